Background: an optimization exercise with open tools, aiming at small area, a short achievable clock period and few clock cycles per item. Do not read the settings as production practice. RTL that was checked went through simulation tests only; none was proved equivalent to the original. Order is by start time. A run may have started before the one above it ended, and the first run may already hold edits. The series may have gaps, and a smaller design here may also do less where the tests do not look. For runs 8, 9, 11 to 13, 15, 16 and 19, only the layout was checked, not whether the RTL still works. Power figures rest on the tool's default switching activity, not on a simulated workload.

$ cat flow/design.v
package tpu_pkg;
    localparam int N          = 4;
    localparam int DATA_W     = 8;
    localparam int ACC_W      = 18;   
    localparam int RUN_CYCLES = 3 * N;
    localparam int STEP_W     = $clog2(RUN_CYCLES);
    localparam int ADDR_W = 8;
    localparam logic [ADDR_W-1:0] CTRL_ADDR   = 8'h00;
    localparam logic [ADDR_W-1:0] STATUS_ADDR = 8'h04;
    localparam logic [ADDR_W-1:0] FEAT_BASE   = 8'h40;   
    localparam logic [ADDR_W-1:0] WGT_BASE    = 8'h80;
    localparam logic [ADDR_W-1:0] RES_BASE    = 8'hC0;
endpackage
`timescale 1ns/1ps
module tpu_mac_array
(
    input  logic                                         clk,
    input  logic                                         rst,
    input  logic                                         clear,
    input  logic [tpu_pkg::N*tpu_pkg::DATA_W-1:0]        west,
    input  logic [tpu_pkg::N*tpu_pkg::DATA_W-1:0]        north,
    output logic [tpu_pkg::N*tpu_pkg::N*tpu_pkg::ACC_W-1:0] acc
);
    localparam int N  = tpu_pkg::N;
    localparam int DW = tpu_pkg::DATA_W;
    localparam int AW = tpu_pkg::ACC_W;
    logic [N*N*DW-1:0] west_in;    
    logic [N*N*DW-1:0] north_in;
    logic [N*N*DW-1:0] west_q;     
    logic [N*N*DW-1:0] north_q;    
    logic [N*N*AW-1:0] acc_q;
    for (genvar i = 0; i < N; i++) begin : g_row
        for (genvar j = 0; j < N; j++) begin : g_col
            if (j == 0) begin : g_west_edge
                assign west_in[(i*N + j)*DW +: DW] = west[i*DW +: DW];
            end else begin : g_west_fwd
                assign west_in[(i*N + j)*DW +: DW] = west_q[(i*N + j - 1)*DW +: DW];
            end
            if (i == 0) begin : g_north_edge
                assign north_in[(i*N + j)*DW +: DW] = north[j*DW +: DW];
            end else begin : g_north_fwd
                assign north_in[(i*N + j)*DW +: DW] = north_q[((i-1)*N + j)*DW +: DW];
            end
        end
    end
    always_ff @(posedge clk) begin
        if (rst || clear) begin
            acc_q   <= '0;
            west_q  <= '0;
            north_q <= '0;
        end else begin
            for (int e = 0; e < N*N; e++) begin
                acc_q[e*AW +: AW] <= $signed(acc_q[e*AW +: AW])
                                   + $signed(west_in[e*DW +: DW]) * $signed(north_in[e*DW +: DW]);
            end
            west_q  <= west_in;
            north_q <= north_in;
        end
    end
    assign acc = acc_q;
endmodule
`timescale 1ns/1ps
module tpu_sequencer
(
    input  logic                                            clk,
    input  logic                                            rst,
    input  logic                                            start,
    input  logic [tpu_pkg::N*tpu_pkg::N*tpu_pkg::DATA_W-1:0] feat,
    input  logic [tpu_pkg::N*tpu_pkg::N*tpu_pkg::DATA_W-1:0] wgt,
    input  logic [tpu_pkg::N*tpu_pkg::N*tpu_pkg::ACC_W-1:0]  acc,
    output logic                                            clear,
    output logic [tpu_pkg::N*tpu_pkg::DATA_W-1:0]           west,
    output logic [tpu_pkg::N*tpu_pkg::DATA_W-1:0]           north,
    output logic [tpu_pkg::N*tpu_pkg::N*tpu_pkg::DATA_W-1:0] result,
    output logic                                            done
);
    localparam int N  = tpu_pkg::N;
    localparam int DW = tpu_pkg::DATA_W;
    localparam int AW = tpu_pkg::ACC_W;
    localparam int SW = tpu_pkg::STEP_W;
    localparam logic [SW-1:0] LAST_STEP = SW'(tpu_pkg::RUN_CYCLES - 1);
    logic          running;
    logic [SW-1:0] step;
    logic          last;
    assign last = running && (step == LAST_STEP);
    always_ff @(posedge clk) begin
        if (rst) begin
            running <= 1'b0;
            step    <= '0;
        end else if (start) begin
            running <= 1'b1;
            step    <= '0;
        end else if (last) begin
            running <= 1'b0;
        end else if (running) begin
            step <= step + 1'b1;
        end
    end
    assign clear = start;
    always_comb begin
        west  = '0;
        north = '0;
        for (int i = 0; i < N; i++) begin
            for (int k = 0; k < N; k++) begin
                if (running && (step == SW'(i + k))) begin
                    west[i*DW +: DW]  = feat[(i*N + k)*DW +: DW];   
                    north[i*DW +: DW] = wgt[(k*N + i)*DW +: DW];    
                end
            end
        end
    end
    for (genvar e = 0; e < N*N; e++) begin : g_act
        logic [AW-1:0] x;
        assign x = acc[e*AW +: AW];
        assign result[e*DW +: DW] = x[AW-1]          ? DW'(0)   :
                                    (|x[AW-2:DW-1])  ? DW'(127) :
                                                       x[DW-1:0];
    end
    assign done = last;
endmodule
`timescale 1ns/1ps
module tpu_regs
(
    input  logic                                            clk,
    input  logic                                            rst,
    input  logic                                            psel,
    input  logic                                            penable,
    input  logic                                            pwrite,
    input  logic [tpu_pkg::ADDR_W-1:0]                      paddr,
    input  logic [31:0]                                     pwdata,
    output logic [31:0]                                     prdata,
    output logic                                            pready,
    output logic                                            pslverr,
    output logic                                            start,
    output logic [tpu_pkg::N*tpu_pkg::N*tpu_pkg::DATA_W-1:0] feat,
    output logic [tpu_pkg::N*tpu_pkg::N*tpu_pkg::DATA_W-1:0] wgt,
    input  logic [tpu_pkg::N*tpu_pkg::N*tpu_pkg::DATA_W-1:0] result,
    input  logic                                            done
);
    localparam int N  = tpu_pkg::N;
    localparam int DW = tpu_pkg::DATA_W;
    localparam int AW = tpu_pkg::ADDR_W;
    localparam int IW = $clog2(N*N);
    logic                access;
    logic [IW-1:0]       idx;
    logic [1:0]          region;
    logic                aligned;
    logic                is_ctrl;
    logic                is_status;
    logic                is_feat;
    logic                is_wgt;
    logic                is_res;
    logic                err;
    logic                wr_ok;
    logic                go;
    logic                busy;
    logic                done_flag;
    logic [N*N*DW-1:0]   res_q;
    logic [31:0]         rdata;
    logic [DW-1:0]       feat_rd;
    logic [DW-1:0]       wgt_rd;
    logic [DW-1:0]       res_rd;
    assign access  = psel && penable;
    assign idx     = paddr[2 +: IW];   
    assign region  = paddr[AW-1 -: 2];
    assign aligned = (paddr[1:0] == 2'b00);
    assign is_ctrl   = (paddr == tpu_pkg::CTRL_ADDR);
    assign is_status = (paddr == tpu_pkg::STATUS_ADDR);
    assign is_feat   = aligned && (region == tpu_pkg::FEAT_BASE[AW-1 -: 2]);
    assign is_wgt    = aligned && (region == tpu_pkg::WGT_BASE[AW-1 -: 2]);
    assign is_res    = aligned && (region == tpu_pkg::RES_BASE[AW-1 -: 2]);
    always_comb begin
        err = 1'b0;
        if (access) begin
            if (!(is_ctrl || is_status || is_feat || is_wgt || is_res)) begin
                err = 1'b1;   
            end else if (pwrite) begin
                if (is_status || is_res) begin
                    err = 1'b1;   
                end else if ((is_feat || is_wgt) && busy) begin
                    err = 1'b1;   
                end else if (is_ctrl && pwdata[0] && busy) begin
                    err = 1'b1;
                end
            end
        end
    end
    assign wr_ok = access && pwrite && !err;
    assign go    = wr_ok && is_ctrl && pwdata[0];
    always_ff @(posedge clk) begin
        if (rst) begin
            start     <= 1'b0;
            busy      <= 1'b0;
            done_flag <= 1'b0;
            feat      <= '0;
            wgt       <= '0;
            res_q     <= '0;
        end else begin
            start <= go;
            if (wr_ok && is_feat) begin
                feat[idx*DW +: DW] <= pwdata[DW-1:0];
            end
            if (wr_ok && is_wgt) begin
                wgt[idx*DW +: DW] <= pwdata[DW-1:0];
            end
            if (go) begin
                busy      <= 1'b1;
                done_flag <= 1'b0;
            end else if (done) begin
                busy      <= 1'b0;
                done_flag <= 1'b1;
                res_q     <= result;   
            end
        end
    end
    assign feat_rd = feat[idx*DW +: DW];
    assign wgt_rd  = wgt[idx*DW +: DW];
    assign res_rd  = res_q[idx*DW +: DW];
    always_comb begin
        rdata = '0;
        if (is_status) begin
            rdata = {30'd0, done_flag, busy};
        end else if (is_feat) begin
            rdata = {{(32 - DW){feat_rd[DW-1]}}, feat_rd};
        end else if (is_wgt) begin
            rdata = {{(32 - DW){wgt_rd[DW-1]}}, wgt_rd};
        end else if (is_res) begin
            rdata = {{(32 - DW){res_rd[DW-1]}}, res_rd};
        end
    end
    assign prdata  = err ? '0 : rdata;
    assign pready  = 1'b1;   
    assign pslverr = err;
endmodule
`timescale 1ns/1ps
module tpu_top
(
    input  logic        clk,
    input  logic        rst,
    input  logic        psel,
    input  logic        penable,
    input  logic        pwrite,
    input  logic [7:0]  paddr,
    input  logic [31:0] pwdata,
    output logic [31:0] prdata,
    output logic        pready,
    output logic        pslverr
);
    localparam int N  = tpu_pkg::N;
    localparam int DW = tpu_pkg::DATA_W;
    localparam int AW = tpu_pkg::ACC_W;
    logic              start;
    logic              done;
    logic              clear;
    logic [N*N*DW-1:0] feat;
    logic [N*N*DW-1:0] wgt;
    logic [N*N*DW-1:0] result;
    logic [N*DW-1:0]   west;
    logic [N*DW-1:0]   north;
    logic [N*N*AW-1:0] acc;
    tpu_regs i_regs (
        .clk     (clk),
        .rst     (rst),
        .psel    (psel),
        .penable (penable),
        .pwrite  (pwrite),
        .paddr   (paddr),
        .pwdata  (pwdata),
        .prdata  (prdata),
        .pready  (pready),
        .pslverr (pslverr),
        .start   (start),
        .feat    (feat),
        .wgt     (wgt),
        .result  (result),
        .done    (done)
    );
    tpu_sequencer i_seq (
        .clk    (clk),
        .rst    (rst),
        .start  (start),
        .feat   (feat),
        .wgt    (wgt),
        .acc    (acc),
        .clear  (clear),
        .west   (west),
        .north  (north),
        .result (result),
        .done   (done)
    );
    tpu_mac_array i_array (
        .clk   (clk),
        .rst   (rst),
        .clear (clear),
        .west  (west),
        .north (north),
        .acc   (acc)
    );
endmodule
$ cat flow/run.sh
#!/bin/bash
# synth_recipe.tcl (not shown) runs the flow's synth.tcl, then flattens the netlist and writes it again
# the make line also repeats each setting of config.mk as NAME=value (left out here)
make -C /OpenROAD-flow-scripts/flow DESIGN_CONFIG=/design/flow/config.mk WORK_HOME=/design/flow/orfs CLKGATE_MAP_FILE= SYNTH_SCRIPT=/design/flow/synth_recipe.tcl finish
$ cat flow/config.mk
export PLATFORM = sky130hd
export DESIGN_NAME = tpu_top
export DESIGN_NICKNAME = tpu_top
export VERILOG_FILES = /design/flow/design.v
export SDC_FILE = /design/flow/constraint.sdc
export NUM_CORES = 4
export LEC_CHECK = 0
export CAP_MARGIN = 20
export CORE_MARGIN = 2
export CORE_UTILIZATION = 40
export SLEW_MARGIN = 20
$ cat flow/constraint.sdc
create_clock -name core_clock -period 10.0 [get_ports {clk}]
set_input_delay 2.0000 -clock core_clock [delete_from_list [all_inputs] [get_ports {clk}]]
set_output_delay 2.0000 -clock core_clock [all_outputs]
set_load 0.01 [all_outputs]
==> flow_summary.ini, run 1 <==
[outcome]
status = no timing/DRC/antenna violations

[logic_synthesis]
synth_area_leaders = fa_1, dfxtp_1, ha_1
syn_inst = 9176
netlist_area_sq_mm = 0.0818
synth_edf_count = 0
syn_avg_cell_area_sq_um = 8.91
yosys.area.top_type = fa_1
synth_ff_type = dfxtp_1
syn-num-nets = 10864
ys.warnings.count = 3
synthDistinctLibCells = 98
ys_seq_area_share_pct = 21.3
synth_async_sr_flop_share_pct = 0
synth.top_cell.area_share_pct = 21.9
ys_ff_latch = 872
synthTopCellsByCount = inv_1, fa_1, dfxtp_1
yosys.cell_count.top_type = inv_1

[floorplanning]
rows = 165
die-height_um = 456
die_width_um = 456
io_pins = 79
start_util_pct = 40.3
dieArea_sq_mm = 0.208
core-area_sq_mm = 0.203

[pwr]
leakagePower_uw = 0.0405
ir_drop_mv = 0.152
power_density_mw_per_mm2 = 86.5

[route]
wl_met1_mm = 95.1
drtIter0Drc = 4124
drc = 0
ant_nets = 0
wl_met3_mm = 12.9
routed_via_density = 5.27
wl_met2_mm = 102
wl_per_cell_um = 18.4
drtPass1Iterations = 8
highest_layer = met5
wirelength_mm = 219
dr_total_vias = 62769

[setup_path]
cpPeakStageDelay_ns = 0.72
slowest_stage = o21ai_1
path_class = flop to flop
rr_worst_depth = 31
start_kind = flop
cp_data_arrival_time_ns = 9.29
worstPathMaxFanout = 12
reg2reg_to = i_array.acc_q[89]
r2r-start = i_seq.running
worstPathRequired_ns = 10.59
critPathMostFrequentCell = ha_1
rrSetupSlack_ns = 1.30
cp-end-kind = flop

[sta]
fin_hold_ws_ns = 0.454
rsz0062_at_grt = false
final-hold-violation-count = 0
fin_crit_sh_pct = 87.0
setup_viol_count_final = 0
fin_skew_ns = 0.0845
slew_headroom_pct = 23.0
fmax_mhz = 115
setup_tns_ns = 0
drv_slew = 0
period_minus_slack_ns = 8.70
worstMarginPinSlew_ns = 1.15

[clock_network]
cts.sinks = 872
cts_hold_buf = 0
clock_path_buffers = 3
insertion_delay_ns = 0.78
cts_tree = built
cts_made_buffers = 99
path_clk_slew_ns = 0.06
cts_resized = 0
h-tree-depth = 3
postCtsSetupRepairBufs = 0
root_buffer = clkbuf_16

[placed_design]
hpwl_mm = 167
io_buffers = 53
place_congestion = 0.903

[grt]
antenna_found_initial = 15
grt_pass1_wl_mm = 354
grt.total_usage_pct = 21.2
grt_max_degree = 169
grt-ovfl-total = 0
grt_pass1_vias = 64557

[min_path]
hold_path_startpoint = i_regs.res_q[63]
whs_endpoint = i_regs.res_q[63]
min_path_cells = 1
hold_class = flop to flop

[finish]
area_delta_synth_final_pct = 8.41
drive_above_1_share_pct = 4.87
final_nets = 10833

[job]
drv_cap = 0
## worst max-delay path by stage
stage                  start                end  slack (ns)  cells after the start
3_3_place_gp   i_seq.step[0]  i_array.acc_q[71]        1.53                     32
2_1_floorplan       paddr[3]         prdata[10]        2.25                     14
4_1_cts        i_seq.running  i_array.acc_q[89]        1.42                     31
5_1_grt        i_seq.running  i_array.acc_q[89]        0.89                     30
3_5_place_dp   i_seq.running  i_array.acc_q[89]        1.51                     31
6_report       i_seq.running  i_array.acc_q[89]        1.30                     31
## power breakdown
part | switching, uW | internal (uW) | leakage, uW
logic | 190 | 63.2 | 0.0317
clock network | 1680 | 2250 | 0.00170
registers | 5.61 | 3480 | 0.00702
total | 1880 | 5790 | 0.0405
## per-stage QoR
stage	std cells	setup WS, ns	util, %	area [sq um]	total power, uW
5_1_grt	11900	0.888	43.7	88600	7890
6_report	11906	1.30	43.7	88600	7670
4_1_cts	11898	1.42	43.7	88600	7740
2_1_floorplan	9176	2.25	-	81800	3710
3_5_place_dp	11715	1.51	42.0	85100	3810
3_3_place_gp	11715	1.53	42.0	85100	3810
## flip-flops by register name, summed over array words and instances, names as in the netlist
name and count:
i_regs.res_q 128, i_array.acc_q 288, i_seq.step 4, i_regs.wgt 128
i_regs.busy 1, i_regs.start 1, i_seq.running 1, i_array.north_q 96
i_array.west_q 96, i_regs.done_flag 1, i_regs.feat 128
## metal layers
layer  vias to the layer above  global-route usage [%]
met1                     30823                    27.7
met2                      1563                    35.3
met5                         -                       0
met3                       413                    3.26
met4                        12                    7.85
li1                      29958                       -
## worst max-delay path: cells and delay by family, from the launching register on
family	cells	cell delay [ns]
AND/OR/NAND/NOR	9	2.07
buffers and inverters	4	0.68
adder cells (fa/ha/maj)	7	2.54
AO/OA/AOI/OAI	9	2.45
flip-flops	1	0.45
XOR/XNOR	2	0.34
## layout make-up
cell class / instances / area, sq um
clock buffer: 132 / 2790
sequential: 872 / 17500
timing repair buffer: 135 / 1190
antenna: 7 / 17.5
inverter: 1260 / 4730
multi-input combinational: 6777 / 58400
clock inverter: 51 / 713
fill: 19839 / 114000
tap: 2672 / 3340
## layout by cell type, fill, tap and decap left out, drive strengths merged, types with 14 or more instances in the layout
cell              n
and2            816
a222oi           17
o21bai           53
nor2b            45
nand2b          103
xnor2           325
a31oi            18
clkdlybuf4s50    50
or2              30
o31ai            14
a21oi           531
a21o            145
mux2i            29
o21a             82
inv            1266
and3             21
mux4            116
nand2           765
o211ai           18
a221oi           18
clkbuf          132
nor2            786
a211oi           69
nor4             47
dfxtp           872
o21ai           429
a22oi            57
clkinv           29
or4              17
ha              747
buf              85
xor2            128
nand3            70
fa              896
nor3            197
## cells by family after synthesis
logic type                 Yosys count  synth area share [%]
AOI/OAI and AO/OA                 1574                  11.8
and+or+nand+nor                   2951                  17.6
DFF                                872                  21.3
adders and majority gates         1643                  33.4
buffers and inverters             1527                  7.27
other                                1               0.00459
xor gates and xnor gates           456                  4.93
muxes                              152                  3.65
Testbench counts, summed over its fixed seeds: cycles 17,088, jobs 192.
==> run 2: changes to the inputs <==
==> flow/design.v (replaced) <==
package tpu_pkg;
    localparam int N      = 4;
    localparam int DATA_W = 8;
    localparam int ACC_W  = 18;   
    localparam int ADDR_W = 8;
    localparam logic [ADDR_W-1:0] CTRL_ADDR   = 8'h00;
    localparam logic [ADDR_W-1:0] STATUS_ADDR = 8'h04;
endpackage
`timescale 1ns/1ps
module tpu_dot4_a
(
    input  logic [7:0]  a0, a1, a2, a3,
    input  logic [7:0]  w0, w1, w2, w3,
    output logic [63:0] m
);
    wire s1 = ~(a0[0] & w0[7]) ^ (a0[1] & w0[6]) ^ (a0[2] & w0[5]);
    wire c2 = (~(a0[0] & w0[7]) & (a0[1] & w0[6])) | (~(a0[0] & w0[7]) & (a0[2] & w0[5])) | ((a0[1] & w0[6]) & (a0[2] & w0[5]));
    wire s3 = (a0[3] & w0[4]) ^ (a0[4] & w0[3]) ^ (a0[5] & w0[2]);
    wire c4 = ((a0[3] & w0[4]) & (a0[4] & w0[3])) | ((a0[3] & w0[4]) & (a0[5] & w0[2])) | ((a0[4] & w0[3]) & (a0[5] & w0[2]));
    wire s5 = ~(a0[1] & w0[7]) ^ (a0[2] & w0[6]) ^ (a0[3] & w0[5]);
    wire c6 = (~(a0[1] & w0[7]) & (a0[2] & w0[6])) | (~(a0[1] & w0[7]) & (a0[3] & w0[5])) | ((a0[2] & w0[6]) & (a0[3] & w0[5]));
    wire s7 = (a0[0] & w0[4]) ^ (a0[1] & w0[3]);
    wire c8 = (a0[0] & w0[4]) & (a0[1] & w0[3]);
    wire s9 = (a0[0] & w0[5]) ^ (a0[1] & w0[4]) ^ (a0[2] & w0[3]);
    wire c10 = ((a0[0] & w0[5]) & (a0[1] & w0[4])) | ((a0[0] & w0[5]) & (a0[2] & w0[3])) | ((a0[1] & w0[4]) & (a0[2] & w0[3]));
    wire s11 = (a0[3] & w0[2]) ^ (a0[4] & w0[1]) ^ (a0[5] & w0[0]);
    wire c12 = ((a0[3] & w0[2]) & (a0[4] & w0[1])) | ((a0[3] & w0[2]) & (a0[5] & w0[0])) | ((a0[4] & w0[1]) & (a0[5] & w0[0]));
    wire s13 = (a1[0] & w1[5]) ^ (a1[1] & w1[4]) ^ (a1[2] & w1[3]);
    wire c14 = ((a1[0] & w1[5]) & (a1[1] & w1[4])) | ((a1[0] & w1[5]) & (a1[2] & w1[3])) | ((a1[1] & w1[4]) & (a1[2] & w1[3]));
    wire s15 = (a0[0] & w0[6]) ^ (a0[1] & w0[5]) ^ (a0[2] & w0[4]);
    wire c16 = ((a0[0] & w0[6]) & (a0[1] & w0[5])) | ((a0[0] & w0[6]) & (a0[2] & w0[4])) | ((a0[1] & w0[5]) & (a0[2] & w0[4]));
    wire s17 = (a0[3] & w0[3]) ^ (a0[4] & w0[2]) ^ (a0[5] & w0[1]);
    wire c18 = ((a0[3] & w0[3]) & (a0[4] & w0[2])) | ((a0[3] & w0[3]) & (a0[5] & w0[1])) | ((a0[4] & w0[2]) & (a0[5] & w0[1]));
    wire s19 = (a0[6] & w0[0]) ^ (a1[0] & w1[6]) ^ (a1[1] & w1[5]);
    wire c20 = ((a0[6] & w0[0]) & (a1[0] & w1[6])) | ((a0[6] & w0[0]) & (a1[1] & w1[5])) | ((a1[0] & w1[6]) & (a1[1] & w1[5]));
    wire s21 = (a1[2] & w1[4]) ^ (a1[3] & w1[3]) ^ (a1[4] & w1[2]);
    wire c22 = ((a1[2] & w1[4]) & (a1[3] & w1[3])) | ((a1[2] & w1[4]) & (a1[4] & w1[2])) | ((a1[3] & w1[3]) & (a1[4] & w1[2]));
    wire s23 = (a1[5] & w1[1]) ^ (a1[6] & w1[0]) ^ (a2[0] & w2[6]);
    wire c24 = ((a1[5] & w1[1]) & (a1[6] & w1[0])) | ((a1[5] & w1[1]) & (a2[0] & w2[6])) | ((a1[6] & w1[0]) & (a2[0] & w2[6]));
    wire s25 = (a2[1] & w2[5]) ^ (a2[2] & w2[4]) ^ (a2[3] & w2[3]);
    wire c26 = ((a2[1] & w2[5]) & (a2[2] & w2[4])) | ((a2[1] & w2[5]) & (a2[3] & w2[3])) | ((a2[2] & w2[4]) & (a2[3] & w2[3]));
    wire s27 = (a0[6] & w0[1]) ^ ~(a0[7] & w0[0]) ^ ~(a1[0] & w1[7]);
    wire c28 = ((a0[6] & w0[1]) & ~(a0[7] & w0[0])) | ((a0[6] & w0[1]) & ~(a1[0] & w1[7])) | (~(a0[7] & w0[0]) & ~(a1[0] & w1[7]));
    wire s29 = (a1[1] & w1[6]) ^ (a1[2] & w1[5]) ^ (a1[3] & w1[4]);
    wire c30 = ((a1[1] & w1[6]) & (a1[2] & w1[5])) | ((a1[1] & w1[6]) & (a1[3] & w1[4])) | ((a1[2] & w1[5]) & (a1[3] & w1[4]));
    wire s31 = (a1[4] & w1[3]) ^ (a1[5] & w1[2]) ^ (a1[6] & w1[1]);
    wire c32 = ((a1[4] & w1[3]) & (a1[5] & w1[2])) | ((a1[4] & w1[3]) & (a1[6] & w1[1])) | ((a1[5] & w1[2]) & (a1[6] & w1[1]));
    wire s33 = ~(a1[7] & w1[0]) ^ ~(a2[0] & w2[7]) ^ (a2[1] & w2[6]);
    wire c34 = (~(a1[7] & w1[0]) & ~(a2[0] & w2[7])) | (~(a1[7] & w1[0]) & (a2[1] & w2[6])) | (~(a2[0] & w2[7]) & (a2[1] & w2[6]));
    wire s35 = (a2[2] & w2[5]) ^ (a2[3] & w2[4]) ^ (a2[4] & w2[3]);
    wire c36 = ((a2[2] & w2[5]) & (a2[3] & w2[4])) | ((a2[2] & w2[5]) & (a2[4] & w2[3])) | ((a2[3] & w2[4]) & (a2[4] & w2[3]));
    wire s37 = (a2[5] & w2[2]) ^ (a2[6] & w2[1]) ^ ~(a2[7] & w2[0]);
    wire c38 = ((a2[5] & w2[2]) & (a2[6] & w2[1])) | ((a2[5] & w2[2]) & ~(a2[7] & w2[0])) | ((a2[6] & w2[1]) & ~(a2[7] & w2[0]));
    wire s39 = ~(a3[0] & w3[7]) ^ (a3[1] & w3[6]) ^ (a3[2] & w3[5]);
    wire c40 = (~(a3[0] & w3[7]) & (a3[1] & w3[6])) | (~(a3[0] & w3[7]) & (a3[2] & w3[5])) | ((a3[1] & w3[6]) & (a3[2] & w3[5]));
    wire s41 = (a3[3] & w3[4]) ^ (a3[4] & w3[3]);
    wire c42 = (a3[3] & w3[4]) & (a3[4] & w3[3]);
    wire s43 = (a0[4] & w0[4]) ^ (a0[5] & w0[3]) ^ (a0[6] & w0[2]);
    wire c44 = ((a0[4] & w0[4]) & (a0[5] & w0[3])) | ((a0[4] & w0[4]) & (a0[6] & w0[2])) | ((a0[5] & w0[3]) & (a0[6] & w0[2]));
    wire s45 = ~(a0[7] & w0[1]) ^ ~(a1[1] & w1[7]) ^ (a1[2] & w1[6]);
    wire c46 = (~(a0[7] & w0[1]) & ~(a1[1] & w1[7])) | (~(a0[7] & w0[1]) & (a1[2] & w1[6])) | (~(a1[1] & w1[7]) & (a1[2] & w1[6]));
    wire s47 = (a1[3] & w1[5]) ^ (a1[4] & w1[4]) ^ (a1[5] & w1[3]);
    wire c48 = ((a1[3] & w1[5]) & (a1[4] & w1[4])) | ((a1[3] & w1[5]) & (a1[5] & w1[3])) | ((a1[4] & w1[4]) & (a1[5] & w1[3]));
    wire s49 = (a1[6] & w1[2]) ^ ~(a1[7] & w1[1]) ^ ~(a2[1] & w2[7]);
    wire c50 = ((a1[6] & w1[2]) & ~(a1[7] & w1[1])) | ((a1[6] & w1[2]) & ~(a2[1] & w2[7])) | (~(a1[7] & w1[1]) & ~(a2[1] & w2[7]));
    wire s51 = (a2[2] & w2[6]) ^ (a2[3] & w2[5]) ^ (a2[4] & w2[4]);
    wire c52 = ((a2[2] & w2[6]) & (a2[3] & w2[5])) | ((a2[2] & w2[6]) & (a2[4] & w2[4])) | ((a2[3] & w2[5]) & (a2[4] & w2[4]));
    wire s53 = (a2[5] & w2[3]) ^ (a2[6] & w2[2]) ^ ~(a2[7] & w2[1]);
    wire c54 = ((a2[5] & w2[3]) & (a2[6] & w2[2])) | ((a2[5] & w2[3]) & ~(a2[7] & w2[1])) | ((a2[6] & w2[2]) & ~(a2[7] & w2[1]));
    wire s55 = ~(a3[1] & w3[7]) ^ (a3[2] & w3[6]) ^ (a3[3] & w3[5]);
    wire c56 = (~(a3[1] & w3[7]) & (a3[2] & w3[6])) | (~(a3[1] & w3[7]) & (a3[3] & w3[5])) | ((a3[2] & w3[6]) & (a3[3] & w3[5]));
    wire s57 = (a3[4] & w3[4]) ^ (a3[5] & w3[3]) ^ (a3[6] & w3[2]);
    wire c58 = ((a3[4] & w3[4]) & (a3[5] & w3[3])) | ((a3[4] & w3[4]) & (a3[6] & w3[2])) | ((a3[5] & w3[3]) & (a3[6] & w3[2]));
    wire s59 = ~(a3[7] & w3[1]) ^ s5;
    wire c60 = ~(a3[7] & w3[1]) & s5;
    wire s61 = ~(a0[2] & w0[7]) ^ (a0[3] & w0[6]) ^ (a0[4] & w0[5]);
    wire c62 = (~(a0[2] & w0[7]) & (a0[3] & w0[6])) | (~(a0[2] & w0[7]) & (a0[4] & w0[5])) | ((a0[3] & w0[6]) & (a0[4] & w0[5]));
    wire s63 = (a0[5] & w0[4]) ^ (a0[6] & w0[3]) ^ ~(a0[7] & w0[2]);
    wire c64 = ((a0[5] & w0[4]) & (a0[6] & w0[3])) | ((a0[5] & w0[4]) & ~(a0[7] & w0[2])) | ((a0[6] & w0[3]) & ~(a0[7] & w0[2]));
    wire s65 = ~(a1[2] & w1[7]) ^ (a1[3] & w1[6]) ^ (a1[4] & w1[5]);
    wire c66 = (~(a1[2] & w1[7]) & (a1[3] & w1[6])) | (~(a1[2] & w1[7]) & (a1[4] & w1[5])) | ((a1[3] & w1[6]) & (a1[4] & w1[5]));
    wire s67 = (a1[5] & w1[4]) ^ (a1[6] & w1[3]) ^ ~(a1[7] & w1[2]);
    wire c68 = ((a1[5] & w1[4]) & (a1[6] & w1[3])) | ((a1[5] & w1[4]) & ~(a1[7] & w1[2])) | ((a1[6] & w1[3]) & ~(a1[7] & w1[2]));
    wire s69 = ~(a2[2] & w2[7]) ^ (a2[3] & w2[6]) ^ (a2[4] & w2[5]);
    wire c70 = (~(a2[2] & w2[7]) & (a2[3] & w2[6])) | (~(a2[2] & w2[7]) & (a2[4] & w2[5])) | ((a2[3] & w2[6]) & (a2[4] & w2[5]));
    wire s71 = (a2[5] & w2[4]) ^ (a2[6] & w2[3]) ^ ~(a2[7] & w2[2]);
    wire c72 = ((a2[5] & w2[4]) & (a2[6] & w2[3])) | ((a2[5] & w2[4]) & ~(a2[7] & w2[2])) | ((a2[6] & w2[3]) & ~(a2[7] & w2[2]));
    wire s73 = ~(a3[2] & w3[7]) ^ (a3[3] & w3[6]) ^ (a3[4] & w3[5]);
    wire c74 = (~(a3[2] & w3[7]) & (a3[3] & w3[6])) | (~(a3[2] & w3[7]) & (a3[4] & w3[5])) | ((a3[3] & w3[6]) & (a3[4] & w3[5]));
    wire s75 = (a3[5] & w3[4]) ^ (a3[6] & w3[3]);
    wire c76 = (a3[5] & w3[4]) & (a3[6] & w3[3]);
    wire s77 = ~(a0[3] & w0[7]) ^ (a0[4] & w0[6]) ^ (a0[5] & w0[5]);
    wire c78 = (~(a0[3] & w0[7]) & (a0[4] & w0[6])) | (~(a0[3] & w0[7]) & (a0[5] & w0[5])) | ((a0[4] & w0[6]) & (a0[5] & w0[5]));
    wire s79 = (a0[6] & w0[4]) ^ ~(a0[7] & w0[3]) ^ ~(a1[3] & w1[7]);
    wire c80 = ((a0[6] & w0[4]) & ~(a0[7] & w0[3])) | ((a0[6] & w0[4]) & ~(a1[3] & w1[7])) | (~(a0[7] & w0[3]) & ~(a1[3] & w1[7]));
    wire s81 = (a1[4] & w1[6]) ^ (a1[5] & w1[5]) ^ (a1[6] & w1[4]);
    wire c82 = ((a1[4] & w1[6]) & (a1[5] & w1[5])) | ((a1[4] & w1[6]) & (a1[6] & w1[4])) | ((a1[5] & w1[5]) & (a1[6] & w1[4]));
    wire s83 = ~(a1[7] & w1[3]) ^ ~(a2[3] & w2[7]) ^ (a2[4] & w2[6]);
    wire c84 = (~(a1[7] & w1[3]) & ~(a2[3] & w2[7])) | (~(a1[7] & w1[3]) & (a2[4] & w2[6])) | (~(a2[3] & w2[7]) & (a2[4] & w2[6]));
    wire s85 = (a2[5] & w2[5]) ^ (a2[6] & w2[4]) ^ ~(a2[7] & w2[3]);
    wire c86 = ((a2[5] & w2[5]) & (a2[6] & w2[4])) | ((a2[5] & w2[5]) & ~(a2[7] & w2[3])) | ((a2[6] & w2[4]) & ~(a2[7] & w2[3]));
    wire s87 = ~(a0[4] & w0[7]) ^ (a0[5] & w0[6]) ^ (a0[6] & w0[5]);
    wire c88 = (~(a0[4] & w0[7]) & (a0[5] & w0[6])) | (~(a0[4] & w0[7]) & (a0[6] & w0[5])) | ((a0[5] & w0[6]) & (a0[6] & w0[5]));
    wire s89 = (a0[0] & w0[3]) ^ (a0[1] & w0[2]) ^ (a0[2] & w0[1]);
    wire c90 = ((a0[0] & w0[3]) & (a0[1] & w0[2])) | ((a0[0] & w0[3]) & (a0[2] & w0[1])) | ((a0[1] & w0[2]) & (a0[2] & w0[1]));
    wire s91 = (a0[3] & w0[0]) ^ (a1[0] & w1[3]);
    wire c92 = (a0[3] & w0[0]) & (a1[0] & w1[3]);
    wire s93 = (a0[2] & w0[2]) ^ (a0[3] & w0[1]) ^ (a0[4] & w0[0]);
    wire c94 = ((a0[2] & w0[2]) & (a0[3] & w0[1])) | ((a0[2] & w0[2]) & (a0[4] & w0[0])) | ((a0[3] & w0[1]) & (a0[4] & w0[0]));
    wire s95 = (a1[0] & w1[4]) ^ (a1[1] & w1[3]) ^ (a1[2] & w1[2]);
    wire c96 = ((a1[0] & w1[4]) & (a1[1] & w1[3])) | ((a1[0] & w1[4]) & (a1[2] & w1[2])) | ((a1[1] & w1[3]) & (a1[2] & w1[2]));
    wire s97 = (a1[3] & w1[1]) ^ (a1[4] & w1[0]) ^ (a2[0] & w2[4]);
    wire c98 = ((a1[3] & w1[1]) & (a1[4] & w1[0])) | ((a1[3] & w1[1]) & (a2[0] & w2[4])) | ((a1[4] & w1[0]) & (a2[0] & w2[4]));
    wire s99 = (a2[1] & w2[3]) ^ (a2[2] & w2[2]) ^ (a2[3] & w2[1]);
    wire c100 = ((a2[1] & w2[3]) & (a2[2] & w2[2])) | ((a2[1] & w2[3]) & (a2[3] & w2[1])) | ((a2[2] & w2[2]) & (a2[3] & w2[1]));
    wire s101 = (a1[3] & w1[2]) ^ (a1[4] & w1[1]) ^ (a1[5] & w1[0]);
    wire c102 = ((a1[3] & w1[2]) & (a1[4] & w1[1])) | ((a1[3] & w1[2]) & (a1[5] & w1[0])) | ((a1[4] & w1[1]) & (a1[5] & w1[0]));
    wire s103 = (a2[0] & w2[5]) ^ (a2[1] & w2[4]) ^ (a2[2] & w2[3]);
    wire c104 = ((a2[0] & w2[5]) & (a2[1] & w2[4])) | ((a2[0] & w2[5]) & (a2[2] & w2[3])) | ((a2[1] & w2[4]) & (a2[2] & w2[3]));
    wire s105 = (a2[3] & w2[2]) ^ (a2[4] & w2[1]) ^ (a2[5] & w2[0]);
    wire c106 = ((a2[3] & w2[2]) & (a2[4] & w2[1])) | ((a2[3] & w2[2]) & (a2[5] & w2[0])) | ((a2[4] & w2[1]) & (a2[5] & w2[0]));
    wire s107 = (a3[0] & w3[5]) ^ (a3[1] & w3[4]) ^ (a3[2] & w3[3]);
    wire c108 = ((a3[0] & w3[5]) & (a3[1] & w3[4])) | ((a3[0] & w3[5]) & (a3[2] & w3[3])) | ((a3[1] & w3[4]) & (a3[2] & w3[3]));
    wire s109 = (a3[3] & w3[2]) ^ (a3[4] & w3[1]) ^ (a3[5] & w3[0]);
    wire c110 = ((a3[3] & w3[2]) & (a3[4] & w3[1])) | ((a3[3] & w3[2]) & (a3[5] & w3[0])) | ((a3[4] & w3[1]) & (a3[5] & w3[0]));
    wire s111 = (a2[4] & w2[2]) ^ (a2[5] & w2[1]) ^ (a2[6] & w2[0]);
    wire c112 = ((a2[4] & w2[2]) & (a2[5] & w2[1])) | ((a2[4] & w2[2]) & (a2[6] & w2[0])) | ((a2[5] & w2[1]) & (a2[6] & w2[0]));
    wire s113 = (a3[0] & w3[6]) ^ (a3[1] & w3[5]) ^ (a3[2] & w3[4]);
    wire c114 = ((a3[0] & w3[6]) & (a3[1] & w3[5])) | ((a3[0] & w3[6]) & (a3[2] & w3[4])) | ((a3[1] & w3[5]) & (a3[2] & w3[4]));
    wire s115 = (a3[3] & w3[3]) ^ (a3[4] & w3[2]) ^ (a3[5] & w3[1]);
    wire c116 = ((a3[3] & w3[3]) & (a3[4] & w3[2])) | ((a3[3] & w3[3]) & (a3[5] & w3[1])) | ((a3[4] & w3[2]) & (a3[5] & w3[1]));
    wire s117 = (a3[6] & w3[0]) ^ s15 ^ s17;
    wire c118 = ((a3[6] & w3[0]) & s15) | ((a3[6] & w3[0]) & s17) | (s15 & s17);
    wire s119 = s19 ^ s21 ^ s23;
    wire c120 = (s19 & s21) | (s19 & s23) | (s21 & s23);
    wire s121 = s25 ^ c10;
    wire c122 = s25 & c10;
    wire s123 = (a3[5] & w3[2]) ^ (a3[6] & w3[1]) ^ ~(a3[7] & w3[0]);
    wire c124 = ((a3[5] & w3[2]) & (a3[6] & w3[1])) | ((a3[5] & w3[2]) & ~(a3[7] & w3[0])) | ((a3[6] & w3[1]) & ~(a3[7] & w3[0]));
    wire s125 = s1 ^ s3 ^ s27;
    wire c126 = (s1 & s3) | (s1 & s27) | (s3 & s27);
    wire s127 = s29 ^ s31 ^ s33;
    wire c128 = (s29 & s31) | (s29 & s33) | (s31 & s33);
    wire s129 = s35 ^ s37 ^ s39;
    wire c130 = (s35 & s37) | (s35 & s39) | (s37 & s39);
    wire s131 = s41 ^ c16 ^ c18;
    wire c132 = (s41 & c16) | (s41 & c18) | (c16 & c18);
    wire s133 = c20 ^ c22 ^ c24;
    wire c134 = (c20 & c22) | (c20 & c24) | (c22 & c24);
    wire s135 = c2 ^ c4 ^ s43;
    wire c136 = (c2 & c4) | (c2 & s43) | (c4 & s43);
    wire s137 = s45 ^ s47 ^ s49;
    wire c138 = (s45 & s47) | (s45 & s49) | (s47 & s49);
    wire s139 = s51 ^ s53 ^ s55;
    wire c140 = (s51 & s53) | (s51 & s55) | (s53 & s55);
    wire s141 = s57 ^ s59 ^ c28;
    wire c142 = (s57 & s59) | (s57 & c28) | (s59 & c28);
    wire s143 = c30 ^ c32 ^ c34;
    wire c144 = (c30 & c32) | (c30 & c34) | (c32 & c34);
    wire s145 = c36 ^ c38 ^ c40;
    wire c146 = (c36 & c38) | (c36 & c40) | (c38 & c40);
    wire s147 = ~(a3[7] & w3[2]) ^ c6 ^ s61;
    wire c148 = (~(a3[7] & w3[2]) & c6) | (~(a3[7] & w3[2]) & s61) | (c6 & s61);
    wire s149 = s63 ^ s65 ^ s67;
    wire c150 = (s63 & s65) | (s63 & s67) | (s65 & s67);
    wire s151 = s69 ^ s71 ^ s73;
    wire c152 = (s69 & s71) | (s69 & s73) | (s71 & s73);
    wire s153 = s75 ^ c44 ^ c46;
    wire c154 = (s75 & c44) | (s75 & c46) | (c44 & c46);
    wire s155 = c48 ^ c50 ^ c52;
    wire c156 = (c48 & c50) | (c48 & c52) | (c50 & c52);
    wire s157 = c54 ^ c56 ^ c58;
    wire c158 = (c54 & c56) | (c54 & c58) | (c56 & c58);
    wire s159 = ~(a3[3] & w3[7]) ^ (a3[4] & w3[6]) ^ (a3[5] & w3[5]);
    wire c160 = (~(a3[3] & w3[7]) & (a3[4] & w3[6])) | (~(a3[3] & w3[7]) & (a3[5] & w3[5])) | ((a3[4] & w3[6]) & (a3[5] & w3[5]));
    wire s161 = (a3[6] & w3[4]) ^ ~(a3[7] & w3[3]) ^ 1'b1;
    wire c162 = ((a3[6] & w3[4]) & ~(a3[7] & w3[3])) | ((a3[6] & w3[4]) & 1'b1) | (~(a3[7] & w3[3]) & 1'b1);
    wire s163 = s77 ^ s79 ^ s81;
    wire c164 = (s77 & s79) | (s77 & s81) | (s79 & s81);
    wire s165 = s83 ^ s85 ^ c62;
    wire c166 = (s83 & s85) | (s83 & c62) | (s85 & c62);
    wire s167 = c64 ^ c66 ^ c68;
    wire c168 = (c64 & c66) | (c64 & c68) | (c66 & c68);
    wire s169 = c70 ^ c72 ^ c74;
    wire c170 = (c70 & c72) | (c70 & c74) | (c72 & c74);
    wire s171 = ~(a0[7] & w0[4]) ^ ~(a1[4] & w1[7]) ^ (a1[5] & w1[6]);
    wire c172 = (~(a0[7] & w0[4]) & ~(a1[4] & w1[7])) | (~(a0[7] & w0[4]) & (a1[5] & w1[6])) | (~(a1[4] & w1[7]) & (a1[5] & w1[6]));
    wire s173 = (a1[6] & w1[5]) ^ ~(a1[7] & w1[4]) ^ ~(a2[4] & w2[7]);
    wire c174 = ((a1[6] & w1[5]) & ~(a1[7] & w1[4])) | ((a1[6] & w1[5]) & ~(a2[4] & w2[7])) | (~(a1[7] & w1[4]) & ~(a2[4] & w2[7]));
    wire s175 = (a2[5] & w2[6]) ^ (a2[6] & w2[5]) ^ ~(a2[7] & w2[4]);
    wire c176 = ((a2[5] & w2[6]) & (a2[6] & w2[5])) | ((a2[5] & w2[6]) & ~(a2[7] & w2[4])) | ((a2[6] & w2[5]) & ~(a2[7] & w2[4]));
    wire s177 = ~(a3[4] & w3[7]) ^ (a3[5] & w3[6]) ^ (a3[6] & w3[5]);
    wire c178 = (~(a3[4] & w3[7]) & (a3[5] & w3[6])) | (~(a3[4] & w3[7]) & (a3[6] & w3[5])) | ((a3[5] & w3[6]) & (a3[6] & w3[5]));
    wire s179 = ~(a3[7] & w3[4]) ^ s87 ^ c78;
    wire c180 = (~(a3[7] & w3[4]) & s87) | (~(a3[7] & w3[4]) & c78) | (s87 & c78);
    wire s181 = c80 ^ c82 ^ c84;
    wire c182 = (c80 & c82) | (c80 & c84) | (c82 & c84);
    wire s183 = ~(a0[5] & w0[7]) ^ (a0[6] & w0[6]) ^ ~(a0[7] & w0[5]);
    wire c184 = (~(a0[5] & w0[7]) & (a0[6] & w0[6])) | (~(a0[5] & w0[7]) & ~(a0[7] & w0[5])) | ((a0[6] & w0[6]) & ~(a0[7] & w0[5]));
    wire s185 = ~(a1[5] & w1[7]) ^ (a1[6] & w1[6]) ^ ~(a1[7] & w1[5]);
    wire c186 = (~(a1[5] & w1[7]) & (a1[6] & w1[6])) | (~(a1[5] & w1[7]) & ~(a1[7] & w1[5])) | ((a1[6] & w1[6]) & ~(a1[7] & w1[5]));
    wire s187 = ~(a2[5] & w2[7]) ^ (a2[6] & w2[6]) ^ ~(a2[7] & w2[5]);
    wire c188 = (~(a2[5] & w2[7]) & (a2[6] & w2[6])) | (~(a2[5] & w2[7]) & ~(a2[7] & w2[5])) | ((a2[6] & w2[6]) & ~(a2[7] & w2[5]));
    wire s189 = (a0[0] & w0[2]) ^ (a0[1] & w0[1]) ^ (a0[2] & w0[0]);
    wire c190 = ((a0[0] & w0[2]) & (a0[1] & w0[1])) | ((a0[0] & w0[2]) & (a0[2] & w0[0])) | ((a0[1] & w0[1]) & (a0[2] & w0[0]));
    wire s191 = (a1[0] & w1[2]) ^ (a1[1] & w1[1]);
    wire c192 = (a1[0] & w1[2]) & (a1[1] & w1[1]);
    wire s193 = (a1[1] & w1[2]) ^ (a1[2] & w1[1]) ^ (a1[3] & w1[0]);
    wire c194 = ((a1[1] & w1[2]) & (a1[2] & w1[1])) | ((a1[1] & w1[2]) & (a1[3] & w1[0])) | ((a1[2] & w1[1]) & (a1[3] & w1[0]));
    wire s195 = (a2[0] & w2[3]) ^ (a2[1] & w2[2]) ^ (a2[2] & w2[1]);
    wire c196 = ((a2[0] & w2[3]) & (a2[1] & w2[2])) | ((a2[0] & w2[3]) & (a2[2] & w2[1])) | ((a2[1] & w2[2]) & (a2[2] & w2[1]));
    wire s197 = (a2[3] & w2[0]) ^ (a3[0] & w3[3]) ^ (a3[1] & w3[2]);
    wire c198 = ((a2[3] & w2[0]) & (a3[0] & w3[3])) | ((a2[3] & w2[0]) & (a3[1] & w3[2])) | ((a3[0] & w3[3]) & (a3[1] & w3[2]));
    wire s199 = (a2[4] & w2[0]) ^ (a3[0] & w3[4]) ^ (a3[1] & w3[3]);
    wire c200 = ((a2[4] & w2[0]) & (a3[0] & w3[4])) | ((a2[4] & w2[0]) & (a3[1] & w3[3])) | ((a3[0] & w3[4]) & (a3[1] & w3[3]));
    wire s201 = (a3[2] & w3[2]) ^ (a3[3] & w3[1]) ^ (a3[4] & w3[0]);
    wire c202 = ((a3[2] & w3[2]) & (a3[3] & w3[1])) | ((a3[2] & w3[2]) & (a3[4] & w3[0])) | ((a3[3] & w3[1]) & (a3[4] & w3[0]));
    wire s203 = s7 ^ s93 ^ s95;
    wire c204 = (s7 & s93) | (s7 & s95) | (s93 & s95);
    wire s205 = s97 ^ s99;
    wire c206 = s97 & s99;
    wire s207 = s9 ^ s11 ^ s13;
    wire c208 = (s9 & s11) | (s9 & s13) | (s11 & s13);
    wire s209 = c8 ^ s101 ^ s103;
    wire c210 = (c8 & s101) | (c8 & s103) | (s101 & s103);
    wire s211 = s105 ^ s107 ^ s109;
    wire c212 = (s105 & s107) | (s105 & s109) | (s107 & s109);
    wire s213 = c94 ^ c96 ^ c98;
    wire c214 = (c94 & c96) | (c94 & c98) | (c96 & c98);
    wire s215 = c12 ^ c14 ^ s111;
    wire c216 = (c12 & c14) | (c12 & s111) | (c14 & s111);
    wire s217 = s113 ^ s115 ^ s117;
    wire c218 = (s113 & s115) | (s113 & s117) | (s115 & s117);
    wire s219 = s119 ^ s121 ^ c102;
    wire c220 = (s119 & s121) | (s119 & c102) | (s121 & c102);
    wire s221 = c104 ^ c106 ^ c108;
    wire c222 = (c104 & c106) | (c104 & c108) | (c106 & c108);
    wire s223 = c26 ^ s123 ^ s125;
    wire c224 = (c26 & s123) | (c26 & s125) | (s123 & s125);
    wire s225 = s127 ^ s129 ^ s131;
    wire c226 = (s127 & s129) | (s127 & s131) | (s129 & s131);
    wire s227 = s133 ^ c112 ^ c114;
    wire c228 = (s133 & c112) | (s133 & c114) | (c112 & c114);
    wire s229 = c116 ^ c118 ^ c120;
    wire c230 = (c116 & c118) | (c116 & c120) | (c118 & c120);
    wire s231 = c42 ^ s135 ^ s137;
    wire c232 = (c42 & s135) | (c42 & s137) | (s135 & s137);
    wire s233 = s139 ^ s141 ^ s143;
    wire c234 = (s139 & s141) | (s139 & s143) | (s141 & s143);
    wire s235 = s145 ^ c124 ^ c126;
    wire c236 = (s145 & c124) | (s145 & c126) | (c124 & c126);
    wire s237 = c128 ^ c130 ^ c132;
    wire c238 = (c128 & c130) | (c128 & c132) | (c130 & c132);
    wire s239 = c60 ^ s147 ^ s149;
    wire c240 = (c60 & s147) | (c60 & s149) | (s147 & s149);
    wire s241 = s151 ^ s153 ^ s155;
    wire c242 = (s151 & s153) | (s151 & s155) | (s153 & s155);
    wire s243 = s157 ^ c136 ^ c138;
    wire c244 = (s157 & c136) | (s157 & c138) | (c136 & c138);
    wire s245 = c140 ^ c142 ^ c144;
    wire c246 = (c140 & c142) | (c140 & c144) | (c142 & c144);
    wire s247 = c76 ^ s159 ^ s161;
    wire c248 = (c76 & s159) | (c76 & s161) | (s159 & s161);
    wire s249 = s163 ^ s165 ^ s167;
    wire c250 = (s163 & s165) | (s163 & s167) | (s165 & s167);
    wire s251 = s169 ^ c148 ^ c150;
    wire c252 = (s169 & c148) | (s169 & c150) | (c148 & c150);
    wire s253 = c152 ^ c154 ^ c156;
    wire c254 = (c152 & c154) | (c152 & c156) | (c154 & c156);
    wire s255 = c86 ^ s171 ^ s173;
    wire c256 = (c86 & s171) | (c86 & s173) | (s171 & s173);
    wire s257 = s175 ^ s177 ^ s179;
    wire c258 = (s175 & s177) | (s175 & s179) | (s177 & s179);
    wire s259 = s181 ^ c160 ^ c162;
    wire c260 = (s181 & c160) | (s181 & c162) | (c160 & c162);
    wire s261 = c164 ^ c166 ^ c168;
    wire c262 = (c164 & c166) | (c164 & c168) | (c166 & c168);
    wire s263 = ~(a3[5] & w3[7]) ^ (a3[6] & w3[6]) ^ ~(a3[7] & w3[5]);
    wire c264 = (~(a3[5] & w3[7]) & (a3[6] & w3[6])) | (~(a3[5] & w3[7]) & ~(a3[7] & w3[5])) | ((a3[6] & w3[6]) & ~(a3[7] & w3[5]));
    wire s265 = c88 ^ s183 ^ s185;
    wire c266 = (c88 & s183) | (c88 & s185) | (s183 & s185);
    wire s267 = s187 ^ c172 ^ c174;
    wire c268 = (s187 & c172) | (s187 & c174) | (c172 & c174);
    wire s269 = c176 ^ c178 ^ c180;
    wire c270 = (c176 & c178) | (c176 & c180) | (c178 & c180);
    wire s271 = ~(a0[6] & w0[7]) ^ ~(a0[7] & w0[6]) ^ ~(a1[6] & w1[7]);
    wire c272 = (~(a0[6] & w0[7]) & ~(a0[7] & w0[6])) | (~(a0[6] & w0[7]) & ~(a1[6] & w1[7])) | (~(a0[7] & w0[6]) & ~(a1[6] & w1[7]));
    wire s273 = ~(a1[7] & w1[6]) ^ ~(a2[6] & w2[7]) ^ ~(a2[7] & w2[6]);
    wire c274 = (~(a1[7] & w1[6]) & ~(a2[6] & w2[7])) | (~(a1[7] & w1[6]) & ~(a2[7] & w2[6])) | (~(a2[6] & w2[7]) & ~(a2[7] & w2[6]));
    wire s275 = ~(a3[6] & w3[7]) ^ ~(a3[7] & w3[6]) ^ c184;
    wire c276 = (~(a3[6] & w3[7]) & ~(a3[7] & w3[6])) | (~(a3[6] & w3[7]) & c184) | (~(a3[7] & w3[6]) & c184);
    wire s277 = (a0[0] & w0[1]) ^ (a0[1] & w0[0]) ^ (a1[0] & w1[1]);
    wire c278 = ((a0[0] & w0[1]) & (a0[1] & w0[0])) | ((a0[0] & w0[1]) & (a1[0] & w1[1])) | ((a0[1] & w0[0]) & (a1[0] & w1[1]));
    wire s279 = (a1[2] & w1[0]) ^ (a2[0] & w2[2]) ^ (a2[1] & w2[1]);
    wire c280 = ((a1[2] & w1[0]) & (a2[0] & w2[2])) | ((a1[2] & w1[0]) & (a2[1] & w2[1])) | ((a2[0] & w2[2]) & (a2[1] & w2[1]));
    wire s281 = (a2[2] & w2[0]) ^ (a3[0] & w3[2]) ^ (a3[1] & w3[1]);
    wire c282 = ((a2[2] & w2[0]) & (a3[0] & w3[2])) | ((a2[2] & w2[0]) & (a3[1] & w3[1])) | ((a3[0] & w3[2]) & (a3[1] & w3[1]));
    wire s283 = (a3[2] & w3[1]) ^ (a3[3] & w3[0]) ^ s89;
    wire c284 = ((a3[2] & w3[1]) & (a3[3] & w3[0])) | ((a3[2] & w3[1]) & s89) | ((a3[3] & w3[0]) & s89);
    wire s285 = s91 ^ s193 ^ s195;
    wire c286 = (s91 & s193) | (s91 & s195) | (s193 & s195);
    wire s287 = s197 ^ c190;
    wire c288 = s197 & c190;
    wire s289 = c90 ^ c92 ^ s199;
    wire c290 = (c90 & c92) | (c90 & s199) | (c92 & s199);
    wire s291 = s201 ^ s203 ^ s205;
    wire c292 = (s201 & s203) | (s201 & s205) | (s203 & s205);
    wire s293 = c194 ^ c196 ^ c198;
    wire c294 = (c194 & c196) | (c194 & c198) | (c196 & c198);
    wire s295 = c100 ^ s207 ^ s209;
    wire c296 = (c100 & s207) | (c100 & s209) | (s207 & s209);
    wire s297 = s211 ^ s213 ^ c200;
    wire c298 = (s211 & s213) | (s211 & c200) | (s213 & c200);
    wire s299 = c202 ^ c204 ^ c206;
    wire c300 = (c202 & c204) | (c202 & c206) | (c204 & c206);
    wire s301 = c110 ^ s215 ^ s217;
    wire c302 = (c110 & s215) | (c110 & s217) | (s215 & s217);
    wire s303 = s219 ^ s221 ^ c208;
    wire c304 = (s219 & s221) | (s219 & c208) | (s221 & c208);
    wire s305 = c210 ^ c212 ^ c214;
    wire c306 = (c210 & c212) | (c210 & c214) | (c212 & c214);
    wire s307 = c122 ^ s223 ^ s225;
    wire c308 = (c122 & s223) | (c122 & s225) | (s223 & s225);
    wire s309 = s227 ^ s229 ^ c216;
    wire c310 = (s227 & s229) | (s227 & c216) | (s229 & c216);
    wire s311 = c218 ^ c220 ^ c222;
    wire c312 = (c218 & c220) | (c218 & c222) | (c220 & c222);
    wire s313 = c134 ^ s231 ^ s233;
    wire c314 = (c134 & s231) | (c134 & s233) | (s231 & s233);
    wire s315 = s235 ^ s237 ^ c224;
    wire c316 = (s235 & s237) | (s235 & c224) | (s237 & c224);
    wire s317 = c226 ^ c228 ^ c230;
    wire c318 = (c226 & c228) | (c226 & c230) | (c228 & c230);
    wire s319 = c146 ^ s239 ^ s241;
    wire c320 = (c146 & s239) | (c146 & s241) | (s239 & s241);
    wire s321 = s243 ^ s245 ^ c232;
    wire c322 = (s243 & s245) | (s243 & c232) | (s245 & c232);
    wire s323 = c234 ^ c236 ^ c238;
    wire c324 = (c234 & c236) | (c234 & c238) | (c236 & c238);
    wire s325 = c158 ^ s247 ^ s249;
    wire c326 = (c158 & s247) | (c158 & s249) | (s247 & s249);
    wire s327 = s251 ^ s253 ^ c240;
    wire c328 = (s251 & s253) | (s251 & c240) | (s253 & c240);
    wire s329 = c242 ^ c244 ^ c246;
    wire c330 = (c242 & c244) | (c242 & c246) | (c244 & c246);
    wire s331 = c170 ^ s255 ^ s257;
    wire c332 = (c170 & s255) | (c170 & s257) | (s255 & s257);
    wire s333 = s259 ^ s261 ^ c248;
    wire c334 = (s259 & s261) | (s259 & c248) | (s261 & c248);
    wire s335 = c250 ^ c252 ^ c254;
    wire c336 = (c250 & c252) | (c250 & c254) | (c252 & c254);
    wire s337 = c182 ^ s263 ^ s265;
    wire c338 = (c182 & s263) | (c182 & s265) | (s263 & s265);
    wire s339 = s267 ^ s269 ^ c256;
    wire c340 = (s267 & s269) | (s267 & c256) | (s269 & c256);
    wire s341 = c258 ^ c260 ^ c262;
    wire c342 = (c258 & c260) | (c258 & c262) | (c260 & c262);
    wire s343 = c186 ^ c188 ^ s271;
    wire c344 = (c186 & c188) | (c186 & s271) | (c188 & s271);
    wire s345 = s273 ^ s275 ^ c264;
    wire c346 = (s273 & s275) | (s273 & c264) | (s275 & c264);
    wire s347 = c266 ^ c268 ^ c270;
    wire c348 = (c266 & c268) | (c266 & c270) | (c268 & c270);
    wire s349 = (a0[7] & w0[7]) ^ (a1[7] & w1[7]) ^ (a2[7] & w2[7]);
    wire c350 = ((a0[7] & w0[7]) & (a1[7] & w1[7])) | ((a0[7] & w0[7]) & (a2[7] & w2[7])) | ((a1[7] & w1[7]) & (a2[7] & w2[7]));
    wire s351 = (a3[7] & w3[7]) ^ c272 ^ c274;
    wire c352 = ((a3[7] & w3[7]) & c272) | ((a3[7] & w3[7]) & c274) | (c272 & c274);
    wire s353 = (a1[1] & w1[0]) ^ (a2[0] & w2[1]) ^ (a2[1] & w2[0]);
    wire c354 = ((a1[1] & w1[0]) & (a2[0] & w2[1])) | ((a1[1] & w1[0]) & (a2[1] & w2[0])) | ((a2[0] & w2[1]) & (a2[1] & w2[0]));
    wire s355 = (a3[2] & w3[0]) ^ s189 ^ s191;
    wire c356 = ((a3[2] & w3[0]) & s189) | ((a3[2] & w3[0]) & s191) | (s189 & s191);
    wire s357 = s279 ^ s281;
    wire c358 = s279 & s281;
    wire s359 = c192 ^ s283 ^ s285;
    wire c360 = (c192 & s283) | (c192 & s285) | (s283 & s285);
    wire s361 = s287 ^ c280 ^ c282;
    wire c362 = (s287 & c280) | (s287 & c282) | (c280 & c282);
    wire s363 = s289 ^ s291 ^ s293;
    wire c364 = (s289 & s291) | (s289 & s293) | (s291 & s293);
    wire s365 = c284 ^ c286 ^ c288;
    wire c366 = (c284 & c286) | (c284 & c288) | (c286 & c288);
    wire s367 = s295 ^ s297 ^ s299;
    wire c368 = (s295 & s297) | (s295 & s299) | (s297 & s299);
    wire s369 = c290 ^ c292 ^ c294;
    wire c370 = (c290 & c292) | (c290 & c294) | (c292 & c294);
    wire s371 = s301 ^ s303 ^ s305;
    wire c372 = (s301 & s303) | (s301 & s305) | (s303 & s305);
    wire s373 = c296 ^ c298 ^ c300;
    wire c374 = (c296 & c298) | (c296 & c300) | (c298 & c300);
    wire s375 = s307 ^ s309 ^ s311;
    wire c376 = (s307 & s309) | (s307 & s311) | (s309 & s311);
    wire s377 = c302 ^ c304 ^ c306;
    wire c378 = (c302 & c304) | (c302 & c306) | (c304 & c306);
    wire s379 = s313 ^ s315 ^ s317;
    wire c380 = (s313 & s315) | (s313 & s317) | (s315 & s317);
    wire s381 = c308 ^ c310 ^ c312;
    wire c382 = (c308 & c310) | (c308 & c312) | (c310 & c312);
    wire s383 = s319 ^ s321 ^ s323;
    wire c384 = (s319 & s321) | (s319 & s323) | (s321 & s323);
    wire s385 = c314 ^ c316 ^ c318;
    wire c386 = (c314 & c316) | (c314 & c318) | (c316 & c318);
    wire s387 = s325 ^ s327 ^ s329;
    wire c388 = (s325 & s327) | (s325 & s329) | (s327 & s329);
    wire s389 = c320 ^ c322 ^ c324;
    wire c390 = (c320 & c322) | (c320 & c324) | (c322 & c324);
    wire s391 = s331 ^ s333 ^ s335;
    wire c392 = (s331 & s333) | (s331 & s335) | (s333 & s335);
    wire s393 = c326 ^ c328 ^ c330;
    wire c394 = (c326 & c328) | (c326 & c330) | (c328 & c330);
    wire s395 = s337 ^ s339 ^ s341;
    wire c396 = (s337 & s339) | (s337 & s341) | (s339 & s341);
    wire s397 = c332 ^ c334 ^ c336;
    wire c398 = (c332 & c334) | (c332 & c336) | (c334 & c336);
    wire s399 = s343 ^ s345 ^ s347;
    wire c400 = (s343 & s345) | (s343 & s347) | (s345 & s347);
    wire s401 = c338 ^ c340 ^ c342;
    wire c402 = (c338 & c340) | (c338 & c342) | (c340 & c342);
    wire s403 = c276 ^ s349 ^ s351;
    wire c404 = (c276 & s349) | (c276 & s351) | (s349 & s351);
    wire s405 = c344 ^ c346 ^ c348;
    wire c406 = (c344 & c346) | (c344 & c348) | (c346 & c348);
    assign m[0] = (a0[0] & w0[0]);
    assign m[1] = (a1[0] & w1[0]);
    assign m[2] = (a2[0] & w2[0]);
    assign m[3] = (a3[0] & w3[0]);
    assign m[4] = (a3[0] & w3[1]);
    assign m[5] = (a3[1] & w3[0]);
    assign m[6] = s277;
    assign m[7] = s353;
    assign m[8] = c278;
    assign m[9] = s355;
    assign m[10] = s357;
    assign m[11] = c354;
    assign m[12] = s359;
    assign m[13] = s361;
    assign m[14] = c356;
    assign m[15] = c358;
    assign m[16] = s363;
    assign m[17] = s365;
    assign m[18] = c360;
    assign m[19] = c362;
    assign m[20] = s367;
    assign m[21] = s369;
    assign m[22] = c364;
    assign m[23] = c366;
    assign m[24] = s371;
    assign m[25] = s373;
    assign m[26] = c368;
    assign m[27] = c370;
    assign m[28] = s375;
    assign m[29] = s377;
    assign m[30] = c372;
    assign m[31] = c374;
    assign m[32] = s379;
    assign m[33] = s381;
    assign m[34] = c376;
    assign m[35] = c378;
    assign m[36] = s383;
    assign m[37] = s385;
    assign m[38] = c380;
    assign m[39] = c382;
    assign m[40] = s387;
    assign m[41] = s389;
    assign m[42] = c384;
    assign m[43] = c386;
    assign m[44] = s391;
    assign m[45] = s393;
    assign m[46] = c388;
    assign m[47] = c390;
    assign m[48] = s395;
    assign m[49] = s397;
    assign m[50] = c392;
    assign m[51] = c394;
    assign m[52] = s399;
    assign m[53] = s401;
    assign m[54] = c396;
    assign m[55] = c398;
    assign m[56] = s403;
    assign m[57] = s405;
    assign m[58] = c400;
    assign m[59] = c402;
    assign m[60] = c350;
    assign m[61] = c352;
    assign m[62] = c404;
    assign m[63] = c406;
endmodule
module tpu_dot4_b
(
    input  logic [63:0] m,
    output logic [17:0] r0,
    output logic [17:0] r1
);
    wire s407 = m[0] ^ m[1];
    wire c408 = m[0] & m[1];
    wire s409 = m[4] ^ m[5] ^ m[6];
    wire c410 = (m[4] & m[5]) | (m[4] & m[6]) | (m[5] & m[6]);
    wire s411 = m[8] ^ m[9] ^ m[10];
    wire c412 = (m[8] & m[9]) | (m[8] & m[10]) | (m[9] & m[10]);
    wire s413 = m[12] ^ m[13] ^ m[14];
    wire c414 = (m[12] & m[13]) | (m[12] & m[14]) | (m[13] & m[14]);
    wire s415 = m[16] ^ m[17] ^ m[18];
    wire c416 = (m[16] & m[17]) | (m[16] & m[18]) | (m[17] & m[18]);
    wire s417 = m[20] ^ m[21] ^ m[22];
    wire c418 = (m[20] & m[21]) | (m[20] & m[22]) | (m[21] & m[22]);
    wire s419 = m[24] ^ m[25] ^ m[26];
    wire c420 = (m[24] & m[25]) | (m[24] & m[26]) | (m[25] & m[26]);
    wire s421 = m[28] ^ m[29] ^ m[30];
    wire c422 = (m[28] & m[29]) | (m[28] & m[30]) | (m[29] & m[30]);
    wire s423 = m[32] ^ m[33] ^ m[34];
    wire c424 = (m[32] & m[33]) | (m[32] & m[34]) | (m[33] & m[34]);
    wire s425 = m[36] ^ m[37] ^ m[38];
    wire c426 = (m[36] & m[37]) | (m[36] & m[38]) | (m[37] & m[38]);
    wire s427 = m[40] ^ m[41] ^ m[42];
    wire c428 = (m[40] & m[41]) | (m[40] & m[42]) | (m[41] & m[42]);
    wire s429 = m[44] ^ m[45] ^ m[46];
    wire c430 = (m[44] & m[45]) | (m[44] & m[46]) | (m[45] & m[46]);
    wire s431 = m[48] ^ m[49] ^ m[50];
    wire c432 = (m[48] & m[49]) | (m[48] & m[50]) | (m[49] & m[50]);
    wire s433 = m[52] ^ m[53] ^ m[54];
    wire c434 = (m[52] & m[53]) | (m[52] & m[54]) | (m[53] & m[54]);
    wire s435 = m[56] ^ m[57] ^ m[58];
    wire c436 = (m[56] & m[57]) | (m[56] & m[58]) | (m[57] & m[58]);
    wire s437 = m[60] ^ m[61] ^ m[62];
    wire c438 = (m[60] & m[61]) | (m[60] & m[62]) | (m[61] & m[62]);
    wire s439 = m[2] ^ m[3];
    wire c440 = m[2] & m[3];
    wire s441 = m[7] ^ s409 ^ c408;
    wire c442 = (m[7] & s409) | (m[7] & c408) | (s409 & c408);
    wire s443 = m[11] ^ s411 ^ c410;
    wire c444 = (m[11] & s411) | (m[11] & c410) | (s411 & c410);
    wire s445 = m[15] ^ s413 ^ c412;
    wire c446 = (m[15] & s413) | (m[15] & c412) | (s413 & c412);
    wire s447 = m[19] ^ s415 ^ c414;
    wire c448 = (m[19] & s415) | (m[19] & c414) | (s415 & c414);
    wire s449 = m[23] ^ s417 ^ c416;
    wire c450 = (m[23] & s417) | (m[23] & c416) | (s417 & c416);
    wire s451 = m[27] ^ s419 ^ c418;
    wire c452 = (m[27] & s419) | (m[27] & c418) | (s419 & c418);
    wire s453 = m[31] ^ s421 ^ c420;
    wire c454 = (m[31] & s421) | (m[31] & c420) | (s421 & c420);
    wire s455 = m[35] ^ s423 ^ c422;
    wire c456 = (m[35] & s423) | (m[35] & c422) | (s423 & c422);
    wire s457 = m[39] ^ s425 ^ c424;
    wire c458 = (m[39] & s425) | (m[39] & c424) | (s425 & c424);
    wire s459 = m[43] ^ s427 ^ c426;
    wire c460 = (m[43] & s427) | (m[43] & c426) | (s427 & c426);
    wire s461 = m[47] ^ s429 ^ c428;
    wire c462 = (m[47] & s429) | (m[47] & c428) | (s429 & c428);
    wire s463 = m[51] ^ s431 ^ c430;
    wire c464 = (m[51] & s431) | (m[51] & c430) | (s431 & c430);
    wire s465 = m[55] ^ s433 ^ c432;
    wire c466 = (m[55] & s433) | (m[55] & c432) | (s433 & c432);
    wire s467 = m[59] ^ s435 ^ c434;
    wire c468 = (m[59] & s435) | (m[59] & c434) | (s435 & c434);
    wire s469 = m[63] ^ s437 ^ c436;
    wire c470 = (m[63] & s437) | (m[63] & c436) | (s437 & c436);
    assign r0[0] = s407;
    assign r1[0] = s439;
    assign r0[1] = s441;
    assign r1[1] = c440;
    assign r0[2] = s443;
    assign r1[2] = c442;
    assign r0[3] = s445;
    assign r1[3] = c444;
    assign r0[4] = s447;
    assign r1[4] = c446;
    assign r0[5] = s449;
    assign r1[5] = c448;
    assign r0[6] = s451;
    assign r1[6] = c450;
    assign r0[7] = s453;
    assign r1[7] = c452;
    assign r0[8] = s455;
    assign r1[8] = c454;
    assign r0[9] = s457;
    assign r1[9] = c456;
    assign r0[10] = s459;
    assign r1[10] = c458;
    assign r0[11] = s461;
    assign r1[11] = c460;
    assign r0[12] = s463;
    assign r1[12] = c462;
    assign r0[13] = s465;
    assign r1[13] = c464;
    assign r0[14] = s467;
    assign r1[14] = c466;
    assign r0[15] = s469;
    assign r1[15] = c468;
    assign r0[16] = c438;
    assign r1[16] = c470;
    assign r0[17] = 1'b0;
    assign r1[17] = 1'b0;
endmodule
`timescale 1ns/1ps
module tpu_top
(
    input  logic        clk,
    input  logic        rst,
    input  logic        psel,
    input  logic        penable,
    input  logic        pwrite,
    input  logic [7:0]  paddr,
    input  logic [31:0] pwdata,
    output logic [31:0] prdata,
    output logic        pready,
    output logic        pslverr
);
    localparam int MW = 64;   
    logic [7:0] feat [16];       
    logic [7:0] wq   [4][4];     
    logic [6:0] res  [16];       
    logic       res_ok;          
    logic       busy;
    logic       done;
    logic       go_q;            
    logic       wact;            
    logic [3:0] wcnt;            
    logic [3:0] t;               
    logic [3:0] idx;
    logic       aligned, is_ctrl, is_status, is_feat, is_wgt, is_res, mapped;
    assign idx       = paddr[5:2];
    assign aligned   = (paddr[1:0] == 2'b00);
    assign is_ctrl   = (paddr == 8'h00);
    assign is_status = (paddr == 8'h04);
    assign is_feat   = aligned && (paddr[7:6] == 2'd1);
    assign is_wgt    = aligned && (paddr[7:6] == 2'd2);
    assign is_res    = aligned && (paddr[7:6] == 2'd3);
    assign mapped    = is_ctrl || is_status || is_feat || is_wgt || is_res;
    logic [7:0]    arow [4];     
    logic [MW-1:0] m, mq;
    logic [17:0]   r0, r1, sum;
    logic [6:0]    act, act_q;
    logic [6:0]    act_w;        
    logic          pz1, pz2, pz3;   
    logic [3:0]    e3;           
    logic          res_we;       
    tpu_dot4_a i_dot_a (
        .a0 (arow[0]),  .a1 (arow[1]),  .a2 (arow[2]),  .a3 (arow[3]),
        .w0 (wq[0][0]), .w1 (wq[1][0]), .w2 (wq[2][0]), .w3 (wq[3][0]),
        .m  (m)
    );
    tpu_dot4_b i_dot_b (
        .m  (mq),
        .r0 (r0),
        .r1 (r1)
    );
    assign sum    = r0 + r1 + 18'h20000;
    assign act    = sum[17] ? 7'd0 : (|sum[16:7]) ? 7'd127 : sum[6:0];
    assign act_w  = pz3 ? 7'd0 : act_q;
    assign e3     = t - 4'd3;
    assign res_we = wact;
    logic fin;                 
    logic busy_nx, done_nx;    
    logic err_setup;           
    assign fin     = wact && (wcnt == 4'd15);
    assign busy_nx = busy && !fin;
    assign done_nx = done || fin;
    assign err_setup = !mapped || (pwrite && (is_status || is_res))
                    || (pwrite && busy_nx && (is_feat || is_wgt || (is_ctrl && pwdata[0])));
    logic       setup, wr_ok, go_s, we_feat, we_wgt;
    logic [1:0] wcol_wr;         
    assign setup   = psel && !penable;
    assign wr_ok   = setup && pwrite && aligned && !busy_nx;
    assign go_s    = setup && pwrite && is_ctrl && pwdata[0] && !busy_nx;
    assign we_feat = wr_ok && (paddr[7:6] == 2'd1);
    assign we_wgt  = wr_ok && (paddr[7:6] == 2'd2);
    assign wcol_wr = paddr[3:2] - t[1:0];
    logic [7:0] pa_q;            
    always_ff @(posedge clk) pa_q <= paddr;
    logic [6:0] rd_r;
    logic [7:0] rd_fast;
    always_comb begin
        rd_r = 7'd0;
        for (int q = 0; q < 16; q++) begin
            if (idx == 4'(t - 4'd4 - 4'(q))) rd_r = rd_r | res[q];
        end
        if (res_we && e3 == idx) rd_r = act_w;
        rd_fast = ({8{is_res && res_ok}} & {1'b0, rd_r})
                | ({8{is_status}} & {6'd0, done_nx, busy_nx});
    end
    logic [1:0] lc [4];          
    logic [7:0] rd_w;
    logic [7:0] rd_slow;
    always_comb begin
        for (int c = 0; c < 4; c++) lc[c] = 2'(c) + t[1:0] - 2'd1;
        rd_w = 8'd0;
        for (int k = 0; k < 4; k++) begin
            for (int c = 0; c < 4; c++) begin
                if (pa_q[5:4] == 2'(k) && pa_q[3:2] == lc[c]) rd_w = rd_w | wq[k][c];
            end
        end
        rd_slow = pa_q[7] ? rd_w : feat[pa_q[5:2]];
    end
    logic       op_rd;           
    logic [7:0] rd_q;
    logic       err_q;
    logic       rdy_q;
    assign op_rd = !pwrite && aligned && (paddr[7:6] == 2'd1 || paddr[7:6] == 2'd2);
    always_ff @(posedge clk) begin
        rd_q  <= rdy_q ? rd_fast : rd_slow;
        err_q <= err_setup;
        rdy_q <= !(psel && !penable && op_rd);
    end
    assign prdata  = {{24{rd_q[7]}}, rd_q};
    assign pslverr = err_q;
    assign pready  = rdy_q;
    always_ff @(posedge clk) begin
        for (int e = 0; e < 16; e++) begin
            if (rst) feat[e] <= 8'd0;
            else if (we_feat && idx == 4'(e)) feat[e] <= pwdata[7:0];
        end
        for (int k = 0; k < 4; k++) begin
            for (int c = 0; c < 4; c++) begin
                if (rst) wq[k][c] <= 8'd0;
                else if (we_wgt && paddr[5:4] == 2'(k) && wcol_wr == 2'(c)) wq[k][c] <= pwdata[7:0];
                else wq[k][c] <= wq[k][(c + 1) % 4];
            end
        end
    end
    always_ff @(posedge clk) begin
        if (rst) begin
            busy   <= 1'b0;
            done   <= 1'b0;
            res_ok <= 1'b0;
            go_q   <= 1'b0;
            wact   <= 1'b0;
            wcnt   <= 4'd0;
            t      <= 4'd0;
        end else begin
            go_q <= go_s;
            if (go_q) begin
                busy <= 1'b1;
                done <= 1'b0;
            end else if (fin) begin
                busy   <= 1'b0;
                done   <= 1'b1;
                res_ok <= 1'b1;
            end
            if (go_s) begin
                wact <= 1'b1;
                wcnt <= 4'd0;
            end else if (wact) begin
                if (wcnt == 4'd15) wact <= 1'b0;
                wcnt <= wcnt + 4'd1;
            end
            t <= t + 4'd1;
        end
    end
    always_ff @(posedge clk) begin
        res[0] <= res_we ? act_w : res[15];
        for (int q = 1; q < 16; q++) res[q] <= res[q-1];
    end
    always_ff @(posedge clk) begin
        for (int k = 0; k < 4; k++) begin
            if (we_feat && idx == {t[3:2], 2'(k)}) arow[k] <= pwdata[7:0];
            else arow[k] <= feat[{t[3:2], 2'(k)}];
        end
        mq    <= m;
        act_q <= act;
        pz1   <= rst;
        pz2   <= pz1 || rst;
        pz3   <= pz2;
    end
endmodule
--- a/flow/config.mk
+++ b/flow/config.mk
@@ -7,5 +7,7 @@
 export LEC_CHECK = 0
+export ABC_CLOCK_PERIOD_IN_PS = 3400
 export CAP_MARGIN = 20
 export CORE_MARGIN = 2
-export CORE_UTILIZATION = 40
+export CORE_UTILIZATION = 55
+export SETUP_SLACK_MARGIN = 5
 export SLEW_MARGIN = 20
==> run 2 against run 1 <==
Net effect:
- worst setup slack improved by 4.0 ns
- synthesized cell count decreased by 68%
- first-iteration DRC count shrank 33%
- final area decreased by 66%
- worst hold slack got worse by 0.13 ns
- non-clock buffer count is 32 lower
- final cell count down 70%
- via count decreased by 65%
- critical endpoint is now rd_q[0]
- highest routed layer unchanged
==> flow_summary.ini, run 2 <==
[clock_network]
cts_resized = 0
insertion_delay_ns = 0.64
clock_path_buffers = 3
postCtsSetupRepairBufs = 0
cts_hold_buf = 0
cts.sinks = 502
path_clk_slew_ns = 0.06
h-tree-depth = 2
root_buffer = clkbuf_16
cts_tree = built
cts_made_buffers = 52

[logic_synthesis]
ys_ff_latch = 502
ys_seq_area_share_pct = 37.0
netlist_area_sq_mm = 0.0272
synth_async_sr_flop_share_pct = 0
yosys.area.top_type = dfxtp_1
yosys.cell_count.top_type = dfxtp_1
syn-num-nets = 3287
synth_area_leaders = dfxtp_1, fa_1, nand2_1
synth_edf_count = 0
ys.warnings.count = 11
syn_inst = 2972
syn_avg_cell_area_sq_um = 9.14
synthDistinctLibCells = 83
synth_ff_type = dfxtp_1
synthTopCellsByCount = dfxtp_1, nand2_1, a21oi_1
synth.top_cell.area_share_pct = 37.0

[route]
highest_layer = met5
wl_met3_mm = 9.11
wl_met1_mm = 35.7
ant_nets = 0
dr_total_vias = 22171
wl_per_cell_um = 24.2
wirelength_mm = 87.6
wl_met2_mm = 38.7
routed_via_density = 6.12
drtIter0Drc = 2770
drc = 0
drtPass1Iterations = 6

[grt]
grt_pass1_wl_mm = 132
grt_max_degree = 105
grt.total_usage_pct = 34.5
antenna_found_initial = 3
grt-ovfl-total = 0
grt_pass1_vias = 21524

[sta]
fin_crit_sh_pct = 47.3
rsz0062_at_grt = false
worstMarginPinSlew_ns = 1.09
period_minus_slack_ns = 4.73
drv_slew = 0
final-hold-violation-count = 0
setup_viol_count_final = 0
slew_headroom_pct = 27.1
setup_tns_ns = 0
fmax_mhz = 211
fin_skew_ns = 0.0408

[job]
drv_cap = 0

[outcome]
status = no timing/DRC/antenna violations

[floorplanning]
core-area_sq_mm = 0.0488
rows = 81
dieArea_sq_mm = 0.0512
die-height_um = 226
io_pins = 79
start_util_pct = 55.6
die_width_um = 226

[placed_design]
post-place-cells = 3526
place_congestion = 0.979
io_buffers = 54
hpwl_mm = 61.3

[setup_path]
worstPathRequired_ns = 10.57
start_kind = primary input
path_class = primary input to flop
cp_data_arrival_time_ns = 5.30
cp-end-kind = flop
worstPathMaxFanout = 12

[pwr]
seq_power_share_pct = 46.3
ir_drop_mv = 0.156
p_comb_share_pct = 7.1
swShare_pct = 25.5
internal_power_uw = 3330
power_density_mw_per_mm2 = 149
leakagePower_uw = 0.0116
clock_power_share_pct = 46.6
power_switching_uw = 1140

[finish]
mostFrequentLayoutCells = dfxtp_1, nand2_1, a21oi_1
layout_commonest_cell = dfxtp_1
final_nets = 3231
reg_top3 = feat (128), wq (128), res (112)
area_delta_synth_final_pct = 9.91
final-instance-count-excl-fill = 3623
drive_above_1_share_pct = 6.22

[min_path]
hold_class = flop to flop
==> run 2: per-layer routing <==
metal / vias to the layer above / global-route usage [%]
li1: 9884 / -
met1: 10807 / 46.3
met2: 1263 / 53.4
met3: 211 / 7.61
met4: 6 / 15.2
met5: - / 1.76
==> run 2: layout make-up <==
class,count,area (sq um)
fill,4268,19000
tap,664,831
timing repair buffer,103,912
antenna,1,2.50
inverter,206,773
clock inverter,20,320
multi-input combinational,2051,15500
clock buffer,76,1530
sequential,502,10100
==> run 2: worst paths after layout <==
path | from | endpoint | slack [ns] | cells past startpoint
worst min-delay path | pz2 | pz3 | 0.33 | 0
worst max register to register | mq[16] | act_q[0] | 5.38 | 10
worst min register to register | pz2 | pz3 | 0.33 | 0
worst max-delay path | paddr[2] | rd_q[0] | 5.27 | 9
==> run 2: per-stage QoR <==
| step | cell area [sq um] | util (%) | hold WS, ns | total power [uW] | worst slack [ns] |
|---|---|---|---|---|---|
| floorplan | 27200 | - | 0.310 | 2280 | 6.05 |
| global placement | 28000 | 57.4 | 0.316 | 2410 | 4.73 |
| detailed placement | 28000 | 57.4 | 0.313 | 2420 | 4.68 |
| CTS | 29900 | 61.1 | 0.328 | 4470 | 5.33 |
| global route | 29900 | 61.1 | 0.334 | 4570 | 5.08 |
| finish | 29900 | 61.2 | 0.325 | 4460 | 5.27 |
==> run 2: power groups by stage <==
stage	Clock, uW	Sequential (uW)	Combinational (uW)
floorplan	0	2080	198
global placement	0	2110	307
detailed placement	0	2110	309
CTS	2100	2060	309
global route	2180	2070	331
finish	2080	2070	319
==> run 2: critical path: stages <==
cell and delay (ns):
clkdlybuf4s50_1 0.53, clkinv_1 0.32, ha_1 0.55, nor3b_1 0.47, nor2b_1 0.74, a221oi_1 0.21, nand4b_1 0.16, a21oi_1 0.07
o21ba_1 0.25
==> run 2: cell families after synthesis <==
kind of cell             share of synthesized area [%]
AND/OR/NAND/NOR                                   17.9
XOR/XNOR                                          1.58
flip-flops                                        37.0
buffers and inverters                             6.27
AO/OA/AOI/OAI                                     13.6
multiplexers                                      5.16
adder cells (fa/ha/maj)                           18.6
Testbench counts for the RTL of run 2, summed over its fixed seeds: cycles 17,472, jobs 192.
==> run 3: changes to the inputs <==
==> flow/flow/run.sh (new file) <==
#!/bin/bash
set -euo pipefail
bash standard.sh SETUP_SLACK_MARGIN=6.5 finish > flow_make.log 2>&1
==> flow/standard.sh (new file) <==
#!/bin/bash
# synth_recipe.tcl (not shown) runs the flow's synth.tcl, then flattens the netlist and writes it again
# the make line also repeats each setting of config.mk as NAME=value (left out here)
make -C /OpenROAD-flow-scripts/flow DESIGN_CONFIG=/design/flow/config.mk WORK_HOME=/design/flow/orfs CLKGATE_MAP_FILE= SYNTH_SCRIPT=/design/flow/synth_recipe.tcl "${@:-finish}"
--- a/flow/config.mk
+++ b/flow/config.mk
@@ -7,3 +7,2 @@
 export LEC_CHECK = 0
-export ABC_CLOCK_PERIOD_IN_PS = 3400
 export CAP_MARGIN = 20
@@ -11,3 +10,2 @@
 export CORE_UTILIZATION = 55
-export SETUP_SLACK_MARGIN = 5
 export SLEW_MARGIN = 20
removed: flow/run.sh
==> run 3 against run 2 <==
Net effect:
- worst hold slack better by 0.011 ns
- sequential cell count did not move
- sequential share of layout area is 1.8 points lower
- synthesized cell count stayed put
- combinational power is about 30% higher
- clock power up 2%
- clock skew fell by 0.0078 ns
- die area did not move
- fmax rose by 24%
- non-clock buffer count up 104
- largest power group unchanged
==> flow_summary.ini, run 3 <==
[clock_network]
path_clk_slew_ns = 0.06
root_buffer = clkbuf_16
cts_tree = built
h-tree-depth = 2
cts.sinks = 502
cts_made_buffers = 54
clock_path_buffers = 3
insertion_delay_ns = 0.64

[sta]
fmax_mhz = 262
setup_tns_ns = 0
rsz0062_at_grt = true
fin_skew_ns = 0.0330
final-hold-violation-count = 0
fin_hold_ws_ns = 0.337
period_minus_slack_ns = 3.82
worstMarginPinSlew_ns = 1.09
fin_crit_sh_pct = 38.2
drv_slew = 0
setup_viol_count_final = 0
slew_headroom_pct = 26.9

[logic_synthesis]
synth_async_sr_flop_share_pct = 0
synth_ff_type = dfxtp_1
syn_inst = 2972
synth_area_leaders = dfxtp_1, fa_1, nand2_1
synth_edf_count = 0
ys.warnings.count = 11
netlist_area_sq_mm = 0.0272
yosys.cell_count.top_type = dfxtp_1
synth.top_cell.area_share_pct = 37.0
synthTopCellsByCount = dfxtp_1, nand2_1, a21oi_1
yosys.area.top_type = dfxtp_1
ys_ff_latch = 502
syn-num-nets = 3287
synthDistinctLibCells = 83
syn_avg_cell_area_sq_um = 9.14
ys_seq_area_share_pct = 37.0

[floorplanning]
io_pins = 79
core-area_sq_mm = 0.0488
die-height_um = 226
rows = 81
start_util_pct = 55.6
die_width_um = 226
dieArea_sq_mm = 0.0512

[grt]
use_met2_pct = 56.2
met1_usage_pct = 47.1
gr-usage-met3_pct = 6.61
grt-busiest-layer = met2
grt.total_usage_pct = 35.6
grt_max_degree = 112
grt_pass1_vias = 22398
grt-ovfl-total = 0
antenna_found_initial = 3
grt_pass1_wl_mm = 136

[job]
drv_cap = 0

[setup_path]
worstPathMaxFanout = 5
path_buf_inv = 3
cp_data_arrival_time_ns = 4.32
cp-end-kind = flop
path_class = flop to flop
worstPathRequired_ns = 10.51
critPathTopFamily = adder cells
cpPeakStageDelay_ns = 0.52
slowest_stage = fa_1
start_kind = flop
worstPathCellList = fa_1 > fa_1 > ha_1 > and3_1 > a221oi_4 > buf_12 > buf_6 > a211o_1 > a32oi_2 > mux2i_2 > nor4_4 > buf_6 > a31oi_4

[route]
wl_per_cell_um = 24.5
drtIter0Drc = 2946
routed_via_density = 6.13
wirelength_mm = 91.5
drtPass1Iterations = 8
drc = 0
ant_nets = 0
dr_total_vias = 22902

[finish]
layout_commonest_cell = dfxtp_1
final_nets = 3340
area_delta_synth_final_pct = 17.7
mostFrequentLayoutCells = dfxtp_1, nand2_1, a21oi_1
reg_top3 = feat (128), wq (128), res (112)
final_cell_area_sq_mm = 0.0320
drive_above_1_share_pct = 14.9

[placed_design]
io_buffers = 54
place_area_sq_mm = 0.0281
place_congestion = 0.929
hpwl_mm = 60.5

[pwr]
p_total_uw = 4600
power_density_mw_per_mm2 = 144
ir_drop_mv = 0.152
leakagePower_uw = 0.0128

[min_path]
hold_class = flop to flop

[outcome]
status = no timing/DRC/antenna violations
run 3: cell counts after synthesis:
No cell type changed its count.
run 3: kinds of logic (layout without fill, tap and decap cells):
| kind of cell | count (synthesis) | in the layout | share of synthesized area, % |
|---|---|---|---|
| buffers and inverters | 419 | 513 | 6.27 |
| adder cells (fa/ha/maj) | 270 | 270 | 18.6 |
| multiplexers | 135 | 135 | 5.16 |
| XOR/XNOR | 36 | 36 | 1.58 |
| flip-flops | 502 | 502 | 37.0 |
| other | 0 | 3 | 0 |
| AND/OR/NAND/NOR | 1025 | 1028 | 17.9 |
| AO/OA/AOI/OAI | 585 | 585 | 13.6 |
run 3: where the power goes:
group | internal, uW | total, uW | switching [uW]
clock network | 1260 | 2130 | 862
logic | 141 | 414 | 273
registers | 2020 | 2060 | 48.0
total | 3420 | 4600 | 1180
run 3: layer usage:
layer / vias to the layer above / share of wire (%) / routed length (um)
met5: - / 0.025 / 23
met4: 4 / 5.2 / 4740
met3: 314 / 10 / 9110
met2: 1284 / 46 / 42200
met1: 11197 / 39 / 35500
li1: 10103 / - / -
run 3: final timing paths:
kind           from       end  slack, ns  cells after the start
max          mq[12]  act_q[0]       6.18                     13
min             pz2       pz3       0.34                      0
max reg2reg  mq[12]  act_q[0]       6.18                     13
min reg2reg     pz2       pz3       0.34                      0
run 3: cell type report:
type                    instances  area (sq um)
fillers                      4114         16900
multi-input cells            2054         16100
flip-flops and latches        502         10200
repair buffers                207          2110
clock buffers                  75          1580
well taps                     664           831
inverters                     206           800
clock inverters                25           327
diodes                          3          7.51
run 3: timing repair:
action | CTS | global route
resized for setup | 204 | 105
hold buffers | 0 | 0
pin swaps | 40 | 31
setup buffers | 71 | 31
setup endpoints to repair | 355 | 249
cloned | 4 | 2
run 3: metrics by stage:
stage	worst slack [ns]	instances	utilization [%]
2_1_floorplan	6.43	2972	-
3_3_place_gp	4.84	3525	57.6
3_5_place_dp	4.87	3525	57.6
4_1_cts	6.20	3700	64.3
5_1_grt	6.08	3734	65.5
6_report	6.18	3736	65.5
## Run 4: large edit since run 3, in outline
flow/design.v: 764 -> 784 lines; modules unchanged: 0
  tpu_dot4_a: edited, 477 -> 449 lines, shown in part
  tpu_dot4_b: edited, 107 -> 161 lines
  tpu_top: edited, 170 -> 164 lines
==> module tpu_dot4_a as of run 4, first 23 of 449 lines <==
module tpu_dot4_a
(
    input  logic [7:0]  a0, a1, a2, a3,
    input  logic [7:0]  w0, w1, w2, w3,
    output logic [89:0] m
);
    wire s1 = ~(a0[0] & w0[7]) ^ ~(a0[7] & w0[0]) ^ ~(a1[0] & w1[7]);
    wire c2 = (~(a0[0] & w0[7]) & ~(a0[7] & w0[0])) | (~(a0[0] & w0[7]) & ~(a1[0] & w1[7])) | (~(a0[7] & w0[0]) & ~(a1[0] & w1[7]));
    wire s3 = ~(a0[1] & w0[6]) ^ ~(a0[2] & w0[5]) ^ ~(a0[3] & w0[4]);
    wire c4 = (~(a0[1] & w0[6]) & ~(a0[2] & w0[5])) | (~(a0[1] & w0[6]) & ~(a0[3] & w0[4])) | (~(a0[2] & w0[5]) & ~(a0[3] & w0[4]));
    wire s5 = ~(a0[1] & w0[7]) ^ ~(a0[7] & w0[1]) ^ ~(a1[1] & w1[7]);
    wire c6 = (~(a0[1] & w0[7]) & ~(a0[7] & w0[1])) | (~(a0[1] & w0[7]) & ~(a1[1] & w1[7])) | (~(a0[7] & w0[1]) & ~(a1[1] & w1[7]));
    wire s7 = ~(a0[0] & w0[4]) ^ ~(a0[1] & w0[3]);
    wire c8 = ~(~(a0[0] & w0[4]) | ~(a0[1] & w0[3]));
    wire s9 = ~(a0[0] & w0[5]) ^ ~(a0[1] & w0[4]) ^ ~(a0[2] & w0[3]);
    wire c10 = (~(a0[0] & w0[5]) & ~(a0[1] & w0[4])) | (~(a0[0] & w0[5]) & ~(a0[2] & w0[3])) | (~(a0[1] & w0[4]) & ~(a0[2] & w0[3]));
    wire s11 = ~(a0[3] & w0[2]) ^ ~(a0[4] & w0[1]) ^ ~(a0[5] & w0[0]);
    wire c12 = (~(a0[3] & w0[2]) & ~(a0[4] & w0[1])) | (~(a0[3] & w0[2]) & ~(a0[5] & w0[0])) | (~(a0[4] & w0[1]) & ~(a0[5] & w0[0]));
    wire s13 = ~(a1[0] & w1[5]) ^ ~(a1[1] & w1[4]) ^ ~(a1[2] & w1[3]);
    wire c14 = (~(a1[0] & w1[5]) & ~(a1[1] & w1[4])) | (~(a1[0] & w1[5]) & ~(a1[2] & w1[3])) | (~(a1[1] & w1[4]) & ~(a1[2] & w1[3]));
    wire s15 = ~(a0[0] & w0[6]) ^ ~(a0[1] & w0[5]) ^ ~(a0[2] & w0[4]);
    wire c16 = (~(a0[0] & w0[6]) & ~(a0[1] & w0[5])) | (~(a0[0] & w0[6]) & ~(a0[2] & w0[4])) | (~(a0[1] & w0[5]) & ~(a0[2] & w0[4]));
    wire s17 = ~(a0[3] & w0[3]) ^ ~(a0[4] & w0[2]) ^ ~(a0[5] & w0[1]);
==> module tpu_dot4_b as of run 4 <==
module tpu_dot4_b
(
    input  logic [89:0] m,
    output logic [17:0] r0,
    output logic [17:0] r1
);
    wire s353 = m[4] ^ m[5] ^ m[6];
    wire c354 = (m[4] & m[5]) | (m[4] & m[6]) | (m[5] & m[6]);
    wire s355 = m[10] ^ m[11] ^ m[13];
    wire c356 = (m[10] & m[11]) | (m[10] & m[13]) | (m[11] & m[13]);
    wire s357 = m[12] ^ ~m[14];
    wire c358 = m[12] & ~m[14];
    wire s359 = m[16] ^ m[18] ^ m[19];
    wire c360 = (m[16] & m[18]) | (m[16] & m[19]) | (m[18] & m[19]);
    wire s361 = m[17] ^ m[20] ^ m[21];
    wire c362 = (m[17] & m[20]) | (m[17] & m[21]) | (m[20] & m[21]);
    wire s363 = m[22] ^ m[24] ^ m[25];
    wire c364 = (m[22] & m[24]) | (m[22] & m[25]) | (m[24] & m[25]);
    wire s365 = m[23] ^ m[26] ^ m[27];
    wire c366 = (m[23] & m[26]) | (m[23] & m[27]) | (m[26] & m[27]);
    wire s367 = m[28] ^ m[30] ^ m[31];
    wire c368 = (m[28] & m[30]) | (m[28] & m[31]) | (m[30] & m[31]);
    wire s369 = m[29] ^ m[32] ^ ~m[33];
    wire c370 = (m[29] & m[32]) | (m[29] & ~m[33]) | (m[32] & ~m[33]);
    wire s371 = m[34] ^ m[35] ^ m[37];
    wire c372 = (m[34] & m[35]) | (m[34] & m[37]) | (m[35] & m[37]);
    wire s373 = m[36] ^ m[38] ^ ~m[39];
    wire c374 = (m[36] & m[38]) | (m[36] & ~m[39]) | (m[38] & ~m[39]);
    wire s375 = m[40] ^ ~m[41] ^ ~m[42];
    wire c376 = (m[40] & ~m[41]) | (m[40] & ~m[42]) | (~m[41] & ~m[42]);
    wire s377 = ~m[43] ^ ~m[44] ^ m[45];
    wire c378 = (~m[43] & ~m[44]) | (~m[43] & m[45]) | (~m[44] & m[45]);
    wire s379 = m[46] ^ ~m[47] ^ ~m[48];
    wire c380 = (m[46] & ~m[47]) | (m[46] & ~m[48]) | (~m[47] & ~m[48]);
    wire s381 = m[49] ^ ~m[50] ^ ~m[51];
    wire c382 = (m[49] & ~m[50]) | (m[49] & ~m[51]) | (~m[50] & ~m[51]);
    wire s383 = m[52] ^ m[54] ^ m[56];
    wire c384 = (m[52] & m[54]) | (m[52] & m[56]) | (m[54] & m[56]);
    wire s385 = m[53] ^ m[55] ^ ~m[57];
    wire c386 = (m[53] & m[55]) | (m[53] & ~m[57]) | (m[55] & ~m[57]);
    wire s387 = m[58] ^ m[61] ^ m[63];
    wire c388 = (m[58] & m[61]) | (m[58] & m[63]) | (m[61] & m[63]);
    wire s389 = m[59] ^ m[60] ^ m[62];
    wire c390 = (m[59] & m[60]) | (m[59] & m[62]) | (m[60] & m[62]);
    wire s391 = ~m[64] ^ m[65] ^ m[66];
    wire c392 = (~m[64] & m[65]) | (~m[64] & m[66]) | (m[65] & m[66]);
    wire s393 = ~m[67] ^ m[68] ^ m[69];
    wire c394 = (~m[67] & m[68]) | (~m[67] & m[69]) | (m[68] & m[69]);
    wire s395 = m[70] ^ m[72] ^ m[74];
    wire c396 = (m[70] & m[72]) | (m[70] & m[74]) | (m[72] & m[74]);
    wire s397 = ~m[71] ^ ~m[73] ^ m[75];
    wire c398 = (~m[71] & ~m[73]) | (~m[71] & m[75]) | (~m[73] & m[75]);
    wire s399 = m[76] ^ m[77] ^ m[78];
    wire c400 = (m[76] & m[77]) | (m[76] & m[78]) | (m[77] & m[78]);
    wire s401 = m[79] ^ ~m[80] ^ m[81];
    wire c402 = (m[79] & ~m[80]) | (m[79] & m[81]) | (~m[80] & m[81]);
    wire s403 = m[82] ^ m[84] ^ m[85];
    wire c404 = (m[82] & m[84]) | (m[82] & m[85]) | (m[84] & m[85]);
    wire s405 = ~m[83] ^ m[86] ^ m[87];
    wire c406 = (~m[83] & m[86]) | (~m[83] & m[87]) | (m[86] & m[87]);
    wire s407 = m[0] ^ m[1];
    wire c408 = ~(m[0] | m[1]);
    wire s409 = m[7] ^ m[8] ^ m[9];
    wire c410 = (m[7] & m[8]) | (m[7] & m[9]) | (m[8] & m[9]);
    wire s411 = m[15] ^ s355 ^ c354;
    wire c412 = (m[15] & s355) | (m[15] & c354) | (s355 & c354);
    wire s413 = s359 ^ ~s361 ^ ~c356;
    wire c414 = (s359 & ~s361) | (s359 & ~c356) | (~s361 & ~c356);
    wire s415 = ~s363 ^ s365 ^ c360;
    wire c416 = (~s363 & s365) | (~s363 & c360) | (s365 & c360);
    wire s417 = ~s367 ^ s369 ^ ~c364;
    wire c418 = (~s367 & s369) | (~s367 & ~c364) | (s369 & ~c364);
    wire s419 = ~s371 ^ s373 ^ ~c368;
    wire c420 = (~s371 & s373) | (~s371 & ~c368) | (s373 & ~c368);
    wire s421 = s375 ^ s377 ^ c374;
    wire c422 = (s375 & s377) | (s375 & c374) | (s377 & c374);
    wire s423 = s379 ^ s381 ^ c376;
    wire c424 = (s379 & s381) | (s379 & c376) | (s381 & c376);
    wire s425 = ~s383 ^ s385 ^ c380;
    wire c426 = (~s383 & s385) | (~s383 & c380) | (s385 & c380);
    wire s427 = ~s387 ^ s389 ^ ~c384;
    wire c428 = (~s387 & s389) | (~s387 & ~c384) | (s389 & ~c384);
    wire s429 = s391 ^ s393 ^ c390;
    wire c430 = (s391 & s393) | (s391 & c390) | (s393 & c390);
    wire s431 = s395 ^ s397 ^ c392;
    wire c432 = (s395 & s397) | (s395 & c392) | (s397 & c392);
    wire s433 = s399 ^ s401 ^ c396;
    wire c434 = (s399 & s401) | (s399 & c396) | (s401 & c396);
    wire s435 = s403 ^ s405 ^ c400;
    wire c436 = (s403 & s405) | (s403 & c400) | (s405 & c400);
    wire s437 = ~m[88] ^ m[89] ^ c404;
    wire c438 = (~m[88] & m[89]) | (~m[88] & c404) | (m[89] & c404);
    wire s439 = m[2] ^ m[3];
    wire c440 = ~(m[2] | m[3]);
    wire s441 = ~s353 ^ ~s409 ^ c408;
    wire c442 = (~s353 & ~s409) | (~s353 & c408) | (~s409 & c408);
    wire s443 = s357 ^ ~s411 ^ ~c410;
    wire c444 = (s357 & ~s411) | (s357 & ~c410) | (~s411 & ~c410);
    wire s445 = c358 ^ s413 ^ ~c412;
    wire c446 = (c358 & s413) | (c358 & ~c412) | (s413 & ~c412);
    wire s447 = ~c362 ^ s415 ^ c414;
    wire c448 = (~c362 & s415) | (~c362 & c414) | (s415 & c414);
    wire s449 = c366 ^ s417 ^ c416;
    wire c450 = (c366 & s417) | (c366 & c416) | (s417 & c416);
    wire s451 = c370 ^ s419 ^ c418;
    wire c452 = (c370 & s419) | (c370 & c418) | (s419 & c418);
    wire s453 = ~c372 ^ s421 ^ c420;
    wire c454 = (~c372 & s421) | (~c372 & c420) | (s421 & c420);
    wire s455 = c378 ^ s423 ^ c422;
    wire c456 = (c378 & s423) | (c378 & c422) | (s423 & c422);
    wire s457 = c382 ^ s425 ^ c424;
    wire c458 = (c382 & s425) | (c382 & c424) | (s425 & c424);
    wire s459 = c386 ^ s427 ^ c426;
    wire c460 = (c386 & s427) | (c386 & c426) | (s427 & c426);
    wire s461 = ~c388 ^ s429 ^ c428;
    wire c462 = (~c388 & s429) | (~c388 & c428) | (s429 & c428);
    wire s463 = c394 ^ s431 ^ c430;
    wire c464 = (c394 & s431) | (c394 & c430) | (s431 & c430);
    wire s465 = c398 ^ s433 ^ c432;
    wire c466 = (c398 & s433) | (c398 & c432) | (s433 & c432);
    wire s467 = c402 ^ s435 ^ c434;
    wire c468 = (c402 & s435) | (c402 & c434) | (s435 & c434);
    wire s469 = c406 ^ s437 ^ c436;
    wire c470 = (c406 & s437) | (c406 & c436) | (s437 & c436);
    assign r0[0] = s407;
    assign r1[0] = s439;
    assign r0[1] = s441;
    assign r1[1] = c440;
    assign r0[2] = s443;
    assign r1[2] = c442;
    assign r0[3] = s445;
    assign r1[3] = c444;
    assign r0[4] = s447;
    assign r1[4] = c446;
    assign r0[5] = s449;
    assign r1[5] = c448;
    assign r0[6] = s451;
    assign r1[6] = c450;
    assign r0[7] = s453;
    assign r1[7] = c452;
    assign r0[8] = s455;
    assign r1[8] = c454;
    assign r0[9] = s457;
    assign r1[9] = c456;
    assign r0[10] = s459;
    assign r1[10] = c458;
    assign r0[11] = s461;
    assign r1[11] = c460;
    assign r0[12] = s463;
    assign r1[12] = c462;
    assign r0[13] = s465;
    assign r1[13] = c464;
    assign r0[14] = s467;
    assign r1[14] = c466;
    assign r0[15] = s469;
    assign r1[15] = c468;
    assign r0[16] = c438;
    assign r1[16] = c470;
    assign r0[17] = 1'b0;
    assign r1[17] = 1'b0;
endmodule
==> module tpu_top, changes in run 4 <==
@@ -13,4 +13,4 @@
 );
-    localparam int MW = 64;   
-    logic [7:0] feat [16];       
+    localparam int MW = 90;   
+    logic [7:0] aq   [4][4];     
     logic [7:0] wq   [4][4];     
@@ -34,8 +34,7 @@
     assign mapped    = is_ctrl || is_status || is_feat || is_wgt || is_res;
-    logic [7:0]    arow [4];     
     logic [MW-1:0] m, mq;
-    logic [17:0]   r0, r1, sum;
-    logic [6:0]    act, act_q;
+    logic [17:0]   r0, r1, sum_q;
+    logic [6:0]    act;
     logic [6:0]    act_w;        
-    logic          pz1, pz2, pz3;   
+    logic          pz2, pz3;     
     logic [3:0]    e3;           
@@ -43,3 +42,3 @@
     tpu_dot4_a i_dot_a (
-        .a0 (arow[0]),  .a1 (arow[1]),  .a2 (arow[2]),  .a3 (arow[3]),
+        .a0 (aq[0][0]), .a1 (aq[0][1]), .a2 (aq[0][2]), .a3 (aq[0][3]),
         .w0 (wq[0][0]), .w1 (wq[1][0]), .w2 (wq[2][0]), .w3 (wq[3][0]),
@@ -52,6 +51,5 @@
     );
-    assign sum    = r0 + r1 + 18'h20000;
-    assign act    = sum[17] ? 7'd0 : (|sum[16:7]) ? 7'd127 : sum[6:0];
-    assign act_w  = pz3 ? 7'd0 : act_q;
-    assign e3     = t - 4'd3;
+    assign act    = sum_q[17] ? 7'd0 : (|sum_q[16:7]) ? 7'd127 : sum_q[6:0];
+    assign act_w  = pz3 ? 7'd0 : act;
+    assign e3     = t - 4'd2;
     assign res_we = wact;
@@ -67,2 +65,5 @@
     logic [1:0] wcol_wr;         
+    logic [1:0] arow_wr;         
+    logic [3:0] t_nx;
+    logic       arot;            
     assign setup   = psel && !penable;
@@ -72,3 +73,6 @@
     assign we_wgt  = wr_ok && (paddr[7:6] == 2'd2);
-    assign wcol_wr = paddr[3:2] - t[1:0];
+    assign t_nx    = t + 4'd1;
+    assign arot    = (t[1:0] == 2'd3);
+    assign wcol_wr = paddr[3:2] - t_nx[1:0];
+    assign arow_wr = paddr[5:4] - t_nx[3:2];
     logic [7:0] pa_q;            
@@ -80,3 +84,3 @@
         for (int q = 0; q < 16; q++) begin
-            if (idx == 4'(t - 4'd4 - 4'(q))) rd_r = rd_r | res[q];
+            if (idx == 4'(t - 4'd3 - 4'(q))) rd_r = rd_r | res[q];
         end
@@ -86,15 +90,7 @@
     end
-    logic [1:0] lc [4];          
-    logic [7:0] rd_w;
+    logic [1:0] rcol, rrow;
     logic [7:0] rd_slow;
-    always_comb begin
-        for (int c = 0; c < 4; c++) lc[c] = 2'(c) + t[1:0] - 2'd1;
-        rd_w = 8'd0;
-        for (int k = 0; k < 4; k++) begin
-            for (int c = 0; c < 4; c++) begin
-                if (pa_q[5:4] == 2'(k) && pa_q[3:2] == lc[c]) rd_w = rd_w | wq[k][c];
-            end
-        end
-        rd_slow = pa_q[7] ? rd_w : feat[pa_q[5:2]];
-    end
+    assign rcol    = pa_q[3:2] - t[1:0];
+    assign rrow    = pa_q[5:4] - t[3:2];
+    assign rd_slow = pa_q[7] ? wq[pa_q[5:4]][rcol] : aq[rrow][pa_q[3:2]];
     logic       op_rd;           
@@ -113,5 +109,8 @@
     always_ff @(posedge clk) begin
-        for (int e = 0; e < 16; e++) begin
-            if (rst) feat[e] <= 8'd0;
-            else if (we_feat && idx == 4'(e)) feat[e] <= pwdata[7:0];
+        for (int r = 0; r < 4; r++) begin
+            for (int k = 0; k < 4; k++) begin
+                if (rst) aq[r][k] <= 8'd0;
+                else if (we_feat && arow_wr == 2'(r) && paddr[3:2] == 2'(k)) aq[r][k] <= pwdata[7:0];
+                else if (arot) aq[r][k] <= aq[(r + 1) % 4][k];
+            end
         end
@@ -159,10 +158,5 @@
     always_ff @(posedge clk) begin
-        for (int k = 0; k < 4; k++) begin
-            if (we_feat && idx == {t[3:2], 2'(k)}) arow[k] <= pwdata[7:0];
-            else arow[k] <= feat[{t[3:2], 2'(k)}];
-        end
         mq    <= m;
-        act_q <= act;
-        pz1   <= rst;
-        pz2   <= pz1 || rst;
+        sum_q <= r0 + r1 + 18'h20000;
+        pz2   <= rst;
         pz3   <= pz2;
--- a/flow/config.mk
+++ b/flow/config.mk
@@ -7,2 +7,3 @@
 export LEC_CHECK = 0
+export ABC_AREA = 1
 export CAP_MARGIN = 20
==> run 4 against run 3 <==
Net effect:
- synthesized cell count increased by 24%
- register-to-register slack improved by 0.34 ns
- clock-buffer cell count down 8
- via count grew 10%
- critical path depth decreased by 8
- total power down 4.5%
- final area is 2.9% higher
- sequential cell count increased by 4
- first-iteration DRC count is 6.2% lower
- global-route usage up 1.0 points
- worst hold slack worse by 0.0096 ns
- critical path type is now primary input to flop
- critical endpoint is now aq[11][2]
- highest routed layer unchanged
==> flow_summary.ini, run 4 <==
[outcome]
status = no timing/DRC/antenna violations

[sta]
slew_headroom_pct = 28.1
rsz0062_at_grt = true
final-hold-violation-count = 0
fin_crit_sh_pct = 35.3
worstMarginPinSlew_ns = 1.08
period_minus_slack_ns = 3.53
drv_slew = 0
fmax_mhz = 283
setup_tns_ns = 0
setup_viol_count_final = 0
fin_skew_ns = 0.0265

[min_path]
whs_endpoint = pz3
min_path_cells = 0
hold_path_startpoint = pz2
hold_class = flop to flop

[route]
wl_per_cell_um = 22.3
wirelength_mm = 98.8
ant_nets = 0
routed_via_density = 5.71
drtIter0Drc = 2762
dr_total_vias = 25292
drc = 0
drtPass1Iterations = 7

[logic_synthesis]
syn_inst = 3679
ys_ff_latch = 506
syn_avg_cell_area_sq_um = 7.64
synth_async_sr_flop_share_pct = 0
synthDistinctLibCells = 47
synth_ff_type = dfxtp_1
synth_area_leaders = dfxtp_1, fa_1, nand2_1
yosys.area.top_type = dfxtp_1
syn-num-nets = 3997
synth.top_cell.area_share_pct = 36.0
netlist_area_sq_mm = 0.0281
yosys.cell_count.top_type = nand2_1
ys_seq_area_share_pct = 36.0
synth_edf_count = 0
ys.warnings.count = 7
synthTopCellsByCount = nand2_1, inv_1, dfxtp_1

[clock_network]
cts_made_buffers = 53
cts_tree = built
path_clk_slew_ns = 0.07
cts_hold_buf = 0
h-tree-depth = 2
insertion_delay_ns = 0.63
root_buffer = clkbuf_16
cts.sinks = 506
clock_path_buffers = 3

[floorplanning]
die-height_um = 230
core-area_sq_mm = 0.0503
die_width_um = 230
dieArea_sq_mm = 0.0530
io_pins = 79
start_util_pct = 55.9
rows = 82

[finish]
num_antenna_cells = 0
layout_commonest_cell = nand2_1
final_nets = 4033
area_delta_synth_final_pct = 17.0
mostFrequentLayoutCells = nand2_1, inv_1, dfxtp_1
drive_above_1_share_pct = 12.8
reg_top3 = aq (128), wq (128), res (112)

[job]
drv_cap = 0

[setup_path]
reg2reg_to = rd_q[7]
worstPathMaxFanout = 18
cp_data_arrival_time_ns = 4.10
start_kind = primary input
worstPathRequired_ns = 10.56
rr_worst_depth = 12
rrSetupSlack_ns = 6.52
cp-end-kind = flop
r2r-start = t[3]
path_class = primary input to flop

[pwr]
leakagePower_uw = 0.0156
power_density_mw_per_mm2 = 134
p_total_uw = 4390
ir_drop_mv = 0.135

[grt]
grt_pass1_vias = 24403
antenna_found_initial = 2
grt_pass1_wl_mm = 146
grt-ovfl-total = 0
grt.total_usage_pct = 36.6
grt_max_degree = 111

[placed_design]
io_buffers = 54
hpwl_mm = 69.0
place_congestion = 0.960
-- run 4: timing repair --
item / CTS / global route
pin swaps: 44 / 60
cloned: 0 / 6
gates resized for setup: 217 / 155
setup endpoints to repair: 314 / 278
setup buffers: 49 / 48
-- run 4: worst max path at each step --
stage | from | end | slack (ns) | cells after the start
floorplan | paddr[4] | aq[13][4] | 6.30 | 9
global placement | paddr[5] | rd_q[2] | 4.50 | 15
detailed placement | paddr[5] | rd_q[3] | 4.47 | 15
CTS | psel | aq[11][2] | 6.49 | 11
global route | mq[36] | sum_q[15] | 6.44 | 18
finish | pwdata[2] | aq[11][2] | 6.47 | 5
-- run 4: where the power goes --
| part | switching (uW) | internal [uW] | leakage, uW | total (uW) |
|---|---|---|---|---|
| clock | 885 | 1140 | 0.000888 | 2030 |
| sequential | 8.19 | 2020 | 0.00409 | 2030 |
| combinational | 251 | 89.4 | 0.0106 | 341 |
| total | 1140 | 3250 | 0.0156 | 4390 |
-- run 4: per-layer routing --
metal	wire length (um)	GRT usage [%]	share of wire, %	vias to the layer above
li1	-	-	-	11451
met1	39500	48.3	40	12170
met2	44200	58.0	45	1368
met3	10100	7.35	10	299
met4	4960	16.8	5.0	4
met5	27	0	0.027	-
-- run 4: critical path, cell delays in order --
cell             delay [ns]
clkdlybuf4s50_1        1.07
clkinv_2               0.57
o21ai_0                0.29
a21oi_1                0.06
nor2_1                 0.09
-- run 4: cell type report --
cell class,count,area [sq um]
repair buffers,189,1930
clock buffers,67,1490
fillers,4345,17400
well taps,672,841
inverters,615,2340
multi-input cells,2350,15900
flip-flops and latches,506,10200
clock inverters,29,284
-- run 4: logic make-up (layout without fill, tap and decap cells) --
kind of cell,after synthesis,in the layout,share of synthesized area [%]
simple gates,1522,1522,21.8
buf+inv,823,900,11.7
compound gates,529,529,11.5
flops,506,506,36.0
fa+ha+maj,273,273,18.1
xor+xnor,26,26,0.930
-- run 4: through the flow --
| step | instances | utilization, % | setup slack (ns) | hold slack [ns] | instance area, sq um |
|---|---|---|---|---|---|
| after global placement | 4229 | 57.4 | 4.50 | 0.313 | 28900 |
| final | 4428 | 65.4 | 6.47 | 0.327 | 32900 |
| after floorplan | 3679 | - | 6.30 | 0.310 | 28200 |
| after global routing | 4428 | 65.4 | 6.44 | 0.325 | 32900 |
| after CTS | 4374 | 63.3 | 6.49 | 0.325 | 31800 |
| after detailed placement | 4229 | 57.4 | 4.47 | 0.312 | 28900 |
Testbench counts for the RTL of run 4, summed over its fixed seeds: cycles 17,472, jobs 192.
==> run 5: changes to the inputs <==
==> flow/flow/run.sh (replaced) <==
#!/bin/bash
set -euo pipefail
bash standard.sh SETUP_SLACK_MARGIN=6.5 MATCH_CELL_FOOTPRINT=0 finish > flow_make.log 2>&1
==> run 5 against run 4 <==
Net effect:
- global-route usage grew 0.10 points
- clock skew is essentially flat
- via count grew 0.26%
- largest power group unchanged
- total power is essentially flat
- critical path type unchanged
- worst setup slack gained 0.083 ns
- final area grew 0.27%
- synthesized cell count is the same
- non-clock buffer count grew 7
- fmax grew 2.4%
==> flow_summary.ini, run 5 <==
[sta]
rsz0062_at_grt = true
setup_tns_ns = 0
slew_headroom_pct = 24.5
final-hold-violation-count = 0
fin_crit_sh_pct = 34.5
worstMarginPinSlew_ns = 1.13
fin_skew_ns = 0.0264
drv_slew = 0
setup_viol_count_final = 0
period_minus_slack_ns = 3.45
fmax_mhz = 290

[route]
wirelength_mm = 99.0
ant_nets = 0
drtPass1Iterations = 6
wl_per_cell_um = 22.3
dr_total_vias = 25358
drtIter0Drc = 2818
routed_via_density = 5.72
drc = 0

[clock_network]
cts.sinks = 506
path_clk_slew_ns = 0.07
cts_made_buffers = 53
root_buffer = clkbuf_16
insertion_delay_ns = 0.63
cts_hold_buf = 0
h-tree-depth = 2
cts_tree = built
clock_path_buffers = 3

[setup_path]
r2r-start = mq[42]
worstPathMaxFanout = 10
worstPathRequired_ns = 10.48
start_kind = primary input
cp_data_arrival_time_ns = 3.93
cp-end-kind = flop
reg2reg_to = sum_q[17]
rr_worst_depth = 13
cp-startpoint = paddr[4]
path_class = primary input to flop
rrSetupSlack_ns = 6.55

[logic_synthesis]
synth_ff_type = dfxtp_1
ys_ff_latch = 506
yosys.area.top_type = dfxtp_1
syn_inst = 3679
synthTopCellsByCount = nand2_1, inv_1, dfxtp_1
netlist_area_sq_mm = 0.0281
yosys.cell_count.top_type = nand2_1
synth_async_sr_flop_share_pct = 0
ys.warnings.count = 7
synthDistinctLibCells = 47
ys_seq_area_share_pct = 36.0
synth_area_leaders = dfxtp_1, fa_1, nand2_1
syn-num-nets = 3997
syn_avg_cell_area_sq_um = 7.64
synth.top_cell.area_share_pct = 36.0
synth_edf_count = 0

[finish]
layout_commonest_cell = nand2_1
drive_above_1_share_pct = 12.4
area_delta_synth_final_pct = 17.3
fill_cells = 4294
final_nets = 4040
mostFrequentLayoutCells = nand2_1, inv_1, dfxtp_1
reg_top3 = aq (128), wq (128), res (112)

[placed_design]
io_buffers = 54
hpwl_mm = 69.0
place_congestion = 0.960

[job]
drv_cap = 0

[floorplanning]
rows = 82
die-height_um = 230
dieArea_sq_mm = 0.0530
core-area_sq_mm = 0.0503
io_pins = 79
die_width_um = 230
start_util_pct = 55.9

[grt]
use_met2_pct = 58.3
grt_pass1_vias = 24477
grt-ovfl-total = 0
met1_usage_pct = 48.1
grt-busiest-layer = met2
antenna_found_initial = 2
gr-usage-met3_pct = 7.97
grt_max_degree = 111
grt.total_usage_pct = 36.7
grt_pass1_wl_mm = 147

[pwr]
leakagePower_uw = 0.0160
power_density_mw_per_mm2 = 133
ir_drop_mv = 0.136
p_total_uw = 4390

[min_path]
min_path_cells = 0
hold_class = flop to flop
whs_endpoint = pz3
hold_path_startpoint = pz2

[outcome]
status = no timing/DRC/antenna violations
[run 5: worst max-delay path by stage]
stage / to / slack, ns / cells past startpoint
5_1_grt: sum_q[15] / 6.44 / 18
4_1_cts: rd_q[1] / 6.48 / 18
3_5_place_dp: rd_q[3] / 4.47 / 15
3_3_place_gp: rd_q[2] / 4.50 / 15
2_1_floorplan: aq[13][4] / 6.30 / 9
6_report: aq[9][1] / 6.55 / 12
[run 5: metrics by stage]
step                      std cells  setup WS (ns)  area [sq um]  hold WS (ns)  utilization, %
after floorplan                3679           6.30         28200         0.310               -
after global placement         4229           4.50         28900         0.313            57.4
after detailed placement       4229           4.47         28900         0.312            57.4
after CTS                      4376           6.48         32000         0.325            63.6
after global routing           4435           6.44         33000         0.325            65.6
final                          4436           6.55         33000         0.327            65.6
[run 5: logic make-up after synthesis]
kind of cell | Yosys count | share of synthesized area (%)
and+or+nand+nor | 1522 | 21.8
buffers and inverters | 823 | 11.7
AOI/OAI and AO/OA | 529 | 11.5
DFF | 506 | 36.0
adders and majority gates | 273 | 18.1
xor gates and xnor gates | 26 | 0.930
[run 5: per-layer routing]
| layer | wire length, um | up-vias |
|---|---|---|
| met3 | 10300 | 301 |
| li1 | - | 11476 |
| met4 | 4840 | 4 |
| met2 | 44400 | 1352 |
| met1 | 39400 | 12225 |
| met5 | 23 | - |
[run 5: worst max-delay path, cell delays in order]
cell	delay, ns
buf_4	0.21
inv_6	0.09
ha_4	0.19
xnor2_4	0.21
xor2_4	0.31
nand2_4	0.16
nor2_4	0.21
clkinv_4	0.12
buf_4	0.15
buf_4	0.12
nand3_1	0.06
a31oi_1	0.09
[run 5: repair_timing]
item,in CTS,in global routing
cloned,0,6
setup buffers,51,53
setup endpoints to repair,314,283
gates resized for setup,201,130
pin swaps,39,60
hold endpoints to repair,0,0
[run 5: report_power, final]
group,switching [uW],total (uW),internal [uW],leakage [uW]
logic,249,339,90.2,0.0110
registers,8.06,2030,2020,0.00409
clock network,883,2020,1140,0.000888
[run 5: cell type report]
type / instances / area, sq um / area share [%]
tap: 672 / 841 / 2.55
clock inverter: 29 / 284 / 0.861
multi-input combinational: 2350 / 15700 / 47.7
timing repair buffer: 196 / 2130 / 6.45
antenna: 1 / 2.50 / 0.00759
inverter: 615 / 2350 / 7.14
clock buffer: 67 / 1490 / 4.51
sequential: 506 / 10200 / 30.8
==> run 6: changes to the inputs <==
==> flow/flow/run.sh (replaced) <==
#!/bin/bash
set -euo pipefail
bash standard.sh SETUP_SLACK_MARGIN=6.8 MATCH_CELL_FOOTPRINT=0 finish > flow_make.log 2>&1
==> run 6 against run 5 <==
Net effect:
- register-to-register slack is essentially flat
- still clean on timing, DRC and antenna
- worst setup slack gained 0.0043 ns
- core utilization grew 1.7 points
- highest routed layer is now met4
- largest power group is now the clock network
- worst hold slack lost 0.00090 ns
- global-route usage shrank 0.71 points
- clock power grew 8%
- sequential share of layout area shrank 0.57 points
- critical path type is now flop to flop
==> flow_summary.ini, run 6 <==
[route]
dr_total_vias = 25060
drtPass1Iterations = 6
ant_nets = 0
wl_per_cell_um = 21.3
wirelength_mm = 94.6
drc = 0
drtIter0Drc = 2873
routed_via_density = 5.63

[sta]
fin_skew_ns = 0.0414
period_minus_slack_ns = 3.45
setup_viol_count_final = 0
fmax_mhz = 290
final-hold-violation-count = 0
fin_crit_sh_pct = 34.5
slew_headroom_pct = 22.8
worstMarginPinSlew_ns = 1.16
drv_slew = 0
rsz0062_at_grt = true
setup_tns_ns = 0

[floorplanning]
dieArea_sq_mm = 0.0530
die-height_um = 230
core-area_sq_mm = 0.0503
start_util_pct = 55.9
rows = 82
die_width_um = 230
io_pins = 79

[finish]
final-instance-count-excl-fill = 4449
reg_top3 = aq (128), wq (128), res (112)
num_antenna_cells = 0
fill_cells = 4238
seqCellArea_sq_mm = 0.0102
mostFrequentLayoutCells = nand2_1, inv_1, dfxtp_1
multi_input_area_sq_mm = 0.0162
area_delta_synth_final_pct = 20.3
layout_commonest_cell = nand2_1
final_nets = 4052
drive_above_1_share_pct = 17.1

[clock_network]
cts_tree = built
clock_path_buffers = 3
h-tree-depth = 2
insertion_delay_ns = 0.63
cts.sinks = 506
cts_made_buffers = 54
cts_hold_buf = 0
root_buffer = clkbuf_16
path_clk_slew_ns = 0.06

[grt]
grt_pass1_wl_mm = 145
grt-ovfl-total = 0
grt.total_usage_pct = 36.0
grt_max_degree = 133
antenna_found_initial = 1
grt_pass1_vias = 24623

[logic_synthesis]
synth.top_cell.area_share_pct = 36.0
synth_async_sr_flop_share_pct = 0
syn-num-nets = 3997
syn_avg_cell_area_sq_um = 7.64
ys_ff_latch = 506
syn_inst = 3679
synthTopCellsByCount = nand2_1, inv_1, dfxtp_1
ys.warnings.count = 7
synth_ff_type = dfxtp_1
yosys.area.top_type = dfxtp_1
synthDistinctLibCells = 47
yosys.cell_count.top_type = nand2_1
ys_seq_area_share_pct = 36.0
synth_area_leaders = dfxtp_1, fa_1, nand2_1
synth_edf_count = 0
netlist_area_sq_mm = 0.0281

[min_path]
hold_path_startpoint = pz2
hold_class = flop to flop

[pwr]
ir_drop_mv = 0.126
power_density_mw_per_mm2 = 135
leakagePower_uw = 0.0158

[setup_path]
cp-end-kind = flop
cp-startpoint = mq[45]
path_class = flop to flop
start_kind = flop
worstPathRequired_ns = 10.49
critPathMostFrequentCell = fa_1
r2r-start = mq[45]
slowest_stage = fa_1
cpPeakStageDelay_ns = 0.57
worstPathCellList = fa_1 > inv_2 > fa_1 > inv_2 > fa_1 > ha_4 > a21oi_2 > o21a_1 > nand2_2 > a21boi_4 > o21ai_4 > buf_4 > xor2_1
worstPathMaxFanout = 5
cp_data_arrival_time_ns = 3.94

[outcome]
status = no timing/DRC/antenna violations

[placed_design]
hpwl_mm = 65.7
place_congestion = 0.969
post-place-cells = 4221
io_buffers = 54

[job]
drv_cap = 0
run 6: cell counts after synthesis:
Identical to the previous run, type by type.
run 6: what timing repair did:
item                       in CTS  in global routing
cloned                          5                  1
resized for setup             305                184
pin swaps                      93                 67
setup buffers                  80                 43
setup endpoints to repair     334                276
run 6: cell type report:
class	count	area share, %
clock inverter	25	1.12
inverter	615	7.03
sequential	506	30.2
clock buffer	74	4.61
multi-input combinational	2353	48.0
tap	672	2.49
timing repair buffer	204	6.53
run 6: worst paths after layout:
check / to / slack [ns] / depth (start not counted)
worst min register to register: pz3 / 0.33 / 0
worst max-delay path: sum_q[12] / 6.55 / 13
worst min-delay path: pz3 / 0.33 / 0
worst max register to register: sum_q[12] / 6.55 / 13
run 6: kinds of logic after synthesis:
family	after synthesis	synth area share, %
AO/OA/AOI/OAI	529	11.5
XOR/XNOR	26	0.930
adder cells (fa/ha/maj)	273	18.1
buffers and inverters	823	11.7
flip-flops	506	36.0
AND/OR/NAND/NOR	1522	21.8
run 6: routing by layer:
metal  vias up  global-route usage (%)  wire, um
met4         0                    16.8      4810
met2      1183                    56.0     42500
li1      11507                       -         -
met5         -                       0         0
met1     12110                    49.0     38900
met3       260                    6.04      8390
run 6: critical path: cells and delay by family, from the launching register on:
kind | cells | cell delay, ns
AO/OA/AOI/OAI | 4 | 0.67
AND/OR/NAND/NOR | 1 | 0.09
flip-flops | 1 | 0.32
XOR/XNOR | 1 | 0.13
adder cells (fa/ha/maj) | 4 | 1.89
buffers and inverters | 3 | 0.23
run 6: stage by stage:
step | hold WS [ns] | area [sq um] | total power (uW) | utilization, % | worst slack, ns
6_report | 0.326 | 33800 | 4570 | 67.3 | 6.55
5_1_grt | 0.333 | 33800 | 4700 | 67.3 | 6.43
4_1_cts | 0.326 | 32800 | 4540 | 65.3 | 6.50
3_5_place_dp | 0.312 | 29300 | 2350 | 58.2 | 5.02
3_3_place_gp | 0.310 | 29300 | 2340 | 58.2 | 5.04
2_1_floorplan | 0.310 | 28800 | 2260 | - | 6.30
run 6: power breakdown:
| part | internal (uW) | switching [uW] |
|---|---|---|
| clock network | 1300 | 881 |
| registers | 2020 | 7.32 |
| logic | 105 | 260 |
==> run 7: changes to the inputs <==
--- a/flow/design.v
+++ b/flow/design.v
@@ -684,4 +684,4 @@
     logic       setup, wr_ok, go_s, we_feat, we_wgt;
-    logic [1:0] wcol_wr;         
-    logic [1:0] arow_wr;         
+    logic [1:0] wlc [4];         
+    logic [1:0] alr [4];         
     logic [3:0] t_nx;
@@ -695,4 +695,6 @@
     assign arot    = (t[1:0] == 2'd3);
-    assign wcol_wr = paddr[3:2] - t_nx[1:0];
-    assign arow_wr = paddr[5:4] - t_nx[3:2];
+    always_comb begin
+        for (int c = 0; c < 4; c++) wlc[c] = 2'(c) + t_nx[1:0];
+        for (int r = 0; r < 4; r++) alr[r] = 2'(r) + t_nx[3:2];
+    end
     logic [7:0] pa_q;            
@@ -702,7 +704,3 @@
     always_comb begin
-        rd_r = 7'd0;
-        for (int q = 0; q < 16; q++) begin
-            if (idx == 4'(t - 4'd3 - 4'(q))) rd_r = rd_r | res[q];
-        end
-        if (res_we && e3 == idx) rd_r = act_w;
+        rd_r = (res_we && e3 == idx) ? act_w : res[idx];
         rd_fast = ({8{is_res && res_ok}} & {1'b0, rd_r})
@@ -710,7 +708,6 @@
     end
-    logic [1:0] rcol, rrow;
     logic [7:0] rd_slow;
-    assign rcol    = pa_q[3:2] - t[1:0];
-    assign rrow    = pa_q[5:4] - t[3:2];
-    assign rd_slow = pa_q[7] ? wq[pa_q[5:4]][rcol] : aq[rrow][pa_q[3:2]];
+    logic       hit;
+    assign rd_slow = pa_q[7] ? wq[pa_q[5:4]][0] : aq[0][pa_q[3:2]];
+    assign hit     = pa_q[7] ? (t[1:0] == pa_q[3:2]) : (t[3:2] == pa_q[5:4]);
     logic       op_rd;           
@@ -723,3 +720,3 @@
         err_q <= err_setup;
-        rdy_q <= !(psel && !penable && op_rd);
+        rdy_q <= (psel && !penable) ? !op_rd : (rdy_q || hit);
     end
@@ -732,3 +729,3 @@
                 if (rst) aq[r][k] <= 8'd0;
-                else if (we_feat && arow_wr == 2'(r) && paddr[3:2] == 2'(k)) aq[r][k] <= pwdata[7:0];
+                else if (we_feat && paddr[5:4] == alr[r] && paddr[3:2] == 2'(k)) aq[r][k] <= pwdata[7:0];
                 else if (arot) aq[r][k] <= aq[(r + 1) % 4][k];
@@ -739,3 +736,3 @@
                 if (rst) wq[k][c] <= 8'd0;
-                else if (we_wgt && paddr[5:4] == 2'(k) && wcol_wr == 2'(c)) wq[k][c] <= pwdata[7:0];
+                else if (we_wgt && paddr[5:4] == 2'(k) && paddr[3:2] == wlc[c]) wq[k][c] <= pwdata[7:0];
                 else wq[k][c] <= wq[k][(c + 1) % 4];
@@ -774,4 +771,5 @@
     always_ff @(posedge clk) begin
-        res[0] <= res_we ? act_w : res[15];
-        for (int q = 1; q < 16; q++) res[q] <= res[q-1];
+        for (int e = 0; e < 16; e++) begin
+            if (res_we && e3 == 4'(e)) res[e] <= act_w;
+        end
     end
==> flow/flow/run.sh (replaced) <==
#!/bin/bash
set -euo pipefail
bash standard.sh SETUP_SLACK_MARGIN=6.7 MATCH_CELL_FOOTPRINT=0 \
    "BUFFER_PORTS_ARGS=-buffer_cell sky130_fd_sc_hd__buf_2" finish > flow_make.log 2>&1
--- a/flow/config.mk
+++ b/flow/config.mk
@@ -7,3 +7,2 @@
 export LEC_CHECK = 0
-export ABC_AREA = 1
 export CAP_MARGIN = 20
==> run 7 against run 6 <==
Net effect:
- still clean on timing, DRC and antenna
- clock power decreased by 2%
- combinational power down 48%
- fmax is essentially flat
- synthesized area shrank 1.6%
- critical path type unchanged
- largest cell class unchanged
==> flow_summary.ini, run 7 <==
[outcome]
status = no timing/DRC/antenna violations

[setup_path]
reg2reg_to = sum_q[16]
cp-end-kind = flop
path_class = flop to flop
cp-endpoint = sum_q[16]
cp-startpoint = mq[56]
rr_worst_depth = 12
cp_data_arrival_time_ns = 3.98
slowest_stage = fa_1
worstPathRequired_ns = 10.53
r2r-start = mq[56]
worstPathCellList = inv_2 > fa_1 > inv_2 > fa_2 > inv_2 > fa_2 > ha_4 > a21o_1 > nand2_1 > a21boi_1 > or4b_4 > nand4_1
critPathMostFrequentCell = inv_2
worstPathMaxFanout = 7
start_kind = flop
rrSetupSlack_ns = 6.55
cpPeakStageDelay_ns = 0.58

[logic_synthesis]
synthDistinctLibCells = 79
synth.top_cell.area_share_pct = 28.5
synth_area_leaders = dfxtp_1, fa_1, mux2i_1
netlist_area_sq_mm = 0.0277
syn_inst = 2577
syn-num-nets = 2886
ys_seq_area_share_pct = 40.6
synth_async_sr_flop_share_pct = 0
yosys.cell_count.top_type = dfxtp_1
ys_ff_latch = 506
syn_avg_cell_area_sq_um = 10.7
synthTopCellsByCount = dfxtp_1, mux2i_1, nor2_1
yosys.area.top_type = dfxtp_1
synth_ff_type = dfxtp_1
ys.warnings.count = 11
synth_edf_count = 112

[clock_network]
insertion_delay_ns = 0.63
cts_tree = built
cts.sinks = 506
path_clk_slew_ns = 0.06
clock_path_buffers = 3
root_buffer = clkbuf_16
cts_hold_buf = 0
cts_made_buffers = 55
h-tree-depth = 2

[sta]
setup_tns_ns = 0
fin_crit_sh_pct = 34.5
slew_headroom_pct = 27.1
final-hold-violation-count = 0
fin_skew_ns = 0.0490
period_minus_slack_ns = 3.45
rsz0062_at_grt = true
fmax_mhz = 290
worstMarginPinSlew_ns = 1.09
setup_viol_count_final = 0
drv_slew = 0
fin_hold_ws_ns = 0.328

[finish]
mostFrequentLayoutCells = dfxtp_1, mux2i_1, nor2_1
final_nets = 2891
area_delta_synth_final_pct = 15.0
drive_above_1_share_pct = 19.4
final_cell_area_sq_mm = 0.0318
reg_top3 = aq (128), wq (128), res (112)
utilization_pct = 63.7
layout_commonest_cell = dfxtp_1

[floorplanning]
dieArea_sq_mm = 0.0522
core-area_sq_mm = 0.0500
io_pins = 79
start_util_pct = 55.4
die-height_um = 228
rows = 82
die_width_um = 228

[route]
drc = 0
routed_via_density = 5.66
ant_nets = 0
wirelength_mm = 76.0
drtIter0Drc = 1402
wl_per_cell_um = 23.0
dr_total_vias = 18693
drtPass1Iterations = 5

[grt]
grt_max_degree = 196
grt_pass1_vias = 19182
grt_pass1_wl_mm = 115
antenna_found_initial = 4
grt.total_usage_pct = 29.0
grt-ovfl-total = 0

[pwr]
clock_power_share_pct = 48.5
p_total_uw = 4420
power_density_mw_per_mm2 = 139
power_switching_uw = 1000
swShare_pct = 22.7
ir_drop_mv = 0.165
p_comb_share_pct = 4.3
seq_power_share_pct = 47.2
leakagePower_uw = 0.0130
internal_power_uw = 3420

[placed_design]
io_buffers = 54
place_area_sq_mm = 0.0285
place_congestion = 0.848
hpwl_mm = 50.0

[min_path]
hold_class = flop to flop

[job]
drv_cap = 0
==> run 7: final cells by class <==
cell class | instances | area [sq um]
sequential | 506 | 11300
inverter | 258 | 972
clock buffer | 81 | 1650
multi-input combinational | 1615 | 15400
fill | 4007 | 18100
clock inverter | 22 | 292
antenna | 2 | 5.00
timing repair buffer | 146 | 1360
tap | 672 | 841
==> run 7: logic make-up (layout without fill, tap and decap cells) <==
| group | Yosys count | in the layout | share of synthesized area [%] |
|---|---|---|---|
| flops | 506 | 506 | 40.6 |
| fa+ha+maj | 264 | 264 | 18.0 |
| mux | 371 | 371 | 14.2 |
| other cells | 0 | 2 | 0 |
| simple gates | 746 | 746 | 14.1 |
| buf+inv | 457 | 507 | 6.68 |
| xor+xnor | 25 | 26 | 0.841 |
| compound gates | 208 | 208 | 5.51 |
==> run 7: layer usage <==
metal  track usage [%]  wire length (um)  up-vias
met5                 0                11        -
met4              10.7              2940        2
met3              4.64              4510      162
met2              47.4             35500      587
met1              39.2             33000     9461
li1                  -                 -     8481
==> run 7: worst max-delay path: cells and delay by family, from the launching register on <==
kind | cells | cell delay, ns
AO/OA/AOI/OAI | 2 | 0.30
AND/OR/NAND/NOR | 3 | 0.69
flip-flops | 1 | 0.32
adder cells (fa/ha/maj) | 4 | 1.93
buffers and inverters | 3 | 0.13
==> run 7: worst min-delay path by stage <==
stage / startpoint / endpoint / cells after the start
finish: pz2 / pz3 / 0
detailed placement: pz2 / pz3 / 0
floorplan: pz2 / pz3 / 0
CTS: pz2 / pz3 / 0
global route: pz2 / pz3 / 0
global placement: pz2 / pz3 / 0
==> run 7: power groups by stage <==
stage                     logic, uW  clock network (uW)  registers (uW)
after floorplan                 130                   0            2130
after global placement          165                   0            2130
after detailed placement        168                   0            2130
after CTS                       181                2170            2090
after global routing            202                2270            2090
final                           191                2140            2090
==> run 7: timing repair <==
item / 4_1_cts / 5_1_grt
endpoints found under the setup margin: 311 / 226
gates cloned: 0 / 3
setup buffers: 56 / 16
pin swaps: 58 / 33
gates resized for setup: 91 / 55
==> run 7: stage by stage <==
step | cells | setup slack, ns
2_1_floorplan | 2577 | 6.35
3_3_place_gp | 3121 | 4.77
3_5_place_dp | 3121 | 4.73
4_1_cts | 3280 | 6.51
5_1_grt | 3300 | 6.47
6_report | 3302 | 6.55
Testbench counts for the RTL of run 7, summed over its fixed seeds: cycles 17,472, jobs 192.
==> run 8: changes to the inputs <==
--- a/flow/design.v
+++ b/flow/design.v
@@ -13,3 +13,3 @@
     input  logic [7:0]  w0, w1, w2, w3,
-    output logic [89:0] m
+    output logic [126:0] m
 );
@@ -291,78 +291,2 @@
     wire c276 = (~(a3[6] & w3[7]) & ~(a3[7] & w3[6])) | (~(a3[6] & w3[7]) & c184) | (~(a3[7] & w3[6]) & c184);
-    wire s277 = ~(a0[0] & w0[1]) ^ ~(a0[1] & w0[0]) ^ ~(a1[0] & w1[1]);
-    wire c278 = (~(a0[0] & w0[1]) & ~(a0[1] & w0[0])) | (~(a0[0] & w0[1]) & ~(a1[0] & w1[1])) | (~(a0[1] & w0[0]) & ~(a1[0] & w1[1]));
-    wire s279 = ~(a1[2] & w1[0]) ^ ~(a2[0] & w2[2]) ^ ~(a2[1] & w2[1]);
-    wire c280 = (~(a1[2] & w1[0]) & ~(a2[0] & w2[2])) | (~(a1[2] & w1[0]) & ~(a2[1] & w2[1])) | (~(a2[0] & w2[2]) & ~(a2[1] & w2[1]));
-    wire s281 = ~(a2[2] & w2[0]) ^ ~(a3[0] & w3[2]) ^ ~(a3[1] & w3[1]);
-    wire c282 = (~(a2[2] & w2[0]) & ~(a3[0] & w3[2])) | (~(a2[2] & w2[0]) & ~(a3[1] & w3[1])) | (~(a3[0] & w3[2]) & ~(a3[1] & w3[1]));
-    wire s283 = ~(a3[2] & w3[1]) ^ ~(a3[3] & w3[0]) ^ s89;
-    wire c284 = (~(a3[2] & w3[1]) & ~(a3[3] & w3[0])) | (~(a3[2] & w3[1]) & s89) | (~(a3[3] & w3[0]) & s89);
-    wire s285 = s91 ^ ~s193 ^ ~s195;
-    wire c286 = (s91 & ~s193) | (s91 & ~s195) | (~s193 & ~s195);
-    wire s287 = s197 ^ c190;
-    wire c288 = ~(s197 | c190);
-    wire s289 = c90 ^ s199 ^ s201;
-    wire c290 = (c90 & s199) | (c90 & s201) | (s199 & s201);
-    wire s291 = c92 ^ s203 ^ s205;
-    wire c292 = (c92 & s203) | (c92 & s205) | (s203 & s205);
-    wire s293 = c194 ^ c196 ^ c198;
-    wire c294 = (c194 & c196) | (c194 & c198) | (c196 & c198);
-    wire s295 = c100 ^ s207 ^ s211;
-    wire c296 = (c100 & s207) | (c100 & s211) | (s207 & s211);
-    wire s297 = s209 ^ c204 ^ c206;
-    wire c298 = (s209 & c204) | (s209 & c206) | (c204 & c206);
-    wire s299 = s213 ^ c200 ^ c202;
-    wire c300 = (s213 & c200) | (s213 & c202) | (c200 & c202);
-    wire s301 = c110 ^ s215 ^ s217;
-    wire c302 = (c110 & s215) | (c110 & s217) | (s215 & s217);
-    wire s303 = s219 ^ c208 ^ c212;
-    wire c304 = (s219 & c208) | (s219 & c212) | (c208 & c212);
-    wire s305 = s221 ^ c210 ^ ~c214;
-    wire c306 = (s221 & c210) | (s221 & ~c214) | (c210 & ~c214);
-    wire s307 = c122 ^ s227 ^ c222;
-    wire c308 = (c122 & s227) | (c122 & c222) | (s227 & c222);
-    wire s309 = s223 ^ s225 ^ s229;
-    wire c310 = (s223 & s225) | (s223 & s229) | (s225 & s229);
-    wire s311 = c216 ^ c218 ^ c220;
-    wire c312 = (c216 & c218) | (c216 & c220) | (c218 & c220);
-    wire s313 = c130 ^ s231 ^ c228;
-    wire c314 = (c130 & s231) | (c130 & c228) | (s231 & c228);
-    wire s315 = s233 ^ s235 ^ s237;
-    wire c316 = (s233 & s235) | (s233 & s237) | (s235 & s237);
-    wire s317 = c224 ^ c226 ^ c230;
-    wire c318 = (c224 & c226) | (c224 & c230) | (c226 & c230);
-    wire s319 = c146 ^ s241 ^ s243;
-    wire c320 = (c146 & s241) | (c146 & s243) | (s241 & s243);
-    wire s321 = s239 ^ s245 ^ c232;
-    wire c322 = (s239 & s245) | (s239 & c232) | (s245 & c232);
-    wire s323 = c234 ^ c236 ^ c238;
-    wire c324 = (c234 & c236) | (c234 & c238) | (c236 & c238);
-    wire s325 = c158 ^ s247 ^ s251;
-    wire c326 = (c158 & s247) | (c158 & s251) | (s247 & s251);
-    wire s327 = s249 ^ s253 ^ c240;
-    wire c328 = (s249 & s253) | (s249 & c240) | (s253 & c240);
-    wire s329 = ~c242 ^ ~c244 ^ c246;
-    wire c330 = (~c242 & ~c244) | (~c242 & c246) | (~c244 & c246);
-    wire s331 = c168 ^ s255 ^ s259;
-    wire c332 = (c168 & s255) | (c168 & s259) | (s255 & s259);
-    wire s333 = s257 ^ s261 ^ c250;
-    wire c334 = (s257 & s261) | (s257 & c250) | (s261 & c250);
-    wire s335 = ~c248 ^ ~c252 ^ c254;
-    wire c336 = (~c248 & ~c252) | (~c248 & c254) | (~c252 & c254);
-    wire s337 = c182 ^ s263 ^ s267;
-    wire c338 = (c182 & s263) | (c182 & s267) | (s263 & s267);
-    wire s339 = s265 ^ c256 ^ c260;
-    wire c340 = (s265 & c256) | (s265 & c260) | (c256 & c260);
-    wire s341 = s269 ^ c258 ^ c262;
-    wire c342 = (s269 & c258) | (s269 & c262) | (c258 & c262);
-    wire s343 = ~c186 ^ c188 ^ s271;
-    wire c344 = (~c186 & c188) | (~c186 & s271) | (c188 & s271);
-    wire s345 = s273 ^ s275 ^ c264;
-    wire c346 = (s273 & s275) | (s273 & c264) | (s275 & c264);
-    wire s347 = ~c266 ^ c268 ^ c270;
-    wire c348 = (~c266 & c268) | (~c266 & c270) | (c268 & c270);
-    wire s349 = ~(a0[7] & w0[7]) ^ ~(a1[7] & w1[7]) ^ ~(a2[7] & w2[7]);
-    wire c350 = (~(a0[7] & w0[7]) & ~(a1[7] & w1[7])) | (~(a0[7] & w0[7]) & ~(a2[7] & w2[7])) | (~(a1[7] & w1[7]) & ~(a2[7] & w2[7]));
-    wire s351 = ~~(a3[7] & w3[7]) ^ c272 ^ c274;
-    wire c352 = (~~(a3[7] & w3[7]) & c272) | (~~(a3[7] & w3[7]) & c274) | (c272 & c274);
     assign m[0] = ~(a0[0] & w0[0]);
@@ -371,88 +295,125 @@
     assign m[3] = ~(a3[0] & w3[0]);
-    assign m[4] = ~(a1[1] & w1[0]);
-    assign m[5] = ~(a2[0] & w2[1]);
-    assign m[6] = ~(a2[1] & w2[0]);
-    assign m[7] = ~(a3[0] & w3[1]);
-    assign m[8] = ~(a3[1] & w3[0]);
-    assign m[9] = s277;
-    assign m[10] = ~(a3[2] & w3[0]);
-    assign m[11] = s189;
-    assign m[12] = s191;
-    assign m[13] = s279;
-    assign m[14] = s281;
-    assign m[15] = c278;
-    assign m[16] = c192;
-    assign m[17] = s283;
-    assign m[18] = s285;
-    assign m[19] = s287;
-    assign m[20] = c280;
-    assign m[21] = c282;
-    assign m[22] = s289;
-    assign m[23] = s291;
-    assign m[24] = s293;
-    assign m[25] = c284;
-    assign m[26] = c286;
-    assign m[27] = c288;
-    assign m[28] = s295;
-    assign m[29] = s297;
-    assign m[30] = s299;
-    assign m[31] = c290;
-    assign m[32] = c292;
-    assign m[33] = c294;
-    assign m[34] = s301;
-    assign m[35] = s303;
-    assign m[36] = s305;
-    assign m[37] = c296;
-    assign m[38] = c298;
-    assign m[39] = c300;
-    assign m[40] = s307;
-    assign m[41] = s309;
-    assign m[42] = s311;
-    assign m[43] = c302;
-    assign m[44] = c304;
-    assign m[45] = c306;
-    assign m[46] = s313;
-    assign m[47] = s315;
-    assign m[48] = s317;
-    assign m[49] = c308;
-    assign m[50] = c310;
-    assign m[51] = c312;
-    assign m[52] = s319;
-    assign m[53] = s321;
-    assign m[54] = s323;
-    assign m[55] = c314;
-    assign m[56] = c316;
-    assign m[57] = c318;
-    assign m[58] = s325;
-    assign m[59] = s327;
-    assign m[60] = s329;
-    assign m[61] = c320;
-    assign m[62] = c322;
-    assign m[63] = c324;
-    assign m[64] = s331;
-    assign m[65] = s333;
-    assign m[66] = s335;
-    assign m[67] = c326;
-    assign m[68] = c328;
-    assign m[69] = c330;
-    assign m[70] = s337;
-    assign m[71] = s339;
-    assign m[72] = s341;
-    assign m[73] = c332;
-    assign m[74] = c334;
-    assign m[75] = c336;
-    assign m[76] = s343;
-    assign m[77] = s345;
-    assign m[78] = s347;
-    assign m[79] = c338;
-    assign m[80] = c340;
-    assign m[81] = c342;
-    assign m[82] = c276;
-    assign m[83] = s349;
-    assign m[84] = s351;
-    assign m[85] = c344;
-    assign m[86] = c346;
-    assign m[87] = c348;
-    assign m[88] = c350;
-    assign m[89] = c352;
+    assign m[4] = ~(a0[0] & w0[1]);
+    assign m[5] = ~(a0[1] & w0[0]);
+    assign m[6] = ~(a1[0] & w1[1]);
+    assign m[7] = ~(a1[1] & w1[0]);
+    assign m[8] = ~(a2[0] & w2[1]);
+    assign m[9] = ~(a2[1] & w2[0]);
+    assign m[10] = ~(a3[0] & w3[1]);
+    assign m[11] = ~(a3[1] & w3[0]);
+    assign m[12] = ~(a1[2] & w1[0]);
+    assign m[13] = ~(a2[0] & w2[2]);
+    assign m[14] = ~(a2[1] & w2[1]);
+    assign m[15] = ~(a2[2] & w2[0]);
+    assign m[16] = ~(a3[0] & w3[2]);
+    assign m[17] = ~(a3[1] & w3[1]);
+    assign m[18] = ~(a3[2] & w3[0]);
+    assign m[19] = s189;
+    assign m[20] = s191;
+    assign m[21] = ~(a3[2] & w3[1]);
+    assign m[22] = ~(a3[3] & w3[0]);
+    assign m[23] = s89;
+    assign m[24] = s91;
+    assign m[25] = s193;
+    assign m[26] = s195;
+    assign m[27] = s197;
+    assign m[28] = c190;
+    assign m[29] = c192;
+    assign m[30] = c90;
+    assign m[31] = c92;
+    assign m[32] = s199;
+    assign m[33] = s201;
+    assign m[34] = s203;
+    assign m[35] = s205;
+    assign m[36] = c194;
+    assign m[37] = c196;
+    assign m[38] = c198;
+    assign m[39] = c100;
+    assign m[40] = s207;
+    assign m[41] = s209;
+    assign m[42] = s211;
+    assign m[43] = s213;
+    assign m[44] = c200;
+    assign m[45] = c202;
+    assign m[46] = c204;
+    assign m[47] = c206;
+    assign m[48] = c110;
+    assign m[49] = s215;
+    assign m[50] = s217;
+    assign m[51] = s219;
+    assign m[52] = s221;
+    assign m[53] = c208;
+    assign m[54] = c210;
+    assign m[55] = c212;
+    assign m[56] = c214;
+    assign m[57] = c122;
+    assign m[58] = s223;
+    assign m[59] = s225;
+    assign m[60] = s227;
+    assign m[61] = s229;
+    assign m[62] = c216;
+    assign m[63] = c218;
+    assign m[64] = c220;
+    assign m[65] = c222;
+    assign m[66] = c130;
+    assign m[67] = s231;
+    assign m[68] = s233;
+    assign m[69] = s235;
+    assign m[70] = s237;
+    assign m[71] = c224;
+    assign m[72] = c226;
+    assign m[73] = c228;
+    assign m[74] = c230;
+    assign m[75] = c146;
+    assign m[76] = s239;
+    assign m[77] = s241;
+    assign m[78] = s243;
+    assign m[79] = s245;
+    assign m[80] = c232;
+    assign m[81] = c234;
+    assign m[82] = c236;
+    assign m[83] = c238;
+    assign m[84] = c158;
+    assign m[85] = s247;
+    assign m[86] = s249;
+    assign m[87] = s251;
+    assign m[88] = s253;
+    assign m[89] = c240;
+    assign m[90] = c242;
+    assign m[91] = c244;
+    assign m[92] = c246;
+    assign m[93] = c168;
+    assign m[94] = s255;
+    assign m[95] = s257;
+    assign m[96] = s259;
+    assign m[97] = s261;
+    assign m[98] = c248;
+    assign m[99] = c250;
+    assign m[100] = c252;
+    assign m[101] = c254;
+    assign m[102] = c182;
+    assign m[103] = s263;
+    assign m[104] = s265;
+    assign m[105] = s267;
+    assign m[106] = s269;
+    assign m[107] = c256;
+    assign m[108] = c258;
+    assign m[109] = c260;
+    assign m[110] = c262;
+    assign m[111] = c186;
+    assign m[112] = c188;
+    assign m[113] = s271;
+    assign m[114] = s273;
+    assign m[115] = s275;
+    assign m[116] = c264;
+    assign m[117] = c266;
+    assign m[118] = c268;
+    assign m[119] = c270;
+    assign m[120] = ~(a0[7] & w0[7]);
+    assign m[121] = ~(a1[7] & w1[7]);
+    assign m[122] = ~(a2[7] & w2[7]);
+    assign m[123] = ~(a3[7] & w3[7]);
+    assign m[124] = c272;
+    assign m[125] = c274;
+    assign m[126] = c276;
 endmodule
@@ -460,3 +421,3 @@
 (
-    input  logic [89:0] m,
+    input  logic [126:0] m,
     output logic [17:0] r0,
@@ -464,62 +425,138 @@
 );
-    wire s353 = m[4] ^ m[5] ^ m[6];
-    wire c354 = (m[4] & m[5]) | (m[4] & m[6]) | (m[5] & m[6]);
-    wire s355 = m[10] ^ m[11] ^ m[13];
-    wire c356 = (m[10] & m[11]) | (m[10] & m[13]) | (m[11] & m[13]);
-    wire s357 = m[12] ^ ~m[14];
-    wire c358 = m[12] & ~m[14];
-    wire s359 = m[16] ^ m[18] ^ m[19];
-    wire c360 = (m[16] & m[18]) | (m[16] & m[19]) | (m[18] & m[19]);
-    wire s361 = m[17] ^ m[20] ^ m[21];
-    wire c362 = (m[17] & m[20]) | (m[17] & m[21]) | (m[20] & m[21]);
-    wire s363 = m[22] ^ m[24] ^ m[25];
-    wire c364 = (m[22] & m[24]) | (m[22] & m[25]) | (m[24] & m[25]);
-    wire s365 = m[23] ^ m[26] ^ m[27];
-    wire c366 = (m[23] & m[26]) | (m[23] & m[27]) | (m[26] & m[27]);
-    wire s367 = m[28] ^ m[30] ^ m[31];
-    wire c368 = (m[28] & m[30]) | (m[28] & m[31]) | (m[30] & m[31]);
-    wire s369 = m[29] ^ m[32] ^ ~m[33];
-    wire c370 = (m[29] & m[32]) | (m[29] & ~m[33]) | (m[32] & ~m[33]);
-    wire s371 = m[34] ^ m[35] ^ m[37];
-    wire c372 = (m[34] & m[35]) | (m[34] & m[37]) | (m[35] & m[37]);
-    wire s373 = m[36] ^ m[38] ^ ~m[39];
-    wire c374 = (m[36] & m[38]) | (m[36] & ~m[39]) | (m[38] & ~m[39]);
-    wire s375 = m[40] ^ ~m[41] ^ ~m[42];
-    wire c376 = (m[40] & ~m[41]) | (m[40] & ~m[42]) | (~m[41] & ~m[42]);
-    wire s377 = ~m[43] ^ ~m[44] ^ m[45];
-    wire c378 = (~m[43] & ~m[44]) | (~m[43] & m[45]) | (~m[44] & m[45]);
-    wire s379 = m[46] ^ ~m[47] ^ ~m[48];
-    wire c380 = (m[46] & ~m[47]) | (m[46] & ~m[48]) | (~m[47] & ~m[48]);
-    wire s381 = m[49] ^ ~m[50] ^ ~m[51];
-    wire c382 = (m[49] & ~m[50]) | (m[49] & ~m[51]) | (~m[50] & ~m[51]);
-    wire s383 = m[52] ^ m[54] ^ m[56];
-    wire c384 = (m[52] & m[54]) | (m[52] & m[56]) | (m[54] & m[56]);
-    wire s385 = m[53] ^ m[55] ^ ~m[57];
-    wire c386 = (m[53] & m[55]) | (m[53] & ~m[57]) | (m[55] & ~m[57]);
-    wire s387 = m[58] ^ m[61] ^ m[63];
-    wire c388 = (m[58] & m[61]) | (m[58] & m[63]) | (m[61] & m[63]);
-    wire s389 = m[59] ^ m[60] ^ m[62];
-    wire c390 = (m[59] & m[60]) | (m[59] & m[62]) | (m[60] & m[62]);
-    wire s391 = ~m[64] ^ m[65] ^ m[66];
-    wire c392 = (~m[64] & m[65]) | (~m[64] & m[66]) | (m[65] & m[66]);
-    wire s393 = ~m[67] ^ m[68] ^ m[69];
-    wire c394 = (~m[67] & m[68]) | (~m[67] & m[69]) | (m[68] & m[69]);
-    wire s395 = m[70] ^ m[72] ^ m[74];
-    wire c396 = (m[70] & m[72]) | (m[70] & m[74]) | (m[72] & m[74]);
-    wire s397 = ~m[71] ^ ~m[73] ^ m[75];
-    wire c398 = (~m[71] & ~m[73]) | (~m[71] & m[75]) | (~m[73] & m[75]);
-    wire s399 = m[76] ^ m[77] ^ m[78];
-    wire c400 = (m[76] & m[77]) | (m[76] & m[78]) | (m[77] & m[78]);
-    wire s401 = m[79] ^ ~m[80] ^ m[81];
-    wire c402 = (m[79] & ~m[80]) | (m[79] & m[81]) | (~m[80] & m[81]);
-    wire s403 = m[82] ^ m[84] ^ m[85];
-    wire c404 = (m[82] & m[84]) | (m[82] & m[85]) | (m[84] & m[85]);
-    wire s405 = ~m[83] ^ m[86] ^ m[87];
-    wire c406 = (~m[83] & m[86]) | (~m[83] & m[87]) | (m[86] & m[87]);
+    wire s277 = m[4] ^ m[5] ^ m[6];
+    wire c278 = (m[4] & m[5]) | (m[4] & m[6]) | (m[5] & m[6]);
+    wire s279 = m[12] ^ m[13] ^ m[14];
+    wire c280 = (m[12] & m[13]) | (m[12] & m[14]) | (m[13] & m[14]);
+    wire s281 = m[15] ^ m[16] ^ m[17];
+    wire c282 = (m[15] & m[16]) | (m[15] & m[17]) | (m[16] & m[17]);
+    wire s283 = m[21] ^ m[22] ^ m[23];
+    wire c284 = (m[21] & m[22]) | (m[21] & m[23]) | (m[22] & m[23]);
+    wire s285 = m[24] ^ ~m[25] ^ ~m[26];
+    wire c286 = (m[24] & ~m[25]) | (m[24] & ~m[26]) | (~m[25] & ~m[26]);
+    wire s287 = m[27] ^ m[28];
+    wire c288 = ~(m[27] | m[28]);
+    wire s289 = m[30] ^ m[32] ^ m[33];
+    wire c290 = (m[30] & m[32]) | (m[30] & m[33]) | (m[32] & m[33]);
+    wire s291 = m[31] ^ m[34] ^ m[35];
+    wire c292 = (m[31] & m[34]) | (m[31] & m[35]) | (m[34] & m[35]);
+    wire s293 = m[36] ^ m[37] ^ m[38];
+    wire c294 = (m[36] & m[37]) | (m[36] & m[38]) | (m[37] & m[38]);
+    wire s295 = m[39] ^ m[40] ^ m[42];
+    wire c296 = (m[39] & m[40]) | (m[39] & m[42]) | (m[40] & m[42]);
+    wire s297 = m[41] ^ m[46] ^ m[47];
+    wire c298 = (m[41] & m[46]) | (m[41] & m[47]) | (m[46] & m[47]);
+    wire s299 = m[43] ^ m[44] ^ m[45];
+    wire c300 = (m[43] & m[44]) | (m[43] & m[45]) | (m[44] & m[45]);
+    wire s301 = m[48] ^ m[49] ^ m[50];
+    wire c302 = (m[48] & m[49]) | (m[48] & m[50]) | (m[49] & m[50]);
+    wire s303 = m[51] ^ m[53] ^ m[55];
+    wire c304 = (m[51] & m[53]) | (m[51] & m[55]) | (m[53] & m[55]);
+    wire s305 = m[52] ^ m[54] ^ ~m[56];
+    wire c306 = (m[52] & m[54]) | (m[52] & ~m[56]) | (m[54] & ~m[56]);
+    wire s307 = m[57] ^ m[60] ^ m[65];
+    wire c308 = (m[57] & m[60]) | (m[57] & m[65]) | (m[60] & m[65]);
+    wire s309 = m[58] ^ m[59] ^ m[61];
+    wire c310 = (m[58] & m[59]) | (m[58] & m[61]) | (m[59] & m[61]);
+    wire s311 = m[62] ^ m[63] ^ m[64];
+    wire c312 = (m[62] & m[63]) | (m[62] & m[64]) | (m[63] & m[64]);
+    wire s313 = m[66] ^ m[67] ^ m[73];
+    wire c314 = (m[66] & m[67]) | (m[66] & m[73]) | (m[67] & m[73]);
+    wire s315 = m[68] ^ m[69] ^ m[70];
+    wire c316 = (m[68] & m[69]) | (m[68] & m[70]) | (m[69] & m[70]);
+    wire s317 = m[71] ^ m[72] ^ m[74];
+    wire c318 = (m[71] & m[72]) | (m[71] & m[74]) | (m[72] & m[74]);
+    wire s319 = m[75] ^ m[77] ^ m[78];
+    wire c320 = (m[75] & m[77]) | (m[75] & m[78]) | (m[77] & m[78]);
+    wire s321 = m[76] ^ m[79] ^ m[80];
+    wire c322 = (m[76] & m[79]) | (m[76] & m[80]) | (m[79] & m[80]);
+    wire s323 = m[81] ^ m[82] ^ m[83];
+    wire c324 = (m[81] & m[82]) | (m[81] & m[83]) | (m[82] & m[83]);
+    wire s325 = m[84] ^ m[85] ^ m[87];
+    wire c326 = (m[84] & m[85]) | (m[84] & m[87]) | (m[85] & m[87]);
+    wire s327 = m[86] ^ m[88] ^ m[89];
+    wire c328 = (m[86] & m[88]) | (m[86] & m[89]) | (m[88] & m[89]);
+    wire s329 = ~m[90] ^ ~m[91] ^ m[92];
+    wire c330 = (~m[90] & ~m[91]) | (~m[90] & m[92]) | (~m[91] & m[92]);
+    wire s331 = m[93] ^ m[94] ^ m[96];
+    wire c332 = (m[93] & m[94]) | (m[93] & m[96]) | (m[94] & m[96]);
+    wire s333 = m[95] ^ m[97] ^ m[99];
+    wire c334 = (m[95] & m[97]) | (m[95] & m[99]) | (m[97] & m[99]);
+    wire s335 = ~m[98] ^ ~m[100] ^ m[101];
+    wire c336 = (~m[98] & ~m[100]) | (~m[98] & m[101]) | (~m[100] & m[101]);
+    wire s337 = m[102] ^ m[103] ^ m[105];
+    wire c338 = (m[102] & m[103]) | (m[102] & m[105]) | (m[103] & m[105]);
+    wire s339 = m[104] ^ m[107] ^ m[109];
+    wire c340 = (m[104] & m[107]) | (m[104] & m[109]) | (m[107] & m[109]);
+    wire s341 = m[106] ^ m[108] ^ m[110];
+    wire c342 = (m[106] & m[108]) | (m[106] & m[110]) | (m[108] & m[110]);
+    wire s343 = ~m[111] ^ m[112] ^ m[113];
+    wire c344 = (~m[111] & m[112]) | (~m[111] & m[113]) | (m[112] & m[113]);
+    wire s345 = m[114] ^ m[115] ^ m[116];
+    wire c346 = (m[114] & m[115]) | (m[114] & m[116]) | (m[115] & m[116]);
+    wire s347 = ~m[117] ^ m[118] ^ m[119];
+    wire c348 = (~m[117] & m[118]) | (~m[117] & m[119]) | (m[118] & m[119]);
+    wire s349 = m[120] ^ m[121] ^ m[122];
+    wire c350 = (m[120] & m[121]) | (m[120] & m[122]) | (m[121] & m[122]);
+    wire s351 = ~m[123] ^ m[124] ^ m[125];
+    wire c352 = (~m[123] & m[124]) | (~m[123] & m[125]) | (m[124] & m[125]);
+    wire s353 = m[7] ^ m[8] ^ m[9];
+    wire c354 = (m[7] & m[8]) | (m[7] & m[9]) | (m[8] & m[9]);
+    wire s355 = m[18] ^ m[19] ^ s279;
+    wire c356 = (m[18] & m[19]) | (m[18] & s279) | (m[19] & s279);
+    wire s357 = m[20] ^ ~s281;
+    wire c358 = m[20] & ~s281;
+    wire s359 = m[29] ^ s285 ^ s287;
+    wire c360 = (m[29] & s285) | (m[29] & s287) | (s285 & s287);
+    wire s361 = s283 ^ c280 ^ c282;
+    wire c362 = (s283 & c280) | (s283 & c282) | (c280 & c282);
+    wire s363 = s289 ^ s293 ^ c284;
+    wire c364 = (s289 & s293) | (s289 & c284) | (s293 & c284);
+    wire s365 = s291 ^ c286 ^ c288;
+    wire c366 = (s291 & c286) | (s291 & c288) | (c286 & c288);
+    wire s367 = s295 ^ s299 ^ c290;
+    wire c368 = (s295 & s299) | (s295 & c290) | (s299 & c290);
+    wire s369 = s297 ^ c292 ^ ~c294;
+    wire c370 = (s297 & c292) | (s297 & ~c294) | (c292 & ~c294);
+    wire s371 = s301 ^ s303 ^ c296;
+    wire c372 = (s301 & s303) | (s301 & c296) | (s303 & c296);
+    wire s373 = s305 ^ c298 ^ ~c300;
+    wire c374 = (s305 & c298) | (s305 & ~c300) | (c298 & ~c300);
+    wire s375 = s307 ^ ~s309 ^ ~s311;
+    wire c376 = (s307 & ~s309) | (s307 & ~s311) | (~s309 & ~s311);
+    wire s377 = ~c302 ^ ~c304 ^ c306;
+    wire c378 = (~c302 & ~c304) | (~c302 & c306) | (~c304 & c306);
+    wire s379 = s313 ^ ~s315 ^ ~s317;
+    wire c380 = (s313 & ~s315) | (s313 & ~s317) | (~s315 & ~s317);
+    wire s381 = c308 ^ ~c310 ^ ~c312;
+    wire c382 = (c308 & ~c310) | (c308 & ~c312) | (~c310 & ~c312);
+    wire s383 = s319 ^ s323 ^ c316;
+    wire c384 = (s319 & s323) | (s319 & c316) | (s323 & c316);
+    wire s385 = s321 ^ c314 ^ ~c318;
+    wire c386 = (s321 & c314) | (s321 & ~c318) | (c314 & ~c318);
+    wire s387 = s325 ^ c320 ^ c324;
+    wire c388 = (s325 & c320) | (s325 & c324) | (c320 & c324);
+    wire s389 = s327 ^ s329 ^ c322;
+    wire c390 = (s327 & s329) | (s327 & c322) | (s329 & c322);
+    wire s391 = ~s331 ^ s333 ^ s335;
+    wire c392 = (~s331 & s333) | (~s331 & s335) | (s333 & s335);
+    wire s393 = ~c326 ^ c328 ^ c330;
+    wire c394 = (~c326 & c328) | (~c326 & c330) | (c328 & c330);
+    wire s395 = s337 ^ s341 ^ c334;
+    wire c396 = (s337 & s341) | (s337 & c334) | (s341 & c334);
+    wire s397 = ~s339 ^ ~c332 ^ c336;
+    wire c398 = (~s339 & ~c332) | (~s339 & c336) | (~c332 & c336);
+    wire s399 = s343 ^ s345 ^ s347;
+    wire c400 = (s343 & s345) | (s343 & s347) | (s345 & s347);
+    wire s401 = c338 ^ ~c340 ^ c342;
+    wire c402 = (c338 & ~c340) | (c338 & c342) | (~c340 & c342);
+    wire s403 = m[126] ^ s351 ^ c344;
+    wire c404 = (m[126] & s351) | (m[126] & c344) | (s351 & c344);
+    wire s405 = ~s349 ^ c346 ^ c348;
+    wire c406 = (~s349 & c346) | (~s349 & c348) | (c346 & c348);
     wire s407 = m[0] ^ m[1];
     wire c408 = ~(m[0] | m[1]);
-    wire s409 = m[7] ^ m[8] ^ m[9];
-    wire c410 = (m[7] & m[8]) | (m[7] & m[9]) | (m[8] & m[9]);
-    wire s411 = m[15] ^ s355 ^ c354;
-    wire c412 = (m[15] & s355) | (m[15] & c354) | (s355 & c354);
+    wire s409 = m[10] ^ m[11] ^ s277;
+    wire c410 = (m[10] & m[11]) | (m[10] & s277) | (m[11] & s277);
+    wire s411 = c278 ^ s355 ^ c354;
+    wire c412 = (c278 & s355) | (c278 & c354) | (s355 & c354);
     wire s413 = s359 ^ ~s361 ^ ~c356;
@@ -548,4 +585,4 @@
     wire c436 = (s403 & s405) | (s403 & c400) | (s405 & c400);
-    wire s437 = ~m[88] ^ m[89] ^ c404;
-    wire c438 = (~m[88] & m[89]) | (~m[88] & c404) | (m[89] & c404);
+    wire s437 = ~c350 ^ c352 ^ c404;
+    wire c438 = (~c350 & c352) | (~c350 & c404) | (c352 & c404);
     wire s439 = m[2] ^ m[3];
@@ -633,3 +670,3 @@
 );
-    localparam int MW = 90;   
+    localparam int MW = 127;   
     logic [7:0] aq   [4][4];     
@@ -655,6 +692,6 @@
     logic [MW-1:0] m, mq;
-    logic [17:0]   r0, r1, sum_q;
+    logic [17:0]   r0, r1, rq0, rq1, sum_q;
     logic [6:0]    act;
     logic [6:0]    act_w;        
-    logic          pz2, pz3;     
+    logic          pz2, pz3, pz4;   
     logic [3:0]    e3;           
@@ -672,4 +709,4 @@
     assign act    = sum_q[17] ? 7'd0 : (|sum_q[16:7]) ? 7'd127 : sum_q[6:0];
-    assign act_w  = pz3 ? 7'd0 : act;
-    assign e3     = t - 4'd2;
+    assign act_w  = pz4 ? 7'd0 : act;
+    assign e3     = t - 4'd3;
     assign res_we = wact;
@@ -713,2 +750,3 @@
     logic       op_rd;           
+    logic       st_wait;         
     logic [7:0] rd_q;
@@ -716,7 +754,9 @@
     logic       rdy_q;
-    assign op_rd = !pwrite && aligned && (paddr[7:6] == 2'd1 || paddr[7:6] == 2'd2);
+    assign op_rd   = !pwrite && aligned && (paddr[7:6] == 2'd1 || paddr[7:6] == 2'd2);
+    assign st_wait = !pwrite && is_status && busy_nx;
     always_ff @(posedge clk) begin
-        rd_q  <= rdy_q ? rd_fast : rd_slow;
+        rd_q  <= (!rdy_q && pa_q[7:6] != 2'd0) ? rd_slow : rd_fast;
         err_q <= err_setup;
-        rdy_q <= (psel && !penable) ? !op_rd : (rdy_q || hit);
+        if (psel && !penable) rdy_q <= !(op_rd || st_wait);
+        else rdy_q <= rdy_q || ((pa_q[7:6] == 2'd0) ? fin : hit);
     end
@@ -760,3 +800,3 @@
             end
-            if (go_s) begin
+            if (go_q) begin
                 wact <= 1'b1;
@@ -777,5 +817,8 @@
         mq    <= m;
-        sum_q <= r0 + r1 + 18'h20000;
+        rq0   <= r0;
+        rq1   <= r1;
+        sum_q <= rq0 + rq1 + 18'h20000;
         pz2   <= rst;
         pz3   <= pz2;
+        pz4   <= pz3;
     end
==> flow/flow/run.sh (replaced) <==
#!/bin/bash
set -euo pipefail
bash standard.sh SETUP_SLACK_MARGIN=6.8 MATCH_CELL_FOOTPRINT=0 \
    "BUFFER_PORTS_ARGS=-buffer_cell sky130_fd_sc_hd__buf_2" finish > flow_make.log 2>&1
==> run 8 against run 7 <==
Net effect:
- clock power is 11% higher
- worst setup slack better by 0.17 ns
- fmax is 5.3% higher
- first-iteration DRC count down 3.0%
- die area increased by 2.9%
- critical path type is now flop to output pin
- critical endpoint is now prdata[18]
==> flow_summary.ini, run 8 <==
[logic_synthesis]
synth.top_cell.area_share_pct = 32.8
synth_area_leaders = dfxtp_1, fa_1, edfxtp_1
ys_ff_latch = 579
syn-num-nets = 2947
synth_comb_area_leader = adder cells
muxShareOfSynthArea_pct = 11.5
synth_ff_type = dfxtp_1
synth-simple-area-share_pct = 11.8
synthDistinctLibCells = 73
synth_compound_area_share_pct = 6.93
syn_avg_cell_area_sq_um = 10.8
synth_async_sr_flop_share_pct = 0
yosys.area.top_type = dfxtp_1
yosys.area_share.xor_xnor_pct = 1.15
ys_seq_area_share_pct = 44.6
synthTopCellsByCount = dfxtp_1, nor2_1, mux2i_1
ys.warnings.count = 11
syn_inst = 2640
netlist_area_sq_mm = 0.0285
synth_edf_count = 112
yosys.cell_count.top_type = dfxtp_1
synthAdderAreaFrac_pct = 17.4

[grt]
grt-ovfl-total = 0
antenna_found_initial = 3
grt_pass1_vias = 19350
grt_pass1_wl_mm = 117
grt_max_degree = 148
grt.total_usage_pct = 29.2

[pwr]
internal_power_uw = 3850
p_comb_share_pct = 4.0
clock_power_share_pct = 47.9
ir_drop_mv = 0.141
leakagePower_uw = 0.0127
power_switching_uw = 1090
power_density_mw_per_mm2 = 150
seq_power_share_pct = 48.2
swShare_pct = 22.1

[sta]
setup_viol_count_final = 0
drv_slew = 0
fin_crit_sh_pct = 32.7
final-hold-violation-count = 0
period_minus_slack_ns = 3.27
rsz0062_at_grt = true
setup_tns_ns = 0
fin_skew_ns = 0.0328
fmax_mhz = 306
slew_headroom_pct = 28.5
worstMarginPinSlew_ns = 1.07

[setup_path]
r2r-start = wq[0][7]
rr_worst_depth = 7
cpPeakStageDelay_ns = 0.36
worstPathRequired_ns = 8.00
slowest_stage = dfxtp_4
worstPathMaxFanout = 13
rrSetupSlack_ns = 6.93
cp-end-kind = output pin
start_kind = flop
critPathTopFamily = flip-flops
cp_data_arrival_time_ns = 1.27
worstPathCellList = buf_12 > buf_2
path_buf_inv = 2
reg2reg_to = mq[60]
path_class = flop to output pin

[placed_design]
io_buffers = 54
place_congestion = 0.848
hpwl_mm = 51.3

[finish]
mostFrequentLayoutCells = dfxtp_1, nor2_1, mux2i_1
final_nets = 2949
utilization_pct = 64.3
fill_cells = 4052
layout_commonest_cell = dfxtp_1
num_antenna_cells = 0
reg_top3 = aq (128), wq (128), mq (127)
area_delta_synth_final_pct = 15.6
drive_above_1_share_pct = 17.2

[clock_network]
cts_made_buffers = 60
insertion_delay_ns = 0.64
cts_tree = built
root_buffer = clkbuf_16
clock_path_buffers = 3
path_clk_slew_ns = 0.06
cts.sinks = 579
cts_hold_buf = 0
h-tree-depth = 2

[route]
wirelength_mm = 76.8
highest_layer = met4
wl_per_cell_um = 22.8
routed_via_density = 5.62
ant_nets = 0
wl_met1_mm = 34.3
wl_met3_mm = 4.56
drtPass1Iterations = 6
drc = 0
drtIter0Drc = 1360
wl_met2_mm = 35.5
dr_total_vias = 18935

[outcome]
status = no timing/DRC/antenna violations

[floorplanning]
io_pins = 79
dieArea_sq_mm = 0.0537
die-height_um = 232
die_width_um = 232
start_util_pct = 55.6
core-area_sq_mm = 0.0513
rows = 83

[min_path]
hold_class = flop to flop
whs_endpoint = pz3
hold_path_startpoint = pz2
min_path_cells = 0

[job]
drv_cap = 0
-- run 8: timing repair --
item                                    CTS  global route
setup buffers                            40            15
endpoints found under the setup margin  285           270
gates cloned                              5             1
pin swaps                                17            18
gates resized for setup                  73            54
-- run 8: cells by family (layout without fill, tap and decap cells) --
kind of cell | count (synthesis) | in the layout
AOI/OAI and AO/OA | 277 | 277
xor gates and xnor gates | 32 | 32
adders and majority gates | 262 | 262
buffers and inverters | 459 | 511
DFF | 579 | 579
muxes | 305 | 305
and+or+nand+nor | 726 | 726
-- run 8: metal layers --
metal | up-vias | global-route usage, %
met3 | 137 | 4.32
met1 | 9562 | 41.0
li1 | 8656 | -
met4 | 0 | 9.72
met5 | - | 0
met2 | 580 | 46.7
-- run 8: cell type report --
cell class                 instances  area, sq um  share of cell area, %
sequential                       579        12700                   38.6
multi-input combinational       1602        14800                   44.8
clock inverter                    24          305                  0.926
clock buffer                      88         1850                   5.61
timing repair buffer             144         1490                   4.51
tap                              680          851                   2.58
inverter                         255          972                   2.95
-- run 8: how the worst max path moves through the flow --
stage / start / endpoint / cells past startpoint
after floorplan: paddr[0] / wq[0][1] / 6
final: rd_q[7] / prdata[18] / 2
after global placement: paddr[4] / aq[0][3] / 8
after detailed placement: paddr[4] / aq[2][7] / 8
after CTS: rd_q[7] / prdata[22] / 2
after global routing: rd_q[7] / prdata[18] / 2
-- run 8: stage by stage --
stage               setup slack, ns  hold slack (ns)  cell area, sq um  power, uW  instances
floorplan                      6.54            0.310             29200       2560       2640
global placement               5.24            0.314             29500       2600       3199
detailed placement             5.16            0.315             29500       2600       3199
CTS                            6.71            0.334             32500       4980       3356
global route                   6.70            0.338             33000       5090       3372
finish                         6.73            0.333             33000       4950       3372
-- run 8: power by group through the flow --
stage                     registers (uW)  clock network (uW)  logic [uW]
final                               2380                2370         197
after global routing                2380                2510         205
after CTS                           2380                2410         187
after detailed placement            2430                   0         165
after global placement              2430                   0         164
after floorplan                     2430                   0         134
-- run 8: worst reg2reg max path, delay by kind of cell (launching register included) --
kind | cells | cell delay [ns]
DFF | 1 | 0.57
and+or+nand+nor | 1 | 0.16
buffers and inverters | 2 | 0.12
adders and majority gates | 4 | 2.11
==> run 9: changes to the inputs <==
--- a/flow/design.v
+++ b/flow/design.v
@@ -13,3 +13,3 @@
     input  logic [7:0]  w0, w1, w2, w3,
-    output logic [126:0] m
+    output logic [89:0] m
 );
@@ -291,2 +291,78 @@
     wire c276 = (~(a3[6] & w3[7]) & ~(a3[7] & w3[6])) | (~(a3[6] & w3[7]) & c184) | (~(a3[7] & w3[6]) & c184);
+    wire s277 = ~(a0[0] & w0[1]) ^ ~(a0[1] & w0[0]) ^ ~(a1[0] & w1[1]);
+    wire c278 = (~(a0[0] & w0[1]) & ~(a0[1] & w0[0])) | (~(a0[0] & w0[1]) & ~(a1[0] & w1[1])) | (~(a0[1] & w0[0]) & ~(a1[0] & w1[1]));
+    wire s279 = ~(a1[2] & w1[0]) ^ ~(a2[0] & w2[2]) ^ ~(a2[1] & w2[1]);
+    wire c280 = (~(a1[2] & w1[0]) & ~(a2[0] & w2[2])) | (~(a1[2] & w1[0]) & ~(a2[1] & w2[1])) | (~(a2[0] & w2[2]) & ~(a2[1] & w2[1]));
+    wire s281 = ~(a2[2] & w2[0]) ^ ~(a3[0] & w3[2]) ^ ~(a3[1] & w3[1]);
+    wire c282 = (~(a2[2] & w2[0]) & ~(a3[0] & w3[2])) | (~(a2[2] & w2[0]) & ~(a3[1] & w3[1])) | (~(a3[0] & w3[2]) & ~(a3[1] & w3[1]));
+    wire s283 = ~(a3[2] & w3[1]) ^ ~(a3[3] & w3[0]) ^ s89;
+    wire c284 = (~(a3[2] & w3[1]) & ~(a3[3] & w3[0])) | (~(a3[2] & w3[1]) & s89) | (~(a3[3] & w3[0]) & s89);
+    wire s285 = s91 ^ ~s193 ^ ~s195;
+    wire c286 = (s91 & ~s193) | (s91 & ~s195) | (~s193 & ~s195);
+    wire s287 = s197 ^ c190;
+    wire c288 = ~(s197 | c190);
+    wire s289 = c90 ^ s199 ^ s201;
+    wire c290 = (c90 & s199) | (c90 & s201) | (s199 & s201);
+    wire s291 = c92 ^ s203 ^ s205;
+    wire c292 = (c92 & s203) | (c92 & s205) | (s203 & s205);
+    wire s293 = c194 ^ c196 ^ c198;
+    wire c294 = (c194 & c196) | (c194 & c198) | (c196 & c198);
+    wire s295 = c100 ^ s207 ^ s211;
+    wire c296 = (c100 & s207) | (c100 & s211) | (s207 & s211);
+    wire s297 = s209 ^ c204 ^ c206;
+    wire c298 = (s209 & c204) | (s209 & c206) | (c204 & c206);
+    wire s299 = s213 ^ c200 ^ c202;
+    wire c300 = (s213 & c200) | (s213 & c202) | (c200 & c202);
+    wire s301 = c110 ^ s215 ^ s217;
+    wire c302 = (c110 & s215) | (c110 & s217) | (s215 & s217);
+    wire s303 = s219 ^ c208 ^ c212;
+    wire c304 = (s219 & c208) | (s219 & c212) | (c208 & c212);
+    wire s305 = s221 ^ c210 ^ ~c214;
+    wire c306 = (s221 & c210) | (s221 & ~c214) | (c210 & ~c214);
+    wire s307 = c122 ^ s227 ^ c222;
+    wire c308 = (c122 & s227) | (c122 & c222) | (s227 & c222);
+    wire s309 = s223 ^ s225 ^ s229;
+    wire c310 = (s223 & s225) | (s223 & s229) | (s225 & s229);
+    wire s311 = c216 ^ c218 ^ c220;
+    wire c312 = (c216 & c218) | (c216 & c220) | (c218 & c220);
+    wire s313 = c130 ^ s231 ^ c228;
+    wire c314 = (c130 & s231) | (c130 & c228) | (s231 & c228);
+    wire s315 = s233 ^ s235 ^ s237;
+    wire c316 = (s233 & s235) | (s233 & s237) | (s235 & s237);
+    wire s317 = c224 ^ c226 ^ c230;
+    wire c318 = (c224 & c226) | (c224 & c230) | (c226 & c230);
+    wire s319 = c146 ^ s241 ^ s243;
+    wire c320 = (c146 & s241) | (c146 & s243) | (s241 & s243);
+    wire s321 = s239 ^ s245 ^ c232;
+    wire c322 = (s239 & s245) | (s239 & c232) | (s245 & c232);
+    wire s323 = c234 ^ c236 ^ c238;
+    wire c324 = (c234 & c236) | (c234 & c238) | (c236 & c238);
+    wire s325 = c158 ^ s247 ^ s251;
+    wire c326 = (c158 & s247) | (c158 & s251) | (s247 & s251);
+    wire s327 = s249 ^ s253 ^ c240;
+    wire c328 = (s249 & s253) | (s249 & c240) | (s253 & c240);
+    wire s329 = ~c242 ^ ~c244 ^ c246;
+    wire c330 = (~c242 & ~c244) | (~c242 & c246) | (~c244 & c246);
+    wire s331 = c168 ^ s255 ^ s259;
+    wire c332 = (c168 & s255) | (c168 & s259) | (s255 & s259);
+    wire s333 = s257 ^ s261 ^ c250;
+    wire c334 = (s257 & s261) | (s257 & c250) | (s261 & c250);
+    wire s335 = ~c248 ^ ~c252 ^ c254;
+    wire c336 = (~c248 & ~c252) | (~c248 & c254) | (~c252 & c254);
+    wire s337 = c182 ^ s263 ^ s267;
+    wire c338 = (c182 & s263) | (c182 & s267) | (s263 & s267);
+    wire s339 = s265 ^ c256 ^ c260;
+    wire c340 = (s265 & c256) | (s265 & c260) | (c256 & c260);
+    wire s341 = s269 ^ c258 ^ c262;
+    wire c342 = (s269 & c258) | (s269 & c262) | (c258 & c262);
+    wire s343 = ~c186 ^ c188 ^ s271;
+    wire c344 = (~c186 & c188) | (~c186 & s271) | (c188 & s271);
+    wire s345 = s273 ^ s275 ^ c264;
+    wire c346 = (s273 & s275) | (s273 & c264) | (s275 & c264);
+    wire s347 = ~c266 ^ c268 ^ c270;
+    wire c348 = (~c266 & c268) | (~c266 & c270) | (c268 & c270);
+    wire s349 = ~(a0[7] & w0[7]) ^ ~(a1[7] & w1[7]) ^ ~(a2[7] & w2[7]);
+    wire c350 = (~(a0[7] & w0[7]) & ~(a1[7] & w1[7])) | (~(a0[7] & w0[7]) & ~(a2[7] & w2[7])) | (~(a1[7] & w1[7]) & ~(a2[7] & w2[7]));
+    wire s351 = ~~(a3[7] & w3[7]) ^ c272 ^ c274;
+    wire c352 = (~~(a3[7] & w3[7]) & c272) | (~~(a3[7] & w3[7]) & c274) | (c272 & c274);
     assign m[0] = ~(a0[0] & w0[0]);
@@ -295,125 +371,88 @@
     assign m[3] = ~(a3[0] & w3[0]);
-    assign m[4] = ~(a0[0] & w0[1]);
-    assign m[5] = ~(a0[1] & w0[0]);
-    assign m[6] = ~(a1[0] & w1[1]);
-    assign m[7] = ~(a1[1] & w1[0]);
-    assign m[8] = ~(a2[0] & w2[1]);
-    assign m[9] = ~(a2[1] & w2[0]);
-    assign m[10] = ~(a3[0] & w3[1]);
-    assign m[11] = ~(a3[1] & w3[0]);
-    assign m[12] = ~(a1[2] & w1[0]);
-    assign m[13] = ~(a2[0] & w2[2]);
-    assign m[14] = ~(a2[1] & w2[1]);
-    assign m[15] = ~(a2[2] & w2[0]);
-    assign m[16] = ~(a3[0] & w3[2]);
-    assign m[17] = ~(a3[1] & w3[1]);
-    assign m[18] = ~(a3[2] & w3[0]);
-    assign m[19] = s189;
-    assign m[20] = s191;
-    assign m[21] = ~(a3[2] & w3[1]);
-    assign m[22] = ~(a3[3] & w3[0]);
-    assign m[23] = s89;
-    assign m[24] = s91;
-    assign m[25] = s193;
-    assign m[26] = s195;
-    assign m[27] = s197;
-    assign m[28] = c190;
-    assign m[29] = c192;
-    assign m[30] = c90;
-    assign m[31] = c92;
-    assign m[32] = s199;
-    assign m[33] = s201;
-    assign m[34] = s203;
-    assign m[35] = s205;
-    assign m[36] = c194;
-    assign m[37] = c196;
-    assign m[38] = c198;
-    assign m[39] = c100;
-    assign m[40] = s207;
-    assign m[41] = s209;
-    assign m[42] = s211;
-    assign m[43] = s213;
-    assign m[44] = c200;
-    assign m[45] = c202;
-    assign m[46] = c204;
-    assign m[47] = c206;
-    assign m[48] = c110;
-    assign m[49] = s215;
-    assign m[50] = s217;
-    assign m[51] = s219;
-    assign m[52] = s221;
-    assign m[53] = c208;
-    assign m[54] = c210;
-    assign m[55] = c212;
-    assign m[56] = c214;
-    assign m[57] = c122;
-    assign m[58] = s223;
-    assign m[59] = s225;
-    assign m[60] = s227;
-    assign m[61] = s229;
-    assign m[62] = c216;
-    assign m[63] = c218;
-    assign m[64] = c220;
-    assign m[65] = c222;
-    assign m[66] = c130;
-    assign m[67] = s231;
-    assign m[68] = s233;
-    assign m[69] = s235;
-    assign m[70] = s237;
-    assign m[71] = c224;
-    assign m[72] = c226;
-    assign m[73] = c228;
-    assign m[74] = c230;
-    assign m[75] = c146;
-    assign m[76] = s239;
-    assign m[77] = s241;
-    assign m[78] = s243;
-    assign m[79] = s245;
-    assign m[80] = c232;
-    assign m[81] = c234;
-    assign m[82] = c236;
-    assign m[83] = c238;
-    assign m[84] = c158;
-    assign m[85] = s247;
-    assign m[86] = s249;
-    assign m[87] = s251;
-    assign m[88] = s253;
-    assign m[89] = c240;
-    assign m[90] = c242;
-    assign m[91] = c244;
-    assign m[92] = c246;
-    assign m[93] = c168;
-    assign m[94] = s255;
-    assign m[95] = s257;
-    assign m[96] = s259;
-    assign m[97] = s261;
-    assign m[98] = c248;
-    assign m[99] = c250;
-    assign m[100] = c252;
-    assign m[101] = c254;
-    assign m[102] = c182;
-    assign m[103] = s263;
-    assign m[104] = s265;
-    assign m[105] = s267;
-    assign m[106] = s269;
-    assign m[107] = c256;
-    assign m[108] = c258;
-    assign m[109] = c260;
-    assign m[110] = c262;
-    assign m[111] = c186;
-    assign m[112] = c188;
-    assign m[113] = s271;
-    assign m[114] = s273;
-    assign m[115] = s275;
-    assign m[116] = c264;
-    assign m[117] = c266;
-    assign m[118] = c268;
-    assign m[119] = c270;
-    assign m[120] = ~(a0[7] & w0[7]);
-    assign m[121] = ~(a1[7] & w1[7]);
-    assign m[122] = ~(a2[7] & w2[7]);
-    assign m[123] = ~(a3[7] & w3[7]);
-    assign m[124] = c272;
-    assign m[125] = c274;
-    assign m[126] = c276;
+    assign m[4] = ~(a1[1] & w1[0]);
+    assign m[5] = ~(a2[0] & w2[1]);
+    assign m[6] = ~(a2[1] & w2[0]);
+    assign m[7] = ~(a3[0] & w3[1]);
+    assign m[8] = ~(a3[1] & w3[0]);
+    assign m[9] = s277;
+    assign m[10] = ~(a3[2] & w3[0]);
+    assign m[11] = s189;
+    assign m[12] = s191;
+    assign m[13] = s279;
+    assign m[14] = s281;
+    assign m[15] = c278;
+    assign m[16] = c192;
+    assign m[17] = s283;
+    assign m[18] = s285;
+    assign m[19] = s287;
+    assign m[20] = c280;
+    assign m[21] = c282;
+    assign m[22] = s289;
+    assign m[23] = s291;
+    assign m[24] = s293;
+    assign m[25] = c284;
+    assign m[26] = c286;
+    assign m[27] = c288;
+    assign m[28] = s295;
+    assign m[29] = s297;
+    assign m[30] = s299;
+    assign m[31] = c290;
+    assign m[32] = c292;
+    assign m[33] = c294;
+    assign m[34] = s301;
+    assign m[35] = s303;
+    assign m[36] = s305;
+    assign m[37] = c296;
+    assign m[38] = c298;
+    assign m[39] = c300;
+    assign m[40] = s307;
+    assign m[41] = s309;
+    assign m[42] = s311;
+    assign m[43] = c302;
+    assign m[44] = c304;
+    assign m[45] = c306;
+    assign m[46] = s313;
+    assign m[47] = s315;
+    assign m[48] = s317;
+    assign m[49] = c308;
+    assign m[50] = c310;
+    assign m[51] = c312;
+    assign m[52] = s319;
+    assign m[53] = s321;
+    assign m[54] = s323;
+    assign m[55] = c314;
+    assign m[56] = c316;
+    assign m[57] = c318;
+    assign m[58] = s325;
+    assign m[59] = s327;
+    assign m[60] = s329;
+    assign m[61] = c320;
+    assign m[62] = c322;
+    assign m[63] = c324;
+    assign m[64] = s331;
+    assign m[65] = s333;
+    assign m[66] = s335;
+    assign m[67] = c326;
+    assign m[68] = c328;
+    assign m[69] = c330;
+    assign m[70] = s337;
+    assign m[71] = s339;
+    assign m[72] = s341;
+    assign m[73] = c332;
+    assign m[74] = c334;
+    assign m[75] = c336;
+    assign m[76] = s343;
+    assign m[77] = s345;
+    assign m[78] = s347;
+    assign m[79] = c338;
+    assign m[80] = c340;
+    assign m[81] = c342;
+    assign m[82] = c276;
+    assign m[83] = s349;
+    assign m[84] = s351;
+    assign m[85] = c344;
+    assign m[86] = c346;
+    assign m[87] = c348;
+    assign m[88] = c350;
+    assign m[89] = c352;
 endmodule
@@ -421,3 +460,3 @@
 (
-    input  logic [126:0] m,
+    input  logic [89:0] m,
     output logic [17:0] r0,
@@ -425,138 +464,62 @@
 );
-    wire s277 = m[4] ^ m[5] ^ m[6];
-    wire c278 = (m[4] & m[5]) | (m[4] & m[6]) | (m[5] & m[6]);
-    wire s279 = m[12] ^ m[13] ^ m[14];
-    wire c280 = (m[12] & m[13]) | (m[12] & m[14]) | (m[13] & m[14]);
-    wire s281 = m[15] ^ m[16] ^ m[17];
-    wire c282 = (m[15] & m[16]) | (m[15] & m[17]) | (m[16] & m[17]);
-    wire s283 = m[21] ^ m[22] ^ m[23];
-    wire c284 = (m[21] & m[22]) | (m[21] & m[23]) | (m[22] & m[23]);
-    wire s285 = m[24] ^ ~m[25] ^ ~m[26];
-    wire c286 = (m[24] & ~m[25]) | (m[24] & ~m[26]) | (~m[25] & ~m[26]);
-    wire s287 = m[27] ^ m[28];
-    wire c288 = ~(m[27] | m[28]);
-    wire s289 = m[30] ^ m[32] ^ m[33];
-    wire c290 = (m[30] & m[32]) | (m[30] & m[33]) | (m[32] & m[33]);
-    wire s291 = m[31] ^ m[34] ^ m[35];
-    wire c292 = (m[31] & m[34]) | (m[31] & m[35]) | (m[34] & m[35]);
-    wire s293 = m[36] ^ m[37] ^ m[38];
-    wire c294 = (m[36] & m[37]) | (m[36] & m[38]) | (m[37] & m[38]);
-    wire s295 = m[39] ^ m[40] ^ m[42];
-    wire c296 = (m[39] & m[40]) | (m[39] & m[42]) | (m[40] & m[42]);
-    wire s297 = m[41] ^ m[46] ^ m[47];
-    wire c298 = (m[41] & m[46]) | (m[41] & m[47]) | (m[46] & m[47]);
-    wire s299 = m[43] ^ m[44] ^ m[45];
-    wire c300 = (m[43] & m[44]) | (m[43] & m[45]) | (m[44] & m[45]);
-    wire s301 = m[48] ^ m[49] ^ m[50];
-    wire c302 = (m[48] & m[49]) | (m[48] & m[50]) | (m[49] & m[50]);
-    wire s303 = m[51] ^ m[53] ^ m[55];
-    wire c304 = (m[51] & m[53]) | (m[51] & m[55]) | (m[53] & m[55]);
-    wire s305 = m[52] ^ m[54] ^ ~m[56];
-    wire c306 = (m[52] & m[54]) | (m[52] & ~m[56]) | (m[54] & ~m[56]);
-    wire s307 = m[57] ^ m[60] ^ m[65];
-    wire c308 = (m[57] & m[60]) | (m[57] & m[65]) | (m[60] & m[65]);
-    wire s309 = m[58] ^ m[59] ^ m[61];
-    wire c310 = (m[58] & m[59]) | (m[58] & m[61]) | (m[59] & m[61]);
-    wire s311 = m[62] ^ m[63] ^ m[64];
-    wire c312 = (m[62] & m[63]) | (m[62] & m[64]) | (m[63] & m[64]);
-    wire s313 = m[66] ^ m[67] ^ m[73];
-    wire c314 = (m[66] & m[67]) | (m[66] & m[73]) | (m[67] & m[73]);
-    wire s315 = m[68] ^ m[69] ^ m[70];
-    wire c316 = (m[68] & m[69]) | (m[68] & m[70]) | (m[69] & m[70]);
-    wire s317 = m[71] ^ m[72] ^ m[74];
-    wire c318 = (m[71] & m[72]) | (m[71] & m[74]) | (m[72] & m[74]);
-    wire s319 = m[75] ^ m[77] ^ m[78];
-    wire c320 = (m[75] & m[77]) | (m[75] & m[78]) | (m[77] & m[78]);
-    wire s321 = m[76] ^ m[79] ^ m[80];
-    wire c322 = (m[76] & m[79]) | (m[76] & m[80]) | (m[79] & m[80]);
-    wire s323 = m[81] ^ m[82] ^ m[83];
-    wire c324 = (m[81] & m[82]) | (m[81] & m[83]) | (m[82] & m[83]);
-    wire s325 = m[84] ^ m[85] ^ m[87];
-    wire c326 = (m[84] & m[85]) | (m[84] & m[87]) | (m[85] & m[87]);
-    wire s327 = m[86] ^ m[88] ^ m[89];
-    wire c328 = (m[86] & m[88]) | (m[86] & m[89]) | (m[88] & m[89]);
-    wire s329 = ~m[90] ^ ~m[91] ^ m[92];
-    wire c330 = (~m[90] & ~m[91]) | (~m[90] & m[92]) | (~m[91] & m[92]);
-    wire s331 = m[93] ^ m[94] ^ m[96];
-    wire c332 = (m[93] & m[94]) | (m[93] & m[96]) | (m[94] & m[96]);
-    wire s333 = m[95] ^ m[97] ^ m[99];
-    wire c334 = (m[95] & m[97]) | (m[95] & m[99]) | (m[97] & m[99]);
-    wire s335 = ~m[98] ^ ~m[100] ^ m[101];
-    wire c336 = (~m[98] & ~m[100]) | (~m[98] & m[101]) | (~m[100] & m[101]);
-    wire s337 = m[102] ^ m[103] ^ m[105];
-    wire c338 = (m[102] & m[103]) | (m[102] & m[105]) | (m[103] & m[105]);
-    wire s339 = m[104] ^ m[107] ^ m[109];
-    wire c340 = (m[104] & m[107]) | (m[104] & m[109]) | (m[107] & m[109]);
-    wire s341 = m[106] ^ m[108] ^ m[110];
-    wire c342 = (m[106] & m[108]) | (m[106] & m[110]) | (m[108] & m[110]);
-    wire s343 = ~m[111] ^ m[112] ^ m[113];
-    wire c344 = (~m[111] & m[112]) | (~m[111] & m[113]) | (m[112] & m[113]);
-    wire s345 = m[114] ^ m[115] ^ m[116];
-    wire c346 = (m[114] & m[115]) | (m[114] & m[116]) | (m[115] & m[116]);
-    wire s347 = ~m[117] ^ m[118] ^ m[119];
-    wire c348 = (~m[117] & m[118]) | (~m[117] & m[119]) | (m[118] & m[119]);
-    wire s349 = m[120] ^ m[121] ^ m[122];
-    wire c350 = (m[120] & m[121]) | (m[120] & m[122]) | (m[121] & m[122]);
-    wire s351 = ~m[123] ^ m[124] ^ m[125];
-    wire c352 = (~m[123] & m[124]) | (~m[123] & m[125]) | (m[124] & m[125]);
-    wire s353 = m[7] ^ m[8] ^ m[9];
-    wire c354 = (m[7] & m[8]) | (m[7] & m[9]) | (m[8] & m[9]);
-    wire s355 = m[18] ^ m[19] ^ s279;
-    wire c356 = (m[18] & m[19]) | (m[18] & s279) | (m[19] & s279);
-    wire s357 = m[20] ^ ~s281;
-    wire c358 = m[20] & ~s281;
-    wire s359 = m[29] ^ s285 ^ s287;
-    wire c360 = (m[29] & s285) | (m[29] & s287) | (s285 & s287);
-    wire s361 = s283 ^ c280 ^ c282;
-    wire c362 = (s283 & c280) | (s283 & c282) | (c280 & c282);
-    wire s363 = s289 ^ s293 ^ c284;
-    wire c364 = (s289 & s293) | (s289 & c284) | (s293 & c284);
-    wire s365 = s291 ^ c286 ^ c288;
-    wire c366 = (s291 & c286) | (s291 & c288) | (c286 & c288);
-    wire s367 = s295 ^ s299 ^ c290;
-    wire c368 = (s295 & s299) | (s295 & c290) | (s299 & c290);
-    wire s369 = s297 ^ c292 ^ ~c294;
-    wire c370 = (s297 & c292) | (s297 & ~c294) | (c292 & ~c294);
-    wire s371 = s301 ^ s303 ^ c296;
-    wire c372 = (s301 & s303) | (s301 & c296) | (s303 & c296);
-    wire s373 = s305 ^ c298 ^ ~c300;
-    wire c374 = (s305 & c298) | (s305 & ~c300) | (c298 & ~c300);
-    wire s375 = s307 ^ ~s309 ^ ~s311;
-    wire c376 = (s307 & ~s309) | (s307 & ~s311) | (~s309 & ~s311);
-    wire s377 = ~c302 ^ ~c304 ^ c306;
-    wire c378 = (~c302 & ~c304) | (~c302 & c306) | (~c304 & c306);
-    wire s379 = s313 ^ ~s315 ^ ~s317;
-    wire c380 = (s313 & ~s315) | (s313 & ~s317) | (~s315 & ~s317);
-    wire s381 = c308 ^ ~c310 ^ ~c312;
-    wire c382 = (c308 & ~c310) | (c308 & ~c312) | (~c310 & ~c312);
-    wire s383 = s319 ^ s323 ^ c316;
-    wire c384 = (s319 & s323) | (s319 & c316) | (s323 & c316);
-    wire s385 = s321 ^ c314 ^ ~c318;
-    wire c386 = (s321 & c314) | (s321 & ~c318) | (c314 & ~c318);
-    wire s387 = s325 ^ c320 ^ c324;
-    wire c388 = (s325 & c320) | (s325 & c324) | (c320 & c324);
-    wire s389 = s327 ^ s329 ^ c322;
-    wire c390 = (s327 & s329) | (s327 & c322) | (s329 & c322);
-    wire s391 = ~s331 ^ s333 ^ s335;
-    wire c392 = (~s331 & s333) | (~s331 & s335) | (s333 & s335);
-    wire s393 = ~c326 ^ c328 ^ c330;
-    wire c394 = (~c326 & c328) | (~c326 & c330) | (c328 & c330);
-    wire s395 = s337 ^ s341 ^ c334;
-    wire c396 = (s337 & s341) | (s337 & c334) | (s341 & c334);
-    wire s397 = ~s339 ^ ~c332 ^ c336;
-    wire c398 = (~s339 & ~c332) | (~s339 & c336) | (~c332 & c336);
-    wire s399 = s343 ^ s345 ^ s347;
-    wire c400 = (s343 & s345) | (s343 & s347) | (s345 & s347);
-    wire s401 = c338 ^ ~c340 ^ c342;
-    wire c402 = (c338 & ~c340) | (c338 & c342) | (~c340 & c342);
-    wire s403 = m[126] ^ s351 ^ c344;
-    wire c404 = (m[126] & s351) | (m[126] & c344) | (s351 & c344);
-    wire s405 = ~s349 ^ c346 ^ c348;
-    wire c406 = (~s349 & c346) | (~s349 & c348) | (c346 & c348);
+    wire s353 = m[4] ^ m[5] ^ m[6];
+    wire c354 = (m[4] & m[5]) | (m[4] & m[6]) | (m[5] & m[6]);
+    wire s355 = m[10] ^ m[11] ^ m[13];
+    wire c356 = (m[10] & m[11]) | (m[10] & m[13]) | (m[11] & m[13]);
+    wire s357 = m[12] ^ ~m[14];
+    wire c358 = m[12] & ~m[14];
+    wire s359 = m[16] ^ m[18] ^ m[19];
+    wire c360 = (m[16] & m[18]) | (m[16] & m[19]) | (m[18] & m[19]);
+    wire s361 = m[17] ^ m[20] ^ m[21];
+    wire c362 = (m[17] & m[20]) | (m[17] & m[21]) | (m[20] & m[21]);
+    wire s363 = m[22] ^ m[24] ^ m[25];
+    wire c364 = (m[22] & m[24]) | (m[22] & m[25]) | (m[24] & m[25]);
+    wire s365 = m[23] ^ m[26] ^ m[27];
+    wire c366 = (m[23] & m[26]) | (m[23] & m[27]) | (m[26] & m[27]);
+    wire s367 = m[28] ^ m[30] ^ m[31];
+    wire c368 = (m[28] & m[30]) | (m[28] & m[31]) | (m[30] & m[31]);
+    wire s369 = m[29] ^ m[32] ^ ~m[33];
+    wire c370 = (m[29] & m[32]) | (m[29] & ~m[33]) | (m[32] & ~m[33]);
+    wire s371 = m[34] ^ m[35] ^ m[37];
+    wire c372 = (m[34] & m[35]) | (m[34] & m[37]) | (m[35] & m[37]);
+    wire s373 = m[36] ^ m[38] ^ ~m[39];
+    wire c374 = (m[36] & m[38]) | (m[36] & ~m[39]) | (m[38] & ~m[39]);
+    wire s375 = m[40] ^ ~m[41] ^ ~m[42];
+    wire c376 = (m[40] & ~m[41]) | (m[40] & ~m[42]) | (~m[41] & ~m[42]);
+    wire s377 = ~m[43] ^ ~m[44] ^ m[45];
+    wire c378 = (~m[43] & ~m[44]) | (~m[43] & m[45]) | (~m[44] & m[45]);
+    wire s379 = m[46] ^ ~m[47] ^ ~m[48];
+    wire c380 = (m[46] & ~m[47]) | (m[46] & ~m[48]) | (~m[47] & ~m[48]);
+    wire s381 = m[49] ^ ~m[50] ^ ~m[51];
+    wire c382 = (m[49] & ~m[50]) | (m[49] & ~m[51]) | (~m[50] & ~m[51]);
+    wire s383 = m[52] ^ m[54] ^ m[56];
+    wire c384 = (m[52] & m[54]) | (m[52] & m[56]) | (m[54] & m[56]);
+    wire s385 = m[53] ^ m[55] ^ ~m[57];
+    wire c386 = (m[53] & m[55]) | (m[53] & ~m[57]) | (m[55] & ~m[57]);
+    wire s387 = m[58] ^ m[61] ^ m[63];
+    wire c388 = (m[58] & m[61]) | (m[58] & m[63]) | (m[61] & m[63]);
+    wire s389 = m[59] ^ m[60] ^ m[62];
+    wire c390 = (m[59] & m[60]) | (m[59] & m[62]) | (m[60] & m[62]);
+    wire s391 = ~m[64] ^ m[65] ^ m[66];
+    wire c392 = (~m[64] & m[65]) | (~m[64] & m[66]) | (m[65] & m[66]);
+    wire s393 = ~m[67] ^ m[68] ^ m[69];
+    wire c394 = (~m[67] & m[68]) | (~m[67] & m[69]) | (m[68] & m[69]);
+    wire s395 = m[70] ^ m[72] ^ m[74];
+    wire c396 = (m[70] & m[72]) | (m[70] & m[74]) | (m[72] & m[74]);
+    wire s397 = ~m[71] ^ ~m[73] ^ m[75];
+    wire c398 = (~m[71] & ~m[73]) | (~m[71] & m[75]) | (~m[73] & m[75]);
+    wire s399 = m[76] ^ m[77] ^ m[78];
+    wire c400 = (m[76] & m[77]) | (m[76] & m[78]) | (m[77] & m[78]);
+    wire s401 = m[79] ^ ~m[80] ^ m[81];
+    wire c402 = (m[79] & ~m[80]) | (m[79] & m[81]) | (~m[80] & m[81]);
+    wire s403 = m[82] ^ m[84] ^ m[85];
+    wire c404 = (m[82] & m[84]) | (m[82] & m[85]) | (m[84] & m[85]);
+    wire s405 = ~m[83] ^ m[86] ^ m[87];
+    wire c406 = (~m[83] & m[86]) | (~m[83] & m[87]) | (m[86] & m[87]);
     wire s407 = m[0] ^ m[1];
     wire c408 = ~(m[0] | m[1]);
-    wire s409 = m[10] ^ m[11] ^ s277;
-    wire c410 = (m[10] & m[11]) | (m[10] & s277) | (m[11] & s277);
-    wire s411 = c278 ^ s355 ^ c354;
-    wire c412 = (c278 & s355) | (c278 & c354) | (s355 & c354);
+    wire s409 = m[7] ^ m[8] ^ m[9];
+    wire c410 = (m[7] & m[8]) | (m[7] & m[9]) | (m[8] & m[9]);
+    wire s411 = m[15] ^ s355 ^ c354;
+    wire c412 = (m[15] & s355) | (m[15] & c354) | (s355 & c354);
     wire s413 = s359 ^ ~s361 ^ ~c356;
@@ -585,4 +548,4 @@
     wire c436 = (s403 & s405) | (s403 & c400) | (s405 & c400);
-    wire s437 = ~c350 ^ c352 ^ c404;
-    wire c438 = (~c350 & c352) | (~c350 & c404) | (c352 & c404);
+    wire s437 = ~m[88] ^ m[89] ^ c404;
+    wire c438 = (~m[88] & m[89]) | (~m[88] & c404) | (m[89] & c404);
     wire s439 = m[2] ^ m[3];
@@ -670,3 +633,3 @@
 );
-    localparam int MW = 127;   
+    localparam int MW = 90;   
     logic [7:0] aq   [4][4];     
==> flow/flow/run.sh (replaced) <==
#!/bin/bash
set -euo pipefail
bash standard.sh SETUP_SLACK_MARGIN=6.6 MATCH_CELL_FOOTPRINT=0 \
    "BUFFER_PORTS_ARGS=-buffer_cell sky130_fd_sc_hd__buf_2" finish > flow_make.log 2>&1
==> run 9 against run 8 <==
Net effect:
- register-to-register slack got worse by 0.28 ns
- final cell count increased by 1.3%
- sequential share of layout area is 2.1 points lower
- via count grew 5.5%
- first-iteration DRC count rose by 16%
- critical path type is now primary input to flop
- global-route usage is 0.30 points higher
- highest routed layer unchanged
- core utilization is 1.5 points higher
- worst hold slack got worse by 0.0021 ns
- clock skew decreased by 0.0022 ns
==> flow_summary.ini, run 9 <==
[pwr]
ir_drop_mv = 0.152
leakagePower_uw = 0.0123
power_density_mw_per_mm2 = 144
p_total_uw = 4750

[placed_design]
hpwl_mm = 49.4
place_congestion = 0.886
io_buffers = 54

[sta]
fin_crit_sh_pct = 36.1
fmax_mhz = 277
period_minus_slack_ns = 3.61
fin_skew_ns = 0.0306
drv_slew = 0
rsz0062_at_grt = true
slew_headroom_pct = 17.3
fin_hold_ws_ns = 0.331
final-hold-violation-count = 0
worstMarginPinSlew_ns = 1.24
setup_tns_ns = 0
setup_viol_count_final = 0

[floorplanning]
die_width_um = 229
die-height_um = 229
start_util_pct = 55.5
io_pins = 79
rows = 82
core-area_sq_mm = 0.0501
dieArea_sq_mm = 0.0524

[setup_path]
start_kind = primary input
path_class = primary input to flop
reg2reg_to = mq[52]
worstPathMaxFanout = 8
cp_data_arrival_time_ns = 4.07
rr_worst_depth = 7
cp-end-kind = flop
r2r-start = aq[1][3]
rrSetupSlack_ns = 6.65
worstPathRequired_ns = 10.46

[clock_network]
cts_hold_buf = 0
h-tree-depth = 2
root_buffer = clkbuf_16
cts_tree = built
clock_path_buffers = 3
cts.sinks = 542
cts_made_buffers = 56
insertion_delay_ns = 0.64
path_clk_slew_ns = 0.06

[finish]
fill_cells = 4001
reg_top3 = aq (128), wq (128), res (112)
num_antenna_cells = 0
area_delta_synth_final_pct = 18.3
drive_above_1_share_pct = 19.8
mostFrequentLayoutCells = dfxtp_1, inv_1, fa_1
utilization_pct = 65.7
final_nets = 3007
layout_commonest_cell = dfxtp_1
seqCellArea_sq_mm = 0.0120
multi_input_area_sq_mm = 0.0158

[logic_synthesis]
synthDistinctLibCells = 65
syn_avg_cell_area_sq_um = 10.3
yosys.cell_count.top_type = dfxtp_1
synth_async_sr_flop_share_pct = 0
synth_edf_count = 112
synth.top_cell.area_share_pct = 31.0
synthTopCellsByCount = dfxtp_1, inv_1, nand2_1
ys_seq_area_share_pct = 43.0
syn_inst = 2704
synth_ff_type = dfxtp_1
ys_ff_latch = 542
yosys.area.top_type = dfxtp_1
syn-num-nets = 3011
ys.warnings.count = 11
netlist_area_sq_mm = 0.0278
synth_area_leaders = dfxtp_1, fa_1, edfxtp_1

[route]
drtIter0Drc = 1573
drc = 0
ant_nets = 0
routed_via_density = 5.85
dr_total_vias = 19970
wl_per_cell_um = 23.4
wirelength_mm = 80.0
drtPass1Iterations = 6

[grt]
grt_pass1_wl_mm = 118
grt_pass1_vias = 19570
antenna_found_initial = 2
grt.total_usage_pct = 29.5
grt_max_degree = 168
grt-ovfl-total = 0

[min_path]
hold_path_startpoint = pz3
whs_endpoint = pz4
hold_class = flop to flop
min_path_cells = 0

[job]
drv_cap = 0

[outcome]
status = no timing/DRC/antenna violations
[run 9: critical path: stages]
cell and delay, ns:
buf_6 0.09, or4b_4 0.56, a211oi_4 0.29, buf_4 0.17
buf_6 0.11, nand3_4 0.07, nor2_4 0.23, buf_6 0.19
nand2_8 0.12, nor2_1 0.14, a211oi_1 0.07
[run 9: stage by stage]
stage / instances / cell area [sq um] / worst slack (ns)
finish: 3416 / 32900 / 6.39
global route: 3416 / 32900 / 6.29
CTS: 3365 / 31100 / 6.41
detailed placement: 3232 / 28300 / 5.24
global placement: 3232 / 28300 / 5.29
floorplan: 2704 / 28100 / 6.18
[run 9: cells by family (layout without fill, tap and decap cells)]
kind of cell               count (synthesis)  after routing  share of synthesized area [%]
AOI/OAI and AO/OA                        466            466                           10.4
xor gates and xnor gates                  34             34                           1.07
buffers and inverters                    463            484                           6.76
muxes                                    206            206                           8.25
and+or+nand+nor                          731            750                           12.7
DFF                                      542            542                           43.0
adders and majority gates                262            262                           17.8
[run 9: layout make-up]
cell class | count | area share [%]
Multi-Input combinational cell | 1718 | 48.1
Sequential cell | 542 | 36.4
Clock buffer | 81 | 5.20
Timing Repair Buffer | 134 | 3.83
Inverter | 248 | 2.84
Tap cell | 672 | 2.55
Clock inverter | 21 | 1.02
[run 9: repair_timing]
item                       in CTS  in global routing
hold endpoints to repair        0                  0
gates resized for setup       132                313
setup endpoints to repair     298                265
cloned                          5                 16
setup buffers                  26                 35
pin swaps                      42                 67
[run 9: how the worst max path moves through the flow]
stage | start | to | slack (ns) | depth (start not counted)
CTS | paddr[0] | wq[8][3] | 6.41 | 9
global placement | penable | wq[12][3] | 5.29 | 8
finish | paddr[0] | aq[2][0] | 6.39 | 11
global route | paddr[0] | wq[8][0] | 6.29 | 9
detailed placement | paddr[4] | aq[10][1] | 5.24 | 8
floorplan | penable | wq[4][1] | 6.18 | 8
[run 9: where the power goes]
| part | leakage [uW] | internal, uW | switching [uW] |
|---|---|---|---|
| sequential | 0.00471 | 2220 | 9.90 |
| combinational | 0.00659 | 62.1 | 170 |
| clock | 0.00101 | 1370 | 910 |
| total | 0.0123 | 3660 | 1090 |
[run 9: layer usage]
layer	vias up	part of all wire (%)	GRT usage [%]	wire length (um)
met5	-	0	0	0
met4	0	3.6	10.6	2900
met3	170	7.1	4.55	5700
met2	802	47	47.8	37200
met1	10054	43	40.5	34200
li1	8944	-	-	-
==> run 10: changes to the inputs <==
--- a/flow/design.v
+++ b/flow/design.v
@@ -655,6 +655,6 @@
     logic [MW-1:0] m, mq;
-    logic [17:0]   r0, r1, rq0, rq1, sum_q;
+    logic [17:0]   r0, r1, sum_q;
     logic [6:0]    act;
     logic [6:0]    act_w;        
-    logic          pz2, pz3, pz4;   
+    logic          pz2, pz3;     
     logic [3:0]    e3;           
@@ -672,4 +672,4 @@
     assign act    = sum_q[17] ? 7'd0 : (|sum_q[16:7]) ? 7'd127 : sum_q[6:0];
-    assign act_w  = pz4 ? 7'd0 : act;
-    assign e3     = t - 4'd3;
+    assign act_w  = pz3 ? 7'd0 : act;
+    assign e3     = t - 4'd2;
     assign res_we = wact;
@@ -713,3 +713,2 @@
     logic       op_rd;           
-    logic       st_wait;         
     logic [7:0] rd_q;
@@ -717,9 +716,7 @@
     logic       rdy_q;
-    assign op_rd   = !pwrite && aligned && (paddr[7:6] == 2'd1 || paddr[7:6] == 2'd2);
-    assign st_wait = !pwrite && is_status && busy_nx;
+    assign op_rd = !pwrite && aligned && (paddr[7:6] == 2'd1 || paddr[7:6] == 2'd2);
     always_ff @(posedge clk) begin
-        rd_q  <= (!rdy_q && pa_q[7:6] != 2'd0) ? rd_slow : rd_fast;
+        rd_q  <= rdy_q ? rd_fast : rd_slow;
         err_q <= err_setup;
-        if (psel && !penable) rdy_q <= !(op_rd || st_wait);
-        else rdy_q <= rdy_q || ((pa_q[7:6] == 2'd0) ? fin : hit);
+        rdy_q <= (psel && !penable) ? !op_rd : (rdy_q || hit);
     end
@@ -763,3 +760,3 @@
             end
-            if (go_q) begin
+            if (go_s) begin
                 wact <= 1'b1;
@@ -780,8 +777,5 @@
         mq    <= m;
-        rq0   <= r0;
-        rq1   <= r1;
-        sum_q <= rq0 + rq1 + 18'h20000;
+        sum_q <= r0 + r1 + 18'h20000;
         pz2   <= rst;
         pz3   <= pz2;
-        pz4   <= pz3;
     end
==> flow/flow/run.sh (replaced) <==
#!/bin/bash
set -euo pipefail
bash standard.sh SETUP_SLACK_MARGIN=6.5 MATCH_CELL_FOOTPRINT=0 \
    "BUFFER_PORTS_ARGS=-buffer_cell sky130_fd_sc_hd__buf_2" finish > flow_make.log 2>&1
==> run 10 against run 9 <==
Net effect:
- combinational power is 28% lower
- largest power group unchanged
- sequential share of layout area is 0.19 points lower
- final cell count shrank 4.2%
- synthesized area down 0.45%
- via count is 8.5% lower
- core utilization is 3.5 points lower
- sequential cell count down 36
- register-to-register slack lost 0.14 ns
- largest cell class unchanged
- worst setup slack gained 0.12 ns
- synthesized cell count fell by 4.7%
- critical endpoint is now sum_q[12]
==> flow_summary.ini, run 10 <==
[pwr]
p_total_uw = 4430
leakagePower_uw = 0.0127
power_density_mw_per_mm2 = 142
ir_drop_mv = 0.164

[route]
drtIter0Drc = 1283
routed_via_density = 5.58
ant_nets = 0
wl_met2_mm = 33.8
highest_layer = met5
drtPass1Iterations = 5
wl_met1_mm = 32.0
wl_met3_mm = 4.12
wl_per_cell_um = 22.1
wirelength_mm = 72.3
drc = 0
dr_total_vias = 18269

[clock_network]
cts_made_buffers = 54
cts_hold_buf = 0
cts.sinks = 506
insertion_delay_ns = 0.62
root_buffer = clkbuf_16
h-tree-depth = 2
cts_tree = built
clock_path_buffers = 3
path_clk_slew_ns = 0.06

[floorplanning]
rows = 82
dieArea_sq_mm = 0.0522
die_width_um = 228
start_util_pct = 55.4
core-area_sq_mm = 0.0500
die-height_um = 228
io_pins = 79

[logic_synthesis]
synthTopCellsByCount = dfxtp_1, mux2i_1, nor2_1
synth_comb_area_leader = adder cells
synth_compound_area_share_pct = 5.51
syn_avg_cell_area_sq_um = 10.7
syn_inst = 2577
ys.warnings.count = 11
synth_edf_count = 112
synthDistinctLibCells = 79
muxShareOfSynthArea_pct = 14.2
synth-simple-area-share_pct = 14.1
netlist_area_sq_mm = 0.0277
yosys.area.top_type = dfxtp_1
ys_ff_latch = 506
synth_async_sr_flop_share_pct = 0
synth.top_cell.area_share_pct = 28.5
synthAdderAreaFrac_pct = 18.0
synth_ff_type = dfxtp_1
ys_seq_area_share_pct = 40.6
syn-num-nets = 2886
yosys.area_share.xor_xnor_pct = 0.841
synth_area_leaders = dfxtp_1, fa_1, mux2i_1
yosys.cell_count.top_type = dfxtp_1

[sta]
fmax_mhz = 286
worstMarginPinSlew_ns = 1.06
setup_tns_ns = 0
fin_skew_ns = 0.0235
fin_hold_ws_ns = 0.331
setup_viol_count_final = 0
fin_crit_sh_pct = 34.9
drv_slew = 0
slew_headroom_pct = 29.3
final-hold-violation-count = 0
period_minus_slack_ns = 3.49
rsz0062_at_grt = true

[setup_path]
worstPathRequired_ns = 10.54
path_class = flop to flop
rrSetupSlack_ns = 6.51
start_kind = flop
cp_data_arrival_time_ns = 4.04
cp-end-kind = flop
worstPathMaxFanout = 4

[placed_design]
hpwl_mm = 49.7
io_buffers = 54
post-place-cells = 3126
place_congestion = 0.867

[min_path]
hold_class = flop to flop

[grt]
grt_pass1_wl_mm = 112
grt-ovfl-total = 0
grt_pass1_vias = 18729
antenna_found_initial = 3
grt.total_usage_pct = 28.1
grt_max_degree = 117

[finish]
area_delta_synth_final_pct = 12.3
layout_commonest_cell = dfxtp_1
drive_above_1_share_pct = 15.7
final_nets = 2868
mostFrequentLayoutCells = dfxtp_1, mux2i_1, nor2_1
utilization_pct = 62.2
final-instance-count-excl-fill = 3274
reg_top3 = aq (128), wq (128), res (112)

[job]
drv_cap = 0

[outcome]
status = no timing/DRC/antenna violations
-- run 10: cell types whose count changed after synthesis, moves of 42 or more --
cell | before | now
mux2i_1 | 182 | 347
nand2_1 | 248 | 124
a21oi_1 | 134 | 20
o21ai_0 | 121 | 23
or2_2 | 4 | 67
a211oi_1 | 132 | 71
nor2_1 | 216 | 258
-- run 10: kinds of logic after synthesis --
family,Yosys count
DFF,506
xor gates and xnor gates,25
muxes,371
buffers and inverters,457
adders and majority gates,264
AOI/OAI and AO/OA,208
and+or+nand+nor,746
-- run 10: routing by layer --
metal | vias to the layer above | track usage [%]
met5 | - | 0
met4 | 2 | 9.89
met3 | 167 | 4.64
met2 | 550 | 46.0
met1 | 9132 | 37.9
li1 | 8418 | -
-- run 10: critical path, cell delays in order, from the launching register on --
cell	delay, ns
dfxtp_1	0.31
fa_1	0.54
inv_1	0.06
fa_1	0.55
inv_2	0.04
fa_2	0.48
ha_4	0.31
o21ai_4	0.07
o211a_4	0.28
o21ba_4	0.21
or4_1	0.48
nand4b_1	0.10
-- run 10: what timing repair did --
item,4_1_cts,5_1_grt
gates cloned,0,1
pin swaps,39,36
resized for setup,53,41
endpoints found under the setup margin,233,121
setup buffers,30,18
-- run 10: cell type report --
class	instances	area (sq um)
inverters	258	972
multi-input cells	1614	15000
clock inverters	22	367
fillers	4111	18900
well taps	672	841
flip-flops and latches	506	11300
diodes	1	2.50
repair buffers	125	1040
clock buffers	76	1580
-- run 10: power by group --
| part | switching, uW | leakage, uW | total [uW] | internal [uW] |
|---|---|---|---|---|
| clock | 839 | 0.000947 | 2170 | 1330 |
| combinational | 117 | 0.00730 | 167 | 50.0 |
| sequential | 9.20 | 0.00444 | 2090 | 2080 |
| total | 964 | 0.0127 | 4430 | 3460 |
-- run 10: final timing paths --
check / from / endpoint / cells past startpoint
worst max-delay path: mq[23] / sum_q[12] / 11
worst min-delay path: pz2 / pz3 / 0
worst max register to register: mq[23] / sum_q[12] / 11
worst min register to register: pz2 / pz3 / 0
-- run 10: through the flow --
step	instance area (sq um)	setup WS [ns]
floorplan	27900	6.34
global placement	28200	4.89
detailed placement	28200	4.80
CTS	30800	6.50
global route	31100	6.41
finish	31100	6.51
Testbench counts for the RTL of run 10, summed over its fixed seeds: cycles 17,472, jobs 192.
==> run 11: changes to the inputs <==
--- a/flow/design.v
+++ b/flow/design.v
@@ -13,3 +13,3 @@
     input  logic [7:0]  w0, w1, w2, w3,
-    output logic [89:0] m
+    output logic [126:0] m
 );
@@ -291,78 +291,2 @@
     wire c276 = (~(a3[6] & w3[7]) & ~(a3[7] & w3[6])) | (~(a3[6] & w3[7]) & c184) | (~(a3[7] & w3[6]) & c184);
-    wire s277 = ~(a0[0] & w0[1]) ^ ~(a0[1] & w0[0]) ^ ~(a1[0] & w1[1]);
-    wire c278 = (~(a0[0] & w0[1]) & ~(a0[1] & w0[0])) | (~(a0[0] & w0[1]) & ~(a1[0] & w1[1])) | (~(a0[1] & w0[0]) & ~(a1[0] & w1[1]));
-    wire s279 = ~(a1[2] & w1[0]) ^ ~(a2[0] & w2[2]) ^ ~(a2[1] & w2[1]);
-    wire c280 = (~(a1[2] & w1[0]) & ~(a2[0] & w2[2])) | (~(a1[2] & w1[0]) & ~(a2[1] & w2[1])) | (~(a2[0] & w2[2]) & ~(a2[1] & w2[1]));
-    wire s281 = ~(a2[2] & w2[0]) ^ ~(a3[0] & w3[2]) ^ ~(a3[1] & w3[1]);
-    wire c282 = (~(a2[2] & w2[0]) & ~(a3[0] & w3[2])) | (~(a2[2] & w2[0]) & ~(a3[1] & w3[1])) | (~(a3[0] & w3[2]) & ~(a3[1] & w3[1]));
-    wire s283 = ~(a3[2] & w3[1]) ^ ~(a3[3] & w3[0]) ^ s89;
-    wire c284 = (~(a3[2] & w3[1]) & ~(a3[3] & w3[0])) | (~(a3[2] & w3[1]) & s89) | (~(a3[3] & w3[0]) & s89);
-    wire s285 = s91 ^ ~s193 ^ ~s195;
-    wire c286 = (s91 & ~s193) | (s91 & ~s195) | (~s193 & ~s195);
-    wire s287 = s197 ^ c190;
-    wire c288 = ~(s197 | c190);
-    wire s289 = c90 ^ s199 ^ s201;
-    wire c290 = (c90 & s199) | (c90 & s201) | (s199 & s201);
-    wire s291 = c92 ^ s203 ^ s205;
-    wire c292 = (c92 & s203) | (c92 & s205) | (s203 & s205);
-    wire s293 = c194 ^ c196 ^ c198;
-    wire c294 = (c194 & c196) | (c194 & c198) | (c196 & c198);
-    wire s295 = c100 ^ s207 ^ s211;
-    wire c296 = (c100 & s207) | (c100 & s211) | (s207 & s211);
-    wire s297 = s209 ^ c204 ^ c206;
-    wire c298 = (s209 & c204) | (s209 & c206) | (c204 & c206);
-    wire s299 = s213 ^ c200 ^ c202;
-    wire c300 = (s213 & c200) | (s213 & c202) | (c200 & c202);
-    wire s301 = c110 ^ s215 ^ s217;
-    wire c302 = (c110 & s215) | (c110 & s217) | (s215 & s217);
-    wire s303 = s219 ^ c208 ^ c212;
-    wire c304 = (s219 & c208) | (s219 & c212) | (c208 & c212);
-    wire s305 = s221 ^ c210 ^ ~c214;
-    wire c306 = (s221 & c210) | (s221 & ~c214) | (c210 & ~c214);
-    wire s307 = c122 ^ s227 ^ c222;
-    wire c308 = (c122 & s227) | (c122 & c222) | (s227 & c222);
-    wire s309 = s223 ^ s225 ^ s229;
-    wire c310 = (s223 & s225) | (s223 & s229) | (s225 & s229);
-    wire s311 = c216 ^ c218 ^ c220;
-    wire c312 = (c216 & c218) | (c216 & c220) | (c218 & c220);
-    wire s313 = c130 ^ s231 ^ c228;
-    wire c314 = (c130 & s231) | (c130 & c228) | (s231 & c228);
-    wire s315 = s233 ^ s235 ^ s237;
-    wire c316 = (s233 & s235) | (s233 & s237) | (s235 & s237);
-    wire s317 = c224 ^ c226 ^ c230;
-    wire c318 = (c224 & c226) | (c224 & c230) | (c226 & c230);
-    wire s319 = c146 ^ s241 ^ s243;
-    wire c320 = (c146 & s241) | (c146 & s243) | (s241 & s243);
-    wire s321 = s239 ^ s245 ^ c232;
-    wire c322 = (s239 & s245) | (s239 & c232) | (s245 & c232);
-    wire s323 = c234 ^ c236 ^ c238;
-    wire c324 = (c234 & c236) | (c234 & c238) | (c236 & c238);
-    wire s325 = c158 ^ s247 ^ s251;
-    wire c326 = (c158 & s247) | (c158 & s251) | (s247 & s251);
-    wire s327 = s249 ^ s253 ^ c240;
-    wire c328 = (s249 & s253) | (s249 & c240) | (s253 & c240);
-    wire s329 = ~c242 ^ ~c244 ^ c246;
-    wire c330 = (~c242 & ~c244) | (~c242 & c246) | (~c244 & c246);
-    wire s331 = c168 ^ s255 ^ s259;
-    wire c332 = (c168 & s255) | (c168 & s259) | (s255 & s259);
-    wire s333 = s257 ^ s261 ^ c250;
-    wire c334 = (s257 & s261) | (s257 & c250) | (s261 & c250);
-    wire s335 = ~c248 ^ ~c252 ^ c254;
-    wire c336 = (~c248 & ~c252) | (~c248 & c254) | (~c252 & c254);
-    wire s337 = c182 ^ s263 ^ s267;
-    wire c338 = (c182 & s263) | (c182 & s267) | (s263 & s267);
-    wire s339 = s265 ^ c256 ^ c260;
-    wire c340 = (s265 & c256) | (s265 & c260) | (c256 & c260);
-    wire s341 = s269 ^ c258 ^ c262;
-    wire c342 = (s269 & c258) | (s269 & c262) | (c258 & c262);
-    wire s343 = ~c186 ^ c188 ^ s271;
-    wire c344 = (~c186 & c188) | (~c186 & s271) | (c188 & s271);
-    wire s345 = s273 ^ s275 ^ c264;
-    wire c346 = (s273 & s275) | (s273 & c264) | (s275 & c264);
-    wire s347 = ~c266 ^ c268 ^ c270;
-    wire c348 = (~c266 & c268) | (~c266 & c270) | (c268 & c270);
-    wire s349 = ~(a0[7] & w0[7]) ^ ~(a1[7] & w1[7]) ^ ~(a2[7] & w2[7]);
-    wire c350 = (~(a0[7] & w0[7]) & ~(a1[7] & w1[7])) | (~(a0[7] & w0[7]) & ~(a2[7] & w2[7])) | (~(a1[7] & w1[7]) & ~(a2[7] & w2[7]));
-    wire s351 = ~~(a3[7] & w3[7]) ^ c272 ^ c274;
-    wire c352 = (~~(a3[7] & w3[7]) & c272) | (~~(a3[7] & w3[7]) & c274) | (c272 & c274);
     assign m[0] = ~(a0[0] & w0[0]);
@@ -371,88 +295,125 @@
     assign m[3] = ~(a3[0] & w3[0]);
-    assign m[4] = ~(a1[1] & w1[0]);
-    assign m[5] = ~(a2[0] & w2[1]);
-    assign m[6] = ~(a2[1] & w2[0]);
-    assign m[7] = ~(a3[0] & w3[1]);
-    assign m[8] = ~(a3[1] & w3[0]);
-    assign m[9] = s277;
-    assign m[10] = ~(a3[2] & w3[0]);
-    assign m[11] = s189;
-    assign m[12] = s191;
-    assign m[13] = s279;
-    assign m[14] = s281;
-    assign m[15] = c278;
-    assign m[16] = c192;
-    assign m[17] = s283;
-    assign m[18] = s285;
-    assign m[19] = s287;
-    assign m[20] = c280;
-    assign m[21] = c282;
-    assign m[22] = s289;
-    assign m[23] = s291;
-    assign m[24] = s293;
-    assign m[25] = c284;
-    assign m[26] = c286;
-    assign m[27] = c288;
-    assign m[28] = s295;
-    assign m[29] = s297;
-    assign m[30] = s299;
-    assign m[31] = c290;
-    assign m[32] = c292;
-    assign m[33] = c294;
-    assign m[34] = s301;
-    assign m[35] = s303;
-    assign m[36] = s305;
-    assign m[37] = c296;
-    assign m[38] = c298;
-    assign m[39] = c300;
-    assign m[40] = s307;
-    assign m[41] = s309;
-    assign m[42] = s311;
-    assign m[43] = c302;
-    assign m[44] = c304;
-    assign m[45] = c306;
-    assign m[46] = s313;
-    assign m[47] = s315;
-    assign m[48] = s317;
-    assign m[49] = c308;
-    assign m[50] = c310;
-    assign m[51] = c312;
-    assign m[52] = s319;
-    assign m[53] = s321;
-    assign m[54] = s323;
-    assign m[55] = c314;
-    assign m[56] = c316;
-    assign m[57] = c318;
-    assign m[58] = s325;
-    assign m[59] = s327;
-    assign m[60] = s329;
-    assign m[61] = c320;
-    assign m[62] = c322;
-    assign m[63] = c324;
-    assign m[64] = s331;
-    assign m[65] = s333;
-    assign m[66] = s335;
-    assign m[67] = c326;
-    assign m[68] = c328;
-    assign m[69] = c330;
-    assign m[70] = s337;
-    assign m[71] = s339;
-    assign m[72] = s341;
-    assign m[73] = c332;
-    assign m[74] = c334;
-    assign m[75] = c336;
-    assign m[76] = s343;
-    assign m[77] = s345;
-    assign m[78] = s347;
-    assign m[79] = c338;
-    assign m[80] = c340;
-    assign m[81] = c342;
-    assign m[82] = c276;
-    assign m[83] = s349;
-    assign m[84] = s351;
-    assign m[85] = c344;
-    assign m[86] = c346;
-    assign m[87] = c348;
-    assign m[88] = c350;
-    assign m[89] = c352;
+    assign m[4] = ~(a0[0] & w0[1]);
+    assign m[5] = ~(a0[1] & w0[0]);
+    assign m[6] = ~(a1[0] & w1[1]);
+    assign m[7] = ~(a1[1] & w1[0]);
+    assign m[8] = ~(a2[0] & w2[1]);
+    assign m[9] = ~(a2[1] & w2[0]);
+    assign m[10] = ~(a3[0] & w3[1]);
+    assign m[11] = ~(a3[1] & w3[0]);
+    assign m[12] = ~(a1[2] & w1[0]);
+    assign m[13] = ~(a2[0] & w2[2]);
+    assign m[14] = ~(a2[1] & w2[1]);
+    assign m[15] = ~(a2[2] & w2[0]);
+    assign m[16] = ~(a3[0] & w3[2]);
+    assign m[17] = ~(a3[1] & w3[1]);
+    assign m[18] = ~(a3[2] & w3[0]);
+    assign m[19] = s189;
+    assign m[20] = s191;
+    assign m[21] = ~(a3[2] & w3[1]);
+    assign m[22] = ~(a3[3] & w3[0]);
+    assign m[23] = s89;
+    assign m[24] = s91;
+    assign m[25] = s193;
+    assign m[26] = s195;
+    assign m[27] = s197;
+    assign m[28] = c190;
+    assign m[29] = c192;
+    assign m[30] = c90;
+    assign m[31] = c92;
+    assign m[32] = s199;
+    assign m[33] = s201;
+    assign m[34] = s203;
+    assign m[35] = s205;
+    assign m[36] = c194;
+    assign m[37] = c196;
+    assign m[38] = c198;
+    assign m[39] = c100;
+    assign m[40] = s207;
+    assign m[41] = s209;
+    assign m[42] = s211;
+    assign m[43] = s213;
+    assign m[44] = c200;
+    assign m[45] = c202;
+    assign m[46] = c204;
+    assign m[47] = c206;
+    assign m[48] = c110;
+    assign m[49] = s215;
+    assign m[50] = s217;
+    assign m[51] = s219;
+    assign m[52] = s221;
+    assign m[53] = c208;
+    assign m[54] = c210;
+    assign m[55] = c212;
+    assign m[56] = c214;
+    assign m[57] = c122;
+    assign m[58] = s223;
+    assign m[59] = s225;
+    assign m[60] = s227;
+    assign m[61] = s229;
+    assign m[62] = c216;
+    assign m[63] = c218;
+    assign m[64] = c220;
+    assign m[65] = c222;
+    assign m[66] = c130;
+    assign m[67] = s231;
+    assign m[68] = s233;
+    assign m[69] = s235;
+    assign m[70] = s237;
+    assign m[71] = c224;
+    assign m[72] = c226;
+    assign m[73] = c228;
+    assign m[74] = c230;
+    assign m[75] = c146;
+    assign m[76] = s239;
+    assign m[77] = s241;
+    assign m[78] = s243;
+    assign m[79] = s245;
+    assign m[80] = c232;
+    assign m[81] = c234;
+    assign m[82] = c236;
+    assign m[83] = c238;
+    assign m[84] = c158;
+    assign m[85] = s247;
+    assign m[86] = s249;
+    assign m[87] = s251;
+    assign m[88] = s253;
+    assign m[89] = c240;
+    assign m[90] = c242;
+    assign m[91] = c244;
+    assign m[92] = c246;
+    assign m[93] = c168;
+    assign m[94] = s255;
+    assign m[95] = s257;
+    assign m[96] = s259;
+    assign m[97] = s261;
+    assign m[98] = c248;
+    assign m[99] = c250;
+    assign m[100] = c252;
+    assign m[101] = c254;
+    assign m[102] = c182;
+    assign m[103] = s263;
+    assign m[104] = s265;
+    assign m[105] = s267;
+    assign m[106] = s269;
+    assign m[107] = c256;
+    assign m[108] = c258;
+    assign m[109] = c260;
+    assign m[110] = c262;
+    assign m[111] = c186;
+    assign m[112] = c188;
+    assign m[113] = s271;
+    assign m[114] = s273;
+    assign m[115] = s275;
+    assign m[116] = c264;
+    assign m[117] = c266;
+    assign m[118] = c268;
+    assign m[119] = c270;
+    assign m[120] = ~(a0[7] & w0[7]);
+    assign m[121] = ~(a1[7] & w1[7]);
+    assign m[122] = ~(a2[7] & w2[7]);
+    assign m[123] = ~(a3[7] & w3[7]);
+    assign m[124] = c272;
+    assign m[125] = c274;
+    assign m[126] = c276;
 endmodule
@@ -460,3 +421,3 @@
 (
-    input  logic [89:0] m,
+    input  logic [126:0] m,
     output logic [17:0] r0,
@@ -464,62 +425,138 @@
 );
-    wire s353 = m[4] ^ m[5] ^ m[6];
-    wire c354 = (m[4] & m[5]) | (m[4] & m[6]) | (m[5] & m[6]);
-    wire s355 = m[10] ^ m[11] ^ m[13];
-    wire c356 = (m[10] & m[11]) | (m[10] & m[13]) | (m[11] & m[13]);
-    wire s357 = m[12] ^ ~m[14];
-    wire c358 = m[12] & ~m[14];
-    wire s359 = m[16] ^ m[18] ^ m[19];
-    wire c360 = (m[16] & m[18]) | (m[16] & m[19]) | (m[18] & m[19]);
-    wire s361 = m[17] ^ m[20] ^ m[21];
-    wire c362 = (m[17] & m[20]) | (m[17] & m[21]) | (m[20] & m[21]);
-    wire s363 = m[22] ^ m[24] ^ m[25];
-    wire c364 = (m[22] & m[24]) | (m[22] & m[25]) | (m[24] & m[25]);
-    wire s365 = m[23] ^ m[26] ^ m[27];
-    wire c366 = (m[23] & m[26]) | (m[23] & m[27]) | (m[26] & m[27]);
-    wire s367 = m[28] ^ m[30] ^ m[31];
-    wire c368 = (m[28] & m[30]) | (m[28] & m[31]) | (m[30] & m[31]);
-    wire s369 = m[29] ^ m[32] ^ ~m[33];
-    wire c370 = (m[29] & m[32]) | (m[29] & ~m[33]) | (m[32] & ~m[33]);
-    wire s371 = m[34] ^ m[35] ^ m[37];
-    wire c372 = (m[34] & m[35]) | (m[34] & m[37]) | (m[35] & m[37]);
-    wire s373 = m[36] ^ m[38] ^ ~m[39];
-    wire c374 = (m[36] & m[38]) | (m[36] & ~m[39]) | (m[38] & ~m[39]);
-    wire s375 = m[40] ^ ~m[41] ^ ~m[42];
-    wire c376 = (m[40] & ~m[41]) | (m[40] & ~m[42]) | (~m[41] & ~m[42]);
-    wire s377 = ~m[43] ^ ~m[44] ^ m[45];
-    wire c378 = (~m[43] & ~m[44]) | (~m[43] & m[45]) | (~m[44] & m[45]);
-    wire s379 = m[46] ^ ~m[47] ^ ~m[48];
-    wire c380 = (m[46] & ~m[47]) | (m[46] & ~m[48]) | (~m[47] & ~m[48]);
-    wire s381 = m[49] ^ ~m[50] ^ ~m[51];
-    wire c382 = (m[49] & ~m[50]) | (m[49] & ~m[51]) | (~m[50] & ~m[51]);
-    wire s383 = m[52] ^ m[54] ^ m[56];
-    wire c384 = (m[52] & m[54]) | (m[52] & m[56]) | (m[54] & m[56]);
-    wire s385 = m[53] ^ m[55] ^ ~m[57];
-    wire c386 = (m[53] & m[55]) | (m[53] & ~m[57]) | (m[55] & ~m[57]);
-    wire s387 = m[58] ^ m[61] ^ m[63];
-    wire c388 = (m[58] & m[61]) | (m[58] & m[63]) | (m[61] & m[63]);
-    wire s389 = m[59] ^ m[60] ^ m[62];
-    wire c390 = (m[59] & m[60]) | (m[59] & m[62]) | (m[60] & m[62]);
-    wire s391 = ~m[64] ^ m[65] ^ m[66];
-    wire c392 = (~m[64] & m[65]) | (~m[64] & m[66]) | (m[65] & m[66]);
-    wire s393 = ~m[67] ^ m[68] ^ m[69];
-    wire c394 = (~m[67] & m[68]) | (~m[67] & m[69]) | (m[68] & m[69]);
-    wire s395 = m[70] ^ m[72] ^ m[74];
-    wire c396 = (m[70] & m[72]) | (m[70] & m[74]) | (m[72] & m[74]);
-    wire s397 = ~m[71] ^ ~m[73] ^ m[75];
-    wire c398 = (~m[71] & ~m[73]) | (~m[71] & m[75]) | (~m[73] & m[75]);
-    wire s399 = m[76] ^ m[77] ^ m[78];
-    wire c400 = (m[76] & m[77]) | (m[76] & m[78]) | (m[77] & m[78]);
-    wire s401 = m[79] ^ ~m[80] ^ m[81];
-    wire c402 = (m[79] & ~m[80]) | (m[79] & m[81]) | (~m[80] & m[81]);
-    wire s403 = m[82] ^ m[84] ^ m[85];
-    wire c404 = (m[82] & m[84]) | (m[82] & m[85]) | (m[84] & m[85]);
-    wire s405 = ~m[83] ^ m[86] ^ m[87];
-    wire c406 = (~m[83] & m[86]) | (~m[83] & m[87]) | (m[86] & m[87]);
+    wire s277 = m[4] ^ m[5] ^ m[6];
+    wire c278 = (m[4] & m[5]) | (m[4] & m[6]) | (m[5] & m[6]);
+    wire s279 = m[12] ^ m[13] ^ m[14];
+    wire c280 = (m[12] & m[13]) | (m[12] & m[14]) | (m[13] & m[14]);
+    wire s281 = m[15] ^ m[16] ^ m[17];
+    wire c282 = (m[15] & m[16]) | (m[15] & m[17]) | (m[16] & m[17]);
+    wire s283 = m[21] ^ m[22] ^ m[23];
+    wire c284 = (m[21] & m[22]) | (m[21] & m[23]) | (m[22] & m[23]);
+    wire s285 = m[24] ^ ~m[25] ^ ~m[26];
+    wire c286 = (m[24] & ~m[25]) | (m[24] & ~m[26]) | (~m[25] & ~m[26]);
+    wire s287 = m[27] ^ m[28];
+    wire c288 = ~(m[27] | m[28]);
+    wire s289 = m[30] ^ m[32] ^ m[33];
+    wire c290 = (m[30] & m[32]) | (m[30] & m[33]) | (m[32] & m[33]);
+    wire s291 = m[31] ^ m[34] ^ m[35];
+    wire c292 = (m[31] & m[34]) | (m[31] & m[35]) | (m[34] & m[35]);
+    wire s293 = m[36] ^ m[37] ^ m[38];
+    wire c294 = (m[36] & m[37]) | (m[36] & m[38]) | (m[37] & m[38]);
+    wire s295 = m[39] ^ m[40] ^ m[42];
+    wire c296 = (m[39] & m[40]) | (m[39] & m[42]) | (m[40] & m[42]);
+    wire s297 = m[41] ^ m[46] ^ m[47];
+    wire c298 = (m[41] & m[46]) | (m[41] & m[47]) | (m[46] & m[47]);
+    wire s299 = m[43] ^ m[44] ^ m[45];
+    wire c300 = (m[43] & m[44]) | (m[43] & m[45]) | (m[44] & m[45]);
+    wire s301 = m[48] ^ m[49] ^ m[50];
+    wire c302 = (m[48] & m[49]) | (m[48] & m[50]) | (m[49] & m[50]);
+    wire s303 = m[51] ^ m[53] ^ m[55];
+    wire c304 = (m[51] & m[53]) | (m[51] & m[55]) | (m[53] & m[55]);
+    wire s305 = m[52] ^ m[54] ^ ~m[56];
+    wire c306 = (m[52] & m[54]) | (m[52] & ~m[56]) | (m[54] & ~m[56]);
+    wire s307 = m[57] ^ m[60] ^ m[65];
+    wire c308 = (m[57] & m[60]) | (m[57] & m[65]) | (m[60] & m[65]);
+    wire s309 = m[58] ^ m[59] ^ m[61];
+    wire c310 = (m[58] & m[59]) | (m[58] & m[61]) | (m[59] & m[61]);
+    wire s311 = m[62] ^ m[63] ^ m[64];
+    wire c312 = (m[62] & m[63]) | (m[62] & m[64]) | (m[63] & m[64]);
+    wire s313 = m[66] ^ m[67] ^ m[73];
+    wire c314 = (m[66] & m[67]) | (m[66] & m[73]) | (m[67] & m[73]);
+    wire s315 = m[68] ^ m[69] ^ m[70];
+    wire c316 = (m[68] & m[69]) | (m[68] & m[70]) | (m[69] & m[70]);
+    wire s317 = m[71] ^ m[72] ^ m[74];
+    wire c318 = (m[71] & m[72]) | (m[71] & m[74]) | (m[72] & m[74]);
+    wire s319 = m[75] ^ m[77] ^ m[78];
+    wire c320 = (m[75] & m[77]) | (m[75] & m[78]) | (m[77] & m[78]);
+    wire s321 = m[76] ^ m[79] ^ m[80];
+    wire c322 = (m[76] & m[79]) | (m[76] & m[80]) | (m[79] & m[80]);
+    wire s323 = m[81] ^ m[82] ^ m[83];
+    wire c324 = (m[81] & m[82]) | (m[81] & m[83]) | (m[82] & m[83]);
+    wire s325 = m[84] ^ m[85] ^ m[87];
+    wire c326 = (m[84] & m[85]) | (m[84] & m[87]) | (m[85] & m[87]);
+    wire s327 = m[86] ^ m[88] ^ m[89];
+    wire c328 = (m[86] & m[88]) | (m[86] & m[89]) | (m[88] & m[89]);
+    wire s329 = ~m[90] ^ ~m[91] ^ m[92];
+    wire c330 = (~m[90] & ~m[91]) | (~m[90] & m[92]) | (~m[91] & m[92]);
+    wire s331 = m[93] ^ m[94] ^ m[96];
+    wire c332 = (m[93] & m[94]) | (m[93] & m[96]) | (m[94] & m[96]);
+    wire s333 = m[95] ^ m[97] ^ m[99];
+    wire c334 = (m[95] & m[97]) | (m[95] & m[99]) | (m[97] & m[99]);
+    wire s335 = ~m[98] ^ ~m[100] ^ m[101];
+    wire c336 = (~m[98] & ~m[100]) | (~m[98] & m[101]) | (~m[100] & m[101]);
+    wire s337 = m[102] ^ m[103] ^ m[105];
+    wire c338 = (m[102] & m[103]) | (m[102] & m[105]) | (m[103] & m[105]);
+    wire s339 = m[104] ^ m[107] ^ m[109];
+    wire c340 = (m[104] & m[107]) | (m[104] & m[109]) | (m[107] & m[109]);
+    wire s341 = m[106] ^ m[108] ^ m[110];
+    wire c342 = (m[106] & m[108]) | (m[106] & m[110]) | (m[108] & m[110]);
+    wire s343 = ~m[111] ^ m[112] ^ m[113];
+    wire c344 = (~m[111] & m[112]) | (~m[111] & m[113]) | (m[112] & m[113]);
+    wire s345 = m[114] ^ m[115] ^ m[116];
+    wire c346 = (m[114] & m[115]) | (m[114] & m[116]) | (m[115] & m[116]);
+    wire s347 = ~m[117] ^ m[118] ^ m[119];
+    wire c348 = (~m[117] & m[118]) | (~m[117] & m[119]) | (m[118] & m[119]);
+    wire s349 = m[120] ^ m[121] ^ m[122];
+    wire c350 = (m[120] & m[121]) | (m[120] & m[122]) | (m[121] & m[122]);
+    wire s351 = ~m[123] ^ m[124] ^ m[125];
+    wire c352 = (~m[123] & m[124]) | (~m[123] & m[125]) | (m[124] & m[125]);
+    wire s353 = m[7] ^ m[8] ^ m[9];
+    wire c354 = (m[7] & m[8]) | (m[7] & m[9]) | (m[8] & m[9]);
+    wire s355 = m[18] ^ m[19] ^ s279;
+    wire c356 = (m[18] & m[19]) | (m[18] & s279) | (m[19] & s279);
+    wire s357 = m[20] ^ ~s281;
+    wire c358 = m[20] & ~s281;
+    wire s359 = m[29] ^ s285 ^ s287;
+    wire c360 = (m[29] & s285) | (m[29] & s287) | (s285 & s287);
+    wire s361 = s283 ^ c280 ^ c282;
+    wire c362 = (s283 & c280) | (s283 & c282) | (c280 & c282);
+    wire s363 = s289 ^ s293 ^ c284;
+    wire c364 = (s289 & s293) | (s289 & c284) | (s293 & c284);
+    wire s365 = s291 ^ c286 ^ c288;
+    wire c366 = (s291 & c286) | (s291 & c288) | (c286 & c288);
+    wire s367 = s295 ^ s299 ^ c290;
+    wire c368 = (s295 & s299) | (s295 & c290) | (s299 & c290);
+    wire s369 = s297 ^ c292 ^ ~c294;
+    wire c370 = (s297 & c292) | (s297 & ~c294) | (c292 & ~c294);
+    wire s371 = s301 ^ s303 ^ c296;
+    wire c372 = (s301 & s303) | (s301 & c296) | (s303 & c296);
+    wire s373 = s305 ^ c298 ^ ~c300;
+    wire c374 = (s305 & c298) | (s305 & ~c300) | (c298 & ~c300);
+    wire s375 = s307 ^ ~s309 ^ ~s311;
+    wire c376 = (s307 & ~s309) | (s307 & ~s311) | (~s309 & ~s311);
+    wire s377 = ~c302 ^ ~c304 ^ c306;
+    wire c378 = (~c302 & ~c304) | (~c302 & c306) | (~c304 & c306);
+    wire s379 = s313 ^ ~s315 ^ ~s317;
+    wire c380 = (s313 & ~s315) | (s313 & ~s317) | (~s315 & ~s317);
+    wire s381 = c308 ^ ~c310 ^ ~c312;
+    wire c382 = (c308 & ~c310) | (c308 & ~c312) | (~c310 & ~c312);
+    wire s383 = s319 ^ s323 ^ c316;
+    wire c384 = (s319 & s323) | (s319 & c316) | (s323 & c316);
+    wire s385 = s321 ^ c314 ^ ~c318;
+    wire c386 = (s321 & c314) | (s321 & ~c318) | (c314 & ~c318);
+    wire s387 = s325 ^ c320 ^ c324;
+    wire c388 = (s325 & c320) | (s325 & c324) | (c320 & c324);
+    wire s389 = s327 ^ s329 ^ c322;
+    wire c390 = (s327 & s329) | (s327 & c322) | (s329 & c322);
+    wire s391 = ~s331 ^ s333 ^ s335;
+    wire c392 = (~s331 & s333) | (~s331 & s335) | (s333 & s335);
+    wire s393 = ~c326 ^ c328 ^ c330;
+    wire c394 = (~c326 & c328) | (~c326 & c330) | (c328 & c330);
+    wire s395 = s337 ^ s341 ^ c334;
+    wire c396 = (s337 & s341) | (s337 & c334) | (s341 & c334);
+    wire s397 = ~s339 ^ ~c332 ^ c336;
+    wire c398 = (~s339 & ~c332) | (~s339 & c336) | (~c332 & c336);
+    wire s399 = s343 ^ s345 ^ s347;
+    wire c400 = (s343 & s345) | (s343 & s347) | (s345 & s347);
+    wire s401 = c338 ^ ~c340 ^ c342;
+    wire c402 = (c338 & ~c340) | (c338 & c342) | (~c340 & c342);
+    wire s403 = m[126] ^ s351 ^ c344;
+    wire c404 = (m[126] & s351) | (m[126] & c344) | (s351 & c344);
+    wire s405 = ~s349 ^ c346 ^ c348;
+    wire c406 = (~s349 & c346) | (~s349 & c348) | (c346 & c348);
     wire s407 = m[0] ^ m[1];
     wire c408 = ~(m[0] | m[1]);
-    wire s409 = m[7] ^ m[8] ^ m[9];
-    wire c410 = (m[7] & m[8]) | (m[7] & m[9]) | (m[8] & m[9]);
-    wire s411 = m[15] ^ s355 ^ c354;
-    wire c412 = (m[15] & s355) | (m[15] & c354) | (s355 & c354);
+    wire s409 = m[10] ^ m[11] ^ s277;
+    wire c410 = (m[10] & m[11]) | (m[10] & s277) | (m[11] & s277);
+    wire s411 = c278 ^ s355 ^ c354;
+    wire c412 = (c278 & s355) | (c278 & c354) | (s355 & c354);
     wire s413 = s359 ^ ~s361 ^ ~c356;
@@ -548,4 +585,4 @@
     wire c436 = (s403 & s405) | (s403 & c400) | (s405 & c400);
-    wire s437 = ~m[88] ^ m[89] ^ c404;
-    wire c438 = (~m[88] & m[89]) | (~m[88] & c404) | (m[89] & c404);
+    wire s437 = ~c350 ^ c352 ^ c404;
+    wire c438 = (~c350 & c352) | (~c350 & c404) | (c352 & c404);
     wire s439 = m[2] ^ m[3];
@@ -633,3 +670,3 @@
 );
-    localparam int MW = 90;   
+    localparam int MW = 127;   
     logic [7:0] aq   [4][4];     
@@ -642,2 +679,3 @@
     logic       wact;            
+    logic       fin_q;           
     logic [3:0] wcnt;            
@@ -655,3 +693,3 @@
     logic [MW-1:0] m, mq;
-    logic [17:0]   r0, r1, sum_q;
+    logic [17:0]   r0, r1, rq0, rq1, sum;
     logic [6:0]    act;
@@ -671,3 +709,4 @@
     );
-    assign act    = sum_q[17] ? 7'd0 : (|sum_q[16:7]) ? 7'd127 : sum_q[6:0];
+    assign sum    = rq0 + rq1 + 18'h20000;
+    assign act    = sum[17] ? 7'd0 : (|sum[16:7]) ? 7'd127 : sum[6:0];
     assign act_w  = pz3 ? 7'd0 : act;
@@ -678,3 +717,3 @@
     logic err_setup;           
-    assign fin     = wact && (wcnt == 4'd15);
+    assign fin     = fin_q;
     assign busy_nx = busy && !fin;
@@ -704,3 +743,3 @@
     always_comb begin
-        rd_r = (res_we && e3 == idx) ? act_w : res[idx];
+        rd_r = res[idx];
         rd_fast = ({8{is_res && res_ok}} & {1'b0, rd_r})
@@ -713,2 +752,3 @@
     logic       op_rd;           
+    logic       st_wait;         
     logic [7:0] rd_q;
@@ -716,7 +756,9 @@
     logic       rdy_q;
-    assign op_rd = !pwrite && aligned && (paddr[7:6] == 2'd1 || paddr[7:6] == 2'd2);
+    assign op_rd   = !pwrite && aligned && (paddr[7:6] == 2'd1 || paddr[7:6] == 2'd2);
+    assign st_wait = !pwrite && is_status && busy_nx;
     always_ff @(posedge clk) begin
-        rd_q  <= rdy_q ? rd_fast : rd_slow;
+        rd_q  <= (!rdy_q && pa_q[7:6] != 2'd0) ? rd_slow : rd_fast;
         err_q <= err_setup;
-        rdy_q <= (psel && !penable) ? !op_rd : (rdy_q || hit);
+        if (psel && !penable) rdy_q <= !(op_rd || st_wait);
+        else rdy_q <= rdy_q || ((pa_q[7:6] == 2'd0) ? fin : hit);
     end
@@ -747,2 +789,3 @@
             go_q   <= 1'b0;
+            fin_q  <= 1'b0;
             wact   <= 1'b0;
@@ -752,2 +795,3 @@
             go_q <= go_s;
+            fin_q <= wact && (wcnt == 4'd15);
             if (go_q) begin
@@ -777,3 +821,4 @@
         mq    <= m;
-        sum_q <= r0 + r1 + 18'h20000;
+        rq0   <= r0;
+        rq1   <= r1;
         pz2   <= rst;
==> flow/flow/run.sh (replaced) <==
#!/bin/bash
set -euo pipefail
bash standard.sh SETUP_SLACK_MARGIN=6.8 MATCH_CELL_FOOTPRINT=0 \
    "BUFFER_PORTS_ARGS=-buffer_cell sky130_fd_sc_hd__buf_2" finish > flow_make.log 2>&1
==> run 11 against run 10 <==
Net effect:
- now fails the layout checks on antenna violations
- non-clock buffer count fell by 15
- final cell count rose by 0.52%
- synthesized cell count rose by 0.35%
- die area rose by 1.0%
- critical path depth fell by 9
- worst hold slack improved by 0.00061 ns
- critical endpoint is now prdata[8]
- clock skew rose by 0.010 ns
- sequential share of layout area rose by 3.1 points
- sequential power rose by 11%
- synthesized area rose by 1.1%
==> flow_summary.ini, run 11 <==
[logic_synthesis]
syn-num-nets = 2895
syn_avg_cell_area_sq_um = 10.8
yosys.cell_count.top_type = dfxtp_1
synthDistinctLibCells = 65
synth_async_sr_flop_share_pct = 0
synth.top_cell.area_share_pct = 32.1
synth_ff_type = dfxtp_1
ys_seq_area_share_pct = 44.1
synth_edf_count = 112
synth_area_leaders = dfxtp_1, fa_1, edfxtp_1
ys.warnings.count = 11
synthTopCellsByCount = dfxtp_1, nor2_1, mux2i_1
yosys.area.top_type = dfxtp_1
ys_ff_latch = 561
netlist_area_sq_mm = 0.0280
syn_inst = 2586

[route]
dr_total_vias = 18256
routed_via_density = 5.55
drc = 0
ant_nets = 1
drtIter0Drc = 1345
wl_per_cell_um = 22.4
wirelength_mm = 73.8
drtPass1Iterations = 5

[floorplanning]
die-height_um = 230
io_pins = 79
rows = 82
dieArea_sq_mm = 0.0527
die_width_um = 230
core-area_sq_mm = 0.0502
start_util_pct = 55.8

[clock_network]
root_buffer = clkbuf_16
cts.sinks = 561
cts_made_buffers = 59
h-tree-depth = 2
clock_path_buffers = 3
insertion_delay_ns = 0.64
cts_tree = built
path_clk_slew_ns = 0.06

[finish]
utilization_pct = 62.6
area_delta_synth_final_pct = 12.1
mostFrequentLayoutCells = dfxtp_1, nor2_1, mux2i_1
drive_above_1_share_pct = 13.2
layout_commonest_cell = dfxtp_1
final_cell_area_sq_mm = 0.0314
reg_top3 = aq (128), wq (128), mq (127)
final-instance-count-excl-fill = 3291
final_nets = 2874

[setup_path]
worstPathMaxFanout = 13
cp-end-kind = output pin
start_kind = flop
path_class = flop to output pin
cp_data_arrival_time_ns = 1.28
worstPathRequired_ns = 8.00

[grt]
grt_max_degree = 105
grt.total_usage_pct = 28.4
grt_pass1_vias = 18478
grt-ovfl-total = 0
grt_pass1_wl_mm = 112
antenna_found_initial = 1

[pwr]
ir_drop_mv = 0.134
swShare_pct = 22.3
power_density_mw_per_mm2 = 149
seq_power_share_pct = 49.4
p_comb_share_pct = 3.8
leakagePower_uw = 0.0117
internal_power_uw = 3630
power_switching_uw = 1040
clock_power_share_pct = 46.7

[sta]
slew_headroom_pct = 33.2
setup_tns_ns = 0
setup_viol_count_final = 0
drv_slew = 0
worstMarginPinSlew_ns = 0.998
final-hold-violation-count = 0
fin_hold_ws_ns = 0.332
fmax_mhz = 305
period_minus_slack_ns = 3.28
fin_skew_ns = 0.0339
rsz0062_at_grt = true
fin_crit_sh_pct = 32.8

[placed_design]
io_buffers = 54
hpwl_mm = 49.6
place_congestion = 0.850
post-place-cells = 3143
place_area_sq_mm = 0.0287

[outcome]
violations = antenna violations
status = complete, but fails checks

[min_path]
hold_class = flop to flop

[job]
drv_cap = 0
-- run 11: metrics by stage --
step / setup WS [ns] / total power (uW)
finish: 6.72 / 4670
detailed placement: 4.87 / 2520
global route: 6.68 / 4810
global placement: 4.94 / 2520
floorplan: 6.53 / 2480
CTS: 6.71 / 4700
-- run 11: worst paths after layout --
path            from         to  slack [ns]  cells past startpoint
max          rd_q[7]  prdata[8]        6.72                      2
min              pz2        pz3        0.33                      0
max reg2reg   rq0[0]  res[6][3]        6.87                     11
min reg2reg      pz2        pz3        0.33                      0
-- run 11: area by class of cell --
type / instances / area, sq um
clock inverter: 24 / 251
clock buffer: 84 / 1680
fill: 4059 / 18800
multi-input combinational: 1592 / 14300
antenna: 7 / 17.5
inverter: 241 / 908
tap: 672 / 841
timing repair buffer: 110 / 1060
sequential: 561 / 12400
-- run 11: critical path, cell delays in order (launching register included) --
cell and delay [ns]:
dfxtp_4 0.36, buf_12 0.14, buf_4 0.14
-- run 11: cells by family (layout without fill, tap and decap cells) --
logic type      after synthesis  in the layout  share of synthesized area [%]
buf+inv                     433            459                           6.28
xor+xnor                     22             22                          0.747
flops                       561            561                           44.1
mux                         335            335                           13.0
fa+ha+maj                   264            264                           17.8
simple gates                726            726                           11.8
compound gates              245            245                           6.18
other cells                   0              7                              0
-- run 11: repair_timing --
item                       CTS  global route
setup buffers               14            16
resized for setup           51            43
hold buffers                 0             0
gates cloned                 2             1
setup endpoints to repair  408           351
pin swaps                    8            17
-- run 11: metal layers --
metal	track usage [%]	up-vias	part of all wire, %
met3	4.91	111	6.0
met2	45.7	490	46
met5	0	-	0
li1	-	8441	-
met4	7.89	0	2.6
met1	39.6	9214	45
-- run 11: power groups by stage --
stage | logic, uW | registers, uW | clock network, uW
after floorplan | 126 | 2350 | 0
after global placement | 161 | 2360 | 0
after detailed placement | 162 | 2360 | 0
after CTS | 173 | 2310 | 2210
after global routing | 191 | 2310 | 2310
final | 179 | 2310 | 2180
==> run 12: changes to the inputs <==
--- a/flow/config.mk
+++ b/flow/config.mk
@@ -7,2 +7,3 @@
 export LEC_CHECK = 0
+export ABC_AREA = 1
 export CAP_MARGIN = 20
==> run 12 against run 11 <==
Net effect:
- the run now finishes clean
- critical path depth grew 1
- clock-buffer cell count is the same
- sequential power is essentially flat
- via count is 18% higher
- clock skew is 0.021 ns lower
- sequential share of layout area is 0.57 points lower
- combinational power increased by 11%
- final area rose by 1.5%
- core utilization shrank 0.10 points
- global-route usage up 1.9 points
- synthesized cell count rose by 26%
- die area increased by 0.83%
- critical path type unchanged
==> flow_summary.ini, run 12 <==
[logic_synthesis]
synthTopCellsByCount = nand2_1, nor2_1, inv_1
synth_ff_type = dfxtp_1
syn_avg_cell_area_sq_um = 8.63
syn-num-nets = 3578
synth_area_leaders = dfxtp_1, fa_1, edfxtp_1
netlist_area_sq_mm = 0.0282
synth-simple-area-share_pct = 18.1
ys_ff_latch = 561
synth_comb_area_leader = simple AND/OR/NAND/NOR gates
synth_async_sr_flop_share_pct = 0
synth.top_cell.area_share_pct = 31.9
synthAdderAreaFrac_pct = 17.6
ys.warnings.count = 11
synthDistinctLibCells = 44
yosys.area_share.xor_xnor_pct = 0.732
yosys.cell_count.top_type = nand2_1
yosys.area.top_type = dfxtp_1
synth_compound_area_share_pct = 7.85
ys_seq_area_share_pct = 43.8
syn_inst = 3269
muxShareOfSynthArea_pct = 2.27
synth_edf_count = 112

[sta]
fmax_mhz = 297
worstMarginPinSlew_ns = 1.01
rsz0062_at_grt = true
setup_tns_ns = 0
period_minus_slack_ns = 3.36
slew_headroom_pct = 32.7
setup_viol_count_final = 0
final-hold-violation-count = 0
drv_slew = 0
fin_skew_ns = 0.0133
fin_crit_sh_pct = 33.6

[finish]
reg_top3 = aq (128), wq (128), mq (127)
final_nets = 3571
drive_above_1_share_pct = 10.1
final_cell_area_sq_mm = 0.0318
layout_commonest_cell = nand2_1
area_delta_synth_final_pct = 12.9
num_antenna_cells = 0
mostFrequentLayoutCells = nand2_1, inv_1, nor2_1

[pwr]
leakagePower_uw = 0.0145
power_density_mw_per_mm2 = 151
p_total_uw = 4810
ir_drop_mv = 0.136

[grt]
grt.total_usage_pct = 30.2
grt_pass1_wl_mm = 122
grt-ovfl-total = 0
grt_pass1_vias = 21136
antenna_found_initial = 1
grt_max_degree = 129

[clock_network]
path_clk_slew_ns = 0.07
cts_tree = built
root_buffer = clkbuf_16
clock_path_buffers = 3
cts_hold_buf = 0
insertion_delay_ns = 0.63
h-tree-depth = 2
cts.sinks = 561
cts_made_buffers = 58

[route]
routed_via_density = 5.38
drc = 0
drtIter0Drc = 1743
ant_nets = 0
wirelength_mm = 79.2
wl_per_cell_um = 19.8
dr_total_vias = 21472
drtPass1Iterations = 5

[outcome]
status = no timing/DRC/antenna violations

[setup_path]
slowest_stage = dfxtp_4
cp_data_arrival_time_ns = 1.36
start_kind = flop
critPathMostFrequentCell = buf_6
worstPathMaxFanout = 6
cpPeakStageDelay_ns = 0.35
path_class = flop to output pin
cp-end-kind = output pin
worstPathCellList = buf_6 > clkbuf_16 > buf_6
worstPathRequired_ns = 8.00

[min_path]
hold_class = flop to flop

[placed_design]
place_area_sq_mm = 0.0290
place_congestion = 0.921
hpwl_mm = 53.4
io_buffers = 54

[job]
drv_cap = 0

[floorplanning]
start_util_pct = 55.3
io_pins = 79
die-height_um = 231
rows = 83
die_width_um = 231
core-area_sq_mm = 0.0510
dieArea_sq_mm = 0.0531
==> run 12: cell types whose count changed after synthesis, sizes merged, moves of 13 or more <==
cell and delta:
nor2 +183, nor2b -14, a21oi +14, clkbuf -18, inv +269, mux4 -20, o21ai +180, nand2 +462
mux2 -38, nand3 +78, a22oi -13, mux2i -213, a211oi -39, and2 -138
==> run 12: routing by layer <==
layer / vias up / track usage (%) / share of wire (%)
met1: 10441 / 41.2 / 43
met3: 165 / 5.29 / 7.2
met2: 776 / 49.5 / 46
met5: - / 0 / 0
met4: 0 / 9.21 / 3.3
li1: 10090 / - / -
==> run 12: worst max-delay path: cells and delay by family (launching register included) <==
kind,cells,cell delay (ns)
buffers and inverters,3,0.39
DFF,1,0.35
==> run 12: metrics by stage <==
stage | utilization [%] | hold slack [ns] | instances | setup slack, ns
2_1_floorplan | - | 0.310 | 3269 | 6.78
3_3_place_gp | 57.0 | 0.314 | 3841 | 5.69
3_5_place_dp | 57.0 | 0.335 | 3841 | 5.73
4_1_cts | 61.5 | 0.351 | 3964 | 6.62
5_1_grt | 62.4 | 0.354 | 3990 | 6.60
6_report | 62.4 | 0.354 | 3990 | 6.64
==> run 12: layout make-up <==
type / count / area, sq um
clock buffer: 84 / 1770
clock inverter: 24 / 279
fill: 4349 / 19100
inverter: 510 / 1940
multi-input combinational: 2013 / 13600
sequential: 561 / 12400
tap: 680 / 851
timing repair buffer: 116 / 1010
timing repair inverter: 2 / 15.0
==> run 12: cells by family after synthesis <==
family,Yosys count
simple gates,1289
xor+xnor,21
buf+inv,696
mux,64
flops,561
fa+ha+maj,264
compound gates,374
==> run 12: what timing repair did <==
item	4_1_cts	5_1_grt
cloned	2	2
gates resized for setup	34	58
pin swaps	0	15
setup buffers	13	24
endpoints found under the setup margin	257	369
==> run 12: worst paths after layout <==
path | from | to | slack [ns] | cells past startpoint
setup / recovery | rd_q[7] | prdata[31] | 6.64 | 3
setup reg to reg | aq[1][1] | mq[79] | 6.89 | 7
hold reg to reg | pz2 | pz3 | 0.35 | 0
hold / removal | pz2 | pz3 | 0.35 | 0
==> run 12: where the power goes <==
part	switching, uW	total (uW)	internal (uW)
clock	938	2300	1360
combinational	144	198	53.6
sequential	8.05	2310	2300
==> run 13: changes to the inputs <==
==> flow/flow/run.sh (replaced) <==
#!/bin/bash
set -euo pipefail
bash standard.sh SETUP_SLACK_MARGIN=7.0 MATCH_CELL_FOOTPRINT=0 \
    "BUFFER_PORTS_ARGS=-buffer_cell sky130_fd_sc_hd__buf_2" finish > flow_make.log 2>&1
--- a/flow/config.mk
+++ b/flow/config.mk
@@ -7,3 +7,2 @@
 export LEC_CHECK = 0
-export ABC_AREA = 1
 export CAP_MARGIN = 20
==> run 13 against run 12 <==
Net effect:
- wire length decreased by 1.1%
- still clean on timing, DRC and antenna
- total power fell by 3.2%
- clock power fell by 8%
- synthesized area shrank 0.83%
- worst setup slack gained 0.12 ns
- clock skew is 0.021 ns higher
- combinational power increased by 19%
- worst hold slack got worse by 0.028 ns
- final cell count fell by 16%
- core utilization up 4.2 points
- synthesized cell count down 21%
- critical path depth shrank 1
==> flow_summary.ini, run 13 <==
[setup_path]
worstPathCellList = buf_12 > buf_2
worstPathMaxFanout = 13
r2r-start = rq0[0]
rr_worst_depth = 12
worstPathRequired_ns = 8.00
slowest_stage = dfxtp_4
reg2reg_to = res[12][2]
cp_data_arrival_time_ns = 1.25
start_kind = flop
critPathTopFamily = flip-flops
cp-end-kind = output pin
cp-startpoint = rd_q[7]
rrSetupSlack_ns = 6.92
cpPeakStageDelay_ns = 0.35
path_buf_inv = 2
cp_num_cells = 2
cp-endpoint = prdata[22]
path_class = flop to output pin

[finish]
reg_top3 = aq (128), wq (128), mq (127)
layout_commonest_cell = dfxtp_1
mostFrequentLayoutCells = dfxtp_1, nor2_1, mux2i_1
final_nets = 2940
multi_input_area_sq_mm = 0.0153
drive_above_1_share_pct = 19.9
seqCellArea_sq_mm = 0.0124
fill_cells = 3786
final_cell_area_sq_mm = 0.0334
area_delta_synth_final_pct = 19.5

[logic_synthesis]
yosys.cell_count.top_type = dfxtp_1
synth_edf_count = 112
synth_ff_type = dfxtp_1
yosys.area.top_type = dfxtp_1
ys_ff_latch = 561
synth_async_sr_flop_share_pct = 0
synth_area_leaders = dfxtp_1, fa_1, edfxtp_1
syn_avg_cell_area_sq_um = 10.8
synthDistinctLibCells = 65
ys.warnings.count = 11
syn-num-nets = 2895
netlist_area_sq_mm = 0.0280
ys_seq_area_share_pct = 44.1
synth.top_cell.area_share_pct = 32.1
synthTopCellsByCount = dfxtp_1, nor2_1, mux2i_1
syn_inst = 2586

[pwr]
ir_drop_mv = 0.135
swShare_pct = 22.4
p_comb_share_pct = 5.1
leakagePower_uw = 0.0122
seq_power_share_pct = 49.6
power_switching_uw = 1040
clock_power_share_pct = 45.3
internal_power_uw = 3610
power_density_mw_per_mm2 = 139
p_total_uw = 4650

[clock_network]
insertion_delay_ns = 0.63
h-tree-depth = 2
root_buffer = clkbuf_16
cts_hold_buf = 0
cts.sinks = 561
cts_tree = built
cts_made_buffers = 57
clock_path_buffers = 3
path_clk_slew_ns = 0.06

[grt]
met1_usage_pct = 40.7
gr-usage-met3_pct = 4.38
grt_max_degree = 104
antenna_found_initial = 4
grt_pass1_wl_mm = 117
grt.total_usage_pct = 29.5
grt_pass1_vias = 19109
use_met2_pct = 47.9
grt-ovfl-total = 0
grt-busiest-layer = met2

[route]
drtPass1Iterations = 9
drtIter0Drc = 1544
dr_total_vias = 18990
wirelength_mm = 78.3
ant_nets = 0
drc = 0
routed_via_density = 5.67
wl_per_cell_um = 23.4

[sta]
fin_ws_ns = 6.75
slew_headroom_pct = 31.5
fin_crit_sh_pct = 32.5
rsz0062_at_grt = true
drv_slew = 0
setup_viol_count_final = 0
setup_tns_ns = 0
final-hold-violation-count = 0
period_minus_slack_ns = 3.25
fmax_mhz = 308
worstMarginPinSlew_ns = 1.02
fin_skew_ns = 0.0339

[floorplanning]
die-height_um = 230
die_width_um = 230
io_pins = 79
rows = 82
start_util_pct = 55.8
core-area_sq_mm = 0.0502
dieArea_sq_mm = 0.0527

[placed_design]
place_congestion = 0.856
io_buffers = 54
dpl_worst_slack_ns = 4.89
place_area_sq_mm = 0.0289
hpwl_mm = 50.0

[min_path]
hold_class = flop to flop

[job]
drv_cap = 0

[outcome]
status = no timing/DRC/antenna violations
-- run 13: final cells by class --
cell class              instances  share of cell area [%]
flip-flops and latches        561                    37.0
multi-input cells            1596                    45.9
diodes                          2                  0.0150
inverters                     241                    2.72
clock buffers                  84                    4.87
clock inverters                18                   0.610
repair buffers                174                    6.33
well taps                     672                    2.51
-- run 13: repair_timing --
| action | in CTS | in global routing |
|---|---|---|
| cloned | 8 | 5 |
| resized for setup | 137 | 148 |
| pin swaps | 54 | 55 |
| setup endpoints to repair | 423 | 412 |
| setup buffers | 67 | 26 |
-- run 13: how the worst min path moves through the flow --
stage	from	end	slack, ns	cells after the start
after CTS	pz2	pz3	0.33	0
after detailed placement	pz2	pz3	0.31	0
after global placement	pz2	pz3	0.31	0
after floorplan	pz2	pz3	0.31	0
after global routing	pz2	pz3	0.35	0
final	pz2	pz3	0.33	0
-- run 13: power groups by stage --
stage	clock, uW	sequential [uW]	combinational [uW]
final	2110	2310	235
after global routing	2240	2310	246
after CTS	2150	2310	200
after detailed placement	0	2360	167
after global placement	0	2360	164
after floorplan	0	2350	132
-- run 13: cells by family (layout without fill, tap and decap cells) --
family	count (synthesis)	in the layout	synth area share (%)
mux	335	335	13.0
buf+inv	433	517	6.28
flops	561	561	44.1
simple gates	726	730	11.8
other cells	0	2	0
xor+xnor	22	22	0.747
fa+ha+maj	264	264	17.8
compound gates	245	245	6.18
-- run 13: stage by stage --
stage	util (%)	std cells	hold slack, ns
floorplan	-	2586	0.310
global placement	57.6	3138	0.311
detailed placement	57.6	3138	0.315
CTS	64.6	3315	0.328
global route	66.6	3346	0.348
finish	66.6	3348	0.326
-- run 13: per-layer routing --
layer  vias to the layer above  part of all wire [%]
met5                         -                     0
met4                         0                   3.4
met1                      9581                    43
met2                       676                    47
li1                       8578                     -
met3                       155                   6.6
==> run 14: changes to the inputs <==
==> flow/design.v (replaced) <==
package tpu_pkg;
    localparam int N      = 4;
    localparam int DATA_W = 8;
    localparam int ACC_W  = 18;   
    localparam int ADDR_W = 8;
    localparam logic [ADDR_W-1:0] CTRL_ADDR   = 8'h00;
    localparam logic [ADDR_W-1:0] STATUS_ADDR = 8'h04;
endpackage
`timescale 1ns/1ps
module tpu_dot4_a
(
    input  logic [7:0]  a0, a1, a2, a3,
    input  logic [7:0]  w0, w1, w2, w3,
    output logic [62:0] m
);
    wire s1 = ~(a0[0] & w0[0]) ^ ~(a1[0] & w1[0]) ^ ~(a2[0] & w2[0]);
    wire c2 = (~(a0[0] & w0[0]) & ~(a1[0] & w1[0])) | (~(a0[0] & w0[0]) & ~(a2[0] & w2[0])) | (~(a1[0] & w1[0]) & ~(a2[0] & w2[0]));
    wire s3 = ~(a0[0] & w0[1]) ^ ~(a0[1] & w0[0]) ^ ~(a1[0] & w1[1]);
    wire c4 = (~(a0[0] & w0[1]) & ~(a0[1] & w0[0])) | (~(a0[0] & w0[1]) & ~(a1[0] & w1[1])) | (~(a0[1] & w0[0]) & ~(a1[0] & w1[1]));
    wire s5 = ~(a1[1] & w1[0]) ^ ~(a2[0] & w2[1]) ^ ~(a2[1] & w2[0]);
    wire c6 = (~(a1[1] & w1[0]) & ~(a2[0] & w2[1])) | (~(a1[1] & w1[0]) & ~(a2[1] & w2[0])) | (~(a2[0] & w2[1]) & ~(a2[1] & w2[0]));
    wire s7 = ~(a0[0] & w0[2]) ^ ~(a0[1] & w0[1]) ^ ~(a0[2] & w0[0]);
    wire c8 = (~(a0[0] & w0[2]) & ~(a0[1] & w0[1])) | (~(a0[0] & w0[2]) & ~(a0[2] & w0[0])) | (~(a0[1] & w0[1]) & ~(a0[2] & w0[0]));
    wire s9 = ~(a1[0] & w1[2]) ^ ~(a1[1] & w1[1]) ^ ~(a1[2] & w1[0]);
    wire c10 = (~(a1[0] & w1[2]) & ~(a1[1] & w1[1])) | (~(a1[0] & w1[2]) & ~(a1[2] & w1[0])) | (~(a1[1] & w1[1]) & ~(a1[2] & w1[0]));
    wire s11 = ~(a2[0] & w2[2]) ^ ~(a2[1] & w2[1]) ^ ~(a2[2] & w2[0]);
    wire c12 = (~(a2[0] & w2[2]) & ~(a2[1] & w2[1])) | (~(a2[0] & w2[2]) & ~(a2[2] & w2[0])) | (~(a2[1] & w2[1]) & ~(a2[2] & w2[0]));
    wire s13 = ~(a3[0] & w3[2]) ^ ~(a3[1] & w3[1]) ^ ~(a3[2] & w3[0]);
    wire c14 = (~(a3[0] & w3[2]) & ~(a3[1] & w3[1])) | (~(a3[0] & w3[2]) & ~(a3[2] & w3[0])) | (~(a3[1] & w3[1]) & ~(a3[2] & w3[0]));
    wire s15 = ~(a0[0] & w0[3]) ^ ~(a0[1] & w0[2]) ^ ~(a0[2] & w0[1]);
    wire c16 = (~(a0[0] & w0[3]) & ~(a0[1] & w0[2])) | (~(a0[0] & w0[3]) & ~(a0[2] & w0[1])) | (~(a0[1] & w0[2]) & ~(a0[2] & w0[1]));
    wire s17 = ~(a0[3] & w0[0]) ^ ~(a1[0] & w1[3]) ^ ~(a1[1] & w1[2]);
    wire c18 = (~(a0[3] & w0[0]) & ~(a1[0] & w1[3])) | (~(a0[3] & w0[0]) & ~(a1[1] & w1[2])) | (~(a1[0] & w1[3]) & ~(a1[1] & w1[2]));
    wire s19 = ~(a1[2] & w1[1]) ^ ~(a1[3] & w1[0]) ^ ~(a2[0] & w2[3]);
    wire c20 = (~(a1[2] & w1[1]) & ~(a1[3] & w1[0])) | (~(a1[2] & w1[1]) & ~(a2[0] & w2[3])) | (~(a1[3] & w1[0]) & ~(a2[0] & w2[3]));
    wire s21 = ~(a2[1] & w2[2]) ^ ~(a2[2] & w2[1]) ^ ~(a2[3] & w2[0]);
    wire c22 = (~(a2[1] & w2[2]) & ~(a2[2] & w2[1])) | (~(a2[1] & w2[2]) & ~(a2[3] & w2[0])) | (~(a2[2] & w2[1]) & ~(a2[3] & w2[0]));
    wire s23 = ~(a3[0] & w3[3]) ^ ~(a3[1] & w3[2]) ^ ~(a3[2] & w3[1]);
    wire c24 = (~(a3[0] & w3[3]) & ~(a3[1] & w3[2])) | (~(a3[0] & w3[3]) & ~(a3[2] & w3[1])) | (~(a3[1] & w3[2]) & ~(a3[2] & w3[1]));
    wire s25 = ~(a0[0] & w0[4]) ^ ~(a0[1] & w0[3]) ^ ~(a0[2] & w0[2]);
    wire c26 = (~(a0[0] & w0[4]) & ~(a0[1] & w0[3])) | (~(a0[0] & w0[4]) & ~(a0[2] & w0[2])) | (~(a0[1] & w0[3]) & ~(a0[2] & w0[2]));
    wire s27 = ~(a0[3] & w0[1]) ^ ~(a0[4] & w0[0]) ^ ~(a1[0] & w1[4]);
    wire c28 = (~(a0[3] & w0[1]) & ~(a0[4] & w0[0])) | (~(a0[3] & w0[1]) & ~(a1[0] & w1[4])) | (~(a0[4] & w0[0]) & ~(a1[0] & w1[4]));
    wire s29 = ~(a1[1] & w1[3]) ^ ~(a1[2] & w1[2]) ^ ~(a1[3] & w1[1]);
    wire c30 = (~(a1[1] & w1[3]) & ~(a1[2] & w1[2])) | (~(a1[1] & w1[3]) & ~(a1[3] & w1[1])) | (~(a1[2] & w1[2]) & ~(a1[3] & w1[1]));
    wire s31 = ~(a1[4] & w1[0]) ^ ~(a2[0] & w2[4]) ^ ~(a2[1] & w2[3]);
    wire c32 = (~(a1[4] & w1[0]) & ~(a2[0] & w2[4])) | (~(a1[4] & w1[0]) & ~(a2[1] & w2[3])) | (~(a2[0] & w2[4]) & ~(a2[1] & w2[3]));
    wire s33 = ~(a2[2] & w2[2]) ^ ~(a2[3] & w2[1]) ^ ~(a2[4] & w2[0]);
    wire c34 = (~(a2[2] & w2[2]) & ~(a2[3] & w2[1])) | (~(a2[2] & w2[2]) & ~(a2[4] & w2[0])) | (~(a2[3] & w2[1]) & ~(a2[4] & w2[0]));
    wire s35 = ~(a3[0] & w3[4]) ^ ~(a3[1] & w3[3]) ^ ~(a3[2] & w3[2]);
    wire c36 = (~(a3[0] & w3[4]) & ~(a3[1] & w3[3])) | (~(a3[0] & w3[4]) & ~(a3[2] & w3[2])) | (~(a3[1] & w3[3]) & ~(a3[2] & w3[2]));
    wire s37 = ~(a0[0] & w0[5]) ^ ~(a0[1] & w0[4]) ^ ~(a0[2] & w0[3]);
    wire c38 = (~(a0[0] & w0[5]) & ~(a0[1] & w0[4])) | (~(a0[0] & w0[5]) & ~(a0[2] & w0[3])) | (~(a0[1] & w0[4]) & ~(a0[2] & w0[3]));
    wire s39 = ~(a0[3] & w0[2]) ^ ~(a0[4] & w0[1]) ^ ~(a0[5] & w0[0]);
    wire c40 = (~(a0[3] & w0[2]) & ~(a0[4] & w0[1])) | (~(a0[3] & w0[2]) & ~(a0[5] & w0[0])) | (~(a0[4] & w0[1]) & ~(a0[5] & w0[0]));
    wire s41 = ~(a1[0] & w1[5]) ^ ~(a1[1] & w1[4]) ^ ~(a1[2] & w1[3]);
    wire c42 = (~(a1[0] & w1[5]) & ~(a1[1] & w1[4])) | (~(a1[0] & w1[5]) & ~(a1[2] & w1[3])) | (~(a1[1] & w1[4]) & ~(a1[2] & w1[3]));
    wire s43 = ~(a1[3] & w1[2]) ^ ~(a1[4] & w1[1]) ^ ~(a1[5] & w1[0]);
    wire c44 = (~(a1[3] & w1[2]) & ~(a1[4] & w1[1])) | (~(a1[3] & w1[2]) & ~(a1[5] & w1[0])) | (~(a1[4] & w1[1]) & ~(a1[5] & w1[0]));
    wire s45 = ~(a2[0] & w2[5]) ^ ~(a2[1] & w2[4]) ^ ~(a2[2] & w2[3]);
    wire c46 = (~(a2[0] & w2[5]) & ~(a2[1] & w2[4])) | (~(a2[0] & w2[5]) & ~(a2[2] & w2[3])) | (~(a2[1] & w2[4]) & ~(a2[2] & w2[3]));
    wire s47 = ~(a2[3] & w2[2]) ^ ~(a2[4] & w2[1]) ^ ~(a2[5] & w2[0]);
    wire c48 = (~(a2[3] & w2[2]) & ~(a2[4] & w2[1])) | (~(a2[3] & w2[2]) & ~(a2[5] & w2[0])) | (~(a2[4] & w2[1]) & ~(a2[5] & w2[0]));
    wire s49 = ~(a3[0] & w3[5]) ^ ~(a3[1] & w3[4]) ^ ~(a3[2] & w3[3]);
    wire c50 = (~(a3[0] & w3[5]) & ~(a3[1] & w3[4])) | (~(a3[0] & w3[5]) & ~(a3[2] & w3[3])) | (~(a3[1] & w3[4]) & ~(a3[2] & w3[3]));
    wire s51 = ~(a3[3] & w3[2]) ^ ~(a3[4] & w3[1]) ^ ~(a3[5] & w3[0]);
    wire c52 = (~(a3[3] & w3[2]) & ~(a3[4] & w3[1])) | (~(a3[3] & w3[2]) & ~(a3[5] & w3[0])) | (~(a3[4] & w3[1]) & ~(a3[5] & w3[0]));
    wire s53 = ~(a0[0] & w0[6]) ^ ~(a0[1] & w0[5]) ^ ~(a0[2] & w0[4]);
    wire c54 = (~(a0[0] & w0[6]) & ~(a0[1] & w0[5])) | (~(a0[0] & w0[6]) & ~(a0[2] & w0[4])) | (~(a0[1] & w0[5]) & ~(a0[2] & w0[4]));
    wire s55 = ~(a0[3] & w0[3]) ^ ~(a0[4] & w0[2]) ^ ~(a0[5] & w0[1]);
    wire c56 = (~(a0[3] & w0[3]) & ~(a0[4] & w0[2])) | (~(a0[3] & w0[3]) & ~(a0[5] & w0[1])) | (~(a0[4] & w0[2]) & ~(a0[5] & w0[1]));
    wire s57 = ~(a0[6] & w0[0]) ^ ~(a1[0] & w1[6]) ^ ~(a1[1] & w1[5]);
    wire c58 = (~(a0[6] & w0[0]) & ~(a1[0] & w1[6])) | (~(a0[6] & w0[0]) & ~(a1[1] & w1[5])) | (~(a1[0] & w1[6]) & ~(a1[1] & w1[5]));
    wire s59 = ~(a1[2] & w1[4]) ^ ~(a1[3] & w1[3]) ^ ~(a1[4] & w1[2]);
    wire c60 = (~(a1[2] & w1[4]) & ~(a1[3] & w1[3])) | (~(a1[2] & w1[4]) & ~(a1[4] & w1[2])) | (~(a1[3] & w1[3]) & ~(a1[4] & w1[2]));
    wire s61 = ~(a1[5] & w1[1]) ^ ~(a1[6] & w1[0]) ^ ~(a2[0] & w2[6]);
    wire c62 = (~(a1[5] & w1[1]) & ~(a1[6] & w1[0])) | (~(a1[5] & w1[1]) & ~(a2[0] & w2[6])) | (~(a1[6] & w1[0]) & ~(a2[0] & w2[6]));
    wire s63 = ~(a2[1] & w2[5]) ^ ~(a2[2] & w2[4]) ^ ~(a2[3] & w2[3]);
    wire c64 = (~(a2[1] & w2[5]) & ~(a2[2] & w2[4])) | (~(a2[1] & w2[5]) & ~(a2[3] & w2[3])) | (~(a2[2] & w2[4]) & ~(a2[3] & w2[3]));
    wire s65 = ~(a2[4] & w2[2]) ^ ~(a2[5] & w2[1]) ^ ~(a2[6] & w2[0]);
    wire c66 = (~(a2[4] & w2[2]) & ~(a2[5] & w2[1])) | (~(a2[4] & w2[2]) & ~(a2[6] & w2[0])) | (~(a2[5] & w2[1]) & ~(a2[6] & w2[0]));
    wire s67 = ~(a3[0] & w3[6]) ^ ~(a3[1] & w3[5]) ^ ~(a3[2] & w3[4]);
    wire c68 = (~(a3[0] & w3[6]) & ~(a3[1] & w3[5])) | (~(a3[0] & w3[6]) & ~(a3[2] & w3[4])) | (~(a3[1] & w3[5]) & ~(a3[2] & w3[4]));
    wire s69 = ~(a3[3] & w3[3]) ^ ~(a3[4] & w3[2]) ^ ~(a3[5] & w3[1]);
    wire c70 = (~(a3[3] & w3[3]) & ~(a3[4] & w3[2])) | (~(a3[3] & w3[3]) & ~(a3[5] & w3[1])) | (~(a3[4] & w3[2]) & ~(a3[5] & w3[1]));
    wire s71 = ~(a0[0] & w0[7]) ^ ~(a0[7] & w0[0]) ^ ~(a1[0] & w1[7]);
    wire c72 = (~(a0[0] & w0[7]) & ~(a0[7] & w0[0])) | (~(a0[0] & w0[7]) & ~(a1[0] & w1[7])) | (~(a0[7] & w0[0]) & ~(a1[0] & w1[7]));
    wire s73 = ~(a0[1] & w0[6]) ^ ~(a0[2] & w0[5]) ^ ~(a0[3] & w0[4]);
    wire c74 = (~(a0[1] & w0[6]) & ~(a0[2] & w0[5])) | (~(a0[1] & w0[6]) & ~(a0[3] & w0[4])) | (~(a0[2] & w0[5]) & ~(a0[3] & w0[4]));
    wire s75 = ~(a0[4] & w0[3]) ^ ~(a0[5] & w0[2]) ^ ~(a0[6] & w0[1]);
    wire c76 = (~(a0[4] & w0[3]) & ~(a0[5] & w0[2])) | (~(a0[4] & w0[3]) & ~(a0[6] & w0[1])) | (~(a0[5] & w0[2]) & ~(a0[6] & w0[1]));
    wire s77 = ~(a1[1] & w1[6]) ^ ~(a1[2] & w1[5]) ^ ~(a1[3] & w1[4]);
    wire c78 = (~(a1[1] & w1[6]) & ~(a1[2] & w1[5])) | (~(a1[1] & w1[6]) & ~(a1[3] & w1[4])) | (~(a1[2] & w1[5]) & ~(a1[3] & w1[4]));
    wire s79 = ~(a1[4] & w1[3]) ^ ~(a1[5] & w1[2]) ^ ~(a1[6] & w1[1]);
    wire c80 = (~(a1[4] & w1[3]) & ~(a1[5] & w1[2])) | (~(a1[4] & w1[3]) & ~(a1[6] & w1[1])) | (~(a1[5] & w1[2]) & ~(a1[6] & w1[1]));
    wire s81 = ~(a1[7] & w1[0]) ^ ~(a2[0] & w2[7]) ^ ~(a2[7] & w2[0]);
    wire c82 = (~(a1[7] & w1[0]) & ~(a2[0] & w2[7])) | (~(a1[7] & w1[0]) & ~(a2[7] & w2[0])) | (~(a2[0] & w2[7]) & ~(a2[7] & w2[0]));
    wire s83 = ~(a2[1] & w2[6]) ^ ~(a2[2] & w2[5]) ^ ~(a2[3] & w2[4]);
    wire c84 = (~(a2[1] & w2[6]) & ~(a2[2] & w2[5])) | (~(a2[1] & w2[6]) & ~(a2[3] & w2[4])) | (~(a2[2] & w2[5]) & ~(a2[3] & w2[4]));
    wire s85 = ~(a2[4] & w2[3]) ^ ~(a2[5] & w2[2]) ^ ~(a2[6] & w2[1]);
    wire c86 = (~(a2[4] & w2[3]) & ~(a2[5] & w2[2])) | (~(a2[4] & w2[3]) & ~(a2[6] & w2[1])) | (~(a2[5] & w2[2]) & ~(a2[6] & w2[1]));
    wire s87 = ~(a3[0] & w3[7]) ^ ~~(a3[1] & w3[6]) ^ ~~(a3[2] & w3[5]);
    wire c88 = (~(a3[0] & w3[7]) & ~~(a3[1] & w3[6])) | (~(a3[0] & w3[7]) & ~~(a3[2] & w3[5])) | (~~(a3[1] & w3[6]) & ~~(a3[2] & w3[5]));
    wire s89 = ~(a3[3] & w3[4]) ^ ~(a3[4] & w3[3]) ^ ~(a3[5] & w3[2]);
    wire c90 = (~(a3[3] & w3[4]) & ~(a3[4] & w3[3])) | (~(a3[3] & w3[4]) & ~(a3[5] & w3[2])) | (~(a3[4] & w3[3]) & ~(a3[5] & w3[2]));
    wire s91 = ~(a0[1] & w0[7]) ^ ~(a0[7] & w0[1]) ^ ~(a1[1] & w1[7]);
    wire c92 = (~(a0[1] & w0[7]) & ~(a0[7] & w0[1])) | (~(a0[1] & w0[7]) & ~(a1[1] & w1[7])) | (~(a0[7] & w0[1]) & ~(a1[1] & w1[7]));
    wire s93 = ~(a0[2] & w0[6]) ^ ~(a0[3] & w0[5]) ^ ~(a0[4] & w0[4]);
    wire c94 = (~(a0[2] & w0[6]) & ~(a0[3] & w0[5])) | (~(a0[2] & w0[6]) & ~(a0[4] & w0[4])) | (~(a0[3] & w0[5]) & ~(a0[4] & w0[4]));
    wire s95 = ~(a0[5] & w0[3]) ^ ~(a0[6] & w0[2]) ^ ~(a1[2] & w1[6]);
    wire c96 = (~(a0[5] & w0[3]) & ~(a0[6] & w0[2])) | (~(a0[5] & w0[3]) & ~(a1[2] & w1[6])) | (~(a0[6] & w0[2]) & ~(a1[2] & w1[6]));
    wire s97 = ~(a1[3] & w1[5]) ^ ~(a1[4] & w1[4]) ^ ~(a1[5] & w1[3]);
    wire c98 = (~(a1[3] & w1[5]) & ~(a1[4] & w1[4])) | (~(a1[3] & w1[5]) & ~(a1[5] & w1[3])) | (~(a1[4] & w1[4]) & ~(a1[5] & w1[3]));
    wire s99 = ~(a1[6] & w1[2]) ^ ~(a2[2] & w2[6]) ^ ~(a2[3] & w2[5]);
    wire c100 = (~(a1[6] & w1[2]) & ~(a2[2] & w2[6])) | (~(a1[6] & w1[2]) & ~(a2[3] & w2[5])) | (~(a2[2] & w2[6]) & ~(a2[3] & w2[5]));
    wire s101 = ~(a1[7] & w1[1]) ^ ~(a2[1] & w2[7]) ^ ~(a2[7] & w2[1]);
    wire c102 = (~(a1[7] & w1[1]) & ~(a2[1] & w2[7])) | (~(a1[7] & w1[1]) & ~(a2[7] & w2[1])) | (~(a2[1] & w2[7]) & ~(a2[7] & w2[1]));
    wire s103 = ~(a2[4] & w2[4]) ^ ~(a2[5] & w2[3]) ^ ~(a2[6] & w2[2]);
    wire c104 = (~(a2[4] & w2[4]) & ~(a2[5] & w2[3])) | (~(a2[4] & w2[4]) & ~(a2[6] & w2[2])) | (~(a2[5] & w2[3]) & ~(a2[6] & w2[2]));
    wire s105 = ~(a3[1] & w3[7]) ^ ~~(a3[2] & w3[6]) ^ ~~(a3[3] & w3[5]);
    wire c106 = (~(a3[1] & w3[7]) & ~~(a3[2] & w3[6])) | (~(a3[1] & w3[7]) & ~~(a3[3] & w3[5])) | (~~(a3[2] & w3[6]) & ~~(a3[3] & w3[5]));
    wire s107 = ~(a3[4] & w3[4]) ^ ~(a3[5] & w3[3]) ^ ~(a3[6] & w3[2]);
    wire c108 = (~(a3[4] & w3[4]) & ~(a3[5] & w3[3])) | (~(a3[4] & w3[4]) & ~(a3[6] & w3[2])) | (~(a3[5] & w3[3]) & ~(a3[6] & w3[2]));
    wire s109 = ~(a0[2] & w0[7]) ^ ~(a0[7] & w0[2]) ^ ~(a1[2] & w1[7]);
    wire c110 = (~(a0[2] & w0[7]) & ~(a0[7] & w0[2])) | (~(a0[2] & w0[7]) & ~(a1[2] & w1[7])) | (~(a0[7] & w0[2]) & ~(a1[2] & w1[7]));
    wire s111 = ~(a0[3] & w0[6]) ^ ~(a0[4] & w0[5]) ^ ~(a0[5] & w0[4]);
    wire c112 = (~(a0[3] & w0[6]) & ~(a0[4] & w0[5])) | (~(a0[3] & w0[6]) & ~(a0[5] & w0[4])) | (~(a0[4] & w0[5]) & ~(a0[5] & w0[4]));
    wire s113 = ~(a0[6] & w0[3]) ^ ~(a1[3] & w1[6]) ^ ~(a1[4] & w1[5]);
    wire c114 = (~(a0[6] & w0[3]) & ~(a1[3] & w1[6])) | (~(a0[6] & w0[3]) & ~(a1[4] & w1[5])) | (~(a1[3] & w1[6]) & ~(a1[4] & w1[5]));
    wire s115 = ~(a1[5] & w1[4]) ^ ~(a1[6] & w1[3]) ^ ~(a2[3] & w2[6]);
    wire c116 = (~(a1[5] & w1[4]) & ~(a1[6] & w1[3])) | (~(a1[5] & w1[4]) & ~(a2[3] & w2[6])) | (~(a1[6] & w1[3]) & ~(a2[3] & w2[6]));
    wire s117 = ~(a1[7] & w1[2]) ^ ~(a2[2] & w2[7]) ^ ~(a2[7] & w2[2]);
    wire c118 = (~(a1[7] & w1[2]) & ~(a2[2] & w2[7])) | (~(a1[7] & w1[2]) & ~(a2[7] & w2[2])) | (~(a2[2] & w2[7]) & ~(a2[7] & w2[2]));
    wire s119 = ~(a2[4] & w2[5]) ^ ~(a2[5] & w2[4]) ^ ~(a2[6] & w2[3]);
    wire c120 = (~(a2[4] & w2[5]) & ~(a2[5] & w2[4])) | (~(a2[4] & w2[5]) & ~(a2[6] & w2[3])) | (~(a2[5] & w2[4]) & ~(a2[6] & w2[3]));
    wire s121 = ~(a3[2] & w3[7]) ^ ~~(a3[3] & w3[6]) ^ ~~(a3[4] & w3[5]);
    wire c122 = (~(a3[2] & w3[7]) & ~~(a3[3] & w3[6])) | (~(a3[2] & w3[7]) & ~~(a3[4] & w3[5])) | (~~(a3[3] & w3[6]) & ~~(a3[4] & w3[5]));
    wire s123 = ~~(a3[5] & w3[4]) ^ ~~(a3[6] & w3[3]) ^ ~(a3[7] & w3[2]);
    wire c124 = (~~(a3[5] & w3[4]) & ~~(a3[6] & w3[3])) | (~~(a3[5] & w3[4]) & ~(a3[7] & w3[2])) | (~~(a3[6] & w3[3]) & ~(a3[7] & w3[2]));
    wire s125 = ~(a0[3] & w0[7]) ^ ~(a0[7] & w0[3]) ^ ~(a1[3] & w1[7]);
    wire c126 = (~(a0[3] & w0[7]) & ~(a0[7] & w0[3])) | (~(a0[3] & w0[7]) & ~(a1[3] & w1[7])) | (~(a0[7] & w0[3]) & ~(a1[3] & w1[7]));
    wire s127 = ~(a0[4] & w0[6]) ^ ~(a0[5] & w0[5]) ^ ~(a0[6] & w0[4]);
    wire c128 = (~(a0[4] & w0[6]) & ~(a0[5] & w0[5])) | (~(a0[4] & w0[6]) & ~(a0[6] & w0[4])) | (~(a0[5] & w0[5]) & ~(a0[6] & w0[4]));
    wire s129 = ~(a1[4] & w1[6]) ^ ~(a1[5] & w1[5]) ^ ~(a1[6] & w1[4]);
    wire c130 = (~(a1[4] & w1[6]) & ~(a1[5] & w1[5])) | (~(a1[4] & w1[6]) & ~(a1[6] & w1[4])) | (~(a1[5] & w1[5]) & ~(a1[6] & w1[4]));
    wire s131 = ~(a1[7] & w1[3]) ^ ~(a2[3] & w2[7]) ^ ~(a2[7] & w2[3]);
    wire c132 = (~(a1[7] & w1[3]) & ~(a2[3] & w2[7])) | (~(a1[7] & w1[3]) & ~(a2[7] & w2[3])) | (~(a2[3] & w2[7]) & ~(a2[7] & w2[3]));
    wire s133 = ~(a2[4] & w2[6]) ^ ~(a2[5] & w2[5]) ^ ~(a2[6] & w2[4]);
    wire c134 = (~(a2[4] & w2[6]) & ~(a2[5] & w2[5])) | (~(a2[4] & w2[6]) & ~(a2[6] & w2[4])) | (~(a2[5] & w2[5]) & ~(a2[6] & w2[4]));
    wire s135 = ~(a3[3] & w3[7]) ^ ~(a3[7] & w3[3]) ^ 1'b1;
    wire c136 = (~(a3[3] & w3[7]) & ~(a3[7] & w3[3])) | (~(a3[3] & w3[7]) & 1'b1) | (~(a3[7] & w3[3]) & 1'b1);
    wire s137 = ~(a3[4] & w3[6]) ^ ~(a3[5] & w3[5]) ^ ~(a3[6] & w3[4]);
    wire c138 = (~(a3[4] & w3[6]) & ~(a3[5] & w3[5])) | (~(a3[4] & w3[6]) & ~(a3[6] & w3[4])) | (~(a3[5] & w3[5]) & ~(a3[6] & w3[4]));
    wire s139 = ~(a0[4] & w0[7]) ^ ~(a0[7] & w0[4]) ^ ~(a1[4] & w1[7]);
    wire c140 = (~(a0[4] & w0[7]) & ~(a0[7] & w0[4])) | (~(a0[4] & w0[7]) & ~(a1[4] & w1[7])) | (~(a0[7] & w0[4]) & ~(a1[4] & w1[7]));
    wire s141 = ~(a0[5] & w0[6]) ^ ~(a0[6] & w0[5]) ^ ~(a1[5] & w1[6]);
    wire c142 = (~(a0[5] & w0[6]) & ~(a0[6] & w0[5])) | (~(a0[5] & w0[6]) & ~(a1[5] & w1[6])) | (~(a0[6] & w0[5]) & ~(a1[5] & w1[6]));
    wire s143 = ~(a1[6] & w1[5]) ^ ~(a2[5] & w2[6]) ^ ~(a2[6] & w2[5]);
    wire c144 = (~(a1[6] & w1[5]) & ~(a2[5] & w2[6])) | (~(a1[6] & w1[5]) & ~(a2[6] & w2[5])) | (~(a2[5] & w2[6]) & ~(a2[6] & w2[5]));
    wire s145 = ~(a1[7] & w1[4]) ^ ~(a2[4] & w2[7]) ^ ~(a2[7] & w2[4]);
    wire c146 = (~(a1[7] & w1[4]) & ~(a2[4] & w2[7])) | (~(a1[7] & w1[4]) & ~(a2[7] & w2[4])) | (~(a2[4] & w2[7]) & ~(a2[7] & w2[4]));
    wire s147 = ~(a3[4] & w3[7]) ^ ~~(a3[5] & w3[6]) ^ ~~(a3[6] & w3[5]);
    wire c148 = (~(a3[4] & w3[7]) & ~~(a3[5] & w3[6])) | (~(a3[4] & w3[7]) & ~~(a3[6] & w3[5])) | (~~(a3[5] & w3[6]) & ~~(a3[6] & w3[5]));
    wire s149 = ~(a0[5] & w0[7]) ^ ~(a0[7] & w0[5]) ^ ~(a1[5] & w1[7]);
    wire c150 = (~(a0[5] & w0[7]) & ~(a0[7] & w0[5])) | (~(a0[5] & w0[7]) & ~(a1[5] & w1[7])) | (~(a0[7] & w0[5]) & ~(a1[5] & w1[7]));
    wire s151 = ~(a0[6] & w0[6]) ^ ~(a1[6] & w1[6]) ^ ~(a2[6] & w2[6]);
    wire c152 = (~(a0[6] & w0[6]) & ~(a1[6] & w1[6])) | (~(a0[6] & w0[6]) & ~(a2[6] & w2[6])) | (~(a1[6] & w1[6]) & ~(a2[6] & w2[6]));
    wire s153 = ~(a1[7] & w1[5]) ^ ~(a2[5] & w2[7]) ^ ~(a2[7] & w2[5]);
    wire c154 = (~(a1[7] & w1[5]) & ~(a2[5] & w2[7])) | (~(a1[7] & w1[5]) & ~(a2[7] & w2[5])) | (~(a2[5] & w2[7]) & ~(a2[7] & w2[5]));
    wire s155 = ~(a3[5] & w3[7]) ^ ~~(a3[6] & w3[6]) ^ ~(a3[7] & w3[5]);
    wire c156 = (~(a3[5] & w3[7]) & ~~(a3[6] & w3[6])) | (~(a3[5] & w3[7]) & ~(a3[7] & w3[5])) | (~~(a3[6] & w3[6]) & ~(a3[7] & w3[5]));
    wire s157 = ~(a0[6] & w0[7]) ^ ~(a0[7] & w0[6]) ^ ~(a1[6] & w1[7]);
    wire c158 = (~(a0[6] & w0[7]) & ~(a0[7] & w0[6])) | (~(a0[6] & w0[7]) & ~(a1[6] & w1[7])) | (~(a0[7] & w0[6]) & ~(a1[6] & w1[7]));
    wire s159 = ~(a1[7] & w1[6]) ^ ~(a2[6] & w2[7]) ^ ~(a2[7] & w2[6]);
    wire c160 = (~(a1[7] & w1[6]) & ~(a2[6] & w2[7])) | (~(a1[7] & w1[6]) & ~(a2[7] & w2[6])) | (~(a2[6] & w2[7]) & ~(a2[7] & w2[6]));
    wire s161 = ~(a0[7] & w0[7]) ^ ~(a1[7] & w1[7]) ^ ~(a2[7] & w2[7]);
    wire c162 = (~(a0[7] & w0[7]) & ~(a1[7] & w1[7])) | (~(a0[7] & w0[7]) & ~(a2[7] & w2[7])) | (~(a1[7] & w1[7]) & ~(a2[7] & w2[7]));
    wire s163 = ~(a3[0] & w3[1]) ^ ~(a3[1] & w3[0]) ^ c2;
    wire c164 = (~(a3[0] & w3[1]) & ~(a3[1] & w3[0])) | (~(a3[0] & w3[1]) & c2) | (~(a3[1] & w3[0]) & c2);
    wire s165 = c4 ^ c6 ^ s7;
    wire c166 = (c4 & c6) | (c4 & s7) | (c6 & s7);
    wire s167 = s9 ^ s11 ^ s13;
    wire c168 = (s9 & s11) | (s9 & s13) | (s11 & s13);
    wire s169 = ~(a3[3] & w3[0]) ^ c8 ^ c10;
    wire c170 = (~(a3[3] & w3[0]) & c8) | (~(a3[3] & w3[0]) & c10) | (c8 & c10);
    wire s171 = c12 ^ c14 ^ s15;
    wire c172 = (c12 & c14) | (c12 & s15) | (c14 & s15);
    wire s173 = s17 ^ s19 ^ s21;
    wire c174 = (s17 & s19) | (s17 & s21) | (s19 & s21);
    wire s175 = ~(a3[3] & w3[1]) ^ ~(a3[4] & w3[0]) ^ c16;
    wire c176 = (~(a3[3] & w3[1]) & ~(a3[4] & w3[0])) | (~(a3[3] & w3[1]) & c16) | (~(a3[4] & w3[0]) & c16);
    wire s177 = c18 ^ c20 ^ c22;
    wire c178 = (c18 & c20) | (c18 & c22) | (c20 & c22);
    wire s179 = c24 ^ s25 ^ s27;
    wire c180 = (c24 & s25) | (c24 & s27) | (s25 & s27);
    wire s181 = s29 ^ s31 ^ s33;
    wire c182 = (s29 & s31) | (s29 & s33) | (s31 & s33);
    wire s183 = c26 ^ c28 ^ c30;
    wire c184 = (c26 & c28) | (c26 & c30) | (c28 & c30);
    wire s185 = c32 ^ c34 ^ c36;
    wire c186 = (c32 & c34) | (c32 & c36) | (c34 & c36);
    wire s187 = s37 ^ s39 ^ s41;
    wire c188 = (s37 & s39) | (s37 & s41) | (s39 & s41);
    wire s189 = s43 ^ s45 ^ s47;
    wire c190 = (s43 & s45) | (s43 & s47) | (s45 & s47);
    wire s191 = ~(a3[6] & w3[0]) ^ c38 ^ c40;
    wire c192 = (~(a3[6] & w3[0]) & c38) | (~(a3[6] & w3[0]) & c40) | (c38 & c40);
    wire s193 = c42 ^ c44 ^ c46;
    wire c194 = (c42 & c44) | (c42 & c46) | (c44 & c46);
    wire s195 = c48 ^ c50 ^ c52;
    wire c196 = (c48 & c50) | (c48 & c52) | (c50 & c52);
    wire s197 = s53 ^ s55 ^ s57;
    wire c198 = (s53 & s55) | (s53 & s57) | (s55 & s57);
    wire s199 = s59 ^ s61 ^ s63;
    wire c200 = (s59 & s61) | (s59 & s63) | (s61 & s63);
    wire s201 = s65 ^ s67 ^ s69;
    wire c202 = (s65 & s67) | (s65 & s69) | (s67 & s69);
    wire s203 = ~(a3[6] & w3[1]) ^ c54 ^ c56;
    wire c204 = (~(a3[6] & w3[1]) & c54) | (~(a3[6] & w3[1]) & c56) | (c54 & c56);
    wire s205 = ~(a3[7] & w3[0]) ^ s71 ^ s81;
    wire c206 = (~(a3[7] & w3[0]) & s71) | (~(a3[7] & w3[0]) & s81) | (s71 & s81);
    wire s207 = c58 ^ c60 ^ c62;
    wire c208 = (c58 & c60) | (c58 & c62) | (c60 & c62);
    wire s209 = c64 ^ c66 ^ c68;
    wire c210 = (c64 & c66) | (c64 & c68) | (c66 & c68);
    wire s211 = c70 ^ s73 ^ s75;
    wire c212 = (c70 & s73) | (c70 & s75) | (s73 & s75);
    wire s213 = s77 ^ s79 ^ s83;
    wire c214 = (s77 & s79) | (s77 & s83) | (s79 & s83);
    wire s215 = ~s85 ^ s87 ^ ~s89;
    wire c216 = (~s85 & s87) | (~s85 & ~s89) | (s87 & ~s89);
    wire s217 = ~(a3[7] & w3[1]) ^ c72 ^ c82;
    wire c218 = (~(a3[7] & w3[1]) & c72) | (~(a3[7] & w3[1]) & c82) | (c72 & c82);
    wire s219 = c74 ^ c76 ^ c78;
    wire c220 = (c74 & c76) | (c74 & c78) | (c76 & c78);
    wire s221 = c80 ^ c84 ^ c86;
    wire c222 = (c80 & c84) | (c80 & c86) | (c84 & c86);
    wire s223 = c88 ^ s91 ^ s101;
    wire c224 = (c88 & s91) | (c88 & s101) | (s91 & s101);
    wire s225 = c90 ^ s93 ^ s95;
    wire c226 = (c90 & s93) | (c90 & s95) | (s93 & s95);
    wire s227 = s97 ^ s99 ^ s103;
    wire c228 = (s97 & s99) | (s97 & s103) | (s99 & s103);
    wire s229 = c92 ^ c102 ^ c106;
    wire c230 = (c92 & c102) | (c92 & c106) | (c102 & c106);
    wire s231 = c94 ^ c96 ^ c98;
    wire c232 = (c94 & c96) | (c94 & c98) | (c96 & c98);
    wire s233 = c100 ^ c104 ^ c108;
    wire c234 = (c100 & c104) | (c100 & c108) | (c104 & c108);
    wire s235 = s109 ^ s117 ^ s121;
    wire c236 = (s109 & s117) | (s109 & s121) | (s117 & s121);
    wire s237 = s111 ^ s113 ^ s115;
    wire c238 = (s111 & s113) | (s111 & s115) | (s113 & s115);
    wire s239 = c110 ^ c118 ^ c122;
    wire c240 = (c110 & c118) | (c110 & c122) | (c118 & c122);
    wire s241 = c112 ^ c114 ^ c116;
    wire c242 = (c112 & c114) | (c112 & c116) | (c114 & c116);
    wire s243 = c120 ^ s127 ^ s129;
    wire c244 = (c120 & s127) | (c120 & s129) | (s127 & s129);
    wire s245 = c124 ^ s125 ^ s131;
    wire c246 = (c124 & s125) | (c124 & s131) | (s125 & s131);
    wire s247 = ~s133 ^ s135 ^ ~s137;
    wire c248 = (~s133 & s135) | (~s133 & ~s137) | (s135 & ~s137);
    wire s249 = ~(a3[7] & w3[4]) ^ c126 ^ c132;
    wire c250 = (~(a3[7] & w3[4]) & c126) | (~(a3[7] & w3[4]) & c132) | (c126 & c132);
    wire s251 = c128 ^ c130 ^ c134;
    wire c252 = (c128 & c130) | (c128 & c134) | (c130 & c134);
    wire s253 = c136 ^ s139 ^ s145;
    wire c254 = (c136 & s139) | (c136 & s145) | (s139 & s145);
    wire s255 = c138 ^ s141 ^ s143;
    wire c256 = (c138 & s141) | (c138 & s143) | (s141 & s143);
    wire s257 = c140 ^ c146 ^ c148;
    wire c258 = (c140 & c146) | (c140 & c148) | (c146 & c148);
    wire s259 = c142 ^ c144 ^ s151;
    wire c260 = (c142 & c144) | (c142 & s151) | (c144 & s151);
    wire s261 = s149 ^ s153 ^ s155;
    wire c262 = (s149 & s153) | (s149 & s155) | (s153 & s155);
    wire s263 = ~(a3[6] & w3[7]) ^ ~(a3[7] & w3[6]) ^ c150;
    wire c264 = (~(a3[6] & w3[7]) & ~(a3[7] & w3[6])) | (~(a3[6] & w3[7]) & c150) | (~(a3[7] & w3[6]) & c150);
    wire s265 = ~c152 ^ c154 ^ c156;
    wire c266 = (~c152 & c154) | (~c152 & c156) | (c154 & c156);
    wire s267 = ~~(a3[7] & w3[7]) ^ c158 ^ c160;
    wire c268 = (~~(a3[7] & w3[7]) & c158) | (~~(a3[7] & w3[7]) & c160) | (c158 & c160);
    wire s269 = s3 ^ s5 ^ s163;
    wire c270 = (s3 & s5) | (s3 & s163) | (s5 & s163);
    wire s271 = c164 ^ s165 ^ s167;
    wire c272 = (c164 & s165) | (c164 & s167) | (s165 & s167);
    wire s273 = s23 ^ c166 ^ c168;
    wire c274 = (s23 & c166) | (s23 & c168) | (c166 & c168);
    wire s275 = s169 ^ s171 ^ s173;
    wire c276 = (s169 & s171) | (s169 & s173) | (s171 & s173);
    wire s277 = s35 ^ c170 ^ c172;
    wire c278 = (s35 & c170) | (s35 & c172) | (c170 & c172);
    wire s279 = c174 ^ s175 ^ s177;
    wire c280 = (c174 & s175) | (c174 & s177) | (s175 & s177);
    wire s281 = s49 ^ s51 ^ c176;
    wire c282 = (s49 & s51) | (s49 & c176) | (s51 & c176);
    wire s283 = c178 ^ c180 ^ c182;
    wire c284 = (c178 & c180) | (c178 & c182) | (c180 & c182);
    wire s285 = s183 ^ s185 ^ s187;
    wire c286 = (s183 & s185) | (s183 & s187) | (s185 & s187);
    wire s287 = c184 ^ c186 ^ c188;
    wire c288 = (c184 & c186) | (c184 & c188) | (c186 & c188);
    wire s289 = c190 ^ s191 ^ s193;
    wire c290 = (c190 & s191) | (c190 & s193) | (s191 & s193);
    wire s291 = s195 ^ s197 ^ s199;
    wire c292 = (s195 & s197) | (s195 & s199) | (s197 & s199);
    wire s293 = c192 ^ c194 ^ c196;
    wire c294 = (c192 & c194) | (c192 & c196) | (c194 & c196);
    wire s295 = c198 ^ c200 ^ c202;
    wire c296 = (c198 & c200) | (c198 & c202) | (c200 & c202);
    wire s297 = s203 ^ s207 ^ s209;
    wire c298 = (s203 & s207) | (s203 & s209) | (s207 & s209);
    wire s299 = s205 ^ ~s211 ^ ~s213;
    wire c300 = (s205 & ~s211) | (s205 & ~s213) | (~s211 & ~s213);
    wire s301 = s105 ^ c206 ^ c216;
    wire c302 = (s105 & c206) | (s105 & c216) | (c206 & c216);
    wire s303 = s107 ^ c204 ^ c208;
    wire c304 = (s107 & c204) | (s107 & c208) | (c204 & c208);
    wire s305 = c210 ^ c212 ^ c214;
    wire c306 = (c210 & c212) | (c210 & c214) | (c212 & c214);
    wire s307 = s217 ^ ~s219 ^ ~s221;
    wire c308 = (s217 & ~s219) | (s217 & ~s221) | (~s219 & ~s221);
    wire s309 = s223 ^ ~s225 ^ ~s227;
    wire c310 = (s223 & ~s225) | (s223 & ~s227) | (~s225 & ~s227);
    wire s311 = s119 ^ c220 ^ c222;
    wire c312 = (s119 & c220) | (s119 & c222) | (c220 & c222);
    wire s313 = s123 ^ c218 ^ c224;
    wire c314 = (s123 & c218) | (s123 & c224) | (c218 & c224);
    wire s315 = c226 ^ c228 ^ s231;
    wire c316 = (c226 & c228) | (c226 & s231) | (c228 & s231);
    wire s317 = s229 ^ ~s233 ^ s235;
    wire c318 = (s229 & ~s233) | (s229 & s235) | (~s233 & s235);
    wire s319 = c230 ^ c236 ^ s239;
    wire c320 = (c230 & c236) | (c230 & s239) | (c236 & s239);
    wire s321 = c232 ^ c234 ^ c238;
    wire c322 = (c232 & c234) | (c232 & c238) | (c234 & c238);
    wire s323 = ~s241 ^ ~s243 ^ s245;
    wire c324 = (~s241 & ~s243) | (~s241 & s245) | (~s243 & s245);
    wire s325 = s147 ^ c240 ^ c246;
    wire c326 = (s147 & c240) | (s147 & c246) | (c240 & c246);
    wire s327 = c242 ^ c244 ^ s251;
    wire c328 = (c242 & c244) | (c242 & s251) | (c244 & s251);
    wire s329 = c248 ^ s249 ^ s253;
    wire c330 = (c248 & s249) | (c248 & s253) | (s249 & s253);
    wire s331 = c250 ^ c254 ^ s257;
    wire c332 = (c250 & c254) | (c250 & s257) | (c254 & s257);
    wire s333 = c252 ^ c256 ^ s259;
    wire c334 = (c252 & c256) | (c252 & s259) | (c256 & s259);
    wire s335 = s157 ^ s159 ^ c258;
    wire c336 = (s157 & s159) | (s157 & c258) | (s159 & c258);
    wire s337 = ~c260 ^ c262 ^ s263;
    wire c338 = (~c260 & c262) | (~c260 & s263) | (c262 & s263);
    wire s339 = ~s161 ^ c264 ^ c266;
    wire c340 = (~s161 & c264) | (~s161 & c266) | (c264 & c266);
    wire s341 = c272 ^ s273 ^ s275;
    wire c342 = (c272 & s273) | (c272 & s275) | (s273 & s275);
    wire s343 = s179 ^ s181 ^ c274;
    wire c344 = (s179 & s181) | (s179 & c274) | (s181 & c274);
    wire s345 = c276 ^ s277 ^ s279;
    wire c346 = (c276 & s277) | (c276 & s279) | (s277 & s279);
    wire s347 = s189 ^ c278 ^ c280;
    wire c348 = (s189 & c278) | (s189 & c280) | (c278 & c280);
    wire s349 = s281 ^ s283 ^ s285;
    wire c350 = (s281 & s283) | (s281 & s285) | (s283 & s285);
    wire s351 = s201 ^ c282 ^ c284;
    wire c352 = (s201 & c282) | (s201 & c284) | (c282 & c284);
    wire s353 = c286 ^ s287 ^ s289;
    wire c354 = (c286 & s287) | (c286 & s289) | (s287 & s289);
    wire s355 = s215 ^ ~c288 ^ ~c290;
    wire c356 = (s215 & ~c288) | (s215 & ~c290) | (~c288 & ~c290);
    wire s357 = c292 ^ s293 ^ s295;
    wire c358 = (c292 & s293) | (c292 & s295) | (s293 & s295);
    wire s359 = c294 ^ c296 ^ c298;
    wire c360 = (c294 & c296) | (c294 & c298) | (c296 & c298);
    wire s361 = c300 ^ s301 ^ s307;
    wire c362 = (c300 & s301) | (c300 & s307) | (s301 & s307);
    wire s363 = ~s303 ^ ~s305 ^ s309;
    wire c364 = (~s303 & ~s305) | (~s303 & s309) | (~s305 & s309);
    wire s365 = s237 ^ c304 ^ c306;
    wire c366 = (s237 & c304) | (s237 & c306) | (c304 & c306);
    wire s367 = c302 ^ c308 ^ c310;
    wire c368 = (c302 & c308) | (c302 & c310) | (c308 & c310);
    wire s369 = ~s311 ^ s313 ^ ~s315;
    wire c370 = (~s311 & s313) | (~s311 & ~s315) | (s313 & ~s315);
    wire s371 = s247 ^ c314 ^ c318;
    wire c372 = (s247 & c314) | (s247 & c318) | (c314 & c318);
    wire s373 = c312 ^ c316 ^ s321;
    wire c374 = (c312 & c316) | (c312 & s321) | (c316 & s321);
    wire s375 = s255 ^ c322 ^ s327;
    wire c376 = (s255 & c322) | (s255 & s327) | (c322 & s327);
    wire s377 = c320 ^ c324 ^ s325;
    wire c378 = (c320 & c324) | (c320 & s325) | (c324 & s325);
    wire s379 = s261 ^ c326 ^ c330;
    wire c380 = (s261 & c326) | (s261 & c330) | (c326 & c330);
    wire s381 = ~c328 ^ s331 ^ ~s333;
    wire c382 = (~c328 & s331) | (~c328 & ~s333) | (s331 & ~s333);
    wire s383 = s265 ^ c332 ^ s335;
    wire c384 = (s265 & c332) | (s265 & s335) | (c332 & s335);
    wire s385 = s267 ^ c336 ^ c338;
    wire c386 = (s267 & c336) | (s267 & c338) | (c336 & c338);
    wire s387 = ~c162 ^ c268 ^ c340;
    wire c388 = (~c162 & c268) | (~c162 & c340) | (c268 & c340);
    assign m[0] = ~(a3[0] & w3[0]);
    assign m[1] = s1;
    assign m[2] = s269;
    assign m[3] = c270;
    assign m[4] = s271;
    assign m[5] = s341;
    assign m[6] = c342;
    assign m[7] = s343;
    assign m[8] = s345;
    assign m[9] = c344;
    assign m[10] = c346;
    assign m[11] = s347;
    assign m[12] = s349;
    assign m[13] = s291;
    assign m[14] = c348;
    assign m[15] = c350;
    assign m[16] = s351;
    assign m[17] = s353;
    assign m[18] = s297;
    assign m[19] = s299;
    assign m[20] = c352;
    assign m[21] = c354;
    assign m[22] = s355;
    assign m[23] = s357;
    assign m[24] = c356;
    assign m[25] = c358;
    assign m[26] = s359;
    assign m[27] = s361;
    assign m[28] = s363;
    assign m[29] = s317;
    assign m[30] = c360;
    assign m[31] = c362;
    assign m[32] = c364;
    assign m[33] = s365;
    assign m[34] = s367;
    assign m[35] = s369;
    assign m[36] = s319;
    assign m[37] = s323;
    assign m[38] = c366;
    assign m[39] = c368;
    assign m[40] = c370;
    assign m[41] = s371;
    assign m[42] = s373;
    assign m[43] = s329;
    assign m[44] = c372;
    assign m[45] = c374;
    assign m[46] = s375;
    assign m[47] = s377;
    assign m[48] = c376;
    assign m[49] = c378;
    assign m[50] = s379;
    assign m[51] = s381;
    assign m[52] = c334;
    assign m[53] = s337;
    assign m[54] = c380;
    assign m[55] = c382;
    assign m[56] = s383;
    assign m[57] = s339;
    assign m[58] = c384;
    assign m[59] = s385;
    assign m[60] = c386;
    assign m[61] = s387;
    assign m[62] = c388;
endmodule
module tpu_dot4_b
(
    input  logic [62:0] m,
    output logic [17:0] r0,
    output logic [17:0] r1
);
    wire s389 = m[29] ^ ~m[30];
    wire c390 = m[29] & ~m[30];
    wire s391 = m[36] ^ m[37] ^ m[39];
    wire c392 = (m[36] & m[37]) | (m[36] & m[39]) | (m[37] & m[39]);
    wire s393 = m[13] ^ m[14];
    wire c394 = ~(m[13] | m[14]);
    wire s395 = m[18] ^ m[20] ^ m[21];
    wire c396 = (m[18] & m[20]) | (m[18] & m[21]) | (m[20] & m[21]);
    wire s397 = m[19] ^ m[22];
    wire c398 = m[19] & m[22];
    wire s399 = m[24] ^ m[27] ^ m[28];
    wire c400 = (m[24] & m[27]) | (m[24] & m[28]) | (m[27] & m[28]);
    wire s401 = m[25] ^ m[26];
    wire c402 = ~(m[25] | m[26]);
    wire s403 = m[31] ^ m[32] ^ m[34];
    wire c404 = (m[31] & m[32]) | (m[31] & m[34]) | (m[32] & m[34]);
    wire s405 = ~m[33] ^ m[35] ^ s389;
    wire c406 = (~m[33] & m[35]) | (~m[33] & s389) | (m[35] & s389);
    wire s407 = ~m[38] ^ m[40] ^ m[41];
    wire c408 = (~m[38] & m[40]) | (~m[38] & m[41]) | (m[40] & m[41]);
    wire s409 = ~m[42] ^ s391 ^ c390;
    wire c410 = (~m[42] & s391) | (~m[42] & c390) | (s391 & c390);
    wire s411 = m[43] ^ m[44] ^ m[47];
    wire c412 = (m[43] & m[44]) | (m[43] & m[47]) | (m[44] & m[47]);
    wire s413 = ~m[45] ^ ~m[46] ^ c392;
    wire c414 = (~m[45] & ~m[46]) | (~m[45] & c392) | (~m[46] & c392);
    wire s415 = ~m[48] ^ m[49] ^ m[50];
    wire c416 = (~m[48] & m[49]) | (~m[48] & m[50]) | (m[49] & m[50]);
    wire s417 = ~m[52] ^ m[53] ^ m[54];
    wire c418 = (~m[52] & m[53]) | (~m[52] & m[54]) | (m[53] & m[54]);
    wire s419 = m[9] ^ m[10];
    wire c420 = ~(m[9] | m[10]);
    wire s421 = m[15] ^ m[16] ^ m[17];
    wire c422 = (m[15] & m[16]) | (m[15] & m[17]) | (m[16] & m[17]);
    wire s423 = ~m[23] ^ ~s395 ^ s397;
    wire c424 = (~m[23] & ~s395) | (~m[23] & s397) | (~s395 & s397);
    wire s425 = s399 ^ s401 ^ c398;
    wire c426 = (s399 & s401) | (s399 & c398) | (s401 & c398);
    wire s427 = s403 ^ s405 ^ c400;
    wire c428 = (s403 & s405) | (s403 & c400) | (s405 & c400);
    wire s429 = s407 ^ s409 ^ c404;
    wire c430 = (s407 & s409) | (s407 & c404) | (s409 & c404);
    wire s431 = s411 ^ s413 ^ c408;
    wire c432 = (s411 & s413) | (s411 & c408) | (s413 & c408);
    wire s433 = m[51] ^ s415 ^ c412;
    wire c434 = (m[51] & s415) | (m[51] & c412) | (s415 & c412);
    wire s435 = m[55] ^ m[56] ^ s417;
    wire c436 = (m[55] & m[56]) | (m[55] & s417) | (m[56] & s417);
    wire s437 = m[57] ^ m[58] ^ m[59];
    wire c438 = (m[57] & m[58]) | (m[57] & m[59]) | (m[58] & m[59]);
    wire s439 = m[6] ^ m[7];
    wire c440 = ~(m[6] | m[7]);
    wire s441 = ~m[11] ^ ~m[12] ^ s419;
    wire c442 = (~m[11] & ~m[12]) | (~m[11] & s419) | (~m[12] & s419);
    wire s443 = s393 ^ ~s421 ^ c420;
    wire c444 = (s393 & ~s421) | (s393 & c420) | (~s421 & c420);
    wire s445 = c394 ^ s423 ^ ~c422;
    wire c446 = (c394 & s423) | (c394 & ~c422) | (s423 & ~c422);
    wire s447 = ~c396 ^ s425 ^ c424;
    wire c448 = (~c396 & s425) | (~c396 & c424) | (s425 & c424);
    wire s449 = c402 ^ s427 ^ c426;
    wire c450 = (c402 & s427) | (c402 & c426) | (s427 & c426);
    wire s451 = c406 ^ s429 ^ c428;
    wire c452 = (c406 & s429) | (c406 & c428) | (s429 & c428);
    wire s453 = c410 ^ s431 ^ c430;
    wire c454 = (c410 & s431) | (c410 & c430) | (s431 & c430);
    wire s455 = c414 ^ s433 ^ c432;
    wire c456 = (c414 & s433) | (c414 & c432) | (s433 & c432);
    wire s457 = c416 ^ s435 ^ c434;
    wire c458 = (c416 & s435) | (c416 & c434) | (s435 & c434);
    wire s459 = c418 ^ s437 ^ c436;
    wire c460 = (c418 & s437) | (c418 & c436) | (s437 & c436);
    wire s461 = m[60] ^ m[61] ^ c438;
    wire c462 = (m[60] & m[61]) | (m[60] & c438) | (m[61] & c438);
    assign r0[0] = ~m[0];
    assign r1[0] = ~m[1];
    assign r0[1] = ~m[2];
    assign r1[1] = 1'b0;
    assign r0[2] = ~m[3];
    assign r1[2] = ~m[4];
    assign r0[3] = ~m[5];
    assign r1[3] = 1'b0;
    assign r0[4] = ~m[8];
    assign r1[4] = s439;
    assign r0[5] = s441;
    assign r1[5] = c440;
    assign r0[6] = s443;
    assign r1[6] = c442;
    assign r0[7] = s445;
    assign r1[7] = c444;
    assign r0[8] = s447;
    assign r1[8] = c446;
    assign r0[9] = s449;
    assign r1[9] = c448;
    assign r0[10] = s451;
    assign r1[10] = c450;
    assign r0[11] = s453;
    assign r1[11] = c452;
    assign r0[12] = s455;
    assign r1[12] = c454;
    assign r0[13] = s457;
    assign r1[13] = c456;
    assign r0[14] = s459;
    assign r1[14] = c458;
    assign r0[15] = s461;
    assign r1[15] = c460;
    assign r0[16] = m[62];
    assign r1[16] = c462;
    assign r0[17] = 1'b0;
    assign r1[17] = 1'b0;
endmodule
`timescale 1ns/1ps
module tpu_top
(
    input  logic        clk,
    input  logic        rst,
    input  logic        psel,
    input  logic        penable,
    input  logic        pwrite,
    input  logic [7:0]  paddr,
    input  logic [31:0] pwdata,
    output logic [31:0] prdata,
    output logic        pready,
    output logic        pslverr
);
    localparam int MW = 63;   
    logic [7:0] aq   [4][4];     
    logic [7:0] wq   [4][4];     
    logic [6:0] res  [16];       
    logic       res_ok;          
    logic       busy;
    logic       done;
    logic       go_q;            
    logic       wact;            
    logic       fin_q;           
    logic [3:0] wcnt;            
    logic [3:0] t;               
    logic [3:0] idx;
    logic       aligned, is_ctrl, is_status, is_feat, is_wgt, is_res, mapped;
    assign idx       = paddr[5:2];
    assign aligned   = (paddr[1:0] == 2'b00);
    assign is_ctrl   = (paddr == 8'h00);
    assign is_status = (paddr == 8'h04);
    assign is_feat   = aligned && (paddr[7:6] == 2'd1);
    assign is_wgt    = aligned && (paddr[7:6] == 2'd2);
    assign is_res    = aligned && (paddr[7:6] == 2'd3);
    assign mapped    = is_ctrl || is_status || is_feat || is_wgt || is_res;
    logic [MW-1:0] m, mq;
    logic [17:0]   r0, r1, rq0, rq1, sum;
    logic [6:0]    act;
    logic [6:0]    act_w;        
    logic          pz2, pz3;     
    logic [3:0]    e3;           
    logic          res_we;       
    tpu_dot4_a i_dot_a (
        .a0 (aq[0][0]), .a1 (aq[0][1]), .a2 (aq[0][2]), .a3 (aq[0][3]),
        .w0 (wq[0][0]), .w1 (wq[1][0]), .w2 (wq[2][0]), .w3 (wq[3][0]),
        .m  (m)
    );
    tpu_dot4_b i_dot_b (
        .m  (mq),
        .r0 (r0),
        .r1 (r1)
    );
    assign sum    = rq0 + rq1 + 18'h20000;
    assign act    = sum[17] ? 7'd0 : (|sum[16:7]) ? 7'd127 : sum[6:0];
    assign act_w  = pz3 ? 7'd0 : act;
    assign e3     = t - 4'd2;
    assign res_we = wact;
    logic fin;                 
    logic busy_nx, done_nx;    
    logic err_setup;           
    assign fin     = fin_q;
    assign busy_nx = busy && !fin;
    assign done_nx = done || fin;
    assign err_setup = !mapped || (pwrite && (is_status || is_res))
                    || (pwrite && busy_nx && (is_feat || is_wgt || (is_ctrl && pwdata[0])));
    logic       setup, wr_ok, go_s, we_feat, we_wgt;
    logic [1:0] wlc [4];         
    logic [1:0] alr [4];         
    logic [3:0] t_nx;
    logic       arot;            
    assign setup   = psel && !penable;
    assign wr_ok   = setup && pwrite && aligned && !busy_nx;
    assign go_s    = setup && pwrite && is_ctrl && pwdata[0] && !busy_nx;
    assign we_feat = wr_ok && (paddr[7:6] == 2'd1);
    assign we_wgt  = wr_ok && (paddr[7:6] == 2'd2);
    assign t_nx    = t + 4'd1;
    assign arot    = (t[1:0] == 2'd3);
    always_comb begin
        for (int c = 0; c < 4; c++) wlc[c] = 2'(c) + t_nx[1:0];
        for (int r = 0; r < 4; r++) alr[r] = 2'(r) + t_nx[3:2];
    end
    logic [7:0] pa_q;            
    always_ff @(posedge clk) pa_q <= paddr;
    logic [6:0] rd_r;
    logic [7:0] rd_fast;
    always_comb begin
        rd_r = res[idx];
        rd_fast = ({8{is_res && res_ok}} & {1'b0, rd_r})
                | ({8{is_status}} & {6'd0, done_nx, busy_nx});
    end
    logic [7:0] rd_slow;
    logic       hit;
    assign rd_slow = pa_q[7] ? wq[pa_q[5:4]][0] : aq[0][pa_q[3:2]];
    assign hit     = pa_q[7] ? (t[1:0] == pa_q[3:2]) : (t[3:2] == pa_q[5:4]);
    logic       op_rd;           
    logic       st_wait;         
    logic [7:0] rd_q;
    logic       err_q;
    logic       rdy_q;
    assign op_rd   = !pwrite && aligned && (paddr[7:6] == 2'd1 || paddr[7:6] == 2'd2);
    assign st_wait = !pwrite && is_status && busy_nx;
    always_ff @(posedge clk) begin
        rd_q  <= (!rdy_q && pa_q[7:6] != 2'd0) ? rd_slow : rd_fast;
        err_q <= err_setup;
        if (psel && !penable) rdy_q <= !(op_rd || st_wait);
        else rdy_q <= rdy_q || ((pa_q[7:6] == 2'd0) ? fin : hit);
    end
    assign prdata  = {{24{rd_q[7]}}, rd_q};
    assign pslverr = err_q;
    assign pready  = rdy_q;
    always_ff @(posedge clk) begin
        for (int r = 0; r < 4; r++) begin
            for (int k = 0; k < 4; k++) begin
                if (rst) aq[r][k] <= 8'd0;
                else if (we_feat && paddr[5:4] == alr[r] && paddr[3:2] == 2'(k)) aq[r][k] <= pwdata[7:0];
                else if (arot) aq[r][k] <= aq[(r + 1) % 4][k];
            end
        end
        for (int k = 0; k < 4; k++) begin
            for (int c = 0; c < 4; c++) begin
                if (rst) wq[k][c] <= 8'd0;
                else if (we_wgt && paddr[5:4] == 2'(k) && paddr[3:2] == wlc[c]) wq[k][c] <= pwdata[7:0];
                else wq[k][c] <= wq[k][(c + 1) % 4];
            end
        end
    end
    always_ff @(posedge clk) begin
        if (rst) begin
            busy   <= 1'b0;
            done   <= 1'b0;
            res_ok <= 1'b0;
            go_q   <= 1'b0;
            fin_q  <= 1'b0;
            wact   <= 1'b0;
            wcnt   <= 4'd0;
            t      <= 4'd0;
        end else begin
            go_q <= go_s;
            fin_q <= wact && (wcnt == 4'd15);
            if (go_q) begin
                busy <= 1'b1;
                done <= 1'b0;
            end else if (fin) begin
                busy   <= 1'b0;
                done   <= 1'b1;
                res_ok <= 1'b1;
            end
            if (go_s) begin
                wact <= 1'b1;
                wcnt <= 4'd0;
            end else if (wact) begin
                if (wcnt == 4'd15) wact <= 1'b0;
                wcnt <= wcnt + 4'd1;
            end
            t <= t + 4'd1;
        end
    end
    always_ff @(posedge clk) begin
        for (int e = 0; e < 16; e++) begin
            if (res_we && e3 == 4'(e)) res[e] <= act_w;
        end
    end
    always_ff @(posedge clk) begin
        mq    <= m;
        rq0   <= r0;
        rq1   <= r1;
        pz2   <= rst;
        pz3   <= pz2;
    end
endmodule
==> flow/flow/run.sh (replaced) <==
#!/bin/bash
set -euo pipefail
bash standard.sh SETUP_SLACK_MARGIN=6.8 MATCH_CELL_FOOTPRINT=0 \
    "BUFFER_PORTS_ARGS=-buffer_cell sky130_fd_sc_hd__buf_2" finish > flow_make.log 2>&1
==> run 14 against run 13 <==
Net effect:
- worst hold slack gained 0.0069 ns
- wire length shrank 9.0%
- still clean
- sequential power shrank 11%
- non-clock buffer count shrank 33
- critical endpoint is now rd_q[2]
==> flow_summary.ini, run 14 <==
[route]
dr_total_vias = 17871
drc = 0
drtPass1Iterations = 5
wirelength_mm = 71.2
drtIter0Drc = 1314
wl_per_cell_um = 22.7
routed_via_density = 5.70
ant_nets = 0

[floorplanning]
die-height_um = 225
rows = 81
core-area_sq_mm = 0.0485
start_util_pct = 55.4
die_width_um = 225
io_pins = 79
dieArea_sq_mm = 0.0506

[logic_synthesis]
ys_seq_area_share_pct = 41.0
syn_avg_cell_area_sq_um = 10.9
yosys.area.top_type = dfxtp_1
synth_ff_type = dfxtp_1
ys.warnings.count = 11
synth_edf_count = 112
syn_inst = 2468
ys_ff_latch = 495
netlist_area_sq_mm = 0.0269
synthDistinctLibCells = 73
syn-num-nets = 2771
synth.top_cell.area_share_pct = 28.5
synth_async_sr_flop_share_pct = 0
synthTopCellsByCount = dfxtp_1, nor2_1, mux2i_1
yosys.cell_count.top_type = dfxtp_1
synth_area_leaders = dfxtp_1, fa_1, edfxtp_1

[grt]
met1_usage_pct = 40.9
grt.total_usage_pct = 28.4
gr-usage-met3_pct = 4.04
grt_pass1_wl_mm = 108
grt_pass1_vias = 17875
grt-busiest-layer = met2
antenna_found_initial = 0
grt-ovfl-total = 0
grt_max_degree = 140
use_met2_pct = 45.1

[setup_path]
worstPathRequired_ns = 10.46
path_class = primary input to flop
cp-startpoint = paddr[3]
cp_data_arrival_time_ns = 3.75
cp-endpoint = rd_q[2]
reg2reg_to = mq[28]
rrSetupSlack_ns = 6.88
worstPathMaxFanout = 8
start_kind = primary input
slowest_stage = a221o_1
cp-end-kind = flop
rr_worst_depth = 7
worstPathCellList = buf_12 > clkbuf_16 > and2_4 > a22o_1 > a221o_1 > a221oi_2 > o21ai_1 > o211ai_1 > o21ai_2
cpPeakStageDelay_ns = 0.35
r2r-start = wq[0][1]

[clock_network]
cts_hold_buf = 0
clock_path_buffers = 3
insertion_delay_ns = 0.61
cts_tree = built
cts.sinks = 495
path_clk_slew_ns = 0.06
root_buffer = clkbuf_16
cts_made_buffers = 52
h-tree-depth = 2

[placed_design]
hpwl_mm = 46.9
place_area_sq_mm = 0.0273
place_congestion = 0.826
post-place-cells = 2969
io_buffers = 54

[pwr]
seq_power_share_pct = 49.3
internal_power_uw = 3220
ir_drop_mv = 0.135
p_total_uw = 4150
p_comb_share_pct = 5.0
swShare_pct = 22.5
leakagePower_uw = 0.0119
power_switching_uw = 932
clock_power_share_pct = 45.7
power_density_mw_per_mm2 = 136

[sta]
fin_crit_sh_pct = 32.9
fin_skew_ns = 0.0279
period_minus_slack_ns = 3.29
final-hold-violation-count = 0
setup_tns_ns = 0
setup_viol_count_final = 0
rsz0062_at_grt = true
slew_headroom_pct = 22.8
worstMarginPinSlew_ns = 1.15
drv_slew = 0
fmax_mhz = 304

[finish]
area_delta_synth_final_pct = 13.2
final_nets = 2776
final-instance-count-excl-fill = 3134
drive_above_1_share_pct = 16.9
layout_commonest_cell = dfxtp_1
mostFrequentLayoutCells = dfxtp_1, nor2_1, mux2i_1
final_cell_area_sq_mm = 0.0304
reg_top3 = aq (128), wq (128), res (112)
num_antenna_cells = 0

[min_path]
hold_class = flop to flop
min_path_cells = 0

[outcome]
status = no timing/DRC/antenna violations

[job]
drv_cap = 0
[run 14: power groups by stage]
stage / combinational, uW / clock (uW) / sequential [uW]
floorplan: 126 / 0 / 2080
global placement: 160 / 0 / 2090
detailed placement: 162 / 0 / 2090
CTS: 191 / 1930 / 2050
global route: 219 / 2010 / 2050
finish: 208 / 1890 / 2050
[run 14: layout make-up]
cell class,instances,area [sq um]
fillers,3937,18100
multi-input cells,1564,14600
well taps,622,778
clock buffers,80,1570
repair buffers,141,1500
inverters,219,830
clock inverters,13,110
flip-flops and latches,495,11000
[run 14: worst min-delay path by stage]
stage | start | to | slack (ns)
3_5_place_dp | mq[62] | rq0[16] | 0.32
6_report | mq[62] | rq0[16] | 0.33
5_1_grt | pz2 | pz3 | 0.34
3_3_place_gp | mq[62] | rq0[16] | 0.32
4_1_cts | mq[62] | rq0[16] | 0.34
2_1_floorplan | pz2 | pz3 | 0.31
[run 14: per-stage QoR]
stage                     setup slack, ns  hold WS [ns]  utilization, %
after floorplan                      6.58         0.310               -
after detailed placement             5.46         0.315            56.3
after CTS                            6.63         0.336            61.8
final                                6.71         0.333            62.7
after global placement               5.49         0.320            56.3
after global routing                 6.69         0.344            62.7
[run 14: metal layers]
| layer | part of all wire (%) | vias up | wire [um] |
|---|---|---|---|
| met2 | 46 | 633 | 32900 |
| met5 | 0 | - | 0 |
| met3 | 6.6 | 129 | 4730 |
| met4 | 2.5 | 0 | 1790 |
| li1 | - | 8108 | - |
| met1 | 45 | 9001 | 31800 |
[run 14: what timing repair did]
action	in CTS	in global routing
gates cloned	8	0
endpoints found under the setup margin	406	358
hold endpoints to repair	0	0
pin swaps	30	32
setup buffers	45	19
resized for setup	73	73
[run 14: worst max-delay path: cells and delay by family]
kind / cells / cell delay, ns
buffers and inverters: 2 / 0.27
and+or+nand+nor: 1 / 0.16
AOI/OAI and AO/OA: 6 / 1.30
[run 14: logic make-up after synthesis]
kind of cell	after synthesis	share of synthesized area, %
compound gates	205	5.49
fa+ha+maj	258	18.3
mux	367	14.8
flops	495	41.0
xor+xnor	24	0.838
simple gates	710	13.4
buf+inv	409	6.13
Testbench counts for the RTL of run 14, summed over its fixed seeds: cycles 17,664, jobs 192.
==> run 15: changes to the inputs <==
--- a/flow/design.v
+++ b/flow/design.v
@@ -682,2 +682,3 @@
     logic [7:0] rd_q;
+    logic [1:0] sgn_q;           
     logic       err_q;
@@ -688,2 +689,4 @@
         rd_q  <= (!rdy_q && pa_q[7:6] != 2'd0) ? rd_slow : rd_fast;
+        sgn_q[0] <= !rdy_q && paddr[7:6] != 2'd0 && rd_slow[7];
+        sgn_q[1] <= !rdy_q && (paddr[7] || pa_q[6]) && rd_slow[7];
         err_q <= err_setup;
@@ -692,3 +695,3 @@
     end
-    assign prdata  = {{24{rd_q[7]}}, rd_q};
+    assign prdata  = {{8{sgn_q[1]}}, {8{sgn_q[0]}}, {8{rd_q[7]}}, rd_q};
     assign pslverr = err_q;
==> run 15 against run 14 <==
Net effect:
- worst hold slack worse by 0.0077 ns
- sequential power about the same
- clock-buffer cell count increased by 1
- final area decreased by 0.35%
- largest cell class unchanged
==> flow_summary.ini, run 15 <==
[clock_network]
clock_path_buffers = 3
cts_made_buffers = 52
insertion_delay_ns = 0.60
root_buffer = clkbuf_16
h-tree-depth = 2
cts.sinks = 497
path_clk_slew_ns = 0.06
cts_hold_buf = 0
cts_tree = built

[floorplanning]
rows = 80
io_pins = 79
dieArea_sq_mm = 0.0504
core-area_sq_mm = 0.0478
start_util_pct = 55.9
die_width_um = 224
die-height_um = 224

[sta]
final-hold-violation-count = 0
period_minus_slack_ns = 3.23
slew_headroom_pct = 24.9
rsz0062_at_grt = true
setup_viol_count_final = 0
fin_ws_ns = 6.77
fin_skew_ns = 0.0254
worstMarginPinSlew_ns = 1.12
setup_tns_ns = 0
fmax_mhz = 309
fin_crit_sh_pct = 32.3
drv_slew = 0

[pwr]
internal_power_uw = 3250
leakagePower_uw = 0.0118
ir_drop_mv = 0.141
p_comb_share_pct = 4.7
swShare_pct = 22.1
clock_power_share_pct = 46.1
seq_power_share_pct = 49.3
power_switching_uw = 922
power_density_mw_per_mm2 = 138

[logic_synthesis]
ys_seq_area_share_pct = 41.4
synth_ff_type = dfxtp_1
ys_ff_latch = 497
yosys.area.top_type = dfxtp_1
netlist_area_sq_mm = 0.0267
synth_async_sr_flop_share_pct = 0
syn_avg_cell_area_sq_um = 10.7
syn_inst = 2488
synth_edf_count = 112
synth.top_cell.area_share_pct = 28.8
synthTopCellsByCount = dfxtp_1, nor2_1, mux2i_1
synthDistinctLibCells = 65
synth_area_leaders = dfxtp_1, fa_1, edfxtp_1
ys.warnings.count = 11
yosys.cell_count.top_type = dfxtp_1
syn-num-nets = 2791

[finish]
mostFrequentLayoutCells = dfxtp_1, nor2_1, mux2i_1
drive_above_1_share_pct = 16.3
layout_commonest_cell = dfxtp_1
final_nets = 2791
reg_top3 = aq (128), wq (128), res (112)
final-instance-count-excl-fill = 3142
area_delta_synth_final_pct = 13.4

[placed_design]
dpl_worst_slack_ns = 5.33
io_buffers = 54
place_congestion = 0.851
post-place-cells = 2987
hpwl_mm = 47.8

[setup_path]
cp_data_arrival_time_ns = 3.69
cp-end-kind = flop
worstPathRequired_ns = 10.46
reg2reg_to = mq[28]
worstPathMaxFanout = 8
rrSetupSlack_ns = 6.84
cp-startpoint = paddr[4]
rr_worst_depth = 7
start_kind = primary input
path_class = primary input to flop
r2r-start = wq[0][1]
cp-endpoint = aq[12][1]

[grt]
grt.total_usage_pct = 28.6
grt-ovfl-total = 0
grt_pass1_wl_mm = 108
antenna_found_initial = 5
grt_pass1_vias = 17998
grt_max_degree = 114

[route]
drc = 0
drtPass1Iterations = 5
dr_total_vias = 17980
wl_per_cell_um = 22.8
ant_nets = 0
routed_via_density = 5.72
drtIter0Drc = 1500
wirelength_mm = 71.7

[job]
drv_cap = 0

[outcome]
status = no timing/DRC/antenna violations

[min_path]
hold_class = flop to flop
## run 15: cell types whose count changed after synthesis, sizes merged, moves of 4 or more
cell / change
a21oi: +11
nand2: +8
a211oi: +6
nand3b: +5
a21o: -4
clkbuf: -4
nor2b: -4
nor3: -4
xnor2: -4
## run 15: layer usage
| metal | global-route usage, % | vias to the layer above | share of wire, % |
|---|---|---|---|
| met5 | 0 | - | 0.018 |
| met4 | 9.46 | 2 | 2.9 |
| met3 | 6.31 | 138 | 7.5 |
| met2 | 44.9 | 658 | 46 |
| met1 | 39.6 | 9023 | 43 |
| li1 | - | 8159 | - |
## run 15: how the worst min path moves through the flow
| stage | startpoint | endpoint | slack [ns] | cells past startpoint |
|---|---|---|---|---|
| floorplan | pz2 | pz3 | 0.31 | 0 |
| global placement | pz2 | pz3 | 0.31 | 0 |
| detailed placement | pz2 | pz3 | 0.32 | 0 |
| CTS | pz2 | pz3 | 0.33 | 0 |
| global route | pz2 | pz3 | 0.33 | 0 |
| finish | pz2 | pz3 | 0.33 | 0 |
## run 15: timing repair
action,CTS,global route
endpoints found under the setup margin,400,380
pin swaps,29,18
gates cloned,3,4
setup buffers,34,21
resized for setup,44,44
## run 15: power by group through the flow
stage	registers, uW	clock network (uW)	logic, uW
after floorplan	2090	0	125
final	2060	1920	195
after detailed placement	2100	0	161
after CTS	2060	1960	176
after global placement	2100	0	159
after global routing	2060	2040	205
## run 15: cells by family after synthesis
logic type | count (synthesis) | share of synthesized area, %
AOI/OAI and AO/OA | 216 | 5.59
muxes | 369 | 14.9
DFF | 497 | 41.4
buffers and inverters | 408 | 6.16
adders and majority gates | 258 | 18.4
xor gates and xnor gates | 23 | 0.810
and+or+nand+nor | 717 | 12.7
## run 15: area by class of cell
class                      instances  area, sq um
timing repair buffer             133         1390
antenna                            1         2.50
fill                            3874        17500
sequential                       497        11100
inverter                         221          838
tap                              615          769
clock buffer                      81         1540
multi-input combinational       1583        14500
clock inverter                    11          153
## run 15: through the flow
stage          utilization, %  power (uW)  area (sq um)  hold slack, ns
6_report                 63.4        4170         30300           0.326
5_1_grt                  63.3        4300         30300           0.334
4_1_cts                  62.4        4190         29800           0.329
3_5_place_dp             57.3        2260         27400           0.316
3_3_place_gp             57.3        2260         27400           0.311
2_1_floorplan               -        2220         27100           0.310
## run 15: critical path: stages
cell and delay [ns]:
buf_2 0.17, buf_12 0.16, or2_4 0.26, mux2i_1 0.18, nand3_2 0.22, nor3_4 0.26
buf_12 0.17, mux2i_2 0.21, nor2_1 0.07
==> run 16: changes to the inputs <==
--- a/flow/config.mk
+++ b/flow/config.mk
@@ -9,3 +9,4 @@
 export CORE_MARGIN = 2
-export CORE_UTILIZATION = 55
+export CORE_UTILIZATION = 70
+export PLACE_DENSITY = 0.75
 export SLEW_MARGIN = 20
==> run 16 against run 15 <==
Net effect:
- still clean on timing, DRC and antenna
- worst setup slack worse by 0.016 ns
- fmax down 0.50%
- clock-buffer cell count down 4
- highest routed layer is now met4
==> flow_summary.ini, run 16 <==
[finish]
layout_commonest_cell = dfxtp_1
num_antenna_cells = 0
mostFrequentLayoutCells = dfxtp_1, nor2_1, mux2i_1
utilization_pct = 80.3
reg_top3 = aq (128), wq (128), res (112)
final_nets = 2785
drive_above_1_share_pct = 16.9
area_delta_synth_final_pct = 13.2
fill_cells = 2298

[route]
routed_via_density = 6.13
drtIter0Drc = 1694
drtPass1Iterations = 6
drc = 0
wirelength_mm = 70.3
dr_total_vias = 18585
wl_per_cell_um = 23.2
ant_nets = 0

[logic_synthesis]
syn_avg_cell_area_sq_um = 10.7
yosys.cell_count.top_type = dfxtp_1
ys_ff_latch = 497
synth_area_leaders = dfxtp_1, fa_1, edfxtp_1
synth_async_sr_flop_share_pct = 0
ys_seq_area_share_pct = 41.4
syn-num-nets = 2791
synth.top_cell.area_share_pct = 28.8
synth_ff_type = dfxtp_1
yosys.area.top_type = dfxtp_1
synthTopCellsByCount = dfxtp_1, nor2_1, mux2i_1
netlist_area_sq_mm = 0.0267
synthDistinctLibCells = 65
ys.warnings.count = 11
synth_edf_count = 112
syn_inst = 2488

[grt]
antenna_found_initial = 0
grt_max_degree = 172
grt.total_usage_pct = 35.5
use_met2_pct = 56.2
grt_pass1_vias = 18573
met1_usage_pct = 47.2
gr-usage-met3_pct = 8.84
grt-busiest-layer = met2
grt-ovfl-total = 0
grt_pass1_wl_mm = 105

[floorplanning]
rows = 71
io_pins = 79
dieArea_sq_mm = 0.0398
core-area_sq_mm = 0.0377
start_util_pct = 71.0
die-height_um = 199
die_width_um = 199

[setup_path]
cp-end-kind = flop
cpPeakStageDelay_ns = 0.39
start_kind = primary input
critPathMostFrequentCell = buf_12
r2r-start = aq[1][2]
critPathTopFamily = simple AND/OR/NAND/NOR gates
slowest_stage = xnor2_1
rrSetupSlack_ns = 6.86
cp-startpoint = paddr[3]
path_class = primary input to flop
cp_data_arrival_time_ns = 3.68
worstPathRequired_ns = 10.43
path_buf_inv = 3
worstPathMaxFanout = 12
worstPathCellList = buf_2 > buf_12 > xnor2_1 > nand2_2 > nor2_4 > buf_12 > mux2i_1 > nor2_1

[pwr]
ir_drop_mv = 0.146
p_comb_share_pct = 4.6
internal_power_uw = 3260
power_density_mw_per_mm2 = 138
leakagePower_uw = 0.0118
swShare_pct = 22.1
power_switching_uw = 922
clock_power_share_pct = 46.2
seq_power_share_pct = 49.2

[clock_network]
cts_hold_buf = 0
path_clk_slew_ns = 0.07
h-tree-depth = 2
cts.sinks = 497
cts_made_buffers = 49
cts_tree = built
clock_path_buffers = 3
root_buffer = clkbuf_16
insertion_delay_ns = 0.61

[min_path]
hold_class = flop to flop
hold_path_startpoint = pz2

[sta]
worstMarginPinSlew_ns = 1.09
setup_viol_count_final = 0
final-hold-violation-count = 0
period_minus_slack_ns = 3.25
fmax_mhz = 308
fin_crit_sh_pct = 32.5
rsz0062_at_grt = true
slew_headroom_pct = 26.9
setup_tns_ns = 0
fin_skew_ns = 0.0355
drv_slew = 0

[placed_design]
io_buffers = 54
place_congestion = 0.889
hpwl_mm = 45.5

[job]
drv_cap = 0

[outcome]
status = no timing/DRC/antenna violations
-- run 16: cell counts after synthesis --
Identical to the previous run, type by type.
-- run 16: power groups by stage --
stage	clock network, uW	logic [uW]	registers [uW]
after floorplan	0	125	2090
after global placement	0	152	2100
after detailed placement	0	155	2100
after CTS	1940	173	2050
after global routing	2020	201	2050
final	1930	194	2050
-- run 16: layout make-up --
cell class                 instances  area (sq um)  area share, %
clock buffer                      77          1510           4.99
clock inverter                    14           206          0.683
inverter                         221           836           2.76
multi-input combinational       1583         14600           48.3
sequential                       497         11100           36.7
tap                              511           639           2.11
timing repair buffer             130          1360           4.49
-- run 16: metrics by stage --
step / worst slack, ns / cell area, sq um / hold slack (ns) / total power (uW) / cells
6_report: 6.75 / 30200 / 0.328 / 4180 / 3033
2_1_floorplan: 6.46 / 27100 / 0.310 / 2220 / 2488
5_1_grt: 6.72 / 30200 / 0.342 / 4280 / 3033
3_5_place_dp: 5.38 / 27300 / 0.319 / 2250 / 2878
3_3_place_gp: 5.52 / 27300 / 0.311 / 2250 / 2878
4_1_cts: 6.64 / 29700 / 0.331 / 4160 / 3009
-- run 16: path summary, 6_finish.rpt --
| kind | to | depth (start not counted) |
|---|---|---|
| worst max register to register | mq[41] | 6 |
| worst min-delay path | pz3 | 0 |
| worst min register to register | pz3 | 0 |
| worst max-delay path | wq[12][3] | 8 |
-- run 16: repair_timing --
action,CTS,global route
gates cloned,2,2
endpoints found under the setup margin,401,320
gates resized for setup,53,58
setup buffers,38,22
pin swaps,35,31
-- run 16: cell families (layout without fill, tap and decap cells) --
| logic type | Yosys count | after routing | share of synthesized area [%] |
|---|---|---|---|
| AOI/OAI and AO/OA | 216 | 216 | 5.59 |
| xor gates and xnor gates | 23 | 23 | 0.810 |
| adders and majority gates | 258 | 258 | 18.4 |
| buffers and inverters | 408 | 442 | 6.16 |
| DFF | 497 | 497 | 41.4 |
| muxes | 369 | 369 | 14.9 |
| and+or+nand+nor | 717 | 717 | 12.7 |
-- run 16: layer usage --
layer  vias up  wire (um)
met1      9250      28200
met4         0       2760
met3       203       6860
met5         -          0
li1       8157          -
met2       975      32500
-- run 16: worst reg2reg max path: cells and delay by family (launching register included) --
kind | cells | cell delay [ns]
adders and majority gates | 4 | 1.94
DFF | 1 | 0.73
and+or+nand+nor | 1 | 0.25
buffers and inverters | 1 | 0.06
==> run 17: changes to the inputs <==
--- a/flow/design.v
+++ b/flow/design.v
@@ -682,3 +682,2 @@
     logic [7:0] rd_q;
-    logic [1:0] sgn_q;           
     logic       err_q;
@@ -689,4 +688,2 @@
         rd_q  <= (!rdy_q && pa_q[7:6] != 2'd0) ? rd_slow : rd_fast;
-        sgn_q[0] <= !rdy_q && paddr[7:6] != 2'd0 && rd_slow[7];
-        sgn_q[1] <= !rdy_q && (paddr[7] || pa_q[6]) && rd_slow[7];
         err_q <= err_setup;
@@ -695,3 +692,3 @@
     end
-    assign prdata  = {{8{sgn_q[1]}}, {8{sgn_q[0]}}, {8{rd_q[7]}}, rd_q};
+    assign prdata  = {{24{rd_q[7]}}, rd_q};
     assign pslverr = err_q;
==> run 17 against run 16 <==
Net effect:
- still clean
- synthesized area grew 0.54%
- global-route usage down 0.33 points
- clock skew decreased by 0.0089 ns
- clock-buffer cell count unchanged
- core utilization down 0.90 points
- via count is 1.4% lower
- critical path depth decreased by 6
- first-iteration DRC count is 1.9% higher
- clock power down 5%
- register-to-register slack got worse by 0.02 ns
- critical path type is now flop to output pin
- largest cell class unchanged
- largest power group unchanged
- highest routed layer is now met5
==> flow_summary.ini, run 17 <==
[setup_path]
r2r-start = rq0[6]
rr_worst_depth = 8
reg2reg_to = res[11][5]
cp-startpoint = rd_q[7]
path_class = flop to output pin
cp-end-kind = output pin
rrSetupSlack_ns = 6.84
start_kind = flop
worstPathRequired_ns = 8.00
cp-endpoint = prdata[24]
worstPathMaxFanout = 13
cp_data_arrival_time_ns = 1.22

[floorplanning]
dieArea_sq_mm = 0.0400
core-area_sq_mm = 0.0378
rows = 71
die_width_um = 200
die-height_um = 200
start_util_pct = 71.2
io_pins = 79

[finish]
final_cell_area_sq_mm = 0.0300
final_nets = 2748
drive_above_1_share_pct = 15.7
mostFrequentLayoutCells = dfxtp_1, nor2_1, mux2i_1
fill_cells = 2370
reg_top3 = aq (128), wq (128), res (112)
layout_commonest_cell = dfxtp_1
num_antenna_cells = 0
area_delta_synth_final_pct = 11.5

[logic_synthesis]
synth.top_cell.area_share_pct = 28.5
syn-num-nets = 2771
syn_avg_cell_area_sq_um = 10.9
synthDistinctLibCells = 73
yosys.area.top_type = dfxtp_1
synthTopCellsByCount = dfxtp_1, nor2_1, mux2i_1
yosys.cell_count.top_type = dfxtp_1
synth_edf_count = 112
synth_area_leaders = dfxtp_1, fa_1, edfxtp_1
netlist_area_sq_mm = 0.0269
ys_ff_latch = 495
synth_async_sr_flop_share_pct = 0
ys_seq_area_share_pct = 41.0
synth_ff_type = dfxtp_1
ys.warnings.count = 11
syn_inst = 2468

[placed_design]
place_area_sq_mm = 0.0271
hpwl_mm = 44.4
io_buffers = 54
place_congestion = 0.867
dpl_worst_slack_ns = 5.23

[route]
wl_per_cell_um = 22.9
dr_total_vias = 18324
routed_via_density = 6.12
drtPass1Iterations = 8
ant_nets = 0
wirelength_mm = 68.6
drc = 0
drtIter0Drc = 1727

[sta]
setup_tns_ns = 0
fin_ws_ns = 6.78
rsz0062_at_grt = true
drv_slew = 0
period_minus_slack_ns = 3.22
fin_skew_ns = 0.0266
slew_headroom_pct = 28.1
fin_crit_sh_pct = 32.2
fmax_mhz = 310
worstMarginPinSlew_ns = 1.07
final-hold-violation-count = 0
setup_viol_count_final = 0

[min_path]
hold_class = flop to flop

[pwr]
power_density_mw_per_mm2 = 136
ir_drop_mv = 0.175
leakagePower_uw = 0.0117

[grt]
grt_pass1_vias = 18394
grt-ovfl-total = 0
grt_max_degree = 128
antenna_found_initial = 2
grt.total_usage_pct = 35.2
grt_pass1_wl_mm = 105

[job]
drv_cap = 0

[clock_network]
clock_path_buffers = 3
h-tree-depth = 2
cts_made_buffers = 50
cts_tree = built
root_buffer = clkbuf_16
cts.sinks = 495
insertion_delay_ns = 0.61
path_clk_slew_ns = 0.06

[outcome]
status = no timing/DRC/antenna violations
==> run 17: changes by cell type after synthesis, moves of 5 or more <==
cell,before,now
a211oi_1,74,68
a21oi_1,37,27
nand2_1,136,125
nand3b_1,5,0
nor2_2,22,0
nor2_4,0,16
nor2_8,0,8
nor3_1,5,11
==> run 17: per-stage QoR <==
stage	instances	total power, uW	hold WS [ns]	util, %
5_1_grt	2994	4170	0.341	79.4
6_report	2994	4070	0.333	79.4
4_1_cts	2980	4070	0.333	78.3
3_3_place_gp	2851	2250	0.314	71.9
3_5_place_dp	2851	2250	0.323	71.9
2_1_floorplan	2468	2210	0.310	-
==> run 17: area by class of cell <==
type,count,area (sq um),area share [%]
Clock inverter,13,103,0.342
Multi-Input combinational cell,1564,14600,48.6
Timing Repair Buffer,115,1280,4.29
Inverter,219,830,2.77
Sequential cell,495,11000,36.8
Clock buffer,77,1500,5.02
Tap cell,511,639,2.13
==> run 17: worst min path at each step <==
stage                     start   to  slack (ns)  cells after the start
after detailed placement    pz2  pz3        0.32                      0
after CTS                   pz2  pz3        0.33                      0
final                       pz2  pz3        0.33                      0
after global placement      pz2  pz3        0.31                      0
after floorplan             pz2  pz3        0.31                      0
after global routing        pz2  pz3        0.34                      0
==> run 17: critical path, cell delays in order, from the launching register on <==
cell and delay (ns):
dfxtp_4 0.36, buf_12 0.13, buf_4 0.14
==> run 17: timing repair <==
action                     in CTS  in global routing
pin swaps                      20                 21
gates cloned                    7                  1
hold buffers                    0                  0
setup buffers                  32                 13
setup endpoints to repair     406                401
resized for setup              62                 63
==> run 17: layer usage <==
layer / routed length, um / part of all wire (%) / up-vias / GRT usage [%]
li1: - / - / 8055 / -
met1: 27800 / 41 / 9168 / 47.6
met2: 31800 / 46 / 884 / 55.5
met3: 6320 / 9.2 / 213 / 7.73
met4: 2660 / 3.9 / 4 / 14.5
met5: 27 / 0.039 / - / 0
==> run 17: report_power, final <==
part | internal [uW] | total [uW] | switching [uW] | leakage (uW)
Sequential | 2040 | 2050 | 9.04 | 0.00402
Combinational | 69.4 | 198 | 128 | 0.00686
Clock | 1040 | 1830 | 790 | 0.000795
Total | 3150 | 4070 | 927 | 0.0117
==> run 17: logic make-up (layout without fill, tap and decap cells) <==
group	count (synthesis)	count (layout)	share of synthesized area (%)
buffers and inverters	409	424	6.13
flip-flops	495	495	41.0
adder cells (fa/ha/maj)	258	258	18.3
AO/OA/AOI/OAI	205	205	5.49
AND/OR/NAND/NOR	710	710	13.4
XOR/XNOR	24	24	0.838
multiplexers	367	367	14.8
Testbench counts for the RTL of run 17, summed over its fixed seeds: cycles 17,664, jobs 192.
==> run 18: changes to the inputs <==
==> flow/flow/run.sh (replaced) <==
#!/bin/bash
set -euo pipefail
bash standard.sh SETUP_SLACK_MARGIN=6.6 MATCH_CELL_FOOTPRINT=0 \
    "BUFFER_PORTS_ARGS=-buffer_cell sky130_fd_sc_hd__buf_2" finish > flow_make.log 2>&1
==> run 18 against run 17 <==
Net effect:
- core utilization is 2.4 points lower
- non-clock buffer count shrank 40
- via count fell by 3.1%
- highest routed layer is now met4
==> flow_summary.ini, run 18 <==
[logic_synthesis]
synth.top_cell.area_share_pct = 28.5
synth_edf_count = 112
synth-simple-area-share_pct = 13.4
syn_avg_cell_area_sq_um = 10.9
synth_async_sr_flop_share_pct = 0
yosys.area.top_type = dfxtp_1
ys_ff_latch = 495
synthAdderAreaFrac_pct = 18.3
ys.warnings.count = 11
synth_area_leaders = dfxtp_1, fa_1, edfxtp_1
yosys.area_share.xor_xnor_pct = 0.838
ys_seq_area_share_pct = 41.0
synth_comb_area_leader = adder cells
syn_inst = 2468
muxShareOfSynthArea_pct = 14.8
syn-num-nets = 2771
synth_ff_type = dfxtp_1
synthDistinctLibCells = 73
synth_compound_area_share_pct = 5.49
netlist_area_sq_mm = 0.0269
yosys.cell_count.top_type = dfxtp_1
synthTopCellsByCount = dfxtp_1, nor2_1, mux2i_1

[clock_network]
clock_path_buffers = 3
insertion_delay_ns = 0.61
h-tree-depth = 2
path_clk_slew_ns = 0.06
cts_made_buffers = 49
root_buffer = clkbuf_16
cts_hold_buf = 0
cts.sinks = 495
cts_tree = built

[pwr]
ir_drop_mv = 0.189
power_density_mw_per_mm2 = 141
p_total_uw = 4100
leakagePower_uw = 0.0113

[route]
wl_met1_mm = 26.5
wl_met3_mm = 6.06
highest_layer = met4
wl_per_cell_um = 22.0
wirelength_mm = 65.0
wl_met2_mm = 29.8
drc = 0
routed_via_density = 6.00
drtPass1Iterations = 6
dr_total_vias = 17752
drtIter0Drc = 1633
ant_nets = 0

[sta]
fin_crit_sh_pct = 33.8
fin_ws_ns = 6.62
fmax_mhz = 296
fin_skew_ns = 0.0191
worstMarginPinSlew_ns = 1.04
slew_headroom_pct = 30.3
rsz0062_at_grt = true
setup_viol_count_final = 0
period_minus_slack_ns = 3.38
drv_slew = 0
setup_tns_ns = 0
final-hold-violation-count = 0

[floorplanning]
die_width_um = 200
die-height_um = 200
core-area_sq_mm = 0.0378
start_util_pct = 71.2
io_pins = 79
dieArea_sq_mm = 0.0400
rows = 71

[setup_path]
cp_data_arrival_time_ns = 3.89
cpPeakStageDelay_ns = 0.37
critPathMostFrequentCell = a22o_1
worstPathRequired_ns = 10.51
worstPathMaxFanout = 43
worstPathCellList = buf_2 > buf_12 > clkinvlp_4 > buf_4 > nor2_2 > a22o_1 > a22o_1 > a222oi_1 > a21oi_1 > o21bai_1
start_kind = primary input
path_class = primary input to flop
slowest_stage = nor2_2
cp-end-kind = flop

[grt]
grt_pass1_vias = 17709
grt.total_usage_pct = 33.5
grt-ovfl-total = 0
grt_pass1_wl_mm = 100
grt_max_degree = 115
antenna_found_initial = 1

[min_path]
hold_class = flop to flop

[finish]
layout_commonest_cell = dfxtp_1
utilization_pct = 77.0
final_nets = 2707
drive_above_1_share_pct = 13.6
area_delta_synth_final_pct = 8.17
reg_top3 = aq (128), wq (128), res (112)
mostFrequentLayoutCells = dfxtp_1, nor2_1, mux2i_1

[placed_design]
hpwl_mm = 44.3
io_buffers = 54
place_congestion = 0.862
dpl_worst_slack_ns = 5.48

[outcome]
status = no timing/DRC/antenna violations

[job]
drv_cap = 0
[run 18: cell types whose count changed in the layout (fill, tap and decap cells not counted), sizes merged]
cell      before  now
clkbuf        85   71
diode          0    1
clkinvlp       3    4
inv          219  221
clkinv        10   15
bufinv         0    2
buf          107   73
[run 18: through the flow]
step           hold slack [ns]  cells  cell area (sq um)
2_1_floorplan            0.310   2468              26900
3_3_place_gp             0.317   2851              27100
3_5_place_dp             0.312   2853              27100
4_1_cts                  0.326   2955              29000
5_1_grt                  0.335   2956              29100
6_report                 0.326   2957              29100
[run 18: cell families after synthesis]
kind of cell | Yosys count
mux | 367
xor+xnor | 24
fa+ha+maj | 258
compound gates | 205
buf+inv | 409
flops | 495
simple gates | 710
[run 18: path summary, 6_finish.rpt]
check                           startpoint  depth (start not counted)  slack [ns]    endpoint
worst min-delay path                mq[62]                          0        0.33     rq0[16]
worst min register to register      mq[62]                          0        0.33     rq0[16]
worst max register to register      rq0[2]                          8        6.68  res[10][3]
worst max-delay path              paddr[3]                         10        6.62     rd_q[5]
[run 18: final cells by class]
class | count | area, sq um
timing repair buffer | 75 | 515
clock buffer | 69 | 1470
sequential | 495 | 11000
inverter | 219 | 830
clock inverter | 23 | 214
fill | 2536 | 8690
antenna | 1 | 2.50
tap | 511 | 639
multi-input combinational | 1564 | 14400
[run 18: what timing repair did]
| action | 4_1_cts | 5_1_grt |
|---|---|---|
| endpoints found under the setup margin | 386 | 198 |
| gates resized for setup | 40 | 15 |
| setup buffers | 10 | 1 |
| pin swaps | 1 | 2 |
[run 18: routing by layer]
metal | track usage [%] | vias to the layer above
li1 | - | 7966
met1 | 45.9 | 8731
met2 | 52.9 | 871
met3 | 6.92 | 184
met4 | 13.1 | 0
met5 | 0 | -
[run 18: worst max-delay path: cells and delay by family]
family	cells	cell delay, ns
simple gates	1	0.37
buf+inv	4	0.70
compound gates	5	0.81
[run 18: where the power goes]
part | internal [uW] | switching, uW
logic | 53.5 | 116
clock network | 1090 | 799
registers | 2040 | 8.71
total | 3180 | 923
==> run 19: changes to the inputs <==
--- a/flow/design.v
+++ b/flow/design.v
@@ -682,2 +682,3 @@
     logic [7:0] rd_q;
+    logic [1:0] sgn_q;           
     logic       err_q;
@@ -688,2 +689,4 @@
         rd_q  <= (!rdy_q && pa_q[7:6] != 2'd0) ? rd_slow : rd_fast;
+        sgn_q[0] <= !rdy_q && paddr[7:6] != 2'd0 && rd_slow[7];
+        sgn_q[1] <= !rdy_q && (paddr[7] || pa_q[6]) && rd_slow[7];
         err_q <= err_setup;
@@ -692,3 +695,3 @@
     end
-    assign prdata  = {{24{rd_q[7]}}, rd_q};
+    assign prdata  = {{8{sgn_q[1]}}, {8{sgn_q[0]}}, {8{rd_q[7]}}, rd_q};
     assign pslverr = err_q;
==> flow/flow/run.sh (replaced) <==
#!/bin/bash
set -euo pipefail
bash standard.sh SETUP_SLACK_MARGIN=6.8 MATCH_CELL_FOOTPRINT=0 \
    "BUFFER_PORTS_ARGS=-buffer_cell sky130_fd_sc_hd__buf_2" finish > flow_make.log 2>&1
--- a/flow/config.mk
+++ b/flow/config.mk
@@ -9,4 +9,4 @@
 export CORE_MARGIN = 2
-export CORE_UTILIZATION = 70
-export PLACE_DENSITY = 0.75
+export CORE_UTILIZATION = 65
+export PLACE_DENSITY = 0.72
 export SLEW_MARGIN = 20
==> run 19 against run 18 <==
Net effect:
- critical endpoint is now aq[0][7]
- worst setup slack improved by 0.14 ns
- final area increased by 4.0%
- register-to-register slack improved by 0.18 ns
- global-route usage decreased by 0.97 points
- highest routed layer unchanged
- final cell count increased by 3.5%
- non-clock buffer count increased by 58
- fmax increased by 4.2%
- worst hold slack improved by 0.0029 ns
- critical path depth decreased by 2
- total power increased by 0.79%
- combinational power increased by 16%
- largest power group unchanged
- die area increased by 7.0%
==> flow_summary.ini, run 19 <==
[outcome]
status = no timing/DRC/antenna violations

[logic_synthesis]
netlist_area_sq_mm = 0.0267
yosys.area.top_type = dfxtp_1
synth_ff_type = dfxtp_1
synthTopCellsByCount = dfxtp_1, nor2_1, mux2i_1
yosys.cell_count.top_type = dfxtp_1
ys.warnings.count = 11
syn_avg_cell_area_sq_um = 10.7
syn-num-nets = 2791
ys_seq_area_share_pct = 41.4
synth_area_leaders = dfxtp_1, fa_1, edfxtp_1
synth_edf_count = 112
ys_ff_latch = 497
synthDistinctLibCells = 65
syn_inst = 2488
synth_async_sr_flop_share_pct = 0
synth.top_cell.area_share_pct = 28.8

[route]
routed_via_density = 6.00
wl_per_cell_um = 22.9
wirelength_mm = 70.0
ant_nets = 0
dr_total_vias = 18353
drtPass1Iterations = 5
drtIter0Drc = 1678
drc = 0

[clock_network]
insertion_delay_ns = 0.62
cts_tree = built
path_clk_slew_ns = 0.06
root_buffer = clkbuf_16
h-tree-depth = 2
cts.sinks = 497
clock_path_buffers = 3
cts_made_buffers = 51

[pwr]
power_density_mw_per_mm2 = 137
clock_power_share_pct = 45.6
internal_power_uw = 3200
ir_drop_mv = 0.190
seq_power_share_pct = 49.7
power_switching_uw = 932
p_comb_share_pct = 4.7
leakagePower_uw = 0.0117
p_total_uw = 4140
swShare_pct = 22.5

[setup_path]
cp-end-kind = flop
cp-endpoint = aq[0][7]
start_kind = primary input
path_class = primary input to flop
rrSetupSlack_ns = 6.86
cp-startpoint = paddr[7]
r2r-start = aq[0][6]
rr_worst_depth = 7
reg2reg_to = mq[51]
worstPathRequired_ns = 10.45
cp_data_arrival_time_ns = 3.69
worstPathMaxFanout = 16

[grt]
antenna_found_initial = 0
grt_pass1_wl_mm = 104
grt-ovfl-total = 0
grt.total_usage_pct = 32.5
grt_max_degree = 110
grt_pass1_vias = 18251

[finish]
area_delta_synth_final_pct = 13.1
fill_cells = 2772
mostFrequentLayoutCells = dfxtp_1, nor2_1, mux2i_1
final_nets = 2790
drive_above_1_share_pct = 16.5
layout_commonest_cell = dfxtp_1
num_antenna_cells = 0
reg_top3 = aq (128), wq (128), res (112)

[sta]
drv_slew = 0
setup_viol_count_final = 0
fin_skew_ns = 0.0360
fin_ws_ns = 6.76
period_minus_slack_ns = 3.24
rsz0062_at_grt = true
fin_crit_sh_pct = 32.4
fin_hold_ws_ns = 0.329
worstMarginPinSlew_ns = 1.08
setup_tns_ns = 0
fmax_mhz = 309
final-hold-violation-count = 0
slew_headroom_pct = 28.0

[floorplanning]
core-area_sq_mm = 0.0407
dieArea_sq_mm = 0.0428
die-height_um = 207
start_util_pct = 65.6
die_width_um = 207
rows = 74
io_pins = 79

[job]
drv_cap = 0

[min_path]
min_path_cells = 0
hold_class = flop to flop

[placed_design]
io_buffers = 54
place_congestion = 0.886
dpl_worst_slack_ns = 5.55
hpwl_mm = 45.2
run 19: cell types whose count changed in the layout (fill, tap and decap cells not counted), moves of 8 or more:
cell,delta
clkbuf_16,+8
buf_4,+26
buf_12,+21
dfxtp_2,+11
a211oi_2,+13
clkbuf_1,+9
dfxtp_1,-10
nand2_1,+9
nor2_8,-8
clkinv_2,-9
nor2_4,+8
run 19: worst min-delay path by stage:
stage           start      end  slack, ns
2_1_floorplan     pz2      pz3       0.31
3_3_place_gp   mq[62]  rq0[16]       0.31
4_1_cts        mq[62]  rq0[16]       0.33
3_5_place_dp   mq[62]  rq0[16]       0.32
6_report       mq[62]  rq0[16]       0.33
5_1_grt           pz2      pz3       0.34
run 19: repair_timing:
action | CTS | global route
hold buffers | 0 | 0
endpoints found under the setup margin | 390 | 315
pin swaps | 22 | 21
setup buffers | 35 | 23
gates cloned | 4 | 4
gates resized for setup | 51 | 44
run 19: final cells by class:
class | instances | area, sq um | area share, %
tap | 532 | 666 | 2.20
sequential | 497 | 11100 | 36.7
inverter | 221 | 841 | 2.78
clock inverter | 20 | 214 | 0.708
timing repair buffer | 133 | 1400 | 4.63
multi-input combinational | 1583 | 14600 | 48.2
clock buffer | 74 | 1450 | 4.81
run 19: logic make-up (layout without fill, tap and decap cells):
logic type                 Yosys count  in the layout  synth area share [%]
adders and majority gates          258            258                  18.4
and+or+nand+nor                    717            717                  12.7
buffers and inverters              408            448                  6.16
AOI/OAI and AO/OA                  216            216                  5.59
muxes                              369            369                  14.9
xor gates and xnor gates            23             23                 0.810
DFF                                497            497                  41.4
run 19: power by group through the flow:
stage	registers, uW	clock network [uW]	logic [uW]
after floorplan	2090	0	125
after global placement	2100	0	154
after detailed placement	2100	0	157
after CTS	2060	1910	175
final	2060	1880	196
after global routing	2050	1990	204
run 19: layer usage:
layer	global-route usage, %	vias to the layer above	part of all wire, %
met5	0	-	0
met4	11.9	0	3.5
met3	6.83	193	9.3
met2	51.9	854	46
met1	44.4	9145	41
li1	-	8161	-
run 19: through the flow:
| step | std cells | area [sq um] | utilization, % |
|---|---|---|---|
| 2_1_floorplan | 2488 | 27100 | - |
| 3_3_place_gp | 2899 | 27300 | 67.0 |
| 3_5_place_dp | 2900 | 27300 | 67.0 |
| 4_1_cts | 3033 | 29700 | 72.8 |
| 5_1_grt | 3060 | 30200 | 74.2 |
| 6_report | 3060 | 30200 | 74.2 |
run 19: worst max-delay path, stage by stage:
cell and delay, ns:
buf_2 0.15, inv_1 0.08, ha_1 0.33, nand3b_1 0.19, nor2b_2 0.32, nand2_2 0.32, nor2_1 0.23, a211oi_2 0.06
==> run 20: changes to the inputs <==
--- a/flow/design.v
+++ b/flow/design.v
@@ -682,3 +682,2 @@
     logic [7:0] rd_q;
-    logic [1:0] sgn_q;           
     logic       err_q;
@@ -689,4 +688,2 @@
         rd_q  <= (!rdy_q && pa_q[7:6] != 2'd0) ? rd_slow : rd_fast;
-        sgn_q[0] <= !rdy_q && paddr[7:6] != 2'd0 && rd_slow[7];
-        sgn_q[1] <= !rdy_q && (paddr[7] || pa_q[6]) && rd_slow[7];
         err_q <= err_setup;
@@ -695,3 +692,3 @@
     end
-    assign prdata  = {{8{sgn_q[1]}}, {8{sgn_q[0]}}, {8{rd_q[7]}}, rd_q};
+    assign prdata  = {{24{rd_q[7]}}, rd_q};
     assign pslverr = err_q;
==> flow/flow/run.sh (replaced) <==
#!/bin/bash
set -euo pipefail
bash standard.sh SETUP_SLACK_MARGIN=6.9 MATCH_CELL_FOOTPRINT=0 \
    "BUFFER_PORTS_ARGS=-buffer_cell sky130_fd_sc_hd__buf_2" finish > flow_make.log 2>&1
--- a/flow/config.mk
+++ b/flow/config.mk
@@ -9,4 +9,4 @@
 export CORE_MARGIN = 2
-export CORE_UTILIZATION = 65
-export PLACE_DENSITY = 0.72
+export CORE_UTILIZATION = 70
+export PLACE_DENSITY = 0.75
 export SLEW_MARGIN = 20
==> run 20 against run 19 <==
Net effect:
- synthesized area rose by 0.54%
- total power down 1.4%
- largest power group unchanged
- worst hold slack worse by 0.0020 ns
- clock-buffer cell count down 3
- fmax fell by 4.6%
- wire length is 9.7% higher
- sequential power is essentially flat
- critical path type unchanged
- sequential share of layout area decreased by 1.2 points
- via count rose by 3.6%
- highest routed layer unchanged
- still clean on timing, DRC and antenna
- clock skew increased by 0.0055 ns
- first-iteration DRC count shrank 3.0%
- sequential cell count decreased by 2
==> flow_summary.ini, run 20 <==
[sta]
fmax_mhz = 295
final-hold-violation-count = 0
fin_crit_sh_pct = 34.0
drv_slew = 0
fin_skew_ns = 0.0416
slew_headroom_pct = 23.8
period_minus_slack_ns = 3.40
fin_ws_ns = 6.60
worstMarginPinSlew_ns = 1.14
rsz0062_at_grt = true
setup_tns_ns = 0
setup_viol_count_final = 0

[grt]
grt_pass1_wl_mm = 108
grt.total_usage_pct = 36.7
grt_max_degree = 151
grt_pass1_vias = 18906
antenna_found_initial = 3
grt-ovfl-total = 0

[logic_synthesis]
yosys.area.top_type = dfxtp_1
syn_avg_cell_area_sq_um = 10.9
synth_area_leaders = dfxtp_1, fa_1, edfxtp_1
syn_inst = 2468
yosys.cell_count.top_type = dfxtp_1
synth.top_cell.area_share_pct = 28.5
syn-num-nets = 2771
synth_ff_type = dfxtp_1
synth_edf_count = 112
synthDistinctLibCells = 73
ys.warnings.count = 11
ys_seq_area_share_pct = 41.0
synth_async_sr_flop_share_pct = 0
netlist_area_sq_mm = 0.0269
ys_ff_latch = 495
synthTopCellsByCount = dfxtp_1, nor2_1, mux2i_1

[floorplanning]
die_width_um = 200
rows = 71
core-area_sq_mm = 0.0378
die-height_um = 200
start_util_pct = 71.2
dieArea_sq_mm = 0.0400
io_pins = 79

[pwr]
leakagePower_uw = 0.0121
power_density_mw_per_mm2 = 131
ir_drop_mv = 0.148

[route]
drtPass1Iterations = 6
ant_nets = 0
wirelength_mm = 76.8
drtIter0Drc = 1628
drc = 0
dr_total_vias = 19012
routed_via_density = 6.24
wl_per_cell_um = 25.2

[finish]
area_delta_synth_final_pct = 16.1
drive_above_1_share_pct = 20.4
reg_top3 = aq (128), wq (128), res (112)
layout_commonest_cell = dfxtp_1
mostFrequentLayoutCells = dfxtp_1, nor2_1, mux2i_1
fill_cells = 2069
final-instance-count-excl-fill = 3048
final_nets = 2803
final_cell_area_sq_mm = 0.0312

[setup_path]
cpPeakStageDelay_ns = 0.48
worstPathMaxFanout = 8
start_kind = primary input
worstPathCellList = buf_12 > buf_12 > buf_4 > nor2b_4 > a221oi_2 > a211oi_1 > a221oi_4 > o21ai_1 > o211ai_1 > o21ai_1
slowest_stage = a211oi_1
path_class = primary input to flop
reg2reg_to = res[11][5]
rrSetupSlack_ns = 6.73
cp-end-kind = flop
cp_data_arrival_time_ns = 3.93
r2r-start = rq0[2]
rr_worst_depth = 11
worstPathRequired_ns = 10.53

[min_path]
hold_class = flop to flop
min_path_cells = 0
whs_endpoint = pz3
hold_path_startpoint = pz2

[placed_design]
io_buffers = 54
post-place-cells = 2854
place_area_sq_mm = 0.0272
place_congestion = 0.862
hpwl_mm = 44.7
dpl_worst_slack_ns = 5.48

[clock_network]
cts_hold_buf = 0
cts_tree = built
path_clk_slew_ns = 0.06
cts.sinks = 495
clock_path_buffers = 3
cts_made_buffers = 50
insertion_delay_ns = 0.62
root_buffer = clkbuf_16
h-tree-depth = 2

[outcome]
status = no timing/DRC/antenna violations

[job]
drv_cap = 0
[run 20: worst max-delay path by stage]
| stage | startpoint | end | depth (start not counted) |
|---|---|---|---|
| 2_1_floorplan | paddr[1] | wq[12][1] | 7 |
| 3_3_place_gp | paddr[3] | rd_q[0] | 9 |
| 3_5_place_dp | paddr[3] | rd_q[0] | 9 |
| 4_1_cts | paddr[5] | aq[15][6] | 8 |
| 5_1_grt | paddr[3] | rd_q[2] | 10 |
| 6_report | paddr[3] | rd_q[2] | 10 |
[run 20: area by class of cell]
type	instances	area [sq um]	area share, %
repair buffers	169	2040	6.53
clock inverters	15	133	0.425
diodes	3	7.51	0.0241
flip-flops and latches	495	11100	35.5
clock buffers	71	1400	4.49
well taps	511	639	2.05
multi-input cells	1565	15100	48.3
inverters	219	830	2.66
[run 20: worst max-delay path: cells and delay by family]
family                 cells  cell delay [ns]
AO/OA/AOI/OAI              6             1.17
buffers and inverters      3             0.38
AND/OR/NAND/NOR            1             0.38
[run 20: logic make-up (layout without fill, tap and decap cells)]
group,Yosys count,in the layout,synth area share [%]
buffers and inverters,409,474,6.13
XOR/XNOR,24,24,0.838
other,0,3,0
AO/OA/AOI/OAI,205,206,5.49
flip-flops,495,495,41.0
multiplexers,367,367,14.8
adder cells (fa/ha/maj),258,258,18.3
AND/OR/NAND/NOR,710,710,13.4
[run 20: stage by stage]
| step | total power [uW] | utilization, % | hold WS, ns |
|---|---|---|---|
| floorplan | 2210 | - | 0.310 |
| global placement | 2240 | 71.9 | 0.315 |
| detailed placement | 2250 | 72.0 | 0.315 |
| CTS | 4030 | 79.9 | 0.329 |
| global route | 4160 | 82.6 | 0.340 |
| finish | 4080 | 82.7 | 0.327 |
[run 20: power breakdown]
part	internal (uW)	total [uW]	switching, uW	leakage (uW)
combinational	88.9	239	150	0.00727
sequential	2040	2050	9.23	0.00403
clock	999	1790	791	0.000752
[run 20: per-layer routing]
layer / vias up / track usage [%] / part of all wire [%]
li1: 8161 / - / -
met1: 9420 / 46.1 / 37
met2: 1133 / 59.9 / 47
met3: 298 / 9.69 / 10
met4: 0 / 17.0 / 5.8
met5: - / 0 / 0
[run 20: repair_timing]
item                       4_1_cts  5_1_grt
pin swaps                       44       71
setup endpoints to repair      413      393
gates resized for setup        137      161
setup buffers                   55       35
cloned                          11        4
Testbench counts for the RTL of run 20, summed over its fixed seeds: cycles 17,664, jobs 192.

==> what the ideal ports hide <==
The results above use ideal ports. As a check the final layouts listed here were re-extracted and re-timed, cells and wires unchanged.
Step 1 (the two cells are an assumption about what drives the block):
set clk [get_ports {clk}]
set_driving_cell -lib_cell sky130_fd_sc_hd__clkbuf_16 $clk
set_driving_cell -lib_cell sky130_fd_sc_hd__buf_2 [delete_from_list [all_inputs] $clk]
Step 2 times the ports against the registers' clock, not the clock port: input delays grow and output delays shrink by t, the midpoint of the rising clock arrivals with the driver on.
Three values: ideal ports, drivers, drivers and shift; two values: the first two.
run | shift t [ns] | slack for setup (ns) | worst setup path after step 2 | latest minus earliest clock arrival (ns)
run 1 | 0.824 | 1.296 / 1.296 / 1.296 | register to register | 0.086 / 0.086
run 2 | 0.682 | 5.269 / 5.308 / 4.626 | input to register | 0.043 / 0.044
run 3 | 0.682 | 6.182 / 6.182 / 5.845 | input to register | 0.034 / 0.033
run 4 | 0.686 | 6.467 / 6.497 / 5.811 | input to register | 0.027 / 0.028
run 5 | 0.685 | 6.550 / 6.496 / 5.811 | input to register | 0.028 / 0.028
run 6 | 0.673 | 6.554 / 6.554 / 6.040 | input to register | 0.042 / 0.041
run 7 | 0.667 | 6.554 / 6.554 / 6.057 | input to register | 0.050 / 0.051
run 8 | 0.685 | 6.729 / 6.666 / 6.089 | input to register | 0.033 / 0.033
run 9 | 0.686 | 6.385 / 6.411 / 5.724 | input to register | 0.031 / 0.031
run 10 | 0.669 | 6.509 / 6.509 / 5.959 | input to register | 0.024 / 0.025
run 11 | 0.684 | 6.719 / 6.661 / 6.185 | input to register | 0.034 / 0.034
run 12 | 0.681 | 6.636 / 6.579 / 6.090 | input to register | 0.018 / 0.018
run 13 | 0.670 | 6.753 / 6.694 / 6.078 | input to register | 0.035 / 0.034
run 14 | 0.657 | 6.713 / 6.692 / 6.064 | input to register | 0.030 / 0.030
run 15 | 0.647 | 6.767 / 6.783 / 6.136 | input to register | 0.026 / 0.026
run 16 | 0.655 | 6.751 / 6.764 / 6.121 | input to register | 0.036 / 0.036
run 17 | 0.649 | 6.776 / 6.712 / 6.063 | input to register | 0.026 / 0.027
run 18 | 0.659 | 6.623 / 6.659 / 5.999 | input to register | 0.021 / 0.021
run 19 | 0.661 | 6.760 / 6.768 / 6.131 | input to register | 0.037 / 0.037
run 20 | 0.650 | 6.605 / 6.611 / 5.961 | input to register | 0.046 / 0.046
The setup slack of run 5, which loses most, moves by -0.054 ns with the drivers and by -0.739 ns with both steps.
